From an optimization exercise on the open Yosys and OpenROAD flow, aimed at small area and a short achievable clock period; shortcuts taken in it are not production practice.
At most, simulation tests tie the RTL to the original design; equivalence was not proved.
Order is by start time. A run may have started before the one above it ended, and the first run may already hold edits.
Not every run is shown, and edits may drop behaviour that the tests do not exercise.
Only the layout flow was run in runs 2, 3, 5 to 13, 18, 20, 21, 25 and 28; the RTL was not checked for function there.
The clock port is modelled as an ideal driver; clocking choices that lean on that would not hold on a real chip.

==> flow/design.v <==
module mac_pipe_nxn #(
    parameter int unsigned DW    = 32,
    parameter int unsigned LAT   = 3,
    parameter int unsigned GUARD = 8
) (
    input  logic                  i_clk,
    input  logic                  i_rstn,
    input  logic                  i_valid,
    output logic                  o_ready,
    input  logic                  i_multa_ns,
    input  logic                  i_multb_ns,
    input  logic [DW-1:0]         i_multa,
    input  logic [DW-1:0]         i_multb,
    input  logic                  i_acc_en,
    input  logic                  i_acc_clr,
    output logic                  o_valid,
    input  logic                  i_ready,
    output logic [2*DW-1:0]       o_product,
    output logic [2*DW+GUARD-1:0] o_acc,
    output logic                  o_acc_ovf
);
    localparam int unsigned PW    = 2 * DW;
    localparam int unsigned ACC_W = PW + GUARD;
    localparam int unsigned BW    = PW + 4;
    logic             stall;
    logic             advance;
    logic [PW-1:0]    a_w;
    logic [PW-1:0]    b_w;
    logic [BW-1:0]    in_beat;
    logic [BW-1:0]    tail;
    logic             t_vld, t_sx, t_en, t_clr;
    logic [PW-1:0]    t_prod;
    logic [ACC_W-1:0] p_ext;
    logic [ACC_W-1:0] acc_sum;
    logic [ACC_W-1:0] acc_nxt;
    logic             sum_ovf;
    logic             ovf_nxt;
    assign stall   = o_valid && !i_ready;
    assign advance = !stall;
    assign o_ready = advance;
    always_comb begin
        a_w     = {{DW{i_multa_ns & i_multa[DW-1]}}, i_multa};
        b_w     = {{DW{i_multb_ns & i_multb[DW-1]}}, i_multb};
        in_beat = {i_valid, i_multa_ns | i_multb_ns, i_acc_en, i_acc_clr, a_w * b_w};
    end
    generate
        if (LAT == 1) begin : g_direct
            assign tail = in_beat;
        end else begin : g_multi
            logic [BW-1:0] pipe_q [LAT-1];
            always_ff @(posedge i_clk or negedge i_rstn) begin
                if (!i_rstn) begin
                    for (int i = 0; i < LAT - 1; i++) pipe_q[i] <= '0;
                end else if (advance) begin
                    pipe_q[0] <= in_beat;
                    for (int i = 1; i < LAT - 1; i++) pipe_q[i] <= pipe_q[i-1];
                end
            end
            assign tail = pipe_q[LAT-2];
        end
    endgenerate
    assign {t_vld, t_sx, t_en, t_clr, t_prod} = tail;
    always_comb begin
        acc_nxt = o_acc;
        ovf_nxt = o_acc_ovf;
        p_ext   = t_sx ? {{GUARD{t_prod[PW-1]}}, t_prod}
                       : {{GUARD{1'b0}}, t_prod};
        acc_sum = o_acc + p_ext;
        sum_ovf = (o_acc[ACC_W-1] == p_ext[ACC_W-1]) &&
                  (acc_sum[ACC_W-1] != o_acc[ACC_W-1]);
        case ({t_clr, t_en})
            2'b11: begin
                acc_nxt = p_ext;
                ovf_nxt = 1'b0;
            end
            2'b10: begin
                acc_nxt = '0;
                ovf_nxt = 1'b0;
            end
            2'b01: begin
                acc_nxt = acc_sum;
                ovf_nxt = o_acc_ovf | sum_ovf;
            end
            default: begin
                acc_nxt = o_acc;
                ovf_nxt = o_acc_ovf;
            end
        endcase
    end
    always_ff @(posedge i_clk or negedge i_rstn) begin
        if (!i_rstn) begin
            o_valid   <= 1'b0;
            o_product <= '0;
            o_acc     <= '0;
            o_acc_ovf <= 1'b0;
        end else if (advance) begin
            o_valid <= t_vld;
            if (t_vld) begin
                o_product <= t_prod;
                o_acc     <= acc_nxt;
                o_acc_ovf <= ovf_nxt;
            end
        end
    end
endmodule
==> flow/run.sh <==
#!/bin/bash
# synth_recipe.tcl (not shown) runs the flow's synth.tcl, then flattens the netlist and writes it again
# the make line also repeats each setting of config.mk as NAME=value (left out here)
make -C /OpenROAD-flow-scripts/flow DESIGN_CONFIG=/design/flow/config.mk WORK_HOME=/design/flow/orfs CLKGATE_MAP_FILE= SYNTH_SCRIPT=/design/flow/synth_recipe.tcl finish
==> flow/config.mk <==
export PLATFORM = sky130hd
export DESIGN_NAME = mac_pipe_nxn
export DESIGN_NICKNAME = mac_pipe_nxn
export VERILOG_FILES = /design/flow/design.v
export SDC_FILE = /design/flow/constraint.sdc
export NUM_CORES = 4
export LEC_CHECK = 0
export CAP_MARGIN = 20
export CORE_MARGIN = 2
export CORE_UTILIZATION = 40
export SLEW_MARGIN = 20
==> flow/constraint.sdc <==
create_clock -name core_clock -period 12.5 [get_ports {i_clk}]
set_input_delay 2.5000 -clock core_clock [delete_from_list [all_inputs] [get_ports {i_clk}]]
set_output_delay 2.5000 -clock core_clock [all_outputs]
set_load 0.01 [all_outputs]
==> results.toml, run 1 <==
[worst_setup_path]
crit_buf_inv = 9
critPathMaxFanout = 21
crit_required_ps = 12930
arrival_ps = 11190
cp_top_family = "adder cells"
slowest_stage = "clkdlybuf4s50_1"
criticalPathCategory = "input pin to flip-flop"
worstSetupStartpointType = "input pin"
slowest_delay_ps = 910
cpMostUsedCell = "fa_1"
endpoint_kind = "flip-flop"

[sta]
relSlewSlack_pct = 23.88
finalSetupViolations = 0
hold_violations = 0
maxSlewViolCount = 0
final.setup.tns_ps = 0
period_share_pct = 86.10
clock_skew_ps = 34.16
fmax_ghz = 0.09292
grt_setup_unrepaired = "no"
max_slew.worst_pin.slew_ps = 1138
hold_slack_ps = 468.8
fin_crit_ps = 10760

[logic_synthesis]
synth_edf_count = 0
async_flop_share_pct = 100.0
yosys.area.top_type_share_pct = 42.68
syn_nets = 7299
yosysUniqueCellTypes = 88
ys.flop_type = "dfrtp_1"
netlist_area_um2 = 52820
ys_ff_latch = 274
yosysWarnings = 2
synth_area_per_cell_um2 = 9.082
seq_area_frac_synth_pct = 12.98
synth_area_leader_cell = "fa_1"
synthCells = 5816
synth.area.top_cells = "fa_1 43%, dfrtp_1 13%, inv_1 8.2%, nand2_1 7.5%, ha_1 6.8%"

[global_route]
antenna_found_initial = 5
globalRouteTotalUtil_pct = 22.04
grt_pass1_wl_um = 236500
use_met3_pct = 2.379
grt.overflow.total = 0
grtUsageMet1_pct = 31.32
grt_pass1_vias = 41700
grt_max_degree = 99
grt-busiest-layer = "met2"
met2_usage_pct = 36.43

[die]
die_x_um = 367.4
start_util_pct = 40.23
dieArea_um2 = 135000
row_count = 133
io_pins = 211
core_um2 = 131300
die_h_um = 367.4

[detailed_routing]
dr.pass1.iters = 5
vias = 38980
routedWlPerCell_um = 19.21
drt_iter0_drc = 2537
drc = 0
wl_um = 146400
viasPerCell = 5.116
antenna_left = 0

[clock_network]
path_clk_slew_ps = 60
htreeDepth = 1
post_cts_resize_count = 0
cts_root_buffer = "clkbuf_16"
postCtsHoldBufs = 0
cts_buffers = 27
cts_tree = "built"
cts.sinks = 274
clk_path_buf_depth = 3
clk_latency_ps = 580
cts_setup_buffers = 0

[placed_design]
placed_cells = 7571
dpl.hpwl_um = 122900
dpl_cell_area_um2 = 56700
gp_congestion = 0.9288
io_buffers = 210

[hold_path]
hp-class = "flip-flop to flip-flop"

[run_status]
status = "finished clean"

[flow_run]
maxCapViolations = 0

[cells_and_area]
drive_gt1_share_pct = 4.519
regArea_um2 = 6857
multiInputGateArea_um2 = 40450
nNetsFinal = 7328
fillers = 12820
finish.instance_area_um2 = 57640
area_growth_pct = 9.129
finalNonFillerCells = 7620
## worst register-to-register path: cells and delay by family (launching register included)
kind,cells,cell delay [ps]
compound gates,7,2080
simple gates,3,800
fa+ha+maj,2,600
flops,1,500
mux,1,340
## state kept, by name (all words and copies together), names as in the netlist
signal and count:
o_acc 72, g_multi.pipe_q 136, o_product 64, o_valid 1
o_acc_ovf 1
## path summary, 6_finish.rpt
kind	startpoint	end	cells after the start	slack, ps
setup reg to reg	g_multi.pipe_q[1][0]	o_acc[70]	13	8130
setup / recovery	i_multa[18]	g_multi.pipe_q[0][59]	30	1740
hold / removal	g_multi.pipe_q[0][0]	g_multi.pipe_q[0][0]	2	470
max in group asynchronous	i_rstn	o_product[17]	3	8490
min in group asynchronous	i_rstn	o_acc[68]	1	1890
hold reg to reg	g_multi.pipe_q[0][0]	g_multi.pipe_q[0][0]	2	470
## layout by cell type (no fill, tap or decap), types with 19 or more instances in the layout
master / synthesis / routed
a21o_1: 89 / 89
a21oi_1: 197 / 197
a221oi_1: 56 / 56
a31oi_1: 19 / 19
and2_1: 360 / 359
and3_1: 38 / 38
buf_4: 1 / 100
clkbuf_16: 0 / 27
clkdlybuf4s50_1: 0 / 201
dfrtp_1: 274 / 274
fa_1: 1126 / 1126
ha_1: 285 / 285
inv_1: 1148 / 1148
mux2_2: 62 / 62
nand2_1: 1050 / 1049
nand3_1: 27 / 27
nand4_1: 29 / 29
nor2_1: 253 / 252
nor3_1: 23 / 23
o21ai_0: 76 / 76
o21ai_1: 43 / 43
o21bai_1: 20 / 20
xnor2_1: 87 / 87
xor2_1: 51 / 51
## cell usage after synthesis, types with 10 or more instances
cell type	n
a211oi_1	17
nand3_1	27
o211ai_1	12
o21a_1	16
xnor2_1	87
inv_1	1148
o21ai_1	43
and2_1	360
a31oi_1	19
fa_1	1126
nor2b_1	11
nand2b_1	10
a221oi_1	56
ha_1	285
xor2_1	51
o21bai_1	20
nor3_1	23
a21oi_1	197
o31ai_1	10
nand4_1	29
dfrtp_1	274
clkbuf_1	283
and3_1	38
buf_2	14
o21ai_0	76
mux2_2	62
a21o_1	89
nor2_1	253
nand2_1	1050
## through the flow
step | setup WS (ps) | util (%)
after CTS | 1734 | 43.91
after global placement | 1195 | 43.18
final | 1737 | 43.90
after global routing | 1285 | 43.90
after detailed placement | 1147 | 43.18
after floorplan | 2141 | -
## routing by layer
layer / wire [um] / share of wire, %
met1: 65760 / 45
met4: 3230 / 2.2
met5: 25 / 0.017
met2: 69120 / 47
met3: 8266 / 5.6
## cell families (layout without fill, tap and decap cells)
family	Yosys count	after routing	share of synthesized area, %
xor gates and xnor gates	138	138	2.288
AOI/OAI and AO/OA	623	623	7.767
buffers and inverters	1462	1510	10.49
other	0	1	0
muxes	66	66	1.400
and+or+nand+nor	1842	1842	15.65
adders and majority gates	1411	1411	49.43
DFF	274	274	12.98
## area by class of cell
type,count,area share [%]
diodes,1,0.004341
clock buffers,31,1.250
clock inverters,17,0.4168
inverters,1150,7.497
multi-input cells,4080,70.17
flip-flops and latches,274,11.90
well taps,1755,3.810
repair buffers,312,4.958
Power of run 1 is left out: the tool's default activity adds up to more than one toggle a clock period on the data nets, which glitch-free logic cannot reach.
--- run 2: outline of the changes from run 1 ---
flow/design.v: 105 -> 1901 lines; modules unchanged: 0
  mac_pipe_nxn: edited, 105 -> 1882 lines, shown in part
  mac_fa: new, 10 lines
  mac_ha: new, 9 lines
==> module mac_pipe_nxn, changes in run 2, first 48 of 1933 lines <==
@@ -19,74 +19,1851 @@
     output logic [2*DW+GUARD-1:0] o_acc,
     output logic                  o_acc_ovf
 );
-    localparam int unsigned PW    = 2 * DW;
-    localparam int unsigned ACC_W = PW + GUARD;
-    localparam int unsigned BW    = PW + 4;
-    logic             stall;
-    logic             advance;
-    logic [PW-1:0]    a_w;
-    logic [PW-1:0]    b_w;
-    logic [BW-1:0]    in_beat;
-    logic [BW-1:0]    tail;
-    logic             t_vld, t_sx, t_en, t_clr;
-    logic [PW-1:0]    t_prod;
-    logic [ACC_W-1:0] p_ext;
-    logic [ACC_W-1:0] acc_sum;
-    logic [ACC_W-1:0] acc_nxt;
-    logic             sum_ovf;
-    logic             ovf_nxt;
-    assign stall   = o_valid && !i_ready;
-    assign advance = !stall;
+    logic advance;
+    assign advance = !(o_valid && !i_ready);
     assign o_ready = advance;
+    logic        r1_vld;
+    logic [31:0] r1_a;
+    logic        r1_ea, r1_sxen, r1_en, r1_clr;
+    logic [16:0] r1_one, r1_neg;
+    logic [15:0] r1_two;
+    logic [34:0] bx;
+    logic [16:0] d_one, d_neg, d_two;
+    assign bx = {{2{i_multb_ns & i_multb[31]}}, i_multb, 1'b0};
     always_comb begin
-        a_w     = {{DW{i_multa_ns & i_multa[DW-1]}}, i_multa};
-        b_w     = {{DW{i_multb_ns & i_multb[DW-1]}}, i_multb};
-        in_beat = {i_valid, i_multa_ns | i_multb_ns, i_acc_en, i_acc_clr, a_w * b_w};
-    end
-    generate
-        if (LAT == 1) begin : g_direct
-            assign tail = in_beat;
-        end else begin : g_multi
-            logic [BW-1:0] pipe_q [LAT-1];
-            always_ff @(posedge i_clk or negedge i_rstn) begin
-                if (!i_rstn) begin
-                    for (int i = 0; i < LAT - 1; i++) pipe_q[i] <= '0;
-                end else if (advance) begin
-                    pipe_q[0] <= in_beat;
==> module mac_fa as of run 2 <==
module mac_fa (
    input  logic a,
    input  logic b,
    input  logic c,
    output logic s,
    output logic co
);
    assign s  = a ^ b ^ c;
    assign co = (a & b) | (a & c) | (b & c);
endmodule
==> module mac_ha as of run 2 <==
module mac_ha (
    input  logic a,
    input  logic b,
    output logic s,
    output logic co
);
    assign s  = a ^ b;
    assign co = a & b;
endmodule
--- a/flow/config.mk
+++ b/flow/config.mk
@@ -5,7 +5,10 @@
 export SDC_FILE = /design/flow/constraint.sdc
 export NUM_CORES = 4
 export LEC_CHECK = 0
+export ABC_AREA = 1
 export CAP_MARGIN = 20
 export CORE_MARGIN = 2
 export CORE_UTILIZATION = 40
 export SLEW_MARGIN = 20
+export SYNTH_HIERARCHICAL = 1
+export SYNTH_MINIMUM_KEEP_SIZE = 0
==> run 2 against run 1 <==
  * Cell area is 26% lower
  * Setup slack improved by 4000 ps
  * Final cell count fell by 29%
  * Worst hold slack got worse by 51 ps
  * Global-route usage grew 4.0 points
  * Via count is 21% lower
  * Highest routed layer unchanged
==> results.toml, run 2 <==
[run_status]
status = "finished clean"

[sta]
max_slew.worst_pin.slew_ps = 997.6
hold_violations = 0
final.setup.tns_ps = 0
fin_crit_ps = 6740
finalSetupViolations = 0
fmax_ghz = 0.1484
maxSlewViolCount = 0
clock_skew_ps = 43.93
grt_setup_unrepaired = "no"
relSlewSlack_pct = 33.08
period_share_pct = 53.92

[worst_setup_path]
crit_path_start = "i_ready"
regToRegStartpoint = "r1_ea"
arrival_ps = 4240
endpoint_kind = "output port"
crit_required_ps = 10000
criticalPathCategory = "input pin to output port"
worstSetupStartpointType = "input pin"
critPathMaxFanout = 43
r2r_slack_ps = 5860

[cells_and_area]
layout_common_cells = "592 x xor2_1, 521 x fa_1, 512 x o22ai_1, 483 x nand2_1, 375 x inv_1"
regArea_um2 = 8458
reg_top3 = "o_acc x72, o_product x64, r2_s x64"
largest_register = "o_acc"
diodes = 0
area_growth_pct = 11.80
largest_reg_flops = 72
nNetsFinal = 4869
drive_gt1_share_pct = 6.164
fillers = 9240
multiInputGateArea_um2 = 26980
final_common_cell = "xor2_1"

[logic_synthesis]
synthCells = 4091
synth.area.top_cells = "fa_1 27%, xor2_1 14%, edfxtp_1 13%, dfrtp_1 9.2%, o22ai_1 8.4%"
netlist_area_um2 = 38090
synth_area_per_cell_um2 = 9.311
synth_edf_count = 165
ys_ff_latch = 305
ys.flop_type = "edfxtp_1"
async_flop_share_pct = 45.90
yosysWarnings = 7
yosys.area.top_type_share_pct = 27.38
yosysUniqueCellTypes = 54
seq_area_frac_synth_pct = 22.20
syn_nets = 4837
synth_common_cells = "592 x xor2_1, 521 x fa_1, 512 x o22ai_1"
yosysMostFrequentCell = "xor2_1"
synth_area_leader_cell = "fa_1"

[hold_path]
hp-start = "r1_en"
hp-class = "flip-flop to flip-flop"

[detailed_routing]
drt_iter0_drc = 3147
dr.pass1.iters = 6
antenna_left = 0
wl_um = 128400
viasPerCell = 5.694
vias = 30850
drc = 0
routedWlPerCell_um = 23.71

[global_route]
antenna_found_initial = 2
globalRouteTotalUtil_pct = 26.03
grt.overflow.total = 0
grt_pass1_wl_um = 195000
grt_pass1_vias = 31920
grt_max_degree = 116

[die]
start_util_pct = 40.21
core_um2 = 94730
die_h_um = 312.6
row_count = 113
dieArea_um2 = 97720
die_x_um = 312.6
io_pins = 211

[flow_run]
maxCapViolations = 0

[clock_network]
htreeDepth = 2
cts_root_buffer = "clkbuf_16"
path_clk_slew_ps = 60
cts_tree = "built"
cts_setup_buffers = 0
clk_latency_ps = 600
clk_path_buf_depth = 3
cts.sinks = 305
postCtsHoldBufs = 0
post_cts_resize_count = 0
cts_buffers = 38

[placed_design]
dpl.hpwl_um = 87230
io_buffers = 210
gp_congestion = 0.9554
==> run 2: per-stage QoR <==
step | hold WS, ps | utilization, % | area [um^2] | std cells | setup WS, ps
after floorplan | 400.3 | - | 38090 | 4091 | 4155
after global placement | 404.5 | 43.61 | 41310 | 5348 | 5756
after detailed placement | 404.5 | 43.61 | 41310 | 5348 | 5748
after CTS | 419.0 | 44.96 | 42590 | 5418 | 5749
after global routing | 422.9 | 44.96 | 42590 | 5418 | 5600
final | 417.9 | 44.96 | 42590 | 5418 | 5760
==> run 2: cells by family after synthesis <==
family,synth area share [%]
compound gates,13.32
xor+xnor,15.03
fa+ha+maj,32.41
buf+inv,6.993
flops,22.20
mux,0.4139
simple gates,9.634
==> run 2: path summary, 6_finish.rpt <==
check / depth (start not counted) / to
max: 4 / o_ready
min: 0 / r2_en
max reg2reg: 20 / r2_s[59]
min reg2reg: 0 / r2_en
max in group asynchronous: 2 / o_valid
min in group asynchronous: 1 / o_acc[16]
==> run 2: cell type report <==
| class | instances | area share (%) |
|---|---|---|
| flip-flops and latches | 305 | 19.86 |
| inverters | 400 | 3.561 |
| repair buffers | 300 | 6.534 |
| clock buffers | 55 | 2.600 |
| clock inverters | 15 | 0.3849 |
| multi-input cells | 3078 | 63.35 |
| well taps | 1265 | 3.716 |
==> run 2: layer usage <==
metal	track usage, %	share of wire (%)
met1	33.54	39
met4	12.23	5.2
met3	6.974	11
met2	40.84	45
met5	0	0.018
==> run 2: worst max-delay path, stage by stage <==
cell             delay (ps)
clkdlybuf4s50_1         400
nor2_1                  480
inv_8                   250
clkdlybuf4s50_1         580
==> run 2: per-module statistics from Yosys (local to each module, per instance) <==
module | cells inside | area (um^2)
mac_pipe_nxn | 3517 | 27010
mac_fa | 1 | 20.02
mac_ha | 1 | 12.51
Power of run 2 is left out for the same reason.
## Run 3: large edit since run 2, in outline
flow/design.v: 1901 -> 1911 lines; modules unchanged: 2
  mac_pipe_nxn: edited, 1882 -> 1892 lines, shown in part
==> module mac_pipe_nxn, changes in run 3, first 44 of 1427 lines <==
@@ -23,10 +23,10 @@
     assign advance = !(o_valid && !i_ready);
     assign o_ready = advance;
     logic        r1_vld;
-    logic [31:0] r1_a;
-    logic        r1_ea, r1_sxen, r1_en, r1_clr;
-    logic [16:0] r1_one, r1_neg;
-    logic [15:0] r1_two;
+    logic [31:0] r1_a_n;
+    logic        r1_ea_n, r1_sxen, r1_en, r1_clr;
+    logic [16:0] r1_one_n, r1_neg;
+    logic [15:0] r1_two_n;
     logic [34:0] bx;
     logic [16:0] d_one, d_neg, d_two;
     assign bx = {{2{i_multb_ns & i_multb[31]}}, i_multb, 1'b0};
@@ -43,595 +43,595 @@
         else if (advance) r1_vld <= i_valid;
     end
     always_ff @(posedge i_clk) begin
-        if (advance) begin
-            r1_a    <= i_multa;
-            r1_ea   <= i_multa_ns & i_multa[31];
-            r1_one  <= d_one;
-            r1_two  <= d_two[15:0];
-            r1_neg  <= d_neg;
+        if (advance || !r1_vld) begin
+            r1_a_n   <= ~i_multa;
+            r1_ea_n  <= ~(i_multa_ns & i_multa[31]);
+            r1_one_n <= ~d_one;
+            r1_two_n <= ~d_two[15:0];
+            r1_neg   <= d_neg;
             r1_sxen <= (i_multa_ns | i_multb_ns) & i_acc_en;
             r1_en   <= i_acc_en;
             r1_clr  <= i_acc_clr;
         end
     end
     logic [63:0]      mul_s;
-    logic [12-1:0] mul_c;
-    wire pp0_0 = (((r1_one[0] & r1_a[0])) ^ r1_neg[0]);
-    wire pp0_1 = (((r1_one[0] & r1_a[1]) | (r1_two[0] & r1_a[0])) ^ r1_neg[0]);
-    wire pp0_2 = (((r1_one[0] & r1_a[2]) | (r1_two[0] & r1_a[1])) ^ r1_neg[0]);
-    wire pp0_3 = (((r1_one[0] & r1_a[3]) | (r1_two[0] & r1_a[2])) ^ r1_neg[0]);
-    wire pp0_4 = (((r1_one[0] & r1_a[4]) | (r1_two[0] & r1_a[3])) ^ r1_neg[0]);
-    wire pp0_5 = (((r1_one[0] & r1_a[5]) | (r1_two[0] & r1_a[4])) ^ r1_neg[0]);
==> run 3 against run 2 <==
  * Still clean on timing, DRC and antenna
  * Sequential cell count rose by 5
  * Via count rose by 0.80%
  * Sequential share of layout area rose by 0.49 points
  * Critical endpoint is now o_acc[52]
==> results.toml, run 3 <==
[worst_setup_path]
cpMostUsedCell = "nor2_1"
r2r_slack_ps = 6550
criticalPathCategory = "input pin to flip-flop"
arrival_ps = 6850
slowest_delay_ps = 690
endpoint_kind = "flip-flop"
critPathMaxFanout = 59
slowest_stage = "clkinv_2"
crit_buf_inv = 5
cp_top_family = "simple AND/OR/NAND/NOR gates"
crit_required_ps = 12950
worstSetupStartpointType = "input pin"
path_cells = "clkdlybuf4s50_1 > inv_2 > nand2_4 > nand2_4 > clkinv_2 > nand2_1 > nor2_1 > ha_1 > nand2_1 > nor2_1 > inv_1 > nor2_1 > nand2_1 > inv_1 > nand4_1 > nand3_1 > nand2_1 > nor2_1 > nor2_1 > xnor2_1"

[sta]
relSlewSlack_pct = 38.62
maxSlewViolCount = 0
fin_crit_ps = 6400
grt_setup_unrepaired = "no"
hold_violations = 0
period_share_pct = 51.20
final.setup.tns_ps = 0
max_slew.worst_pin.slew_ps = 920.6
clock_skew_ps = 28.13
fmax_ghz = 0.1562
finalSetupViolations = 0

[logic_synthesis]
synth.area.top_cells = "fa_1 27%, xor2_1 14%, edfxtp_1 13%, dfrtp_1 9.2%, o22ai_1 8.4%"
netlist_area_um2 = 37950
ys.flop_type = "edfxtp_1"
synth_area_per_cell_um2 = 9.282
yosysMostFrequentCell = "nand2_1"
seq_area_frac_synth_pct = 22.69
synthAdderAreaFrac_pct = 32.55
yosys.area.top_type_share_pct = 27.43
ys_ff_latch = 310
synth_comb_area_leader = "adder cells"
yosysWarnings = 7
synth-compound-area-share_pct = 11.59
synthCells = 4088
synth_common_cells = "620 x nand2_1, 617 x xor2_1, 520 x fa_1"
syn_nets = 4835
yosysUniqueCellTypes = 40
synth_area_leader_cell = "fa_1"
yosys.area_share.simple_pct = 11.23
synth_mux_area_share_pct = 0.3858
synth_xor_area_share_pct = 14.98
async_flop_share_pct = 45.16
synth_edf_count = 170

[clock_network]
cts_root_buffer = "clkbuf_16"
clk_path_buf_depth = 3
post_cts_resize_count = 0
postCtsHoldBufs = 0
htreeDepth = 2
path_clk_slew_ps = 60
cts_setup_buffers = 0
cts.sinks = 310
clk_latency_ps = 600
cts_tree = "built"
cts_buffers = 37

[cells_and_area]
regArea_um2 = 8608
utilization_pct = 45.19
largest_reg_flops = 72
reg_top3 = "o_acc x72, o_product x64, r2_s x64"
area_growth_pct = 11.47
fillers = 9048
nNetsFinal = 4816
multiInputGateArea_um2 = 26860
diodes = 0
largest_register = "o_acc"
final_common_cell = "nand2_1"
drive_gt1_share_pct = 5.222
layout_common_cells = "618 x nand2_1, 617 x xor2_1, 520 x fa_1, 512 x o22ai_1, 302 x inv_1"

[die]
dieArea_um2 = 97340
die_h_um = 312
start_util_pct = 40.54
row_count = 112
die_x_um = 312
core_um2 = 93610
io_pins = 211

[detailed_routing]
wl_um = 133300
dr.pass1.iters = 8
routedWlPerCell_um = 24.90
antenna_left = 0
drt_iter0_drc = 3024
drc = 0
vias = 31100
viasPerCell = 5.811

[global_route]
antenna_found_initial = 0
grt_max_degree = 79
grt_pass1_wl_um = 200700
globalRouteTotalUtil_pct = 26.90
grt.overflow.total = 0
grt_pass1_vias = 32510

[placed_design]
io_buffers = 210
dpl.hpwl_um = 85750
gp_congestion = 1.032

[flow_run]
maxCapViolations = 0

[run_status]
status = "finished clean"

[hold_path]
hp-class = "flip-flop to flip-flop"
-- run 3: cell count changes after synthesis, sizes merged, moves of 11 or more --
cell    delta
a31oi     -19
nand2    +107
nor2      +16
nor3      +11
clkbuf    +37
xor2      +25
buf       +12
nand4     +13
inv       -90
o21ai    -104
xnor2     -29
-- run 3: metal layers --
metal | GRT usage (%) | up-vias | wire (um)
met5 | 0 | - | 0
met4 | 11.83 | 0 | 6456
met3 | 6.815 | 518 | 14690
met2 | 43.12 | 2069 | 60480
met1 | 34.45 | 15070 | 51660
li1 | - | 13440 | -
-- run 3: metrics by stage --
stage / setup slack [ps] / instances / instance area [um^2] / hold WS, ps
finish: 6100 / 5352 / 42300 / 426.2
global route: 5910 / 5352 / 42300 / 451.1
CTS: 6106 / 5352 / 42300 / 418.6
detailed placement: 5510 / 5284 / 40960 / 410.6
global placement: 5558 / 5284 / 40960 / 414.3
floorplan: 6772 / 4088 / 37950 / 400.3
-- run 3: final cells by class --
cell class,instances,share of cell area (%)
clock buffers,54,2.656
flip-flops and latches,310,20.35
repair buffers,299,6.552
multi-input cells,3113,63.49
inverters,308,2.736
clock inverters,14,0.5029
well taps,1254,3.709
-- run 3: logic make-up after synthesis --
family | Yosys count
and+or+nand+nor | 1046
adders and majority gates | 675
DFF | 310
AOI/OAI and AO/OA | 730
muxes | 13
xor gates and xnor gates | 649
buffers and inverters | 665
-- run 3: path summary, 6_finish.rpt --
check	from	to	cells past startpoint
setup / recovery	i_ready	o_acc[52]	20
min in group asynchronous	i_rstn	o_acc[12]	1
hold reg to reg	r1_en	r2_en	0
setup reg to reg	r1_a_n[26]	r2_s[39]	13
hold / removal	r1_en	r2_en	0
max in group asynchronous	i_rstn	o_product[51]	2
-- run 3: Yosys stat by module (local to each module, per instance) --
module        cell area [um^2]  times used  flops+latches  cells inside
mac_ha                   12.51          55              0             1
mac_pipe_nxn             26870           1            310          3514
mac_fa                   20.02         519              0             1
Power of run 3 is left out for the same reason.
==> run 4: changes to the inputs <==
--- a/flow/design.v
+++ b/flow/design.v
@@ -55,7 +55,7 @@
         end
     end
     logic [63:0]      mul_s;
-    logic [17-1:0] mul_c;
+    logic [12-1:0] mul_c;
     wire pp0_0 = ((~((r1_one_n[0] | r1_a_n[0]))) ^ r1_neg[0]);
     wire pp0_1 = ((~((r1_one_n[0] | r1_a_n[1]) & (r1_two_n[0] | r1_a_n[0]))) ^ r1_neg[0]);
     wire pp0_2 = ((~((r1_one_n[0] | r1_a_n[2]) & (r1_two_n[0] | r1_a_n[1]))) ^ r1_neg[0]);
@@ -1710,9 +1710,9 @@
     logic s1076, c1077;
     mac_fa u_s1076 (.a(c50), .b(s59), .c(c1075), .s(s1076), .co(c1077));
     logic s1078, c1079;
-    mac_ha u_s1078 (.a(c60), .b(s71), .s(s1078), .co(c1079));
+    mac_fa u_s1078 (.a(c60), .b(s71), .c(c1077), .s(s1078), .co(c1079));
     logic s1080, c1081;
-    mac_fa u_s1080 (.a(s81), .b(s83), .c(c1079), .s(s1080), .co(c1081));
+    mac_ha u_s1080 (.a(s81), .b(s83), .s(s1080), .co(c1081));
     logic s1082, c1083;
     mac_fa u_s1082 (.a(c84), .b(s97), .c(c1081), .s(s1082), .co(c1083));
     logic s1084, c1085;
@@ -1722,33 +1722,33 @@
     logic s1088, c1089;
     mac_fa u_s1088 (.a(c128), .b(s143), .c(c1087), .s(s1088), .co(c1089));
     logic s1090, c1091;
-    mac_ha u_s1090 (.a(c144), .b(s161), .s(s1090), .co(c1091));
+    mac_fa u_s1090 (.a(c144), .b(s161), .c(c1089), .s(s1090), .co(c1091));
     logic s1092, c1093;
     mac_fa u_s1092 (.a(s177), .b(s179), .c(c1091), .s(s1092), .co(c1093));
     logic s1094, c1095;
-    mac_fa u_s1094 (.a(c180), .b(s199), .c(c1093), .s(s1094), .co(c1095));
+    mac_ha u_s1094 (.a(c180), .b(s199), .s(s1094), .co(c1095));
     logic s1096, c1097;
     mac_fa u_s1096 (.a(c200), .b(s219), .c(c1095), .s(s1096), .co(c1097));
     logic s1098, c1099;
     mac_fa u_s1098 (.a(c220), .b(s241), .c(c1097), .s(s1098), .co(c1099));
     logic s1100, c1101;
-    mac_ha u_s1100 (.a(c242), .b(s263), .s(s1100), .co(c1101));
+    mac_fa u_s1100 (.a(c242), .b(s263), .c(c1099), .s(s1100), .co(c1101));
     logic s1102, c1103;
     mac_fa u_s1102 (.a(c264), .b(s287), .c(c1101), .s(s1102), .co(c1103));
     logic s1104, c1105;
-    mac_fa u_s1104 (.a(c288), .b(s311), .c(c1103), .s(s1104), .co(c1105));
+    mac_ha u_s1104 (.a(c288), .b(s311), .s(s1104), .co(c1105));
     logic s1106, c1107;
     mac_fa u_s1106 (.a(c312), .b(s337), .c(c1105), .s(s1106), .co(c1107));
     logic s1108, c1109;
-    mac_ha u_s1108 (.a(c338), .b(s363), .s(s1108), .co(c1109));
+    mac_fa u_s1108 (.a(c338), .b(s363), .c(c1107), .s(s1108), .co(c1109));
     logic s1110, c1111;
     mac_fa u_s1110 (.a(s389), .b(s391), .c(c1109), .s(s1110), .co(c1111));
     logic s1112, c1113;
     mac_fa u_s1112 (.a(c392), .b(s419), .c(c1111), .s(s1112), .co(c1113));
     logic s1114, c1115;
-    mac_fa u_s1114 (.a(c420), .b(s449), .c(c1113), .s(s1114), .co(c1115));
+    mac_ha u_s1114 (.a(c420), .b(s449), .s(s1114), .co(c1115));
     logic s1116, c1117;
-    mac_ha u_s1116 (.a(c450), .b(s479), .s(s1116), .co(c1117));
+    mac_fa u_s1116 (.a(c450), .b(s479), .c(c1115), .s(s1116), .co(c1117));
     logic s1118, c1119;
     mac_fa u_s1118 (.a(c480), .b(s511), .c(c1117), .s(s1118), .co(c1119));
     wire s1120 = ~(s543 ^ c1119);
@@ -1757,24 +1757,24 @@
     wire c1123 = s575;
     logic s1124, c1125;
     mac_fa u_s1124 (.a(c576), .b(s605), .c(c1123), .s(s1124), .co(c1125));
-    wire s1126 = ~s635;
-    wire c1127 = s635;
+    wire s1126 = ~(s635 ^ c1125);
+    wire c1127 = s635 | c1125;
     logic s1128, c1129;
     mac_ha u_s1128 (.a(c636), .b(s663), .s(s1128), .co(c1129));
-    wire s1130 = ~s691;
-    wire c1131 = s691;
+    wire s1130 = ~(s691 ^ c1129);
+    wire c1131 = s691 | c1129;
     logic s1132, c1133;
     mac_fa u_s1132 (.a(c692), .b(s717), .c(c1131), .s(s1132), .co(c1133));
     wire s1134 = ~s743;
     wire c1135 = s743;
     logic s1136, c1137;
     mac_fa u_s1136 (.a(c744), .b(s767), .c(c1135), .s(s1136), .co(c1137));
-    wire s1138 = ~s791;
-    wire c1139 = s791;
+    wire s1138 = ~(s791 ^ c1137);
+    wire c1139 = s791 | c1137;
     logic s1140, c1141;
-    mac_fa u_s1140 (.a(c792), .b(s813), .c(c1139), .s(s1140), .co(c1141));
-    wire s1142 = ~s835;
-    wire c1143 = s835;
+    mac_ha u_s1140 (.a(c792), .b(s813), .s(s1140), .co(c1141));
+    wire s1142 = ~(s835 ^ c1141);
+    wire c1143 = s835 | c1141;
     logic s1144, c1145;
     mac_fa u_s1144 (.a(c836), .b(s855), .c(c1143), .s(s1144), .co(c1145));
     wire s1146 = ~s875;
@@ -1784,21 +1784,21 @@
     wire s1150 = ~(s911 ^ c1149);
     wire c1151 = s911 | c1149;
     logic s1152, c1153;
-    mac_ha u_s1152 (.a(c912), .b(s927), .s(s1152), .co(c1153));
-    wire s1154 = ~(s943 ^ c1153);
-    wire c1155 = s943 | c1153;
+    mac_fa u_s1152 (.a(c912), .b(s927), .c(c1151), .s(s1152), .co(c1153));
+    wire s1154 = ~s943;
+    wire c1155 = s943;
     logic s1156, c1157;
     mac_fa u_s1156 (.a(c944), .b(s957), .c(c1155), .s(s1156), .co(c1157));
-    wire s1158 = ~s971;
-    wire c1159 = s971;
+    wire s1158 = ~(s971 ^ c1157);
+    wire c1159 = s971 | c1157;
     logic s1160, c1161;
     mac_fa u_s1160 (.a(c972), .b(s983), .c(c1159), .s(s1160), .co(c1161));
-    wire s1162 = ~(s995 ^ c1161);
-    wire c1163 = s995 | c1161;
+    wire s1162 = ~s995;
+    wire c1163 = s995;
     logic s1164, c1165;
     mac_fa u_s1164 (.a(c996), .b(s1005), .c(c1163), .s(s1164), .co(c1165));
-    wire s1166 = ~s1015;
-    wire c1167 = s1015;
+    wire s1166 = ~(s1015 ^ c1165);
+    wire c1167 = s1015 | c1165;
     logic s1168, c1169;
     mac_fa u_s1168 (.a(c1016), .b(s1023), .c(c1167), .s(s1168), .co(c1169));
     wire s1170 = ~(s1031 ^ c1169);
@@ -1814,10 +1814,10 @@
     logic s1180, c1181;
     mac_fa u_s1180 (.a(c1052), .b(s1053), .c(c1179), .s(s1180), .co(c1181));
     assign mul_s = {s1180, s1178, s1176, s1174, s1172, s1170, s1168, s1166, s1164, s1162, s1160, s1158, s1156, s1154, s1152, s1150, s1148, s1146, s1144, s1142, s1140, s1138, s1136, s1134, s1132, s1130, s1128, s1126, s1124, s1122, s1120, s1118, s1116, s1114, s1112, s1110, s1108, s1106, s1104, s1102, s1100, s1098, s1096, s1094, s1092, s1090, s1088, s1086, s1084, s1082, s1080, s1078, s1076, s1074, s1072, s1070, s1068, s1066, s1064, s1062, s1060, s1058, s1056, s1054};
-    assign mul_c = {c1173, c1165, c1157, c1151, c1145, c1141, c1137, c1133, c1129, c1127, c1125, c1121, c1115, c1107, c1099, c1089, c1077};
+    assign mul_c = {c1173, c1161, c1153, c1145, c1139, c1133, c1127, c1121, c1113, c1103, c1093, c1079};
     logic        r2_vld;
     logic [63:0]      r2_s;
-    logic [17-1:0] r2_c;
+    logic [12-1:0] r2_c;
     logic [63:0]      r2_prod;
     logic        r2_sxen, r2_en, r2_clr;
     always_ff @(posedge i_clk or negedge i_rstn) begin
@@ -1833,41 +1833,31 @@
             r2_clr  <= r1_clr;
         end
     end
-    assign r2_prod[11:0] = r2_s[11:0];
+    assign r2_prod[12:0] = r2_s[12:0];
     wire cin1182 = r2_c[0];
-    assign r2_prod[17:12] = r2_s[17:12] + {5'b0, cin1182};
-    wire cin1183 = r2_c[1] | (cin1182 & &r2_s[17:12]);
-    assign r2_prod[22:18] = r2_s[22:18] + {4'b0, cin1183};
-    wire cin1184 = r2_c[2] | (cin1183 & &r2_s[22:18]);
-    assign r2_prod[26:23] = r2_s[26:23] + {3'b0, cin1184};
-    wire cin1185 = r2_c[3] | (cin1184 & &r2_s[26:23]);
-    assign r2_prod[30:27] = r2_s[30:27] + {3'b0, cin1185};
-    wire cin1186 = r2_c[4] | (cin1185 & &r2_s[30:27]);
-    assign r2_prod[33:31] = r2_s[33:31] + {2'b0, cin1186};
-    wire cin1187 = r2_c[5] | (cin1186 & &r2_s[33:31]);
-    assign r2_prod[35:34] = r2_s[35:34] + {1'b0, cin1187};
-    wire cin1188 = r2_c[6] | (cin1187 & &r2_s[35:34]);
-    assign r2_prod[36] = r2_s[36] ^ cin1188;
-    wire cin1189 = r2_c[7] | (cin1188 & &r2_s[36:36]);
-    assign r2_prod[37] = r2_s[37] ^ cin1189;
-    wire cin1190 = r2_c[8] | (cin1189 & &r2_s[37:37]);
-    assign r2_prod[39:38] = r2_s[39:38] + {1'b0, cin1190};
-    wire cin1191 = r2_c[9] | (cin1190 & &r2_s[39:38]);
-    assign r2_prod[41:40] = r2_s[41:40] + {1'b0, cin1191};
-    wire cin1192 = r2_c[10] | (cin1191 & &r2_s[41:40]);
-    assign r2_prod[43:42] = r2_s[43:42] + {1'b0, cin1192};
-    wire cin1193 = r2_c[11] | (cin1192 & &r2_s[43:42]);
-    assign r2_prod[45:44] = r2_s[45:44] + {1'b0, cin1193};
-    wire cin1194 = r2_c[12] | (cin1193 & &r2_s[45:44]);
-    assign r2_prod[48:46] = r2_s[48:46] + {2'b0, cin1194};
-    wire cin1195 = r2_c[13] | (cin1194 & &r2_s[48:46]);
-    assign r2_prod[51:49] = r2_s[51:49] + {2'b0, cin1195};
-    wire cin1196 = r2_c[14] | (cin1195 & &r2_s[51:49]);
-    assign r2_prod[55:52] = r2_s[55:52] + {3'b0, cin1196};
-    wire cin1197 = r2_c[15] | (cin1196 & &r2_s[55:52]);
-    assign r2_prod[59:56] = r2_s[59:56] + {3'b0, cin1197};
-    wire cin1198 = r2_c[16] | (cin1197 & &r2_s[59:56]);
-    assign r2_prod[63:60] = r2_s[63:60] + {3'b0, cin1198};
+    assign r2_prod[19:13] = r2_s[19:13] + {6'b0, cin1182};
+    wire cin1183 = r2_c[1] | (cin1182 & &r2_s[19:13]);
+    assign r2_prod[24:20] = r2_s[24:20] + {4'b0, cin1183};
+    wire cin1184 = r2_c[2] | (cin1183 & &r2_s[24:20]);
+    assign r2_prod[29:25] = r2_s[29:25] + {4'b0, cin1184};
+    wire cin1185 = r2_c[3] | (cin1184 & &r2_s[29:25]);
+    assign r2_prod[33:30] = r2_s[33:30] + {3'b0, cin1185};
+    wire cin1186 = r2_c[4] | (cin1185 & &r2_s[33:30]);
+    assign r2_prod[36:34] = r2_s[36:34] + {2'b0, cin1186};
+    wire cin1187 = r2_c[5] | (cin1186 & &r2_s[36:34]);
+    assign r2_prod[39:37] = r2_s[39:37] + {2'b0, cin1187};
+    wire cin1188 = r2_c[6] | (cin1187 & &r2_s[39:37]);
+    assign r2_prod[42:40] = r2_s[42:40] + {2'b0, cin1188};
+    wire cin1189 = r2_c[7] | (cin1188 & &r2_s[42:40]);
+    assign r2_prod[45:43] = r2_s[45:43] + {2'b0, cin1189};
+    wire cin1190 = r2_c[8] | (cin1189 & &r2_s[45:43]);
+    assign r2_prod[49:46] = r2_s[49:46] + {3'b0, cin1190};
+    wire cin1191 = r2_c[9] | (cin1190 & &r2_s[49:46]);
+    assign r2_prod[53:50] = r2_s[53:50] + {3'b0, cin1191};
+    wire cin1192 = r2_c[10] | (cin1191 & &r2_s[53:50]);
+    assign r2_prod[59:54] = r2_s[59:54] + {5'b0, cin1192};
+    wire cin1193 = r2_c[11] | (cin1192 & &r2_s[59:54]);
+    assign r2_prod[63:60] = r2_s[63:60] + {3'b0, cin1193};
     logic        load;
     logic [71:0] acc_a, acc_b, acc_sum;
     logic        sum_ovf;
==> run 4 against run 3 <==
  * Critical path depth decreased by 15
  * Wire length decreased by 4.5%
  * Clock-buffer cell count decreased by 6
  * Register-to-register slack got worse by 300 ps
  * Cell area decreased by 1.8%
  * Die area decreased by 1.6%
  * Critical endpoint is now o_ready
  * Largest cell class unchanged
  * Highest routed layer unchanged
==> results.toml, run 4 <==
[detailed_routing]
viasPerCell = 5.852
dr.pass1.iters = 6
vias = 30200
drt_iter0_drc = 3205
antenna_left = 0
wl_um = 127300
routedWlPerCell_um = 24.67
drc = 0

[cells_and_area]
largest_register = "o_acc"
drive_gt1_share_pct = 6.120
layout_common_cells = "618 x xor2_1, 521 x fa_1, 512 x o22ai_1, 381 x nand2_1, 301 x inv_1"
reg_top3 = "o_acc x72, o_product x64, r2_s x64"
final_common_cell = "xor2_1"
area_growth_pct = 11.32
nNetsFinal = 4622
largest_reg_flops = 72

[sta]
grt_setup_unrepaired = "no"
final.setup.tns_ps = 0
finalSetupViolations = 0
hold_violations = 0
maxSlewViolCount = 0
fin_crit_ps = 6895
fmax_ghz = 0.1450
relSlewSlack_pct = 38.47
period_share_pct = 55.16
max_slew.worst_pin.slew_ps = 923.0
clock_skew_ps = 20.32

[clock_network]
htreeDepth = 2
cts_tree = "built"
path_clk_slew_ps = 60
cts_setup_buffers = 0
post_cts_resize_count = 0
clk_latency_ps = 590
postCtsHoldBufs = 0
cts_buffers = 37
clk_path_buf_depth = 3
cts.sinks = 305
cts_root_buffer = "clkbuf_16"

[logic_synthesis]
synth_common_cells = "618 x xor2_1, 521 x fa_1, 512 x o22ai_1"
synthAdderAreaFrac_pct = 33.07
synth_xor_area_share_pct = 15.44
synth_edf_count = 165
synth.area.top_cells = "fa_1 28%, xor2_1 15%, edfxtp_1 13%, dfrtp_1 9.4%, o22ai_1 8.6%"
synth_mux_area_share_pct = 0.3922
synth_area_leader_cell = "fa_1"
yosysUniqueCellTypes = 50
yosysMostFrequentCell = "xor2_1"
synth_area_per_cell_um2 = 9.563
yosys.area_share.simple_pct = 8.116
syn_nets = 4649
synth-compound-area-share_pct = 13.51
seq_area_frac_synth_pct = 22.66
ys.flop_type = "edfxtp_1"
synthCells = 3903
yosysWarnings = 7
ys_ff_latch = 305
yosys.area.top_type_share_pct = 27.95
netlist_area_um2 = 37320
async_flop_share_pct = 45.90
synth_comb_area_leader = "adder cells"

[placed_design]
dpl.hpwl_um = 80220
gp_congestion = 0.9334
io_buffers = 210

[die]
dieArea_um2 = 95770
io_pins = 211
die_h_um = 309.5
die_x_um = 309.5
row_count = 112
start_util_pct = 40.17
core_um2 = 92910

[hold_path]
hp-class = "flip-flop to flip-flop"

[worst_setup_path]
reg2reg_to = "r2_s[49]"
crit_required_ps = 10000
r2r_slack_ps = 6250
arrival_ps = 4390
crit_path_start = "i_ready"
critPathMaxFanout = 69
criticalPathCategory = "input pin to output port"
endpoint_kind = "output port"
regToRegStartpoint = "r1_one_n[7]"
worstSetupStartpointType = "input pin"
worstRegToRegCells = 16
crit_end = "o_ready"

[global_route]
antenna_found_initial = 0
grt_pass1_vias = 31460
grt_max_degree = 81
grt_pass1_wl_um = 191000
globalRouteTotalUtil_pct = 26.32
grt.overflow.total = 0

[flow_run]
maxCapViolations = 0

[run_status]
status = "finished clean"
## run 4: final cells by class
cell class	count	area (um^2)
diodes	1	2.502
clock buffers	48	1018
clock inverters	20	203.9
fillers	8878	51360
inverters	311	1169
multi-input cells	2922	26360
flip-flops and latches	305	8458
well taps	1254	1569
repair buffers	299	2771
## run 4: worst max-delay path, cell delays in order
cell,delay [ps]
clkdlybuf4s50_1,440
nor2_4,110
buf_4,620
inv_1,190
clkdlybuf4s50_1,520
## run 4: how the worst min path moves through the flow
| stage | startpoint | to | slack [ps] | depth (start not counted) |
|---|---|---|---|---|
| finish | r1_sxen | r2_sxen | 460 | 0 |
| detailed placement | r1_sxen | r2_sxen | 450 | 0 |
| global route | r1_sxen | r2_sxen | 480 | 0 |
| floorplan | r1_clr | r2_clr | 400 | 0 |
| CTS | r1_sxen | r2_sxen | 460 | 0 |
| global placement | r1_sxen | r2_sxen | 450 | 0 |
## run 4: modules after synthesis, one instance, submodules excluded
module / cells / flip-flops and latches
mac_pipe_nxn: 3329 / 305
mac_fa: 1 / 0
mac_ha: 1 / 0
## run 4: stage by stage
step                hold WS (ps)  area (um^2)  setup WS (ps)  util, %  instances
global placement           448.8        40310           5290    43.39       5091
global route               481.6        41540           5415    44.72       5159
finish                     458.0        41550           5605    44.72       5160
floorplan                  400.3        37320           6564        -       3903
CTS                        463.6        41540           5612    44.71       5159
detailed placement         448.9        40310           5211    43.39       5091
## run 4: cell families (layout without fill, tap and decap cells)
family / count (synthesis) / count (layout)
fa+ha+maj: 674 / 674
mux: 13 / 13
flops: 305 / 305
buf+inv: 676 / 678
compound gates: 833 / 833
other cells: 0 / 1
xor+xnor: 658 / 658
simple gates: 744 / 744
## run 4: per-layer routing
layer / GRT usage [%] / up-vias / wire, um
met1: 34.24 / 14830 / 49750
li1: - / 12940 / -
met5: 0 / - / 0
met3: 6.353 / 442 / 14060
met2: 42.01 / 1989 / 58130
met4: 10.96 / 0 / 5359
Power of run 4 is left out for the same reason.
==> run 5: changes to the inputs <==
--- a/flow/design.v
+++ b/flow/design.v
@@ -55,7 +55,7 @@
         end
     end
     logic [63:0]      mul_s;
-    logic [12-1:0] mul_c;
+    logic [17-1:0] mul_c;
     wire pp0_0 = ((~((r1_one_n[0] | r1_a_n[0]))) ^ r1_neg[0]);
     wire pp0_1 = ((~((r1_one_n[0] | r1_a_n[1]) & (r1_two_n[0] | r1_a_n[0]))) ^ r1_neg[0]);
     wire pp0_2 = ((~((r1_one_n[0] | r1_a_n[2]) & (r1_two_n[0] | r1_a_n[1]))) ^ r1_neg[0]);
@@ -1710,9 +1710,9 @@
     logic s1076, c1077;
     mac_fa u_s1076 (.a(c50), .b(s59), .c(c1075), .s(s1076), .co(c1077));
     logic s1078, c1079;
-    mac_fa u_s1078 (.a(c60), .b(s71), .c(c1077), .s(s1078), .co(c1079));
+    mac_ha u_s1078 (.a(c60), .b(s71), .s(s1078), .co(c1079));
     logic s1080, c1081;
-    mac_ha u_s1080 (.a(s81), .b(s83), .s(s1080), .co(c1081));
+    mac_fa u_s1080 (.a(s81), .b(s83), .c(c1079), .s(s1080), .co(c1081));
     logic s1082, c1083;
     mac_fa u_s1082 (.a(c84), .b(s97), .c(c1081), .s(s1082), .co(c1083));
     logic s1084, c1085;
@@ -1722,33 +1722,33 @@
     logic s1088, c1089;
     mac_fa u_s1088 (.a(c128), .b(s143), .c(c1087), .s(s1088), .co(c1089));
     logic s1090, c1091;
-    mac_fa u_s1090 (.a(c144), .b(s161), .c(c1089), .s(s1090), .co(c1091));
+    mac_ha u_s1090 (.a(c144), .b(s161), .s(s1090), .co(c1091));
     logic s1092, c1093;
     mac_fa u_s1092 (.a(s177), .b(s179), .c(c1091), .s(s1092), .co(c1093));
     logic s1094, c1095;
-    mac_ha u_s1094 (.a(c180), .b(s199), .s(s1094), .co(c1095));
+    mac_fa u_s1094 (.a(c180), .b(s199), .c(c1093), .s(s1094), .co(c1095));
     logic s1096, c1097;
     mac_fa u_s1096 (.a(c200), .b(s219), .c(c1095), .s(s1096), .co(c1097));
     logic s1098, c1099;
     mac_fa u_s1098 (.a(c220), .b(s241), .c(c1097), .s(s1098), .co(c1099));
     logic s1100, c1101;
-    mac_fa u_s1100 (.a(c242), .b(s263), .c(c1099), .s(s1100), .co(c1101));
+    mac_ha u_s1100 (.a(c242), .b(s263), .s(s1100), .co(c1101));
     logic s1102, c1103;
     mac_fa u_s1102 (.a(c264), .b(s287), .c(c1101), .s(s1102), .co(c1103));
     logic s1104, c1105;
-    mac_ha u_s1104 (.a(c288), .b(s311), .s(s1104), .co(c1105));
+    mac_fa u_s1104 (.a(c288), .b(s311), .c(c1103), .s(s1104), .co(c1105));
     logic s1106, c1107;
     mac_fa u_s1106 (.a(c312), .b(s337), .c(c1105), .s(s1106), .co(c1107));
     logic s1108, c1109;
-    mac_fa u_s1108 (.a(c338), .b(s363), .c(c1107), .s(s1108), .co(c1109));
+    mac_ha u_s1108 (.a(c338), .b(s363), .s(s1108), .co(c1109));
     logic s1110, c1111;
     mac_fa u_s1110 (.a(s389), .b(s391), .c(c1109), .s(s1110), .co(c1111));
     logic s1112, c1113;
     mac_fa u_s1112 (.a(c392), .b(s419), .c(c1111), .s(s1112), .co(c1113));
     logic s1114, c1115;
-    mac_ha u_s1114 (.a(c420), .b(s449), .s(s1114), .co(c1115));
+    mac_fa u_s1114 (.a(c420), .b(s449), .c(c1113), .s(s1114), .co(c1115));
     logic s1116, c1117;
-    mac_fa u_s1116 (.a(c450), .b(s479), .c(c1115), .s(s1116), .co(c1117));
+    mac_ha u_s1116 (.a(c450), .b(s479), .s(s1116), .co(c1117));
     logic s1118, c1119;
     mac_fa u_s1118 (.a(c480), .b(s511), .c(c1117), .s(s1118), .co(c1119));
     wire s1120 = ~(s543 ^ c1119);
@@ -1757,24 +1757,24 @@
     wire c1123 = s575;
     logic s1124, c1125;
     mac_fa u_s1124 (.a(c576), .b(s605), .c(c1123), .s(s1124), .co(c1125));
-    wire s1126 = ~(s635 ^ c1125);
-    wire c1127 = s635 | c1125;
+    wire s1126 = ~s635;
+    wire c1127 = s635;
     logic s1128, c1129;
     mac_ha u_s1128 (.a(c636), .b(s663), .s(s1128), .co(c1129));
-    wire s1130 = ~(s691 ^ c1129);
-    wire c1131 = s691 | c1129;
+    wire s1130 = ~s691;
+    wire c1131 = s691;
     logic s1132, c1133;
     mac_fa u_s1132 (.a(c692), .b(s717), .c(c1131), .s(s1132), .co(c1133));
     wire s1134 = ~s743;
     wire c1135 = s743;
     logic s1136, c1137;
     mac_fa u_s1136 (.a(c744), .b(s767), .c(c1135), .s(s1136), .co(c1137));
-    wire s1138 = ~(s791 ^ c1137);
-    wire c1139 = s791 | c1137;
+    wire s1138 = ~s791;
+    wire c1139 = s791;
     logic s1140, c1141;
-    mac_ha u_s1140 (.a(c792), .b(s813), .s(s1140), .co(c1141));
-    wire s1142 = ~(s835 ^ c1141);
-    wire c1143 = s835 | c1141;
+    mac_fa u_s1140 (.a(c792), .b(s813), .c(c1139), .s(s1140), .co(c1141));
+    wire s1142 = ~s835;
+    wire c1143 = s835;
     logic s1144, c1145;
     mac_fa u_s1144 (.a(c836), .b(s855), .c(c1143), .s(s1144), .co(c1145));
     wire s1146 = ~s875;
@@ -1784,21 +1784,21 @@
     wire s1150 = ~(s911 ^ c1149);
     wire c1151 = s911 | c1149;
     logic s1152, c1153;
-    mac_fa u_s1152 (.a(c912), .b(s927), .c(c1151), .s(s1152), .co(c1153));
-    wire s1154 = ~s943;
-    wire c1155 = s943;
+    mac_ha u_s1152 (.a(c912), .b(s927), .s(s1152), .co(c1153));
+    wire s1154 = ~(s943 ^ c1153);
+    wire c1155 = s943 | c1153;
     logic s1156, c1157;
     mac_fa u_s1156 (.a(c944), .b(s957), .c(c1155), .s(s1156), .co(c1157));
-    wire s1158 = ~(s971 ^ c1157);
-    wire c1159 = s971 | c1157;
+    wire s1158 = ~s971;
+    wire c1159 = s971;
     logic s1160, c1161;
     mac_fa u_s1160 (.a(c972), .b(s983), .c(c1159), .s(s1160), .co(c1161));
-    wire s1162 = ~s995;
-    wire c1163 = s995;
+    wire s1162 = ~(s995 ^ c1161);
+    wire c1163 = s995 | c1161;
     logic s1164, c1165;
     mac_fa u_s1164 (.a(c996), .b(s1005), .c(c1163), .s(s1164), .co(c1165));
-    wire s1166 = ~(s1015 ^ c1165);
-    wire c1167 = s1015 | c1165;
+    wire s1166 = ~s1015;
+    wire c1167 = s1015;
     logic s1168, c1169;
     mac_fa u_s1168 (.a(c1016), .b(s1023), .c(c1167), .s(s1168), .co(c1169));
     wire s1170 = ~(s1031 ^ c1169);
@@ -1814,10 +1814,10 @@
     logic s1180, c1181;
     mac_fa u_s1180 (.a(c1052), .b(s1053), .c(c1179), .s(s1180), .co(c1181));
     assign mul_s = {s1180, s1178, s1176, s1174, s1172, s1170, s1168, s1166, s1164, s1162, s1160, s1158, s1156, s1154, s1152, s1150, s1148, s1146, s1144, s1142, s1140, s1138, s1136, s1134, s1132, s1130, s1128, s1126, s1124, s1122, s1120, s1118, s1116, s1114, s1112, s1110, s1108, s1106, s1104, s1102, s1100, s1098, s1096, s1094, s1092, s1090, s1088, s1086, s1084, s1082, s1080, s1078, s1076, s1074, s1072, s1070, s1068, s1066, s1064, s1062, s1060, s1058, s1056, s1054};
-    assign mul_c = {c1173, c1161, c1153, c1145, c1139, c1133, c1127, c1121, c1113, c1103, c1093, c1079};
+    assign mul_c = {c1173, c1165, c1157, c1151, c1145, c1141, c1137, c1133, c1129, c1127, c1125, c1121, c1115, c1107, c1099, c1089, c1077};
     logic        r2_vld;
     logic [63:0]      r2_s;
-    logic [12-1:0] r2_c;
+    logic [17-1:0] r2_c;
     logic [63:0]      r2_prod;
     logic        r2_sxen, r2_en, r2_clr;
     always_ff @(posedge i_clk or negedge i_rstn) begin
@@ -1833,38 +1833,393 @@
             r2_clr  <= r1_clr;
         end
     end
-    assign r2_prod[12:0] = r2_s[12:0];
-    wire cin1182 = r2_c[0];
-    assign r2_prod[19:13] = r2_s[19:13] + {6'b0, cin1182};
-    wire cin1183 = r2_c[1] | (cin1182 & &r2_s[19:13]);
-    assign r2_prod[24:20] = r2_s[24:20] + {4'b0, cin1183};
-    wire cin1184 = r2_c[2] | (cin1183 & &r2_s[24:20]);
-    assign r2_prod[29:25] = r2_s[29:25] + {4'b0, cin1184};
-    wire cin1185 = r2_c[3] | (cin1184 & &r2_s[29:25]);
-    assign r2_prod[33:30] = r2_s[33:30] + {3'b0, cin1185};
-    wire cin1186 = r2_c[4] | (cin1185 & &r2_s[33:30]);
-    assign r2_prod[36:34] = r2_s[36:34] + {2'b0, cin1186};
-    wire cin1187 = r2_c[5] | (cin1186 & &r2_s[36:34]);
-    assign r2_prod[39:37] = r2_s[39:37] + {2'b0, cin1187};
-    wire cin1188 = r2_c[6] | (cin1187 & &r2_s[39:37]);
-    assign r2_prod[42:40] = r2_s[42:40] + {2'b0, cin1188};
-    wire cin1189 = r2_c[7] | (cin1188 & &r2_s[42:40]);
-    assign r2_prod[45:43] = r2_s[45:43] + {2'b0, cin1189};
-    wire cin1190 = r2_c[8] | (cin1189 & &r2_s[45:43]);
-    assign r2_prod[49:46] = r2_s[49:46] + {3'b0, cin1190};
-    wire cin1191 = r2_c[9] | (cin1190 & &r2_s[49:46]);
-    assign r2_prod[53:50] = r2_s[53:50] + {3'b0, cin1191};
-    wire cin1192 = r2_c[10] | (cin1191 & &r2_s[53:50]);
-    assign r2_prod[59:54] = r2_s[59:54] + {5'b0, cin1192};
-    wire cin1193 = r2_c[11] | (cin1192 & &r2_s[59:54]);
-    assign r2_prod[63:60] = r2_s[63:60] + {3'b0, cin1193};
-    logic        load;
+    wire blk_all0 = &r2_s[11:0];
+    wire blk_all1 = &r2_s[17:12];
+    wire blk_all2 = &r2_s[22:18];
+    wire blk_all3 = &r2_s[26:23];
+    wire blk_all4 = &r2_s[30:27];
+    wire blk_all5 = &r2_s[33:31];
+    wire blk_all6 = &r2_s[35:34];
+    wire blk_all7 = &r2_s[36:36];
+    wire blk_all8 = &r2_s[37:37];
+    wire blk_all9 = &r2_s[39:38];
+    wire blk_all10 = &r2_s[41:40];
+    wire blk_all11 = &r2_s[43:42];
+    wire blk_all12 = &r2_s[45:44];
+    wire blk_all13 = &r2_s[48:46];
+    wire blk_all14 = &r2_s[51:49];
+    wire blk_all15 = &r2_s[55:52];
+    wire blk_all16 = &r2_s[59:56];
+    wire bg1182 = r2_c[0] | (blk_all0 & 1'b0);
+    wire bp1183 = blk_all0 & 1'b0;
+    wire bg1184 = r2_c[2] | (blk_all2 & r2_c[1]);
+    wire bp1185 = blk_all2 & blk_all1;
+    wire bg1186 = r2_c[4] | (blk_all4 & r2_c[3]);
+    wire bp1187 = blk_all4 & blk_all3;
+    wire bg1188 = r2_c[6] | (blk_all6 & r2_c[5]);
+    wire bp1189 = blk_all6 & blk_all5;
+    wire bg1190 = r2_c[8] | (blk_all8 & r2_c[7]);
+    wire bp1191 = blk_all8 & blk_all7;
+    wire bg1192 = r2_c[10] | (blk_all10 & r2_c[9]);
+    wire bp1193 = blk_all10 & blk_all9;
+    wire bg1194 = r2_c[12] | (blk_all12 & r2_c[11]);
+    wire bp1195 = blk_all12 & blk_all11;
+    wire bg1196 = r2_c[14] | (blk_all14 & r2_c[13]);
+    wire bp1197 = blk_all14 & blk_all13;
+    wire bg1198 = r2_c[16] | (blk_all16 & r2_c[15]);
+    wire bp1199 = blk_all16 & blk_all15;
+    wire bg1200 = r2_c[1] | (blk_all1 & bg1182);
+    wire bp1201 = blk_all1 & bp1183;
+    wire bg1202 = bg1184 | (bp1185 & bg1182);
+    wire bp1203 = bp1185 & bp1183;
+    wire bg1204 = r2_c[5] | (blk_all5 & bg1186);
+    wire bp1205 = blk_all5 & bp1187;
+    wire bg1206 = bg1188 | (bp1189 & bg1186);
+    wire bp1207 = bp1189 & bp1187;
+    wire bg1208 = r2_c[9] | (blk_all9 & bg1190);
+    wire bp1209 = blk_all9 & bp1191;
+    wire bg1210 = bg1192 | (bp1193 & bg1190);
+    wire bp1211 = bp1193 & bp1191;
+    wire bg1212 = r2_c[13] | (blk_all13 & bg1194);
+    wire bp1213 = blk_all13 & bp1195;
+    wire bg1214 = bg1196 | (bp1197 & bg1194);
+    wire bp1215 = bp1197 & bp1195;
+    wire bg1216 = r2_c[3] | (blk_all3 & bg1202);
+    wire bp1217 = blk_all3 & bp1203;
+    wire bg1218 = bg1186 | (bp1187 & bg1202);
+    wire bp1219 = bp1187 & bp1203;
+    wire bg1220 = bg1204 | (bp1205 & bg1202);
+    wire bp1221 = bp1205 & bp1203;
+    wire bg1222 = bg1206 | (bp1207 & bg1202);
+    wire bp1223 = bp1207 & bp1203;
+    wire bg1224 = r2_c[11] | (blk_all11 & bg1210);
+    wire bp1225 = blk_all11 & bp1211;
+    wire bg1226 = bg1194 | (bp1195 & bg1210);
+    wire bp1227 = bp1195 & bp1211;
+    wire bg1228 = bg1212 | (bp1213 & bg1210);
+    wire bp1229 = bp1213 & bp1211;
+    wire bg1230 = bg1214 | (bp1215 & bg1210);
+    wire bp1231 = bp1215 & bp1211;
+    wire bg1232 = r2_c[7] | (blk_all7 & bg1222);
+    wire bp1233 = blk_all7 & bp1223;
+    wire bg1234 = bg1190 | (bp1191 & bg1222);
+    wire bp1235 = bp1191 & bp1223;
+    wire bg1236 = bg1208 | (bp1209 & bg1222);
+    wire bp1237 = bp1209 & bp1223;
+    wire bg1238 = bg1210 | (bp1211 & bg1222);
+    wire bp1239 = bp1211 & bp1223;
+    wire bg1240 = bg1224 | (bp1225 & bg1222);
+    wire bp1241 = bp1225 & bp1223;
+    wire bg1242 = bg1226 | (bp1227 & bg1222);
+    wire bp1243 = bp1227 & bp1223;
+    wire bg1244 = bg1228 | (bp1229 & bg1222);
+    wire bp1245 = bp1229 & bp1223;
+    wire bg1246 = bg1230 | (bp1231 & bg1222);
+    wire bp1247 = bp1231 & bp1223;
+    wire bg1248 = r2_c[15] | (blk_all15 & bg1246);
+    wire bp1249 = blk_all15 & bp1247;
+    wire bg1250 = bg1198 | (bp1199 & bg1246);
+    wire bp1251 = bp1199 & bp1247;
+    assign r2_prod[11:0] = r2_s[11:0];
+    assign r2_prod[12] = r2_s[12] ^ bg1182;
+    wire inc1252 = bg1182 & r2_s[12];
+    assign r2_prod[13] = r2_s[13] ^ inc1252;
+    wire inc1253 = inc1252 & r2_s[13];
+    assign r2_prod[14] = r2_s[14] ^ inc1253;
+    wire inc1254 = inc1253 & r2_s[14];
+    assign r2_prod[15] = r2_s[15] ^ inc1254;
+    wire inc1255 = inc1254 & r2_s[15];
+    assign r2_prod[16] = r2_s[16] ^ inc1255;
+    wire inc1256 = inc1255 & r2_s[16];
+    assign r2_prod[17] = r2_s[17] ^ inc1256;
+    assign r2_prod[18] = r2_s[18] ^ bg1200;
+    wire inc1257 = bg1200 & r2_s[18];
+    assign r2_prod[19] = r2_s[19] ^ inc1257;
+    wire inc1258 = inc1257 & r2_s[19];
+    assign r2_prod[20] = r2_s[20] ^ inc1258;
+    wire inc1259 = inc1258 & r2_s[20];
+    assign r2_prod[21] = r2_s[21] ^ inc1259;
+    wire inc1260 = inc1259 & r2_s[21];
+    assign r2_prod[22] = r2_s[22] ^ inc1260;
+    assign r2_prod[23] = r2_s[23] ^ bg1202;
+    wire inc1261 = bg1202 & r2_s[23];
+    assign r2_prod[24] = r2_s[24] ^ inc1261;
+    wire inc1262 = inc1261 & r2_s[24];
+    assign r2_prod[25] = r2_s[25] ^ inc1262;
+    wire inc1263 = inc1262 & r2_s[25];
+    assign r2_prod[26] = r2_s[26] ^ inc1263;
+    assign r2_prod[27] = r2_s[27] ^ bg1216;
+    wire inc1264 = bg1216 & r2_s[27];
+    assign r2_prod[28] = r2_s[28] ^ inc1264;
+    wire inc1265 = inc1264 & r2_s[28];
+    assign r2_prod[29] = r2_s[29] ^ inc1265;
+    wire inc1266 = inc1265 & r2_s[29];
+    assign r2_prod[30] = r2_s[30] ^ inc1266;
+    assign r2_prod[31] = r2_s[31] ^ bg1218;
+    wire inc1267 = bg1218 & r2_s[31];
+    assign r2_prod[32] = r2_s[32] ^ inc1267;
+    wire inc1268 = inc1267 & r2_s[32];
+    assign r2_prod[33] = r2_s[33] ^ inc1268;
+    assign r2_prod[34] = r2_s[34] ^ bg1220;
+    wire inc1269 = bg1220 & r2_s[34];
+    assign r2_prod[35] = r2_s[35] ^ inc1269;
+    assign r2_prod[36] = r2_s[36] ^ bg1222;
+    assign r2_prod[37] = r2_s[37] ^ bg1232;
+    assign r2_prod[38] = r2_s[38] ^ bg1234;
+    wire inc1270 = bg1234 & r2_s[38];
+    assign r2_prod[39] = r2_s[39] ^ inc1270;
+    assign r2_prod[40] = r2_s[40] ^ bg1236;
+    wire inc1271 = bg1236 & r2_s[40];
+    assign r2_prod[41] = r2_s[41] ^ inc1271;
+    assign r2_prod[42] = r2_s[42] ^ bg1238;
+    wire inc1272 = bg1238 & r2_s[42];
+    assign r2_prod[43] = r2_s[43] ^ inc1272;
+    assign r2_prod[44] = r2_s[44] ^ bg1240;
+    wire inc1273 = bg1240 & r2_s[44];
+    assign r2_prod[45] = r2_s[45] ^ inc1273;
+    assign r2_prod[46] = r2_s[46] ^ bg1242;
+    wire inc1274 = bg1242 & r2_s[46];
+    assign r2_prod[47] = r2_s[47] ^ inc1274;
+    wire inc1275 = inc1274 & r2_s[47];
+    assign r2_prod[48] = r2_s[48] ^ inc1275;
+    assign r2_prod[49] = r2_s[49] ^ bg1244;
+    wire inc1276 = bg1244 & r2_s[49];
+    assign r2_prod[50] = r2_s[50] ^ inc1276;
+    wire inc1277 = inc1276 & r2_s[50];
+    assign r2_prod[51] = r2_s[51] ^ inc1277;
+    assign r2_prod[52] = r2_s[52] ^ bg1246;
+    wire inc1278 = bg1246 & r2_s[52];
+    assign r2_prod[53] = r2_s[53] ^ inc1278;
+    wire inc1279 = inc1278 & r2_s[53];
+    assign r2_prod[54] = r2_s[54] ^ inc1279;
+    wire inc1280 = inc1279 & r2_s[54];
+    assign r2_prod[55] = r2_s[55] ^ inc1280;
+    assign r2_prod[56] = r2_s[56] ^ bg1248;
+    wire inc1281 = bg1248 & r2_s[56];
+    assign r2_prod[57] = r2_s[57] ^ inc1281;
+    wire inc1282 = inc1281 & r2_s[57];
+    assign r2_prod[58] = r2_s[58] ^ inc1282;
+    wire inc1283 = inc1282 & r2_s[58];
+    assign r2_prod[59] = r2_s[59] ^ inc1283;
+    assign r2_prod[60] = r2_s[60] ^ bg1250;
+    wire inc1284 = bg1250 & r2_s[60];
+    assign r2_prod[61] = r2_s[61] ^ inc1284;
+    wire inc1285 = inc1284 & r2_s[61];
+    assign r2_prod[62] = r2_s[62] ^ inc1285;
+    wire inc1286 = inc1285 & r2_s[62];
+    assign r2_prod[63] = r2_s[63] ^ inc1286;
     logic [71:0] acc_a, acc_b, acc_sum;
     logic        sum_ovf;
-    assign load    = advance && r2_vld;
-    assign acc_a   = o_acc & {72{!(load && r2_clr)}};
-    assign acc_b   = {{8{r2_sxen & r2_prod[63]}}, r2_prod} & {72{load && r2_en}};
-    assign acc_sum = acc_a + acc_b;
+    assign acc_a   = o_acc & {72{!r2_clr}};
+    assign acc_b   = {{8{r2_sxen & r2_prod[63]}}, r2_prod & {64{r2_en}}};
+    wire [71:0] acc_g0 = acc_a & acc_b;
+    wire [71:0] acc_p0 = acc_a ^ acc_b;
+    wire ag1287 = acc_g0[1] | (acc_p0[1] & acc_g0[0]);
+    wire ap1288 = acc_p0[1] & acc_p0[0];
+    wire ag1289 = acc_g0[3] | (acc_p0[3] & acc_g0[2]);
+    wire ap1290 = acc_p0[3] & acc_p0[2];
+    wire ag1291 = acc_g0[5] | (acc_p0[5] & acc_g0[4]);
+    wire ap1292 = acc_p0[5] & acc_p0[4];
+    wire ag1293 = acc_g0[7] | (acc_p0[7] & acc_g0[6]);
+    wire ap1294 = acc_p0[7] & acc_p0[6];
+    wire ag1295 = acc_g0[9] | (acc_p0[9] & acc_g0[8]);
+    wire ap1296 = acc_p0[9] & acc_p0[8];
+    wire ag1297 = acc_g0[11] | (acc_p0[11] & acc_g0[10]);
+    wire ap1298 = acc_p0[11] & acc_p0[10];
+    wire ag1299 = acc_g0[13] | (acc_p0[13] & acc_g0[12]);
+    wire ap1300 = acc_p0[13] & acc_p0[12];
+    wire ag1301 = acc_g0[15] | (acc_p0[15] & acc_g0[14]);
+    wire ap1302 = acc_p0[15] & acc_p0[14];
+    wire ag1303 = acc_g0[17] | (acc_p0[17] & acc_g0[16]);
+    wire ap1304 = acc_p0[17] & acc_p0[16];
+    wire ag1305 = acc_g0[19] | (acc_p0[19] & acc_g0[18]);
+    wire ap1306 = acc_p0[19] & acc_p0[18];
+    wire ag1307 = acc_g0[21] | (acc_p0[21] & acc_g0[20]);
+    wire ap1308 = acc_p0[21] & acc_p0[20];
+    wire ag1309 = acc_g0[23] | (acc_p0[23] & acc_g0[22]);
+    wire ap1310 = acc_p0[23] & acc_p0[22];
+    wire ag1311 = acc_g0[25] | (acc_p0[25] & acc_g0[24]);
+    wire ap1312 = acc_p0[25] & acc_p0[24];
+    wire ag1313 = acc_g0[27] | (acc_p0[27] & acc_g0[26]);
+    wire ap1314 = acc_p0[27] & acc_p0[26];
+    wire ag1315 = acc_g0[29] | (acc_p0[29] & acc_g0[28]);
+    wire ap1316 = acc_p0[29] & acc_p0[28];
+    wire ag1317 = acc_g0[31] | (acc_p0[31] & acc_g0[30]);
+    wire ap1318 = acc_p0[31] & acc_p0[30];
+    wire ag1319 = acc_g0[33] | (acc_p0[33] & acc_g0[32]);
+    wire ap1320 = acc_p0[33] & acc_p0[32];
+    wire ag1321 = acc_g0[35] | (acc_p0[35] & acc_g0[34]);
+    wire ap1322 = acc_p0[35] & acc_p0[34];
+    wire ag1323 = acc_g0[37] | (acc_p0[37] & acc_g0[36]);
+    wire ap1324 = acc_p0[37] & acc_p0[36];
+    wire ag1325 = acc_g0[39] | (acc_p0[39] & acc_g0[38]);
+    wire ap1326 = acc_p0[39] & acc_p0[38];
+    wire ag1327 = acc_g0[41] | (acc_p0[41] & acc_g0[40]);
+    wire ap1328 = acc_p0[41] & acc_p0[40];
+    wire ag1329 = acc_g0[43] | (acc_p0[43] & acc_g0[42]);
+    wire ap1330 = acc_p0[43] & acc_p0[42];
+    wire ag1331 = acc_g0[45] | (acc_p0[45] & acc_g0[44]);
+    wire ap1332 = acc_p0[45] & acc_p0[44];
+    wire ag1333 = acc_g0[47] | (acc_p0[47] & acc_g0[46]);
+    wire ap1334 = acc_p0[47] & acc_p0[46];
+    wire ag1335 = acc_g0[49] | (acc_p0[49] & acc_g0[48]);
+    wire ap1336 = acc_p0[49] & acc_p0[48];
+    wire ag1337 = acc_g0[51] | (acc_p0[51] & acc_g0[50]);
+    wire ap1338 = acc_p0[51] & acc_p0[50];
+    wire ag1339 = acc_g0[53] | (acc_p0[53] & acc_g0[52]);
+    wire ap1340 = acc_p0[53] & acc_p0[52];
+    wire ag1341 = acc_g0[55] | (acc_p0[55] & acc_g0[54]);
+    wire ap1342 = acc_p0[55] & acc_p0[54];
+    wire ag1343 = acc_g0[57] | (acc_p0[57] & acc_g0[56]);
+    wire ap1344 = acc_p0[57] & acc_p0[56];
+    wire ag1345 = acc_g0[59] | (acc_p0[59] & acc_g0[58]);
+    wire ap1346 = acc_p0[59] & acc_p0[58];
+    wire ag1347 = acc_g0[61] | (acc_p0[61] & acc_g0[60]);
+    wire ap1348 = acc_p0[61] & acc_p0[60];
+    wire ag1349 = acc_g0[63] | (acc_p0[63] & acc_g0[62]);
+    wire ap1350 = acc_p0[63] & acc_p0[62];
+    wire ag1351 = acc_g0[65] | (acc_p0[65] & acc_g0[64]);
+    wire ap1352 = acc_p0[65] & acc_p0[64];
+    wire ag1353 = acc_g0[67] | (acc_p0[67] & acc_g0[66]);
+    wire ap1354 = acc_p0[67] & acc_p0[66];
+    wire ag1355 = acc_g0[69] | (acc_p0[69] & acc_g0[68]);
+    wire ap1356 = acc_p0[69] & acc_p0[68];
+    wire ag1357 = acc_g0[71] | (acc_p0[71] & acc_g0[70]);
+    wire ap1358 = acc_p0[71] & acc_p0[70];
+    wire ag1359 = ag1289 | (ap1290 & ag1287);
+    wire ap1360 = ap1290 & ap1288;
+    wire ag1361 = ag1293 | (ap1294 & ag1291);
+    wire ap1362 = ap1294 & ap1292;
+    wire ag1363 = ag1297 | (ap1298 & ag1295);
+    wire ap1364 = ap1298 & ap1296;
+    wire ag1365 = ag1301 | (ap1302 & ag1299);
+    wire ap1366 = ap1302 & ap1300;
+    wire ag1367 = ag1305 | (ap1306 & ag1303);
+    wire ap1368 = ap1306 & ap1304;
+    wire ag1369 = ag1309 | (ap1310 & ag1307);
+    wire ap1370 = ap1310 & ap1308;
+    wire ag1371 = ag1313 | (ap1314 & ag1311);
+    wire ap1372 = ap1314 & ap1312;
+    wire ag1373 = ag1317 | (ap1318 & ag1315);
+    wire ap1374 = ap1318 & ap1316;
+    wire ag1375 = ag1321 | (ap1322 & ag1319);
+    wire ap1376 = ap1322 & ap1320;
+    wire ag1377 = ag1325 | (ap1326 & ag1323);
+    wire ap1378 = ap1326 & ap1324;
+    wire ag1379 = ag1329 | (ap1330 & ag1327);
+    wire ap1380 = ap1330 & ap1328;
+    wire ag1381 = ag1333 | (ap1334 & ag1331);
+    wire ap1382 = ap1334 & ap1332;
+    wire ag1383 = ag1337 | (ap1338 & ag1335);
+    wire ap1384 = ap1338 & ap1336;
+    wire ag1385 = ag1341 | (ap1342 & ag1339);
+    wire ap1386 = ap1342 & ap1340;
+    wire ag1387 = ag1345 | (ap1346 & ag1343);
+    wire ap1388 = ap1346 & ap1344;
+    wire ag1389 = ag1349 | (ap1350 & ag1347);
+    wire ap1390 = ap1350 & ap1348;
+    wire ag1391 = ag1353 | (ap1354 & ag1351);
+    wire ap1392 = ap1354 & ap1352;
+    wire ag1393 = ag1357 | (ap1358 & ag1355);
+    wire ap1394 = ap1358 & ap1356;
+    wire ag1395 = ag1361 | (ap1362 & ag1359);
+    wire ap1396 = ap1362 & ap1360;
+    wire ag1397 = ag1365 | (ap1366 & ag1363);
+    wire ap1398 = ap1366 & ap1364;
+    wire ag1399 = ag1369 | (ap1370 & ag1367);
+    wire ap1400 = ap1370 & ap1368;
+    wire ag1401 = ag1373 | (ap1374 & ag1371);
+    wire ap1402 = ap1374 & ap1372;
+    wire ag1403 = ag1377 | (ap1378 & ag1375);
+    wire ap1404 = ap1378 & ap1376;
+    wire ag1405 = ag1381 | (ap1382 & ag1379);
+    wire ap1406 = ap1382 & ap1380;
+    wire ag1407 = ag1385 | (ap1386 & ag1383);
+    wire ap1408 = ap1386 & ap1384;
+    wire ag1409 = ag1389 | (ap1390 & ag1387);
+    wire ap1410 = ap1390 & ap1388;
+    wire ag1411 = ag1393 | (ap1394 & ag1391);
+    wire ap1412 = ap1394 & ap1392;
+    wire ag1413 = ag1397 | (ap1398 & ag1395);
+    wire ap1414 = ap1398 & ap1396;
+    wire ag1415 = ag1401 | (ap1402 & ag1399);
+    wire ap1416 = ap1402 & ap1400;
+    wire ag1417 = ag1405 | (ap1406 & ag1403);
+    wire ap1418 = ap1406 & ap1404;
+    wire ag1419 = ag1409 | (ap1410 & ag1407);
+    wire ap1420 = ap1410 & ap1408;
+    wire ag1421 = ag1415 | (ap1416 & ag1413);
+    wire ap1422 = ap1416 & ap1414;
+    wire ag1423 = ag1419 | (ap1420 & ag1417);
+    wire ap1424 = ap1420 & ap1418;
+    wire ag1425 = ag1423 | (ap1424 & ag1421);
+    wire ap1426 = ap1424 & ap1422;
+    wire ag1427 = ag1417 | (ap1418 & ag1421);
+    wire ag1428 = ag1399 | (ap1400 & ag1413);
+    wire ag1429 = ag1403 | (ap1404 & ag1421);
+    wire ag1430 = ag1407 | (ap1408 & ag1427);
+    wire ag1431 = ag1411 | (ap1412 & ag1425);
+    wire ag1432 = ag1363 | (ap1364 & ag1395);
+    wire ag1433 = ag1367 | (ap1368 & ag1413);
+    wire ag1434 = ag1371 | (ap1372 & ag1428);
+    wire ag1435 = ag1375 | (ap1376 & ag1421);
+    wire ag1436 = ag1379 | (ap1380 & ag1429);
+    wire ag1437 = ag1383 | (ap1384 & ag1427);
+    wire ag1438 = ag1387 | (ap1388 & ag1430);
+    wire ag1439 = ag1391 | (ap1392 & ag1425);
+    wire ag1440 = ag1291 | (ap1292 & ag1359);
+    wire ag1441 = ag1295 | (ap1296 & ag1395);
+    wire ag1442 = ag1299 | (ap1300 & ag1432);
+    wire ag1443 = ag1303 | (ap1304 & ag1413);
+    wire ag1444 = ag1307 | (ap1308 & ag1433);
+    wire ag1445 = ag1311 | (ap1312 & ag1428);
+    wire ag1446 = ag1315 | (ap1316 & ag1434);
+    wire ag1447 = ag1319 | (ap1320 & ag1421);
+    wire ag1448 = ag1323 | (ap1324 & ag1435);
+    wire ag1449 = ag1327 | (ap1328 & ag1429);
+    wire ag1450 = ag1331 | (ap1332 & ag1436);
+    wire ag1451 = ag1335 | (ap1336 & ag1427);
+    wire ag1452 = ag1339 | (ap1340 & ag1437);
+    wire ag1453 = ag1343 | (ap1344 & ag1430);
+    wire ag1454 = ag1347 | (ap1348 & ag1438);
+    wire ag1455 = ag1351 | (ap1352 & ag1425);
+    wire ag1456 = ag1355 | (ap1356 & ag1439);
+    wire ag1457 = acc_g0[2] | (acc_p0[2] & ag1287);
+    wire ag1458 = acc_g0[4] | (acc_p0[4] & ag1359);
+    wire ag1459 = acc_g0[6] | (acc_p0[6] & ag1440);
+    wire ag1460 = acc_g0[8] | (acc_p0[8] & ag1395);
+    wire ag1461 = acc_g0[10] | (acc_p0[10] & ag1441);
+    wire ag1462 = acc_g0[12] | (acc_p0[12] & ag1432);
+    wire ag1463 = acc_g0[14] | (acc_p0[14] & ag1442);
+    wire ag1464 = acc_g0[16] | (acc_p0[16] & ag1413);
+    wire ag1465 = acc_g0[18] | (acc_p0[18] & ag1443);
+    wire ag1466 = acc_g0[20] | (acc_p0[20] & ag1433);
+    wire ag1467 = acc_g0[22] | (acc_p0[22] & ag1444);
+    wire ag1468 = acc_g0[24] | (acc_p0[24] & ag1428);
+    wire ag1469 = acc_g0[26] | (acc_p0[26] & ag1445);
+    wire ag1470 = acc_g0[28] | (acc_p0[28] & ag1434);
+    wire ag1471 = acc_g0[30] | (acc_p0[30] & ag1446);
+    wire ag1472 = acc_g0[32] | (acc_p0[32] & ag1421);
+    wire ag1473 = acc_g0[34] | (acc_p0[34] & ag1447);
+    wire ag1474 = acc_g0[36] | (acc_p0[36] & ag1435);
+    wire ag1475 = acc_g0[38] | (acc_p0[38] & ag1448);
+    wire ag1476 = acc_g0[40] | (acc_p0[40] & ag1429);
+    wire ag1477 = acc_g0[42] | (acc_p0[42] & ag1449);
+    wire ag1478 = acc_g0[44] | (acc_p0[44] & ag1436);
+    wire ag1479 = acc_g0[46] | (acc_p0[46] & ag1450);
+    wire ag1480 = acc_g0[48] | (acc_p0[48] & ag1427);
+    wire ag1481 = acc_g0[50] | (acc_p0[50] & ag1451);
+    wire ag1482 = acc_g0[52] | (acc_p0[52] & ag1437);
+    wire ag1483 = acc_g0[54] | (acc_p0[54] & ag1452);
+    wire ag1484 = acc_g0[56] | (acc_p0[56] & ag1430);
+    wire ag1485 = acc_g0[58] | (acc_p0[58] & ag1453);
+    wire ag1486 = acc_g0[60] | (acc_p0[60] & ag1438);
+    wire ag1487 = acc_g0[62] | (acc_p0[62] & ag1454);
+    wire ag1488 = acc_g0[64] | (acc_p0[64] & ag1425);
+    wire ag1489 = acc_g0[66] | (acc_p0[66] & ag1455);
+    wire ag1490 = acc_g0[68] | (acc_p0[68] & ag1439);
+    wire ag1491 = acc_g0[70] | (acc_p0[70] & ag1456);
+    assign acc_sum = acc_p0 ^ {ag1491, ag1456, ag1490, ag1439, ag1489, ag1455, ag1488, ag1425, ag1487, ag1454, ag1486, ag1438, ag1485, ag1453, ag1484, ag1430, ag1483, ag1452, ag1482, ag1437, ag1481, ag1451, ag1480, ag1427, ag1479, ag1450, ag1478, ag1436, ag1477, ag1449, ag1476, ag1429, ag1475, ag1448, ag1474, ag1435, ag1473, ag1447, ag1472, ag1421, ag1471, ag1446, ag1470, ag1434, ag1469, ag1445, ag1468, ag1428, ag1467, ag1444, ag1466, ag1433, ag1465, ag1443, ag1464, ag1413, ag1463, ag1442, ag1462, ag1432, ag1461, ag1441, ag1460, ag1395, ag1459, ag1440, ag1458, ag1359, ag1457, ag1287, acc_g0[0], 1'b0};
     assign sum_ovf = (acc_a[71] == acc_b[71]) && (acc_sum[71] != acc_a[71]);
     always_ff @(posedge i_clk or negedge i_rstn) begin
         if (!i_rstn) begin
@@ -1872,11 +2227,13 @@
             o_product <= '0;
             o_acc     <= '0;
             o_acc_ovf <= 1'b0;
-        end else begin
-            o_acc     <= acc_sum;
-            o_acc_ovf <= (o_acc_ovf && !(load && r2_clr)) || sum_ovf;
-            if (advance) o_valid <= r2_vld;
-            if (load) o_product <= r2_prod;
+        end else if (advance) begin
+            o_valid <= r2_vld;
+            if (r2_vld) begin
+                o_product <= r2_prod;
+                o_acc     <= acc_sum;
+                o_acc_ovf <= (o_acc_ovf && !r2_clr) || sum_ovf;
+            end
         end
     end
 endmodule
==> flow/flow/run.sh (new file) <==
#!/bin/bash
# Layout flow: the standard flow (standard.sh, every ORFS step from synthesis to
# finish) with two settings changed:
#  - the ports are buffered with sky130_fd_sc_hd__buf_2 cells (buffer_ports -buffer_cell);
#  - the timing repair steps aim for 5 ns of setup slack (SETUP_SLACK_MARGIN).
# The constraints (clock period, input and output delays, loads) are the standard flow's, unchanged.
set -euo pipefail
bash standard.sh "BUFFER_PORTS_ARGS=-buffer_cell sky130_fd_sc_hd__buf_2" "SETUP_SLACK_MARGIN=5" finish > make_finish.log 2>&1
==> flow/standard.sh (new file) <==
#!/bin/bash
# synth_recipe.tcl (not shown) runs the flow's synth.tcl, then flattens the netlist and writes it again
# the make line also repeats each setting of config.mk as NAME=value (left out here)
make -C /OpenROAD-flow-scripts/flow DESIGN_CONFIG=/design/flow/config.mk WORK_HOME=/design/flow/orfs CLKGATE_MAP_FILE= SYNTH_SCRIPT=/design/flow/synth_recipe.tcl "${@:-finish}"
removed: flow/run.sh
==> run 5 against run 4 <==
  * Still clean
  * Non-clock buffer count rose by 2
  * Register-to-register slack improved by 480 ps
  * Synthesized cell count fell by 6.6%
  * Cell area fell by 4.3%
  * Setup slack improved by 970 ps
  * Highest routed layer is now met5
  * Global-route usage fell by 2.7 points
  * Synthesized area fell by 1.6%
  * Clock-buffer cell count rose by 6
  * Largest cell class unchanged
  * Worst hold slack got worse by 38 ps
  * Via count fell by 9.9%
==> results.toml, run 5 <==
[run_status]
status = "finished clean"

[cells_and_area]
layout_common_cells = "584 x xor2_1, 555 x fa_1, 512 x o22ai_1, 428 x nand2_1, 240 x inv_1"
drive_gt1_share_pct = 11.64
nNetsFinal = 4407
area_growth_pct = 8.318
largest_reg_flops = 72
largest_register = "o_acc"
utilization_pct = 43.59
fillers = 8631
regArea_um2 = 8608
final_common_cell = "xor2_1"
reg_top3 = "o_acc x72, o_product x64, r2_s x64"
multiInputGateArea_um2 = 25750

[logic_synthesis]
syn_nets = 4437
seq_area_frac_synth_pct = 23.44
synth_area_per_cell_um2 = 10.08
yosys.area.top_type_share_pct = 30.26
async_flop_share_pct = 45.16
synthCells = 3644
synth_edf_count = 170
yosysWarnings = 7
netlist_area_um2 = 36720
synth_common_cells = "584 x xor2_1, 555 x fa_1, 512 x o22ai_1"
ys.flop_type = "edfxtp_1"
yosysUniqueCellTypes = 40
synth.area.top_cells = "fa_1 30%, xor2_1 14%, edfxtp_1 14%, dfrtp_1 9.5%, o22ai_1 8.7%"
synth_area_leader_cell = "fa_1"
ys_ff_latch = 310
yosysMostFrequentCell = "xor2_1"

[sta]
final.setup.tns_ps = 0
hold_violations = 0
clock_skew_ps = 28.22
fmax_ghz = 0.1687
grt_setup_unrepaired = "no"
maxSlewViolCount = 0
finalSetupViolations = 0
max_slew.worst_pin.slew_ps = 985.2
relSlewSlack_pct = 34.32
period_share_pct = 47.42
fin_crit_ps = 5927
finalWorstSetupSlack_ps = 6573

[detailed_routing]
vias = 27220
routedWlPerCell_um = 22.88
wl_um = 110700
dr.pass1.iters = 6
drt_iter0_drc = 2719
antenna_left = 0
viasPerCell = 5.628
drc = 0

[die]
die_x_um = 307.0
core_um2 = 91250
row_count = 111
die_h_um = 307.0
io_pins = 211
dieArea_um2 = 94230
start_util_pct = 40.24

[worst_setup_path]
reg2reg_to = "r2_s[22]"
worstRegToRegCells = 13
cp_top_family = "buffers and inverters"
slowest_delay_ps = 450
crit_required_ps = 10000
slowest_stage = "nor2_1"
arrival_ps = 3430
path_cells = "buf_2 > nor2_1 > inv_1 > buf_2"
cpMostUsedCell = "buf_2"
endpoint_kind = "output port"
crit_buf_inv = 3
regToRegStartpoint = "r1_a_n[13]"
worstSetupStartpointType = "input pin"
critPathMaxFanout = 4
criticalPathCategory = "input pin to output port"
r2r_slack_ps = 6730

[clock_network]
cts_buffers = 39
cts.sinks = 310
htreeDepth = 2
postCtsHoldBufs = 0
post_cts_resize_count = 0
path_clk_slew_ps = 60
cts_tree = "built"
cts_setup_buffers = 0
clk_latency_ps = 590
clk_path_buf_depth = 3
cts_root_buffer = "clkbuf_16"

[global_route]
antenna_found_initial = 11
globalRouteTotalUtil_pct = 23.61
grt_pass1_vias = 27960
grt.overflow.total = 0
grt_pass1_wl_um = 172000
grt_max_degree = 104

[placed_design]
place_ws_ps = 6578
gp_congestion = 0.8807
dpl.hpwl_um = 74340
io_buffers = 210

[hold_path]
whs_endpoint = "r2_clr"
whs_path_depth = 0
hp-start = "r1_clr"
hp-class = "flip-flop to flip-flop"

[flow_run]
maxCapViolations = 0
[run 5: cell types whose count changed in the layout (fill, tap and decap cells not counted), moves of 8 or more]
cell / delta
fa_1: +34
nand2_1: +47
a21oi_1: -83
inv_1: -61
o21a_1: -8
buf_2: +209
clkdlybuf4s50_1: -209
ha_1: +13
xor2_1: -34
o21ai_1: -17
a31oi_1: -15
nor2_1: -100
[run 5: cell families after synthesis]
logic type	share of synthesized area [%]
multiplexers	0.3987
adder cells (fa/ha/maj)	35.92
AO/OA/AOI/OAI	11.23
XOR/XNOR	15.05
flip-flops	23.44
AND/OR/NAND/NOR	7.470
buffers and inverters	6.488
[run 5: stage by stage]
| step | hold WS [ps] | std cells | area [um^2] |
|---|---|---|---|
| after global routing | 425.3 | 4834 | 39770 |
| after detailed placement | 408.3 | 4759 | 38500 |
| after global placement | 405.8 | 4759 | 38500 |
| final | 419.6 | 4836 | 39770 |
| after floorplan | 400.3 | 3644 | 36720 |
| after CTS | 422.9 | 4830 | 39750 |
[run 5: final cells by class]
type,count,area share [%]
diodes,6,0.03775
inverters,245,2.315
well taps,1186,3.731
flip-flops and latches,310,21.64
clock buffers,54,2.646
repair buffers,301,4.385
multi-input cells,2717,64.74
clock inverters,17,0.5034
[run 5: worst max path at each step]
stage,from,end,slack [ps],cells past startpoint
finish,i_ready,o_ready,6570,4
global route,r2_c[0],o_acc[71],6440,27
CTS,i_ready,o_ready,6580,4
detailed placement,i_ready,o_ready,6580,4
global placement,i_ready,o_ready,6570,4
floorplan,r1_neg[3],r2_s[39],6960,13
[run 5: worst register-to-register path: stages, from the launching register on]
cell,delay (ps)
edfxtp_1,320
buf_4,470
o22ai_1,180
xor2_1,240
fa_1,490
fa_1,460
fa_1,620
fa_1,450
ha_1,200
ha_1,300
fa_1,420
fa_1,420
fa_1,470
fa_1,470
[run 5: metal layers]
layer  vias up  part of all wire [%]  global-route usage [%]
li1      12010                     -                       -
met3       222                   9.9                   5.596
met4        10                   2.7                   6.614
met5         -                 0.064                       0
met1     13620                    42                   32.67
met2      1358                    46                   37.04
[run 5: per-module statistics from Yosys (local to each module, per instance)]
module / cells inside / cell area [um^2] / copies in the design / flip-flops and latches
mac_pipe_nxn: 3070 / 25640 / 1 / 310
mac_fa: 1 / 20.02 / 519 / 0
mac_ha: 1 / 12.51 / 55 / 0
Power of run 5 is left out for the same reason.
==> run 6: changes to the inputs <==
==> flow/flow/run.sh (replaced) <==
#!/bin/bash
# Layout flow: the standard flow (standard.sh, every ORFS step from synthesis to
# finish) with two settings changed:
#  - the ports are buffered with sky130_fd_sc_hd__buf_2 cells (buffer_ports -buffer_cell);
#  - the timing repair steps aim for 7 ns of setup slack (SETUP_SLACK_MARGIN).
# The constraints (clock period, input and output delays, loads) are the standard flow's, unchanged.
set -euo pipefail
bash standard.sh "BUFFER_PORTS_ARGS=-buffer_cell sky130_fd_sc_hd__buf_2" "SETUP_SLACK_MARGIN=7" finish > make_finish.log 2>&1
==> run 6 against run 5 <==
  * First-iteration DRC count rose by 19%
  * Clock skew fell by 10 ps
  * Synthesized cell count did not move
  * Core utilization rose by 2.3 points
  * Register-to-register slack improved by 320 ps
  * Via count rose by 3.2%
  * Non-clock buffer count rose by 32
  * Critical path type is now flip-flop to flip-flop
  * Worst hold slack improved by 7.1 ps
  * Largest cell class unchanged
  * Wire length rose by 6.4%
  * Critical endpoint is now r2_s[41]
==> results.toml, run 6 <==
[run_status]
status = "finished clean"

[placed_design]
io_buffers = 210
dpl.hpwl_um = 74390
gp_congestion = 0.9272
dpl_cell_area_um2 = 38550

[worst_setup_path]
regToRegStartpoint = "r1_one_n[7]"
criticalPathCategory = "flip-flop to flip-flop"
endpoint_kind = "flip-flop"
reg2reg_to = "r2_s[41]"
crit_required_ps = 12820
cp_top_family = "adder cells"
path_cells = "buf_4 > clkbuf_16 > o22ai_1 > xor2_1 > fa_1 > fa_1 > fa_2 > fa_1 > fa_1 > fa_2 > fa_2 > fa_2 > ha_4 > fa_1"
cpMostUsedCell = "fa_1"
critPathMaxFanout = 10
r2r_slack_ps = 7050
arrival_ps = 5770
slowest_stage = "fa_1"
worstRegToRegCells = 14
crit_buf_inv = 2
slowest_delay_ps = 500
worstSetupStartpointType = "flip-flop"

[logic_synthesis]
async_flop_share_pct = 45.16
ys_ff_latch = 310
yosys.area.top_type_share_pct = 30.26
synth_area_leader_cell = "fa_1"
synth_area_per_cell_um2 = 10.08
seq_area_frac_synth_pct = 23.44
syn_nets = 4437
synth_common_cells = "584 x xor2_1, 555 x fa_1, 512 x o22ai_1"
synth.area.top_cells = "fa_1 30%, xor2_1 14%, edfxtp_1 14%, dfrtp_1 9.5%, o22ai_1 8.7%"
synthCells = 3644
netlist_area_um2 = 36720
yosysWarnings = 7
ys.flop_type = "edfxtp_1"
yosysMostFrequentCell = "xor2_1"
synth_edf_count = 170
yosysUniqueCellTypes = 40

[die]
start_util_pct = 40.24
row_count = 111
die_h_um = 307.0
io_pins = 211
die_x_um = 307.0
dieArea_um2 = 94230
core_um2 = 91250

[cells_and_area]
final_common_cell = "xor2_1"
fillers = 8397
nNetsFinal = 4439
largest_register = "o_acc"
reg_top3 = "o_acc x72, o_product x64, r2_s x64"
largest_reg_flops = 72
utilization_pct = 45.85
area_growth_pct = 13.95
layout_common_cells = "567 x xor2_1, 468 x o22ai_1, 452 x fa_1, 427 x nand2_1, 239 x inv_1"
finish.instance_area_um2 = 41840
drive_gt1_share_pct = 17.38

[clock_network]
cts_root_buffer = "clkbuf_16"
clk_latency_ps = 590
clk_path_buf_depth = 3
postCtsHoldBufs = 0
cts_tree = "built"
path_clk_slew_ps = 60
cts.sinks = 310
cts_buffers = 39
htreeDepth = 2

[hold_path]
hp-start = "r1_clr"
whs_path_depth = 0
hp-class = "flip-flop to flip-flop"
whs_endpoint = "r2_clr"

[sta]
clock_skew_ps = 17.77
final.setup.tns_ps = 0
fmax_ghz = 0.1834
finalSetupViolations = 0
relSlewSlack_pct = 35.75
max_slew.worst_pin.slew_ps = 963.8
period_share_pct = 43.62
maxSlewViolCount = 0
fin_crit_ps = 5452
hold_violations = 0
grt_setup_unrepaired = "yes"

[detailed_routing]
drc = 0
viasPerCell = 5.771
dr.pass1.iters = 7
drt_iter0_drc = 3232
routedWlPerCell_um = 24.20
vias = 28080
antenna_left = 0
wl_um = 117700

[global_route]
globalRouteTotalUtil_pct = 24.72
grt_pass1_vias = 29290
grt_pass1_wl_um = 178900
antenna_found_initial = 12
grt.overflow.total = 0
grt_max_degree = 93

[flow_run]
maxCapViolations = 0
-- run 6: changes by cell type in the layout (fill, tap and decap cells not counted), sizes merged --
| cell | before | now |
|---|---|---|
| buf | 301 | 321 |
| bufbuf | 0 | 3 |
| bufinv | 3 | 4 |
| clkbuf | 54 | 60 |
| clkinv | 12 | 13 |
| clkinvlp | 1 | 6 |
| diode | 6 | 4 |
| inv | 246 | 242 |
-- run 6: kinds of logic (layout without fill, tap and decap cells) --
family                     count (synthesis)  after routing  synth area share (%)
adders and majority gates                721            721                 35.92
xor gates and xnor gates                 631            631                 15.05
other                                      0              4                     0
AOI/OAI and AO/OA                        680            680                 11.23
buffers and inverters                    617            649                 6.488
and+or+nand+nor                          672            672                 7.470
muxes                                     13             13                0.3987
DFF                                      310            310                 23.44
-- run 6: how the worst max path moves through the flow --
stage	from	slack, ps	cells after the start	endpoint
5_1_grt	r1_one_n[4]	6900	12	r2_s[35]
4_1_cts	r1_one_n[4]	7000	13	r2_s[45]
2_1_floorplan	r1_a_n[27]	7010	14	r2_s[39]
6_report	r1_one_n[7]	7050	14	r2_s[41]
3_3_place_gp	r1_one_n[8]	6220	12	r2_s[39]
3_5_place_dp	i_ready	6590	4	o_ready
-- run 6: stage by stage --
step | cells | hold slack (ps) | worst slack (ps)
floorplan | 3644 | 400.3 | 7005
global placement | 4756 | 402.9 | 6224
detailed placement | 4761 | 413.2 | 6589
CTS | 4842 | 428.7 | 7001
global route | 4863 | 427.8 | 6900
finish | 4866 | 426.6 | 7048
-- run 6: metal layers --
layer | routed length [um] | vias up | part of all wire, % | track usage [%]
li1 | - | 12060 | - | -
met1 | 46620 | 13880 | 40 | 32.37
met2 | 53120 | 1778 | 45 | 38.72
met3 | 13230 | 352 | 11 | 6.961
met4 | 4640 | 16 | 3.9 | 9.915
met5 | 117 | - | 0.099 | 0
-- run 6: what timing repair did --
item                       CTS  global route
setup endpoints to repair   26            36
pin swaps                   11            55
cloned                       3             6
gates resized for setup    140           265
setup buffers                7            14
-- run 6: worst reg2reg max path, delay by kind of cell, from the launching register on --
kind                       cells  cell delay, ps
adders and majority gates     10            4060
DFF                            1             470
buffers and inverters          2             370
AOI/OAI and AO/OA              1             200
xor gates and xnor gates       1             110
-- run 6: area by class of cell --
type | instances | area (um^2) | share of cell area [%]
Multi-Input combinational cell | 2717 | 26580 | 63.53
Sequential cell | 310 | 8608 | 20.57
Tap cell | 1186 | 1484 | 3.547
Inverter | 245 | 924.6 | 2.210
Clock inverter | 20 | 239.0 | 0.5712
Timing Repair Buffer | 333 | 2940 | 7.028
Clock buffer | 51 | 1051 | 2.512
Antenna cell | 4 | 10.01 | 0.02392
-- run 6: per-module statistics from Yosys, one instance, submodules excluded --
module	flip-flops and latches	cells
mac_pipe_nxn	310	3070
mac_fa	0	1
mac_ha	0	1
Power of run 6 is left out for the same reason.
==> run 7: changes to the inputs <==
==> flow/flow/run.sh (replaced) <==
#!/bin/bash
# Layout flow: the standard flow (standard.sh, every ORFS step from synthesis to
# finish) with two settings changed:
#  - the ports are buffered with sky130_fd_sc_hd__buf_1 cells (buffer_ports -buffer_cell);
#  - the timing repair steps aim for 7.1 ns of setup slack (SETUP_SLACK_MARGIN).
# The constraints (clock period, input and output delays, loads) are the standard flow's, unchanged.
set -euo pipefail
bash standard.sh "BUFFER_PORTS_ARGS=-buffer_cell sky130_fd_sc_hd__buf_1" "SETUP_SLACK_MARGIN=7.1" finish > make_finish.log 2>&1
--- a/flow/config.mk
+++ b/flow/config.mk
@@ -8,7 +8,8 @@
 export ABC_AREA = 1
 export CAP_MARGIN = 20
 export CORE_MARGIN = 2
-export CORE_UTILIZATION = 40
+export CORE_UTILIZATION = 60
+export CTS_BUF_LIST = sky130_fd_sc_hd__clkbuf_4
 export SLEW_MARGIN = 20
 export SYNTH_HIERARCHICAL = 1
 export SYNTH_MINIMUM_KEEP_SIZE = 0
==> run 7 against run 6 <==
  * Still clean
  * Synthesized cell count unchanged
  * First-iteration DRC count up 3.2%
  * Wire length up 1.5%
  * Largest cell class unchanged
==> results.toml, run 7 <==
[placed_design]
dpl.hpwl_um = 73790
io_buffers = 210
gp_congestion = 0.9219

[cells_and_area]
final_common_cell = "xor2_1"
reg_top3 = "o_acc x72, o_product x64, r2_s x64"
largest_reg_flops = 72
area_growth_pct = 11.50
fillers = 4696
largest_register = "o_acc"
multiInputGateArea_um2 = 26710
regArea_um2 = 8608
layout_common_cells = "571 x xor2_1, 462 x o22ai_1, 428 x nand2_1, 413 x fa_1, 237 x inv_1"
drive_gt1_share_pct = 14.83
nNetsFinal = 4492

[logic_synthesis]
netlist_area_um2 = 36720
yosysUniqueCellTypes = 40
synth_area_per_cell_um2 = 10.08
async_flop_share_pct = 45.16
yosysWarnings = 7
yosysMostFrequentCell = "xor2_1"
syn_nets = 4437
synthCells = 3644
ys.flop_type = "edfxtp_1"
synth_common_cells = "584 x xor2_1, 555 x fa_1, 512 x o22ai_1"
yosys.area.top_type_share_pct = 30.26
synth_edf_count = 170
synth.area.top_cells = "fa_1 30%, xor2_1 14%, edfxtp_1 14%, dfrtp_1 9.5%, o22ai_1 8.7%"
ys_ff_latch = 310
synth_area_leader_cell = "fa_1"
seq_area_frac_synth_pct = 23.44

[die]
start_util_pct = 60.72
die_h_um = 251.4
dieArea_um2 = 63190
core_um2 = 60470
row_count = 90
die_x_um = 251.4
io_pins = 211

[global_route]
grt_max_degree = 109
antenna_found_initial = 2
grt.overflow.total = 0
grt_pass1_wl_um = 178900
grt_pass1_vias = 30380
globalRouteTotalUtil_pct = 37.55

[detailed_routing]
vias = 29150
routedWlPerCell_um = 26.26
antenna_left = 0
dr.pass1.iters = 8
drt_iter0_drc = 3336
viasPerCell = 6.407
drc = 0
wl_um = 119400

[clock_network]
cts_buffers = 89
cts_root_buffer = "clkbuf_4"
cts.sinks = 310
path_clk_slew_ps = 70
clk_latency_ps = 880
cts_tree = "built"
clk_path_buf_depth = 3
postCtsHoldBufs = 0
htreeDepth = 3

[sta]
final.setup.tns_ps = 0
maxSlewViolCount = 0
fmax_ghz = 0.1853
max_slew.worst_pin.slew_ps = 1034
relSlewSlack_pct = 31.04
finalSetupViolations = 0
grt_setup_unrepaired = "yes"
period_share_pct = 43.17
clock_skew_ps = 90.21
hold_violations = 0
fin_crit_ps = 5396

[hold_path]
hp-start = "r1_clr"
hp-class = "flip-flop to flip-flop"

[worst_setup_path]
cpMostUsedCell = "fa_2"
endpoint_kind = "flip-flop"
worstSetupStartpointType = "flip-flop"
slowest_stage = "edfxtp_1"
crit_path_start = "r1_one_n[2]"
slowest_delay_ps = 480
path_cells = "buf_4 > bufbuf_16 > o22ai_2 > xor2_2 > fa_2 > fa_2 > fa_1 > ha_1 > ha_1 > fa_1 > fa_2 > fa_2 > fa_2 > fa_2"
arrival_ps = 5990
crit_required_ps = 13090
criticalPathCategory = "flip-flop to flip-flop"
regToRegStartpoint = "r1_one_n[2]"
critPathMaxFanout = 11

[flow_run]
maxCapViolations = 0

[run_status]
status = "finished clean"
run 7: cells by family after synthesis:
kind of cell,Yosys count,share of synthesized area [%]
fa+ha+maj,721,35.92
flops,310,23.44
simple gates,672,7.470
buf+inv,617,6.488
mux,13,0.3987
compound gates,680,11.23
xor+xnor,631,15.05
run 7: per-module statistics from Yosys (local to each module, per instance):
module / copies in the design / flops+latches
mac_pipe_nxn: 1 / 310
mac_ha: 55 / 0
mac_fa: 519 / 0
run 7: critical path, delay by kind of cell, from the launching register on:
family          cells  cell delay [ps]
buf+inv             2              480
flops               1              480
xor+xnor            1              190
compound gates      1              210
fa+ha+maj          10             3730
run 7: through the flow:
step / cells / setup slack (ps) / cell area [um^2] / hold slack, ps / util (%)
after floorplan: 3644 / 7103 / 36800 / 400.3 / -
after global placement: 4352 / 6275 / 37710 / 408.3 / 62.36
after detailed placement: 4356 / 6477 / 37780 / 413.7 / 62.47
after CTS: 4528 / 7074 / 40010 / 399.4 / 66.17
after global routing: 4548 / 7004 / 40940 / 428.2 / 67.70
final: 4549 / 7104 / 40940 / 411.8 / 67.70
run 7: layout make-up:
cell class,instances,area share [%]
clock inverters,26,0.2965
repair buffers,336,6.412
inverters,245,2.259
flip-flops and latches,310,21.03
multi-input cells,2717,65.24
clock buffers,128,2.347
diodes,5,0.03056
well taps,782,2.390
run 7: worst paths after layout:
path                                 end  slack [ps]  cells after the start
setup / recovery                r2_s[17]        7100                     14
hold / removal                    r2_clr         410                      0
setup reg to reg                r2_s[17]        7100                     14
hold reg to reg                   r2_clr         410                      0
max in group asynchronous  o_product[52]        9420                      2
min in group asynchronous       o_acc[7]        1760                      1
run 7: metal layers:
metal	share of wire, %	GRT usage (%)
met3	12	11.80
met5	0	0
met1	38	48.62
met2	45	58.65
met4	4.7	15.92
run 7: timing repair:
| action | in CTS | in global routing |
|---|---|---|
| resized for setup | 242 | 171 |
| endpoints found under the setup margin | 35 | 37 |
| setup buffers | 14 | 12 |
| pin swaps | 32 | 60 |
| cloned | 4 | 4 |
Power of run 7 is left out for the same reason.
==> run 8: changes to the inputs <==
--- a/flow/config.mk
+++ b/flow/config.mk
@@ -9,7 +9,7 @@
 export CAP_MARGIN = 20
 export CORE_MARGIN = 2
 export CORE_UTILIZATION = 60
-export CTS_BUF_LIST = sky130_fd_sc_hd__clkbuf_4
+export CTS_BUF_LIST = sky130_fd_sc_hd__clkbuf_8
 export SLEW_MARGIN = 20
 export SYNTH_HIERARCHICAL = 1
 export SYNTH_MINIMUM_KEEP_SIZE = 0
==> run 8 against run 7 <==
  * Still clean
  * Synthesized cell count is the same
  * Final cell count shrank 0.55%
  * Sequential share of layout area shrank 0.33 points
  * Register-to-register slack lost 60 ps
  * Worst hold slack gained 21 ps
  * Die area is the same
  * Wire length grew 2.5%
  * Global-route usage grew 1.2 points
  * Critical path type unchanged
  * Largest cell class unchanged
  * Highest routed layer is now met5
==> results.toml, run 8 <==
[worst_setup_path]
r2r_slack_ps = 7040
worstSetupStartpointType = "flip-flop"
reg2reg_to = "r2_s[26]"
crit_path_start = "r1_one_n[2]"
endpoint_kind = "flip-flop"
critPathMaxFanout = 11
worstRegToRegCells = 13
crit_end = "r2_s[26]"
criticalPathCategory = "flip-flop to flip-flop"
arrival_ps = 5940
crit_required_ps = 12980
regToRegStartpoint = "r1_one_n[2]"

[logic_synthesis]
synth.area.top_cells = "fa_1 30%, xor2_1 14%, edfxtp_1 14%, dfrtp_1 9.5%, o22ai_1 8.7%"
async_flop_share_pct = 45.16
seq_area_frac_synth_pct = 23.44
yosysUniqueCellTypes = 40
syn_nets = 4437
synth_area_leader_cell = "fa_1"
netlist_area_um2 = 36720
yosysMostFrequentCell = "xor2_1"
synth_area_per_cell_um2 = 10.08
yosysWarnings = 7
synth_common_cells = "584 x xor2_1, 555 x fa_1, 512 x o22ai_1"
synthCells = 3644
yosys.area.top_type_share_pct = 30.26
ys.flop_type = "edfxtp_1"
synth_edf_count = 170
ys_ff_latch = 310

[hold_path]
hp-class = "flip-flop to flip-flop"

[detailed_routing]
dr.pass1.iters = 8
vias = 29240
wl_um = 122400
routedWlPerCell_um = 27.06
antenna_left = 0
viasPerCell = 6.462
drt_iter0_drc = 3585
drc = 0

[cells_and_area]
layout_common_cells = "556 x xor2_1, 452 x o22ai_1, 428 x nand2_1, 399 x fa_1, 254 x inv_1"
finalNonFillerCells = 4524
nNetsFinal = 4486
final_common_cell = "xor2_1"
drive_gt1_share_pct = 15.10
largest_reg_flops = 72
largest_register = "o_acc"
diodes = 0
area_growth_pct = 13.26
fillers = 4588
reg_top3 = "o_acc x72, o_product x64, r2_s x64"

[placed_design]
placed_cells = 4356
gp_congestion = 0.9219
io_buffers = 210
dpl.hpwl_um = 73790

[global_route]
antenna_found_initial = 3
grt_max_degree = 109
grt_pass1_wl_um = 183700
globalRouteTotalUtil_pct = 38.72
grt_pass1_vias = 30440
grt.overflow.total = 0

[sta]
hold_violations = 0
fmax_ghz = 0.1832
grt_setup_unrepaired = "yes"
clock_skew_ps = 75.61
relSlewSlack_pct = 31.83
fin_crit_ps = 5457
final.setup.tns_ps = 0
maxSlewViolCount = 0
max_slew.worst_pin.slew_ps = 1023
period_share_pct = 43.66
finalSetupViolations = 0

[die]
die_x_um = 251.4
die_h_um = 251.4
core_um2 = 60470
io_pins = 211
start_util_pct = 60.72
dieArea_um2 = 63190
row_count = 90

[clock_network]
cts.sinks = 310
postCtsHoldBufs = 0
cts_buffers = 57
clk_latency_ps = 740
htreeDepth = 2
path_clk_slew_ps = 70
clk_path_buf_depth = 3
cts_tree = "built"
cts_root_buffer = "clkbuf_8"

[run_status]
status = "finished clean"

[flow_run]
maxCapViolations = 0
-- run 8: cell count changes in the layout (fill, tap and decap cells not counted), moves of 10 or more --
cell / previous run / this run
buf_4: 29 / 49
clkbuf_4: 129 / 1
clkbuf_8: 1 / 67
clkinv_1: 20 / 10
clkinv_2: 3 / 13
fa_1: 413 / 399
fa_2: 142 / 156
inv_1: 237 / 254
o22ai_1: 462 / 452
xor2_1: 571 / 556
xor2_2: 13 / 28
-- run 8: cell type report --
cell class / count / area (um^2) / area share [%]
multi-input cells: 2717 / 26910 / 64.72
flip-flops and latches: 310 / 8608 / 20.70
repair buffers: 362 / 3009 / 7.236
well taps: 782 / 978.4 / 2.353
inverters: 245 / 924.6 / 2.223
clock buffers: 67 / 922.1 / 2.217
clock inverters: 41 / 229.0 / 0.5506
-- run 8: through the flow --
stage	hold slack (ps)	setup WS, ps	area (um^2)	utilization [%]
floorplan	400.3	7103	36800	-
global placement	408.3	6275	37710	62.36
detailed placement	413.7	6477	37780	62.47
CTS	433.7	7065	40920	67.66
global route	441.8	6946	41590	68.77
finish	432.4	7043	41590	68.77
-- run 8: timing repair --
| action | 4_1_cts | 5_1_grt |
|---|---|---|
| cloned | 13 | 1 |
| endpoints found under the setup margin | 37 | 39 |
| gates resized for setup | 331 | 117 |
| pin swaps | 77 | 58 |
| setup buffers | 38 | 8 |
-- run 8: logic make-up (layout without fill, tap and decap cells) --
kind of cell    count (synthesis)  count (layout)  share of synthesized area (%)
compound gates                680             680                          11.23
xor+xnor                      631             631                          15.05
fa+ha+maj                     721             721                          35.92
buf+inv                       617             715                          6.488
flops                         310             310                          23.44
mux                            13              13                         0.3987
simple gates                  672             672                          7.470
-- run 8: layer usage --
metal	wire [um]	part of all wire [%]	track usage, %
met1	45790	37	50.18
met2	54650	45	59.68
met3	16020	13	12.35
met4	5941	4.9	17.77
met5	21	0.017	0
-- run 8: Yosys stat by module (local to each module, per instance) --
| module | cell area (um^2) | flip-flops and latches |
|---|---|---|
| mac_fa | 20.02 | 0 |
| mac_ha | 12.51 | 0 |
| mac_pipe_nxn | 25640 | 310 |
-- run 8: worst max-delay path: stages (launching register included) --
cell	delay [ps]
edfxtp_1	460
buf_4	190
bufbuf_16	290
o22ai_2	190
xor2_1	260
fa_2	490
fa_2	360
fa_1	450
fa_2	600
fa_1	430
ha_1	320
fa_2	380
fa_2	350
fa_1	420
-- run 8: how the worst min path moves through the flow --
stage                 start      end  slack (ps)  cells after the start
finish              r1_sxen  r2_sxen         430                      0
CTS                  r1_clr   r2_clr         430                      0
global placement     r1_clr   r2_clr         410                      0
detailed placement   r1_clr   r2_clr         410                      0
global route         r1_clr   r2_clr         440                      0
floorplan            r1_clr   r2_clr         400                      0
Power of run 8 is left out for the same reason.
==> run 9: changes to the inputs <==
--- a/flow/config.mk
+++ b/flow/config.mk
@@ -9,7 +9,7 @@
 export CAP_MARGIN = 20
 export CORE_MARGIN = 2
 export CORE_UTILIZATION = 60
-export CTS_BUF_LIST = sky130_fd_sc_hd__clkbuf_8
+export CTS_BUF_LIST = sky130_fd_sc_hd__clkbuf_2
 export SLEW_MARGIN = 20
 export SYNTH_HIERARCHICAL = 1
 export SYNTH_MINIMUM_KEEP_SIZE = 0
==> run 9 against run 8 <==
  * Highest routed layer unchanged
  * Critical path type unchanged
  * Non-clock buffer count is 6 lower
  * Sequential share of layout area up 0.26 points
  * Fmax is 0.18% higher
  * Worst hold slack worse by 25 ps
  * Via count decreased by 0.14%
  * Register-to-register slack is essentially flat
  * Cell area down 1.2%
  * Critical endpoint is now r2_s[30]
  * Final cell count up 0.84%
  * Synthesized cell count did not move
  * Core utilization fell by 0.86 points
  * Clock skew rose by 130 ps
==> results.toml, run 9 <==
[run_status]
status = "finished clean"

[global_route]
grt_max_degree = 109
grt_pass1_vias = 30510
grt_pass1_wl_um = 182200
globalRouteTotalUtil_pct = 38.41
grt.overflow.total = 0
antenna_found_initial = 4

[worst_setup_path]
worstRegToRegCells = 15
crit_required_ps = 13330
path_cells = "buf_6 > buf_12 > buf_12 > o22ai_1 > xor2_1 > fa_1 > fa_1 > fa_2 > fa_2 > fa_2 > ha_2 > ha_1 > fa_2 > fa_2 > fa_1"
crit_path_start = "r1_a_n[19]"
regToRegStartpoint = "r1_a_n[19]"
slowest_stage = "fa_2"
reg2reg_to = "r2_s[30]"
worstSetupStartpointType = "flip-flop"
endpoint_kind = "flip-flop"
critPathMaxFanout = 8
criticalPathCategory = "flip-flop to flip-flop"
r2r_slack_ps = 7050
arrival_ps = 6270
crit_end = "r2_s[30]"
cpMostUsedCell = "fa_2"
slowest_delay_ps = 590

[logic_synthesis]
yosysMostFrequentCell = "xor2_1"
yosysWarnings = 7
synth_area_per_cell_um2 = 10.08
ys_ff_latch = 310
async_flop_share_pct = 45.16
synth_edf_count = 170
syn_nets = 4437
synthCells = 3644
yosysUniqueCellTypes = 40
yosys.area.top_type_share_pct = 30.26
synth_common_cells = "584 x xor2_1, 555 x fa_1, 512 x o22ai_1"
synth.area.top_cells = "fa_1 30%, xor2_1 14%, edfxtp_1 14%, dfrtp_1 9.5%, o22ai_1 8.7%"
synth_area_leader_cell = "fa_1"
ys.flop_type = "edfxtp_1"
netlist_area_um2 = 36720
seq_area_frac_synth_pct = 23.44

[detailed_routing]
wl_um = 121500
vias = 29190
routedWlPerCell_um = 26.63
dr.pass1.iters = 6
antenna_left = 0
viasPerCell = 6.399
drc = 0
drt_iter0_drc = 3432

[sta]
period_share_pct = 43.58
hold_violations = 0
final.setup.tns_ps = 0
finalWorstSetupSlack_ps = 7052
fin_crit_ps = 5448
max_slew.worst_pin.slew_ps = 1012
finalSetupViolations = 0
clock_skew_ps = 203.2
grt_setup_unrepaired = "yes"
maxSlewViolCount = 0
relSlewSlack_pct = 32.53
fmax_ghz = 0.1836

[clock_network]
htreeDepth = 3
cts_buffers = 86
cts_root_buffer = "clkbuf_2"
cts.sinks = 310
clk_path_buf_depth = 3
path_clk_slew_ps = 100
clk_latency_ps = 1190
postCtsHoldBufs = 0
cts_tree = "built"

[cells_and_area]
nNetsFinal = 4509
fillers = 4665
finalNonFillerCells = 4562
largest_reg_flops = 72
area_growth_pct = 11.84
drive_gt1_share_pct = 15.88
regArea_um2 = 8608
multiInputGateArea_um2 = 26930
reg_top3 = "o_acc x72, o_product x64, r2_s x64"
layout_common_cells = "562 x xor2_1, 441 x o22ai_1, 428 x nand2_1, 417 x fa_1, 238 x inv_1"
utilization_pct = 67.91
largest_register = "o_acc"
final_common_cell = "xor2_1"

[placed_design]
place_ws_ps = 6477
gp_congestion = 0.9219
io_buffers = 210
dpl.hpwl_um = 73790
placed_cells = 4356

[flow_run]
maxCapViolations = 0

[hold_path]
hp-class = "flip-flop to flip-flop"

[die]
core_um2 = 60470
row_count = 90
die_x_um = 251.4
die_h_um = 251.4
io_pins = 211
start_util_pct = 60.72
dieArea_um2 = 63190
[run 9: cell counts after synthesis]
No cell type changed its count.
[run 9: final cells by class]
cell class	count	area share, %
clock buffer	132	1.609
sequential	310	20.96
clock inverter	18	0.3199
inverter	245	2.252
timing repair buffer	356	6.895
tap	782	2.383
antenna	2	0.01219
multi-input combinational	2717	65.57
[run 9: metrics by stage]
stage	area [um^2]	hold slack, ps
after floorplan	36800	400.3
after global placement	37710	408.3
final	41070	407.2
after CTS	40050	428.1
after detailed placement	37780	413.7
after global routing	41070	433.3
[run 9: routing by layer]
metal	part of all wire (%)	vias up	track usage, %	wire length [um]
met1	38	14510	49.22	45990
met3	12	437	12.47	14720
met2	45	2009	59.35	54660
met4	5.0	2	18.30	6109
met5	0.012	-	0	15
li1	-	12230	-	-
[run 9: how the worst min path moves through the flow]
stage | start | to | slack (ps) | depth (start not counted)
after floorplan | r1_clr | r2_clr | 400 | 0
after global placement | r1_clr | r2_clr | 410 | 0
after detailed placement | r1_clr | r2_clr | 410 | 0
after CTS | r1_clr | r2_clr | 430 | 0
after global routing | r1_clr | r2_clr | 430 | 0
final | r1_clr | r2_clr | 410 | 0
[run 9: per-module statistics from Yosys, one instance, submodules excluded]
module	cell area, um^2	flops+latches
mac_pipe_nxn	25640	310
mac_ha	12.51	0
mac_fa	20.02	0
[run 9: worst max-delay path: cells and delay by family (launching register included)]
family	cells	cell delay, ps
DFF	1	390
xor gates and xnor gates	1	120
AOI/OAI and AO/OA	1	150
adders and majority gates	10	3950
buffers and inverters	3	490
[run 9: kinds of logic (layout without fill, tap and decap cells)]
| group | Yosys count | count (layout) | share of synthesized area (%) |
|---|---|---|---|
| other | 0 | 2 | 0 |
| adder cells (fa/ha/maj) | 721 | 721 | 35.92 |
| buffers and inverters | 617 | 751 | 6.488 |
| AO/OA/AOI/OAI | 680 | 680 | 11.23 |
| flip-flops | 310 | 310 | 23.44 |
| multiplexers | 13 | 13 | 0.3987 |
| AND/OR/NAND/NOR | 672 | 672 | 7.470 |
| XOR/XNOR | 631 | 631 | 15.05 |
[run 9: what timing repair did]
item / 4_1_cts / 5_1_grt
resized for setup: 239 / 200
gates cloned: 11 / 1
endpoints found under the setup margin: 38 / 40
setup buffers: 29 / 13
pin swaps: 53 / 70
hold endpoints to repair: 0 / 0
Power of run 9 is left out for the same reason.
==> run 10: changes to the inputs <==
--- a/flow/config.mk
+++ b/flow/config.mk
@@ -9,7 +9,8 @@
 export CAP_MARGIN = 20
 export CORE_MARGIN = 2
 export CORE_UTILIZATION = 60
-export CTS_BUF_LIST = sky130_fd_sc_hd__clkbuf_2
+export CTS_BUF_LIST = sky130_fd_sc_hd__clkbuf_4
+export CTS_CLUSTER_SIZE = 16
 export SLEW_MARGIN = 20
 export SYNTH_HIERARCHICAL = 1
 export SYNTH_MINIMUM_KEEP_SIZE = 0
==> run 10 against run 9 <==
  * Register-to-register slack improved by 50 ps
  * Synthesized area did not move
  * Fmax rose by 0.96%
  * Sequential cell count did not move
  * Global-route usage fell by 0.86 points
  * Clock skew fell by 110 ps
  * Cell area fell by 0.31%
  * Wire length fell by 1.7%
  * First-iteration DRC count fell by 2.8%
  * Critical endpoint is now r2_s[17]
  * Highest routed layer is now met4
==> results.toml, run 10 <==
[worst_setup_path]
path_cells = "buf_4 > bufbuf_16 > o22ai_2 > xor2_2 > fa_2 > fa_2 > fa_1 > ha_1 > ha_1 > fa_1 > fa_2 > fa_2 > fa_2 > fa_2"
reg2reg_to = "r2_s[17]"
crit_end = "r2_s[17]"
crit_required_ps = 13090
cpMostUsedCell = "fa_2"
cp_top_family = "adder cells"
crit_path_start = "r1_one_n[2]"
worstRegToRegCells = 14
worstSetupStartpointType = "flip-flop"
r2r_slack_ps = 7100
crit_buf_inv = 2
regToRegStartpoint = "r1_one_n[2]"
critPathMaxFanout = 11
crit_cells = 14
criticalPathCategory = "flip-flop to flip-flop"
slowest_stage = "edfxtp_1"
arrival_ps = 5990
slowest_delay_ps = 480
endpoint_kind = "flip-flop"

[sta]
maxSlewViolCount = 0
final.setup.tns_ps = 0
hold_violations = 0
finalSetupViolations = 0
grt_setup_unrepaired = "yes"
fin_crit_ps = 5396
clock_skew_ps = 90.21
fmax_ghz = 0.1853
max_slew.worst_pin.slew_ps = 1034
relSlewSlack_pct = 31.04
period_share_pct = 43.17

[clock_network]
clk_path_buf_depth = 3
cts_tree = "built"
clk_latency_ps = 880
cts_buffers = 89
path_clk_slew_ps = 70
cts_root_buffer = "clkbuf_4"
htreeDepth = 3
cts.sinks = 310

[logic_synthesis]
ys.flop_type = "edfxtp_1"
synth.area.top_cells = "fa_1 30%, xor2_1 14%, edfxtp_1 14%, dfrtp_1 9.5%, o22ai_1 8.7%"
synthCells = 3644
synth_common_cells = "584 x xor2_1, 555 x fa_1, 512 x o22ai_1"
yosysWarnings = 7
synth_edf_count = 170
ys_ff_latch = 310
synth_area_per_cell_um2 = 10.08
syn_nets = 4437
seq_area_frac_synth_pct = 23.44
yosysUniqueCellTypes = 40
netlist_area_um2 = 36720
async_flop_share_pct = 45.16
yosysMostFrequentCell = "xor2_1"
yosys.area.top_type_share_pct = 30.26
synth_area_leader_cell = "fa_1"

[global_route]
antenna_found_initial = 2
grt.overflow.total = 0
grt_pass1_vias = 30380
globalRouteTotalUtil_pct = 37.55
grt_max_degree = 109
grt_pass1_wl_um = 178900

[detailed_routing]
dr_wl_met3_um = 14770
wl_met2_um = 53470
dr.pass1.iters = 8
drc = 0
topRoutingLayerUsed = "met4"
antenna_left = 0
met1_length_um = 45560
wl_um = 119400
viasPerCell = 6.407
vias = 29150
drt_iter0_drc = 3336
routedWlPerCell_um = 26.26

[placed_design]
io_buffers = 210
gp_congestion = 0.9219
placed_cells = 4356
dpl.hpwl_um = 73790

[cells_and_area]
area_growth_pct = 11.50
final_common_cell = "xor2_1"
layout_common_cells = "571 x xor2_1, 462 x o22ai_1, 428 x nand2_1, 413 x fa_1, 237 x inv_1"
fillers = 4696
largest_reg_flops = 72
largest_register = "o_acc"
finalNonFillerCells = 4549
drive_gt1_share_pct = 14.83
reg_top3 = "o_acc x72, o_product x64, r2_s x64"
nNetsFinal = 4492

[die]
io_pins = 211
die_h_um = 251.4
core_um2 = 60470
start_util_pct = 60.72
row_count = 90
dieArea_um2 = 63190
die_x_um = 251.4

[run_status]
status = "finished clean"

[hold_path]
hp-start = "r1_clr"
hp-class = "flip-flop to flip-flop"
whs_path_depth = 0

[flow_run]
maxCapViolations = 0
## run 10: per-layer routing
metal	vias to the layer above	GRT usage [%]
li1	12230	-
met3	454	11.80
met2	2040	58.65
met1	14430	48.62
met4	0	15.92
met5	-	0
## run 10: modules after synthesis, one instance, submodules excluded
| module | area (um^2) | flip-flops and latches | copies in the design | cells inside |
|---|---|---|---|---|
| mac_fa | 20.02 | 0 | 519 | 1 |
| mac_ha | 12.51 | 0 | 55 | 1 |
| mac_pipe_nxn | 25640 | 310 | 1 | 3070 |
## run 10: worst register-to-register path: cells and delay by family (launching register included)
kind | cells | cell delay (ps)
compound gates | 1 | 210
xor+xnor | 1 | 190
fa+ha+maj | 10 | 3730
buf+inv | 2 | 480
flops | 1 | 480
## run 10: cells by family after synthesis
| kind of cell | synth area share, % |
|---|---|
| AO/OA/AOI/OAI | 11.23 |
| XOR/XNOR | 15.05 |
| AND/OR/NAND/NOR | 7.470 |
| buffers and inverters | 6.488 |
| adder cells (fa/ha/maj) | 35.92 |
| flip-flops | 23.44 |
| multiplexers | 0.3987 |
## run 10: cell type report
cell class | instances | area, um^2 | share of cell area [%]
Antenna cell | 5 | 12.51 | 0.03056
Clock buffer | 128 | 960.9 | 2.347
Clock inverter | 26 | 121.4 | 0.2965
Inverter | 245 | 924.6 | 2.259
Multi-Input combinational cell | 2717 | 26710 | 65.24
Sequential cell | 310 | 8608 | 21.03
Tap cell | 782 | 978.4 | 2.390
Timing Repair Buffer | 336 | 2625 | 6.412
## run 10: how the worst min path moves through the flow
stage / to
floorplan: r2_clr
CTS: r2_clr
detailed placement: r2_clr
global placement: r2_clr
global route: r2_clr
finish: r2_clr
## run 10: per-stage QoR
stage / util, % / setup WS (ps) / cell area (um^2) / hold slack, ps
after global routing: 67.70 / 7004 / 40940 / 428.2
final: 67.70 / 7104 / 40940 / 411.8
after detailed placement: 62.47 / 6477 / 37780 / 413.7
after floorplan: - / 7103 / 36800 / 400.3
after CTS: 66.17 / 7074 / 40010 / 399.4
after global placement: 62.36 / 6275 / 37710 / 408.3
## run 10: timing repair
item,4_1_cts,5_1_grt
endpoints found under the setup margin,35,37
pin swaps,32,60
setup buffers,14,12
cloned,4,4
gates resized for setup,242,171
hold buffers,0,0
Power of run 10 is left out for the same reason.
==> run 11: changes to the inputs <==
==> flow/flow/run.sh (replaced) <==
#!/bin/bash
# Layout flow: the standard flow (standard.sh runs every ORFS step from synthesis to
# finish) with these settings changed:
#  - the ports are buffered with sky130_fd_sc_hd__buf_1 cells (buffer_ports -buffer_cell);
#  - the timing repair steps aim for 7.1 ns of setup slack (SETUP_SLACK_MARGIN);
#  - clock tree synthesis: -sink_clustering_enable -repair_clock_nets -buf_list sky130_fd_sc_hd__clkbuf_4 -dont_use_dummy_load
# The constraints (clock period, input and output delays, loads) are the standard flow's, unchanged.
# make's output goes to make_finish.log; each ORFS step logs to orfs/logs/.
set -euo pipefail
bash standard.sh "BUFFER_PORTS_ARGS=-buffer_cell sky130_fd_sc_hd__buf_1" "SETUP_SLACK_MARGIN=7.1" \
  "CTS_ARGS=-sink_clustering_enable -repair_clock_nets -buf_list sky130_fd_sc_hd__clkbuf_4 -dont_use_dummy_load" finish > make_finish.log 2>&1
--- a/flow/config.mk
+++ b/flow/config.mk
@@ -9,8 +9,6 @@
 export CAP_MARGIN = 20
 export CORE_MARGIN = 2
 export CORE_UTILIZATION = 60
-export CTS_BUF_LIST = sky130_fd_sc_hd__clkbuf_4
-export CTS_CLUSTER_SIZE = 16
 export SLEW_MARGIN = 20
 export SYNTH_HIERARCHICAL = 1
 export SYNTH_MINIMUM_KEEP_SIZE = 0
==> run 11 against run 10 <==
  * Sequential share of layout area increased by 0.17 points
  * Setup slack got worse by 41 ps
  * Highest routed layer unchanged
  * Fmax decreased by 0.75%
  * Final cell count decreased by 1.2%
==> results.toml, run 11 <==
[global_route]
grt_pass1_vias = 30170
grt.overflow.total = 0
globalRouteTotalUtil_pct = 37.19
grt_max_degree = 109
antenna_found_initial = 4
grt_pass1_wl_um = 177300

[cells_and_area]
layout_common_cells = "570 x xor2_1, 462 x o22ai_1, 434 x fa_1, 428 x nand2_1, 238 x inv_1"
final_common_cell = "xor2_1"
largest_register = "o_acc"
fillers = 4719
area_growth_pct = 10.59
nNetsFinal = 4504
reg_top3 = "o_acc x72, o_product x64, r2_s x64"
largest_reg_flops = 72
drive_gt1_share_pct = 13.40

[worst_setup_path]
regToRegStartpoint = "r1_a_n[26]"
worstSetupStartpointType = "flip-flop"
arrival_ps = 5970
criticalPathCategory = "flip-flop to flip-flop"
endpoint_kind = "flip-flop"
reg2reg_to = "r2_s[43]"
crit_required_ps = 13040
worstRegToRegCells = 14
r2r_slack_ps = 7060
critPathMaxFanout = 16

[placed_design]
dpl.hpwl_um = 73790
io_buffers = 210
gp_congestion = 0.9219

[logic_synthesis]
yosys.area.top_type_share_pct = 30.26
yosysWarnings = 7
synth_area_per_cell_um2 = 10.08
syn_nets = 4437
async_flop_share_pct = 45.16
netlist_area_um2 = 36720
synth.area.top_cells = "fa_1 30%, xor2_1 14%, edfxtp_1 14%, dfrtp_1 9.5%, o22ai_1 8.7%"
ys.flop_type = "edfxtp_1"
synth_area_leader_cell = "fa_1"
synthCells = 3644
synth_edf_count = 170
ys_ff_latch = 310
synth_common_cells = "584 x xor2_1, 555 x fa_1, 512 x o22ai_1"
yosysMostFrequentCell = "xor2_1"
yosysUniqueCellTypes = 40
seq_area_frac_synth_pct = 23.44

[sta]
hold_violations = 0
grt_setup_unrepaired = "yes"
fin_crit_ps = 5437
period_share_pct = 43.49
clock_skew_ps = 110.7
max_slew.worst_pin.slew_ps = 1009
fmax_ghz = 0.1839
finalSetupViolations = 0
final.setup.tns_ps = 0
relSlewSlack_pct = 32.76
maxSlewViolCount = 0

[clock_network]
path_clk_slew_ps = 60
cts_tree = "built"
postCtsHoldBufs = 0
clk_latency_ps = 840
cts.sinks = 310
clk_path_buf_depth = 3
htreeDepth = 3
cts_buffers = 89
cts_root_buffer = "clkbuf_4"

[detailed_routing]
antenna_left = 0
wl_um = 120800
drt_iter0_drc = 3411
vias = 29290
drc = 0
viasPerCell = 6.518
dr.pass1.iters = 7
routedWlPerCell_um = 26.88

[run_status]
status = "finished clean"

[die]
start_util_pct = 60.72
die_x_um = 251.4
dieArea_um2 = 63190
die_h_um = 251.4
row_count = 90
core_um2 = 60470
io_pins = 211

[flow_run]
maxCapViolations = 0

[hold_path]
whs_path_depth = 0
hp-start = "r1_clr"
hp-class = "flip-flop to flip-flop"
whs_endpoint = "r2_clr"
[run 11: cell counts after synthesis]
No cell type changed its count.
[run 11: how the worst max path moves through the flow]
stage / from / endpoint / slack (ps) / depth (start not counted)
6_report: r1_a_n[26] / r2_s[43] / 7060 / 14
5_1_grt: r1_a_n[28] / r2_s[43] / 6960 / 13
4_1_cts: i_ready / o_ready / 7060 / 4
3_5_place_dp: i_ready / o_ready / 6480 / 4
3_3_place_gp: r1_one_n[12] / r2_s[39] / 6270 / 12
2_1_floorplan: r1_one_n[0] / r2_s[39] / 7100 / 14
[run 11: metrics by stage]
| stage | hold WS, ps | area, um^2 | utilization, % | cells | setup WS [ps] |
|---|---|---|---|---|---|
| after detailed placement | 413.7 | 37780 | 62.47 | 4356 | 6477 |
| after global routing | 413.5 | 40610 | 67.15 | 4494 | 6962 |
| after global placement | 408.3 | 37710 | 62.36 | 4352 | 6275 |
| final | 410.3 | 40610 | 67.15 | 4494 | 7063 |
| after floorplan | 400.3 | 36800 | - | 3644 | 7103 |
| after CTS | 377.5 | 39370 | 65.11 | 4455 | 7062 |
[run 11: metal layers]
layer  routed length (um)  up-vias  GRT usage, %
met2                54190     2157         58.07
met4                 5656        0         15.70
met1                45150    14510         47.90
met5                    0        -             0
met3                15830      450         12.12
li1                     -    12180             -
[run 11: critical path: stages (launching register included)]
cell and delay [ps]:
edfxtp_1 380, buf_6 160, buf_4 150, clkbuf_16 200
o22ai_1 160, xor2_1 210, fa_1 490, fa_1 430
fa_1 510, fa_1 420, fa_1 490, fa_2 390
fa_2 450, ha_4 300, fa_1 410
[run 11: cells by family (layout without fill, tap and decap cells)]
| kind of cell | Yosys count | after routing | share of synthesized area (%) |
|---|---|---|---|
| xor gates and xnor gates | 631 | 631 | 15.05 |
| muxes | 13 | 13 | 0.3987 |
| adders and majority gates | 721 | 721 | 35.92 |
| and+or+nand+nor | 672 | 672 | 7.470 |
| DFF | 310 | 310 | 23.44 |
| AOI/OAI and AO/OA | 680 | 680 | 11.23 |
| buffers and inverters | 617 | 682 | 6.488 |
| other | 0 | 3 | 0 |
[run 11: per-module statistics from Yosys (local to each module, per instance)]
module,cells,cell area [um^2]
mac_fa,1,20.02
mac_ha,1,12.51
mac_pipe_nxn,3070,25640
[run 11: final cells by class]
type                            instances  area (um^2)  share of cell area, %
Sequential cell                       310         8608                  21.20
Tap cell                              782        978.4                  2.409
Timing Repair Buffer                  348         2803                  6.902
Inverter                              245        924.6                  2.277
Antenna cell                            3        7.507                0.01849
Multi-Input combinational cell       2717        26620                  65.55
Clock buffer                           89        668.1                  1.645
[run 11: repair_timing]
item                                   CTS  global route
setup endpoints to repair               31            36
endpoints found under the hold margin    0             0
gates cloned                             3            11
pin swaps                               28            65
setup buffers                            7            25
resized for setup                      210           190
Power of run 11 is left out for the same reason.
## Run 12: large edit since run 11, in outline
flow/design.v: 2258 -> 2390 lines; modules unchanged: 2
  mac_pipe_nxn: edited, 2239 -> 2371 lines, shown in part
==> module mac_pipe_nxn, changes in run 12, first 35 of 1124 lines <==
@@ -55,7 +55,7 @@
         end
     end
     logic [63:0]      mul_s;
-    logic [17-1:0] mul_c;
+    logic [39-1:0] mul_c;
     wire pp0_0 = ((~((r1_one_n[0] | r1_a_n[0]))) ^ r1_neg[0]);
     wire pp0_1 = ((~((r1_one_n[0] | r1_a_n[1]) & (r1_two_n[0] | r1_a_n[0]))) ^ r1_neg[0]);
     wire pp0_2 = ((~((r1_one_n[0] | r1_a_n[2]) & (r1_two_n[0] | r1_a_n[1]))) ^ r1_neg[0]);
@@ -1706,118 +1706,116 @@
     logic s1072, c1073;
     mac_fa u_s1072 (.a(s37), .b(s39), .c(c1071), .s(s1072), .co(c1073));
     logic s1074, c1075;
-    mac_ha u_s1074 (.a(s49), .b(c1073), .s(s1074), .co(c1075));
+    mac_ha u_s1074 (.a(c50), .b(s59), .s(s1074), .co(c1075));
     logic s1076, c1077;
-    mac_fa u_s1076 (.a(c50), .b(s59), .c(c1075), .s(s1076), .co(c1077));
+    mac_fa u_s1076 (.a(c60), .b(s71), .c(c1075), .s(s1076), .co(c1077));
     logic s1078, c1079;
-    mac_ha u_s1078 (.a(c60), .b(s71), .s(s1078), .co(c1079));
+    mac_fa u_s1078 (.a(s81), .b(s83), .c(c1077), .s(s1078), .co(c1079));
     logic s1080, c1081;
-    mac_fa u_s1080 (.a(s81), .b(s83), .c(c1079), .s(s1080), .co(c1081));
+    mac_ha u_s1080 (.a(c84), .b(s97), .s(s1080), .co(c1081));
     logic s1082, c1083;
-    mac_fa u_s1082 (.a(c84), .b(s97), .c(c1081), .s(s1082), .co(c1083));
+    mac_fa u_s1082 (.a(c98), .b(s111), .c(c1081), .s(s1082), .co(c1083));
     logic s1084, c1085;
-    mac_fa u_s1084 (.a(c98), .b(s111), .c(c1083), .s(s1084), .co(c1085));
+    mac_fa u_s1084 (.a(c112), .b(s127), .c(c1083), .s(s1084), .co(c1085));
     logic s1086, c1087;
-    mac_fa u_s1086 (.a(c112), .b(s127), .c(c1085), .s(s1086), .co(c1087));
+    mac_ha u_s1086 (.a(c128), .b(s143), .s(s1086), .co(c1087));
     logic s1088, c1089;
-    mac_fa u_s1088 (.a(c128), .b(s143), .c(c1087), .s(s1088), .co(c1089));
==> run 12 against run 11 <==
  * Cell area down 1.2%
  * Clock skew decreased by 6.0 ps
  * Wire length fell by 6.0%
  * Synthesized cell count increased by 1.9%
  * Critical path depth down 10
  * Highest routed layer is now met5
  * Final cell count up 2.0%
  * Clock-buffer cell count did not move
  * Fmax is 0.97% higher
  * Via count decreased by 0.66%
==> results.toml, run 12 <==
[worst_setup_path]
slowest_delay_ps = 120
slowest_stage = "nor2_4"
cpMostUsedCell = "buf_6"
path_cells = "buf_6 > nor2_4 > inv_2 > buf_6"
cp_top_family = "buffers and inverters"
endpoint_kind = "output port"
worstSetupStartpointType = "input pin"
crit_required_ps = 10000
criticalPathCategory = "input pin to output port"
worstRegToRegCells = 13
crit_cells = 4
arrival_ps = 2880
crit_buf_inv = 3
critPathMaxFanout = 2

[logic_synthesis]
synth_area_per_cell_um2 = 10.08
synth_edf_count = 192
ys.flop_type = "edfxtp_1"
synth_common_cells = "591 x xor2_1, 538 x fa_1, 512 x o22ai_1"
yosysWarnings = 7
yosysUniqueCellTypes = 46
synth_area_leader_cell = "fa_1"
netlist_area_um2 = 37450
syn_nets = 4482
ys_ff_latch = 332
synthCells = 3714
seq_area_frac_synth_pct = 24.75
async_flop_share_pct = 42.17
synth.area.top_cells = "fa_1 29%, edfxtp_1 15%, xor2_1 14%, dfrtp_1 9.4%, o22ai_1 8.6%"
yosysMostFrequentCell = "xor2_1"
yosys.area.top_type_share_pct = 28.76

[detailed_routing]
drt_iter0_drc = 3040
routedWlPerCell_um = 24.77
wl_um = 113600
vias = 29100
antenna_left = 0
viasPerCell = 6.349
dr.pass1.iters = 6
drc = 0

[hold_path]
whs_path_depth = 0
hp-class = "flip-flop to flip-flop"

[global_route]
antenna_found_initial = 5
grt.overflow.total = 0
grt_pass1_wl_um = 175200
globalRouteTotalUtil_pct = 35.75
grt_pass1_vias = 30720
grt_max_degree = 111

[clock_network]
cts_buffers = 89
postCtsHoldBufs = 0
clk_latency_ps = 860
htreeDepth = 3
cts_tree = "built"
cts_root_buffer = "clkbuf_4"
path_clk_slew_ps = 50
clk_path_buf_depth = 3
cts.sinks = 332

[cells_and_area]
drive_gt1_share_pct = 8.734
reg_top3 = "o_acc x72, o_product x64, r2_s x64"
final_common_cell = "xor2_1"
layout_common_cells = "581 x xor2_1, 528 x fa_1, 489 x o22ai_1, 392 x nand2_1, 230 x inv_1"
largest_reg_flops = 72
nNetsFinal = 4514
area_growth_pct = 7.109
finalNonFillerCells = 4584
largest_register = "o_acc"

[sta]
hold_violations = 0
clock_skew_ps = 104.7
relSlewSlack_pct = 29.09
final.setup.tns_ps = 0
maxSlewViolCount = 0
fmax_ghz = 0.1857
grt_setup_unrepaired = "yes"
finalSetupViolations = 0
fin_crit_ps = 5384
hold_slack_ps = 421.8
period_share_pct = 43.07
max_slew.worst_pin.slew_ps = 1064

[placed_design]
io_buffers = 210
placed_cells = 4481
gp_congestion = 0.9516
dpl.hpwl_um = 72700

[die]
core_um2 = 61710
row_count = 91
io_pins = 211
start_util_pct = 60.69
die_x_um = 253.8
dieArea_um2 = 64440
die_h_um = 253.8

[flow_run]
maxCapViolations = 0

[run_status]
status = "finished clean"
-- run 12: cell count changes after synthesis, moves of 7 or more --
cell      change
a21oi_1      +16
buf_1        +50
buf_2        -52
edfxtp_1     +22
fa_1         -17
ha_1          -8
inv_1         -9
nand2_1      -36
nand3_1      +17
nand3_2       +8
nor2_1       +16
o21ai_0      +12
o21ai_1      +10
xor2_1        +7
-- run 12: path summary, 6_finish.rpt --
path                             from  slack, ps       endpoint
min reg2reg                     r1_en        420          r2_en
min                             r1_en        420          r2_en
max reg2reg                r1_a_n[24]       7130       r2_s[39]
max                           i_ready       7120        o_ready
min in group asynchronous      i_rstn       1830      o_acc[10]
max in group asynchronous      i_rstn       9430  o_product[58]
-- run 12: Yosys stat by module (local to each module, per instance) --
module	times used	cells	cell area, um^2
mac_fa	502	1	20.02
mac_ha	71	1	12.51
mac_pipe_nxn	1	3141	26520
-- run 12: kinds of logic (layout without fill, tap and decap cells) --
group	after synthesis	in the layout	synth area share (%)
compound gates	736	736	11.93
xor+xnor	643	643	15.04
fa+ha+maj	696	696	34.03
simple gates	689	689	7.797
flops	332	332	24.75
mux	13	13	0.3909
buf+inv	605	635	6.067
other cells	0	3	0
-- run 12: cell type report --
class,count,area (um^2)
Fill cell,5056,21600
Clock buffer,89,668.1
Timing Repair Buffer,313,2053
Inverter,233,875.8
Multi-Input combinational cell,2777,26200
Antenna cell,3,7.507
Tap cell,837,1047
Sequential cell,332,9269
-- run 12: metrics by stage --
step	area, um^2	worst slack (ps)	util (%)
2_1_floorplan	37460	7075	-
6_report	40120	7116	65.01
4_1_cts	39540	7103	64.07
5_1_grt	40120	7056	65.01
3_5_place_dp	38610	6588	62.56
3_3_place_gp	38610	6609	62.56
-- run 12: repair_timing --
item,CTS,global route
endpoints found under the hold margin,0,0
gates resized for setup,64,130
cloned,0,1
pin swaps,1,13
setup buffers,4,6
endpoints found under the setup margin,8,13
-- run 12: routing by layer --
layer	part of all wire [%]	track usage, %
met2	45	55.13
met4	4.3	15.88
met1	39	47.37
met5	0.024	0
met3	11	9.956
Power of run 12 is left out for the same reason.
==> run 13: changes to the inputs <==
--- a/flow/design.v
+++ b/flow/design.v
@@ -55,7 +55,7 @@
         end
     end
     logic [63:0]      mul_s;
-    logic [39-1:0] mul_c;
+    logic [33-1:0] mul_c;
     wire pp0_0 = ((~((r1_one_n[0] | r1_a_n[0]))) ^ r1_neg[0]);
     wire pp0_1 = ((~((r1_one_n[0] | r1_a_n[1]) & (r1_two_n[0] | r1_a_n[0]))) ^ r1_neg[0]);
     wire pp0_2 = ((~((r1_one_n[0] | r1_a_n[2]) & (r1_two_n[0] | r1_a_n[1]))) ^ r1_neg[0]);
@@ -1712,19 +1712,19 @@
     logic s1078, c1079;
     mac_fa u_s1078 (.a(s81), .b(s83), .c(c1077), .s(s1078), .co(c1079));
     logic s1080, c1081;
-    mac_ha u_s1080 (.a(c84), .b(s97), .s(s1080), .co(c1081));
+    mac_fa u_s1080 (.a(c84), .b(s97), .c(c1079), .s(s1080), .co(c1081));
     logic s1082, c1083;
-    mac_fa u_s1082 (.a(c98), .b(s111), .c(c1081), .s(s1082), .co(c1083));
+    mac_ha u_s1082 (.a(c98), .b(s111), .s(s1082), .co(c1083));
     logic s1084, c1085;
     mac_fa u_s1084 (.a(c112), .b(s127), .c(c1083), .s(s1084), .co(c1085));
     logic s1086, c1087;
-    mac_ha u_s1086 (.a(c128), .b(s143), .s(s1086), .co(c1087));
+    mac_fa u_s1086 (.a(c128), .b(s143), .c(c1085), .s(s1086), .co(c1087));
     logic s1088, c1089;
     mac_fa u_s1088 (.a(c144), .b(s161), .c(c1087), .s(s1088), .co(c1089));
     logic s1090, c1091;
-    mac_fa u_s1090 (.a(s177), .b(s179), .c(c1089), .s(s1090), .co(c1091));
+    mac_ha u_s1090 (.a(s177), .b(s179), .s(s1090), .co(c1091));
     logic s1092, c1093;
-    mac_ha u_s1092 (.a(c180), .b(s199), .s(s1092), .co(c1093));
+    mac_fa u_s1092 (.a(c180), .b(s199), .c(c1091), .s(s1092), .co(c1093));
     logic s1094, c1095;
     mac_fa u_s1094 (.a(c200), .b(s219), .c(c1093), .s(s1094), .co(c1095));
     logic s1096, c1097;
@@ -1732,19 +1732,19 @@
     logic s1098, c1099;
     mac_fa u_s1098 (.a(c242), .b(s263), .c(c1097), .s(s1098), .co(c1099));
     logic s1100, c1101;
-    mac_ha u_s1100 (.a(c264), .b(s287), .s(s1100), .co(c1101));
+    mac_fa u_s1100 (.a(c264), .b(s287), .c(c1099), .s(s1100), .co(c1101));
     logic s1102, c1103;
-    mac_fa u_s1102 (.a(c288), .b(s311), .c(c1101), .s(s1102), .co(c1103));
+    mac_ha u_s1102 (.a(c288), .b(s311), .s(s1102), .co(c1103));
     logic s1104, c1105;
-    mac_ha u_s1104 (.a(c312), .b(s337), .s(s1104), .co(c1105));
+    mac_fa u_s1104 (.a(c312), .b(s337), .c(c1103), .s(s1104), .co(c1105));
     logic s1106, c1107;
-    mac_fa u_s1106 (.a(c338), .b(s363), .c(c1105), .s(s1106), .co(c1107));
+    mac_ha u_s1106 (.a(c338), .b(s363), .s(s1106), .co(c1107));
     logic s1108, c1109;
-    mac_ha u_s1108 (.a(s389), .b(s391), .s(s1108), .co(c1109));
+    mac_fa u_s1108 (.a(s389), .b(s391), .c(c1107), .s(s1108), .co(c1109));
     logic s1110, c1111;
     mac_ha u_s1110 (.a(c392), .b(s419), .s(s1110), .co(c1111));
     logic s1112, c1113;
-    mac_ha u_s1112 (.a(c420), .b(s449), .s(s1112), .co(c1113));
+    mac_fa u_s1112 (.a(c420), .b(s449), .c(c1111), .s(s1112), .co(c1113));
     logic s1114, c1115;
     mac_ha u_s1114 (.a(c450), .b(s479), .s(s1114), .co(c1115));
     logic s1116, c1117;
@@ -1790,11 +1790,11 @@
     wire s1156 = ~s971;
     wire c1157 = s971;
     logic s1158, c1159;
-    mac_ha u_s1158 (.a(c972), .b(s983), .s(s1158), .co(c1159));
+    mac_fa u_s1158 (.a(c972), .b(s983), .c(c1157), .s(s1158), .co(c1159));
     wire s1160 = ~s995;
     wire c1161 = s995;
     logic s1162, c1163;
-    mac_ha u_s1162 (.a(c996), .b(s1005), .s(s1162), .co(c1163));
+    mac_fa u_s1162 (.a(c996), .b(s1005), .c(c1161), .s(s1162), .co(c1163));
     wire s1164 = ~s1015;
     wire c1165 = s1015;
     logic s1166, c1167;
@@ -1803,19 +1803,19 @@
     wire c1169 = s1031;
     logic s1170, c1171;
     mac_fa u_s1170 (.a(c1032), .b(s1037), .c(c1169), .s(s1170), .co(c1171));
-    wire s1172 = ~s1043;
-    wire c1173 = s1043;
+    wire s1172 = ~(s1043 ^ c1171);
+    wire c1173 = s1043 | c1171;
     logic s1174, c1175;
     mac_fa u_s1174 (.a(c1044), .b(s1047), .c(c1173), .s(s1174), .co(c1175));
-    wire s1176 = ~(s1051 ^ c1175);
-    wire c1177 = s1051 | c1175;
+    wire s1176 = ~s1051;
+    wire c1177 = s1051;
     logic s1178, c1179;
-    mac_ha u_s1178 (.a(c1052), .b(s1053), .s(s1178), .co(c1179));
+    mac_fa u_s1178 (.a(c1052), .b(s1053), .c(c1177), .s(s1178), .co(c1179));
     assign mul_s = {s1178, s1176, s1174, s1172, s1170, s1168, s1166, s1164, s1162, s1160, s1158, s1156, s1154, s1152, s1150, s1148, s1146, s1144, s1142, s1140, s1138, s1136, s1134, s1132, s1130, s1128, s1126, s1124, s1122, s1120, s1118, s1116, s1114, s1112, s1110, s1108, s1106, s1104, s1102, s1100, s1098, s1096, s1094, s1092, s1090, s1088, s1086, s1084, s1082, s1080, s1078, s1076, s1074, s49, s1072, s1070, s1068, s1066, s1064, s1062, s1060, s1058, s1056, s1054};
-    assign mul_c = {c1177, c1171, c1167, c1163, c1161, c1159, c1157, c1155, c1153, c1151, c1149, c1147, c1145, c1143, c1141, c1139, c1137, c1135, c1133, c1131, c1129, c1127, c1125, c1123, c1121, c1119, c1117, c1115, c1113, c1111, c1109, c1107, c1103, c1099, c1095, c1091, c1085, c1079, c1073};
+    assign mul_c = {c1175, c1167, c1163, c1159, c1155, c1153, c1151, c1149, c1147, c1145, c1143, c1141, c1139, c1137, c1135, c1133, c1131, c1129, c1127, c1125, c1123, c1121, c1119, c1117, c1115, c1113, c1109, c1105, c1101, c1095, c1089, c1081, c1073};
     logic        r2_vld;
     logic [63:0]      r2_s;
-    logic [39-1:0] r2_c;
+    logic [33-1:0] r2_c;
     logic [63:0]      r2_prod;
     logic        r2_sxen, r2_en, r2_clr;
     always_ff @(posedge i_clk or negedge i_rstn) begin
@@ -1832,44 +1832,38 @@
         end
     end
     wire blk_all0 = &r2_s[9:0];
-    wire blk_all1 = &r2_s[13:10];
-    wire blk_all2 = &r2_s[16:14];
-    wire blk_all3 = &r2_s[19:17];
-    wire blk_all4 = &r2_s[21:20];
-    wire blk_all5 = &r2_s[23:22];
-    wire blk_all6 = &r2_s[25:24];
-    wire blk_all7 = &r2_s[27:26];
-    wire blk_all8 = &r2_s[28:28];
-    wire blk_all9 = &r2_s[29:29];
-    wire blk_all10 = &r2_s[30:30];
-    wire blk_all11 = &r2_s[31:31];
-    wire blk_all12 = &r2_s[32:32];
-    wire blk_all13 = &r2_s[33:33];
-    wire blk_all14 = &r2_s[34:34];
-    wire blk_all15 = &r2_s[35:35];
-    wire blk_all16 = &r2_s[36:36];
-    wire blk_all17 = &r2_s[37:37];
-    wire blk_all18 = &r2_s[38:38];
-    wire blk_all19 = &r2_s[39:39];
-    wire blk_all20 = &r2_s[40:40];
-    wire blk_all21 = &r2_s[41:41];
-    wire blk_all22 = &r2_s[42:42];
-    wire blk_all23 = &r2_s[43:43];
-    wire blk_all24 = &r2_s[44:44];
-    wire blk_all25 = &r2_s[45:45];
-    wire blk_all26 = &r2_s[46:46];
-    wire blk_all27 = &r2_s[47:47];
-    wire blk_all28 = &r2_s[48:48];
-    wire blk_all29 = &r2_s[49:49];
-    wire blk_all30 = &r2_s[50:50];
-    wire blk_all31 = &r2_s[51:51];
-    wire blk_all32 = &r2_s[52:52];
-    wire blk_all33 = &r2_s[53:53];
-    wire blk_all34 = &r2_s[54:54];
-    wire blk_all35 = &r2_s[55:55];
-    wire blk_all36 = &r2_s[57:56];
-    wire blk_all37 = &r2_s[59:58];
-    wire blk_all38 = &r2_s[62:60];
+    wire blk_all1 = &r2_s[14:10];
+    wire blk_all2 = &r2_s[18:15];
+    wire blk_all3 = &r2_s[21:19];
+    wire blk_all4 = &r2_s[24:22];
+    wire blk_all5 = &r2_s[26:25];
+    wire blk_all6 = &r2_s[28:27];
+    wire blk_all7 = &r2_s[30:29];
+    wire blk_all8 = &r2_s[31:31];
+    wire blk_all9 = &r2_s[32:32];
+    wire blk_all10 = &r2_s[33:33];
+    wire blk_all11 = &r2_s[34:34];
+    wire blk_all12 = &r2_s[35:35];
+    wire blk_all13 = &r2_s[36:36];
+    wire blk_all14 = &r2_s[37:37];
+    wire blk_all15 = &r2_s[38:38];
+    wire blk_all16 = &r2_s[39:39];
+    wire blk_all17 = &r2_s[40:40];
+    wire blk_all18 = &r2_s[41:41];
+    wire blk_all19 = &r2_s[42:42];
+    wire blk_all20 = &r2_s[43:43];
+    wire blk_all21 = &r2_s[44:44];
+    wire blk_all22 = &r2_s[45:45];
+    wire blk_all23 = &r2_s[46:46];
+    wire blk_all24 = &r2_s[47:47];
+    wire blk_all25 = &r2_s[48:48];
+    wire blk_all26 = &r2_s[49:49];
+    wire blk_all27 = &r2_s[50:50];
+    wire blk_all28 = &r2_s[51:51];
+    wire blk_all29 = &r2_s[53:52];
+    wire blk_all30 = &r2_s[55:54];
+    wire blk_all31 = &r2_s[57:56];
+    wire blk_all32 = &r2_s[61:58];
     wire bg1180 = r2_c[0] | (blk_all0 & 1'b0);
     wire bp1181 = blk_all0 & 1'b0;
     wire bg1182 = r2_c[2] | (blk_all2 & r2_c[1]);
@@ -1904,454 +1898,426 @@
     wire bp1211 = blk_all30 & blk_all29;
     wire bg1212 = r2_c[32] | (blk_all32 & r2_c[31]);
     wire bp1213 = blk_all32 & blk_all31;
-    wire bg1214 = r2_c[34] | (blk_all34 & r2_c[33]);
-    wire bp1215 = blk_all34 & blk_all33;
-    wire bg1216 = r2_c[36] | (blk_all36 & r2_c[35]);
-    wire bp1217 = blk_all36 & blk_all35;
-    wire bg1218 = r2_c[38] | (blk_all38 & r2_c[37]);
-    wire bp1219 = blk_all38 & blk_all37;
-    wire bg1220 = r2_c[1] | (blk_all1 & bg1180);
-    wire bp1221 = blk_all1 & bp1181;
-    wire bg1222 = bg1182 | (bp1183 & bg1180);
-    wire bp1223 = bp1183 & bp1181;
-    wire bg1224 = r2_c[5] | (blk_all5 & bg1184);
-    wire bp1225 = blk_all5 & bp1185;
-    wire bg1226 = bg1186 | (bp1187 & bg1184);
-    wire bp1227 = bp1187 & bp1185;
-    wire bg1228 = r2_c[9] | (blk_all9 & bg1188);
-    wire bp1229 = blk_all9 & bp1189;
-    wire bg1230 = bg1190 | (bp1191 & bg1188);
-    wire bp1231 = bp1191 & bp1189;
-    wire bg1232 = r2_c[13] | (blk_all13 & bg1192);
-    wire bp1233 = blk_all13 & bp1193;
-    wire bg1234 = bg1194 | (bp1195 & bg1192);
-    wire bp1235 = bp1195 & bp1193;
-    wire bg1236 = r2_c[17] | (blk_all17 & bg1196);
-    wire bp1237 = blk_all17 & bp1197;
-    wire bg1238 = bg1198 | (bp1199 & bg1196);
-    wire bp1239 = bp1199 & bp1197;
-    wire bg1240 = r2_c[21] | (blk_all21 & bg1200);
-    wire bp1241 = blk_all21 & bp1201;
-    wire bg1242 = bg1202 | (bp1203 & bg1200);
-    wire bp1243 = bp1203 & bp1201;
-    wire bg1244 = r2_c[25] | (blk_all25 & bg1204);
-    wire bp1245 = blk_all25 & bp1205;
-    wire bg1246 = bg1206 | (bp1207 & bg1204);
-    wire bp1247 = bp1207 & bp1205;
-    wire bg1248 = r2_c[29] | (blk_all29 & bg1208);
-    wire bp1249 = blk_all29 & bp1209;
-    wire bg1250 = bg1210 | (bp1211 & bg1208);
-    wire bp1251 = bp1211 & bp1209;
-    wire bg1252 = r2_c[33] | (blk_all33 & bg1212);
-    wire bp1253 = blk_all33 & bp1213;
-    wire bg1254 = bg1214 | (bp1215 & bg1212);
-    wire bp1255 = bp1215 & bp1213;
-    wire bg1256 = r2_c[37] | (blk_all37 & bg1216);
-    wire bp1257 = blk_all37 & bp1217;
-    wire bg1258 = bg1218 | (bp1219 & bg1216);
-    wire bp1259 = bp1219 & bp1217;
-    wire bg1260 = r2_c[3] | (blk_all3 & bg1222);
-    wire bp1261 = blk_all3 & bp1223;
-    wire bg1262 = bg1184 | (bp1185 & bg1222);
-    wire bp1263 = bp1185 & bp1223;
-    wire bg1264 = bg1224 | (bp1225 & bg1222);
-    wire bp1265 = bp1225 & bp1223;
-    wire bg1266 = bg1226 | (bp1227 & bg1222);
-    wire bp1267 = bp1227 & bp1223;
-    wire bg1268 = r2_c[11] | (blk_all11 & bg1230);
-    wire bp1269 = blk_all11 & bp1231;
-    wire bg1270 = bg1192 | (bp1193 & bg1230);
-    wire bp1271 = bp1193 & bp1231;
-    wire bg1272 = bg1232 | (bp1233 & bg1230);
-    wire bp1273 = bp1233 & bp1231;
-    wire bg1274 = bg1234 | (bp1235 & bg1230);
-    wire bp1275 = bp1235 & bp1231;
-    wire bg1276 = r2_c[19] | (blk_all19 & bg1238);
-    wire bp1277 = blk_all19 & bp1239;
-    wire bg1278 = bg1200 | (bp1201 & bg1238);
-    wire bp1279 = bp1201 & bp1239;
-    wire bg1280 = bg1240 | (bp1241 & bg1238);
-    wire bp1281 = bp1241 & bp1239;
-    wire bg1282 = bg1242 | (bp1243 & bg1238);
-    wire bp1283 = bp1243 & bp1239;
-    wire bg1284 = r2_c[27] | (blk_all27 & bg1246);
-    wire bp1285 = blk_all27 & bp1247;
-    wire bg1286 = bg1208 | (bp1209 & bg1246);
-    wire bp1287 = bp1209 & bp1247;
-    wire bg1288 = bg1248 | (bp1249 & bg1246);
-    wire bp1289 = bp1249 & bp1247;
-    wire bg1290 = bg1250 | (bp1251 & bg1246);
-    wire bp1291 = bp1251 & bp1247;
-    wire bg1292 = r2_c[35] | (blk_all35 & bg1254);
-    wire bp1293 = blk_all35 & bp1255;
-    wire bg1294 = bg1216 | (bp1217 & bg1254);
-    wire bp1295 = bp1217 & bp1255;
-    wire bg1296 = bg1256 | (bp1257 & bg1254);
-    wire bp1297 = bp1257 & bp1255;
-    wire bg1298 = bg1258 | (bp1259 & bg1254);
-    wire bp1299 = bp1259 & bp1255;
-    wire bg1300 = r2_c[7] | (blk_all7 & bg1266);
-    wire bp1301 = blk_all7 & bp1267;
-    wire bg1302 = bg1188 | (bp1189 & bg1266);
-    wire bp1303 = bp1189 & bp1267;
-    wire bg1304 = bg1228 | (bp1229 & bg1266);
-    wire bp1305 = bp1229 & bp1267;
-    wire bg1306 = bg1230 | (bp1231 & bg1266);
-    wire bp1307 = bp1231 & bp1267;
-    wire bg1308 = bg1268 | (bp1269 & bg1266);
-    wire bp1309 = bp1269 & bp1267;
-    wire bg1310 = bg1270 | (bp1271 & bg1266);
-    wire bp1311 = bp1271 & bp1267;
-    wire bg1312 = bg1272 | (bp1273 & bg1266);
-    wire bp1313 = bp1273 & bp1267;
-    wire bg1314 = bg1274 | (bp1275 & bg1266);
-    wire bp1315 = bp1275 & bp1267;
-    wire bg1316 = r2_c[23] | (blk_all23 & bg1282);
-    wire bp1317 = blk_all23 & bp1283;
-    wire bg1318 = bg1204 | (bp1205 & bg1282);
-    wire bp1319 = bp1205 & bp1283;
-    wire bg1320 = bg1244 | (bp1245 & bg1282);
-    wire bp1321 = bp1245 & bp1283;
-    wire bg1322 = bg1246 | (bp1247 & bg1282);
-    wire bp1323 = bp1247 & bp1283;
-    wire bg1324 = bg1284 | (bp1285 & bg1282);
-    wire bp1325 = bp1285 & bp1283;
-    wire bg1326 = bg1286 | (bp1287 & bg1282);
-    wire bp1327 = bp1287 & bp1283;
-    wire bg1328 = bg1288 | (bp1289 & bg1282);
-    wire bp1329 = bp1289 & bp1283;
-    wire bg1330 = bg1290 | (bp1291 & bg1282);
-    wire bp1331 = bp1291 & bp1283;
-    wire bg1332 = r2_c[15] | (blk_all15 & bg1314);
-    wire bp1333 = blk_all15 & bp1315;
-    wire bg1334 = bg1196 | (bp1197 & bg1314);
-    wire bp1335 = bp1197 & bp1315;
-    wire bg1336 = bg1236 | (bp1237 & bg1314);
-    wire bp1337 = bp1237 & bp1315;
-    wire bg1338 = bg1238 | (bp1239 & bg1314);
-    wire bp1339 = bp1239 & bp1315;
-    wire bg1340 = bg1276 | (bp1277 & bg1314);
-    wire bp1341 = bp1277 & bp1315;
-    wire bg1342 = bg1278 | (bp1279 & bg1314);
-    wire bp1343 = bp1279 & bp1315;
-    wire bg1344 = bg1280 | (bp1281 & bg1314);
-    wire bp1345 = bp1281 & bp1315;
-    wire bg1346 = bg1282 | (bp1283 & bg1314);
-    wire bp1347 = bp1283 & bp1315;
-    wire bg1348 = bg1316 | (bp1317 & bg1314);
-    wire bp1349 = bp1317 & bp1315;
-    wire bg1350 = bg1318 | (bp1319 & bg1314);
-    wire bp1351 = bp1319 & bp1315;
-    wire bg1352 = bg1320 | (bp1321 & bg1314);
-    wire bp1353 = bp1321 & bp1315;
-    wire bg1354 = bg1322 | (bp1323 & bg1314);
-    wire bp1355 = bp1323 & bp1315;
-    wire bg1356 = bg1324 | (bp1325 & bg1314);
-    wire bp1357 = bp1325 & bp1315;
-    wire bg1358 = bg1326 | (bp1327 & bg1314);
-    wire bp1359 = bp1327 & bp1315;
-    wire bg1360 = bg1328 | (bp1329 & bg1314);
-    wire bp1361 = bp1329 & bp1315;
-    wire bg1362 = bg1330 | (bp1331 & bg1314);
-    wire bp1363 = bp1331 & bp1315;
-    wire bg1364 = r2_c[31] | (blk_all31 & bg1362);
-    wire bp1365 = blk_all31 & bp1363;
-    wire bg1366 = bg1212 | (bp1213 & bg1362);
-    wire bp1367 = bp1213 & bp1363;
-    wire bg1368 = bg1252 | (bp1253 & bg1362);
-    wire bp1369 = bp1253 & bp1363;
-    wire bg1370 = bg1254 | (bp1255 & bg1362);
-    wire bp1371 = bp1255 & bp1363;
-    wire bg1372 = bg1292 | (bp1293 & bg1362);
-    wire bp1373 = bp1293 & bp1363;
-    wire bg1374 = bg1294 | (bp1295 & bg1362);
-    wire bp1375 = bp1295 & bp1363;
-    wire bg1376 = bg1296 | (bp1297 & bg1362);
-    wire bp1377 = bp1297 & bp1363;
-    wire bg1378 = bg1298 | (bp1299 & bg1362);
-    wire bp1379 = bp1299 & bp1363;
+    wire bg1214 = r2_c[1] | (blk_all1 & bg1180);
+    wire bp1215 = blk_all1 & bp1181;
+    wire bg1216 = bg1182 | (bp1183 & bg1180);
+    wire bp1217 = bp1183 & bp1181;
+    wire bg1218 = r2_c[5] | (blk_all5 & bg1184);
+    wire bp1219 = blk_all5 & bp1185;
+    wire bg1220 = bg1186 | (bp1187 & bg1184);
+    wire bp1221 = bp1187 & bp1185;
+    wire bg1222 = r2_c[9] | (blk_all9 & bg1188);
+    wire bp1223 = blk_all9 & bp1189;
+    wire bg1224 = bg1190 | (bp1191 & bg1188);
+    wire bp1225 = bp1191 & bp1189;
+    wire bg1226 = r2_c[13] | (blk_all13 & bg1192);
+    wire bp1227 = blk_all13 & bp1193;
+    wire bg1228 = bg1194 | (bp1195 & bg1192);
+    wire bp1229 = bp1195 & bp1193;
+    wire bg1230 = r2_c[17] | (blk_all17 & bg1196);
+    wire bp1231 = blk_all17 & bp1197;
+    wire bg1232 = bg1198 | (bp1199 & bg1196);
+    wire bp1233 = bp1199 & bp1197;
+    wire bg1234 = r2_c[21] | (blk_all21 & bg1200);
+    wire bp1235 = blk_all21 & bp1201;
+    wire bg1236 = bg1202 | (bp1203 & bg1200);
+    wire bp1237 = bp1203 & bp1201;
+    wire bg1238 = r2_c[25] | (blk_all25 & bg1204);
+    wire bp1239 = blk_all25 & bp1205;
+    wire bg1240 = bg1206 | (bp1207 & bg1204);
+    wire bp1241 = bp1207 & bp1205;
+    wire bg1242 = r2_c[29] | (blk_all29 & bg1208);
+    wire bp1243 = blk_all29 & bp1209;
+    wire bg1244 = bg1210 | (bp1211 & bg1208);
+    wire bp1245 = bp1211 & bp1209;
+    wire bg1246 = r2_c[3] | (blk_all3 & bg1216);
+    wire bp1247 = blk_all3 & bp1217;
+    wire bg1248 = bg1184 | (bp1185 & bg1216);
+    wire bp1249 = bp1185 & bp1217;
+    wire bg1250 = bg1218 | (bp1219 & bg1216);
+    wire bp1251 = bp1219 & bp1217;
+    wire bg1252 = bg1220 | (bp1221 & bg1216);
+    wire bp1253 = bp1221 & bp1217;
+    wire bg1254 = r2_c[11] | (blk_all11 & bg1224);
+    wire bp1255 = blk_all11 & bp1225;
+    wire bg1256 = bg1192 | (bp1193 & bg1224);
+    wire bp1257 = bp1193 & bp1225;
+    wire bg1258 = bg1226 | (bp1227 & bg1224);
+    wire bp1259 = bp1227 & bp1225;
+    wire bg1260 = bg1228 | (bp1229 & bg1224);
+    wire bp1261 = bp1229 & bp1225;
+    wire bg1262 = r2_c[19] | (blk_all19 & bg1232);
+    wire bp1263 = blk_all19 & bp1233;
+    wire bg1264 = bg1200 | (bp1201 & bg1232);
+    wire bp1265 = bp1201 & bp1233;
+    wire bg1266 = bg1234 | (bp1235 & bg1232);
+    wire bp1267 = bp1235 & bp1233;
+    wire bg1268 = bg1236 | (bp1237 & bg1232);
+    wire bp1269 = bp1237 & bp1233;
+    wire bg1270 = r2_c[27] | (blk_all27 & bg1240);
+    wire bp1271 = blk_all27 & bp1241;
+    wire bg1272 = bg1208 | (bp1209 & bg1240);
+    wire bp1273 = bp1209 & bp1241;
+    wire bg1274 = bg1242 | (bp1243 & bg1240);
+    wire bp1275 = bp1243 & bp1241;
+    wire bg1276 = bg1244 | (bp1245 & bg1240);
+    wire bp1277 = bp1245 & bp1241;
+    wire bg1278 = r2_c[7] | (blk_all7 & bg1252);
+    wire bp1279 = blk_all7 & bp1253;
+    wire bg1280 = bg1188 | (bp1189 & bg1252);
+    wire bp1281 = bp1189 & bp1253;
+    wire bg1282 = bg1222 | (bp1223 & bg1252);
+    wire bp1283 = bp1223 & bp1253;
+    wire bg1284 = bg1224 | (bp1225 & bg1252);
+    wire bp1285 = bp1225 & bp1253;
+    wire bg1286 = bg1254 | (bp1255 & bg1252);
+    wire bp1287 = bp1255 & bp1253;
+    wire bg1288 = bg1256 | (bp1257 & bg1252);
+    wire bp1289 = bp1257 & bp1253;
+    wire bg1290 = bg1258 | (bp1259 & bg1252);
+    wire bp1291 = bp1259 & bp1253;
+    wire bg1292 = bg1260 | (bp1261 & bg1252);
+    wire bp1293 = bp1261 & bp1253;
+    wire bg1294 = r2_c[23] | (blk_all23 & bg1268);
+    wire bp1295 = blk_all23 & bp1269;
+    wire bg1296 = bg1204 | (bp1205 & bg1268);
+    wire bp1297 = bp1205 & bp1269;
+    wire bg1298 = bg1238 | (bp1239 & bg1268);
+    wire bp1299 = bp1239 & bp1269;
+    wire bg1300 = bg1240 | (bp1241 & bg1268);
+    wire bp1301 = bp1241 & bp1269;
+    wire bg1302 = bg1270 | (bp1271 & bg1268);
+    wire bp1303 = bp1271 & bp1269;
+    wire bg1304 = bg1272 | (bp1273 & bg1268);
+    wire bp1305 = bp1273 & bp1269;
+    wire bg1306 = bg1274 | (bp1275 & bg1268);
+    wire bp1307 = bp1275 & bp1269;
+    wire bg1308 = bg1276 | (bp1277 & bg1268);
+    wire bp1309 = bp1277 & bp1269;
+    wire bg1310 = r2_c[15] | (blk_all15 & bg1292);
+    wire bp1311 = blk_all15 & bp1293;
+    wire bg1312 = bg1196 | (bp1197 & bg1292);
+    wire bp1313 = bp1197 & bp1293;
+    wire bg1314 = bg1230 | (bp1231 & bg1292);
+    wire bp1315 = bp1231 & bp1293;
+    wire bg1316 = bg1232 | (bp1233 & bg1292);
+    wire bp1317 = bp1233 & bp1293;
+    wire bg1318 = bg1262 | (bp1263 & bg1292);
+    wire bp1319 = bp1263 & bp1293;
+    wire bg1320 = bg1264 | (bp1265 & bg1292);
+    wire bp1321 = bp1265 & bp1293;
+    wire bg1322 = bg1266 | (bp1267 & bg1292);
+    wire bp1323 = bp1267 & bp1293;
+    wire bg1324 = bg1268 | (bp1269 & bg1292);
+    wire bp1325 = bp1269 & bp1293;
+    wire bg1326 = bg1294 | (bp1295 & bg1292);
+    wire bp1327 = bp1295 & bp1293;
+    wire bg1328 = bg1296 | (bp1297 & bg1292);
+    wire bp1329 = bp1297 & bp1293;
+    wire bg1330 = bg1298 | (bp1299 & bg1292);
+    wire bp1331 = bp1299 & bp1293;
+    wire bg1332 = bg1300 | (bp1301 & bg1292);
+    wire bp1333 = bp1301 & bp1293;
+    wire bg1334 = bg1302 | (bp1303 & bg1292);
+    wire bp1335 = bp1303 & bp1293;
+    wire bg1336 = bg1304 | (bp1305 & bg1292);
+    wire bp1337 = bp1305 & bp1293;
+    wire bg1338 = bg1306 | (bp1307 & bg1292);
+    wire bp1339 = bp1307 & bp1293;
+    wire bg1340 = bg1308 | (bp1309 & bg1292);
+    wire bp1341 = bp1309 & bp1293;
+    wire bg1342 = r2_c[31] | (blk_all31 & bg1340);
+    wire bp1343 = blk_all31 & bp1341;
+    wire bg1344 = bg1212 | (bp1213 & bg1340);
+    wire bp1345 = bp1213 & bp1341;
     assign r2_prod[9:0] = r2_s[9:0];
     assign r2_prod[10] = r2_s[10] ^ bg1180;
-    wire inc1380 = bg1180 & r2_s[10];
-    assign r2_prod[11] = r2_s[11] ^ inc1380;
-    wire inc1381 = inc1380 & r2_s[11];
-    assign r2_prod[12] = r2_s[12] ^ inc1381;
-    wire inc1382 = inc1381 & r2_s[12];
-    assign r2_prod[13] = r2_s[13] ^ inc1382;
-    assign r2_prod[14] = r2_s[14] ^ bg1220;
-    wire inc1383 = bg1220 & r2_s[14];
-    assign r2_prod[15] = r2_s[15] ^ inc1383;
-    wire inc1384 = inc1383 & r2_s[15];
-    assign r2_prod[16] = r2_s[16] ^ inc1384;
-    assign r2_prod[17] = r2_s[17] ^ bg1222;
-    wire inc1385 = bg1222 & r2_s[17];
-    assign r2_prod[18] = r2_s[18] ^ inc1385;
-    wire inc1386 = inc1385 & r2_s[18];
-    assign r2_prod[19] = r2_s[19] ^ inc1386;
-    assign r2_prod[20] = r2_s[20] ^ bg1260;
-    wire inc1387 = bg1260 & r2_s[20];
-    assign r2_prod[21] = r2_s[21] ^ inc1387;
-    assign r2_prod[22] = r2_s[22] ^ bg1262;
-    wire inc1388 = bg1262 & r2_s[22];
-    assign r2_prod[23] = r2_s[23] ^ inc1388;
-    assign r2_prod[24] = r2_s[24] ^ bg1264;
-    wire inc1389 = bg1264 & r2_s[24];
-    assign r2_prod[25] = r2_s[25] ^ inc1389;
-    assign r2_prod[26] = r2_s[26] ^ bg1266;
-    wire inc1390 = bg1266 & r2_s[26];
-    assign r2_prod[27] = r2_s[27] ^ inc1390;
-    assign r2_prod[28] = r2_s[28] ^ bg1300;
-    assign r2_prod[29] = r2_s[29] ^ bg1302;
-    assign r2_prod[30] = r2_s[30] ^ bg1304;
-    assign r2_prod[31] = r2_s[31] ^ bg1306;
-    assign r2_prod[32] = r2_s[32] ^ bg1308;
-    assign r2_prod[33] = r2_s[33] ^ bg1310;
-    assign r2_prod[34] = r2_s[34] ^ bg1312;
-    assign r2_prod[35] = r2_s[35] ^ bg1314;
-    assign r2_prod[36] = r2_s[36] ^ bg1332;
-    assign r2_prod[37] = r2_s[37] ^ bg1334;
-    assign r2_prod[38] = r2_s[38] ^ bg1336;
-    assign r2_prod[39] = r2_s[39] ^ bg1338;
-    assign r2_prod[40] = r2_s[40] ^ bg1340;
-    assign r2_prod[41] = r2_s[41] ^ bg1342;
-    assign r2_prod[42] = r2_s[42] ^ bg1344;
-    assign r2_prod[43] = r2_s[43] ^ bg1346;
-    assign r2_prod[44] = r2_s[44] ^ bg1348;
-    assign r2_prod[45] = r2_s[45] ^ bg1350;
-    assign r2_prod[46] = r2_s[46] ^ bg1352;
-    assign r2_prod[47] = r2_s[47] ^ bg1354;
-    assign r2_prod[48] = r2_s[48] ^ bg1356;
-    assign r2_prod[49] = r2_s[49] ^ bg1358;
-    assign r2_prod[50] = r2_s[50] ^ bg1360;
-    assign r2_prod[51] = r2_s[51] ^ bg1362;
-    assign r2_prod[52] = r2_s[52] ^ bg1364;
-    assign r2_prod[53] = r2_s[53] ^ bg1366;
-    assign r2_prod[54] = r2_s[54] ^ bg1368;
-    assign r2_prod[55] = r2_s[55] ^ bg1370;
-    assign r2_prod[56] = r2_s[56] ^ bg1372;
-    wire inc1391 = bg1372 & r2_s[56];
-    assign r2_prod[57] = r2_s[57] ^ inc1391;
-    assign r2_prod[58] = r2_s[58] ^ bg1374;
-    wire inc1392 = bg1374 & r2_s[58];
-    assign r2_prod[59] = r2_s[59] ^ inc1392;
-    assign r2_prod[60] = r2_s[60] ^ bg1376;
-    wire inc1393 = bg1376 & r2_s[60];
-    assign r2_prod[61] = r2_s[61] ^ inc1393;
-    wire inc1394 = inc1393 & r2_s[61];
-    assign r2_prod[62] = r2_s[62] ^ inc1394;
-    assign r2_prod[63] = r2_s[63] ^ bg1378;
+    wire inc1346 = bg1180 & r2_s[10];
+    assign r2_prod[11] = r2_s[11] ^ inc1346;
+    wire inc1347 = inc1346 & r2_s[11];
+    assign r2_prod[12] = r2_s[12] ^ inc1347;
+    wire inc1348 = inc1347 & r2_s[12];
+    assign r2_prod[13] = r2_s[13] ^ inc1348;
+    wire inc1349 = inc1348 & r2_s[13];
+    assign r2_prod[14] = r2_s[14] ^ inc1349;
+    assign r2_prod[15] = r2_s[15] ^ bg1214;
+    wire inc1350 = bg1214 & r2_s[15];
+    assign r2_prod[16] = r2_s[16] ^ inc1350;
+    wire inc1351 = inc1350 & r2_s[16];
+    assign r2_prod[17] = r2_s[17] ^ inc1351;
+    wire inc1352 = inc1351 & r2_s[17];
+    assign r2_prod[18] = r2_s[18] ^ inc1352;
+    assign r2_prod[19] = r2_s[19] ^ bg1216;
+    wire inc1353 = bg1216 & r2_s[19];
+    assign r2_prod[20] = r2_s[20] ^ inc1353;
+    wire inc1354 = inc1353 & r2_s[20];
+    assign r2_prod[21] = r2_s[21] ^ inc1354;
+    assign r2_prod[22] = r2_s[22] ^ bg1246;
+    wire inc1355 = bg1246 & r2_s[22];
+    assign r2_prod[23] = r2_s[23] ^ inc1355;
+    wire inc1356 = inc1355 & r2_s[23];
+    assign r2_prod[24] = r2_s[24] ^ inc1356;
+    assign r2_prod[25] = r2_s[25] ^ bg1248;
+    wire inc1357 = bg1248 & r2_s[25];
+    assign r2_prod[26] = r2_s[26] ^ inc1357;
+    assign r2_prod[27] = r2_s[27] ^ bg1250;
+    wire inc1358 = bg1250 & r2_s[27];
+    assign r2_prod[28] = r2_s[28] ^ inc1358;
+    assign r2_prod[29] = r2_s[29] ^ bg1252;
+    wire inc1359 = bg1252 & r2_s[29];
+    assign r2_prod[30] = r2_s[30] ^ inc1359;
+    assign r2_prod[31] = r2_s[31] ^ bg1278;
+    assign r2_prod[32] = r2_s[32] ^ bg1280;
+    assign r2_prod[33] = r2_s[33] ^ bg1282;
+    assign r2_prod[34] = r2_s[34] ^ bg1284;
+    assign r2_prod[35] = r2_s[35] ^ bg1286;
+    assign r2_prod[36] = r2_s[36] ^ bg1288;
+    assign r2_prod[37] = r2_s[37] ^ bg1290;
+    assign r2_prod[38] = r2_s[38] ^ bg1292;
+    assign r2_prod[39] = r2_s[39] ^ bg1310;
+    assign r2_prod[40] = r2_s[40] ^ bg1312;
+    assign r2_prod[41] = r2_s[41] ^ bg1314;
+    assign r2_prod[42] = r2_s[42] ^ bg1316;
+    assign r2_prod[43] = r2_s[43] ^ bg1318;
+    assign r2_prod[44] = r2_s[44] ^ bg1320;
+    assign r2_prod[45] = r2_s[45] ^ bg1322;
+    assign r2_prod[46] = r2_s[46] ^ bg1324;
+    assign r2_prod[47] = r2_s[47] ^ bg1326;
+    assign r2_prod[48] = r2_s[48] ^ bg1328;
+    assign r2_prod[49] = r2_s[49] ^ bg1330;
+    assign r2_prod[50] = r2_s[50] ^ bg1332;
+    assign r2_prod[51] = r2_s[51] ^ bg1334;
+    assign r2_prod[52] = r2_s[52] ^ bg1336;
+    wire inc1360 = bg1336 & r2_s[52];
+    assign r2_prod[53] = r2_s[53] ^ inc1360;
+    assign r2_prod[54] = r2_s[54] ^ bg1338;
+    wire inc1361 = bg1338 & r2_s[54];
+    assign r2_prod[55] = r2_s[55] ^ inc1361;
+    assign r2_prod[56] = r2_s[56] ^ bg1340;
+    wire inc1362 = bg1340 & r2_s[56];
+    assign r2_prod[57] = r2_s[57] ^ inc1362;
+    assign r2_prod[58] = r2_s[58] ^ bg1342;
+    wire inc1363 = bg1342 & r2_s[58];
+    assign r2_prod[59] = r2_s[59] ^ inc1363;
+    wire inc1364 = inc1363 & r2_s[59];
+    assign r2_prod[60] = r2_s[60] ^ inc1364;
+    wire inc1365 = inc1364 & r2_s[60];
+    assign r2_prod[61] = r2_s[61] ^ inc1365;
+    assign r2_prod[62] = r2_s[62] ^ bg1344;
+    wire inc1366 = bg1344 & r2_s[62];
+    assign r2_prod[63] = r2_s[63] ^ inc1366;
     logic [71:0] acc_a, acc_b, acc_sum;
     logic        sum_ovf;
     assign acc_a   = o_acc & {72{!r2_clr}};
     assign acc_b   = {{8{r2_sxen & r2_prod[63]}}, r2_prod & {64{r2_en}}};
     wire [71:0] acc_g0 = acc_a & acc_b;
     wire [71:0] acc_p0 = acc_a ^ acc_b;
-    wire ag1395 = acc_g0[1] | (acc_p0[1] & acc_g0[0]);
-    wire ap1396 = acc_p0[1] & acc_p0[0];
-    wire ag1397 = acc_g0[3] | (acc_p0[3] & acc_g0[2]);
-    wire ap1398 = acc_p0[3] & acc_p0[2];
-    wire ag1399 = acc_g0[5] | (acc_p0[5] & acc_g0[4]);
-    wire ap1400 = acc_p0[5] & acc_p0[4];
-    wire ag1401 = acc_g0[7] | (acc_p0[7] & acc_g0[6]);
-    wire ap1402 = acc_p0[7] & acc_p0[6];
-    wire ag1403 = acc_g0[9] | (acc_p0[9] & acc_g0[8]);
-    wire ap1404 = acc_p0[9] & acc_p0[8];
-    wire ag1405 = acc_g0[11] | (acc_p0[11] & acc_g0[10]);
-    wire ap1406 = acc_p0[11] & acc_p0[10];
-    wire ag1407 = acc_g0[13] | (acc_p0[13] & acc_g0[12]);
-    wire ap1408 = acc_p0[13] & acc_p0[12];
-    wire ag1409 = acc_g0[15] | (acc_p0[15] & acc_g0[14]);
-    wire ap1410 = acc_p0[15] & acc_p0[14];
-    wire ag1411 = acc_g0[17] | (acc_p0[17] & acc_g0[16]);
-    wire ap1412 = acc_p0[17] & acc_p0[16];
-    wire ag1413 = acc_g0[19] | (acc_p0[19] & acc_g0[18]);
-    wire ap1414 = acc_p0[19] & acc_p0[18];
-    wire ag1415 = acc_g0[21] | (acc_p0[21] & acc_g0[20]);
-    wire ap1416 = acc_p0[21] & acc_p0[20];
-    wire ag1417 = acc_g0[23] | (acc_p0[23] & acc_g0[22]);
-    wire ap1418 = acc_p0[23] & acc_p0[22];
-    wire ag1419 = acc_g0[25] | (acc_p0[25] & acc_g0[24]);
-    wire ap1420 = acc_p0[25] & acc_p0[24];
-    wire ag1421 = acc_g0[27] | (acc_p0[27] & acc_g0[26]);
-    wire ap1422 = acc_p0[27] & acc_p0[26];
-    wire ag1423 = acc_g0[29] | (acc_p0[29] & acc_g0[28]);
-    wire ap1424 = acc_p0[29] & acc_p0[28];
-    wire ag1425 = acc_g0[31] | (acc_p0[31] & acc_g0[30]);
-    wire ap1426 = acc_p0[31] & acc_p0[30];
-    wire ag1427 = acc_g0[33] | (acc_p0[33] & acc_g0[32]);
-    wire ap1428 = acc_p0[33] & acc_p0[32];
-    wire ag1429 = acc_g0[35] | (acc_p0[35] & acc_g0[34]);
-    wire ap1430 = acc_p0[35] & acc_p0[34];
-    wire ag1431 = acc_g0[37] | (acc_p0[37] & acc_g0[36]);
-    wire ap1432 = acc_p0[37] & acc_p0[36];
-    wire ag1433 = acc_g0[39] | (acc_p0[39] & acc_g0[38]);
-    wire ap1434 = acc_p0[39] & acc_p0[38];
-    wire ag1435 = acc_g0[41] | (acc_p0[41] & acc_g0[40]);
-    wire ap1436 = acc_p0[41] & acc_p0[40];
-    wire ag1437 = acc_g0[43] | (acc_p0[43] & acc_g0[42]);
-    wire ap1438 = acc_p0[43] & acc_p0[42];
-    wire ag1439 = acc_g0[45] | (acc_p0[45] & acc_g0[44]);
-    wire ap1440 = acc_p0[45] & acc_p0[44];
-    wire ag1441 = acc_g0[47] | (acc_p0[47] & acc_g0[46]);
-    wire ap1442 = acc_p0[47] & acc_p0[46];
-    wire ag1443 = acc_g0[49] | (acc_p0[49] & acc_g0[48]);
-    wire ap1444 = acc_p0[49] & acc_p0[48];
-    wire ag1445 = acc_g0[51] | (acc_p0[51] & acc_g0[50]);
-    wire ap1446 = acc_p0[51] & acc_p0[50];
-    wire ag1447 = acc_g0[53] | (acc_p0[53] & acc_g0[52]);
-    wire ap1448 = acc_p0[53] & acc_p0[52];
-    wire ag1449 = acc_g0[55] | (acc_p0[55] & acc_g0[54]);
-    wire ap1450 = acc_p0[55] & acc_p0[54];
-    wire ag1451 = acc_g0[57] | (acc_p0[57] & acc_g0[56]);
-    wire ap1452 = acc_p0[57] & acc_p0[56];
-    wire ag1453 = acc_g0[59] | (acc_p0[59] & acc_g0[58]);
-    wire ap1454 = acc_p0[59] & acc_p0[58];
-    wire ag1455 = acc_g0[61] | (acc_p0[61] & acc_g0[60]);
-    wire ap1456 = acc_p0[61] & acc_p0[60];
-    wire ag1457 = acc_g0[63] | (acc_p0[63] & acc_g0[62]);
-    wire ap1458 = acc_p0[63] & acc_p0[62];
-    wire ag1459 = acc_g0[65] | (acc_p0[65] & acc_g0[64]);
-    wire ap1460 = acc_p0[65] & acc_p0[64];
-    wire ag1461 = acc_g0[67] | (acc_p0[67] & acc_g0[66]);
-    wire ap1462 = acc_p0[67] & acc_p0[66];
-    wire ag1463 = acc_g0[69] | (acc_p0[69] & acc_g0[68]);
-    wire ap1464 = acc_p0[69] & acc_p0[68];
-    wire ag1465 = acc_g0[71] | (acc_p0[71] & acc_g0[70]);
-    wire ap1466 = acc_p0[71] & acc_p0[70];
-    wire ag1467 = ag1397 | (ap1398 & ag1395);
-    wire ap1468 = ap1398 & ap1396;
-    wire ag1469 = ag1401 | (ap1402 & ag1399);
-    wire ap1470 = ap1402 & ap1400;
-    wire ag1471 = ag1405 | (ap1406 & ag1403);
-    wire ap1472 = ap1406 & ap1404;
-    wire ag1473 = ag1409 | (ap1410 & ag1407);
-    wire ap1474 = ap1410 & ap1408;
-    wire ag1475 = ag1413 | (ap1414 & ag1411);
-    wire ap1476 = ap1414 & ap1412;
-    wire ag1477 = ag1417 | (ap1418 & ag1415);
-    wire ap1478 = ap1418 & ap1416;
-    wire ag1479 = ag1421 | (ap1422 & ag1419);
-    wire ap1480 = ap1422 & ap1420;
-    wire ag1481 = ag1425 | (ap1426 & ag1423);
-    wire ap1482 = ap1426 & ap1424;
-    wire ag1483 = ag1429 | (ap1430 & ag1427);
-    wire ap1484 = ap1430 & ap1428;
-    wire ag1485 = ag1433 | (ap1434 & ag1431);
-    wire ap1486 = ap1434 & ap1432;
-    wire ag1487 = ag1437 | (ap1438 & ag1435);
-    wire ap1488 = ap1438 & ap1436;
-    wire ag1489 = ag1441 | (ap1442 & ag1439);
-    wire ap1490 = ap1442 & ap1440;
-    wire ag1491 = ag1445 | (ap1446 & ag1443);
-    wire ap1492 = ap1446 & ap1444;
-    wire ag1493 = ag1449 | (ap1450 & ag1447);
-    wire ap1494 = ap1450 & ap1448;
-    wire ag1495 = ag1453 | (ap1454 & ag1451);
-    wire ap1496 = ap1454 & ap1452;
-    wire ag1497 = ag1457 | (ap1458 & ag1455);
-    wire ap1498 = ap1458 & ap1456;
-    wire ag1499 = ag1461 | (ap1462 & ag1459);
-    wire ap1500 = ap1462 & ap1460;
-    wire ag1501 = ag1465 | (ap1466 & ag1463);
-    wire ap1502 = ap1466 & ap1464;
-    wire ag1503 = ag1469 | (ap1470 & ag1467);
-    wire ap1504 = ap1470 & ap1468;
-    wire ag1505 = ag1473 | (ap1474 & ag1471);
-    wire ap1506 = ap1474 & ap1472;
-    wire ag1507 = ag1477 | (ap1478 & ag1475);
-    wire ap1508 = ap1478 & ap1476;
-    wire ag1509 = ag1481 | (ap1482 & ag1479);
-    wire ap1510 = ap1482 & ap1480;
-    wire ag1511 = ag1485 | (ap1486 & ag1483);
-    wire ap1512 = ap1486 & ap1484;
-    wire ag1513 = ag1489 | (ap1490 & ag1487);
-    wire ap1514 = ap1490 & ap1488;
-    wire ag1515 = ag1493 | (ap1494 & ag1491);
-    wire ap1516 = ap1494 & ap1492;
-    wire ag1517 = ag1497 | (ap1498 & ag1495);
-    wire ap1518 = ap1498 & ap1496;
-    wire ag1519 = ag1501 | (ap1502 & ag1499);
-    wire ap1520 = ap1502 & ap1500;
-    wire ag1521 = ag1505 | (ap1506 & ag1503);
-    wire ap1522 = ap1506 & ap1504;
-    wire ag1523 = ag1509 | (ap1510 & ag1507);
-    wire ap1524 = ap1510 & ap1508;
-    wire ag1525 = ag1513 | (ap1514 & ag1511);
-    wire ap1526 = ap1514 & ap1512;
-    wire ag1527 = ag1517 | (ap1518 & ag1515);
-    wire ap1528 = ap1518 & ap1516;
-    wire ag1529 = ag1523 | (ap1524 & ag1521);
-    wire ap1530 = ap1524 & ap1522;
-    wire ag1531 = ag1527 | (ap1528 & ag1525);
-    wire ap1532 = ap1528 & ap1526;
-    wire ag1533 = ag1531 | (ap1532 & ag1529);
-    wire ap1534 = ap1532 & ap1530;
-    wire ag1535 = ag1525 | (ap1526 & ag1529);
-    wire ag1536 = ag1507 | (ap1508 & ag1521);
-    wire ag1537 = ag1511 | (ap1512 & ag1529);
-    wire ag1538 = ag1515 | (ap1516 & ag1535);
-    wire ag1539 = ag1519 | (ap1520 & ag1533);
-    wire ag1540 = ag1471 | (ap1472 & ag1503);
-    wire ag1541 = ag1475 | (ap1476 & ag1521);
-    wire ag1542 = ag1479 | (ap1480 & ag1536);
-    wire ag1543 = ag1483 | (ap1484 & ag1529);
-    wire ag1544 = ag1487 | (ap1488 & ag1537);
-    wire ag1545 = ag1491 | (ap1492 & ag1535);
-    wire ag1546 = ag1495 | (ap1496 & ag1538);
-    wire ag1547 = ag1499 | (ap1500 & ag1533);
-    wire ag1548 = ag1399 | (ap1400 & ag1467);
-    wire ag1549 = ag1403 | (ap1404 & ag1503);
-    wire ag1550 = ag1407 | (ap1408 & ag1540);
-    wire ag1551 = ag1411 | (ap1412 & ag1521);
-    wire ag1552 = ag1415 | (ap1416 & ag1541);
-    wire ag1553 = ag1419 | (ap1420 & ag1536);
-    wire ag1554 = ag1423 | (ap1424 & ag1542);
-    wire ag1555 = ag1427 | (ap1428 & ag1529);
-    wire ag1556 = ag1431 | (ap1432 & ag1543);
-    wire ag1557 = ag1435 | (ap1436 & ag1537);
-    wire ag1558 = ag1439 | (ap1440 & ag1544);
-    wire ag1559 = ag1443 | (ap1444 & ag1535);
-    wire ag1560 = ag1447 | (ap1448 & ag1545);
-    wire ag1561 = ag1451 | (ap1452 & ag1538);
-    wire ag1562 = ag1455 | (ap1456 & ag1546);
-    wire ag1563 = ag1459 | (ap1460 & ag1533);
-    wire ag1564 = ag1463 | (ap1464 & ag1547);
-    wire ag1565 = acc_g0[2] | (acc_p0[2] & ag1395);
-    wire ag1566 = acc_g0[4] | (acc_p0[4] & ag1467);
-    wire ag1567 = acc_g0[6] | (acc_p0[6] & ag1548);
-    wire ag1568 = acc_g0[8] | (acc_p0[8] & ag1503);
-    wire ag1569 = acc_g0[10] | (acc_p0[10] & ag1549);
-    wire ag1570 = acc_g0[12] | (acc_p0[12] & ag1540);
-    wire ag1571 = acc_g0[14] | (acc_p0[14] & ag1550);
-    wire ag1572 = acc_g0[16] | (acc_p0[16] & ag1521);
-    wire ag1573 = acc_g0[18] | (acc_p0[18] & ag1551);
-    wire ag1574 = acc_g0[20] | (acc_p0[20] & ag1541);
-    wire ag1575 = acc_g0[22] | (acc_p0[22] & ag1552);
-    wire ag1576 = acc_g0[24] | (acc_p0[24] & ag1536);
-    wire ag1577 = acc_g0[26] | (acc_p0[26] & ag1553);
-    wire ag1578 = acc_g0[28] | (acc_p0[28] & ag1542);
-    wire ag1579 = acc_g0[30] | (acc_p0[30] & ag1554);
-    wire ag1580 = acc_g0[32] | (acc_p0[32] & ag1529);
-    wire ag1581 = acc_g0[34] | (acc_p0[34] & ag1555);
-    wire ag1582 = acc_g0[36] | (acc_p0[36] & ag1543);
-    wire ag1583 = acc_g0[38] | (acc_p0[38] & ag1556);
-    wire ag1584 = acc_g0[40] | (acc_p0[40] & ag1537);
-    wire ag1585 = acc_g0[42] | (acc_p0[42] & ag1557);
-    wire ag1586 = acc_g0[44] | (acc_p0[44] & ag1544);
-    wire ag1587 = acc_g0[46] | (acc_p0[46] & ag1558);
-    wire ag1588 = acc_g0[48] | (acc_p0[48] & ag1535);
-    wire ag1589 = acc_g0[50] | (acc_p0[50] & ag1559);
-    wire ag1590 = acc_g0[52] | (acc_p0[52] & ag1545);
-    wire ag1591 = acc_g0[54] | (acc_p0[54] & ag1560);
-    wire ag1592 = acc_g0[56] | (acc_p0[56] & ag1538);
-    wire ag1593 = acc_g0[58] | (acc_p0[58] & ag1561);
-    wire ag1594 = acc_g0[60] | (acc_p0[60] & ag1546);
-    wire ag1595 = acc_g0[62] | (acc_p0[62] & ag1562);
-    wire ag1596 = acc_g0[64] | (acc_p0[64] & ag1533);
-    wire ag1597 = acc_g0[66] | (acc_p0[66] & ag1563);
-    wire ag1598 = acc_g0[68] | (acc_p0[68] & ag1547);
-    wire ag1599 = acc_g0[70] | (acc_p0[70] & ag1564);
-    assign acc_sum = acc_p0 ^ {ag1599, ag1564, ag1598, ag1547, ag1597, ag1563, ag1596, ag1533, ag1595, ag1562, ag1594, ag1546, ag1593, ag1561, ag1592, ag1538, ag1591, ag1560, ag1590, ag1545, ag1589, ag1559, ag1588, ag1535, ag1587, ag1558, ag1586, ag1544, ag1585, ag1557, ag1584, ag1537, ag1583, ag1556, ag1582, ag1543, ag1581, ag1555, ag1580, ag1529, ag1579, ag1554, ag1578, ag1542, ag1577, ag1553, ag1576, ag1536, ag1575, ag1552, ag1574, ag1541, ag1573, ag1551, ag1572, ag1521, ag1571, ag1550, ag1570, ag1540, ag1569, ag1549, ag1568, ag1503, ag1567, ag1548, ag1566, ag1467, ag1565, ag1395, acc_g0[0], 1'b0};
+    wire ag1367 = acc_g0[1] | (acc_p0[1] & acc_g0[0]);
+    wire ap1368 = acc_p0[1] & acc_p0[0];
+    wire ag1369 = acc_g0[3] | (acc_p0[3] & acc_g0[2]);
+    wire ap1370 = acc_p0[3] & acc_p0[2];
+    wire ag1371 = acc_g0[5] | (acc_p0[5] & acc_g0[4]);
+    wire ap1372 = acc_p0[5] & acc_p0[4];
+    wire ag1373 = acc_g0[7] | (acc_p0[7] & acc_g0[6]);
+    wire ap1374 = acc_p0[7] & acc_p0[6];
+    wire ag1375 = acc_g0[9] | (acc_p0[9] & acc_g0[8]);
+    wire ap1376 = acc_p0[9] & acc_p0[8];
+    wire ag1377 = acc_g0[11] | (acc_p0[11] & acc_g0[10]);
+    wire ap1378 = acc_p0[11] & acc_p0[10];
+    wire ag1379 = acc_g0[13] | (acc_p0[13] & acc_g0[12]);
+    wire ap1380 = acc_p0[13] & acc_p0[12];
+    wire ag1381 = acc_g0[15] | (acc_p0[15] & acc_g0[14]);
+    wire ap1382 = acc_p0[15] & acc_p0[14];
+    wire ag1383 = acc_g0[17] | (acc_p0[17] & acc_g0[16]);
+    wire ap1384 = acc_p0[17] & acc_p0[16];
+    wire ag1385 = acc_g0[19] | (acc_p0[19] & acc_g0[18]);
+    wire ap1386 = acc_p0[19] & acc_p0[18];
+    wire ag1387 = acc_g0[21] | (acc_p0[21] & acc_g0[20]);
+    wire ap1388 = acc_p0[21] & acc_p0[20];
+    wire ag1389 = acc_g0[23] | (acc_p0[23] & acc_g0[22]);
+    wire ap1390 = acc_p0[23] & acc_p0[22];
+    wire ag1391 = acc_g0[25] | (acc_p0[25] & acc_g0[24]);
+    wire ap1392 = acc_p0[25] & acc_p0[24];
+    wire ag1393 = acc_g0[27] | (acc_p0[27] & acc_g0[26]);
+    wire ap1394 = acc_p0[27] & acc_p0[26];
+    wire ag1395 = acc_g0[29] | (acc_p0[29] & acc_g0[28]);
+    wire ap1396 = acc_p0[29] & acc_p0[28];
+    wire ag1397 = acc_g0[31] | (acc_p0[31] & acc_g0[30]);
+    wire ap1398 = acc_p0[31] & acc_p0[30];
+    wire ag1399 = acc_g0[33] | (acc_p0[33] & acc_g0[32]);
+    wire ap1400 = acc_p0[33] & acc_p0[32];
+    wire ag1401 = acc_g0[35] | (acc_p0[35] & acc_g0[34]);
+    wire ap1402 = acc_p0[35] & acc_p0[34];
+    wire ag1403 = acc_g0[37] | (acc_p0[37] & acc_g0[36]);
+    wire ap1404 = acc_p0[37] & acc_p0[36];
+    wire ag1405 = acc_g0[39] | (acc_p0[39] & acc_g0[38]);
+    wire ap1406 = acc_p0[39] & acc_p0[38];
+    wire ag1407 = acc_g0[41] | (acc_p0[41] & acc_g0[40]);
+    wire ap1408 = acc_p0[41] & acc_p0[40];
+    wire ag1409 = acc_g0[43] | (acc_p0[43] & acc_g0[42]);
+    wire ap1410 = acc_p0[43] & acc_p0[42];
+    wire ag1411 = acc_g0[45] | (acc_p0[45] & acc_g0[44]);
+    wire ap1412 = acc_p0[45] & acc_p0[44];
+    wire ag1413 = acc_g0[47] | (acc_p0[47] & acc_g0[46]);
+    wire ap1414 = acc_p0[47] & acc_p0[46];
+    wire ag1415 = acc_g0[49] | (acc_p0[49] & acc_g0[48]);
+    wire ap1416 = acc_p0[49] & acc_p0[48];
+    wire ag1417 = acc_g0[51] | (acc_p0[51] & acc_g0[50]);
+    wire ap1418 = acc_p0[51] & acc_p0[50];
+    wire ag1419 = acc_g0[53] | (acc_p0[53] & acc_g0[52]);
+    wire ap1420 = acc_p0[53] & acc_p0[52];
+    wire ag1421 = acc_g0[55] | (acc_p0[55] & acc_g0[54]);
+    wire ap1422 = acc_p0[55] & acc_p0[54];
+    wire ag1423 = acc_g0[57] | (acc_p0[57] & acc_g0[56]);
+    wire ap1424 = acc_p0[57] & acc_p0[56];
+    wire ag1425 = acc_g0[59] | (acc_p0[59] & acc_g0[58]);
+    wire ap1426 = acc_p0[59] & acc_p0[58];
+    wire ag1427 = acc_g0[61] | (acc_p0[61] & acc_g0[60]);
+    wire ap1428 = acc_p0[61] & acc_p0[60];
+    wire ag1429 = acc_g0[63] | (acc_p0[63] & acc_g0[62]);
+    wire ap1430 = acc_p0[63] & acc_p0[62];
+    wire ag1431 = acc_g0[65] | (acc_p0[65] & acc_g0[64]);
+    wire ap1432 = acc_p0[65] & acc_p0[64];
+    wire ag1433 = acc_g0[67] | (acc_p0[67] & acc_g0[66]);
+    wire ap1434 = acc_p0[67] & acc_p0[66];
+    wire ag1435 = acc_g0[69] | (acc_p0[69] & acc_g0[68]);
+    wire ap1436 = acc_p0[69] & acc_p0[68];
+    wire ag1437 = acc_g0[71] | (acc_p0[71] & acc_g0[70]);
+    wire ap1438 = acc_p0[71] & acc_p0[70];
+    wire ag1439 = ag1369 | (ap1370 & ag1367);
+    wire ap1440 = ap1370 & ap1368;
+    wire ag1441 = ag1373 | (ap1374 & ag1371);
+    wire ap1442 = ap1374 & ap1372;
+    wire ag1443 = ag1377 | (ap1378 & ag1375);
+    wire ap1444 = ap1378 & ap1376;
+    wire ag1445 = ag1381 | (ap1382 & ag1379);
+    wire ap1446 = ap1382 & ap1380;
+    wire ag1447 = ag1385 | (ap1386 & ag1383);
+    wire ap1448 = ap1386 & ap1384;
+    wire ag1449 = ag1389 | (ap1390 & ag1387);
+    wire ap1450 = ap1390 & ap1388;
+    wire ag1451 = ag1393 | (ap1394 & ag1391);
+    wire ap1452 = ap1394 & ap1392;
+    wire ag1453 = ag1397 | (ap1398 & ag1395);
+    wire ap1454 = ap1398 & ap1396;
+    wire ag1455 = ag1401 | (ap1402 & ag1399);
+    wire ap1456 = ap1402 & ap1400;
+    wire ag1457 = ag1405 | (ap1406 & ag1403);
+    wire ap1458 = ap1406 & ap1404;
+    wire ag1459 = ag1409 | (ap1410 & ag1407);
+    wire ap1460 = ap1410 & ap1408;
+    wire ag1461 = ag1413 | (ap1414 & ag1411);
+    wire ap1462 = ap1414 & ap1412;
+    wire ag1463 = ag1417 | (ap1418 & ag1415);
+    wire ap1464 = ap1418 & ap1416;
+    wire ag1465 = ag1421 | (ap1422 & ag1419);
+    wire ap1466 = ap1422 & ap1420;
+    wire ag1467 = ag1425 | (ap1426 & ag1423);
+    wire ap1468 = ap1426 & ap1424;
+    wire ag1469 = ag1429 | (ap1430 & ag1427);
+    wire ap1470 = ap1430 & ap1428;
+    wire ag1471 = ag1433 | (ap1434 & ag1431);
+    wire ap1472 = ap1434 & ap1432;
+    wire ag1473 = ag1437 | (ap1438 & ag1435);
+    wire ap1474 = ap1438 & ap1436;
+    wire ag1475 = ag1441 | (ap1442 & ag1439);
+    wire ap1476 = ap1442 & ap1440;
+    wire ag1477 = ag1445 | (ap1446 & ag1443);
+    wire ap1478 = ap1446 & ap1444;
+    wire ag1479 = ag1449 | (ap1450 & ag1447);
+    wire ap1480 = ap1450 & ap1448;
+    wire ag1481 = ag1453 | (ap1454 & ag1451);
+    wire ap1482 = ap1454 & ap1452;
+    wire ag1483 = ag1457 | (ap1458 & ag1455);
+    wire ap1484 = ap1458 & ap1456;
+    wire ag1485 = ag1461 | (ap1462 & ag1459);
+    wire ap1486 = ap1462 & ap1460;
+    wire ag1487 = ag1465 | (ap1466 & ag1463);
+    wire ap1488 = ap1466 & ap1464;
+    wire ag1489 = ag1469 | (ap1470 & ag1467);
+    wire ap1490 = ap1470 & ap1468;
+    wire ag1491 = ag1473 | (ap1474 & ag1471);
+    wire ap1492 = ap1474 & ap1472;
+    wire ag1493 = ag1477 | (ap1478 & ag1475);
+    wire ap1494 = ap1478 & ap1476;
+    wire ag1495 = ag1481 | (ap1482 & ag1479);
+    wire ap1496 = ap1482 & ap1480;
+    wire ag1497 = ag1485 | (ap1486 & ag1483);
+    wire ap1498 = ap1486 & ap1484;
+    wire ag1499 = ag1489 | (ap1490 & ag1487);
+    wire ap1500 = ap1490 & ap1488;
+    wire ag1501 = ag1495 | (ap1496 & ag1493);
+    wire ap1502 = ap1496 & ap1494;
+    wire ag1503 = ag1499 | (ap1500 & ag1497);
+    wire ap1504 = ap1500 & ap1498;
+    wire ag1505 = ag1503 | (ap1504 & ag1501);
+    wire ap1506 = ap1504 & ap1502;
+    wire ag1507 = ag1497 | (ap1498 & ag1501);
+    wire ag1508 = ag1479 | (ap1480 & ag1493);
+    wire ag1509 = ag1483 | (ap1484 & ag1501);
+    wire ag1510 = ag1487 | (ap1488 & ag1507);
+    wire ag1511 = ag1491 | (ap1492 & ag1505);
+    wire ag1512 = ag1443 | (ap1444 & ag1475);
+    wire ag1513 = ag1447 | (ap1448 & ag1493);
+    wire ag1514 = ag1451 | (ap1452 & ag1508);
+    wire ag1515 = ag1455 | (ap1456 & ag1501);
+    wire ag1516 = ag1459 | (ap1460 & ag1509);
+    wire ag1517 = ag1463 | (ap1464 & ag1507);
+    wire ag1518 = ag1467 | (ap1468 & ag1510);
+    wire ag1519 = ag1471 | (ap1472 & ag1505);
+    wire ag1520 = ag1371 | (ap1372 & ag1439);
+    wire ag1521 = ag1375 | (ap1376 & ag1475);
+    wire ag1522 = ag1379 | (ap1380 & ag1512);
+    wire ag1523 = ag1383 | (ap1384 & ag1493);
+    wire ag1524 = ag1387 | (ap1388 & ag1513);
+    wire ag1525 = ag1391 | (ap1392 & ag1508);
+    wire ag1526 = ag1395 | (ap1396 & ag1514);
+    wire ag1527 = ag1399 | (ap1400 & ag1501);
+    wire ag1528 = ag1403 | (ap1404 & ag1515);
+    wire ag1529 = ag1407 | (ap1408 & ag1509);
+    wire ag1530 = ag1411 | (ap1412 & ag1516);
+    wire ag1531 = ag1415 | (ap1416 & ag1507);
+    wire ag1532 = ag1419 | (ap1420 & ag1517);
+    wire ag1533 = ag1423 | (ap1424 & ag1510);
+    wire ag1534 = ag1427 | (ap1428 & ag1518);
+    wire ag1535 = ag1431 | (ap1432 & ag1505);
+    wire ag1536 = ag1435 | (ap1436 & ag1519);
+    wire ag1537 = acc_g0[2] | (acc_p0[2] & ag1367);
+    wire ag1538 = acc_g0[4] | (acc_p0[4] & ag1439);
+    wire ag1539 = acc_g0[6] | (acc_p0[6] & ag1520);
+    wire ag1540 = acc_g0[8] | (acc_p0[8] & ag1475);
+    wire ag1541 = acc_g0[10] | (acc_p0[10] & ag1521);
+    wire ag1542 = acc_g0[12] | (acc_p0[12] & ag1512);
+    wire ag1543 = acc_g0[14] | (acc_p0[14] & ag1522);
+    wire ag1544 = acc_g0[16] | (acc_p0[16] & ag1493);
+    wire ag1545 = acc_g0[18] | (acc_p0[18] & ag1523);
+    wire ag1546 = acc_g0[20] | (acc_p0[20] & ag1513);
+    wire ag1547 = acc_g0[22] | (acc_p0[22] & ag1524);
+    wire ag1548 = acc_g0[24] | (acc_p0[24] & ag1508);
+    wire ag1549 = acc_g0[26] | (acc_p0[26] & ag1525);
+    wire ag1550 = acc_g0[28] | (acc_p0[28] & ag1514);
+    wire ag1551 = acc_g0[30] | (acc_p0[30] & ag1526);
+    wire ag1552 = acc_g0[32] | (acc_p0[32] & ag1501);
+    wire ag1553 = acc_g0[34] | (acc_p0[34] & ag1527);
+    wire ag1554 = acc_g0[36] | (acc_p0[36] & ag1515);
+    wire ag1555 = acc_g0[38] | (acc_p0[38] & ag1528);
+    wire ag1556 = acc_g0[40] | (acc_p0[40] & ag1509);
+    wire ag1557 = acc_g0[42] | (acc_p0[42] & ag1529);
+    wire ag1558 = acc_g0[44] | (acc_p0[44] & ag1516);
+    wire ag1559 = acc_g0[46] | (acc_p0[46] & ag1530);
+    wire ag1560 = acc_g0[48] | (acc_p0[48] & ag1507);
+    wire ag1561 = acc_g0[50] | (acc_p0[50] & ag1531);
+    wire ag1562 = acc_g0[52] | (acc_p0[52] & ag1517);
+    wire ag1563 = acc_g0[54] | (acc_p0[54] & ag1532);
+    wire ag1564 = acc_g0[56] | (acc_p0[56] & ag1510);
+    wire ag1565 = acc_g0[58] | (acc_p0[58] & ag1533);
+    wire ag1566 = acc_g0[60] | (acc_p0[60] & ag1518);
+    wire ag1567 = acc_g0[62] | (acc_p0[62] & ag1534);
+    wire ag1568 = acc_g0[64] | (acc_p0[64] & ag1505);
+    wire ag1569 = acc_g0[66] | (acc_p0[66] & ag1535);
+    wire ag1570 = acc_g0[68] | (acc_p0[68] & ag1519);
+    wire ag1571 = acc_g0[70] | (acc_p0[70] & ag1536);
+    assign acc_sum = acc_p0 ^ {ag1571, ag1536, ag1570, ag1519, ag1569, ag1535, ag1568, ag1505, ag1567, ag1534, ag1566, ag1518, ag1565, ag1533, ag1564, ag1510, ag1563, ag1532, ag1562, ag1517, ag1561, ag1531, ag1560, ag1507, ag1559, ag1530, ag1558, ag1516, ag1557, ag1529, ag1556, ag1509, ag1555, ag1528, ag1554, ag1515, ag1553, ag1527, ag1552, ag1501, ag1551, ag1526, ag1550, ag1514, ag1549, ag1525, ag1548, ag1508, ag1547, ag1524, ag1546, ag1513, ag1545, ag1523, ag1544, ag1493, ag1543, ag1522, ag1542, ag1512, ag1541, ag1521, ag1540, ag1475, ag1539, ag1520, ag1538, ag1439, ag1537, ag1367, acc_g0[0], 1'b0};
     assign sum_ovf = (acc_a[71] == acc_b[71]) && (acc_sum[71] != acc_a[71]);
     always_ff @(posedge i_clk or negedge i_rstn) begin
         if (!i_rstn) begin
==> run 13 against run 12 <==
  * Setup slack improved by 15 ps
  * Still clean
  * Wire length down 1.2%
  * Largest cell class unchanged
  * Final cell count up 1.5%
  * Via count hardly changed
  * Register-to-register slack gained 40 ps
  * Synthesized cell count rose by 1.8%
  * Sequential share of layout area fell by 0.42 points
==> results.toml, run 13 <==
[run_status]
status = "finished clean"

[clock_network]
cts_buffers = 90
cts.sinks = 326
clk_path_buf_depth = 3
path_clk_slew_ps = 60
cts_root_buffer = "clkbuf_4"
cts_tree = "built"
htreeDepth = 3
clk_latency_ps = 850

[detailed_routing]
dr.pass1.iters = 6
wl_um = 112200
antenna_left = 0
drc = 0
viasPerCell = 6.255
drt_iter0_drc = 3081
routedWlPerCell_um = 24.11
vias = 29100

[die]
start_util_pct = 60.78
dieArea_um2 = 64650
io_pins = 211
die_x_um = 254.3
core_um2 = 61830
row_count = 91
die_h_um = 254.3

[flow_run]
maxCapViolations = 0

[logic_synthesis]
yosysWarnings = 7
yosysUniqueCellTypes = 50
ys_ff_latch = 326
synth.area.top_cells = "fa_1 29%, edfxtp_1 15%, xor2_1 14%, dfrtp_1 9.3%, o22ai_1 8.5%"
yosys.area.top_type_share_pct = 28.98
synth_common_cells = "585 x xor2_1, 544 x fa_1, 512 x o22ai_1"
synth_area_leader_cell = "fa_1"
synthCells = 3781
synth_area_per_cell_um2 = 9.939
async_flop_share_pct = 42.94
seq_area_frac_synth_pct = 24.19
synth_edf_count = 186
ys.flop_type = "edfxtp_1"
yosysMostFrequentCell = "xor2_1"
syn_nets = 4554
netlist_area_um2 = 37580

[worst_setup_path]
crit_path_start = "i_ready"
worstSetupStartpointType = "input pin"
path_cells = "clkbuf_2 > nor2_4 > inv_2 > clkbuf_2"
critPathMaxFanout = 4
crit_end = "o_ready"
cpMostUsedCell = "clkbuf_2"
r2r_slack_ps = 7170
endpoint_kind = "output port"
slowest_stage = "clkbuf_2"
arrival_ps = 2870
slowest_delay_ps = 120
worstRegToRegCells = 13
regToRegStartpoint = "r1_a_n[18]"
reg2reg_to = "r2_s[37]"
crit_required_ps = 10000
criticalPathCategory = "input pin to output port"

[sta]
hold_slack_ps = 408.1
relSlewSlack_pct = 30.08
clock_skew_ps = 110.6
finalWorstSetupSlack_ps = 7130
final.setup.tns_ps = 0
fin_crit_ps = 5370
fmax_ghz = 0.1862
period_share_pct = 42.96
hold_violations = 0
max_slew.worst_pin.slew_ps = 1042
grt_setup_unrepaired = "no"
finalSetupViolations = 0
maxSlewViolCount = 0

[global_route]
globalRouteTotalUtil_pct = 35.13
grt.overflow.total = 0
grt_max_degree = 121
antenna_found_initial = 7
grt_pass1_wl_um = 173000
grt_pass1_vias = 30790

[placed_design]
io_buffers = 210
dpl.hpwl_um = 73640
place_ws_ps = 6638
gp_congestion = 0.8984

[cells_and_area]
final_common_cell = "xor2_1"
largest_register = "o_acc"
drive_gt1_share_pct = 8.266
reg_top3 = "o_acc x72, o_product x64, r2_s x64"
layout_common_cells = "580 x xor2_1, 532 x fa_1, 493 x o22ai_1, 468 x nand2_1, 245 x inv_1"
utilization_pct = 64.79
area_growth_pct = 6.603
largest_reg_flops = 72
nNetsFinal = 4586

[hold_path]
hp-class = "flip-flop to flip-flop"
[run 13: changes by cell type in the layout (fill, tap and decap cells not counted), sizes merged, moves of 7 or more]
cell   before  now
o21ai     114   91
nor2      182  189
inv       231  248
nand2     418  495
[run 13: cell families after synthesis]
kind of cell	after synthesis	synth area share, %
buffers and inverters	625	6.446
adders and majority gates	701	34.21
AOI/OAI and AO/OA	705	11.42
and+or+nand+nor	780	8.647
muxes	13	0.3896
DFF	326	24.19
xor gates and xnor gates	631	14.71
[run 13: final cells by class]
cell class | count | area, um^2
Antenna cell | 4 | 10.01
Fill cell | 5109 | 21770
Clock buffer | 90 | 675.6
Inverter | 251 | 943.4
Multi-Input combinational cell | 2830 | 26290
Tap cell | 837 | 1047
Sequential cell | 326 | 9089
Timing Repair Buffer | 314 | 2002
[run 13: metrics by stage]
| stage | area [um^2] | cells |
|---|---|---|
| 2_1_floorplan | 37580 | 3781 |
| 3_3_place_gp | 38650 | 4546 |
| 3_5_place_dp | 38650 | 4546 |
| 4_1_cts | 39460 | 4637 |
| 5_1_grt | 40060 | 4651 |
| 6_report | 40060 | 4652 |
[run 13: how the worst min path moves through the flow]
stage | endpoint | slack [ps] | cells after the start | from
2_1_floorplan | r2_clr | 400 | 0 | r1_clr
4_1_cts | r2_en | 390 | 0 | r1_en
5_1_grt | r2_en | 380 | 0 | r1_en
3_5_place_dp | r2_en | 410 | 0 | r1_en
3_3_place_gp | r2_en | 400 | 0 | r1_en
6_report | r2_en | 410 | 0 | r1_en
[run 13: Yosys stat by module (local to each module, per instance)]
module / cells inside / times used / flip-flops and latches
mac_fa: 1 / 508 / 0
mac_ha: 1 / 65 / 0
mac_pipe_nxn: 3208 / 1 / 326
[run 13: metal layers]
metal / vias up / GRT usage [%] / part of all wire, %
li1: 12590 / - / -
met1: 14340 / 46.52 / 39
met2: 1786 / 55.17 / 46
met3: 380 / 8.900 / 11
met4: 6 / 15.16 / 4.1
met5: - / 0 / 0.037
[run 13: critical path, delay by kind of cell]
kind / cells / cell delay (ps)
buffers and inverters: 3 / 270
and+or+nand+nor: 1 / 90
[run 13: timing repair]
item,in CTS,in global routing
hold buffers,0,0
setup buffers,1,9
endpoints found under the hold margin,0,0
pin swaps,1,11
resized for setup,34,132
gates cloned,0,1
setup endpoints to repair,4,21
Power of run 13 is left out for the same reason.
## Run 14: large edit since run 13, in outline
flow/design.v: 2356 -> 2310 lines; modules unchanged: 2
  mac_pipe_nxn: edited, 2337 -> 2291 lines, shown in part
==> module mac_pipe_nxn, changes in run 14, first 35 of 1142 lines <==
@@ -55,7 +55,7 @@
         end
     end
     logic [63:0]      mul_s;
-    logic [33-1:0] mul_c;
+    logic [26-1:0] mul_c;
     wire pp0_0 = ((~((r1_one_n[0] | r1_a_n[0]))) ^ r1_neg[0]);
     wire pp0_1 = ((~((r1_one_n[0] | r1_a_n[1]) & (r1_two_n[0] | r1_a_n[0]))) ^ r1_neg[0]);
     wire pp0_2 = ((~((r1_one_n[0] | r1_a_n[2]) & (r1_two_n[0] | r1_a_n[1]))) ^ r1_neg[0]);
@@ -1706,116 +1706,118 @@
     logic s1072, c1073;
     mac_fa u_s1072 (.a(s37), .b(s39), .c(c1071), .s(s1072), .co(c1073));
     logic s1074, c1075;
-    mac_ha u_s1074 (.a(c50), .b(s59), .s(s1074), .co(c1075));
+    mac_ha u_s1074 (.a(s49), .b(c1073), .s(s1074), .co(c1075));
     logic s1076, c1077;
-    mac_fa u_s1076 (.a(c60), .b(s71), .c(c1075), .s(s1076), .co(c1077));
+    mac_ha u_s1076 (.a(c50), .b(s59), .s(s1076), .co(c1077));
     logic s1078, c1079;
-    mac_fa u_s1078 (.a(s81), .b(s83), .c(c1077), .s(s1078), .co(c1079));
+    mac_fa u_s1078 (.a(c60), .b(s71), .c(c1077), .s(s1078), .co(c1079));
     logic s1080, c1081;
-    mac_fa u_s1080 (.a(c84), .b(s97), .c(c1079), .s(s1080), .co(c1081));
+    mac_fa u_s1080 (.a(s81), .b(s83), .c(c1079), .s(s1080), .co(c1081));
     logic s1082, c1083;
-    mac_ha u_s1082 (.a(c98), .b(s111), .s(s1082), .co(c1083));
+    mac_fa u_s1082 (.a(c84), .b(s97), .c(c1081), .s(s1082), .co(c1083));
     logic s1084, c1085;
-    mac_fa u_s1084 (.a(c112), .b(s127), .c(c1083), .s(s1084), .co(c1085));
+    mac_fa u_s1084 (.a(c98), .b(s111), .c(c1083), .s(s1084), .co(c1085));
     logic s1086, c1087;
-    mac_fa u_s1086 (.a(c128), .b(s143), .c(c1085), .s(s1086), .co(c1087));
+    mac_ha u_s1086 (.a(c112), .b(s127), .s(s1086), .co(c1087));
     logic s1088, c1089;
-    mac_fa u_s1088 (.a(c144), .b(s161), .c(c1087), .s(s1088), .co(c1089));
==> run 14 against run 13 <==
  * Non-clock buffer count is 5 lower
  * Clock skew is 11 ps lower
  * Synthesized cell count is 2.4% lower
  * Clock-buffer cell count is 1 lower
  * Critical path depth stayed put
  * Cell area is 0.97% lower
  * Fmax hardly changed
  * Via count is 1.3% lower
  * Setup slack worse by 2.7 ps
  * Final cell count is 3.0% lower
  * First-iteration DRC count is 4.2% lower
  * Sequential share of layout area is 0.31 points lower
  * Critical path type unchanged
==> results.toml, run 14 <==
[detailed_routing]
wl_um = 112900
vias = 28720
antenna_left = 0
drt_iter0_drc = 2952
dr.pass1.iters = 6
routedWlPerCell_um = 25.02
drc = 0
viasPerCell = 6.365

[cells_and_area]
multiInputGateArea_um2 = 26150
nNetsFinal = 4500
drive_gt1_share_pct = 8.584
largest_register = "o_acc"
utilization_pct = 64.64
regArea_um2 = 8879
reg_top3 = "o_acc x72, o_product x64, r2_s x64"
area_growth_pct = 7.050
fillers = 4956
largest_reg_flops = 72
final_common_cell = "xor2_1"
finish.instance_area_um2 = 39670
layout_common_cells = "582 x xor2_1, 526 x fa_1, 488 x o22ai_1, 425 x nand2_1, 233 x inv_1"

[worst_setup_path]
worstSetupStartpointType = "input pin"
crit_path_start = "i_ready"
critPathMaxFanout = 4
endpoint_kind = "output port"
regToRegStartpoint = "r1_one_n[8]"
criticalPathCategory = "input pin to output port"
arrival_ps = 2870
crit_required_ps = 10000

[clock_network]
cts.sinks = 319
htreeDepth = 3
postCtsHoldBufs = 0
cts_root_buffer = "clkbuf_4"
clk_path_buf_depth = 3
clk_latency_ps = 850
cts_buffers = 89
cts_tree = "built"
path_clk_slew_ps = 60

[sta]
finalSetupViolations = 0
relSlewSlack_pct = 35.44
maxSlewViolCount = 0
fin_crit_ps = 5372
grt_setup_unrepaired = "yes"
period_share_pct = 42.98
hold_violations = 0
max_slew.worst_pin.slew_ps = 968.4
finalWorstSetupSlack_ps = 7128
final.setup.tns_ps = 0
clock_skew_ps = 99.51
fmax_ghz = 0.1861

[logic_synthesis]
synth.area.top_cells = "fa_1 30%, edfxtp_1 15%, xor2_1 14%, dfrtp_1 9.5%, o22ai_1 8.6%"
yosysUniqueCellTypes = 39
syn_nets = 4473
synth_area_per_cell_um2 = 10.04
yosysWarnings = 7
netlist_area_um2 = 37060
synthCells = 3691
ys_ff_latch = 319
synth_edf_count = 179
synth_common_cells = "588 x xor2_1, 549 x fa_1, 512 x o22ai_1"
yosysMostFrequentCell = "xor2_1"
async_flop_share_pct = 43.89
ys.flop_type = "edfxtp_1"
synth_area_leader_cell = "fa_1"
yosys.area.top_type_share_pct = 29.66
seq_area_frac_synth_pct = 23.96

[die]
die_x_um = 252.5
io_pins = 211
core_um2 = 61370
dieArea_um2 = 63770
start_util_pct = 60.38
die_h_um = 252.5
row_count = 91

[global_route]
grt_pass1_vias = 30900
grt_max_degree = 106
antenna_found_initial = 6
grt.overflow.total = 0
globalRouteTotalUtil_pct = 35.74
grt_pass1_wl_um = 173600

[placed_design]
dpl_cell_area_um2 = 38080
place_ws_ps = 6621
io_buffers = 210
dpl.hpwl_um = 72600
gp_congestion = 0.9204

[hold_path]
hp-start = "r1_en"
hp-class = "flip-flop to flip-flop"

[run_status]
status = "finished clean"

[flow_run]
maxCapViolations = 0
run 14: layout make-up:
class	count	share of cell area (%)
multi-input cells	2760	65.91
flip-flops and latches	319	22.38
repair buffers	309	5.223
well taps	790	2.492
inverters	239	2.265
clock buffers	89	1.684
diodes	7	0.04416
run 14: modules after synthesis (local to each module, per instance):
module,cells,times used
mac_fa,1,513
mac_ha,1,61
mac_pipe_nxn,3117,1
run 14: final timing paths:
| check | depth (start not counted) | endpoint | slack, ps |
|---|---|---|---|
| min in group asynchronous | 1 | o_acc[7] | 1680 |
| hold / removal | 0 | r2_en | 370 |
| setup / recovery | 4 | o_ready | 7130 |
| max in group asynchronous | 3 | o_product[55] | 9030 |
| hold reg to reg | 0 | r2_en | 370 |
| setup reg to reg | 12 | r2_s[45] | 7140 |
run 14: routing by layer:
layer | track usage (%) | vias up | part of all wire [%]
li1 | - | 12260 | -
met1 | 45.81 | 14240 | 38
met2 | 56.36 | 1839 | 47
met3 | 10.18 | 379 | 11
met4 | 16.67 | 4 | 4.0
met5 | 0 | - | 0.032
run 14: stage by stage:
step	std cells	hold WS, ps
finish	4513	369.0
global placement	4410	407.2
floorplan	3691	400.3
CTS	4500	361.9
global route	4511	375.5
detailed placement	4410	411.0
run 14: critical path, stage by stage:
cell,delay (ps)
clkbuf_2,100
nor2_4,90
inv_2,60
clkbuf_2,120
run 14: logic make-up (layout without fill, tap and decap cells):
logic type	after synthesis	after routing	synth area share (%)
adder cells (fa/ha/maj)	710	710	35.09
AND/OR/NAND/NOR	703	703	7.722
AO/OA/AOI/OAI	700	700	11.45
XOR/XNOR	634	634	14.98
buffers and inverters	612	637	6.398
flip-flops	319	319	23.96
multiplexers	13	13	0.3950
other	0	7	0
run 14: timing repair:
item | in CTS | in global routing
endpoints found under the setup margin | 13 | 31
setup buffers | 1 | 3
gates resized for setup | 62 | 156
pin swaps | 2 | 19
cloned | 0 | 3
Power of run 14 is left out for the same reason.
==> run 15: changes to the inputs <==
==> flow/flow/run.sh (replaced) <==
#!/bin/bash
# Layout flow: the standard flow (standard.sh runs every ORFS step from synthesis to
# finish) with these settings changed:
#  - the ports are buffered with sky130_fd_sc_hd__buf_1 cells (buffer_ports -buffer_cell);
#  - the timing repair steps aim for 7.1 ns of setup slack (SETUP_SLACK_MARGIN);
#  - clock tree synthesis: -sink_clustering_enable -repair_clock_nets -buf_list sky130_fd_sc_hd__clkbuf_4 -dont_use_dummy_load -sink_clustering_size 10 -sink_clustering_max_diameter 60
# The constraints (clock period, input and output delays, loads) are the standard flow's, unchanged.
# make's output goes to make_finish.log; each ORFS step logs to orfs/logs/.
set -euo pipefail
bash standard.sh "BUFFER_PORTS_ARGS=-buffer_cell sky130_fd_sc_hd__buf_1" "SETUP_SLACK_MARGIN=7.1" \
  "CTS_ARGS=-sink_clustering_enable -repair_clock_nets -buf_list sky130_fd_sc_hd__clkbuf_4 -dont_use_dummy_load -sink_clustering_size 10 -sink_clustering_max_diameter 60" finish > make_finish.log 2>&1
==> run 15 against run 14 <==
  * Still clean
  * Setup slack got worse by 30 ps
  * Non-clock buffer count rose by 3
  * Wire length fell by 0.22%
  * Die area did not move
  * First-iteration DRC count fell by 6.0%
  * Sequential cell count did not move
  * Cell area fell by 0.73%
  * Global-route usage fell by 0.13 points
==> results.toml, run 15 <==
[run_status]
status = "finished clean"

[detailed_routing]
vias = 28530
drt_iter0_drc = 2774
drc = 0
routedWlPerCell_um = 25.22
viasPerCell = 6.385
wl_um = 112700
dr.pass1.iters = 8
antenna_left = 0

[logic_synthesis]
synth_common_cells = "588 x xor2_1, 549 x fa_1, 512 x o22ai_1"
yosysWarnings = 7
synth_edf_count = 179
synth.area.top_cells = "fa_1 30%, edfxtp_1 15%, xor2_1 14%, dfrtp_1 9.5%, o22ai_1 8.6%"
async_flop_share_pct = 43.89
yosysUniqueCellTypes = 39
seq_area_frac_synth_pct = 23.96
synth_area_leader_cell = "fa_1"
yosysMostFrequentCell = "xor2_1"
ys.flop_type = "edfxtp_1"
netlist_area_um2 = 37060
ys_ff_latch = 319
syn_nets = 4473
yosys.area.top_type_share_pct = 29.66
synth_area_per_cell_um2 = 10.04
synthCells = 3691

[die]
row_count = 91
dieArea_um2 = 63770
core_um2 = 61370
die_x_um = 252.5
io_pins = 211
start_util_pct = 60.38
die_h_um = 252.5

[cells_and_area]
drive_gt1_share_pct = 7.489
fillers = 4970
area_growth_pct = 6.267
nNetsFinal = 4456
reg_top3 = "o_acc x72, o_product x64, r2_s x64"
layout_common_cells = "582 x xor2_1, 524 x fa_1, 491 x o22ai_1, 425 x nand2_1, 233 x inv_1"
final_common_cell = "xor2_1"
largest_reg_flops = 72
utilization_pct = 64.17
finish.instance_area_um2 = 39380
largest_register = "o_acc"

[placed_design]
gp_congestion = 0.9204
place_ws_ps = 6621
dpl.hpwl_um = 72600
dpl_cell_area_um2 = 38080
io_buffers = 210

[clock_network]
clk_path_buf_depth = 3
clk_latency_ps = 820
cts_root_buffer = "clkbuf_4"
cts.sinks = 319
path_clk_slew_ps = 100
htreeDepth = 2
cts_buffers = 42
postCtsHoldBufs = 0
cts_tree = "built"

[sta]
max_slew.worst_pin.slew_ps = 966.5
fin_crit_ps = 5403
finalSetupViolations = 0
grt_setup_unrepaired = "yes"
period_share_pct = 43.22
relSlewSlack_pct = 35.57
final.setup.tns_ps = 0
finalWorstSetupSlack_ps = 7097
maxSlewViolCount = 0
hold_violations = 0
fmax_ghz = 0.1851
clock_skew_ps = 88.62

[worst_setup_path]
endpoint_kind = "output port"
criticalPathCategory = "input pin to output port"
worstSetupStartpointType = "input pin"
critPathMaxFanout = 4
crit_required_ps = 10000
arrival_ps = 2900

[global_route]
grt_max_degree = 106
grt_pass1_vias = 30540
grt_pass1_wl_um = 173300
antenna_found_initial = 9
globalRouteTotalUtil_pct = 35.60
grt.overflow.total = 0

[hold_path]
hp-class = "flip-flop to flip-flop"

[flow_run]
maxCapViolations = 0
-- run 15: cell counts after synthesis --
No cell type changed its count.
-- run 15: what timing repair did --
| action | 4_1_cts | 5_1_grt |
|---|---|---|
| setup endpoints to repair | 13 | 30 |
| pin swaps | 3 | 18 |
| cloned | 1 | 3 |
| gates resized for setup | 72 | 152 |
| setup buffers | 2 | 4 |
-- run 15: logic make-up after synthesis --
family          count (synthesis)  share of synthesized area, %
fa+ha+maj                     710                         35.09
simple gates                  703                         7.722
compound gates                700                         11.45
xor+xnor                      634                         14.98
buf+inv                       612                         6.398
flops                         319                         23.96
mux                            13                        0.3950
-- run 15: worst max-delay path: stages --
cell	delay [ps]
buf_6	100
nor2_4	120
inv_2	70
buf_6	120
-- run 15: worst paths after layout --
check,from,cells past startpoint,slack (ps),endpoint
setup / recovery,i_ready,4,7100,o_ready
max in group asynchronous,i_rstn,3,9030,o_product[44]
min in group asynchronous,i_rstn,1,1690,o_acc[7]
hold reg to reg,r1_clr,0,420,r2_clr
setup reg to reg,r1_a_n[24],12,7160,r2_c[19]
hold / removal,r1_clr,0,420,r2_clr
-- run 15: per-module statistics from Yosys, one instance, submodules excluded --
module        copies in the design  cells  area [um^2]  flip-flops and latches
mac_ha                          61      1        12.51                       0
mac_fa                         513      1        20.02                       0
mac_pipe_nxn                     1   3117        26020                     319
-- run 15: metal layers --
metal | vias to the layer above | GRT usage (%) | routed length [um]
li1 | 12170 | - | -
met1 | 14170 | 46.36 | 43850
met2 | 1783 | 56.15 | 52260
met3 | 394 | 9.712 | 11940
met4 | 8 | 15.55 | 4542
met5 | - | 0 | 92
-- run 15: per-stage QoR --
step | cells | hold WS (ps)
5_1_grt | 4464 | 408.1
6_report | 4468 | 418.8
3_5_place_dp | 4410 | 411.0
4_1_cts | 4455 | 391.5
3_3_place_gp | 4410 | 407.2
2_1_floorplan | 3691 | 400.3
-- run 15: area by class of cell --
| class | count | area, um^2 | share of cell area, % |
|---|---|---|---|
| inverters | 239 | 898.4 | 2.281 |
| repair buffers | 312 | 2155 | 5.471 |
| multi-input cells | 2760 | 26130 | 66.35 |
| clock buffers | 42 | 315.3 | 0.8007 |
| flip-flops and latches | 319 | 8879 | 22.55 |
| diodes | 6 | 15.01 | 0.03813 |
| well taps | 790 | 988.4 | 2.510 |
Power of run 15 is left out for the same reason.
==> run 16: changes to the inputs <==
==> flow/flow/run.sh (replaced) <==
#!/bin/bash
# Layout flow: the standard flow (standard.sh runs every ORFS step from synthesis to
# finish) with these settings changed:
#  - the ports are buffered with sky130_fd_sc_hd__buf_1 cells (buffer_ports -buffer_cell);
#  - the timing repair steps aim for 7.1 ns of setup slack (SETUP_SLACK_MARGIN);
#  - clock tree synthesis: -sink_clustering_enable -repair_clock_nets -buf_list sky130_fd_sc_hd__clkbuf_4 -dont_use_dummy_load
# The constraints (clock period, input and output delays, loads) are the standard flow's, unchanged.
# make's output goes to make_finish.log; each ORFS step logs to orfs/logs/.
set -euo pipefail
bash standard.sh "BUFFER_PORTS_ARGS=-buffer_cell sky130_fd_sc_hd__buf_1" "SETUP_SLACK_MARGIN=7.1" \
  "CTS_ARGS=-sink_clustering_enable -repair_clock_nets -buf_list sky130_fd_sc_hd__clkbuf_4 -dont_use_dummy_load" finish > make_finish.log 2>&1
--- a/flow/config.mk
+++ b/flow/config.mk
@@ -8,7 +8,7 @@
 export ABC_AREA = 1
 export CAP_MARGIN = 20
 export CORE_MARGIN = 2
-export CORE_UTILIZATION = 60
+export CORE_UTILIZATION = 75
 export SLEW_MARGIN = 20
 export SYNTH_HIERARCHICAL = 1
 export SYNTH_MINIMUM_KEEP_SIZE = 0
==> run 16 against run 15 <==
  * Still clean
  * Final cell count fell by 2.2%
  * Wire length fell by 1.9%
  * Synthesized cell count did not move
  * Die area fell by 20%
  * Critical path depth rose by 8
  * Fmax fell by 0.98%
  * Setup slack got worse by 53 ps
  * Critical path type is now flip-flop to flip-flop
  * Critical endpoint is now r2_s[49]
==> results.toml, run 16 <==
[cells_and_area]
largest_register = "o_acc"
area_growth_pct = 5.716
final_common_cell = "xor2_1"
fillers = 3114
drive_gt1_share_pct = 7.663
layout_common_cells = "585 x xor2_1, 537 x fa_1, 497 x o22ai_1, 425 x nand2_1, 233 x inv_1"
reg_top3 = "o_acc x72, o_product x64, r2_s x64"
nNetsFinal = 4490
largest_reg_flops = 72
utilization_pct = 80.20

[logic_synthesis]
ys_ff_latch = 319
synthCells = 3691
ys.flop_type = "edfxtp_1"
synth_area_per_cell_um2 = 10.04
synth_area_leader_cell = "fa_1"
netlist_area_um2 = 37060
yosysWarnings = 7
yosysMostFrequentCell = "xor2_1"
yosysUniqueCellTypes = 39
async_flop_share_pct = 43.89
synth.area.top_cells = "fa_1 30%, edfxtp_1 15%, xor2_1 14%, dfrtp_1 9.5%, o22ai_1 8.6%"
synth_edf_count = 179
synth_common_cells = "588 x xor2_1, 549 x fa_1, 512 x o22ai_1"
seq_area_frac_synth_pct = 23.96
syn_nets = 4473
yosys.area.top_type_share_pct = 29.66

[worst_setup_path]
criticalPathCategory = "flip-flop to flip-flop"
worstSetupStartpointType = "flip-flop"
arrival_ps = 6000
worstRegToRegCells = 12
crit_required_ps = 13050
cp_top_family = "adder cells"
crit_buf_inv = 1
cpMostUsedCell = "fa_1"
reg2reg_to = "r2_s[49]"
regToRegStartpoint = "r1_two_n[8]"
slowest_delay_ps = 570
slowest_stage = "fa_1"
path_cells = "buf_6 > o22ai_1 > xor2_1 > fa_1 > fa_1 > fa_1 > fa_1 > fa_1 > fa_1 > fa_1 > ha_1 > fa_1"
critPathMaxFanout = 33
endpoint_kind = "flip-flop"
r2r_slack_ps = 7040

[detailed_routing]
drt_iter0_drc = 4035
drc = 0
wl_um = 110600
viasPerCell = 6.866
vias = 30010
antenna_left = 0
dr.pass1.iters = 10
routedWlPerCell_um = 25.30

[placed_design]
dpl.hpwl_um = 70660
io_buffers = 210
gp_congestion = 0.9893

[global_route]
antenna_found_initial = 4
grt_pass1_wl_um = 169900
grt.overflow.total = 0
globalRouteTotalUtil_pct = 43.86
grt_pass1_vias = 31510
grt_max_degree = 115

[die]
core_um2 = 48850
start_util_pct = 75.86
io_pins = 211
die_x_um = 226.3
die_h_um = 226.3
dieArea_um2 = 51200
row_count = 81

[hold_path]
hp-class = "flip-flop to flip-flop"
hp-start = "r1_clr"
whs_path_depth = 0
whs_endpoint = "r2_clr"

[flow_run]
maxCapViolations = 0

[sta]
grt_setup_unrepaired = "yes"
fin_crit_ps = 5456
finalSetupViolations = 0
fmax_ghz = 0.1833
final.setup.tns_ps = 0
hold_violations = 0
maxSlewViolCount = 0
period_share_pct = 43.65
relSlewSlack_pct = 26.80
clock_skew_ps = 87.00
max_slew.worst_pin.slew_ps = 1098

[clock_network]
cts.sinks = 319
path_clk_slew_ps = 50
cts_root_buffer = "clkbuf_4"
cts_buffers = 85
clk_latency_ps = 860
htreeDepth = 3
cts_tree = "built"
clk_path_buf_depth = 3

[run_status]
status = "finished clean"
[run 16: cell counts after synthesis]
No cell type changed its count.
[run 16: metrics by stage]
| stage | cells | cell area, um^2 | setup WS, ps | hold WS [ps] |
|---|---|---|---|---|
| 3_3_place_gp | 4282 | 37910 | 6586 | 405.3 |
| 3_5_place_dp | 4282 | 37910 | 6552 | 411.3 |
| 5_1_grt | 4371 | 39180 | 7041 | 399.3 |
| 4_1_cts | 4368 | 38740 | 7068 | 410.3 |
| 2_1_floorplan | 3691 | 37060 | 7150 | 400.3 |
| 6_report | 4371 | 39180 | 7044 | 411.4 |
[run 16: final cells by class]
type	count	area [um^2]	area share, %
antenna	1	2.502	0.006388
clock buffer	85	638.1	1.629
inverter	239	898.4	2.293
multi-input combinational	2760	26020	66.43
sequential	319	8879	22.66
tap	664	830.8	2.121
timing repair buffer	303	1904	4.861
[run 16: logic make-up after synthesis]
family          after synthesis  share of synthesized area, %
xor+xnor                    634                         14.98
fa+ha+maj                   710                         35.09
compound gates              700                         11.45
buf+inv                     612                         6.398
flops                       319                         23.96
simple gates                703                         7.722
mux                          13                        0.3950
[run 16: repair_timing]
action | 4_1_cts | 5_1_grt
cloned | 0 | 0
setup endpoints to repair | 8 | 29
pin swaps | 1 | 6
setup buffers | 1 | 2
gates resized for setup | 51 | 114
hold buffers | 0 | 0
[run 16: metal layers]
layer,vias up,GRT usage [%],part of all wire (%),routed length [um]
li1,12240,-,-,-
met4,4,24.11,6.1,6697
met3,708,14.68,14,15800
met5,-,0,0.030,33
met1,14500,55.19,35,38220
met2,2558,67.35,45,49820
[run 16: Yosys stat by module (local to each module, per instance)]
module,cell area [um^2],flops+latches,cells,times used
mac_pipe_nxn,26020,319,3117,1
mac_fa,20.02,0,1,513
mac_ha,12.51,0,1,61
[run 16: worst max-delay path by stage]
stage / startpoint / endpoint / slack (ps) / cells after the start
floorplan: r1_neg[10] / r2_s[39] / 7150 / 13
global placement: i_ready / o_ready / 6590 / 4
detailed placement: i_ready / o_ready / 6550 / 4
CTS: i_ready / o_ready / 7070 / 4
global route: r2_s[17] / o_acc[71] / 7040 / 32
finish: r1_two_n[8] / r2_s[49] / 7040 / 12
Power of run 16 is left out for the same reason.
==> run 17: changes to the inputs <==
--- a/flow/config.mk
+++ b/flow/config.mk
@@ -5,10 +5,10 @@
 export SDC_FILE = /design/flow/constraint.sdc
 export NUM_CORES = 4
 export LEC_CHECK = 0
-export ABC_AREA = 1
+export ABC_CLOCK_PERIOD_IN_PS = 20000
 export CAP_MARGIN = 20
 export CORE_MARGIN = 2
-export CORE_UTILIZATION = 75
+export CORE_UTILIZATION = 60
 export SLEW_MARGIN = 20
 export SYNTH_HIERARCHICAL = 1
 export SYNTH_MINIMUM_KEEP_SIZE = 0
==> run 17 against run 16 <==
  * Core utilization is 14 points lower
  * Register-to-register slack better by 96 ps
  * Clock skew is 53 ps higher
  * Final cell count hardly changed
  * Fmax is 1.5% higher
  * Critical path type is now input pin to output port
==> results.toml, run 17 <==
[run_status]
status = "finished clean"

[global_route]
grt_max_degree = 103
globalRouteTotalUtil_pct = 36.72
grt_pass1_wl_um = 177600
grt.overflow.total = 0
grt_pass1_vias = 30710
antenna_found_initial = 2

[cells_and_area]
area_growth_pct = 9.183
largest_reg_flops = 72
nNetsFinal = 4372
drive_gt1_share_pct = 9.197
fillers = 4834
largest_register = "o_acc"
final_common_cell = "xor2_1"
layout_common_cells = "583 x xor2_1, 515 x fa_1, 488 x o22ai_1, 343 x nand2_1, 207 x buf_1"
reg_top3 = "o_acc x72, o_product x64, r2_s x64"

[sta]
period_share_pct = 43.01
fin_crit_ps = 5376
max_slew.worst_pin.slew_ps = 1060
grt_setup_unrepaired = "yes"
hold_violations = 0
final.setup.tns_ps = 0
fmax_ghz = 0.1860
clock_skew_ps = 140.3
relSlewSlack_pct = 29.35
finalSetupViolations = 0
maxSlewViolCount = 0

[detailed_routing]
drc = 0
wl_um = 118500
vias = 29210
antenna_left = 0
dr.pass1.iters = 6
viasPerCell = 6.677
routedWlPerCell_um = 27.09
drt_iter0_drc = 3613

[worst_setup_path]
arrival_ps = 2880
reg2reg_to = "r2_s[43]"
critPathMaxFanout = 2
worstSetupStartpointType = "input pin"
slowest_delay_ps = 130
crit_buf_inv = 3
regToRegStartpoint = "r1_two_n[5]"
cpMostUsedCell = "buf_6"
crit_required_ps = 10000
criticalPathCategory = "input pin to output port"
worstRegToRegCells = 14
crit_cells = 4
crit_end = "o_ready"
r2r_slack_ps = 7140
endpoint_kind = "output port"
path_cells = "buf_6 > nor2b_4 > inv_4 > buf_6"
cp_top_family = "buffers and inverters"
crit_path_start = "i_ready"
slowest_stage = "nor2b_4"

[clock_network]
postCtsHoldBufs = 0
path_clk_slew_ps = 60
cts_tree = "built"
clk_path_buf_depth = 3
cts_root_buffer = "clkbuf_4"
cts.sinks = 319
cts_buffers = 89
htreeDepth = 3
clk_latency_ps = 850

[logic_synthesis]
yosysWarnings = 7
synth_area_leader_cell = "fa_1"
async_flop_share_pct = 43.89
syn_nets = 4322
ys_ff_latch = 319
seq_area_frac_synth_pct = 24.08
synth_edf_count = 179
yosys.area.top_type_share_pct = 29.81
netlist_area_um2 = 36870
synthCells = 3540
ys.flop_type = "edfxtp_1"
yosysMostFrequentCell = "xor2_1"
synth.area.top_cells = "fa_1 30%, edfxtp_1 15%, xor2_1 14%, dfrtp_1 9.5%, o22ai_1 8.7%"
yosysUniqueCellTypes = 58
synth_area_per_cell_um2 = 10.41
synth_common_cells = "589 x xor2_1, 549 x fa_1, 513 x o22ai_1"

[die]
die_x_um = 251.9
start_util_pct = 60.86
die_h_um = 251.9
io_pins = 211
row_count = 90
core_um2 = 60580
dieArea_um2 = 63450

[flow_run]
maxCapViolations = 0

[placed_design]
gp_congestion = 0.9171
dpl.hpwl_um = 71710
io_buffers = 210

[hold_path]
hp-class = "flip-flop to flip-flop"
## run 17: Yosys stat by module, one instance, submodules excluded
module        cell area (um^2)  times used  flip-flops and latches  cells inside
mac_ha                   12.51          61                       0             1
mac_fa                   20.02         513                       0             1
mac_pipe_nxn             25830           1                     319          2966
## run 17: logic make-up after synthesis
kind of cell / count (synthesis) / synth area share (%)
AO/OA/AOI/OAI: 725 / 12.24
adder cells (fa/ha/maj): 710 / 35.27
AND/OR/NAND/NOR: 658 / 7.982
XOR/XNOR: 652 / 15.49
buffers and inverters: 472 / 4.806
flip-flops: 319 / 24.08
multiplexers: 4 / 0.1222
## run 17: what timing repair did
| action | CTS | global route |
|---|---|---|
| setup buffers | 4 | 18 |
| gates resized for setup | 141 | 152 |
| cloned | 1 | 11 |
| setup endpoints to repair | 36 | 41 |
| pin swaps | 6 | 27 |
| hold endpoints to repair | 0 | 0 |
## run 17: area by class of cell
| class | instances | area (um^2) | area share (%) |
|---|---|---|---|
| multi-input combinational | 2749 | 26740 | 66.43 |
| sequential | 319 | 8879 | 22.06 |
| timing repair buffer | 333 | 2604 | 6.468 |
| tap | 782 | 978.4 | 2.431 |
| clock buffer | 89 | 668.1 | 1.660 |
| inverter | 98 | 374.1 | 0.9294 |
| antenna | 4 | 10.01 | 0.02487 |
## run 17: worst min path at each step
| stage | slack, ps | start | to | cells after the start |
|---|---|---|---|---|
| floorplan | 400 | r1_clr | r2_clr | 0 |
| global placement | 410 | r1_clr | r2_clr | 0 |
| detailed placement | 420 | r1_clr | r2_clr | 0 |
| CTS | 350 | r1_clr | r2_clr | 0 |
| global route | 360 | r1_clr | r2_clr | 0 |
| finish | 350 | r1_clr | r2_clr | 0 |
## run 17: through the flow
step | utilization, % | hold slack (ps) | setup WS, ps | cells | cell area, um^2
after floorplan | - | 400.3 | 7106 | 3540 | 36870
after global routing | 66.44 | 359.0 | 7007 | 4373 | 40250
after global placement | 62.60 | 408.5 | 6477 | 4247 | 37930
final | 66.44 | 350.6 | 7124 | 4374 | 40250
after CTS | 64.70 | 352.5 | 7087 | 4341 | 39200
after detailed placement | 62.60 | 417.4 | 6320 | 4247 | 37930
## run 17: routing by layer
layer / track usage [%] / vias up / wire length [um]
li1: - / 12050 / -
met1: 47.98 / 14490 / 44680
met2: 56.66 / 2142 / 53040
met3: 10.85 / 522 / 14800
met4: 17.19 / 0 / 5976
met5: 0 / - / 0
Power of run 17 is left out for the same reason.
==> run 18: too many edits to list; what changed since run 17 <==
flow/design.v: 2310 -> 2318 lines; modules unchanged: 2
  mac_pipe_nxn: edited, 2291 -> 2299 lines, shown in part
==> module mac_pipe_nxn, changes in run 18, first 35 of 1747 lines <==
@@ -55,7 +55,7 @@
         end
     end
     logic [63:0]      mul_s;
-    logic [26-1:0] mul_c;
+    logic [27-1:0] mul_c;
     wire pp0_0 = ((~((r1_one_n[0] | r1_a_n[0]))) ^ r1_neg[0]);
     wire pp0_1 = ((~((r1_one_n[0] | r1_a_n[1]) & (r1_two_n[0] | r1_a_n[0]))) ^ r1_neg[0]);
     wire pp0_2 = ((~((r1_one_n[0] | r1_a_n[2]) & (r1_two_n[0] | r1_a_n[1]))) ^ r1_neg[0]);
@@ -1144,70 +1144,70 @@
     mac_fa u_s509 (.a(s505), .b(c476), .c(s507), .s(s509), .co(c510));
     logic s511, c512;
     mac_ha u_s511 (.a(c478), .b(s509), .s(s511), .co(c512));
-    logic s513, c514;
-    mac_fa u_s513 (.a(pp0_33), .b(pp1_31), .c(pp2_29), .s(s513), .co(c514));
+    wire s513 = ~(pp0_33 ^ pp1_31);
+    wire c514 = pp0_33 | pp1_31;
     logic s515, c516;
-    mac_fa u_s515 (.a(pp3_27), .b(pp4_25), .c(pp5_23), .s(s515), .co(c516));
+    mac_fa u_s515 (.a(pp2_29), .b(pp3_27), .c(pp4_25), .s(s515), .co(c516));
     logic s517, c518;
-    mac_fa u_s517 (.a(pp6_21), .b(pp7_19), .c(pp8_17), .s(s517), .co(c518));
+    mac_fa u_s517 (.a(pp5_23), .b(pp6_21), .c(pp7_19), .s(s517), .co(c518));
     logic s519, c520;
-    mac_fa u_s519 (.a(pp9_15), .b(pp10_13), .c(pp11_11), .s(s519), .co(c520));
+    mac_fa u_s519 (.a(pp8_17), .b(pp9_15), .c(pp10_13), .s(s519), .co(c520));
     logic s521, c522;
-    mac_fa u_s521 (.a(pp12_9), .b(pp13_7), .c(pp14_5), .s(s521), .co(c522));
+    mac_fa u_s521 (.a(pp11_11), .b(pp12_9), .c(pp13_7), .s(s521), .co(c522));
     logic s523, c524;
-    mac_fa u_s523 (.a(pp15_3), .b(pp16_1), .c(c482), .s(s523), .co(c524));
+    mac_fa u_s523 (.a(pp14_5), .b(pp15_3), .c(pp16_1), .s(s523), .co(c524));
     logic s525, c526;
-    mac_fa u_s525 (.a(c484), .b(c486), .c(c488), .s(s525), .co(c526));
+    mac_fa u_s525 (.a(c482), .b(c484), .c(c486), .s(s525), .co(c526));
--- a/flow/config.mk
+++ b/flow/config.mk
@@ -5,7 +5,7 @@
 export SDC_FILE = /design/flow/constraint.sdc
 export NUM_CORES = 4
 export LEC_CHECK = 0
-export ABC_CLOCK_PERIOD_IN_PS = 20000
+export ABC_AREA = 1
 export CAP_MARGIN = 20
 export CORE_MARGIN = 2
 export CORE_UTILIZATION = 60
==> run 18 against run 17 <==
  * Die area is 0.95% higher
  * First-iteration DRC count is 7.2% lower
  * Global-route usage is 0.11 points lower
  * Sequential cell count is 1 higher
  * Worst hold slack better by 76 ps
  * Final cell count is 4.2% higher
  * Via count is 0.50% higher
  * Sequential share of layout area is 0.78 points higher
  * Critical path depth stayed put
  * Critical endpoint unchanged
  * Largest cell class unchanged
==> results.toml, run 18 <==
[run_status]
status = "finished clean"

[logic_synthesis]
synthCells = 3741
ys.flop_type = "edfxtp_1"
synth_edf_count = 180
ys_ff_latch = 320
seq_area_frac_synth_pct = 23.93
yosysMostFrequentCell = "xor2_1"
netlist_area_um2 = 37220
async_flop_share_pct = 43.75
yosysUniqueCellTypes = 39
synth_area_leader_cell = "fa_1"
syn_nets = 4535
yosysWarnings = 7
synth_area_per_cell_um2 = 9.950
synth_common_cells = "596 x xor2_1, 535 x fa_1, 512 x o22ai_1"
synth.area.top_cells = "fa_1 29%, edfxtp_1 15%, xor2_1 14%, dfrtp_1 9.4%, o22ai_1 8.6%"
yosys.area.top_type_share_pct = 28.77

[sta]
relSlewSlack_pct = 33.65
final.setup.tns_ps = 0
fmax_ghz = 0.1854
maxSlewViolCount = 0
fin_crit_ps = 5395
hold_violations = 0
max_slew.worst_pin.slew_ps = 994.2
period_share_pct = 43.16
grt_setup_unrepaired = "yes"
finalSetupViolations = 0
clock_skew_ps = 84.81

[global_route]
grt_pass1_wl_um = 177100
globalRouteTotalUtil_pct = 36.61
grt.overflow.total = 0
grt_pass1_vias = 30900
antenna_found_initial = 4
grt_max_degree = 96

[worst_setup_path]
critPathMaxFanout = 4
endpoint_kind = "output port"
worstSetupStartpointType = "input pin"
criticalPathCategory = "input pin to output port"
slowest_stage = "buf_6"
arrival_ps = 2900
slowest_delay_ps = 120
crit_required_ps = 10000
path_cells = "buf_6 > nor2_4 > inv_2 > buf_6"
cpMostUsedCell = "buf_6"

[placed_design]
gp_congestion = 0.9305
dpl.hpwl_um = 73560
io_buffers = 210

[detailed_routing]
vias = 29350
antenna_left = 0
viasPerCell = 6.439
wl_um = 116100
dr.pass1.iters = 6
drt_iter0_drc = 3354
routedWlPerCell_um = 25.47
drc = 0

[cells_and_area]
nNetsFinal = 4557
final_common_cell = "xor2_1"
area_growth_pct = 4.824
reg_top3 = "o_acc x72, o_product x64, r2_s x64"
drive_gt1_share_pct = 6.807
layout_common_cells = "596 x xor2_1, 535 x fa_1, 512 x o22ai_1, 438 x nand2_1, 265 x inv_1"
largest_register = "o_acc"
largest_reg_flops = 72

[die]
row_count = 91
start_util_pct = 60.54
die_x_um = 253.1
die_h_um = 253.1
dieArea_um2 = 64050
io_pins = 211
core_um2 = 61480

[clock_network]
cts_tree = "built"
htreeDepth = 3
clk_path_buf_depth = 3
clk_latency_ps = 890
cts.sinks = 320
path_clk_slew_ps = 60
cts_buffers = 90
cts_root_buffer = "clkbuf_4"

[flow_run]
maxCapViolations = 0

[hold_path]
hp-class = "flip-flop to flip-flop"
-- run 18: modules after synthesis (local to each module, per instance) --
module / area, um^2 / copies in the design
mac_ha: 12.51 / 74
mac_fa: 20.02 / 499
mac_pipe_nxn: 26310 / 1
-- run 18: cell families (layout without fill, tap and decap cells) --
logic type / Yosys count / count (layout) / synth area share (%)
simple gates: 710 / 710 / 7.721
compound gates: 702 / 702 / 11.43
buf+inv: 641 / 661 / 6.575
other cells: 0 / 7 / 0
fa+ha+maj: 722 / 722 / 35.06
flops: 320 / 320 / 23.93
xor+xnor: 633 / 633 / 14.89
mux: 13 / 13 / 0.3933
-- run 18: per-stage QoR --
stage / instances / setup WS [ps] / utilization [%] / area, um^2 / hold slack, ps
after floorplan: 3741 / 7162 / - / 37220 / 400.3
after global placement: 4460 / 6641 / 62.25 / 38270 / 409.0
after detailed placement: 4460 / 6613 / 62.25 / 38270 / 415.6
after CTS: 4551 / 7104 / 63.38 / 38970 / 424.0
after global routing: 4558 / 7050 / 63.46 / 39020 / 404.5
final: 4558 / 7105 / 63.46 / 39020 / 426.6
-- run 18: path summary, 6_finish.rpt --
| kind | start | endpoint | cells past startpoint | slack, ps |
|---|---|---|---|---|
| setup / recovery | i_ready | o_ready | 4 | 7100 |
| max in group asynchronous | i_rstn | o_product[40] | 3 | 9130 |
| hold / removal | r1_en | r2_en | 0 | 430 |
| min in group asynchronous | i_rstn | o_product[10] | 2 | 1840 |
| hold reg to reg | r1_en | r2_en | 0 | 430 |
| setup reg to reg | r1_a_n[6] | r2_s[24] | 12 | 7180 |
-- run 18: worst max-delay path, delay by kind of cell --
kind                   cells  cell delay, ps
and+or+nand+nor            1             110
buffers and inverters      3             280
-- run 18: cell type report --
cell class / instances / area [um^2]
Antenna cell: 7 / 17.52
Clock buffer: 90 / 675.6
Fill cell: 5130 / 22470
Inverter: 268 / 1007
Multi-Input combinational cell: 2780 / 25900
Sequential cell: 320 / 8909
Tap cell: 790 / 988.4
Timing Repair Buffer: 303 / 1524
-- run 18: timing repair --
| item | in CTS | in global routing |
|---|---|---|
| hold buffers | 0 | 0 |
| gates resized for setup | 3 | 10 |
| setup buffers | 1 | 0 |
| setup endpoints to repair | 1 | 7 |
| pin swaps | 1 | 1 |
-- run 18: layer usage --
metal | up-vias | track usage (%) | wire length [um]
met1 | 14520 | 47.92 | 44860
met4 | 2 | 16.26 | 4973
met3 | 433 | 10.36 | 13780
met5 | - | 0 | 13
met2 | 1977 | 57.03 | 52470
li1 | 12420 | - | -
Power of run 18 is left out for the same reason.
--- run 19: outline of the changes from run 18 ---
flow/design.v: 2318 -> 2264 lines; modules unchanged: 2
  mac_pipe_nxn: edited, 2299 -> 2245 lines, shown in part
==> module mac_pipe_nxn, changes in run 19, first 35 of 1027 lines <==
@@ -55,7 +55,7 @@
         end
     end
     logic [63:0]      mul_s;
-    logic [27-1:0] mul_c;
+    logic [18-1:0] mul_c;
     wire pp0_0 = ((~((r1_one_n[0] | r1_a_n[0]))) ^ r1_neg[0]);
     wire pp0_1 = ((~((r1_one_n[0] | r1_a_n[1]) & (r1_two_n[0] | r1_a_n[0]))) ^ r1_neg[0]);
     wire pp0_2 = ((~((r1_one_n[0] | r1_a_n[2]) & (r1_two_n[0] | r1_a_n[1]))) ^ r1_neg[0]);
@@ -1706,116 +1706,118 @@
     logic s1072, c1073;
     mac_fa u_s1072 (.a(s37), .b(s39), .c(c1071), .s(s1072), .co(c1073));
     logic s1074, c1075;
-    mac_ha u_s1074 (.a(c50), .b(s59), .s(s1074), .co(c1075));
+    mac_ha u_s1074 (.a(s49), .b(c1073), .s(s1074), .co(c1075));
     logic s1076, c1077;
-    mac_fa u_s1076 (.a(c60), .b(s71), .c(c1075), .s(s1076), .co(c1077));
+    mac_ha u_s1076 (.a(c50), .b(s59), .s(s1076), .co(c1077));
     logic s1078, c1079;
-    mac_fa u_s1078 (.a(s81), .b(s83), .c(c1077), .s(s1078), .co(c1079));
+    mac_fa u_s1078 (.a(c60), .b(s71), .c(c1077), .s(s1078), .co(c1079));
     logic s1080, c1081;
-    mac_fa u_s1080 (.a(c84), .b(s97), .c(c1079), .s(s1080), .co(c1081));
+    mac_fa u_s1080 (.a(s81), .b(s83), .c(c1079), .s(s1080), .co(c1081));
     logic s1082, c1083;
-    mac_ha u_s1082 (.a(c98), .b(s111), .s(s1082), .co(c1083));
+    mac_fa u_s1082 (.a(c84), .b(s97), .c(c1081), .s(s1082), .co(c1083));
     logic s1084, c1085;
-    mac_fa u_s1084 (.a(c112), .b(s127), .c(c1083), .s(s1084), .co(c1085));
+    mac_fa u_s1084 (.a(c98), .b(s111), .c(c1083), .s(s1084), .co(c1085));
     logic s1086, c1087;
-    mac_fa u_s1086 (.a(c128), .b(s143), .c(c1085), .s(s1086), .co(c1087));
+    mac_ha u_s1086 (.a(c112), .b(s127), .s(s1086), .co(c1087));
     logic s1088, c1089;
-    mac_fa u_s1088 (.a(c144), .b(s161), .c(c1087), .s(s1088), .co(c1089));
==> flow/flow/run.sh (replaced) <==
#!/bin/bash
# Layout flow: the standard flow (standard.sh runs every ORFS step from synthesis to
# finish) with these settings changed:
#  - the ports are buffered with sky130_fd_sc_hd__buf_1 cells (buffer_ports -buffer_cell);
#  - the timing repair steps aim for 7.1 ns of setup slack (SETUP_SLACK_MARGIN);
#  - clock tree synthesis: -sink_clustering_enable -repair_clock_nets -buf_list sky130_fd_sc_hd__clkbuf_4 -dont_use_dummy_load
#  - after clock tree synthesis, flow/recover.tcl sizes down cells off the critical paths.
# The constraints (clock period, input and output delays, loads) are the standard flow's, unchanged.
# make's output goes to make_finish.log; each ORFS step logs to orfs/logs/.
set -euo pipefail
bash standard.sh "BUFFER_PORTS_ARGS=-buffer_cell sky130_fd_sc_hd__buf_1" "SETUP_SLACK_MARGIN=7.1" \
  "CTS_ARGS=-sink_clustering_enable -repair_clock_nets -buf_list sky130_fd_sc_hd__clkbuf_4 -dont_use_dummy_load" "POST_CTS_TCL=$PWD/flow/recover.tcl" finish > make_finish.log 2>&1
==> flow/flow/recover.tcl (new file) <==
# Run after clock tree synthesis (POST_CTS_TCL): size down cells on paths whose setup
# slack stays above the repair margin; the later repair steps fix what this breaks.
log_cmd estimate_parasitics -placement
log_cmd repair_timing -recover_power 100 -slack_margin 7.1 -verbose
detailed_placement
==> run 19 against run 18 <==
  * Sequential share of layout area down 0.71 points
  * Critical path depth unchanged
  * Global-route usage about the same
  * Wire length decreased by 1.1%
  * Final cell count fell by 1.7%
  * Worst hold slack got worse by 6.6 ps
  * Synthesized cell count down 1.8%
  * Cell area hardly changed
  * Via count is 1.1% lower
  * Synthesized area fell by 1.1%
==> results.toml, run 19 <==
[sta]
final.setup.tns_ps = 0
grt_setup_unrepaired = "no"
max_slew.worst_pin.slew_ps = 832.7
relSlewSlack_pct = 44.14
hold_violations = 0
maxSlewViolCount = 0
fin_crit_ps = 5380
clock_skew_ps = 108.6
finalSetupViolations = 0
fmax_ghz = 0.1859
period_share_pct = 43.04
hold_slack_ps = 420.0

[cells_and_area]
drive_gt1_share_pct = 6.816
layout_common_cells = "596 x xor2_1, 544 x fa_1, 511 x o22ai_1, 419 x nand2_1, 260 x inv_1"
finish.instance_area_um2 = 39040
final_common_cell = "xor2_1"
area_growth_pct = 6.071
nNetsFinal = 4501
largest_register = "o_acc"
largest_reg_flops = 72
reg_top3 = "o_acc x72, o_product x64, r2_s x64"

[clock_network]
cts.sinks = 311
path_clk_slew_ps = 50
cts_tree = "built"
clk_latency_ps = 860

[global_route]
antenna_found_initial = 4
grt.overflow.total = 0
grt_pass1_vias = 31070
grt_max_degree = 118
grt_pass1_wl_um = 176800
globalRouteTotalUtil_pct = 36.64

[detailed_routing]
routedWlPerCell_um = 25.63
wl_um = 114800
antenna_left = 0
drt_iter0_drc = 3295
drc = 0
dr.pass1.iters = 6
viasPerCell = 6.480
vias = 29040

[die]
dieArea_um2 = 63350
core_um2 = 60470
die_h_um = 251.7
io_pins = 211
start_util_pct = 60.87
row_count = 90
die_x_um = 251.7

[logic_synthesis]
synthCells = 3674
yosysWarnings = 7
ys_ff_latch = 311
yosysMostFrequentCell = "xor2_1"
yosys.area.top_type_share_pct = 29.59
synth_area_leader_cell = "fa_1"
synth_common_cells = "596 x xor2_1, 544 x fa_1, 512 x o22ai_1"
synth.area.top_cells = "fa_1 30%, xor2_1 14%, edfxtp_1 14%, dfrtp_1 9.5%, o22ai_1 8.7%"
syn_nets = 4476
async_flop_share_pct = 45.02
synth_area_per_cell_um2 = 10.02
seq_area_frac_synth_pct = 23.47
synth_edf_count = 171
netlist_area_um2 = 36810
yosysUniqueCellTypes = 41
ys.flop_type = "edfxtp_1"

[worst_setup_path]
crit_buf_inv = 3
reg2reg_to = "r2_s[34]"
worstRegToRegCells = 12
path_cells = "buf_1 > nor2_4 > inv_2 > clkbuf_2"
slowest_stage = "clkbuf_2"
critPathMaxFanout = 4
crit_path_start = "i_ready"
worstSetupStartpointType = "input pin"
r2r_slack_ps = 7200
cp_top_family = "buffers and inverters"
crit_required_ps = 10000
arrival_ps = 2880
slowest_delay_ps = 120
regToRegStartpoint = "r1_a_n[10]"
criticalPathCategory = "input pin to output port"
endpoint_kind = "output port"

[hold_path]
hp-class = "flip-flop to flip-flop"
whs_endpoint = "r2_sxen"
whs_path_depth = 0
hp-start = "r1_sxen"

[placed_design]
dpl.hpwl_um = 72400
io_buffers = 210
dpl_cell_area_um2 = 37860
gp_congestion = 0.9425

[run_status]
status = "finished clean"

[flow_run]
maxCapViolations = 0
-- run 19: changes by cell type in the layout (fill, tap and decap cells not counted), moves of 9 or more --
cell / previous run / this run
a21oi_1: 56 / 46
buf_4: 88 / 13
buf_6: 7 / 67
edfxtp_1: 180 / 171
fa_1: 535 / 544
nand2_1: 438 / 419
nand3_1: 35 / 25
nor2_1: 174 / 163
-- run 19: cell families after synthesis --
kind of cell    after synthesis  synth area share, %
fa+ha+maj                   730                35.91
compound gates              688                11.36
simple gates                660                7.230
buf+inv                     637                6.526
xor+xnor                    635                15.11
flops                       311                23.47
mux                          13               0.3977
-- run 19: through the flow --
step | utilization, % | worst slack [ps] | std cells
3_3_place_gp | 62.61 | 6655 | 4383
5_1_grt | 64.57 | 7102 | 4481
2_1_floorplan | - | 7162 | 3674
3_5_place_dp | 62.61 | 6627 | 4383
6_report | 64.57 | 7120 | 4481
-- run 19: how the worst max path moves through the flow --
stage | end | depth (start not counted)
after floorplan | o_ready | 2
after global routing | r2_s[38] | 12
after global placement | o_ready | 4
final | o_ready | 4
after detailed placement | o_ready | 4
-- run 19: per-module statistics from Yosys, one instance, submodules excluded --
module | cells | flops+latches
mac_pipe_nxn | 3100 | 311
mac_ha | 1 | 0
mac_fa | 1 | 0
-- run 19: layout make-up --
class                           instances  area, um^2
Multi-Input combinational cell       2726       25820
Fill cell                            4996       21430
Sequential cell                       311        8638
Timing Repair Buffer                  308        1948
Inverter                              265       998.5
Tap cell                              782       978.4
Clock buffer                           87       653.1
Antenna cell                            2       5.005
-- run 19: routing by layer --
layer	vias to the layer above	share of wire (%)	routed length, um	global-route usage [%]
met5	-	0.0096	11	0
met4	2	4.9	5626	17.45
met3	534	12	13860	11.71
met2	1973	45	51530	57.27
met1	14330	38	43810	46.48
li1	12200	-	-	-
Power of run 19 is left out for the same reason.
==> run 20: changes to the inputs <==
--- a/flow/design.v
+++ b/flow/design.v
@@ -55,7 +55,7 @@
         end
     end
     logic [63:0]      mul_s;
-    logic [18-1:0] mul_c;
+    logic [14-1:0] mul_c;
     wire pp0_0 = ((~((r1_one_n[0] | r1_a_n[0]))) ^ r1_neg[0]);
     wire pp0_1 = ((~((r1_one_n[0] | r1_a_n[1]) & (r1_two_n[0] | r1_a_n[0]))) ^ r1_neg[0]);
     wire pp0_2 = ((~((r1_one_n[0] | r1_a_n[2]) & (r1_two_n[0] | r1_a_n[1]))) ^ r1_neg[0]);
@@ -1708,9 +1708,9 @@
     logic s1074, c1075;
     mac_ha u_s1074 (.a(s49), .b(c1073), .s(s1074), .co(c1075));
     logic s1076, c1077;
-    mac_ha u_s1076 (.a(c50), .b(s59), .s(s1076), .co(c1077));
+    mac_fa u_s1076 (.a(c50), .b(s59), .c(c1075), .s(s1076), .co(c1077));
     logic s1078, c1079;
-    mac_fa u_s1078 (.a(c60), .b(s71), .c(c1077), .s(s1078), .co(c1079));
+    mac_ha u_s1078 (.a(c60), .b(s71), .s(s1078), .co(c1079));
     logic s1080, c1081;
     mac_fa u_s1080 (.a(s81), .b(s83), .c(c1079), .s(s1080), .co(c1081));
     logic s1082, c1083;
@@ -1718,15 +1718,15 @@
     logic s1084, c1085;
     mac_fa u_s1084 (.a(c98), .b(s111), .c(c1083), .s(s1084), .co(c1085));
     logic s1086, c1087;
-    mac_ha u_s1086 (.a(c112), .b(s127), .s(s1086), .co(c1087));
+    mac_fa u_s1086 (.a(c112), .b(s127), .c(c1085), .s(s1086), .co(c1087));
     logic s1088, c1089;
     mac_fa u_s1088 (.a(c128), .b(s143), .c(c1087), .s(s1088), .co(c1089));
     logic s1090, c1091;
-    mac_fa u_s1090 (.a(c144), .b(s161), .c(c1089), .s(s1090), .co(c1091));
+    mac_ha u_s1090 (.a(c144), .b(s161), .s(s1090), .co(c1091));
     logic s1092, c1093;
     mac_fa u_s1092 (.a(s177), .b(s179), .c(c1091), .s(s1092), .co(c1093));
     logic s1094, c1095;
-    mac_ha u_s1094 (.a(c180), .b(s199), .s(s1094), .co(c1095));
+    mac_fa u_s1094 (.a(c180), .b(s199), .c(c1093), .s(s1094), .co(c1095));
     logic s1096, c1097;
     mac_fa u_s1096 (.a(c200), .b(s219), .c(c1095), .s(s1096), .co(c1097));
     logic s1098, c1099;
@@ -1738,13 +1738,13 @@
     logic s1104, c1105;
     mac_fa u_s1104 (.a(c288), .b(s311), .c(c1103), .s(s1104), .co(c1105));
     logic s1106, c1107;
-    mac_ha u_s1106 (.a(c312), .b(s337), .s(s1106), .co(c1107));
+    mac_fa u_s1106 (.a(c312), .b(s337), .c(c1105), .s(s1106), .co(c1107));
     logic s1108, c1109;
-    mac_fa u_s1108 (.a(c338), .b(s363), .c(c1107), .s(s1108), .co(c1109));
+    mac_ha u_s1108 (.a(c338), .b(s363), .s(s1108), .co(c1109));
     logic s1110, c1111;
     mac_fa u_s1110 (.a(s389), .b(s391), .c(c1109), .s(s1110), .co(c1111));
     logic s1112, c1113;
-    mac_ha u_s1112 (.a(c392), .b(s419), .s(s1112), .co(c1113));
+    mac_fa u_s1112 (.a(c392), .b(s419), .c(c1111), .s(s1112), .co(c1113));
     logic s1114, c1115;
     mac_fa u_s1114 (.a(c420), .b(s449), .c(c1113), .s(s1114), .co(c1115));
     logic s1116, c1117;
@@ -1752,15 +1752,15 @@
     logic s1118, c1119;
     mac_fa u_s1118 (.a(c480), .b(s511), .c(c1117), .s(s1118), .co(c1119));
     logic s1120, c1121;
-    mac_ha u_s1120 (.a(c512), .b(s543), .s(s1120), .co(c1121));
+    mac_fa u_s1120 (.a(c512), .b(s543), .c(c1119), .s(s1120), .co(c1121));
     logic s1122, c1123;
-    mac_fa u_s1122 (.a(c544), .b(s575), .c(c1121), .s(s1122), .co(c1123));
+    mac_ha u_s1122 (.a(c544), .b(s575), .s(s1122), .co(c1123));
     logic s1124, c1125;
-    mac_ha u_s1124 (.a(c576), .b(s605), .s(s1124), .co(c1125));
+    mac_fa u_s1124 (.a(c576), .b(s605), .c(c1123), .s(s1124), .co(c1125));
     logic s1126, c1127;
-    mac_fa u_s1126 (.a(c606), .b(s635), .c(c1125), .s(s1126), .co(c1127));
+    mac_ha u_s1126 (.a(c606), .b(s635), .s(s1126), .co(c1127));
     logic s1128, c1129;
-    mac_ha u_s1128 (.a(c636), .b(s663), .s(s1128), .co(c1129));
+    mac_fa u_s1128 (.a(c636), .b(s663), .c(c1127), .s(s1128), .co(c1129));
     logic s1130, c1131;
     mac_fa u_s1130 (.a(c664), .b(s691), .c(c1129), .s(s1130), .co(c1131));
     logic s1132, c1133;
@@ -1784,29 +1784,29 @@
     logic s1150, c1151;
     mac_fa u_s1150 (.a(c894), .b(s911), .c(c1149), .s(s1150), .co(c1151));
     logic s1152, c1153;
-    mac_ha u_s1152 (.a(c912), .b(s927), .s(s1152), .co(c1153));
+    mac_fa u_s1152 (.a(c912), .b(s927), .c(c1151), .s(s1152), .co(c1153));
     logic s1154, c1155;
-    mac_fa u_s1154 (.a(c928), .b(s943), .c(c1153), .s(s1154), .co(c1155));
+    mac_ha u_s1154 (.a(c928), .b(s943), .s(s1154), .co(c1155));
     logic s1156, c1157;
     mac_fa u_s1156 (.a(c944), .b(s957), .c(c1155), .s(s1156), .co(c1157));
     logic s1158, c1159;
-    mac_ha u_s1158 (.a(c958), .b(s971), .s(s1158), .co(c1159));
+    mac_fa u_s1158 (.a(c958), .b(s971), .c(c1157), .s(s1158), .co(c1159));
     logic s1160, c1161;
     mac_fa u_s1160 (.a(c972), .b(s983), .c(c1159), .s(s1160), .co(c1161));
     logic s1162, c1163;
-    mac_fa u_s1162 (.a(c984), .b(s995), .c(c1161), .s(s1162), .co(c1163));
+    mac_ha u_s1162 (.a(c984), .b(s995), .s(s1162), .co(c1163));
     logic s1164, c1165;
     mac_fa u_s1164 (.a(c996), .b(s1005), .c(c1163), .s(s1164), .co(c1165));
     logic s1166, c1167;
-    mac_ha u_s1166 (.a(c1006), .b(s1015), .s(s1166), .co(c1167));
+    mac_fa u_s1166 (.a(c1006), .b(s1015), .c(c1165), .s(s1166), .co(c1167));
     logic s1168, c1169;
     mac_fa u_s1168 (.a(c1016), .b(s1023), .c(c1167), .s(s1168), .co(c1169));
     logic s1170, c1171;
     mac_fa u_s1170 (.a(c1024), .b(s1031), .c(c1169), .s(s1170), .co(c1171));
     logic s1172, c1173;
-    mac_fa u_s1172 (.a(c1032), .b(s1037), .c(c1171), .s(s1172), .co(c1173));
+    mac_ha u_s1172 (.a(c1032), .b(s1037), .s(s1172), .co(c1173));
     logic s1174, c1175;
-    mac_ha u_s1174 (.a(c1038), .b(s1043), .s(s1174), .co(c1175));
+    mac_fa u_s1174 (.a(c1038), .b(s1043), .c(c1173), .s(s1174), .co(c1175));
     logic s1176, c1177;
     mac_fa u_s1176 (.a(c1044), .b(s1047), .c(c1175), .s(s1176), .co(c1177));
     logic s1178, c1179;
@@ -1814,10 +1814,10 @@
     logic s1180, c1181;
     mac_fa u_s1180 (.a(c1052), .b(s1053), .c(c1179), .s(s1180), .co(c1181));
     assign mul_s = {s1180, s1178, s1176, s1174, s1172, s1170, s1168, s1166, s1164, s1162, s1160, s1158, s1156, s1154, s1152, s1150, s1148, s1146, s1144, s1142, s1140, s1138, s1136, s1134, s1132, s1130, s1128, s1126, s1124, s1122, s1120, s1118, s1116, s1114, s1112, s1110, s1108, s1106, s1104, s1102, s1100, s1098, s1096, s1094, s1092, s1090, s1088, s1086, s1084, s1082, s1080, s1078, s1076, s1074, s1072, s1070, s1068, s1066, s1064, s1062, s1060, s1058, s1056, s1054};
-    assign mul_c = {c1173, c1165, c1157, c1151, c1145, c1139, c1135, c1131, c1127, c1123, c1119, c1115, c1111, c1105, c1099, c1093, c1085, c1075};
+    assign mul_c = {c1171, c1161, c1153, c1145, c1139, c1135, c1131, c1125, c1121, c1115, c1107, c1099, c1089, c1077};
     logic        r2_vld;
     logic [63:0]      r2_s;
-    logic [18-1:0] r2_c;
+    logic [14-1:0] r2_c;
     logic [63:0]      r2_prod;
     logic        r2_sxen, r2_en, r2_clr;
     always_ff @(posedge i_clk or negedge i_rstn) begin
@@ -1833,24 +1833,20 @@
             r2_clr  <= r1_clr;
         end
     end
-    wire blk_all0 = &r2_s[10:0];
-    wire blk_all1 = &r2_s[15:11];
-    wire blk_all2 = &r2_s[19:16];
-    wire blk_all3 = &r2_s[22:20];
-    wire blk_all4 = &r2_s[25:23];
-    wire blk_all5 = &r2_s[28:26];
-    wire blk_all6 = &r2_s[30:29];
-    wire blk_all7 = &r2_s[32:31];
-    wire blk_all8 = &r2_s[34:33];
-    wire blk_all9 = &r2_s[36:35];
-    wire blk_all10 = &r2_s[38:37];
-    wire blk_all11 = &r2_s[40:39];
-    wire blk_all12 = &r2_s[42:41];
-    wire blk_all13 = &r2_s[45:43];
-    wire blk_all14 = &r2_s[48:46];
-    wire blk_all15 = &r2_s[51:49];
-    wire blk_all16 = &r2_s[55:52];
-    wire blk_all17 = &r2_s[59:56];
+    wire blk_all0 = &r2_s[11:0];
+    wire blk_all1 = &r2_s[17:12];
+    wire blk_all2 = &r2_s[22:18];
+    wire blk_all3 = &r2_s[26:23];
+    wire blk_all4 = &r2_s[30:27];
+    wire blk_all5 = &r2_s[33:31];
+    wire blk_all6 = &r2_s[35:34];
+    wire blk_all7 = &r2_s[38:36];
+    wire blk_all8 = &r2_s[40:39];
+    wire blk_all9 = &r2_s[42:41];
+    wire blk_all10 = &r2_s[45:43];
+    wire blk_all11 = &r2_s[49:46];
+    wire blk_all12 = &r2_s[53:50];
+    wire blk_all13 = &r2_s[58:54];
     wire bg1182 = r2_c[0] | (blk_all0 & 1'b0);
     wire bp1183 = blk_all0 & 1'b0;
     wire bg1184 = r2_c[2] | (blk_all2 & r2_c[1]);
@@ -1865,367 +1861,351 @@
     wire bp1193 = blk_all10 & blk_all9;
     wire bg1194 = r2_c[12] | (blk_all12 & r2_c[11]);
     wire bp1195 = blk_all12 & blk_all11;
-    wire bg1196 = r2_c[14] | (blk_all14 & r2_c[13]);
-    wire bp1197 = blk_all14 & blk_all13;
-    wire bg1198 = r2_c[16] | (blk_all16 & r2_c[15]);
-    wire bp1199 = blk_all16 & blk_all15;
-    wire bg1200 = r2_c[1] | (blk_all1 & bg1182);
-    wire bp1201 = blk_all1 & bp1183;
-    wire bg1202 = bg1184 | (bp1185 & bg1182);
-    wire bp1203 = bp1185 & bp1183;
-    wire bg1204 = r2_c[5] | (blk_all5 & bg1186);
-    wire bp1205 = blk_all5 & bp1187;
-    wire bg1206 = bg1188 | (bp1189 & bg1186);
-    wire bp1207 = bp1189 & bp1187;
-    wire bg1208 = r2_c[9] | (blk_all9 & bg1190);
-    wire bp1209 = blk_all9 & bp1191;
-    wire bg1210 = bg1192 | (bp1193 & bg1190);
-    wire bp1211 = bp1193 & bp1191;
-    wire bg1212 = r2_c[13] | (blk_all13 & bg1194);
-    wire bp1213 = blk_all13 & bp1195;
-    wire bg1214 = bg1196 | (bp1197 & bg1194);
-    wire bp1215 = bp1197 & bp1195;
-    wire bg1216 = r2_c[17] | (blk_all17 & bg1198);
-    wire bp1217 = blk_all17 & bp1199;
-    wire bg1218 = r2_c[3] | (blk_all3 & bg1202);
-    wire bp1219 = blk_all3 & bp1203;
-    wire bg1220 = bg1186 | (bp1187 & bg1202);
-    wire bp1221 = bp1187 & bp1203;
-    wire bg1222 = bg1204 | (bp1205 & bg1202);
-    wire bp1223 = bp1205 & bp1203;
-    wire bg1224 = bg1206 | (bp1207 & bg1202);
-    wire bp1225 = bp1207 & bp1203;
-    wire bg1226 = r2_c[11] | (blk_all11 & bg1210);
-    wire bp1227 = blk_all11 & bp1211;
-    wire bg1228 = bg1194 | (bp1195 & bg1210);
-    wire bp1229 = bp1195 & bp1211;
-    wire bg1230 = bg1212 | (bp1213 & bg1210);
-    wire bp1231 = bp1213 & bp1211;
-    wire bg1232 = bg1214 | (bp1215 & bg1210);
-    wire bp1233 = bp1215 & bp1211;
-    wire bg1234 = r2_c[7] | (blk_all7 & bg1224);
-    wire bp1235 = blk_all7 & bp1225;
-    wire bg1236 = bg1190 | (bp1191 & bg1224);
-    wire bp1237 = bp1191 & bp1225;
-    wire bg1238 = bg1208 | (bp1209 & bg1224);
-    wire bp1239 = bp1209 & bp1225;
-    wire bg1240 = bg1210 | (bp1211 & bg1224);
-    wire bp1241 = bp1211 & bp1225;
-    wire bg1242 = bg1226 | (bp1227 & bg1224);
-    wire bp1243 = bp1227 & bp1225;
-    wire bg1244 = bg1228 | (bp1229 & bg1224);
-    wire bp1245 = bp1229 & bp1225;
-    wire bg1246 = bg1230 | (bp1231 & bg1224);
-    wire bp1247 = bp1231 & bp1225;
-    wire bg1248 = bg1232 | (bp1233 & bg1224);
-    wire bp1249 = bp1233 & bp1225;
-    wire bg1250 = r2_c[15] | (blk_all15 & bg1248);
-    wire bp1251 = blk_all15 & bp1249;
-    wire bg1252 = bg1198 | (bp1199 & bg1248);
-    wire bp1253 = bp1199 & bp1249;
-    wire bg1254 = bg1216 | (bp1217 & bg1248);
-    wire bp1255 = bp1217 & bp1249;
-    assign r2_prod[10:0] = r2_s[10:0];
-    assign r2_prod[11] = r2_s[11] ^ bg1182;
-    wire inc1256 = bg1182 & r2_s[11];
-    assign r2_prod[12] = r2_s[12] ^ inc1256;
-    wire inc1257 = inc1256 & r2_s[12];
-    assign r2_prod[13] = r2_s[13] ^ inc1257;
-    wire inc1258 = inc1257 & r2_s[13];
-    assign r2_prod[14] = r2_s[14] ^ inc1258;
-    wire inc1259 = inc1258 & r2_s[14];
-    assign r2_prod[15] = r2_s[15] ^ inc1259;
-    assign r2_prod[16] = r2_s[16] ^ bg1200;
-    wire inc1260 = bg1200 & r2_s[16];
-    assign r2_prod[17] = r2_s[17] ^ inc1260;
-    wire inc1261 = inc1260 & r2_s[17];
-    assign r2_prod[18] = r2_s[18] ^ inc1261;
-    wire inc1262 = inc1261 & r2_s[18];
-    assign r2_prod[19] = r2_s[19] ^ inc1262;
-    assign r2_prod[20] = r2_s[20] ^ bg1202;
-    wire inc1263 = bg1202 & r2_s[20];
-    assign r2_prod[21] = r2_s[21] ^ inc1263;
-    wire inc1264 = inc1263 & r2_s[21];
-    assign r2_prod[22] = r2_s[22] ^ inc1264;
-    assign r2_prod[23] = r2_s[23] ^ bg1218;
-    wire inc1265 = bg1218 & r2_s[23];
-    assign r2_prod[24] = r2_s[24] ^ inc1265;
-    wire inc1266 = inc1265 & r2_s[24];
-    assign r2_prod[25] = r2_s[25] ^ inc1266;
-    assign r2_prod[26] = r2_s[26] ^ bg1220;
-    wire inc1267 = bg1220 & r2_s[26];
-    assign r2_prod[27] = r2_s[27] ^ inc1267;
-    wire inc1268 = inc1267 & r2_s[27];
-    assign r2_prod[28] = r2_s[28] ^ inc1268;
-    assign r2_prod[29] = r2_s[29] ^ bg1222;
-    wire inc1269 = bg1222 & r2_s[29];
-    assign r2_prod[30] = r2_s[30] ^ inc1269;
-    assign r2_prod[31] = r2_s[31] ^ bg1224;
-    wire inc1270 = bg1224 & r2_s[31];
-    assign r2_prod[32] = r2_s[32] ^ inc1270;
-    assign r2_prod[33] = r2_s[33] ^ bg1234;
-    wire inc1271 = bg1234 & r2_s[33];
-    assign r2_prod[34] = r2_s[34] ^ inc1271;
-    assign r2_prod[35] = r2_s[35] ^ bg1236;
-    wire inc1272 = bg1236 & r2_s[35];
-    assign r2_prod[36] = r2_s[36] ^ inc1272;
-    assign r2_prod[37] = r2_s[37] ^ bg1238;
-    wire inc1273 = bg1238 & r2_s[37];
-    assign r2_prod[38] = r2_s[38] ^ inc1273;
-    assign r2_prod[39] = r2_s[39] ^ bg1240;
-    wire inc1274 = bg1240 & r2_s[39];
-    assign r2_prod[40] = r2_s[40] ^ inc1274;
-    assign r2_prod[41] = r2_s[41] ^ bg1242;
-    wire inc1275 = bg1242 & r2_s[41];
-    assign r2_prod[42] = r2_s[42] ^ inc1275;
-    assign r2_prod[43] = r2_s[43] ^ bg1244;
-    wire inc1276 = bg1244 & r2_s[43];
-    assign r2_prod[44] = r2_s[44] ^ inc1276;
-    wire inc1277 = inc1276 & r2_s[44];
-    assign r2_prod[45] = r2_s[45] ^ inc1277;
-    assign r2_prod[46] = r2_s[46] ^ bg1246;
-    wire inc1278 = bg1246 & r2_s[46];
-    assign r2_prod[47] = r2_s[47] ^ inc1278;
-    wire inc1279 = inc1278 & r2_s[47];
-    assign r2_prod[48] = r2_s[48] ^ inc1279;
-    assign r2_prod[49] = r2_s[49] ^ bg1248;
-    wire inc1280 = bg1248 & r2_s[49];
-    assign r2_prod[50] = r2_s[50] ^ inc1280;
-    wire inc1281 = inc1280 & r2_s[50];
-    assign r2_prod[51] = r2_s[51] ^ inc1281;
-    assign r2_prod[52] = r2_s[52] ^ bg1250;
-    wire inc1282 = bg1250 & r2_s[52];
-    assign r2_prod[53] = r2_s[53] ^ inc1282;
-    wire inc1283 = inc1282 & r2_s[53];
-    assign r2_prod[54] = r2_s[54] ^ inc1283;
-    wire inc1284 = inc1283 & r2_s[54];
-    assign r2_prod[55] = r2_s[55] ^ inc1284;
-    assign r2_prod[56] = r2_s[56] ^ bg1252;
-    wire inc1285 = bg1252 & r2_s[56];
-    assign r2_prod[57] = r2_s[57] ^ inc1285;
-    wire inc1286 = inc1285 & r2_s[57];
-    assign r2_prod[58] = r2_s[58] ^ inc1286;
-    wire inc1287 = inc1286 & r2_s[58];
-    assign r2_prod[59] = r2_s[59] ^ inc1287;
-    assign r2_prod[60] = r2_s[60] ^ bg1254;
-    wire inc1288 = bg1254 & r2_s[60];
-    assign r2_prod[61] = r2_s[61] ^ inc1288;
-    wire inc1289 = inc1288 & r2_s[61];
-    assign r2_prod[62] = r2_s[62] ^ inc1289;
-    wire inc1290 = inc1289 & r2_s[62];
-    assign r2_prod[63] = r2_s[63] ^ inc1290;
+    wire bg1196 = r2_c[1] | (blk_all1 & bg1182);
+    wire bp1197 = blk_all1 & bp1183;
+    wire bg1198 = bg1184 | (bp1185 & bg1182);
+    wire bp1199 = bp1185 & bp1183;
+    wire bg1200 = r2_c[5] | (blk_all5 & bg1186);
+    wire bp1201 = blk_all5 & bp1187;
+    wire bg1202 = bg1188 | (bp1189 & bg1186);
+    wire bp1203 = bp1189 & bp1187;
+    wire bg1204 = r2_c[9] | (blk_all9 & bg1190);
+    wire bp1205 = blk_all9 & bp1191;
+    wire bg1206 = bg1192 | (bp1193 & bg1190);
+    wire bp1207 = bp1193 & bp1191;
+    wire bg1208 = r2_c[13] | (blk_all13 & bg1194);
+    wire bp1209 = blk_all13 & bp1195;
+    wire bg1210 = r2_c[3] | (blk_all3 & bg1198);
+    wire bp1211 = blk_all3 & bp1199;
+    wire bg1212 = bg1186 | (bp1187 & bg1198);
+    wire bp1213 = bp1187 & bp1199;
+    wire bg1214 = bg1200 | (bp1201 & bg1198);
+    wire bp1215 = bp1201 & bp1199;
+    wire bg1216 = bg1202 | (bp1203 & bg1198);
+    wire bp1217 = bp1203 & bp1199;
+    wire bg1218 = r2_c[11] | (blk_all11 & bg1206);
+    wire bp1219 = blk_all11 & bp1207;
+    wire bg1220 = bg1194 | (bp1195 & bg1206);
+    wire bp1221 = bp1195 & bp1207;
+    wire bg1222 = bg1208 | (bp1209 & bg1206);
+    wire bp1223 = bp1209 & bp1207;
+    wire bg1224 = r2_c[7] | (blk_all7 & bg1216);
+    wire bp1225 = blk_all7 & bp1217;
+    wire bg1226 = bg1190 | (bp1191 & bg1216);
+    wire bp1227 = bp1191 & bp1217;
+    wire bg1228 = bg1204 | (bp1205 & bg1216);
+    wire bp1229 = bp1205 & bp1217;
+    wire bg1230 = bg1206 | (bp1207 & bg1216);
+    wire bp1231 = bp1207 & bp1217;
+    wire bg1232 = bg1218 | (bp1219 & bg1216);
+    wire bp1233 = bp1219 & bp1217;
+    wire bg1234 = bg1220 | (bp1221 & bg1216);
+    wire bp1235 = bp1221 & bp1217;
+    wire bg1236 = bg1222 | (bp1223 & bg1216);
+    wire bp1237 = bp1223 & bp1217;
+    assign r2_prod[11:0] = r2_s[11:0];
+    assign r2_prod[12] = r2_s[12] ^ bg1182;
+    wire inc1238 = bg1182 & r2_s[12];
+    assign r2_prod[13] = r2_s[13] ^ inc1238;
+    wire inc1239 = inc1238 & r2_s[13];
+    assign r2_prod[14] = r2_s[14] ^ inc1239;
+    wire inc1240 = inc1239 & r2_s[14];
+    assign r2_prod[15] = r2_s[15] ^ inc1240;
+    wire inc1241 = inc1240 & r2_s[15];
+    assign r2_prod[16] = r2_s[16] ^ inc1241;
+    wire inc1242 = inc1241 & r2_s[16];
+    assign r2_prod[17] = r2_s[17] ^ inc1242;
+    assign r2_prod[18] = r2_s[18] ^ bg1196;
+    wire inc1243 = bg1196 & r2_s[18];
+    assign r2_prod[19] = r2_s[19] ^ inc1243;
+    wire inc1244 = inc1243 & r2_s[19];
+    assign r2_prod[20] = r2_s[20] ^ inc1244;
+    wire inc1245 = inc1244 & r2_s[20];
+    assign r2_prod[21] = r2_s[21] ^ inc1245;
+    wire inc1246 = inc1245 & r2_s[21];
+    assign r2_prod[22] = r2_s[22] ^ inc1246;
+    assign r2_prod[23] = r2_s[23] ^ bg1198;
+    wire inc1247 = bg1198 & r2_s[23];
+    assign r2_prod[24] = r2_s[24] ^ inc1247;
+    wire inc1248 = inc1247 & r2_s[24];
+    assign r2_prod[25] = r2_s[25] ^ inc1248;
+    wire inc1249 = inc1248 & r2_s[25];
+    assign r2_prod[26] = r2_s[26] ^ inc1249;
+    assign r2_prod[27] = r2_s[27] ^ bg1210;
+    wire inc1250 = bg1210 & r2_s[27];
+    assign r2_prod[28] = r2_s[28] ^ inc1250;
+    wire inc1251 = inc1250 & r2_s[28];
+    assign r2_prod[29] = r2_s[29] ^ inc1251;
+    wire inc1252 = inc1251 & r2_s[29];
+    assign r2_prod[30] = r2_s[30] ^ inc1252;
+    assign r2_prod[31] = r2_s[31] ^ bg1212;
+    wire inc1253 = bg1212 & r2_s[31];
+    assign r2_prod[32] = r2_s[32] ^ inc1253;
+    wire inc1254 = inc1253 & r2_s[32];
+    assign r2_prod[33] = r2_s[33] ^ inc1254;
+    assign r2_prod[34] = r2_s[34] ^ bg1214;
+    wire inc1255 = bg1214 & r2_s[34];
+    assign r2_prod[35] = r2_s[35] ^ inc1255;
+    assign r2_prod[36] = r2_s[36] ^ bg1216;
+    wire inc1256 = bg1216 & r2_s[36];
+    assign r2_prod[37] = r2_s[37] ^ inc1256;
+    wire inc1257 = inc1256 & r2_s[37];
+    assign r2_prod[38] = r2_s[38] ^ inc1257;
+    assign r2_prod[39] = r2_s[39] ^ bg1224;
+    wire inc1258 = bg1224 & r2_s[39];
+    assign r2_prod[40] = r2_s[40] ^ inc1258;
+    assign r2_prod[41] = r2_s[41] ^ bg1226;
+    wire inc1259 = bg1226 & r2_s[41];
+    assign r2_prod[42] = r2_s[42] ^ inc1259;
+    assign r2_prod[43] = r2_s[43] ^ bg1228;
+    wire inc1260 = bg1228 & r2_s[43];
+    assign r2_prod[44] = r2_s[44] ^ inc1260;
+    wire inc1261 = inc1260 & r2_s[44];
+    assign r2_prod[45] = r2_s[45] ^ inc1261;
+    assign r2_prod[46] = r2_s[46] ^ bg1230;
+    wire inc1262 = bg1230 & r2_s[46];
+    assign r2_prod[47] = r2_s[47] ^ inc1262;
+    wire inc1263 = inc1262 & r2_s[47];
+    assign r2_prod[48] = r2_s[48] ^ inc1263;
+    wire inc1264 = inc1263 & r2_s[48];
+    assign r2_prod[49] = r2_s[49] ^ inc1264;
+    assign r2_prod[50] = r2_s[50] ^ bg1232;
+    wire inc1265 = bg1232 & r2_s[50];
+    assign r2_prod[51] = r2_s[51] ^ inc1265;
+    wire inc1266 = inc1265 & r2_s[51];
+    assign r2_prod[52] = r2_s[52] ^ inc1266;
+    wire inc1267 = inc1266 & r2_s[52];
+    assign r2_prod[53] = r2_s[53] ^ inc1267;
+    assign r2_prod[54] = r2_s[54] ^ bg1234;
+    wire inc1268 = bg1234 & r2_s[54];
+    assign r2_prod[55] = r2_s[55] ^ inc1268;
+    wire inc1269 = inc1268 & r2_s[55];
+    assign r2_prod[56] = r2_s[56] ^ inc1269;
+    wire inc1270 = inc1269 & r2_s[56];
+    assign r2_prod[57] = r2_s[57] ^ inc1270;
+    wire inc1271 = inc1270 & r2_s[57];
+    assign r2_prod[58] = r2_s[58] ^ inc1271;
+    assign r2_prod[59] = r2_s[59] ^ bg1236;
+    wire inc1272 = bg1236 & r2_s[59];
+    assign r2_prod[60] = r2_s[60] ^ inc1272;
+    wire inc1273 = inc1272 & r2_s[60];
+    assign r2_prod[61] = r2_s[61] ^ inc1273;
+    wire inc1274 = inc1273 & r2_s[61];
+    assign r2_prod[62] = r2_s[62] ^ inc1274;
+    wire inc1275 = inc1274 & r2_s[62];
+    assign r2_prod[63] = r2_s[63] ^ inc1275;
     logic [71:0] acc_a, acc_b, acc_sum;
     logic        sum_ovf;
     assign acc_a   = o_acc & {72{!r2_clr}};
     assign acc_b   = {{8{r2_sxen & r2_prod[63]}}, r2_prod & {64{r2_en}}};
     wire [71:0] acc_g0 = acc_a & acc_b;
     wire [71:0] acc_p0 = acc_a ^ acc_b;
-    wire ag1291 = acc_g0[1] | (acc_p0[1] & acc_g0[0]);
-    wire ap1292 = acc_p0[1] & acc_p0[0];
-    wire ag1293 = acc_g0[3] | (acc_p0[3] & acc_g0[2]);
-    wire ap1294 = acc_p0[3] & acc_p0[2];
-    wire ag1295 = acc_g0[5] | (acc_p0[5] & acc_g0[4]);
-    wire ap1296 = acc_p0[5] & acc_p0[4];
-    wire ag1297 = acc_g0[7] | (acc_p0[7] & acc_g0[6]);
-    wire ap1298 = acc_p0[7] & acc_p0[6];
-    wire ag1299 = acc_g0[9] | (acc_p0[9] & acc_g0[8]);
-    wire ap1300 = acc_p0[9] & acc_p0[8];
-    wire ag1301 = acc_g0[11] | (acc_p0[11] & acc_g0[10]);
-    wire ap1302 = acc_p0[11] & acc_p0[10];
-    wire ag1303 = acc_g0[13] | (acc_p0[13] & acc_g0[12]);
-    wire ap1304 = acc_p0[13] & acc_p0[12];
-    wire ag1305 = acc_g0[15] | (acc_p0[15] & acc_g0[14]);
-    wire ap1306 = acc_p0[15] & acc_p0[14];
-    wire ag1307 = acc_g0[17] | (acc_p0[17] & acc_g0[16]);
-    wire ap1308 = acc_p0[17] & acc_p0[16];
-    wire ag1309 = acc_g0[19] | (acc_p0[19] & acc_g0[18]);
-    wire ap1310 = acc_p0[19] & acc_p0[18];
-    wire ag1311 = acc_g0[21] | (acc_p0[21] & acc_g0[20]);
-    wire ap1312 = acc_p0[21] & acc_p0[20];
-    wire ag1313 = acc_g0[23] | (acc_p0[23] & acc_g0[22]);
-    wire ap1314 = acc_p0[23] & acc_p0[22];
-    wire ag1315 = acc_g0[25] | (acc_p0[25] & acc_g0[24]);
-    wire ap1316 = acc_p0[25] & acc_p0[24];
-    wire ag1317 = acc_g0[27] | (acc_p0[27] & acc_g0[26]);
-    wire ap1318 = acc_p0[27] & acc_p0[26];
-    wire ag1319 = acc_g0[29] | (acc_p0[29] & acc_g0[28]);
-    wire ap1320 = acc_p0[29] & acc_p0[28];
-    wire ag1321 = acc_g0[31] | (acc_p0[31] & acc_g0[30]);
-    wire ap1322 = acc_p0[31] & acc_p0[30];
-    wire ag1323 = acc_g0[33] | (acc_p0[33] & acc_g0[32]);
-    wire ap1324 = acc_p0[33] & acc_p0[32];
-    wire ag1325 = acc_g0[35] | (acc_p0[35] & acc_g0[34]);
-    wire ap1326 = acc_p0[35] & acc_p0[34];
-    wire ag1327 = acc_g0[37] | (acc_p0[37] & acc_g0[36]);
-    wire ap1328 = acc_p0[37] & acc_p0[36];
-    wire ag1329 = acc_g0[39] | (acc_p0[39] & acc_g0[38]);
-    wire ap1330 = acc_p0[39] & acc_p0[38];
-    wire ag1331 = acc_g0[41] | (acc_p0[41] & acc_g0[40]);
-    wire ap1332 = acc_p0[41] & acc_p0[40];
-    wire ag1333 = acc_g0[43] | (acc_p0[43] & acc_g0[42]);
-    wire ap1334 = acc_p0[43] & acc_p0[42];
-    wire ag1335 = acc_g0[45] | (acc_p0[45] & acc_g0[44]);
-    wire ap1336 = acc_p0[45] & acc_p0[44];
-    wire ag1337 = acc_g0[47] | (acc_p0[47] & acc_g0[46]);
-    wire ap1338 = acc_p0[47] & acc_p0[46];
-    wire ag1339 = acc_g0[49] | (acc_p0[49] & acc_g0[48]);
-    wire ap1340 = acc_p0[49] & acc_p0[48];
-    wire ag1341 = acc_g0[51] | (acc_p0[51] & acc_g0[50]);
-    wire ap1342 = acc_p0[51] & acc_p0[50];
-    wire ag1343 = acc_g0[53] | (acc_p0[53] & acc_g0[52]);
-    wire ap1344 = acc_p0[53] & acc_p0[52];
-    wire ag1345 = acc_g0[55] | (acc_p0[55] & acc_g0[54]);
-    wire ap1346 = acc_p0[55] & acc_p0[54];
-    wire ag1347 = acc_g0[57] | (acc_p0[57] & acc_g0[56]);
-    wire ap1348 = acc_p0[57] & acc_p0[56];
-    wire ag1349 = acc_g0[59] | (acc_p0[59] & acc_g0[58]);
-    wire ap1350 = acc_p0[59] & acc_p0[58];
-    wire ag1351 = acc_g0[61] | (acc_p0[61] & acc_g0[60]);
-    wire ap1352 = acc_p0[61] & acc_p0[60];
-    wire ag1353 = acc_g0[63] | (acc_p0[63] & acc_g0[62]);
-    wire ap1354 = acc_p0[63] & acc_p0[62];
-    wire ag1355 = acc_g0[65] | (acc_p0[65] & acc_g0[64]);
-    wire ap1356 = acc_p0[65] & acc_p0[64];
-    wire ag1357 = acc_g0[67] | (acc_p0[67] & acc_g0[66]);
-    wire ap1358 = acc_p0[67] & acc_p0[66];
-    wire ag1359 = acc_g0[69] | (acc_p0[69] & acc_g0[68]);
-    wire ap1360 = acc_p0[69] & acc_p0[68];
-    wire ag1361 = acc_g0[71] | (acc_p0[71] & acc_g0[70]);
-    wire ap1362 = acc_p0[71] & acc_p0[70];
-    wire ag1363 = ag1293 | (ap1294 & ag1291);
-    wire ap1364 = ap1294 & ap1292;
-    wire ag1365 = ag1297 | (ap1298 & ag1295);
-    wire ap1366 = ap1298 & ap1296;
-    wire ag1367 = ag1301 | (ap1302 & ag1299);
-    wire ap1368 = ap1302 & ap1300;
-    wire ag1369 = ag1305 | (ap1306 & ag1303);
-    wire ap1370 = ap1306 & ap1304;
-    wire ag1371 = ag1309 | (ap1310 & ag1307);
-    wire ap1372 = ap1310 & ap1308;
-    wire ag1373 = ag1313 | (ap1314 & ag1311);
-    wire ap1374 = ap1314 & ap1312;
-    wire ag1375 = ag1317 | (ap1318 & ag1315);
-    wire ap1376 = ap1318 & ap1316;
-    wire ag1377 = ag1321 | (ap1322 & ag1319);
-    wire ap1378 = ap1322 & ap1320;
-    wire ag1379 = ag1325 | (ap1326 & ag1323);
-    wire ap1380 = ap1326 & ap1324;
-    wire ag1381 = ag1329 | (ap1330 & ag1327);
-    wire ap1382 = ap1330 & ap1328;
-    wire ag1383 = ag1333 | (ap1334 & ag1331);
-    wire ap1384 = ap1334 & ap1332;
-    wire ag1385 = ag1337 | (ap1338 & ag1335);
-    wire ap1386 = ap1338 & ap1336;
-    wire ag1387 = ag1341 | (ap1342 & ag1339);
-    wire ap1388 = ap1342 & ap1340;
-    wire ag1389 = ag1345 | (ap1346 & ag1343);
-    wire ap1390 = ap1346 & ap1344;
-    wire ag1391 = ag1349 | (ap1350 & ag1347);
-    wire ap1392 = ap1350 & ap1348;
-    wire ag1393 = ag1353 | (ap1354 & ag1351);
-    wire ap1394 = ap1354 & ap1352;
-    wire ag1395 = ag1357 | (ap1358 & ag1355);
-    wire ap1396 = ap1358 & ap1356;
-    wire ag1397 = ag1361 | (ap1362 & ag1359);
-    wire ap1398 = ap1362 & ap1360;
-    wire ag1399 = ag1365 | (ap1366 & ag1363);
-    wire ap1400 = ap1366 & ap1364;
-    wire ag1401 = ag1369 | (ap1370 & ag1367);
-    wire ap1402 = ap1370 & ap1368;
-    wire ag1403 = ag1373 | (ap1374 & ag1371);
-    wire ap1404 = ap1374 & ap1372;
-    wire ag1405 = ag1377 | (ap1378 & ag1375);
-    wire ap1406 = ap1378 & ap1376;
-    wire ag1407 = ag1381 | (ap1382 & ag1379);
-    wire ap1408 = ap1382 & ap1380;
-    wire ag1409 = ag1385 | (ap1386 & ag1383);
-    wire ap1410 = ap1386 & ap1384;
-    wire ag1411 = ag1389 | (ap1390 & ag1387);
-    wire ap1412 = ap1390 & ap1388;
-    wire ag1413 = ag1393 | (ap1394 & ag1391);
-    wire ap1414 = ap1394 & ap1392;
-    wire ag1415 = ag1397 | (ap1398 & ag1395);
-    wire ap1416 = ap1398 & ap1396;
-    wire ag1417 = ag1401 | (ap1402 & ag1399);
-    wire ap1418 = ap1402 & ap1400;
-    wire ag1419 = ag1405 | (ap1406 & ag1403);
-    wire ap1420 = ap1406 & ap1404;
-    wire ag1421 = ag1409 | (ap1410 & ag1407);
-    wire ap1422 = ap1410 & ap1408;
-    wire ag1423 = ag1413 | (ap1414 & ag1411);
-    wire ap1424 = ap1414 & ap1412;
-    wire ag1425 = ag1419 | (ap1420 & ag1417);
-    wire ap1426 = ap1420 & ap1418;
-    wire ag1427 = ag1423 | (ap1424 & ag1421);
-    wire ap1428 = ap1424 & ap1422;
-    wire ag1429 = ag1427 | (ap1428 & ag1425);
-    wire ap1430 = ap1428 & ap1426;
-    wire ag1431 = ag1421 | (ap1422 & ag1425);
-    wire ag1432 = ag1403 | (ap1404 & ag1417);
-    wire ag1433 = ag1407 | (ap1408 & ag1425);
-    wire ag1434 = ag1411 | (ap1412 & ag1431);
-    wire ag1435 = ag1415 | (ap1416 & ag1429);
-    wire ag1436 = ag1367 | (ap1368 & ag1399);
-    wire ag1437 = ag1371 | (ap1372 & ag1417);
-    wire ag1438 = ag1375 | (ap1376 & ag1432);
-    wire ag1439 = ag1379 | (ap1380 & ag1425);
-    wire ag1440 = ag1383 | (ap1384 & ag1433);
-    wire ag1441 = ag1387 | (ap1388 & ag1431);
-    wire ag1442 = ag1391 | (ap1392 & ag1434);
-    wire ag1443 = ag1395 | (ap1396 & ag1429);
-    wire ag1444 = ag1295 | (ap1296 & ag1363);
-    wire ag1445 = ag1299 | (ap1300 & ag1399);
-    wire ag1446 = ag1303 | (ap1304 & ag1436);
-    wire ag1447 = ag1307 | (ap1308 & ag1417);
-    wire ag1448 = ag1311 | (ap1312 & ag1437);
-    wire ag1449 = ag1315 | (ap1316 & ag1432);
-    wire ag1450 = ag1319 | (ap1320 & ag1438);
-    wire ag1451 = ag1323 | (ap1324 & ag1425);
-    wire ag1452 = ag1327 | (ap1328 & ag1439);
-    wire ag1453 = ag1331 | (ap1332 & ag1433);
-    wire ag1454 = ag1335 | (ap1336 & ag1440);
-    wire ag1455 = ag1339 | (ap1340 & ag1431);
-    wire ag1456 = ag1343 | (ap1344 & ag1441);
-    wire ag1457 = ag1347 | (ap1348 & ag1434);
-    wire ag1458 = ag1351 | (ap1352 & ag1442);
-    wire ag1459 = ag1355 | (ap1356 & ag1429);
-    wire ag1460 = ag1359 | (ap1360 & ag1443);
-    wire ag1461 = acc_g0[2] | (acc_p0[2] & ag1291);
-    wire ag1462 = acc_g0[4] | (acc_p0[4] & ag1363);
-    wire ag1463 = acc_g0[6] | (acc_p0[6] & ag1444);
-    wire ag1464 = acc_g0[8] | (acc_p0[8] & ag1399);
-    wire ag1465 = acc_g0[10] | (acc_p0[10] & ag1445);
-    wire ag1466 = acc_g0[12] | (acc_p0[12] & ag1436);
-    wire ag1467 = acc_g0[14] | (acc_p0[14] & ag1446);
-    wire ag1468 = acc_g0[16] | (acc_p0[16] & ag1417);
-    wire ag1469 = acc_g0[18] | (acc_p0[18] & ag1447);
-    wire ag1470 = acc_g0[20] | (acc_p0[20] & ag1437);
-    wire ag1471 = acc_g0[22] | (acc_p0[22] & ag1448);
-    wire ag1472 = acc_g0[24] | (acc_p0[24] & ag1432);
-    wire ag1473 = acc_g0[26] | (acc_p0[26] & ag1449);
-    wire ag1474 = acc_g0[28] | (acc_p0[28] & ag1438);
-    wire ag1475 = acc_g0[30] | (acc_p0[30] & ag1450);
-    wire ag1476 = acc_g0[32] | (acc_p0[32] & ag1425);
-    wire ag1477 = acc_g0[34] | (acc_p0[34] & ag1451);
-    wire ag1478 = acc_g0[36] | (acc_p0[36] & ag1439);
-    wire ag1479 = acc_g0[38] | (acc_p0[38] & ag1452);
-    wire ag1480 = acc_g0[40] | (acc_p0[40] & ag1433);
-    wire ag1481 = acc_g0[42] | (acc_p0[42] & ag1453);
-    wire ag1482 = acc_g0[44] | (acc_p0[44] & ag1440);
-    wire ag1483 = acc_g0[46] | (acc_p0[46] & ag1454);
-    wire ag1484 = acc_g0[48] | (acc_p0[48] & ag1431);
-    wire ag1485 = acc_g0[50] | (acc_p0[50] & ag1455);
-    wire ag1486 = acc_g0[52] | (acc_p0[52] & ag1441);
-    wire ag1487 = acc_g0[54] | (acc_p0[54] & ag1456);
-    wire ag1488 = acc_g0[56] | (acc_p0[56] & ag1434);
-    wire ag1489 = acc_g0[58] | (acc_p0[58] & ag1457);
-    wire ag1490 = acc_g0[60] | (acc_p0[60] & ag1442);
-    wire ag1491 = acc_g0[62] | (acc_p0[62] & ag1458);
-    wire ag1492 = acc_g0[64] | (acc_p0[64] & ag1429);
-    wire ag1493 = acc_g0[66] | (acc_p0[66] & ag1459);
-    wire ag1494 = acc_g0[68] | (acc_p0[68] & ag1443);
-    wire ag1495 = acc_g0[70] | (acc_p0[70] & ag1460);
-    assign acc_sum = acc_p0 ^ {ag1495, ag1460, ag1494, ag1443, ag1493, ag1459, ag1492, ag1429, ag1491, ag1458, ag1490, ag1442, ag1489, ag1457, ag1488, ag1434, ag1487, ag1456, ag1486, ag1441, ag1485, ag1455, ag1484, ag1431, ag1483, ag1454, ag1482, ag1440, ag1481, ag1453, ag1480, ag1433, ag1479, ag1452, ag1478, ag1439, ag1477, ag1451, ag1476, ag1425, ag1475, ag1450, ag1474, ag1438, ag1473, ag1449, ag1472, ag1432, ag1471, ag1448, ag1470, ag1437, ag1469, ag1447, ag1468, ag1417, ag1467, ag1446, ag1466, ag1436, ag1465, ag1445, ag1464, ag1399, ag1463, ag1444, ag1462, ag1363, ag1461, ag1291, acc_g0[0], 1'b0};
+    wire ag1276 = acc_g0[1] | (acc_p0[1] & acc_g0[0]);
+    wire ap1277 = acc_p0[1] & acc_p0[0];
+    wire ag1278 = acc_g0[3] | (acc_p0[3] & acc_g0[2]);
+    wire ap1279 = acc_p0[3] & acc_p0[2];
+    wire ag1280 = acc_g0[5] | (acc_p0[5] & acc_g0[4]);
+    wire ap1281 = acc_p0[5] & acc_p0[4];
+    wire ag1282 = acc_g0[7] | (acc_p0[7] & acc_g0[6]);
+    wire ap1283 = acc_p0[7] & acc_p0[6];
+    wire ag1284 = acc_g0[9] | (acc_p0[9] & acc_g0[8]);
+    wire ap1285 = acc_p0[9] & acc_p0[8];
+    wire ag1286 = acc_g0[11] | (acc_p0[11] & acc_g0[10]);
+    wire ap1287 = acc_p0[11] & acc_p0[10];
+    wire ag1288 = acc_g0[13] | (acc_p0[13] & acc_g0[12]);
+    wire ap1289 = acc_p0[13] & acc_p0[12];
+    wire ag1290 = acc_g0[15] | (acc_p0[15] & acc_g0[14]);
+    wire ap1291 = acc_p0[15] & acc_p0[14];
+    wire ag1292 = acc_g0[17] | (acc_p0[17] & acc_g0[16]);
+    wire ap1293 = acc_p0[17] & acc_p0[16];
+    wire ag1294 = acc_g0[19] | (acc_p0[19] & acc_g0[18]);
+    wire ap1295 = acc_p0[19] & acc_p0[18];
+    wire ag1296 = acc_g0[21] | (acc_p0[21] & acc_g0[20]);
+    wire ap1297 = acc_p0[21] & acc_p0[20];
+    wire ag1298 = acc_g0[23] | (acc_p0[23] & acc_g0[22]);
+    wire ap1299 = acc_p0[23] & acc_p0[22];
+    wire ag1300 = acc_g0[25] | (acc_p0[25] & acc_g0[24]);
+    wire ap1301 = acc_p0[25] & acc_p0[24];
+    wire ag1302 = acc_g0[27] | (acc_p0[27] & acc_g0[26]);
+    wire ap1303 = acc_p0[27] & acc_p0[26];
+    wire ag1304 = acc_g0[29] | (acc_p0[29] & acc_g0[28]);
+    wire ap1305 = acc_p0[29] & acc_p0[28];
+    wire ag1306 = acc_g0[31] | (acc_p0[31] & acc_g0[30]);
+    wire ap1307 = acc_p0[31] & acc_p0[30];
+    wire ag1308 = acc_g0[33] | (acc_p0[33] & acc_g0[32]);
+    wire ap1309 = acc_p0[33] & acc_p0[32];
+    wire ag1310 = acc_g0[35] | (acc_p0[35] & acc_g0[34]);
+    wire ap1311 = acc_p0[35] & acc_p0[34];
+    wire ag1312 = acc_g0[37] | (acc_p0[37] & acc_g0[36]);
+    wire ap1313 = acc_p0[37] & acc_p0[36];
+    wire ag1314 = acc_g0[39] | (acc_p0[39] & acc_g0[38]);
+    wire ap1315 = acc_p0[39] & acc_p0[38];
+    wire ag1316 = acc_g0[41] | (acc_p0[41] & acc_g0[40]);
+    wire ap1317 = acc_p0[41] & acc_p0[40];
+    wire ag1318 = acc_g0[43] | (acc_p0[43] & acc_g0[42]);
+    wire ap1319 = acc_p0[43] & acc_p0[42];
+    wire ag1320 = acc_g0[45] | (acc_p0[45] & acc_g0[44]);
+    wire ap1321 = acc_p0[45] & acc_p0[44];
+    wire ag1322 = acc_g0[47] | (acc_p0[47] & acc_g0[46]);
+    wire ap1323 = acc_p0[47] & acc_p0[46];
+    wire ag1324 = acc_g0[49] | (acc_p0[49] & acc_g0[48]);
+    wire ap1325 = acc_p0[49] & acc_p0[48];
+    wire ag1326 = acc_g0[51] | (acc_p0[51] & acc_g0[50]);
+    wire ap1327 = acc_p0[51] & acc_p0[50];
+    wire ag1328 = acc_g0[53] | (acc_p0[53] & acc_g0[52]);
+    wire ap1329 = acc_p0[53] & acc_p0[52];
+    wire ag1330 = acc_g0[55] | (acc_p0[55] & acc_g0[54]);
+    wire ap1331 = acc_p0[55] & acc_p0[54];
+    wire ag1332 = acc_g0[57] | (acc_p0[57] & acc_g0[56]);
+    wire ap1333 = acc_p0[57] & acc_p0[56];
+    wire ag1334 = acc_g0[59] | (acc_p0[59] & acc_g0[58]);
+    wire ap1335 = acc_p0[59] & acc_p0[58];
+    wire ag1336 = acc_g0[61] | (acc_p0[61] & acc_g0[60]);
+    wire ap1337 = acc_p0[61] & acc_p0[60];
+    wire ag1338 = acc_g0[63] | (acc_p0[63] & acc_g0[62]);
+    wire ap1339 = acc_p0[63] & acc_p0[62];
+    wire ag1340 = acc_g0[65] | (acc_p0[65] & acc_g0[64]);
+    wire ap1341 = acc_p0[65] & acc_p0[64];
+    wire ag1342 = acc_g0[67] | (acc_p0[67] & acc_g0[66]);
+    wire ap1343 = acc_p0[67] & acc_p0[66];
+    wire ag1344 = acc_g0[69] | (acc_p0[69] & acc_g0[68]);
+    wire ap1345 = acc_p0[69] & acc_p0[68];
+    wire ag1346 = acc_g0[71] | (acc_p0[71] & acc_g0[70]);
+    wire ap1347 = acc_p0[71] & acc_p0[70];
+    wire ag1348 = ag1278 | (ap1279 & ag1276);
+    wire ap1349 = ap1279 & ap1277;
+    wire ag1350 = ag1282 | (ap1283 & ag1280);
+    wire ap1351 = ap1283 & ap1281;
+    wire ag1352 = ag1286 | (ap1287 & ag1284);
+    wire ap1353 = ap1287 & ap1285;
+    wire ag1354 = ag1290 | (ap1291 & ag1288);
+    wire ap1355 = ap1291 & ap1289;
+    wire ag1356 = ag1294 | (ap1295 & ag1292);
+    wire ap1357 = ap1295 & ap1293;
+    wire ag1358 = ag1298 | (ap1299 & ag1296);
+    wire ap1359 = ap1299 & ap1297;
+    wire ag1360 = ag1302 | (ap1303 & ag1300);
+    wire ap1361 = ap1303 & ap1301;
+    wire ag1362 = ag1306 | (ap1307 & ag1304);
+    wire ap1363 = ap1307 & ap1305;
+    wire ag1364 = ag1310 | (ap1311 & ag1308);
+    wire ap1365 = ap1311 & ap1309;
+    wire ag1366 = ag1314 | (ap1315 & ag1312);
+    wire ap1367 = ap1315 & ap1313;
+    wire ag1368 = ag1318 | (ap1319 & ag1316);
+    wire ap1369 = ap1319 & ap1317;
+    wire ag1370 = ag1322 | (ap1323 & ag1320);
+    wire ap1371 = ap1323 & ap1321;
+    wire ag1372 = ag1326 | (ap1327 & ag1324);
+    wire ap1373 = ap1327 & ap1325;
+    wire ag1374 = ag1330 | (ap1331 & ag1328);
+    wire ap1375 = ap1331 & ap1329;
+    wire ag1376 = ag1334 | (ap1335 & ag1332);
+    wire ap1377 = ap1335 & ap1333;
+    wire ag1378 = ag1338 | (ap1339 & ag1336);
+    wire ap1379 = ap1339 & ap1337;
+    wire ag1380 = ag1342 | (ap1343 & ag1340);
+    wire ap1381 = ap1343 & ap1341;
+    wire ag1382 = ag1346 | (ap1347 & ag1344);
+    wire ap1383 = ap1347 & ap1345;
+    wire ag1384 = ag1350 | (ap1351 & ag1348);
+    wire ap1385 = ap1351 & ap1349;
+    wire ag1386 = ag1354 | (ap1355 & ag1352);
+    wire ap1387 = ap1355 & ap1353;
+    wire ag1388 = ag1358 | (ap1359 & ag1356);
+    wire ap1389 = ap1359 & ap1357;
+    wire ag1390 = ag1362 | (ap1363 & ag1360);
+    wire ap1391 = ap1363 & ap1361;
+    wire ag1392 = ag1366 | (ap1367 & ag1364);
+    wire ap1393 = ap1367 & ap1365;
+    wire ag1394 = ag1370 | (ap1371 & ag1368);
+    wire ap1395 = ap1371 & ap1369;
+    wire ag1396 = ag1374 | (ap1375 & ag1372);
+    wire ap1397 = ap1375 & ap1373;
+    wire ag1398 = ag1378 | (ap1379 & ag1376);
+    wire ap1399 = ap1379 & ap1377;
+    wire ag1400 = ag1382 | (ap1383 & ag1380);
+    wire ap1401 = ap1383 & ap1381;
+    wire ag1402 = ag1386 | (ap1387 & ag1384);
+    wire ap1403 = ap1387 & ap1385;
+    wire ag1404 = ag1390 | (ap1391 & ag1388);
+    wire ap1405 = ap1391 & ap1389;
+    wire ag1406 = ag1394 | (ap1395 & ag1392);
+    wire ap1407 = ap1395 & ap1393;
+    wire ag1408 = ag1398 | (ap1399 & ag1396);
+    wire ap1409 = ap1399 & ap1397;
+    wire ag1410 = ag1404 | (ap1405 & ag1402);
+    wire ap1411 = ap1405 & ap1403;
+    wire ag1412 = ag1408 | (ap1409 & ag1406);
+    wire ap1413 = ap1409 & ap1407;
+    wire ag1414 = ag1412 | (ap1413 & ag1410);
+    wire ap1415 = ap1413 & ap1411;
+    wire ag1416 = ag1406 | (ap1407 & ag1410);
+    wire ag1417 = ag1388 | (ap1389 & ag1402);
+    wire ag1418 = ag1392 | (ap1393 & ag1410);
+    wire ag1419 = ag1396 | (ap1397 & ag1416);
+    wire ag1420 = ag1400 | (ap1401 & ag1414);
+    wire ag1421 = ag1352 | (ap1353 & ag1384);
+    wire ag1422 = ag1356 | (ap1357 & ag1402);
+    wire ag1423 = ag1360 | (ap1361 & ag1417);
+    wire ag1424 = ag1364 | (ap1365 & ag1410);
+    wire ag1425 = ag1368 | (ap1369 & ag1418);
+    wire ag1426 = ag1372 | (ap1373 & ag1416);
+    wire ag1427 = ag1376 | (ap1377 & ag1419);
+    wire ag1428 = ag1380 | (ap1381 & ag1414);
+    wire ag1429 = ag1280 | (ap1281 & ag1348);
+    wire ag1430 = ag1284 | (ap1285 & ag1384);
+    wire ag1431 = ag1288 | (ap1289 & ag1421);
+    wire ag1432 = ag1292 | (ap1293 & ag1402);
+    wire ag1433 = ag1296 | (ap1297 & ag1422);
+    wire ag1434 = ag1300 | (ap1301 & ag1417);
+    wire ag1435 = ag1304 | (ap1305 & ag1423);
+    wire ag1436 = ag1308 | (ap1309 & ag1410);
+    wire ag1437 = ag1312 | (ap1313 & ag1424);
+    wire ag1438 = ag1316 | (ap1317 & ag1418);
+    wire ag1439 = ag1320 | (ap1321 & ag1425);
+    wire ag1440 = ag1324 | (ap1325 & ag1416);
+    wire ag1441 = ag1328 | (ap1329 & ag1426);
+    wire ag1442 = ag1332 | (ap1333 & ag1419);
+    wire ag1443 = ag1336 | (ap1337 & ag1427);
+    wire ag1444 = ag1340 | (ap1341 & ag1414);
+    wire ag1445 = ag1344 | (ap1345 & ag1428);
+    wire ag1446 = acc_g0[2] | (acc_p0[2] & ag1276);
+    wire ag1447 = acc_g0[4] | (acc_p0[4] & ag1348);
+    wire ag1448 = acc_g0[6] | (acc_p0[6] & ag1429);
+    wire ag1449 = acc_g0[8] | (acc_p0[8] & ag1384);
+    wire ag1450 = acc_g0[10] | (acc_p0[10] & ag1430);
+    wire ag1451 = acc_g0[12] | (acc_p0[12] & ag1421);
+    wire ag1452 = acc_g0[14] | (acc_p0[14] & ag1431);
+    wire ag1453 = acc_g0[16] | (acc_p0[16] & ag1402);
+    wire ag1454 = acc_g0[18] | (acc_p0[18] & ag1432);
+    wire ag1455 = acc_g0[20] | (acc_p0[20] & ag1422);
+    wire ag1456 = acc_g0[22] | (acc_p0[22] & ag1433);
+    wire ag1457 = acc_g0[24] | (acc_p0[24] & ag1417);
+    wire ag1458 = acc_g0[26] | (acc_p0[26] & ag1434);
+    wire ag1459 = acc_g0[28] | (acc_p0[28] & ag1423);
+    wire ag1460 = acc_g0[30] | (acc_p0[30] & ag1435);
+    wire ag1461 = acc_g0[32] | (acc_p0[32] & ag1410);
+    wire ag1462 = acc_g0[34] | (acc_p0[34] & ag1436);
+    wire ag1463 = acc_g0[36] | (acc_p0[36] & ag1424);
+    wire ag1464 = acc_g0[38] | (acc_p0[38] & ag1437);
+    wire ag1465 = acc_g0[40] | (acc_p0[40] & ag1418);
+    wire ag1466 = acc_g0[42] | (acc_p0[42] & ag1438);
+    wire ag1467 = acc_g0[44] | (acc_p0[44] & ag1425);
+    wire ag1468 = acc_g0[46] | (acc_p0[46] & ag1439);
+    wire ag1469 = acc_g0[48] | (acc_p0[48] & ag1416);
+    wire ag1470 = acc_g0[50] | (acc_p0[50] & ag1440);
+    wire ag1471 = acc_g0[52] | (acc_p0[52] & ag1426);
+    wire ag1472 = acc_g0[54] | (acc_p0[54] & ag1441);
+    wire ag1473 = acc_g0[56] | (acc_p0[56] & ag1419);
+    wire ag1474 = acc_g0[58] | (acc_p0[58] & ag1442);
+    wire ag1475 = acc_g0[60] | (acc_p0[60] & ag1427);
+    wire ag1476 = acc_g0[62] | (acc_p0[62] & ag1443);
+    wire ag1477 = acc_g0[64] | (acc_p0[64] & ag1414);
+    wire ag1478 = acc_g0[66] | (acc_p0[66] & ag1444);
+    wire ag1479 = acc_g0[68] | (acc_p0[68] & ag1428);
+    wire ag1480 = acc_g0[70] | (acc_p0[70] & ag1445);
+    assign acc_sum = acc_p0 ^ {ag1480, ag1445, ag1479, ag1428, ag1478, ag1444, ag1477, ag1414, ag1476, ag1443, ag1475, ag1427, ag1474, ag1442, ag1473, ag1419, ag1472, ag1441, ag1471, ag1426, ag1470, ag1440, ag1469, ag1416, ag1468, ag1439, ag1467, ag1425, ag1466, ag1438, ag1465, ag1418, ag1464, ag1437, ag1463, ag1424, ag1462, ag1436, ag1461, ag1410, ag1460, ag1435, ag1459, ag1423, ag1458, ag1434, ag1457, ag1417, ag1456, ag1433, ag1455, ag1422, ag1454, ag1432, ag1453, ag1402, ag1452, ag1431, ag1451, ag1421, ag1450, ag1430, ag1449, ag1384, ag1448, ag1429, ag1447, ag1348, ag1446, ag1276, acc_g0[0], 1'b0};
     assign sum_ovf = (acc_a[71] == acc_b[71]) && (acc_sum[71] != acc_a[71]);
     always_ff @(posedge i_clk or negedge i_rstn) begin
         if (!i_rstn) begin
==> flow/flow/run.sh (replaced) <==
#!/bin/bash
# Layout flow: the standard flow (standard.sh runs every ORFS step from synthesis to
# finish) with these settings changed:
#  - the ports are buffered with sky130_fd_sc_hd__buf_1 cells (buffer_ports -buffer_cell);
#  - the timing repair steps aim for 7.1 ns of setup slack (SETUP_SLACK_MARGIN);
#  - clock tree synthesis: -sink_clustering_enable -repair_clock_nets -buf_list sky130_fd_sc_hd__clkbuf_4 -dont_use_dummy_load
# The constraints (clock period, input and output delays, loads) are the standard flow's, unchanged.
# make's output goes to make_finish.log; each ORFS step logs to orfs/logs/.
set -euo pipefail
bash standard.sh "BUFFER_PORTS_ARGS=-buffer_cell sky130_fd_sc_hd__buf_1" "SETUP_SLACK_MARGIN=7.1" \
  "CTS_ARGS=-sink_clustering_enable -repair_clock_nets -buf_list sky130_fd_sc_hd__clkbuf_4 -dont_use_dummy_load" finish > make_finish.log 2>&1
removed: flow/flow/recover.tcl
==> run 20 against run 19 <==
  * First-iteration DRC count is 28% higher
  * Register-to-register slack worse by 160 ps
  * Final cell count is 1.4% higher
  * Still clean
==> results.toml, run 20 <==
[cells_and_area]
drive_gt1_share_pct = 14.34
reg_top3 = "o_acc x72, o_product x64, r2_s x64"
final_common_cell = "xor2_1"
largest_register = "o_acc"
layout_common_cells = "580 x xor2_1, 448 x o22ai_1, 439 x fa_1, 423 x nand2_1, 261 x inv_1"
largest_reg_flops = 72
nNetsFinal = 4566
area_growth_pct = 12.64
fillers = 4680

[worst_setup_path]
r2r_slack_ps = 7040
path_cells = "clkbuf_8 > xor2_1 > fa_1 > fa_2 > fa_1 > fa_1 > fa_1 > ha_1 > ha_2 > fa_2 > fa_2 > fa_1"
worstRegToRegCells = 12
endpoint_kind = "flip-flop"
critPathMaxFanout = 33
regToRegStartpoint = "r1_neg[12]"
slowest_stage = "fa_1"
reg2reg_to = "r2_s[30]"
arrival_ps = 6040
crit_required_ps = 13080
crit_buf_inv = 1
crit_cells = 12
cp_top_family = "adder cells"
slowest_delay_ps = 600
worstSetupStartpointType = "flip-flop"
criticalPathCategory = "flip-flop to flip-flop"
cpMostUsedCell = "fa_1"

[detailed_routing]
drt_iter0_drc = 4223
dr.pass1.iters = 9
wl_um = 123200
drc = 0
routedWlPerCell_um = 27.10
viasPerCell = 6.533
antenna_left = 0
vias = 29680

[global_route]
grt_pass1_vias = 31340
antenna_found_initial = 5
grt_max_degree = 121
globalRouteTotalUtil_pct = 37.23
grt_pass1_wl_um = 178800
grt.overflow.total = 0

[sta]
relSlewSlack_pct = 31.95
maxSlewViolCount = 0
finalSetupViolations = 0
max_slew.worst_pin.slew_ps = 1021
hold_violations = 0
period_share_pct = 43.65
fmax_ghz = 0.1833
fin_crit_ps = 5456
clock_skew_ps = 81.30
grt_setup_unrepaired = "yes"
final.setup.tns_ps = 0

[logic_synthesis]
synth.area.top_cells = "fa_1 30%, xor2_1 14%, edfxtp_1 14%, dfrtp_1 9.5%, o22ai_1 8.7%"
ys_ff_latch = 307
yosysMostFrequentCell = "xor2_1"
synth_area_leader_cell = "fa_1"
synth_edf_count = 167
async_flop_share_pct = 45.60
synth_area_per_cell_um2 = 10.03
synth_common_cells = "598 x xor2_1, 548 x fa_1, 512 x o22ai_1"
syn_nets = 4468
netlist_area_um2 = 36730
yosysUniqueCellTypes = 44
ys.flop_type = "edfxtp_1"
yosys.area.top_type_share_pct = 29.87
yosysWarnings = 7
seq_area_frac_synth_pct = 23.19
synthCells = 3663

[die]
start_util_pct = 60.74
core_um2 = 60470
io_pins = 211
die_x_um = 251.4
dieArea_um2 = 63210
die_h_um = 251.4
row_count = 90

[flow_run]
maxCapViolations = 0

[clock_network]
cts_root_buffer = "clkbuf_4"
clk_path_buf_depth = 3
postCtsHoldBufs = 0
cts_tree = "built"
clk_latency_ps = 850
cts_buffers = 88
cts.sinks = 307
htreeDepth = 3
path_clk_slew_ps = 60

[placed_design]
dpl.hpwl_um = 72850
gp_congestion = 0.9197
io_buffers = 210

[hold_path]
hp-class = "flip-flop to flip-flop"
whs_endpoint = "r2_en"
hp-start = "r1_en"
whs_path_depth = 0

[run_status]
status = "finished clean"
run 20: changes by cell type after synthesis, moves of 4 or more:
cell / previous run / this run
xnor2_1: 39 / 31
clkbuf_1: 359 / 351
o21bai_1: 8 / 4
nor2_1: 165 / 150
fa_1: 544 / 548
a31oi_1: 2 / 7
nand2_1: 419 / 426
buf_2: 9 / 16
edfxtp_1: 171 / 167
o21ai_0: 96 / 90
run 20: what timing repair did:
action | in CTS | in global routing
setup buffers | 7 | 50
setup endpoints to repair | 22 | 31
gates resized for setup | 179 | 259
cloned | 6 | 18
pin swaps | 13 | 72
run 20: cells by family (layout without fill, tap and decap cells):
| logic type | after synthesis | count (layout) | synth area share (%) |
|---|---|---|---|
| other | 0 | 3 | 0 |
| multiplexers | 13 | 13 | 0.3986 |
| buffers and inverters | 640 | 736 | 6.595 |
| AND/OR/NAND/NOR | 656 | 656 | 7.287 |
| XOR/XNOR | 629 | 629 | 15.00 |
| AO/OA/AOI/OAI | 685 | 685 | 11.36 |
| adder cells (fa/ha/maj) | 733 | 733 | 36.17 |
| flip-flops | 307 | 307 | 23.19 |
run 20: Yosys stat by module (local to each module, per instance):
module,flops+latches,cells inside
mac_ha,0,1
mac_pipe_nxn,307,3089
mac_fa,0,1
run 20: stage by stage:
step           std cells  setup slack, ps  hold WS [ps]  area, um^2  utilization (%)
2_1_floorplan       3663             7085         400.3       36740                -
3_3_place_gp        4371             6629         411.8       37770            62.47
3_5_place_dp        4371             6611         411.6       37770            62.47
4_1_cts             4472             7044         432.9       39380            65.12
5_1_grt             4544             6975         438.5       41370            68.42
6_report            4544             7044         431.2       41370            68.42
run 20: worst max-delay path by stage:
stage	endpoint	start	slack [ps]
global route	r2_s[30]	r1_a_n[26]	6980
CTS	r2_s[49]	r1_one_n[7]	7040
global placement	o_ready	i_ready	6630
finish	r2_s[30]	r1_neg[12]	7040
detailed placement	o_ready	i_ready	6610
floorplan	r2_s[30]	r1_neg[7]	7090
run 20: layout make-up:
class / count / area [um^2] / share of cell area (%)
multi-input cells: 2716 / 26780 / 64.72
inverters: 266 / 1002 / 2.422
clock buffers: 88 / 660.6 / 1.597
flip-flops and latches: 307 / 8518 / 20.59
diodes: 3 / 7.507 / 0.01815
well taps: 782 / 978.4 / 2.365
repair buffers: 382 / 3428 / 8.287
run 20: layer usage:
layer | up-vias | global-route usage (%) | routed length [um]
li1 | 12290 | - | -
met1 | 14630 | 48.35 | 46560
met2 | 2228 | 57.34 | 53870
met3 | 530 | 11.40 | 16810
met4 | 2 | 17.84 | 5895
met5 | - | 0 | 18
Power of run 20 is left out for the same reason.
==> run 21: too many edits to list; what changed since run 20 <==
flow/design.v: 2244 -> 2318 lines; modules unchanged: 2
  mac_pipe_nxn: edited, 2225 -> 2299 lines, shown in part
==> module mac_pipe_nxn, changes in run 21, first 49 of 1152 lines <==
@@ -23,39 +23,39 @@
     assign advance = !(o_valid && !i_ready);
     assign o_ready = advance;
     logic        r1_vld;
-    logic [31:0] r1_a_n;
-    logic        r1_ea_n, r1_sxen, r1_en, r1_clr;
-    logic [16:0] r1_one_n, r1_neg;
-    logic [15:0] r1_two_n;
-    logic [34:0] bx;
-    logic [16:0] d_one, d_neg, d_two;
-    assign bx = {{2{i_multb_ns & i_multb[31]}}, i_multb, 1'b0};
-    always_comb begin
-        for (int i = 0; i < 17; i++) begin
-            d_neg[i] = bx[2*i+2];
-            d_one[i] = bx[2*i+1] ^ bx[2*i];
-            d_two[i] = (bx[2*i+2] & ~bx[2*i+1] & ~bx[2*i]) |
-                       (~bx[2*i+2] & bx[2*i+1] & bx[2*i]);
-        end
-    end
+    logic [31:0] r1_a_n, r1_b;
+    logic        r1_ea_n, r1_eb, r1_sxen, r1_en, r1_clr;
     always_ff @(posedge i_clk or negedge i_rstn) begin
         if (!i_rstn) r1_vld <= 1'b0;
         else if (advance) r1_vld <= i_valid;
     end
     always_ff @(posedge i_clk) begin
         if (advance || !r1_vld) begin
-            r1_a_n   <= ~i_multa;
-            r1_ea_n  <= ~(i_multa_ns & i_multa[31]);
-            r1_one_n <= ~d_one;
-            r1_two_n <= ~d_two[15:0];
-            r1_neg   <= d_neg;
+            r1_a_n  <= ~i_multa;
+            r1_ea_n <= ~(i_multa_ns & i_multa[31]);
+            r1_b    <= i_multb;
+            r1_eb   <= i_multb_ns & i_multb[31];
             r1_sxen <= (i_multa_ns | i_multb_ns) & i_acc_en;
             r1_en   <= i_acc_en;
             r1_clr  <= i_acc_clr;
         end
     end
+    logic [34:0] bx;
+    logic [16:0] r1_one_n, r1_neg;
+    logic [15:0] r1_two_n;
+    logic [16:0] d_two;
+    assign bx = {{2{r1_eb}}, r1_b, 1'b0};
+    always_comb begin
+        for (int i = 0; i < 17; i++) begin
+            r1_neg[i]   = bx[2*i+2];
==> run 21 against run 20 <==
  * Register-to-register slack got worse by 40 ps
  * Critical path depth rose by 5
  * Fmax decreased by 0.71%
  * Via count grew 5.1%
  * Clock skew is 29 ps higher
  * Largest cell class unchanged
  * Non-clock buffer count is 75 higher
==> results.toml, run 21 <==
[run_status]
status = "finished clean"

[sta]
fmax_ghz = 0.1820
period_share_pct = 43.96
fin_crit_ps = 5495
finalSetupViolations = 0
grt_setup_unrepaired = "yes"
final.setup.tns_ps = 0
relSlewSlack_pct = 32.82
clock_skew_ps = 110.0
max_slew.worst_pin.slew_ps = 1008
maxSlewViolCount = 0
hold_violations = 0
finalWorstSetupSlack_ps = 7005

[cells_and_area]
reg_top3 = "o_acc x72, o_product x64, r2_s x64"
final_common_cell = "xor2_1"
finish.instance_area_um2 = 41600
multiInputGateArea_um2 = 26540
largest_reg_flops = 72
layout_common_cells = "539 x xor2_1, 481 x o22ai_1, 475 x nand2_1, 462 x fa_1, 268 x inv_1"
area_growth_pct = 14.03
largest_register = "o_acc"
finalNonFillerCells = 4729
regArea_um2 = 8398
drive_gt1_share_pct = 14.81
fillers = 4675
nNetsFinal = 4739

[detailed_routing]
vias = 31200
dr.pass1.iters = 8
routedWlPerCell_um = 27.97
drc = 0
wl_um = 132300
antenna_left = 0
drt_iter0_drc = 4300
viasPerCell = 6.598

[logic_synthesis]
async_flop_share_pct = 46.20
synth_area_per_cell_um2 = 9.764
yosys.area.top_type_share_pct = 29.35
ys.flop_type = "edfxtp_1"
yosysMostFrequentCell = "xor2_1"
yosysWarnings = 7
ys_ff_latch = 303
synth.area.top_cells = "fa_1 29%, edfxtp_1 13%, xor2_1 13%, dfrtp_1 9.6%, o22ai_1 8.8%"
synth_edf_count = 163
netlist_area_um2 = 36490
synth_area_leader_cell = "fa_1"
synthCells = 3737
seq_area_frac_synth_pct = 23.02
yosysUniqueCellTypes = 41
syn_nets = 4531
synth_common_cells = "549 x xor2_1, 535 x fa_1, 511 x o22ai_1"

[clock_network]
clk_latency_ps = 880
postCtsHoldBufs = 0
path_clk_slew_ps = 50
htreeDepth = 3
cts_root_buffer = "clkbuf_4"
clk_path_buf_depth = 3
cts_tree = "built"
cts_buffers = 88
cts.sinks = 303

[worst_setup_path]
endpoint_kind = "flip-flop"
arrival_ps = 6020
criticalPathCategory = "flip-flop to flip-flop"
worstSetupStartpointType = "flip-flop"
crit_required_ps = 13020
critPathMaxFanout = 12
r2r_slack_ps = 7000

[hold_path]
hp-class = "flip-flop to flip-flop"

[die]
start_util_pct = 60.56
row_count = 90
die_h_um = 250.6
die_x_um = 250.6
io_pins = 211
dieArea_um2 = 62800
core_um2 = 60250

[placed_design]
gp_congestion = 1.030
dpl.hpwl_um = 78790
io_buffers = 210
place_ws_ps = 6062
dpl_cell_area_um2 = 37780
placed_cells = 4476

[global_route]
grt_max_degree = 120
grt.overflow.total = 0
grt_pass1_wl_um = 195600
globalRouteTotalUtil_pct = 41.94
grt_pass1_vias = 32290
antenna_found_initial = 6

[flow_run]
maxCapViolations = 0
## run 21: changes by cell type after synthesis, moves of 12 or more
cell,change
nand3_1,+14
o21ai_0,+41
buf_1,+31
clkbuf_1,-82
mux2_2,-13
fa_1,-13
or2_2,-13
nand2_1,+63
inv_1,+34
xor2_1,-49
buf_2,+19
a211oi_1,+14
o21ai_1,+12
## run 21: worst max-delay path: stages, from the launching register on
cell and delay [ps]:
edfxtp_1 430, buf_12 180, nand2_1 110, inv_1 70
nor2_2 110, inv_2 90, buf_12 170, buf_12 140
o22ai_1 170, xor2_1 260, fa_2 520, fa_2 390
fa_1 520, fa_1 560, fa_1 450, ha_1 300
ha_1 200, fa_1 440
## run 21: logic make-up after synthesis
kind of cell,synth area share (%)
xor gates and xnor gates,13.97
AOI/OAI and AO/OA,12.57
DFF,23.02
and+or+nand+nor,7.966
buffers and inverters,6.714
adders and majority gates,35.77
## run 21: what timing repair did
item,4_1_cts,5_1_grt
cloned,24,4
endpoints found under the setup margin,71,53
pin swaps,28,66
setup buffers,86,47
gates resized for setup,195,148
## run 21: per-module statistics from Yosys (local to each module, per instance)
module	cells inside	copies in the design	area (um^2)
mac_fa	1	499	20.02
mac_ha	1	74	12.51
mac_pipe_nxn	3164	1	25570
## run 21: worst paths after layout
kind / startpoint / cells after the start / endpoint
max in group asynchronous: i_rstn / 3 / o_product[47]
min reg2reg: r2_s[5] / 2 / o_product[5]
max: r1_b[17] / 17 / r2_s[30]
min in group asynchronous: i_rstn / 1 / o_acc[10]
min: r2_s[5] / 2 / o_product[5]
max reg2reg: r1_b[17] / 17 / r2_s[30]
## run 21: final cells by class
class,count,share of cell area [%]
inverters,299,2.884
multi-input cells,2796,63.80
repair buffers,457,9.166
clock buffers,88,1.588
well taps,782,2.352
diodes,4,0.02406
flip-flops and latches,303,20.19
## run 21: layer usage
metal,share of wire (%),global-route usage (%),up-vias
met1,36,52.09,15020
met5,0.067,0,-
met3,15,17.76,749
met4,7.4,25.10,10
li1,-,-,12860
met2,42,61.06,2573
## run 21: stage by stage
step           util, %  hold slack, ps
3_5_place_dp     62.71           404.5
3_3_place_gp     62.71           407.2
2_1_floorplan        -           400.3
4_1_cts          67.39           409.3
6_report         69.06           407.6
5_1_grt          69.06           410.5
Power of run 21 is left out for the same reason.
==> run 22: changes to the inputs <==
==> flow/design.v: back to that of run 19 <==
==> flow/flow/run.sh (replaced) <==
#!/bin/bash
# Layout flow: the standard flow (standard.sh runs every ORFS step from synthesis to
# finish) with these settings changed:
#  - the ports are buffered with sky130_fd_sc_hd__buf_1 cells (buffer_ports -buffer_cell);
#  - the timing repair steps aim for 7.1 ns of setup slack (SETUP_SLACK_MARGIN);
#  - clock tree synthesis: -sink_clustering_enable -repair_clock_nets -buf_list sky130_fd_sc_hd__clkbuf_4 -dont_use_dummy_load -sink_clustering_size 8 -sink_clustering_max_diameter 50
# The constraints (clock period, input and output delays, loads) are the standard flow's, unchanged.
# make's output goes to make_finish.log; each ORFS step logs to orfs/logs/.
set -euo pipefail
bash standard.sh "BUFFER_PORTS_ARGS=-buffer_cell sky130_fd_sc_hd__buf_1" "SETUP_SLACK_MARGIN=7.1" \
  "CTS_ARGS=-sink_clustering_enable -repair_clock_nets -buf_list sky130_fd_sc_hd__clkbuf_4 -dont_use_dummy_load -sink_clustering_size 8 -sink_clustering_max_diameter 50" finish > make_finish.log 2>&1
==> run 22 against run 21 <==
  * Still clean on timing, DRC and antenna
  * Setup slack better by 130 ps
  * Core utilization down 5.2 points
  * Wire length down 14%
  * Clock-buffer cell count down 34
  * Worst hold slack better by 19 ps
  * Non-clock buffer count down 154
  * Final cell count down 6.0%
  * Synthesized cell count down 1.7%
  * Critical path depth down 13
  * Global-route usage down 5.5 points
==> results.toml, run 22 <==
[run_status]
status = "finished clean"

[logic_synthesis]
yosysMostFrequentCell = "xor2_1"
synth_area_leader_cell = "fa_1"
yosysWarnings = 7
yosysUniqueCellTypes = 41
ys.flop_type = "edfxtp_1"
synthCells = 3674
ys_ff_latch = 311
synth_common_cells = "596 x xor2_1, 544 x fa_1, 512 x o22ai_1"
synth.area.top_cells = "fa_1 30%, xor2_1 14%, edfxtp_1 14%, dfrtp_1 9.5%, o22ai_1 8.7%"
seq_area_frac_synth_pct = 23.47
synth_area_per_cell_um2 = 10.02
netlist_area_um2 = 36810
syn_nets = 4476
synth_edf_count = 171
async_flop_share_pct = 45.02
yosys.area.top_type_share_pct = 29.59

[global_route]
grt_pass1_wl_um = 176000
grt.overflow.total = 0
grt_pass1_vias = 30770
antenna_found_initial = 5
globalRouteTotalUtil_pct = 36.44
grt_max_degree = 118

[detailed_routing]
drc = 0
dr.pass1.iters = 7
wl_met2_um = 51760
met1_length_um = 43390
dr_wl_met3_um = 14130
antenna_left = 0
vias = 28850
viasPerCell = 6.491
topRoutingLayerUsed = "met5"
wl_um = 114300
drt_iter0_drc = 3189
routedWlPerCell_um = 25.71

[cells_and_area]
drive_gt1_share_pct = 6.013
fillers = 5017
nNetsFinal = 4463
area_growth_pct = 4.990
reg_top3 = "o_acc x72, o_product x64, r2_s x64"
largest_register = "o_acc"
final_common_cell = "xor2_1"
largest_reg_flops = 72
layout_common_cells = "596 x xor2_1, 543 x fa_1, 511 x o22ai_1, 417 x nand2_1, 260 x inv_1"

[clock_network]
clk_path_buf_depth = 3
clk_latency_ps = 890
postCtsHoldBufs = 0
htreeDepth = 2
cts.sinks = 311
cts_tree = "built"
cts_buffers = 54
cts_root_buffer = "clkbuf_4"
path_clk_slew_ps = 70

[sta]
hold_violations = 0
maxSlewViolCount = 0
final.setup.tns_ps = 0
period_share_pct = 42.94
relSlewSlack_pct = 26.65
grt_setup_unrepaired = "yes"
fmax_ghz = 0.1863
fin_crit_ps = 5368
finalSetupViolations = 0
clock_skew_ps = 102.3
max_slew.worst_pin.slew_ps = 1100

[placed_design]
gp_congestion = 0.9425
dpl.hpwl_um = 72400
io_buffers = 210

[worst_setup_path]
crit_required_ps = 10000
crit_buf_inv = 3
critPathMaxFanout = 2
r2r_slack_ps = 7150
endpoint_kind = "output port"
path_cells = "clkbuf_2 > nor2_4 > inv_2 > buf_6"
slowest_delay_ps = 110
criticalPathCategory = "input pin to output port"
arrival_ps = 2870
worstSetupStartpointType = "input pin"
slowest_stage = "nor2_4"
cp_top_family = "buffers and inverters"

[die]
io_pins = 211
core_um2 = 60470
dieArea_um2 = 63350
die_x_um = 251.7
row_count = 90
die_h_um = 251.7
start_util_pct = 60.87

[hold_path]
hp-class = "flip-flop to flip-flop"

[flow_run]
maxCapViolations = 0
[run 22: changes by cell type after synthesis, sizes merged, moves of 14 or more]
cell	delta
inv	-35
xor2	+47
o21ai	-47
a211oi	-14
clkbuf	+90
nand2	-73
buf	-60
[run 22: metrics by stage]
| stage | hold slack (ps) | instance area (um^2) | cells | util, % | setup WS (ps) |
|---|---|---|---|---|---|
| 2_1_floorplan | 400.3 | 36810 | 3674 | - | 7162 |
| 3_3_place_gp | 407.6 | 37860 | 4383 | 62.61 | 6655 |
| 3_5_place_dp | 407.5 | 37860 | 4383 | 62.61 | 6627 |
| 4_1_cts | 426.0 | 38300 | 4438 | 63.33 | 7075 |
| 5_1_grt | 446.0 | 38640 | 4444 | 63.90 | 7100 |
| 6_report | 427.0 | 38650 | 4445 | 63.91 | 7132 |
[run 22: path summary, 6_finish.rpt]
check	from	end	cells past startpoint
max	i_ready	o_ready	4
min	r1_sxen	r2_sxen	0
max reg2reg	r1_a_n[14]	r2_s[28]	12
min reg2reg	r1_sxen	r2_sxen	0
max in group asynchronous	i_rstn	o_acc[55]	2
min in group asynchronous	i_rstn	o_acc[10]	1
[run 22: metal layers]
layer	vias up	global-route usage [%]
li1	12110	-
met1	14310	46.86
met2	1962	57.32
met3	465	11.27
met4	6	15.60
met5	-	0
[run 22: logic make-up after synthesis]
group           count (synthesis)  synth area share (%)
compound gates                688                 11.36
xor+xnor                      635                 15.11
fa+ha+maj                     730                 35.91
buf+inv                       637                 6.526
flops                         311                 23.47
mux                            13                0.3977
simple gates                  660                 7.230
[run 22: Yosys stat by module, one instance, submodules excluded]
module        cells  copies in the design
mac_pipe_nxn   3100                     1
mac_ha            1                    66
mac_fa            1                   508
[run 22: layout make-up]
cell class              count  area (um^2)  share of cell area, %
inverters                 265        996.0                  2.577
clock buffers              54        405.4                  1.049
repair buffers            303         1770                  4.581
flip-flops and latches    311         8638                  22.35
well taps                 782        978.4                  2.532
multi-input cells        2726        25850                  66.88
diodes                      4        10.01                0.02590
[run 22: timing repair]
item | 4_1_cts | 5_1_grt
cloned | 0 | 0
setup buffers | 1 | 3
pin swaps | 1 | 1
resized for setup | 6 | 84
endpoints found under the hold margin | 0 | 0
endpoints found under the setup margin | 8 | 25
Power of run 22 is left out for the same reason.
==> run 23: changes to the inputs <==
==> flow/flow/run.sh (replaced) <==
#!/bin/bash
# Layout flow: the standard flow (standard.sh runs every ORFS step from synthesis to
# finish) with these settings changed:
#  - the ports are buffered with sky130_fd_sc_hd__buf_1 cells (buffer_ports -buffer_cell);
#  - the timing repair steps aim for 7.1 ns of setup slack (SETUP_SLACK_MARGIN);
#  - clock tree synthesis: -sink_clustering_enable -repair_clock_nets -buf_list sky130_fd_sc_hd__clkbuf_4 -dont_use_dummy_load
# The constraints (clock period, input and output delays, loads) are the standard flow's, unchanged.
# make's output goes to make_finish.log; each ORFS step logs to orfs/logs/.
set -euo pipefail
bash standard.sh "BUFFER_PORTS_ARGS=-buffer_cell sky130_fd_sc_hd__buf_1" "SETUP_SLACK_MARGIN=7.1" \
  "CTS_ARGS=-sink_clustering_enable -repair_clock_nets -buf_list sky130_fd_sc_hd__clkbuf_4 -dont_use_dummy_load" finish > make_finish.log 2>&1
==> run 23 against run 22 <==
  * Still clean
  * Clock-buffer cell count increased by 33
  * Global-route usage is 0.21 points higher
  * Fmax is 0.16% lower
  * First-iteration DRC count up 0.38%
  * Critical path depth unchanged
  * Die area is the same
  * Sequential cell count stayed put
  * Largest cell class unchanged
==> results.toml, run 23 <==
[logic_synthesis]
yosysUniqueCellTypes = 41
yosysMostFrequentCell = "xor2_1"
yosys.area.top_type_share_pct = 29.59
ys.flop_type = "edfxtp_1"
netlist_area_um2 = 36810
async_flop_share_pct = 45.02
seq_area_frac_synth_pct = 23.47
synthCells = 3674
yosysWarnings = 7
ys_ff_latch = 311
syn_nets = 4476
synth_common_cells = "596 x xor2_1, 544 x fa_1, 512 x o22ai_1"
synth_edf_count = 171
synth_area_per_cell_um2 = 10.02
synth.area.top_cells = "fa_1 30%, xor2_1 14%, edfxtp_1 14%, dfrtp_1 9.5%, o22ai_1 8.7%"
synth_area_leader_cell = "fa_1"

[cells_and_area]
reg_top3 = "o_acc x72, o_product x64, r2_s x64"
final_common_cell = "xor2_1"
nNetsFinal = 4493
largest_register = "o_acc"
largest_reg_flops = 72
area_growth_pct = 5.581
drive_gt1_share_pct = 6.696
finalNonFillerCells = 4473
fillers = 5017
layout_common_cells = "596 x xor2_1, 544 x fa_1, 511 x o22ai_1, 417 x nand2_1, 260 x inv_1"

[sta]
max_slew.worst_pin.slew_ps = 1109
maxSlewViolCount = 0
grt_setup_unrepaired = "no"
final.setup.tns_ps = 0
relSlewSlack_pct = 26.05
fmax_ghz = 0.1860
finalSetupViolations = 0
period_share_pct = 43.01
hold_violations = 0
finalWorstSetupSlack_ps = 7123
fin_crit_ps = 5377
clock_skew_ps = 109.0

[clock_network]
cts.sinks = 311
clk_latency_ps = 860
cts_tree = "built"
cts_root_buffer = "clkbuf_4"
path_clk_slew_ps = 50
clk_path_buf_depth = 3
htreeDepth = 3
cts_buffers = 87

[global_route]
grt_max_degree = 118
grt_pass1_vias = 31080
grt.overflow.total = 0
grt_pass1_wl_um = 176800
antenna_found_initial = 3
globalRouteTotalUtil_pct = 36.65

[worst_setup_path]
arrival_ps = 2880
critPathMaxFanout = 4
endpoint_kind = "output port"
crit_required_ps = 10000
crit_path_start = "i_ready"
criticalPathCategory = "input pin to output port"
regToRegStartpoint = "r1_a_n[11]"
worstSetupStartpointType = "input pin"

[placed_design]
place_ws_ps = 6627
io_buffers = 210
dpl.hpwl_um = 72400
placed_cells = 4383
gp_congestion = 0.9425

[die]
start_util_pct = 60.87
die_h_um = 251.7
dieArea_um2 = 63350
row_count = 90
io_pins = 211
core_um2 = 60470
die_x_um = 251.7

[detailed_routing]
dr.pass1.iters = 7
antenna_left = 0
drt_iter0_drc = 3201
viasPerCell = 6.490
drc = 0
routedWlPerCell_um = 25.69
vias = 29030
wl_um = 114900

[run_status]
status = "finished clean"

[flow_run]
maxCapViolations = 0

[hold_path]
hp-start = "r1_sxen"
hp-class = "flip-flop to flip-flop"
## run 23: cell counts after synthesis
Identical to the previous run, type by type.
## run 23: modules after synthesis (local to each module, per instance)
module,times used,area [um^2]
mac_pipe_nxn,1,25810
mac_fa,508,20.02
mac_ha,66,12.51
## run 23: worst max-delay path, cell delays in order
cell	delay, ps
buf_1	100
nor2_4	100
inv_2	60
clkbuf_2	120
## run 23: what timing repair did
item | 4_1_cts | 5_1_grt
setup buffers | 1 | 0
hold buffers | 0 | 0
hold endpoints to repair | 0 | 0
pin swaps | 1 | 0
setup endpoints to repair | 8 | 28
gates resized for setup | 7 | 81
## run 23: stage by stage
step           util (%)  area (um^2)  hold slack [ps]
3_5_place_dp      62.61        37860            407.5
4_1_cts           63.75        38550            419.6
2_1_floorplan         -        36810            400.3
3_3_place_gp      62.61        37860            407.6
6_report          64.27        38860            420.6
5_1_grt           64.26        38860            437.2
## run 23: cells by family (layout without fill, tap and decap cells)
kind of cell             Yosys count  count (layout)  synth area share, %
AO/OA/AOI/OAI                    688             688                11.36
XOR/XNOR                         635             635                15.11
adder cells (fa/ha/maj)          730             730                35.91
buffers and inverters            637             652                6.526
flip-flops                       311             311                23.47
multiplexers                      13              13               0.3977
other                              0               2                    0
AND/OR/NAND/NOR                  660             660                7.230
## run 23: layout make-up
class                           instances  area [um^2]  area share (%)
Timing Repair Buffer                  300         1752           4.507
Multi-Input combinational cell       2726        25840           66.49
Sequential cell                       311         8638           22.23
Antenna cell                            2        5.005         0.01288
Clock buffer                           87        653.1           1.681
Tap cell                              782        978.4           2.518
Inverter                              265        996.0           2.563
## run 23: path summary, 6_finish.rpt
check	end	slack, ps	cells after the start
worst max-delay path	o_ready	7120	4
min in group asynchronous	o_acc[10]	1810	1
max in group asynchronous	o_acc[54]	9060	2
worst min register to register	r2_sxen	420	0
worst min-delay path	r2_sxen	420	0
worst max register to register	r2_s[34]	7210	12
## run 23: layer usage
| layer | GRT usage, % | routed length (um) |
|---|---|---|
| met2 | 57.23 | 51670 |
| met1 | 46.50 | 43580 |
| met4 | 17.31 | 5442 |
| met5 | 0 | 11 |
| met3 | 11.83 | 14220 |
Power of run 23 is left out for the same reason.
==> run 24: changes to the inputs <==
==> flow/flow/run.sh (replaced) <==
#!/bin/bash
# Layout flow: the standard flow (standard.sh runs every ORFS step from synthesis to
# finish) with these settings changed:
#  - the ports are buffered with sky130_fd_sc_hd__buf_1 cells (buffer_ports -buffer_cell);
#  - the timing repair steps aim for 7.1 ns of setup slack (SETUP_SLACK_MARGIN);
#  - clock tree synthesis: -sink_clustering_enable -repair_clock_nets -buf_list sky130_fd_sc_hd__clkbuf_4 -dont_use_dummy_load -sink_clustering_size 8 -sink_clustering_max_diameter 50
# The constraints (clock period, input and output delays, loads) are the standard flow's, unchanged.
# make's output goes to make_finish.log; each ORFS step logs to orfs/logs/.
set -euo pipefail
bash standard.sh "BUFFER_PORTS_ARGS=-buffer_cell sky130_fd_sc_hd__buf_1" "SETUP_SLACK_MARGIN=7.1" \
  "CTS_ARGS=-sink_clustering_enable -repair_clock_nets -buf_list sky130_fd_sc_hd__clkbuf_4 -dont_use_dummy_load -sink_clustering_size 8 -sink_clustering_max_diameter 50" finish > make_finish.log 2>&1
--- a/flow/config.mk
+++ b/flow/config.mk
@@ -6,9 +6,9 @@
 export NUM_CORES = 4
 export LEC_CHECK = 0
 export ABC_AREA = 1
-export CAP_MARGIN = 20
+export CAP_MARGIN = 0
 export CORE_MARGIN = 2
 export CORE_UTILIZATION = 60
-export SLEW_MARGIN = 20
+export SLEW_MARGIN = 0
 export SYNTH_HIERARCHICAL = 1
 export SYNTH_MINIMUM_KEEP_SIZE = 0
==> run 24 against run 23 <==
  * Still clean on timing, DRC and antenna
  * Via count decreased by 0.91%
  * Final cell count fell by 0.60%
  * Clock skew fell by 9.6 ps
  * Largest cell class unchanged
==> results.toml, run 24 <==
[run_status]
status = "finished clean"

[cells_and_area]
finish.instance_area_um2 = 38640
reg_top3 = "o_acc x72, o_product x64, r2_s x64"
nNetsFinal = 4463
largest_reg_flops = 72
largest_register = "o_acc"
area_growth_pct = 4.973
fillers = 5014
layout_common_cells = "596 x xor2_1, 543 x fa_1, 511 x o22ai_1, 417 x nand2_1, 260 x inv_1"
final_common_cell = "xor2_1"
drive_gt1_share_pct = 6.013

[logic_synthesis]
ys_ff_latch = 311
async_flop_share_pct = 45.02
synth_edf_count = 171
yosysMostFrequentCell = "xor2_1"
synth_area_per_cell_um2 = 10.02
synth.area.top_cells = "fa_1 30%, xor2_1 14%, edfxtp_1 14%, dfrtp_1 9.5%, o22ai_1 8.7%"
synthCells = 3674
synth_common_cells = "596 x xor2_1, 544 x fa_1, 512 x o22ai_1"
syn_nets = 4476
seq_area_frac_synth_pct = 23.47
netlist_area_um2 = 36810
synth_area_leader_cell = "fa_1"
yosys.area.top_type_share_pct = 29.59
yosysWarnings = 7
ys.flop_type = "edfxtp_1"
yosysUniqueCellTypes = 41

[sta]
max_slew.worst_pin.slew_ps = 1208
grt_setup_unrepaired = "yes"
finalWorstSetupSlack_ps = 7132
hold_violations = 0
period_share_pct = 42.95
maxSlewViolCount = 0
final.setup.tns_ps = 0
finalSetupViolations = 0
relSlewSlack_pct = 19.44
clock_skew_ps = 99.37
fmax_ghz = 0.1863
fin_crit_ps = 5368

[detailed_routing]
dr.pass1.iters = 12
drc = 0
drt_iter0_drc = 2996
wl_um = 114300
viasPerCell = 6.470
antenna_left = 0
routedWlPerCell_um = 25.70
vias = 28770

[global_route]
grt_pass1_vias = 30770
grt.overflow.total = 0
grt_pass1_wl_um = 176000
antenna_found_initial = 5
globalRouteTotalUtil_pct = 36.44
grt_max_degree = 118

[worst_setup_path]
endpoint_kind = "output port"
critPathMaxFanout = 2
r2r_slack_ps = 7160
worstSetupStartpointType = "input pin"
crit_required_ps = 10000
criticalPathCategory = "input pin to output port"
arrival_ps = 2870

[clock_network]
htreeDepth = 2
path_clk_slew_ps = 70
cts_buffers = 54
cts.sinks = 311
clk_latency_ps = 890
cts_tree = "built"
cts_root_buffer = "clkbuf_4"
clk_path_buf_depth = 3

[placed_design]
place_ws_ps = 6627
dpl.hpwl_um = 72400
io_buffers = 210
dpl_cell_area_um2 = 37860
gp_congestion = 0.9425

[die]
start_util_pct = 60.87
core_um2 = 60470
row_count = 90
die_x_um = 251.7
die_h_um = 251.7
io_pins = 211
dieArea_um2 = 63350

[flow_run]
maxCapViolations = 0

[hold_path]
hp-class = "flip-flop to flip-flop"
[run 24: cell counts after synthesis]
Identical to the previous run, type by type.
[run 24: layout make-up]
cell class	count	area (um^2)	area share [%]
Sequential cell	311	8638	22.36
Antenna cell	5	12.51	0.03238
Timing Repair Buffer	303	1770	4.582
Tap cell	782	978.4	2.532
Inverter	265	996.0	2.578
Clock buffer	54	405.4	1.049
Multi-Input combinational cell	2726	25840	66.87
[run 24: kinds of logic after synthesis]
group	Yosys count	share of synthesized area, %
XOR/XNOR	635	15.11
buffers and inverters	637	6.526
AND/OR/NAND/NOR	660	7.230
flip-flops	311	23.47
adder cells (fa/ha/maj)	730	35.91
AO/OA/AOI/OAI	688	11.36
multiplexers	13	0.3977
[run 24: path summary, 6_finish.rpt]
check | from | endpoint | cells after the start
setup / recovery | i_ready | o_ready | 4
setup reg to reg | r1_a_n[14] | r2_s[28] | 12
min in group asynchronous | i_rstn | o_acc[10] | 1
hold reg to reg | r1_sxen | r2_sxen | 0
hold / removal | r1_sxen | r2_sxen | 0
max in group asynchronous | i_rstn | o_acc[55] | 2
[run 24: stage by stage]
| stage | hold slack (ps) | std cells | utilization (%) |
|---|---|---|---|
| finish | 427.0 | 4446 | 63.90 |
| global placement | 407.6 | 4383 | 62.61 |
| CTS | 426.0 | 4438 | 63.33 |
| global route | 446.0 | 4444 | 63.89 |
| floorplan | 400.3 | 3674 | - |
| detailed placement | 407.5 | 4383 | 62.61 |
[run 24: per-module statistics from Yosys, one instance, submodules excluded]
module	cell area (um^2)	cells inside	flip-flops and latches	times used
mac_pipe_nxn	25810	3100	311	1
mac_fa	20.02	1	0	508
mac_ha	12.51	1	0	66
[run 24: what timing repair did]
| item | 4_1_cts | 5_1_grt |
|---|---|---|
| hold buffers | 0 | 0 |
| pin swaps | 1 | 1 |
| setup buffers | 1 | 3 |
| setup endpoints to repair | 8 | 25 |
| resized for setup | 6 | 84 |
[run 24: metal layers]
metal	part of all wire [%]	vias to the layer above	global-route usage, %
li1	-	12110	-
met5	0.036	-	0
met3	13	471	11.27
met2	45	1996	57.32
met4	4.4	6	15.60
met1	38	14180	46.86
[run 24: critical path, stage by stage]
cell      delay [ps]
clkbuf_2         100
nor2_4           110
inv_2             50
buf_6            110
Power of run 24 is left out for the same reason.
--- run 25: outline of the changes from run 24 ---
flow/design.v: 2264 -> 2352 lines; modules unchanged: 2
  mac_pipe_nxn: edited, 2245 -> 2333 lines, shown in part
==> module mac_pipe_nxn, changes in run 25, first 34 of 1440 lines <==
@@ -23,20 +23,105 @@
     assign advance = !(o_valid && !i_ready);
     assign o_ready = advance;
     logic        r1_vld;
-    logic [31:0] r1_a_n;
-    logic        r1_ea_n, r1_sxen, r1_en, r1_clr;
-    logic [16:0] r1_one_n, r1_neg;
-    logic [15:0] r1_two_n;
-    logic [34:0] bx;
-    logic [16:0] d_one, d_neg, d_two;
-    assign bx = {{2{i_multb_ns & i_multb[31]}}, i_multb, 1'b0};
+    logic [31:0] r1_a_n, r1_a;
+    logic        r1_ea_n, r1_ea, r1_sxen, r1_en, r1_clr;
+    logic [16:0] r1_p1, r1_m1, r1_corr;
+    logic [15:0] r1_p2;
+    logic [16:0] rc;
+    assign rc[0] = 1'b0;
+    wire rg1496 = (i_multb[3] & i_multb[2]) | (i_multb[3] & (i_multb[1] & i_multb[0]));
+    wire rp1497 = i_multb[3] & i_multb[1];
+    wire rg1498 = (i_multb[7] & i_multb[6]) | (i_multb[7] & (i_multb[5] & i_multb[4]));
+    wire rp1499 = i_multb[7] & i_multb[5];
+    wire rg1500 = (i_multb[11] & i_multb[10]) | (i_multb[11] & (i_multb[9] & i_multb[8]));
+    wire rp1501 = i_multb[11] & i_multb[9];
+    wire rg1502 = (i_multb[15] & i_multb[14]) | (i_multb[15] & (i_multb[13] & i_multb[12]));
+    wire rp1503 = i_multb[15] & i_multb[13];
+    wire rg1504 = (i_multb[19] & i_multb[18]) | (i_multb[19] & (i_multb[17] & i_multb[16]));
+    wire rp1505 = i_multb[19] & i_multb[17];
+    wire rg1506 = (i_multb[23] & i_multb[22]) | (i_multb[23] & (i_multb[21] & i_multb[20]));
+    wire rp1507 = i_multb[23] & i_multb[21];
+    wire rg1508 = (i_multb[27] & i_multb[26]) | (i_multb[27] & (i_multb[25] & i_multb[24]));
+    wire rp1509 = i_multb[27] & i_multb[25];
+    wire rg1510 = (i_multb[31] & i_multb[30]) | (i_multb[31] & (i_multb[29] & i_multb[28]));
+    wire rp1511 = i_multb[31] & i_multb[29];
+    wire rg1512 = (i_multb[5] & i_multb[4]) | (i_multb[5] & rg1496);
==> run 25 against run 24 <==
  * Still clean
  * Setup slack lost 5.3 ps
  * Core utilization grew 1.2 points
  * Sequential share of layout area grew 0.10 points
  * First-iteration DRC count grew 74%
  * Sequential cell count is the same
  * Critical endpoint unchanged
  * Largest cell class unchanged
==> results.toml, run 25 <==
[run_status]
status = "finished clean"

[global_route]
antenna_found_initial = 7
grt.overflow.total = 0
grt_pass1_vias = 32180
globalRouteTotalUtil_pct = 39.76
grt_max_degree = 101
grt_pass1_wl_um = 187500

[detailed_routing]
viasPerCell = 6.825
wl_um = 125100
drc = 0
dr.pass1.iters = 11
antenna_left = 0
vias = 31580
drt_iter0_drc = 5223
routedWlPerCell_um = 27.04

[die]
core_um2 = 59130
die_h_um = 248.9
row_count = 89
start_util_pct = 60.86
dieArea_um2 = 61960
io_pins = 211
die_x_um = 248.9

[sta]
fin_crit_ps = 5374
hold_violations = 0
relSlewSlack_pct = 17.59
maxSlewViolCount = 0
grt_setup_unrepaired = "yes"
max_slew.worst_pin.slew_ps = 1227
finalWorstSetupSlack_ps = 7126
fmax_ghz = 0.1861
finalSetupViolations = 0
final.setup.tns_ps = 0
period_share_pct = 42.99
clock_skew_ps = 67.00

[worst_setup_path]
endpoint_kind = "output port"
reg2reg_to = "r2_s[38]"
criticalPathCategory = "input pin to output port"
worstRegToRegCells = 13
arrival_ps = 2870
critPathMaxFanout = 2
worstSetupStartpointType = "input pin"
r2r_slack_ps = 7150
regToRegStartpoint = "r1_m1[13]"
crit_required_ps = 10000

[clock_network]
cts_root_buffer = "clkbuf_4"
clk_path_buf_depth = 3
htreeDepth = 2
cts_tree = "built"
cts_buffers = 55
path_clk_slew_ps = 50
postCtsHoldBufs = 0
clk_latency_ps = 890
cts.sinks = 311

[logic_synthesis]
synth_area_leader_cell = "fa_1"
synth_edf_count = 171
async_flop_share_pct = 45.02
synthCells = 3877
yosysWarnings = 7
yosysUniqueCellTypes = 43
syn_nets = 4679
netlist_area_um2 = 35990
yosys.area.top_type_share_pct = 30.26
synth_area_per_cell_um2 = 9.283
ys_ff_latch = 311
synth.area.top_cells = "fa_1 30%, edfxtp_1 14%, a221oi_1 12%, dfrtp_1 9.7%, nor2_1 6.9%"
yosysMostFrequentCell = "nor2_1"
seq_area_frac_synth_pct = 24.00
ys.flop_type = "edfxtp_1"
synth_common_cells = "659 x nor2_1, 544 x fa_1, 541 x nand2_1"

[hold_path]
hp-class = "flip-flop to flip-flop"
hp-start = "r1_clr"
whs_endpoint = "r2_clr"
whs_path_depth = 0

[placed_design]
gp_congestion = 0.9766
place_ws_ps = 6622
placed_cells = 4532
dpl.hpwl_um = 78140
io_buffers = 210

[cells_and_area]
drive_gt1_share_pct = 7.351
finalNonFillerCells = 4627
largest_register = "o_acc"
largest_reg_flops = 72
layout_common_cells = "645 x nor2_1, 544 x fa_1, 539 x nand2_1, 453 x a221oi_1, 294 x inv_1"
nNetsFinal = 4654
utilization_pct = 65.05
final_common_cell = "nor2_1"
reg_top3 = "o_acc x72, o_product x64, r2_s x64"
area_growth_pct = 6.880

[flow_run]
maxCapViolations = 0
[run 25: repair_timing]
action,in CTS,in global routing
pin swaps,1,2
setup endpoints to repair,36,38
setup buffers,11,18
cloned,1,6
resized for setup,52,156
[run 25: critical path, cell delays in order]
cell and delay [ps]:
buf_6 90, nor2_4 110, inv_2 60, buf_6 110
[run 25: cells by family (layout without fill, tap and decap cells)]
logic type                 after synthesis  count (layout)  share of synthesized area, %
adders and majority gates              730             730                         36.73
DFF                                    311             311                         24.00
AOI/OAI and AO/OA                      762             762                         16.28
other                                    0               4                             0
buffers and inverters                  736             709                         7.677
xor gates and xnor gates                55              55                         1.339
and+or+nand+nor                       1283            1283                         13.98
[run 25: worst max-delay path by stage]
stage          slack (ps)  endpoint      start
6_report             7130   o_ready    i_ready
5_1_grt              7050  r2_s[38]  r1_m1[13]
4_1_cts              7060   o_ready    i_ready
3_5_place_dp         6620   o_ready    i_ready
3_3_place_gp         6610   o_ready    i_ready
2_1_floorplan        7200   o_ready    i_ready
[run 25: Yosys stat by module, one instance, submodules excluded]
module	cells inside	flip-flops and latches	copies in the design	cell area, um^2
mac_pipe_nxn	3303	311	1	24990
mac_ha	1	0	66	12.51
mac_fa	1	0	508	20.02
[run 25: final cells by class]
type | instances | area [um^2]
sequential | 311 | 8638
fill | 4822 | 20670
antenna | 4 | 10.01
clock buffer | 55 | 412.9
timing repair buffer | 336 | 2290
multi-input combinational | 2830 | 24890
inverter | 317 | 1245
timing repair inverter | 1 | 7.507
tap | 773 | 967.2
[run 25: per-layer routing]
metal	track usage, %	vias up	wire length (um)
li1	-	13170	-
met1	51.29	15160	45250
met2	58.59	2589	52560
met3	14.33	662	19030
met4	21.87	6	8209
met5	0.2317	-	52
[run 25: per-stage QoR]
| stage | hold slack (ps) | instance area [um^2] |
|---|---|---|
| floorplan | 400.3 | 35990 |
| global placement | 407.4 | 36880 |
| detailed placement | 404.5 | 36880 |
| CTS | 419.6 | 37580 |
| global route | 441.3 | 38460 |
| finish | 418.6 | 38460 |
Power of run 25 is left out for the same reason.
==> run 26: changes to the inputs <==
==> flow/design.v: back to that of run 19 <==
--- a/flow/config.mk
+++ b/flow/config.mk
@@ -8,7 +8,7 @@
 export ABC_AREA = 1
 export CAP_MARGIN = 0
 export CORE_MARGIN = 2
-export CORE_UTILIZATION = 60
+export CORE_UTILIZATION = 70
 export SLEW_MARGIN = 0
 export SYNTH_HIERARCHICAL = 1
 export SYNTH_MINIMUM_KEEP_SIZE = 0
==> run 26 against run 25 <==
  * Still clean
  * First-iteration DRC count down 35%
  * Wire length down 11%
  * Worst hold slack better by 21 ps
  * Clock-buffer cell count down 3
  * Global-route usage up 2.0 points
  * Die area down 12%
  * Non-clock buffer count down 34
  * Highest routed layer is now met4
==> results.toml, run 26 <==
[run_status]
status = "finished clean"

[placed_design]
io_buffers = 210
gp_congestion = 0.9401
dpl.hpwl_um = 70680

[logic_synthesis]
netlist_area_um2 = 36810
yosysMostFrequentCell = "xor2_1"
synthCells = 3674
yosysWarnings = 7
async_flop_share_pct = 45.02
yosysUniqueCellTypes = 41
syn_nets = 4476
seq_area_frac_synth_pct = 23.47
synth_common_cells = "596 x xor2_1, 544 x fa_1, 512 x o22ai_1"
yosys.area.top_type_share_pct = 29.59
synth.area.top_cells = "fa_1 30%, xor2_1 14%, edfxtp_1 14%, dfrtp_1 9.5%, o22ai_1 8.7%"
ys_ff_latch = 311
synth_edf_count = 171
synth_area_leader_cell = "fa_1"
synth_area_per_cell_um2 = 10.02
ys.flop_type = "edfxtp_1"

[global_route]
globalRouteTotalUtil_pct = 41.71
met2_usage_pct = 64.78
grtUsageMet1_pct = 53.18
grt-busiest-layer = "met2"
grt_pass1_wl_um = 172400
grt.overflow.total = 0
use_met3_pct = 13.13
antenna_found_initial = 2
grt_pass1_vias = 30890
grt_max_degree = 116

[cells_and_area]
nNetsFinal = 4460
largest_register = "o_acc"
largest_reg_flops = 72
final_common_cell = "xor2_1"
drive_gt1_share_pct = 5.826
area_growth_pct = 4.368
reg_top3 = "o_acc x72, o_product x64, r2_s x64"
layout_common_cells = "596 x xor2_1, 543 x fa_1, 512 x o22ai_1, 417 x nand2_1, 260 x inv_1"
regArea_um2 = 8638
multiInputGateArea_um2 = 25810
fillers = 3817

[worst_setup_path]
reg2reg_to = "r2_s[45]"
worstSetupStartpointType = "input pin"
criticalPathCategory = "input pin to output port"
critPathMaxFanout = 4
endpoint_kind = "output port"
r2r_slack_ps = 7140
worstRegToRegCells = 12
regToRegStartpoint = "r1_a_n[22]"
arrival_ps = 2880
crit_required_ps = 10000

[die]
io_pins = 211
dieArea_um2 = 54430
core_um2 = 52240
start_util_pct = 70.47
die_h_um = 233.3
die_x_um = 233.3
row_count = 84

[sta]
grt_setup_unrepaired = "yes"
hold_slack_ps = 439.3
finalSetupViolations = 0
hold_violations = 0
fin_crit_ps = 5377
clock_skew_ps = 63.46
fmax_ghz = 0.1860
final.setup.tns_ps = 0
relSlewSlack_pct = 15.81
period_share_pct = 43.01
maxSlewViolCount = 0
max_slew.worst_pin.slew_ps = 1263

[clock_network]
postCtsHoldBufs = 0
cts.sinks = 311
clk_latency_ps = 830
htreeDepth = 2
path_clk_slew_ps = 90
cts_root_buffer = "clkbuf_4"
clk_path_buf_depth = 3
cts_buffers = 52
cts_tree = "built"

[detailed_routing]
drc = 0
viasPerCell = 6.742
antenna_left = 0
routedWlPerCell_um = 25.65
vias = 29300
dr.pass1.iters = 6
wl_um = 111500
drt_iter0_drc = 3387

[hold_path]
whs_endpoint = "r2_clr"
hp-class = "flip-flop to flip-flop"
hp-start = "r1_clr"
whs_path_depth = 0

[flow_run]
maxCapViolations = 0
run 26: changes by cell type after synthesis, sizes merged, moves of 48 or more:
cell / change
a221oi: -482
inv: -52
nand2: -114
nor2: -500
o21ai: -48
o22ai: +512
xor2: +575
run 26: final cells by class:
| type | count | area share, % |
|---|---|---|
| clock buffers | 52 | 1.016 |
| well taps | 688 | 2.241 |
| repair buffers | 302 | 4.468 |
| multi-input cells | 2726 | 67.18 |
| flip-flops and latches | 311 | 22.49 |
| diodes | 2 | 0.01303 |
| inverters | 265 | 2.592 |
run 26: modules after synthesis (local to each module, per instance):
module        flops+latches  times used
mac_fa                    0         508
mac_pipe_nxn            311           1
mac_ha                    0          66
run 26: critical path, cell delays in order:
cell and delay [ps]:
buf_6 90, nor2_4 100, inv_2 60, buf_6 120
run 26: worst max path at each step:
stage | startpoint | endpoint | slack, ps | cells after the start
after floorplan | i_ready | o_ready | 7160 | 2
after global placement | i_ready | o_ready | 6650 | 4
after detailed placement | i_ready | o_ready | 6630 | 4
after CTS | i_ready | o_ready | 7060 | 4
after global routing | r2_s[19] | o_acc[71] | 7050 | 24
final | i_ready | o_ready | 7120 | 4
run 26: per-stage QoR:
step	instance area [um^2]	worst slack (ps)	std cells	utilization (%)
3_3_place_gp	37750	6651	4290	72.27
4_1_cts	38180	7061	4343	73.08
3_5_place_dp	37750	6631	4290	72.27
2_1_floorplan	36810	7162	3674	-
6_report	38420	7123	4346	73.55
5_1_grt	38410	7048	4345	73.54
run 26: logic make-up (layout without fill, tap and decap cells):
logic type / after synthesis / count (layout) / share of synthesized area (%)
muxes: 13 / 13 / 0.3977
adders and majority gates: 730 / 730 / 35.91
other: 0 / 2 / 0
DFF: 311 / 311 / 23.47
and+or+nand+nor: 660 / 660 / 7.230
xor gates and xnor gates: 635 / 635 / 15.11
AOI/OAI and AO/OA: 688 / 688 / 11.36
buffers and inverters: 637 / 619 / 6.526
run 26: timing repair:
item                                   in CTS  in global routing
pin swaps                                   1                  1
cloned                                      0                  0
endpoints found under the hold margin       0                  0
setup buffers                               1                  1
resized for setup                           7                 65
setup endpoints to repair                   9                 20
run 26: layer usage:
metal / vias up / share of wire (%)
li1: 12100 / -
met1: 14280 / 36
met2: 2330 / 45
met3: 592 / 13
met4: 0 / 5.8
met5: - / 0
Power of run 26 is left out for the same reason.
==> run 27: too many edits to list; what changed since run 26 <==
flow/design.v: 2264 -> 2406 lines; modules unchanged: 2
  mac_pipe_nxn: edited, 2245 -> 2387 lines, shown in part
==> module mac_pipe_nxn, changes in run 27, first 34 of 2459 lines <==
@@ -23,20 +23,105 @@
     assign advance = !(o_valid && !i_ready);
     assign o_ready = advance;
     logic        r1_vld;
-    logic [31:0] r1_a_n;
-    logic        r1_ea_n, r1_sxen, r1_en, r1_clr;
-    logic [16:0] r1_one_n, r1_neg;
-    logic [15:0] r1_two_n;
-    logic [34:0] bx;
-    logic [16:0] d_one, d_neg, d_two;
-    assign bx = {{2{i_multb_ns & i_multb[31]}}, i_multb, 1'b0};
+    logic [31:0] r1_a_n, r1_a;
+    logic        r1_ea_n, r1_ea, r1_sxen, r1_en, r1_clr;
+    logic [16:0] r1_p1, r1_m1, r1_corr;
+    logic [15:0] r1_p2;
+    logic [16:0] rc;
+    assign rc[0] = 1'b0;
+    wire rg1540 = (i_multb[3] & i_multb[2]) | (i_multb[3] & (i_multb[1] & i_multb[0]));
+    wire rp1541 = i_multb[3] & i_multb[1];
+    wire rg1542 = (i_multb[7] & i_multb[6]) | (i_multb[7] & (i_multb[5] & i_multb[4]));
+    wire rp1543 = i_multb[7] & i_multb[5];
+    wire rg1544 = (i_multb[11] & i_multb[10]) | (i_multb[11] & (i_multb[9] & i_multb[8]));
+    wire rp1545 = i_multb[11] & i_multb[9];
+    wire rg1546 = (i_multb[15] & i_multb[14]) | (i_multb[15] & (i_multb[13] & i_multb[12]));
+    wire rp1547 = i_multb[15] & i_multb[13];
+    wire rg1548 = (i_multb[19] & i_multb[18]) | (i_multb[19] & (i_multb[17] & i_multb[16]));
+    wire rp1549 = i_multb[19] & i_multb[17];
+    wire rg1550 = (i_multb[23] & i_multb[22]) | (i_multb[23] & (i_multb[21] & i_multb[20]));
+    wire rp1551 = i_multb[23] & i_multb[21];
+    wire rg1552 = (i_multb[27] & i_multb[26]) | (i_multb[27] & (i_multb[25] & i_multb[24]));
+    wire rp1553 = i_multb[27] & i_multb[25];
+    wire rg1554 = (i_multb[31] & i_multb[30]) | (i_multb[31] & (i_multb[29] & i_multb[28]));
+    wire rp1555 = i_multb[31] & i_multb[29];
+    wire rg1556 = (i_multb[5] & i_multb[4]) | (i_multb[5] & rg1540);
--- a/flow/config.mk
+++ b/flow/config.mk
@@ -8,7 +8,7 @@
 export ABC_AREA = 1
 export CAP_MARGIN = 0
 export CORE_MARGIN = 2
-export CORE_UTILIZATION = 70
+export CORE_UTILIZATION = 60
 export SLEW_MARGIN = 0
 export SYNTH_HIERARCHICAL = 1
 export SYNTH_MINIMUM_KEEP_SIZE = 0
==> run 27 against run 26 <==
  * Largest cell class unchanged
  * Critical endpoint unchanged
  * Global-route usage is 2.5 points lower
  * First-iteration DRC count is 24% higher
  * Critical path depth stayed put
  * Register-to-register slack hardly changed
  * Setup slack better by 0.99 ps
  * Clock-buffer cell count is 1 higher
  * Wire length is 11% higher
  * Sequential cell count is 9 higher
  * Still clean on timing, DRC and antenna
==> results.toml, run 27 <==
[run_status]
status = "finished clean"

[die]
start_util_pct = 60.52
die_x_um = 250.3
core_um2 = 60130
io_pins = 211
row_count = 90
dieArea_um2 = 62640
die_h_um = 250.3

[logic_synthesis]
async_flop_share_pct = 43.75
ys.flop_type = "edfxtp_1"
synth.area.top_cells = "fa_1 29%, edfxtp_1 15%, a221oi_1 11%, dfrtp_1 9.6%, nor2_1 6.8%"
synth_common_cells = "659 x nor2_1, 550 x nand2_1, 535 x fa_1"
yosysMostFrequentCell = "nor2_1"
synth_area_leader_cell = "fa_1"
netlist_area_um2 = 36390
yosysWarnings = 7
synth_area_per_cell_um2 = 9.250
seq_area_frac_synth_pct = 24.48
yosysUniqueCellTypes = 46
synth_edf_count = 180
ys_ff_latch = 320
synthCells = 3934
syn_nets = 4728
yosys.area.top_type_share_pct = 29.43

[placed_design]
dpl.hpwl_um = 80200
gp_congestion = 0.9774
io_buffers = 210

[sta]
fmax_ghz = 0.1860
relSlewSlack_pct = 33.33
finalSetupViolations = 0
hold_violations = 0
clock_skew_ps = 80.51
grt_setup_unrepaired = "yes"
period_share_pct = 43.01
final.setup.tns_ps = 0
maxSlewViolCount = 0
max_slew.worst_pin.slew_ps = 1000
fin_crit_ps = 5376

[hold_path]
hp-class = "flip-flop to flip-flop"
hp-start = "r1_clr"
whs_path_depth = 0
whs_endpoint = "r2_clr"

[cells_and_area]
reg_top3 = "o_acc x72, o_product x64, r2_s x64"
area_growth_pct = 4.456
final_common_cell = "nor2_1"
layout_common_cells = "654 x nor2_1, 547 x nand2_1, 535 x fa_1, 469 x a221oi_1, 312 x inv_1"
regArea_um2 = 8909
fillers = 5000
multiInputGateArea_um2 = 24790
drive_gt1_share_pct = 5.858
nNetsFinal = 4688
largest_reg_flops = 72
largest_register = "o_acc"

[detailed_routing]
dr.pass1.iters = 8
antenna_left = 0
vias = 31610
drt_iter0_drc = 4209
wl_um = 123500
routedWlPerCell_um = 26.38
viasPerCell = 6.756
drc = 0

[worst_setup_path]
crit_required_ps = 10000
critPathMaxFanout = 4
worstRegToRegCells = 10
criticalPathCategory = "input pin to output port"
arrival_ps = 2880
endpoint_kind = "output port"
slowest_stage = "clkbuf_2"
r2r_slack_ps = 7130
worstSetupStartpointType = "input pin"
slowest_delay_ps = 120
regToRegStartpoint = "r1_p2[9]"
reg2reg_to = "r2_s[21]"
path_cells = "buf_1 > nor2_4 > inv_2 > clkbuf_2"

[global_route]
globalRouteTotalUtil_pct = 39.18
grt_pass1_vias = 31700
grt.overflow.total = 0
grt_max_degree = 106
grt_pass1_wl_um = 186900
antenna_found_initial = 2

[flow_run]
maxCapViolations = 0

[clock_network]
htreeDepth = 2
clk_path_buf_depth = 3
postCtsHoldBufs = 0
cts_tree = "built"
cts_root_buffer = "clkbuf_4"
cts_buffers = 53
clk_latency_ps = 880
cts.sinks = 320
path_clk_slew_ps = 80
run 27: cell types whose count changed after synthesis, moves of 16 or more:
| cell | before | now |
|---|---|---|
| nor2_1 | 165 | 659 |
| xor2_1 | 596 | 22 |
| o211ai_1 | 0 | 16 |
| nand2_1 | 419 | 550 |
| a221oi_1 | 0 | 470 |
| nand3_1 | 25 | 43 |
| o22ai_1 | 512 | 12 |
| a21oi_1 | 48 | 70 |
| buf_1 | 4 | 38 |
| inv_1 | 261 | 322 |
| o21ai_0 | 96 | 148 |
run 27: area by class of cell:
type                       instances  area share [%]
multi-input combinational       2881           65.22
inverter                         324           3.275
timing repair buffer             312           4.384
clock buffer                      53           1.047
tap                              782           2.574
timing repair inverter             2         0.03292
antenna                            5         0.03292
sequential                       320           23.44
run 27: Yosys stat by module (local to each module, per instance):
module	copies in the design	cells inside	area, um^2
mac_fa	499	1	20.02
mac_pipe_nxn	1	3361	25470
mac_ha	74	1	12.51
run 27: metrics by stage:
stage / instances / setup WS, ps / utilization, % / cell area [um^2] / hold WS [ps]
after global routing: 4675 / 7051 / 63.20 / 38000 / 442.1
final: 4679 / 7124 / 63.21 / 38010 / 432.9
after detailed placement: 4611 / 6619 / 62.12 / 37350 / 414.2
after CTS: 4665 / 7072 / 62.83 / 37780 / 435.2
after global placement: 4611 / 6626 / 62.12 / 37350 / 406.0
after floorplan: 3934 / 7202 / - / 36390 / 400.3
run 27: worst max path at each step:
| stage | slack, ps | depth (start not counted) | end | start |
|---|---|---|---|---|
| after CTS | 7070 | 4 | o_ready | i_ready |
| final | 7120 | 4 | o_ready | i_ready |
| after detailed placement | 6620 | 4 | o_ready | i_ready |
| after global placement | 6630 | 4 | o_ready | i_ready |
| after floorplan | 7200 | 2 | o_ready | i_ready |
| after global routing | 7050 | 36 | o_acc_ovf | r2_s[16] |
run 27: worst max-delay path: cells and delay by family:
kind | cells | cell delay (ps)
buffers and inverters | 3 | 280
and+or+nand+nor | 1 | 100
run 27: kinds of logic (layout without fill, tap and decap cells):
logic type | count (synthesis) | after routing | share of synthesized area (%)
xor gates and xnor gates | 55 | 55 | 1.324
buffers and inverters | 733 | 691 | 7.564
other | 0 | 5 | 0
and+or+nand+nor | 1317 | 1317 | 14.38
DFF | 320 | 320 | 24.48
adders and majority gates | 722 | 722 | 35.86
AOI/OAI and AO/OA | 787 | 787 | 16.39
run 27: timing repair:
action,in CTS,in global routing
pin swaps,1,0
setup buffers,1,7
cloned,0,2
hold endpoints to repair,0,0
gates resized for setup,6,47
endpoints found under the setup margin,17,37
run 27: per-layer routing:
metal,share of wire (%),track usage (%)
met4,6.0,21.28
met3,14,12.57
met2,43,58.48
met1,37,51.06
met5,0,0
Power of run 27 is left out for the same reason.
--- run 28: outline of the changes from run 27 ---
flow/design.v: 2406 -> 2440 lines; modules unchanged: 2
  mac_pipe_nxn: edited, 2387 -> 2421 lines, shown in part
==> module mac_pipe_nxn, changes in run 28, first 32 of 1157 lines <==
@@ -29,86 +29,86 @@
     logic [15:0] r1_p2;
     logic [16:0] rc;
     assign rc[0] = 1'b0;
-    wire rg1540 = (i_multb[3] & i_multb[2]) | (i_multb[3] & (i_multb[1] & i_multb[0]));
-    wire rp1541 = i_multb[3] & i_multb[1];
-    wire rg1542 = (i_multb[7] & i_multb[6]) | (i_multb[7] & (i_multb[5] & i_multb[4]));
-    wire rp1543 = i_multb[7] & i_multb[5];
-    wire rg1544 = (i_multb[11] & i_multb[10]) | (i_multb[11] & (i_multb[9] & i_multb[8]));
-    wire rp1545 = i_multb[11] & i_multb[9];
-    wire rg1546 = (i_multb[15] & i_multb[14]) | (i_multb[15] & (i_multb[13] & i_multb[12]));
-    wire rp1547 = i_multb[15] & i_multb[13];
-    wire rg1548 = (i_multb[19] & i_multb[18]) | (i_multb[19] & (i_multb[17] & i_multb[16]));
-    wire rp1549 = i_multb[19] & i_multb[17];
-    wire rg1550 = (i_multb[23] & i_multb[22]) | (i_multb[23] & (i_multb[21] & i_multb[20]));
-    wire rp1551 = i_multb[23] & i_multb[21];
-    wire rg1552 = (i_multb[27] & i_multb[26]) | (i_multb[27] & (i_multb[25] & i_multb[24]));
-    wire rp1553 = i_multb[27] & i_multb[25];
-    wire rg1554 = (i_multb[31] & i_multb[30]) | (i_multb[31] & (i_multb[29] & i_multb[28]));
-    wire rp1555 = i_multb[31] & i_multb[29];
-    wire rg1556 = (i_multb[5] & i_multb[4]) | (i_multb[5] & rg1540);
-    wire rp1557 = i_multb[5] & rp1541;
-    wire rg1558 = rg1542 | (rp1543 & rg1540);
-    wire rp1559 = rp1543 & rp1541;
-    wire rg1560 = (i_multb[13] & i_multb[12]) | (i_multb[13] & rg1544);
-    wire rp1561 = i_multb[13] & rp1545;
-    wire rg1562 = rg1546 | (rp1547 & rg1544);
-    wire rp1563 = rp1547 & rp1545;
-    wire rg1564 = (i_multb[21] & i_multb[20]) | (i_multb[21] & rg1548);
-    wire rp1565 = i_multb[21] & rp1549;
-    wire rg1566 = rg1550 | (rp1551 & rg1548);
-    wire rp1567 = rp1551 & rp1549;
==> run 28 against run 27 <==
  * Still clean
  * First-iteration DRC count is 11% higher
  * Worst hold slack better by 0.83 ps
  * Final cell count increased by 0.60%
  * Wire length is 0.22% lower
  * Critical path type is now flip-flop to flip-flop
  * Critical endpoint is now r2_s[41]
==> results.toml, run 28 <==
[worst_setup_path]
criticalPathCategory = "flip-flop to flip-flop"
endpoint_kind = "flip-flop"
reg2reg_to = "r2_s[41]"
arrival_ps = 5970
critPathMaxFanout = 31
crit_required_ps = 13090
worstSetupStartpointType = "flip-flop"
regToRegStartpoint = "r1_ea_n"
crit_end = "r2_s[41]"
worstRegToRegCells = 13
crit_path_start = "r1_ea_n"
r2r_slack_ps = 7120

[placed_design]
io_buffers = 210
dpl.hpwl_um = 78780
gp_congestion = 0.9784

[die]
row_count = 90
core_um2 = 60470
start_util_pct = 60.71
io_pins = 211
dieArea_um2 = 63180
die_h_um = 251.4
die_x_um = 251.4

[logic_synthesis]
synth_area_leader_cell = "fa_1"
yosysUniqueCellTypes = 45
synth_common_cells = "676 x nor2_1, 558 x nand2_1, 530 x fa_1"
synth_edf_count = 185
async_flop_share_pct = 43.08
seq_area_frac_synth_pct = 24.68
yosysWarnings = 7
syn_nets = 4770
synth.area.top_cells = "fa_1 29%, edfxtp_1 15%, a221oi_1 12%, dfrtp_1 9.5%, nor2_1 6.9%"
ys_ff_latch = 325
yosysMostFrequentCell = "nor2_1"
yosys.area.top_type_share_pct = 28.90
netlist_area_um2 = 36710
ys.flop_type = "edfxtp_1"
synthCells = 3981
synth_area_per_cell_um2 = 9.221

[detailed_routing]
drc = 0
routedWlPerCell_um = 26.17
dr.pass1.iters = 8
wl_um = 123200
antenna_left = 0
vias = 31830
viasPerCell = 6.762
drt_iter0_drc = 4652

[sta]
fmax_ghz = 0.1858
max_slew.worst_pin.slew_ps = 1205
hold_violations = 0
fin_crit_ps = 5383
finalSetupViolations = 0
relSlewSlack_pct = 19.67
clock_skew_ps = 51.74
final.setup.tns_ps = 0
maxSlewViolCount = 0
hold_slack_ps = 433.7
period_share_pct = 43.06
grt_setup_unrepaired = "no"

[clock_network]
clk_path_buf_depth = 3
cts_buffers = 54
clk_latency_ps = 880
cts_tree = "built"
cts_root_buffer = "clkbuf_4"
path_clk_slew_ps = 80
htreeDepth = 2
cts.sinks = 325

[cells_and_area]
fillers = 5125
reg_top3 = "o_acc x72, o_product x64, r2_s x64"
area_growth_pct = 3.824
nNetsFinal = 4711
final_common_cell = "nor2_1"
largest_reg_flops = 72
regArea_um2 = 9059
layout_common_cells = "674 x nor2_1, 555 x nand2_1, 530 x fa_1, 483 x a221oi_1, 307 x inv_1"
largest_register = "o_acc"
drive_gt1_share_pct = 5.459
multiInputGateArea_um2 = 24910

[global_route]
globalRouteTotalUtil_pct = 39.03
grt.overflow.total = 0
antenna_found_initial = 5
grt_max_degree = 109
grt_pass1_vias = 32420
grt_pass1_wl_um = 187600

[run_status]
status = "finished clean"

[flow_run]
maxCapViolations = 0

[hold_path]
hp-class = "flip-flop to flip-flop"
==> run 28: cell types whose count changed after synthesis, moves of 6 or more <==
cell / delta
nor2_1: +17
o22ai_1: -12
xor2_1: +6
nand3_1: +15
clkbuf_1: +14
inv_1: -7
a221oi_1: +13
a21oi_1: -13
buf_1: -8
nand2_1: +8
a21o_1: +6
==> run 28: modules after synthesis, one instance, submodules excluded <==
module,cells,flops+latches,cell area [um^2]
mac_fa,1,0,20.02
mac_ha,1,0,12.51
mac_pipe_nxn,3408,325,25830
==> run 28: final cells by class <==
class	count	area share [%]
multi-input cells	2918	65.36
flip-flops and latches	325	23.77
repair buffers	306	4.028
inverters	317	3.184
well taps	782	2.567
clock buffers	54	1.064
diodes	5	0.03283
==> run 28: metal layers <==
layer | up-vias | GRT usage, % | wire length [um]
met3 | 621 | 12.24 | 17290
met1 | 15170 | 50.83 | 45670
met5 | - | 0 | 13
met2 | 2579 | 58.49 | 52750
li1 | 13450 | - | -
met4 | 2 | 21.21 | 7469
==> run 28: repair_timing <==
item | in CTS | in global routing
setup buffers | 1 | 2
pin swaps | 1 | 1
hold buffers | 0 | 0
hold endpoints to repair | 0 | 0
gates resized for setup | 8 | 10
endpoints found under the setup margin | 4 | 13
==> run 28: cell families after synthesis <==
family / synth area share (%)
AND/OR/NAND/NOR: 14.78
AO/OA/AOI/OAI: 16.36
buffers and inverters: 7.577
adder cells (fa/ha/maj): 35.28
flip-flops: 24.68
XOR/XNOR: 1.336
==> run 28: worst max-delay path: stages, from the launching register on <==
cell	delay (ps)
edfxtp_1	390
buf_4	260
inv_1	90
buf_4	420
nand2_1	280
o21ai_0	200
fa_1	500
fa_1	410
fa_1	400
fa_1	400
fa_1	460
fa_1	400
fa_1	620
ha_1	280
==> run 28: stage by stage <==
step / utilization [%] / instance area [um^2] / std cells / setup WS [ps]
finish: 63.03 / 38110 / 4707 / 7117
detailed placement: 62.20 / 37610 / 4645 / 6626
floorplan: - / 36710 / 3981 / 7202
global route: 63.01 / 38100 / 4703 / 7109
global placement: 62.20 / 37610 / 4645 / 6620
CTS: 62.92 / 38050 / 4700 / 7110
==> run 28: worst min path at each step <==
stage | from | endpoint | slack, ps | depth (start not counted)
2_1_floorplan | r1_clr | r2_clr | 400 | 0
3_3_place_gp | r1_clr | r2_clr | 400 | 0
5_1_grt | r1_en | r2_en | 450 | 0
4_1_cts | r1_en | r2_en | 430 | 0
6_report | r1_en | r2_en | 430 | 0
3_5_place_dp | r1_en | r2_en | 410 | 0
Power of run 28 is left out for the same reason.
==> run 29: changes to the inputs <==
==> flow/design.v: back to that of run 27 <==
==> flow/flow/run.sh (replaced) <==
#!/bin/bash
# Layout flow: the standard flow (standard.sh runs every ORFS step from synthesis to
# finish) with these settings changed:
#  - the ports are buffered with sky130_fd_sc_hd__buf_1 cells (buffer_ports -buffer_cell);
#  - the timing repair steps aim for 7.15 ns of setup slack (SETUP_SLACK_MARGIN);
#  - clock tree synthesis: -sink_clustering_enable -repair_clock_nets -buf_list sky130_fd_sc_hd__clkbuf_4 -dont_use_dummy_load -sink_clustering_size 8 -sink_clustering_max_diameter 50
# The constraints (clock period, input and output delays, loads) are the standard flow's, unchanged.
# make's output goes to make_finish.log; each ORFS step logs to orfs/logs/.
set -euo pipefail
bash standard.sh "BUFFER_PORTS_ARGS=-buffer_cell sky130_fd_sc_hd__buf_1" "SETUP_SLACK_MARGIN=7.15" \
  "CTS_ARGS=-sink_clustering_enable -repair_clock_nets -buf_list sky130_fd_sc_hd__clkbuf_4 -dont_use_dummy_load -sink_clustering_size 8 -sink_clustering_max_diameter 50" finish > make_finish.log 2>&1
==> run 29 against run 28 <==
  * Worst hold slack got worse by 0.94 ps
  * Highest routed layer unchanged
  * Final cell count decreased by 0.38%
  * Global-route usage increased by 0.29 points
  * Setup slack improved by 1.2 ps
  * Wire length increased by 0.23%
  * Clock skew increased by 29 ps
  * Register-to-register slack about the same
  * Sequential share of layout area decreased by 0.43 points
  * Core utilization increased by 0.45 points
  * Cell area increased by 0.15%
  * Critical endpoint is now o_ready
  * Synthesized area decreased by 0.87%
  * Critical path type is now input pin to output port
==> results.toml, run 29 <==
[logic_synthesis]
netlist_area_um2 = 36390
async_flop_share_pct = 43.75
synth_common_cells = "659 x nor2_1, 550 x nand2_1, 535 x fa_1"
yosysWarnings = 7
synthCells = 3934
synth.area.top_cells = "fa_1 29%, edfxtp_1 15%, a221oi_1 11%, dfrtp_1 9.6%, nor2_1 6.8%"
synth_edf_count = 180
synth_area_per_cell_um2 = 9.250
yosys.area.top_type_share_pct = 29.43
ys.flop_type = "edfxtp_1"
seq_area_frac_synth_pct = 24.48
yosysUniqueCellTypes = 46
ys_ff_latch = 320
syn_nets = 4728
yosysMostFrequentCell = "nor2_1"
synth_area_leader_cell = "fa_1"

[sta]
period_share_pct = 43.05
maxSlewViolCount = 0
finalSetupViolations = 0
final.setup.tns_ps = 0
max_slew.worst_pin.slew_ps = 1002
fin_crit_ps = 5381
relSlewSlack_pct = 33.21
clock_skew_ps = 81.15
finalWorstSetupSlack_ps = 7119
hold_violations = 0
grt_setup_unrepaired = "yes"
fmax_ghz = 0.1858

[global_route]
grt.overflow.total = 0
globalRouteTotalUtil_pct = 39.32
grt_pass1_vias = 31760
grt_max_degree = 106
grt_pass1_wl_um = 187400
antenna_found_initial = 2

[worst_setup_path]
crit_buf_inv = 3
worstRegToRegCells = 11
path_cells = "clkbuf_2 > nor2_4 > inv_2 > clkbuf_2"
regToRegStartpoint = "r1_p1[8]"
cpMostUsedCell = "clkbuf_2"
endpoint_kind = "output port"
crit_required_ps = 10000
critPathMaxFanout = 4
reg2reg_to = "r2_s[53]"
worstSetupStartpointType = "input pin"
r2r_slack_ps = 7130
arrival_ps = 2880
slowest_stage = "clkbuf_2"
criticalPathCategory = "input pin to output port"
slowest_delay_ps = 130
cp_top_family = "buffers and inverters"

[flow_run]
maxCapViolations = 0

[hold_path]
whs_path_depth = 0
hp-class = "flip-flop to flip-flop"
hp-start = "r1_clr"
whs_endpoint = "r2_clr"

[placed_design]
io_buffers = 210
dpl.hpwl_um = 80200
gp_congestion = 0.9774
place_ws_ps = 6619
placed_cells = 4611

[cells_and_area]
multiInputGateArea_um2 = 24810
largest_register = "o_acc"
area_growth_pct = 4.896
nNetsFinal = 4698
regArea_um2 = 8909
drive_gt1_share_pct = 6.253
reg_top3 = "o_acc x72, o_product x64, r2_s x64"
fillers = 5007
largest_reg_flops = 72
finalNonFillerCells = 4689
final_common_cell = "nor2_1"
layout_common_cells = "652 x nor2_1, 547 x nand2_1, 535 x fa_1, 467 x a221oi_1, 311 x inv_1"

[clock_network]
path_clk_slew_ps = 80
clk_latency_ps = 880
cts.sinks = 320
clk_path_buf_depth = 3
postCtsHoldBufs = 0
cts_buffers = 53
cts_tree = "built"
cts_root_buffer = "clkbuf_4"
htreeDepth = 2

[die]
start_util_pct = 60.52
die_x_um = 250.3
io_pins = 211
dieArea_um2 = 62640
row_count = 90
core_um2 = 60130
die_h_um = 250.3

[detailed_routing]
wl_um = 123500
drt_iter0_drc = 3961
vias = 31690
routedWlPerCell_um = 26.33
viasPerCell = 6.759
dr.pass1.iters = 7
antenna_left = 0
drc = 0

[run_status]
status = "finished clean"
## run 29: worst max-delay path by stage
stage	startpoint	to	slack, ps	depth (start not counted)
floorplan	i_ready	o_ready	7200	2
global placement	i_ready	o_ready	6630	4
detailed placement	i_ready	o_ready	6620	4
CTS	i_ready	o_ready	7070	4
global route	r2_s[16]	o_acc_ovf	7090	28
finish	i_ready	o_ready	7120	4
## run 29: metal layers
layer | global-route usage (%) | vias up | share of wire, %
met4 | 21.27 | 2 | 6.0
met3 | 12.79 | 584 | 14
met2 | 58.57 | 2500 | 43
li1 | - | 13350 | -
met1 | 51.20 | 15250 | 37
met5 | 0.6950 | - | 0.047
## run 29: metrics by stage
| step | hold WS [ps] | utilization [%] | cell area, um^2 |
|---|---|---|---|
| finish | 432.7 | 63.48 | 38170 |
| global route | 442.1 | 63.46 | 38160 |
| CTS | 435.2 | 62.88 | 37810 |
| detailed placement | 414.2 | 62.12 | 37350 |
| global placement | 406.0 | 62.12 | 37350 |
| floorplan | 400.3 | - | 36390 |
## run 29: final cells by class
cell class / count / area share (%)
diodes: 5 / 0.03278
clock buffers: 53 / 1.042
inverters: 324 / 3.275
multi-input cells: 2881 / 64.99
flip-flops and latches: 320 / 23.34
well taps: 782 / 2.563
repair buffers: 322 / 4.727
repair inverters: 2 / 0.03278
## run 29: what timing repair did
action / CTS / global route
endpoints found under the setup margin: 23 / 29
gates resized for setup: 13 / 65
gates cloned: 1 / 1
pin swaps: 1 / 0
setup buffers: 1 / 17
## run 29: Yosys stat by module (local to each module, per instance)
module,times used,cells,flops+latches
mac_pipe_nxn,1,3361,320
mac_ha,74,1,0
mac_fa,499,1,0
## run 29: cell families after synthesis
family                   synth area share [%]
buffers and inverters                   7.564
flip-flops                              24.48
adder cells (fa/ha/maj)                 35.86
AND/OR/NAND/NOR                         14.38
AO/OA/AOI/OAI                           16.39
XOR/XNOR                                1.324
Power of run 29 is left out for the same reason.
==> run 30: changes to the inputs <==
==> flow/flow/run.sh (replaced) <==
#!/bin/bash
# Layout flow: the standard flow (standard.sh runs every ORFS step from synthesis to
# finish) with these settings changed:
#  - the ports are buffered with sky130_fd_sc_hd__buf_1 cells (buffer_ports -buffer_cell);
#  - the timing repair steps aim for 7.2 ns of setup slack (SETUP_SLACK_MARGIN);
#  - clock tree synthesis: -sink_clustering_enable -repair_clock_nets -buf_list sky130_fd_sc_hd__clkbuf_4 -dont_use_dummy_load -sink_clustering_size 8 -sink_clustering_max_diameter 50
# The constraints (clock period, input and output delays, loads) are the standard flow's, unchanged.
# make's output goes to make_finish.log; each ORFS step logs to orfs/logs/.
set -euo pipefail
bash standard.sh "BUFFER_PORTS_ARGS=-buffer_cell sky130_fd_sc_hd__buf_1" "SETUP_SLACK_MARGIN=7.2" \
  "CTS_ARGS=-sink_clustering_enable -repair_clock_nets -buf_list sky130_fd_sc_hd__clkbuf_4 -dont_use_dummy_load -sink_clustering_size 8 -sink_clustering_max_diameter 50" finish > make_finish.log 2>&1
==> run 30 against run 29 <==
  * First-iteration DRC count grew 9.8%
  * Still clean
  * Critical endpoint unchanged
  * Final cell count grew 0.21%
  * Register-to-register slack gained 80 ps
  * Worst hold slack is essentially flat
==> results.toml, run 30 <==
[die]
io_pins = 211
core_um2 = 60130
start_util_pct = 60.52
dieArea_um2 = 62640
die_x_um = 250.3
die_h_um = 250.3
row_count = 90

[clock_network]
postCtsHoldBufs = 0
clk_path_buf_depth = 3
cts_buffers = 53
path_clk_slew_ps = 80
cts_root_buffer = "clkbuf_4"
cts.sinks = 320
clk_latency_ps = 880
htreeDepth = 2
cts_tree = "built"

[logic_synthesis]
synth_area_leader_cell = "fa_1"
ys.flop_type = "edfxtp_1"
yosysMostFrequentCell = "nor2_1"
yosysUniqueCellTypes = 46
async_flop_share_pct = 43.75
netlist_area_um2 = 36390
ys_ff_latch = 320
yosys.area.top_type_share_pct = 29.43
synth_common_cells = "659 x nor2_1, 550 x nand2_1, 535 x fa_1"
syn_nets = 4728
synthCells = 3934
yosysWarnings = 7
seq_area_frac_synth_pct = 24.48
synth_edf_count = 180
synth_area_per_cell_um2 = 9.250
synth.area.top_cells = "fa_1 29%, edfxtp_1 15%, a221oi_1 11%, dfrtp_1 9.6%, nor2_1 6.8%"

[global_route]
grt_pass1_vias = 31770
grt-busiest-layer = "met2"
globalRouteTotalUtil_pct = 39.30
grt_max_degree = 106
grt_pass1_wl_um = 187400
grtUsageMet1_pct = 51.15
antenna_found_initial = 2
grt.overflow.total = 0
met2_usage_pct = 58.60
use_met3_pct = 12.80

[sta]
fmax_ghz = 0.1858
maxSlewViolCount = 0
grt_setup_unrepaired = "yes"
hold_slack_ps = 432.8
period_share_pct = 43.05
finalSetupViolations = 0
hold_violations = 0
relSlewSlack_pct = 33.14
final.setup.tns_ps = 0
max_slew.worst_pin.slew_ps = 1003
clock_skew_ps = 86.19
fin_crit_ps = 5382

[worst_setup_path]
arrival_ps = 2880
regToRegStartpoint = "r1_p1[7]"
endpoint_kind = "output port"
r2r_slack_ps = 7210
path_cells = "buf_6 > nor2_4 > inv_2 > buf_6"
critPathMaxFanout = 4
slowest_stage = "buf_6"
crit_required_ps = 10000
reg2reg_to = "r2_c[2]"
criticalPathCategory = "input pin to output port"
worstRegToRegCells = 11
slowest_delay_ps = 120
worstSetupStartpointType = "input pin"
cpMostUsedCell = "buf_6"

[detailed_routing]
wl_um = 123800
routedWlPerCell_um = 26.34
antenna_left = 0
vias = 31710
drt_iter0_drc = 4349
dr.pass1.iters = 12
viasPerCell = 6.748
drc = 0

[cells_and_area]
utilization_pct = 63.79
largest_reg_flops = 72
multiInputGateArea_um2 = 24840
drive_gt1_share_pct = 6.697
finalNonFillerCells = 4699
largest_register = "o_acc"
area_growth_pct = 5.415
final_common_cell = "nor2_1"
reg_top3 = "o_acc x72, o_product x64, r2_s x64"
regArea_um2 = 8909
nNetsFinal = 4708
layout_common_cells = "651 x nor2_1, 547 x nand2_1, 534 x fa_1, 463 x a221oi_1, 310 x inv_1"
fillers = 4986

[placed_design]
gp_congestion = 0.9774
io_buffers = 210
dpl.hpwl_um = 80200
placed_cells = 4611

[run_status]
status = "finished clean"

[hold_path]
hp-class = "flip-flop to flip-flop"
hp-start = "r1_clr"
whs_endpoint = "r2_clr"
whs_path_depth = 0

[flow_run]
maxCapViolations = 0
==> run 30: cell counts after synthesis <==
Identical to the previous run, type by type.
==> run 30: modules after synthesis, one instance, submodules excluded <==
module	cells	flops+latches	cell area [um^2]	times used
mac_ha	1	0	12.51	74
mac_fa	1	0	20.02	499
mac_pipe_nxn	3361	320	25470	1
==> run 30: worst max path at each step <==
stage | cells after the start | endpoint | from
global placement | 4 | o_ready | i_ready
floorplan | 2 | o_ready | i_ready
global route | 4 | o_ready | i_ready
CTS | 4 | o_ready | i_ready
finish | 4 | o_ready | i_ready
detailed placement | 4 | o_ready | i_ready
==> run 30: cell families after synthesis <==
kind of cell	Yosys count	synth area share, %
AO/OA/AOI/OAI	787	16.39
XOR/XNOR	55	1.324
buffers and inverters	733	7.564
flip-flops	320	24.48
AND/OR/NAND/NOR	1317	14.38
adder cells (fa/ha/maj)	722	35.86
==> run 30: worst max-delay path: cells and delay by family <==
family | cells | cell delay [ps]
and+or+nand+nor | 1 | 110
buffers and inverters | 3 | 280
==> run 30: layer usage <==
metal | up-vias | share of wire, %
li1 | 13380 | -
met1 | 15210 | 37
met2 | 2543 | 43
met3 | 574 | 14
met4 | 2 | 6.1
met5 | - | 0.047
==> run 30: layout make-up <==
| class | instances | share of cell area, % |
|---|---|---|
| tap | 782 | 2.551 |
| inverter | 324 | 3.268 |
| clock buffer | 53 | 1.037 |
| antenna | 5 | 0.03262 |
| sequential | 320 | 23.22 |
| timing repair inverter | 3 | 0.04566 |
| timing repair buffer | 331 | 5.078 |
| multi-input combinational | 2881 | 64.76 |
==> run 30: per-stage QoR <==
| step | worst slack (ps) | area [um^2] |
|---|---|---|
| floorplan | 7202 | 36390 |
| global placement | 6626 | 37350 |
| detailed placement | 6619 | 37350 |
| CTS | 7113 | 37820 |
| global route | 7103 | 38350 |
| finish | 7118 | 38360 |
==> run 30: what timing repair did <==
action / in CTS / in global routing
pin swaps: 1 / 2
setup endpoints to repair: 25 / 30
gates cloned: 1 / 2
endpoints found under the hold margin: 0 / 0
resized for setup: 18 / 94
setup buffers: 1 / 26
Power of run 30 is left out for the same reason.

## afterwards: timing with drivers on the ports
In the flow no input, the clock included, has a driving cell. The finished layouts below were timed again as built, in two steps. Step 1 sets driving cells, clkbuf_16 on the clock port and buf_2 on the other inputs (assumed; they add their load-dependent delay and slew). Step 2 adds t to the input delays and takes it off the output delays; t is the mean of the earliest and latest rising clock arrival at the registers after step 1. Input paths then give back, and output paths get back, about the clock's delay inside the block. a / b / c = ideal ports / drivers / drivers and shift; a / b = the first two.
| run | t, ns | setup slack, ns | worst setup path after step 2 | worst slew at a driven data input, ns | pins driven straight from the clock port |
|---|---|---|---|---|---|
| run 1 | 0.617 | 1.737 / 1.747 / 1.131 | input to register | 0.13 | 1 |
| run 2 | 0.657 | 5.760 / 5.736 / 5.736 | input to output | 0.05 | 1 |
| run 3 | 0.647 | 6.100 / 6.142 / 5.495 | input to register | 0.04 | 1 |
| run 4 | 0.642 | 5.605 / 5.581 / 5.197 | input to register | 0.05 | 1 |
| run 5 | 0.647 | 6.573 / 6.552 / 6.552 | input to output | 0.08 | 1 |
| run 6 | 0.648 | 7.048 / 7.048 / 7.048 | register to register | 0.08 | 1 |
| run 7 | 0.900 | 7.104 / 7.079 / 7.079 | input to output | 0.05 | 1 |
| run 8 | 0.763 | 7.043 / 7.043 / 7.043 | register to register | 0.05 | 1 |
| run 9 | 1.151 | 7.052 / 7.052 / 7.052 | register to register | 0.05 | 1 |
| run 10 | 0.900 | 7.104 / 7.079 / 7.079 | input to output | 0.05 | 1 |
| run 11 | 0.849 | 7.063 / 7.063 / 7.063 | register to register | 0.05 | 1 |
| run 12 | 0.871 | 7.116 / 7.082 / 7.082 | input to output | 0.07 | 1 |
| run 13 | 0.858 | 7.130 / 7.107 / 7.107 | input to output | 0.08 | 1 |
| run 14 | 0.853 | 7.128 / 7.103 / 7.103 | input to output | 0.04 | 1 |
| run 15 | 0.835 | 7.097 / 7.061 / 7.061 | input to output | 0.05 | 1 |
| run 16 | 0.871 | 7.044 / 7.044 / 7.044 | register to register | 0.07 | 1 |
| run 17 | 0.836 | 7.124 / 7.092 / 7.092 | input to output | 0.04 | 1 |
| run 18 | 0.898 | 7.105 / 7.074 / 7.074 | input to output | 0.05 | 1 |
| run 19 | 0.866 | 7.120 / 7.098 / 7.098 | input to output | 0.06 | 1 |
| run 20 | 0.875 | 7.044 / 7.044 / 7.044 | register to register | 0.05 | 1 |
| run 21 | 0.890 | 7.005 / 7.005 / 7.005 | register to register | 0.07 | 1 |
| run 22 | 0.904 | 7.132 / 7.112 / 7.112 | input to output | 0.06 | 1 |
| run 23 | 0.870 | 7.123 / 7.103 / 7.103 | input to output | 0.05 | 1 |
| run 24 | 0.904 | 7.132 / 7.112 / 7.112 | input to output | 0.06 | 1 |
| run 25 | 0.918 | 7.126 / 7.091 / 7.091 | input to output | 0.11 | 1 |
| run 26 | 0.862 | 7.123 / 7.090 / 7.090 | input to output | 0.04 | 1 |
| run 27 | 0.904 | 7.124 / 7.095 / 7.095 | input to output | 0.05 | 1 |
| run 28 | 0.911 | 7.117 / 7.088 / 7.088 | input to output | 0.08 | 1 |
| run 29 | 0.899 | 7.119 / 7.094 / 7.094 | input to output | 0.05 | 1 |
| run 30 | 0.898 | 7.118 / 7.075 / 7.075 | input to output | 0.06 | 1 |
After both steps every run listed still meets setup and hold. The setup slack of run 1, which loses most, moves by +0.010 ns with the drivers and by -0.606 ns with both steps.
